This design comes from an exercise in tuning for small area, a short achievable clock period and few clock cycles per item on the open sky130 flow, not from production work.
RTL that was checked went through simulation tests only; none was proved equivalent to the original.
Order is by start time. A run may have started before the one above it ended, and the first run may already hold edits.
Some runs may be left out. An edit can pass the tests and still lose a function that they never use.
No functional check of the RTL was part of runs 2, 4, 6, 10, 12 and 17 to 19.
Power and IR drop assume default switching activity.

**design/flow/design.v**
```verilog
package ep_filter_pkg;
  localparam int unsigned DefPixW = 8;
  localparam int unsigned DefWin  = 3;
  localparam int unsigned DefWgtW = 4;
  function automatic integer clog2(input integer v);
    clog2 = $clog2(v);
  endfunction
  function automatic integer num_taps(input integer win);
    num_taps = win * win;
  endfunction
  function automatic integer centre_idx(input integer win);
    centre_idx = (win * win - 1) / 2;
  endfunction
  function automatic integer wmax(input integer wgt_w);
    wmax = (32'd1 << wgt_w) - 1;
  endfunction
  function automatic integer sw_width(input integer wgt_w, input integer win);
    sw_width = wgt_w + clog2(num_taps(win));
  endfunction
  function automatic integer sp_width(input integer pix_w, input integer wgt_w,
                                           input integer win);
    sp_width = pix_w + wgt_w + clog2(num_taps(win));
  endfunction
  function automatic integer lvl_cnt(input integer n, input integer l);
    lvl_cnt = (n + (32'd1 << l) - 1) >> l;
  endfunction
  function automatic integer lvl_off(input integer n, input integer l);
    integer acc;
    acc = 0;
    for (integer j = 0; j < l; j = j + 1) acc = acc + lvl_cnt(n, j);
    lvl_off = acc;
  endfunction
endpackage
module ep_div_stage #(
  parameter int unsigned REM_W = 8,
  parameter int unsigned Q_W   = 8
) (
  input  logic             clk,
  input  logic             rst_n,
  input  logic             en,
  input  logic [REM_W-1:0] rem_in,
  input  logic [REM_W-1:0] div_in,
  input  logic [Q_W-1:0]   dq_in,
  output logic [REM_W-1:0] rem_out,
  output logic [REM_W-1:0] div_out,
  output logic [Q_W-1:0]   dq_out
);
  logic [REM_W:0]   trial;
  logic [REM_W-1:0] diff;
  logic             ge;
  logic [REM_W-1:0] rem_q, div_q;
  logic [Q_W-1:0]   dq_q;
  always_comb begin
    trial = {rem_in, dq_in[Q_W-1]};
    ge    = (trial >= {1'b0, div_in});
    diff  = trial[REM_W-1:0] - div_in;
  end
  always_ff @(posedge clk or negedge rst_n) begin
    if (!rst_n) begin
      rem_q <= '0;
      div_q <= '0;
      dq_q  <= '0;
    end else if (en) begin
      rem_q <= ge ? diff : trial[REM_W-1:0];
      div_q <= div_in;
      dq_q  <= {dq_in[Q_W-2:0], ge};
    end
  end
  assign rem_out = rem_q;
  assign div_out = div_q;
  assign dq_out  = dq_q;
endmodule
module ep_filter_stream #(
  parameter int unsigned PIX_W = 8,
  parameter int unsigned WIN   = 3,
  parameter int unsigned WGT_W = 4
) (
  input  logic                     clk,
  input  logic                     rst_n,
  input  logic                     in_valid,
  output logic                     in_ready,
  input  logic [WIN*WIN*PIX_W-1:0] in_win,
  input  logic                     in_sof,
  input  logic                     in_eol,
  input  logic [3:0]               thr_shift,
  input  logic                     bypass,
  output logic                     out_valid,
  input  logic                     out_ready,
  output logic [PIX_W-1:0]         out_pix,
  output logic                     out_sof,
  output logic                     out_eol
);
  localparam int unsigned N    = ep_filter_pkg::num_taps(WIN);
  localparam int unsigned A    = ep_filter_pkg::clog2(N);
  localparam int unsigned SW_W = ep_filter_pkg::sw_width(WGT_W, WIN);
  localparam int unsigned SP_W = ep_filter_pkg::sp_width(PIX_W, WGT_W, WIN);
  localparam int unsigned WMAX = ep_filter_pkg::wmax(WGT_W);
  localparam int unsigned CTR  = ep_filter_pkg::centre_idx(WIN);
  localparam int unsigned L    = 3 + A + PIX_W;
  localparam int unsigned TOT  = ep_filter_pkg::lvl_off(N, A) + 1;
  localparam int unsigned DS   = A + 2;   
  logic en;
  assign en       = ~(out_valid & ~out_ready);
  assign in_ready = en;
  logic [PIX_W-1:0] cen;
  logic [PIX_W-1:0] pix_in [N];
  logic [WGT_W-1:0] w_d [N];
  logic [WGT_W-1:0] w_q [N];
  logic [PIX_W-1:0] p_q [N];
  assign cen = in_win[CTR*PIX_W +: PIX_W];
  always_comb begin
    logic [PIX_W-1:0] dif, dsh;
    dif = '0;
    dsh = '0;
    for (int unsigned k = 0; k < N; k++) begin
      pix_in[k] = in_win[k*PIX_W +: PIX_W];
      dif       = (pix_in[k] > cen) ? pix_in[k] - cen : cen - pix_in[k];
      dsh       = dif >> thr_shift;
      w_d[k]    = (32'(dsh) >= WMAX) ? '0 : WGT_W'(WMAX - 32'(dsh));
    end
  end
  always_ff @(posedge clk or negedge rst_n) begin
    if (!rst_n) begin
      for (int unsigned k = 0; k < N; k++) begin
        w_q[k] <= '0;
        p_q[k] <= '0;
      end
    end else if (en) begin
      for (int unsigned k = 0; k < N; k++) begin
        w_q[k] <= w_d[k];
        p_q[k] <= pix_in[k];
      end
    end
  end
  logic [SW_W-1:0] tw_d [TOT];
  logic [SW_W-1:0] tw_q [TOT];
  logic [SP_W-1:0] tp_d [TOT];
  logic [SP_W-1:0] tp_q [TOT];
  always_comb begin
    int unsigned src, dst;
    src  = 0;
    dst  = 0;
    for (int unsigned n = 0; n < TOT; n++) begin
      tw_d[n] = tw_q[n];
      tp_d[n] = tp_q[n];
    end
    for (int unsigned k = 0; k < N; k++) begin
      tw_d[k] = SW_W'(w_q[k]);
      tp_d[k] = SP_W'(w_q[k]) * SP_W'(p_q[k]);
    end
    for (int unsigned l = 1; l <= A; l++) begin
      for (int unsigned i = 0; i < ep_filter_pkg::lvl_cnt(N, l); i++) begin
        src = ep_filter_pkg::lvl_off(N, l - 1) + 2 * i;
        dst = ep_filter_pkg::lvl_off(N, l) + i;
        if (2 * i + 1 < ep_filter_pkg::lvl_cnt(N, l - 1)) begin
          tw_d[dst] = tw_q[src] + tw_q[src+1];
          tp_d[dst] = tp_q[src] + tp_q[src+1];
        end else begin
          tw_d[dst] = tw_q[src];
          tp_d[dst] = tp_q[src];
        end
      end
    end
  end
  always_ff @(posedge clk or negedge rst_n) begin
    if (!rst_n) begin
      for (int unsigned n = 0; n < TOT; n++) begin
        tw_q[n] <= '0;
        tp_q[n] <= '0;
      end
    end else if (en) begin
      for (int unsigned n = 0; n < TOT; n++) begin
        tw_q[n] <= tw_d[n];
        tp_q[n] <= tp_d[n];
      end
    end
  end
  logic [SP_W-1:0]  dividend;
  logic             ovf;
  logic [SW_W-1:0]  rem [PIX_W+1];
  logic [SW_W-1:0]  dv  [PIX_W+1];
  logic [PIX_W-1:0] dq  [PIX_W+1];
  assign dividend = tp_q[TOT-1] + SP_W'(tw_q[TOT-1] >> 1);
  assign rem[0]   = dividend[SP_W-1:PIX_W];
  assign dq[0]    = dividend[PIX_W-1:0];
  assign dv[0]    = tw_q[TOT-1];
  assign ovf      = (rem[0] >= dv[0]);
  for (genvar j = 0; j < int'(PIX_W); j++) begin : g_div
    ep_div_stage #(
      .REM_W (SW_W),
      .Q_W   (PIX_W)
    ) u_stage (
      .clk     (clk),
      .rst_n   (rst_n),
      .en      (en),
      .rem_in  (rem[j]),
      .div_in  (dv[j]),
      .dq_in   (dq[j]),
      .rem_out (rem[j+1]),
      .div_out (dv[j+1]),
      .dq_out  (dq[j+1])
    );
  end
  logic             vld_q  [L];
  logic             sof_q  [L];
  logic             eol_q  [L];
  logic             byp_q  [L-1];
  logic             sat_q  [L-1];
  logic [PIX_W-1:0] cpix_q [L-1];
  logic [PIX_W-1:0] out_pix_q;
  always_ff @(posedge clk or negedge rst_n) begin
    if (!rst_n) begin
      for (int unsigned s = 0; s < L; s++) begin
        vld_q[s] <= 1'b0;
        sof_q[s] <= 1'b0;
        eol_q[s] <= 1'b0;
      end
      for (int unsigned s = 0; s < L - 1; s++) begin
        byp_q[s]  <= 1'b0;
        sat_q[s]  <= 1'b0;
        cpix_q[s] <= '0;
      end
    end else if (en) begin
      vld_q[0]  <= in_valid;
      sof_q[0]  <= in_valid & in_sof;
      eol_q[0]  <= in_valid & in_eol;
      byp_q[0]  <= bypass;
      sat_q[0]  <= 1'b0;
      cpix_q[0] <= cen;
      for (int unsigned s = 1; s < L; s++) begin
        vld_q[s] <= vld_q[s-1];
        sof_q[s] <= sof_q[s-1];
        eol_q[s] <= eol_q[s-1];
      end
      for (int unsigned s = 1; s < L - 1; s++) begin
        byp_q[s]  <= byp_q[s-1];
        sat_q[s]  <= (s == DS) ? ovf : sat_q[s-1];
        cpix_q[s] <= cpix_q[s-1];
      end
    end
  end
  always_ff @(posedge clk or negedge rst_n) begin
    if (!rst_n) begin
      out_pix_q <= '0;
    end else if (en) begin
      if (byp_q[L-2]) begin
        out_pix_q <= cpix_q[L-2];
      end else if (sat_q[L-2]) begin
        out_pix_q <= '1;
      end else begin
        out_pix_q <= dq[PIX_W];
      end
    end
  end
  assign out_valid = vld_q[L-1];
  assign out_sof   = sof_q[L-1];
  assign out_eol   = eol_q[L-1];
  assign out_pix   = out_pix_q;
endmodule
```
**design/flow/run.sh**
```bash
#!/bin/bash
# synth_recipe.tcl (not shown) runs the flow's synth.tcl, then flattens the netlist and writes it again
# the make line also repeats each setting of config.mk as NAME=value (left out here)
make -C /OpenROAD-flow-scripts/flow DESIGN_CONFIG=/design/flow/config.mk WORK_HOME=/design/flow/orfs CLKGATE_MAP_FILE= SYNTH_SCRIPT=/design/flow/synth_recipe.tcl finish
```
**design/flow/config.mk**
```make
export PLATFORM = sky130hd
export DESIGN_NAME = ep_filter_stream
export DESIGN_NICKNAME = ep_filter_stream
export VERILOG_FILES = /design/flow/design.v
export SDC_FILE = /design/flow/constraint.sdc
export NUM_CORES = 4
export LEC_CHECK = 0
export CAP_MARGIN = 20
export CORE_MARGIN = 2
export CORE_UTILIZATION = 40
export SLEW_MARGIN = 20
```
**design/flow/constraint.sdc**
```tcl
create_clock -name core_clock -period 5.0 [get_ports {clk}]
set_input_delay 1.0000 -clock core_clock [delete_from_list [all_inputs] [get_ports {clk}]]
set_output_delay 1.0000 -clock core_clock [all_outputs]
set_load 0.01 [all_outputs]
```
==> insert_results.sql, run 1 <==
INSERT INTO impl_metrics (metric_group, metric, value, unit) VALUES
('logic_synthesis', 'netlist_area_before_placement', '0.0529', 'mm²'),
('grt', 'grt_pass1_vias', '40807', ''),
('timing', 'final_max_tran_viols', '0', ''),
('detailed_routing', 'number_of_nets_with_antenna_violations_after_detailed_routing', '0', ''),
('placement', 'place.detailed.hpwl', '100', 'mm'),
('timing', 'fmaxAchievable', '220', 'MHz'),
('floorplanning', 'die_width', '368', 'µm'),
('timing', 'worst-slew-pin-transition', '0.899', 'ns'),
('setup_path', 'setup.worst_path.end_class', 'register', ''),
('floorplanning', 'i_o_pin_cnt', '95', ''),
('setup_path', 'critical_path_peak_fanout', '10', ''),
('hold_path', 'class_of_the_worst_hold_path', 'input port to async pin', ''),
('logic_synthesis', 'synth_top_cell_by_area', 'dfrtp_1', ''),
('setup_path', 'worstSetupPathType', 'register to register', ''),
('clock_network', 'clockBufferDepth', '3', ''),
('timing', 'worst_slew_margin_rel', '0.401', ''),
('logic_synthesis', 'avgSynthCellArea', '8.68', 'µm²'),
('placement', 'finalWeightedCongestion', '0.892', ''),
('detailed_routing', 'detailroute.via_count', '40777', ''),
('detailed_routing', 'dr.first_iter.drc_count', '2501', ''),
('floorplanning', 'dieArea', '0.135', 'mm²'),
('logic_synthesis', 'part_of_the_yosys_area_used_for_sequential_elements', '0.382', ''),
('setup_path', 'ff2ff_path_depth', '19', ''),
('timing', 'finalSetupViolCount', '0', ''),
('clock_network', 'tritoncts_clock_tree', 'done', ''),
('clock_network', 'cts_root_buf', 'clkbuf_16', ''),
('floorplanning', 'fp.dieH', '368', 'µm'),
('detailed_routing', 'detailedRoute.firstPassIterationCount', '7', ''),
('logic_synthesis', 'synthDominantCellAreaShare', '0.382', ''),
('logic_synthesis', 'post_synth_most_frequent_cells', 'nand2_1, dfrtp_1, ha_1', ''),
('detailed_routing', 'routed_via_density', '5.12', ''),
('detailed_routing', 'wl_per_cell', '16.8', 'µm'),
('floorplanning', 'design.core.area', '0.131', 'mm²'),
('outcome', 'run_status', 'complete, no violations', ''),
('placement', 'total_cell_area_at_the_placement_stage', '0.0561', 'mm²'),
('grt', 'grt_pass1_wl', '221', 'mm'),
('logic_synthesis', 'asyncSetResetFlopFracSynth', '1.00', ''),
('logic_synthesis', 'post_synth_edffs', '0', ''),
('logic_synthesis', 'synth_top_flop_cell', 'dfrtp_1', ''),
('layout', 'antenna_cells_inserted', '0', ''),
('floorplanning', 'initial_core_util', '0.403', ''),
('grt', 'pin_count_of_the_biggest_net_entering_global_routing', '166', ''),
('timing', 'timing.final.crit_share', '0.910', ''),
('logic_synthesis', 'yosys_register_bits', '807', ''),
('setup_path', 'critical_path_required', '5.61', 'ns'),
('detailed_routing', 'detail_route.wirelength', '134', 'mm'),
('layout', 'synthToLayoutAreaGrowth', '12.3', '%'),
('clock_network', 'cts-buffers-inserted', '91', ''),
('logic_synthesis', 'synth-warning-count', '36', ''),
('detailed_routing', 'drc_errors', '0', ''),
('clock_network', 'clock_tree.htree_level_count', '3', ''),
('layout', 'num-nets-final', '6844', ''),
('clock_network', 'clk_pin_slew_worst_paths', '0.06', 'ns'),
('logic_synthesis', 'synth.lib_cells_used.distinct', '88', ''),
('setup_path', 'critPathLaunch', 'tw_q[19][1]$_DFFE_PN0N_', ''),
('floorplanning', 'fp-row-count', '133', ''),
('timing', 'skew', '0.0471', 'ns'),
('setup_path', 'start_kind', 'register', ''),
('layout', 'drive_above_1_share', '0.0593', ''),
('layout', 'postLayoutCellArea', '0.0594', 'mm²'),
('timing', 'finalHoldViolations', '0', ''),
('placement', 'buffer_ports.inserted', '94', ''),
('grt', 'globalRoute.totalOverflow', '0', ''),
('timing', 'layout_min_cycle_time', '4.55', 'ns'),
('grt', 'grt_antenna_before_repair', '1', ''),
('timing', 'grt_setup_unrepaired', 'no', ''),
('logic_synthesis', 'synthTopCellsByArea', 'dfrtp_1, ha_1, nand2_1', ''),
('timing', 'tns', '0', 'ns'),
('run', 'timing.max_cap.violations', '0', ''),
('clock_network', 'worstSkewPairLatency', '0.71', 'ns'),
('logic_synthesis', 'synth_cells', '6095', ''),
('clock_network', 'post-cts-setup-buffers', '0', ''),
('logic_synthesis', 'yosys.cell_count.top_type', 'nand2_1', ''),
('setup_path', 'rr_startpoint', 'tw_q[19][1]$_DFFE_PN0N_', ''),
('clock_network', 'cts_sinks', '807', ''),
('grt', 'grt_use_total', '0.200', ''),
('setup_path', 'critical_path_arrival', '5.16', 'ns');
flip-flops by register name, indices dropped and copies added (netlist names):
register and count:
sat_q 8, g_div.u_stage.dq_q 64, w_q 33, tw_d 12, vld_q 15, tw_q 80
p_q 72, out_pix_q 8, eol_q 15, tp_q 255, g_div.u_stage.div_q 56, sof_q 15
cpix_q 104, byp_q 14, g_div.u_stage.rem_q 56
worst paths after layout:
check	end	slack [ns]
worst max-delay path	g_div[0].u_stage.rem_q[0]$_DFFE_PN0N_	0.45
worst min-delay path	tp_q[14][9]$_DFFE_PN0N_	0.34
worst max register to register	g_div[0].u_stage.rem_q[0]$_DFFE_PN0N_	0.45
worst min register to register	g_div[1].u_stage.dq_q[3]$_DFFE_PN0N_	0.45
max in group asynchronous	g_div[6].u_stage.rem_q[1]$_DFFE_PN0N_	3.48
min in group core_clock	g_div[1].u_stage.dq_q[3]$_DFFE_PN0N_	0.45
cell usage in the layout, fill, tap and decap left out, types with 29 or more instances in the layout:
cell type        count
a211oi_1            33
a21o_1              90
a21oi_1            388
a31oi_1             30
and2_1             124
buf_4              111
clkbuf_16           91
clkdlybuf4s50_1     90
dfrtp_1            807
fa_1               149
ha_1               479
inv_1              413
mux2_2              30
mux2i_1            100
nand2_1           1536
nand2b_1            51
nand3_1             49
nand4_1             29
nor2_1             382
nor2b_1             52
nor3_1              63
o21a_1              39
o21ai_0            330
o21bai_1            38
o31ai_1             43
xnor2_1            135
xor2_1              89
layer usage:
layer / share of wire / wire [µm] / track usage / up-vias
met5: 0 / 0 / 0 / -
met4: 0.034 / 4580 / 0.0725 / 0
met3: 0.036 / 4800 / 0.0225 / 214
met2: 0.45 / 60300 / 0.321 / 679
met1: 0.48 / 64000 / 0.280 / 19422
li1: - / - / - / 20462
cell type report:
cell class / instances / area [µm²]
clock buffers: 122 / 2510
clock inverters: 44 / 762
fillers: 12926 / 71900
inverters: 417 / 1570
multi-input cells: 4593 / 30100
flip-flops and latches: 807 / 20200
well taps: 1755 / 2200
repair buffers: 223 / 2120
worst max-delay path: stages, from the launching register on:
cell,delay (ns)
dfrtp_1,0.40
ha_1,0.22
fa_1,0.42
a21o_1,0.18
a21oi_1,0.21
o21bai_1,0.09
a21o_1,0.21
a21oi_2,0.18
nand2b_1,0.14
xnor2_1,0.22
ha_1,0.32
nor2b_1,0.13
o21ai_1,0.14
a21boi_0,0.13
o21ai_0,0.22
a21oi_1,0.13
o21bai_1,0.18
a211o_2,0.45
mux2_2,0.30
a21oi_1,0.15
kinds of logic after synthesis:
logic type               count (synthesis)  synth area share
XOR/XNOR                               225            0.0374
AO/OA/AOI/OAI                         1216             0.144
multiplexers                           133            0.0266
adder cells (fa/ha/maj)                628             0.170
flip-flops                             807             0.382
buffers and inverters                  695            0.0502
AND/OR/NAND/NOR                       2391             0.191
what timing repair did:
| item | in CTS | in global routing |
|---|---|---|
| hold buffers | 0 | 0 |
| gates resized for setup | 0 | 3 |
| endpoints found under the hold margin | 0 | 0 |
| endpoints found under the setup margin | 0 | 8 |
stage by stage:
stage               hold slack, ns  instances  utilization  setup slack (ns)
floorplan                    0.430       6095            -             0.748
global placement             0.444       7795        0.428             0.276
detailed placement           0.449       7795        0.428             0.297
CTS                          0.346       7961        0.453             0.273
global route                 0.383       7961        0.453            0.0147
finish                       0.340       7961        0.453             0.452
Testbench counts, summed over its fixed seeds: cycles 16,120, items 16,000.
Power of run 1 is not shown: the default activity estimate is doubtful for this run.
==> run 2, diff against run 1 <==
==> design/flow/design.v (replaced) <==
package ep_filter_pkg;
  localparam int unsigned DefPixW = 8;
  localparam int unsigned DefWin  = 3;
  localparam int unsigned DefWgtW = 4;
endpackage
module ep_div_stage (
  input  logic [7:0] rem_in,
  input  logic [7:0] nq_in,
  input  logic [7:0] div_in,
  output logic [7:0] rem_out,
  output logic [7:0] nq_out
);
  logic [8:0] trial;
  logic [8:0] diff;
  logic       ge;
  always_comb begin
    trial   = {rem_in, nq_in[7]};
    diff    = trial - {1'b0, div_in};
    ge      = ~diff[8];
    rem_out = ge ? diff[7:0] : trial[7:0];
    nq_out  = {nq_in[6:0], ge};
  end
endmodule
module ep_fa (
  input  logic a,
  input  logic b,
  input  logic c,
  output logic s,
  output logic co
);
  assign s  = a ^ b ^ c;
  assign co = (a & b) | (a & c) | (b & c);
endmodule
module ep_filter_stream #(
  parameter int unsigned PIX_W = 8,
  parameter int unsigned WIN   = 3,
  parameter int unsigned WGT_W = 4
) (
  input  logic                     clk,
  input  logic                     rst_n,
  input  logic                     in_valid,
  output logic                     in_ready,
  input  logic [WIN*WIN*PIX_W-1:0] in_win,
  input  logic                     in_sof,
  input  logic                     in_eol,
  input  logic [3:0]               thr_shift,
  input  logic                     bypass,
  output logic                     out_valid,
  input  logic                     out_ready,
  output logic [PIX_W-1:0]         out_pix,
  output logic                     out_sof,
  output logic                     out_eol
);
  logic vld_c0;
  logic [7:0] p0_c1;
  logic [7:0] p1_c2;
  logic [7:0] p2_c3;
  logic [7:0] p3_c4;
  logic [7:0] p4_c5;
  logic [7:0] p5_c6;
  logic [7:0] p6_c7;
  logic [7:0] p7_c8;
  logic [7:0] p8_c9;
  logic [7:0] dif0_11;
  logic [7:0] dsh0_12;
  logic [7:0] gp0_13;
  logic [7:0] pp0_14;
  logic [8:0] gg0_15;
  logic [8:0] pg0_16;
  logic sg0_17;
  logic sp0_18;
  logic sg0_19;
  logic sp0_20;
  logic sg0_21;
  logic sp0_22;
  logic sg0_23;
  logic sp0_24;
  logic sg0_25;
  logic sp0_26;
  logic sg0_27;
  logic sp0_28;
  logic sg0_29;
  logic sp0_30;
  logic sg0_31;
  logic sp0_32;
  logic sg0_33;
  logic sp0_34;
  logic sg0_35;
  logic sp0_36;
  logic sg0_37;
  logic sp0_38;
  logic sg0_39;
  logic sp0_40;
  logic [3:0] w0_c40;
  logic [7:0] dif1_42;
  logic [7:0] dsh1_43;
  logic [7:0] gp1_44;
  logic [7:0] pp1_45;
  logic [8:0] gg1_46;
  logic [8:0] pg1_47;
  logic sg1_48;
  logic sp1_49;
  logic sg1_50;
  logic sp1_51;
  logic sg1_52;
  logic sp1_53;
  logic sg1_54;
  logic sp1_55;
  logic sg1_56;
  logic sp1_57;
  logic sg1_58;
  logic sp1_59;
  logic sg1_60;
  logic sp1_61;
  logic sg1_62;
  logic sp1_63;
  logic sg1_64;
  logic sp1_65;
  logic sg1_66;
  logic sp1_67;
  logic sg1_68;
  logic sp1_69;
  logic sg1_70;
  logic sp1_71;
  logic [3:0] w1_c71;
  logic [7:0] dif2_73;
  logic [7:0] dsh2_74;
  logic [7:0] gp2_75;
  logic [7:0] pp2_76;
  logic [8:0] gg2_77;
  logic [8:0] pg2_78;
  logic sg2_79;
  logic sp2_80;
  logic sg2_81;
  logic sp2_82;
  logic sg2_83;
  logic sp2_84;
  logic sg2_85;
  logic sp2_86;
  logic sg2_87;
  logic sp2_88;
  logic sg2_89;
  logic sp2_90;
  logic sg2_91;
  logic sp2_92;
  logic sg2_93;
  logic sp2_94;
  logic sg2_95;
  logic sp2_96;
  logic sg2_97;
  logic sp2_98;
  logic sg2_99;
  logic sp2_100;
  logic sg2_101;
  logic sp2_102;
  logic [3:0] w2_c102;
  logic [7:0] dif3_104;
  logic [7:0] dsh3_105;
  logic [7:0] gp3_106;
  logic [7:0] pp3_107;
  logic [8:0] gg3_108;
  logic [8:0] pg3_109;
  logic sg3_110;
  logic sp3_111;
  logic sg3_112;
  logic sp3_113;
  logic sg3_114;
  logic sp3_115;
  logic sg3_116;
  logic sp3_117;
  logic sg3_118;
  logic sp3_119;
  logic sg3_120;
  logic sp3_121;
  logic sg3_122;
  logic sp3_123;
  logic sg3_124;
  logic sp3_125;
  logic sg3_126;
  logic sp3_127;
  logic sg3_128;
  logic sp3_129;
  logic sg3_130;
  logic sp3_131;
  logic sg3_132;
  logic sp3_133;
  logic [3:0] w3_c133;
  logic [7:0] dif5_135;
  logic [7:0] dsh5_136;
  logic [7:0] gp5_137;
  logic [7:0] pp5_138;
  logic [8:0] gg5_139;
  logic [8:0] pg5_140;
  logic sg5_141;
  logic sp5_142;
  logic sg5_143;
  logic sp5_144;
  logic sg5_145;
  logic sp5_146;
  logic sg5_147;
  logic sp5_148;
  logic sg5_149;
  logic sp5_150;
  logic sg5_151;
  logic sp5_152;
  logic sg5_153;
  logic sp5_154;
  logic sg5_155;
  logic sp5_156;
  logic sg5_157;
  logic sp5_158;
  logic sg5_159;
  logic sp5_160;
  logic sg5_161;
  logic sp5_162;
  logic sg5_163;
  logic sp5_164;
  logic [3:0] w5_c164;
  logic [7:0] dif6_166;
  logic [7:0] dsh6_167;
  logic [7:0] gp6_168;
  logic [7:0] pp6_169;
  logic [8:0] gg6_170;
  logic [8:0] pg6_171;
  logic sg6_172;
  logic sp6_173;
  logic sg6_174;
  logic sp6_175;
  logic sg6_176;
  logic sp6_177;
  logic sg6_178;
  logic sp6_179;
  logic sg6_180;
  logic sp6_181;
  logic sg6_182;
  logic sp6_183;
  logic sg6_184;
  logic sp6_185;
  logic sg6_186;
  logic sp6_187;
  logic sg6_188;
  logic sp6_189;
  logic sg6_190;
  logic sp6_191;
  logic sg6_192;
  logic sp6_193;
  logic sg6_194;
  logic sp6_195;
  logic [3:0] w6_c195;
  logic [7:0] dif7_197;
  logic [7:0] dsh7_198;
  logic [7:0] gp7_199;
  logic [7:0] pp7_200;
  logic [8:0] gg7_201;
  logic [8:0] pg7_202;
  logic sg7_203;
  logic sp7_204;
  logic sg7_205;
  logic sp7_206;
  logic sg7_207;
  logic sp7_208;
  logic sg7_209;
  logic sp7_210;
  logic sg7_211;
  logic sp7_212;
  logic sg7_213;
  logic sp7_214;
  logic sg7_215;
  logic sp7_216;
  logic sg7_217;
  logic sp7_218;
  logic sg7_219;
  logic sp7_220;
  logic sg7_221;
  logic sp7_222;
  logic sg7_223;
  logic sp7_224;
  logic sg7_225;
  logic sp7_226;
  logic [3:0] w7_c226;
  logic [7:0] dif8_228;
  logic [7:0] dsh8_229;
  logic [7:0] gp8_230;
  logic [7:0] pp8_231;
  logic [8:0] gg8_232;
  logic [8:0] pg8_233;
  logic sg8_234;
  logic sp8_235;
  logic sg8_236;
  logic sp8_237;
  logic sg8_238;
  logic sp8_239;
  logic sg8_240;
  logic sp8_241;
  logic sg8_242;
  logic sp8_243;
  logic sg8_244;
  logic sp8_245;
  logic sg8_246;
  logic sp8_247;
  logic sg8_248;
  logic sp8_249;
  logic sg8_250;
  logic sp8_251;
  logic sg8_252;
  logic sp8_253;
  logic sg8_254;
  logic sp8_255;
  logic sg8_256;
  logic sp8_257;
  logic [3:0] w8_c257;
  logic vld_s1;
  logic sof_s1;
  logic eol_s1;
  logic [7:0] p0_s1;
  logic [7:0] p1_s1;
  logic [7:0] p2_s1;
  logic [7:0] p3_s1;
  logic [7:0] p4_s1;
  logic [7:0] p5_s1;
  logic [7:0] p6_s1;
  logic [7:0] p7_s1;
  logic [7:0] p8_s1;
  logic [3:0] w0_s1;
  logic [3:0] w1_s1;
  logic [3:0] w2_s1;
  logic [3:0] w3_s1;
  logic [3:0] w5_s1;
  logic [3:0] w6_s1;
  logic [3:0] w7_s1;
  logic [3:0] w8_s1;
  logic ds_259;
  logic dc_260;
  logic ds_261;
  logic dc_262;
  logic ds_263;
  logic dc_264;
  logic ds_265;
  logic dc_266;
  logic ds_267;
  logic dc_268;
  logic ds_269;
  logic dc_270;
  logic ds_271;
  logic dc_272;
  logic ds_273;
  logic dc_274;
  logic ds_275;
  logic dc_276;
  logic ds_277;
  logic dc_278;
  logic ds_279;
  logic dc_280;
  logic ds_281;
  logic dc_282;
  logic ds_283;
  logic dc_284;
  logic ds_285;
  logic dc_286;
  logic ds_287;
  logic dc_288;
  logic ds_289;
  logic dc_290;
  logic ds_291;
  logic dc_292;
  logic ds_293;
  logic dc_294;
  logic ds_295;
  logic dc_296;
  logic ds_297;
  logic dc_298;
  logic ds_299;
  logic dc_300;
  logic ds_301;
  logic dc_302;
  logic ds_303;
  logic dc_304;
  logic ds_305;
  logic dc_306;
  logic ds_307;
  logic dc_308;
  logic ds_309;
  logic dc_310;
  logic ds_311;
  logic dc_312;
  logic ds_313;
  logic dc_314;
  logic ds_315;
  logic dc_316;
  logic ds_317;
  logic dc_318;
  logic [7:0] dra_c318;
  logic [7:0] drb_c319;
  logic ts_321;
  logic tc_322;
  logic ts_323;
  logic tc_324;
  logic ts_325;
  logic tc_326;
  logic ts_327;
  logic tc_328;
  logic ts_329;
  logic tc_330;
  logic ts_331;
  logic tc_332;
  logic ts_333;
  logic tc_334;
  logic ts_335;
  logic tc_336;
  logic ts_337;
  logic tc_338;
  logic ts_339;
  logic tc_340;
  logic ts_341;
  logic tc_342;
  logic ts_343;
  logic tc_344;
  logic ts_345;
  logic tc_346;
  logic ts_347;
  logic tc_348;
  logic ts_349;
  logic tc_350;
  logic ts_351;
  logic tc_352;
  logic ts_353;
  logic tc_354;
  logic ts_355;
  logic tc_356;
  logic ts_357;
  logic tc_358;
  logic ts_359;
  logic tc_360;
  logic ts_361;
  logic tc_362;
  logic ts_363;
  logic tc_364;
  logic ts_365;
  logic tc_366;
  logic ts_367;
  logic tc_368;
  logic ts_369;
  logic tc_370;
  logic ts_371;
  logic tc_372;
  logic ts_373;
  logic tc_374;
  logic ts_375;
  logic tc_376;
  logic ts_377;
  logic tc_378;
  logic ts_379;
  logic tc_380;
  logic ts_381;
  logic tc_382;
  logic ts_383;
  logic tc_384;
  logic ts_385;
  logic tc_386;
  logic ts_387;
  logic tc_388;
  logic ts_389;
  logic tc_390;
  logic ts_391;
  logic tc_392;
  logic ts_393;
  logic tc_394;
  logic ts_395;
  logic tc_396;
  logic ts_397;
  logic tc_398;
  logic ts_399;
  logic tc_400;
  logic ts_401;
  logic tc_402;
  logic ts_403;
  logic tc_404;
  logic ts_405;
  logic tc_406;
  logic ts_407;
  logic tc_408;
  logic ts_409;
  logic tc_410;
  logic ts_411;
  logic tc_412;
  logic ts_413;
  logic tc_414;
  logic ts_415;
  logic tc_416;
  logic ts_417;
  logic tc_418;
  logic ts_419;
  logic tc_420;
  logic ts_421;
  logic tc_422;
  logic ts_423;
  logic tc_424;
  logic ts_425;
  logic tc_426;
  logic ts_427;
  logic tc_428;
  logic ts_429;
  logic tc_430;
  logic ts_431;
  logic tc_432;
  logic ts_433;
  logic tc_434;
  logic ts_435;
  logic tc_436;
  logic ts_437;
  logic tc_438;
  logic ts_439;
  logic tc_440;
  logic ts_441;
  logic tc_442;
  logic ts_443;
  logic tc_444;
  logic ts_445;
  logic tc_446;
  logic ts_447;
  logic tc_448;
  logic ts_449;
  logic tc_450;
  logic ts_451;
  logic tc_452;
  logic ts_453;
  logic tc_454;
  logic ts_455;
  logic tc_456;
  logic ts_457;
  logic tc_458;
  logic ts_459;
  logic tc_460;
  logic ts_461;
  logic tc_462;
  logic ts_463;
  logic tc_464;
  logic ts_465;
  logic tc_466;
  logic ts_467;
  logic tc_468;
  logic ts_469;
  logic tc_470;
  logic ts_471;
  logic tc_472;
  logic ts_473;
  logic tc_474;
  logic ts_475;
  logic tc_476;
  logic ts_477;
  logic tc_478;
  logic ts_479;
  logic tc_480;
  logic ts_481;
  logic tc_482;
  logic ts_483;
  logic tc_484;
  logic ts_485;
  logic tc_486;
  logic ts_487;
  logic tc_488;
  logic ts_489;
  logic tc_490;
  logic ts_491;
  logic tc_492;
  logic ts_493;
  logic tc_494;
  logic ts_495;
  logic tc_496;
  logic ts_497;
  logic tc_498;
  logic ts_499;
  logic tc_500;
  logic ts_501;
  logic tc_502;
  logic ts_503;
  logic tc_504;
  logic ts_505;
  logic tc_506;
  logic ts_507;
  logic tc_508;
  logic ts_509;
  logic tc_510;
  logic ts_511;
  logic tc_512;
  logic ts_513;
  logic tc_514;
  logic ts_515;
  logic tc_516;
  logic ts_517;
  logic tc_518;
  logic ts_519;
  logic tc_520;
  logic ts_521;
  logic tc_522;
  logic ts_523;
  logic tc_524;
  logic ts_525;
  logic tc_526;
  logic ts_527;
  logic tc_528;
  logic ts_529;
  logic tc_530;
  logic ts_531;
  logic tc_532;
  logic ts_533;
  logic tc_534;
  logic ts_535;
  logic tc_536;
  logic ts_537;
  logic tc_538;
  logic ts_539;
  logic tc_540;
  logic ts_541;
  logic tc_542;
  logic ts_543;
  logic tc_544;
  logic ts_545;
  logic tc_546;
  logic ts_547;
  logic tc_548;
  logic ts_549;
  logic tc_550;
  logic ts_551;
  logic tc_552;
  logic ts_553;
  logic tc_554;
  logic ts_555;
  logic tc_556;
  logic ts_557;
  logic tc_558;
  logic ts_559;
  logic tc_560;
  logic ts_561;
  logic tc_562;
  logic ts_563;
  logic tc_564;
  logic ts_565;
  logic tc_566;
  logic ts_567;
  logic tc_568;
  logic ts_569;
  logic tc_570;
  logic ts_571;
  logic tc_572;
  logic ts_573;
  logic tc_574;
  logic ts_575;
  logic tc_576;
  logic ts_577;
  logic tc_578;
  logic ts_579;
  logic tc_580;
  logic ts_581;
  logic tc_582;
  logic ts_583;
  logic tc_584;
  logic ts_585;
  logic tc_586;
  logic ts_587;
  logic tc_588;
  logic ts_589;
  logic tc_590;
  logic ts_591;
  logic tc_592;
  logic ts_593;
  logic tc_594;
  logic ts_595;
  logic tc_596;
  logic ts_597;
  logic tc_598;
  logic ts_599;
  logic tc_600;
  logic ts_601;
  logic tc_602;
  logic ts_603;
  logic tc_604;
  logic ts_605;
  logic tc_606;
  logic ts_607;
  logic tc_608;
  logic ts_609;
  logic tc_610;
  logic ts_611;
  logic tc_612;
  logic ts_613;
  logic tc_614;
  logic ts_615;
  logic tc_616;
  logic ts_617;
  logic tc_618;
  logic ts_619;
  logic tc_620;
  logic ts_621;
  logic tc_622;
  logic ts_623;
  logic tc_624;
  logic ts_625;
  logic tc_626;
  logic ts_627;
  logic tc_628;
  logic ts_629;
  logic tc_630;
  logic ts_631;
  logic tc_632;
  logic ts_633;
  logic tc_634;
  logic ts_635;
  logic tc_636;
  logic ts_637;
  logic tc_638;
  logic ts_639;
  logic tc_640;
  logic ts_641;
  logic tc_642;
  logic ts_643;
  logic tc_644;
  logic ts_645;
  logic tc_646;
  logic ts_647;
  logic tc_648;
  logic ts_649;
  logic tc_650;
  logic ts_651;
  logic tc_652;
  logic ts_653;
  logic tc_654;
  logic ts_655;
  logic tc_656;
  logic ts_657;
  logic tc_658;
  logic ts_659;
  logic tc_660;
  logic ts_661;
  logic tc_662;
  logic ts_663;
  logic tc_664;
  logic ts_665;
  logic tc_666;
  logic ts_667;
  logic tc_668;
  logic ts_669;
  logic tc_670;
  logic ts_671;
  logic tc_672;
  logic ts_673;
  logic tc_674;
  logic ts_675;
  logic tc_676;
  logic ts_677;
  logic tc_678;
  logic ts_679;
  logic tc_680;
  logic ts_681;
  logic tc_682;
  logic ts_683;
  logic tc_684;
  logic ts_685;
  logic tc_686;
  logic ts_687;
  logic tc_688;
  logic ts_689;
  logic tc_690;
  logic ts_691;
  logic tc_692;
  logic ts_693;
  logic tc_694;
  logic ts_695;
  logic tc_696;
  logic ts_697;
  logic tc_698;
  logic ts_699;
  logic tc_700;
  logic ts_701;
  logic tc_702;
  logic ts_703;
  logic tc_704;
  logic ts_705;
  logic tc_706;
  logic ts_707;
  logic tc_708;
  logic ts_709;
  logic tc_710;
  logic ts_711;
  logic tc_712;
  logic ts_713;
  logic tc_714;
  logic ts_715;
  logic tc_716;
  logic ts_717;
  logic tc_718;
  logic ts_719;
  logic tc_720;
  logic [121:0] tL4_c720;
  logic vld_s2;
  logic sof_s2;
  logic eol_s2;
  logic [7:0] dra_s2;
  logic [7:0] drb_s2;
  logic [121:0] tL4_s2;
  logic ts_722;
  logic tc_723;
  logic ts_724;
  logic tc_725;
  logic ts_726;
  logic tc_727;
  logic ts_728;
  logic tc_729;
  logic ts_730;
  logic tc_731;
  logic ts_732;
  logic tc_733;
  logic ts_734;
  logic tc_735;
  logic ts_736;
  logic tc_737;
  logic ts_738;
  logic tc_739;
  logic ts_740;
  logic tc_741;
  logic ts_742;
  logic tc_743;
  logic ts_744;
  logic tc_745;
  logic ts_746;
  logic tc_747;
  logic ts_748;
  logic tc_749;
  logic ts_750;
  logic tc_751;
  logic ts_752;
  logic tc_753;
  logic ts_754;
  logic tc_755;
  logic ts_756;
  logic tc_757;
  logic ts_758;
  logic tc_759;
  logic ts_760;
  logic tc_761;
  logic ts_762;
  logic tc_763;
  logic ts_764;
  logic tc_765;
  logic ts_766;
  logic tc_767;
  logic ts_768;
  logic tc_769;
  logic ts_770;
  logic tc_771;
  logic ts_772;
  logic tc_773;
  logic ts_774;
  logic tc_775;
  logic ts_776;
  logic tc_777;
  logic ts_778;
  logic tc_779;
  logic ts_780;
  logic tc_781;
  logic ts_782;
  logic tc_783;
  logic ts_784;
  logic tc_785;
  logic ts_786;
  logic tc_787;
  logic ts_788;
  logic tc_789;
  logic ts_790;
  logic tc_791;
  logic ts_792;
  logic tc_793;
  logic ts_794;
  logic tc_795;
  logic ts_796;
  logic tc_797;
  logic ts_798;
  logic tc_799;
  logic ts_800;
  logic tc_801;
  logic ts_802;
  logic tc_803;
  logic ts_804;
  logic tc_805;
  logic ts_806;
  logic tc_807;
  logic ts_808;
  logic tc_809;
  logic ts_810;
  logic tc_811;
  logic ts_812;
  logic tc_813;
  logic ts_814;
  logic tc_815;
  logic ts_816;
  logic tc_817;
  logic ts_818;
  logic tc_819;
  logic ts_820;
  logic tc_821;
  logic ts_822;
  logic tc_823;
  logic ts_824;
  logic tc_825;
  logic ts_826;
  logic tc_827;
  logic ts_828;
  logic tc_829;
  logic ts_830;
  logic tc_831;
  logic ts_832;
  logic tc_833;
  logic ts_834;
  logic tc_835;
  logic ts_836;
  logic tc_837;
  logic ts_838;
  logic tc_839;
  logic ts_840;
  logic tc_841;
  logic ts_842;
  logic tc_843;
  logic ts_844;
  logic tc_845;
  logic ts_846;
  logic tc_847;
  logic ts_848;
  logic tc_849;
  logic ts_850;
  logic tc_851;
  logic ts_852;
  logic tc_853;
  logic ts_854;
  logic tc_855;
  logic ts_856;
  logic tc_857;
  logic ts_858;
  logic tc_859;
  logic ts_860;
  logic tc_861;
  logic ts_862;
  logic tc_863;
  logic ts_864;
  logic tc_865;
  logic ts_866;
  logic tc_867;
  logic ts_868;
  logic tc_869;
  logic ts_870;
  logic tc_871;
  logic ts_872;
  logic tc_873;
  logic ts_874;
  logic tc_875;
  logic ts_876;
  logic tc_877;
  logic ts_878;
  logic tc_879;
  logic ts_880;
  logic tc_881;
  logic ts_882;
  logic tc_883;
  logic ts_884;
  logic tc_885;
  logic ts_886;
  logic tc_887;
  logic ts_888;
  logic tc_889;
  logic ts_890;
  logic tc_891;
  logic ts_892;
  logic tc_893;
  logic ts_894;
  logic tc_895;
  logic ts_896;
  logic tc_897;
  logic ts_898;
  logic tc_899;
  logic ts_900;
  logic tc_901;
  logic ts_902;
  logic tc_903;
  logic ts_904;
  logic tc_905;
  logic ts_906;
  logic tc_907;
  logic ts_908;
  logic tc_909;
  logic ts_910;
  logic tc_911;
  logic ts_912;
  logic tc_913;
  logic [7:0] dv_c913;
  logic [16:0] ra_c914;
  logic [16:0] rb_c915;
  logic vld_s3;
  logic sof_s3;
  logic eol_s3;
  logic [7:0] dv_s3;
  logic [16:0] ra_s3;
  logic [16:0] rb_s3;
  logic [16:0] nm2_917;
  logic [7:0] rem_c917;
  logic [7:0] nq_c918;
  logic vld_s4;
  logic sof_s4;
  logic eol_s4;
  logic [7:0] dv_s4;
  logic [7:0] rem_s4;
  logic [7:0] nq_s4;
  logic [8:0] dv3_c919;
  logic [9:0] tr_921;
  logic [10:0] ta_922;
  logic [10:0] tb_923;
  logic [10:0] tc_924;
  logic [7:0] rem_c924;
  logic [7:0] nq_c925;
  logic vld_s5;
  logic sof_s5;
  logic eol_s5;
  logic [7:0] dv_s5;
  logic [8:0] dv3_s5;
  logic [7:0] rem_s5;
  logic [7:0] nq_s5;
  logic [9:0] tr_927;
  logic [10:0] ta_928;
  logic [10:0] tb_929;
  logic [10:0] tc_930;
  logic [7:0] rem_c930;
  logic [7:0] nq_c931;
  logic vld_s6;
  logic sof_s6;
  logic eol_s6;
  logic [7:0] dv_s6;
  logic [8:0] dv3_s6;
  logic [7:0] rem_s6;
  logic [7:0] nq_s6;
  logic [9:0] tr_933;
  logic [10:0] ta_934;
  logic [10:0] tb_935;
  logic [10:0] tc_936;
  logic [7:0] rem_c936;
  logic [7:0] nq_c937;
  logic vld_s7;
  logic sof_s7;
  logic eol_s7;
  logic [7:0] dv_s7;
  logic [8:0] dv3_s7;
  logic [7:0] rem_s7;
  logic [7:0] nq_s7;
  logic [9:0] tr_939;
  logic [10:0] ta_940;
  logic [10:0] tb_941;
  logic [10:0] tc_942;
  logic [7:0] nq_c942;
  assign vld_c0 = in_valid & in_ready;
  assign p0_c1 = in_win[7:0];
  assign p1_c2 = in_win[15:8];
  assign p2_c3 = in_win[23:16];
  assign p3_c4 = in_win[31:24];
  assign p4_c5 = in_win[39:32];
  assign p5_c6 = in_win[47:40];
  assign p6_c7 = in_win[55:48];
  assign p7_c8 = in_win[63:56];
  assign p8_c9 = in_win[71:64];
  assign pp0_14 = in_win[7:0] ^ ~in_win[39:32];
  assign gp0_13 = in_win[7:0] & ~in_win[39:32];
  assign gg0_15[0] = 1'b0;
  assign pg0_16[0] = 1'b1;
  assign sg0_17 = gp0_13[1] | (pp0_14[1] & gp0_13[0]);
  assign sp0_18 = pp0_14[1] & pp0_14[0];
  assign sg0_19 = gp0_13[3] | (pp0_14[3] & gp0_13[2]);
  assign sp0_20 = pp0_14[3] & pp0_14[2];
  assign sg0_21 = gp0_13[5] | (pp0_14[5] & gp0_13[4]);
  assign sp0_22 = pp0_14[5] & pp0_14[4];
  assign sg0_23 = gp0_13[7] | (pp0_14[7] & gp0_13[6]);
  assign sp0_24 = pp0_14[7] & pp0_14[6];
  assign sg0_25 = gp0_13[2] | (pp0_14[2] & sg0_17);
  assign sp0_26 = pp0_14[2] & sp0_18;
  assign sg0_27 = sg0_19 | (sp0_20 & sg0_17);
  assign sp0_28 = sp0_20 & sp0_18;
  assign sg0_29 = gp0_13[6] | (pp0_14[6] & sg0_21);
  assign sp0_30 = pp0_14[6] & sp0_22;
  assign sg0_31 = sg0_23 | (sp0_24 & sg0_21);
  assign sp0_32 = sp0_24 & sp0_22;
  assign sg0_33 = gp0_13[4] | (pp0_14[4] & sg0_27);
  assign sp0_34 = pp0_14[4] & sp0_28;
  assign sg0_35 = sg0_21 | (sp0_22 & sg0_27);
  assign sp0_36 = sp0_22 & sp0_28;
  assign sg0_37 = sg0_29 | (sp0_30 & sg0_27);
  assign sp0_38 = sp0_30 & sp0_28;
  assign sg0_39 = sg0_31 | (sp0_32 & sg0_27);
  assign sp0_40 = sp0_32 & sp0_28;
  assign gg0_15[1] = gp0_13[0];
  assign pg0_16[1] = pp0_14[0];
  assign gg0_15[2] = sg0_17;
  assign pg0_16[2] = sp0_18;
  assign gg0_15[3] = sg0_25;
  assign pg0_16[3] = sp0_26;
  assign gg0_15[4] = sg0_27;
  assign pg0_16[4] = sp0_28;
  assign gg0_15[5] = sg0_33;
  assign pg0_16[5] = sp0_34;
  assign gg0_15[6] = sg0_35;
  assign pg0_16[6] = sp0_36;
  assign gg0_15[7] = sg0_37;
  assign pg0_16[7] = sp0_38;
  assign gg0_15[8] = sg0_39;
  assign pg0_16[8] = sp0_40;
  assign dif0_11 = gg0_15[8] ? (pp0_14 ^ (gg0_15[7:0] | pg0_16[7:0])) : ~(pp0_14 ^ gg0_15[7:0]);
  assign dsh0_12 = dif0_11 >> thr_shift;
  assign w0_c40 = (bypass || dsh0_12[7:4] != 4'd0) ? 4'd0 : ~dsh0_12[3:0];
  assign pp1_45 = in_win[15:8] ^ ~in_win[39:32];
  assign gp1_44 = in_win[15:8] & ~in_win[39:32];
  assign gg1_46[0] = 1'b0;
  assign pg1_47[0] = 1'b1;
  assign sg1_48 = gp1_44[1] | (pp1_45[1] & gp1_44[0]);
  assign sp1_49 = pp1_45[1] & pp1_45[0];
  assign sg1_50 = gp1_44[3] | (pp1_45[3] & gp1_44[2]);
  assign sp1_51 = pp1_45[3] & pp1_45[2];
  assign sg1_52 = gp1_44[5] | (pp1_45[5] & gp1_44[4]);
  assign sp1_53 = pp1_45[5] & pp1_45[4];
  assign sg1_54 = gp1_44[7] | (pp1_45[7] & gp1_44[6]);
  assign sp1_55 = pp1_45[7] & pp1_45[6];
  assign sg1_56 = gp1_44[2] | (pp1_45[2] & sg1_48);
  assign sp1_57 = pp1_45[2] & sp1_49;
  assign sg1_58 = sg1_50 | (sp1_51 & sg1_48);
  assign sp1_59 = sp1_51 & sp1_49;
  assign sg1_60 = gp1_44[6] | (pp1_45[6] & sg1_52);
  assign sp1_61 = pp1_45[6] & sp1_53;
  assign sg1_62 = sg1_54 | (sp1_55 & sg1_52);
  assign sp1_63 = sp1_55 & sp1_53;
  assign sg1_64 = gp1_44[4] | (pp1_45[4] & sg1_58);
  assign sp1_65 = pp1_45[4] & sp1_59;
  assign sg1_66 = sg1_52 | (sp1_53 & sg1_58);
  assign sp1_67 = sp1_53 & sp1_59;
  assign sg1_68 = sg1_60 | (sp1_61 & sg1_58);
  assign sp1_69 = sp1_61 & sp1_59;
  assign sg1_70 = sg1_62 | (sp1_63 & sg1_58);
  assign sp1_71 = sp1_63 & sp1_59;
  assign gg1_46[1] = gp1_44[0];
  assign pg1_47[1] = pp1_45[0];
  assign gg1_46[2] = sg1_48;
  assign pg1_47[2] = sp1_49;
  assign gg1_46[3] = sg1_56;
  assign pg1_47[3] = sp1_57;
  assign gg1_46[4] = sg1_58;
  assign pg1_47[4] = sp1_59;
  assign gg1_46[5] = sg1_64;
  assign pg1_47[5] = sp1_65;
  assign gg1_46[6] = sg1_66;
  assign pg1_47[6] = sp1_67;
  assign gg1_46[7] = sg1_68;
  assign pg1_47[7] = sp1_69;
  assign gg1_46[8] = sg1_70;
  assign pg1_47[8] = sp1_71;
  assign dif1_42 = gg1_46[8] ? (pp1_45 ^ (gg1_46[7:0] | pg1_47[7:0])) : ~(pp1_45 ^ gg1_46[7:0]);
  assign dsh1_43 = dif1_42 >> thr_shift;
  assign w1_c71 = (bypass || dsh1_43[7:4] != 4'd0) ? 4'd0 : ~dsh1_43[3:0];
  assign pp2_76 = in_win[23:16] ^ ~in_win[39:32];
  assign gp2_75 = in_win[23:16] & ~in_win[39:32];
  assign gg2_77[0] = 1'b0;
  assign pg2_78[0] = 1'b1;
  assign sg2_79 = gp2_75[1] | (pp2_76[1] & gp2_75[0]);
  assign sp2_80 = pp2_76[1] & pp2_76[0];
  assign sg2_81 = gp2_75[3] | (pp2_76[3] & gp2_75[2]);
  assign sp2_82 = pp2_76[3] & pp2_76[2];
  assign sg2_83 = gp2_75[5] | (pp2_76[5] & gp2_75[4]);
  assign sp2_84 = pp2_76[5] & pp2_76[4];
  assign sg2_85 = gp2_75[7] | (pp2_76[7] & gp2_75[6]);
  assign sp2_86 = pp2_76[7] & pp2_76[6];
  assign sg2_87 = gp2_75[2] | (pp2_76[2] & sg2_79);
  assign sp2_88 = pp2_76[2] & sp2_80;
  assign sg2_89 = sg2_81 | (sp2_82 & sg2_79);
  assign sp2_90 = sp2_82 & sp2_80;
  assign sg2_91 = gp2_75[6] | (pp2_76[6] & sg2_83);
  assign sp2_92 = pp2_76[6] & sp2_84;
  assign sg2_93 = sg2_85 | (sp2_86 & sg2_83);
  assign sp2_94 = sp2_86 & sp2_84;
  assign sg2_95 = gp2_75[4] | (pp2_76[4] & sg2_89);
  assign sp2_96 = pp2_76[4] & sp2_90;
  assign sg2_97 = sg2_83 | (sp2_84 & sg2_89);
  assign sp2_98 = sp2_84 & sp2_90;
  assign sg2_99 = sg2_91 | (sp2_92 & sg2_89);
  assign sp2_100 = sp2_92 & sp2_90;
  assign sg2_101 = sg2_93 | (sp2_94 & sg2_89);
  assign sp2_102 = sp2_94 & sp2_90;
  assign gg2_77[1] = gp2_75[0];
  assign pg2_78[1] = pp2_76[0];
  assign gg2_77[2] = sg2_79;
  assign pg2_78[2] = sp2_80;
  assign gg2_77[3] = sg2_87;
  assign pg2_78[3] = sp2_88;
  assign gg2_77[4] = sg2_89;
  assign pg2_78[4] = sp2_90;
  assign gg2_77[5] = sg2_95;
  assign pg2_78[5] = sp2_96;
  assign gg2_77[6] = sg2_97;
  assign pg2_78[6] = sp2_98;
  assign gg2_77[7] = sg2_99;
  assign pg2_78[7] = sp2_100;
  assign gg2_77[8] = sg2_101;
  assign pg2_78[8] = sp2_102;
  assign dif2_73 = gg2_77[8] ? (pp2_76 ^ (gg2_77[7:0] | pg2_78[7:0])) : ~(pp2_76 ^ gg2_77[7:0]);
  assign dsh2_74 = dif2_73 >> thr_shift;
  assign w2_c102 = (bypass || dsh2_74[7:4] != 4'd0) ? 4'd0 : ~dsh2_74[3:0];
  assign pp3_107 = in_win[31:24] ^ ~in_win[39:32];
  assign gp3_106 = in_win[31:24] & ~in_win[39:32];
  assign gg3_108[0] = 1'b0;
  assign pg3_109[0] = 1'b1;
  assign sg3_110 = gp3_106[1] | (pp3_107[1] & gp3_106[0]);
  assign sp3_111 = pp3_107[1] & pp3_107[0];
  assign sg3_112 = gp3_106[3] | (pp3_107[3] & gp3_106[2]);
  assign sp3_113 = pp3_107[3] & pp3_107[2];
  assign sg3_114 = gp3_106[5] | (pp3_107[5] & gp3_106[4]);
  assign sp3_115 = pp3_107[5] & pp3_107[4];
  assign sg3_116 = gp3_106[7] | (pp3_107[7] & gp3_106[6]);
  assign sp3_117 = pp3_107[7] & pp3_107[6];
  assign sg3_118 = gp3_106[2] | (pp3_107[2] & sg3_110);
  assign sp3_119 = pp3_107[2] & sp3_111;
  assign sg3_120 = sg3_112 | (sp3_113 & sg3_110);
  assign sp3_121 = sp3_113 & sp3_111;
  assign sg3_122 = gp3_106[6] | (pp3_107[6] & sg3_114);
  assign sp3_123 = pp3_107[6] & sp3_115;
  assign sg3_124 = sg3_116 | (sp3_117 & sg3_114);
  assign sp3_125 = sp3_117 & sp3_115;
  assign sg3_126 = gp3_106[4] | (pp3_107[4] & sg3_120);
  assign sp3_127 = pp3_107[4] & sp3_121;
  assign sg3_128 = sg3_114 | (sp3_115 & sg3_120);
  assign sp3_129 = sp3_115 & sp3_121;
  assign sg3_130 = sg3_122 | (sp3_123 & sg3_120);
  assign sp3_131 = sp3_123 & sp3_121;
  assign sg3_132 = sg3_124 | (sp3_125 & sg3_120);
  assign sp3_133 = sp3_125 & sp3_121;
  assign gg3_108[1] = gp3_106[0];
  assign pg3_109[1] = pp3_107[0];
  assign gg3_108[2] = sg3_110;
  assign pg3_109[2] = sp3_111;
  assign gg3_108[3] = sg3_118;
  assign pg3_109[3] = sp3_119;
  assign gg3_108[4] = sg3_120;
  assign pg3_109[4] = sp3_121;
  assign gg3_108[5] = sg3_126;
  assign pg3_109[5] = sp3_127;
  assign gg3_108[6] = sg3_128;
  assign pg3_109[6] = sp3_129;
  assign gg3_108[7] = sg3_130;
  assign pg3_109[7] = sp3_131;
  assign gg3_108[8] = sg3_132;
  assign pg3_109[8] = sp3_133;
  assign dif3_104 = gg3_108[8] ? (pp3_107 ^ (gg3_108[7:0] | pg3_109[7:0])) : ~(pp3_107 ^ gg3_108[7:0]);
  assign dsh3_105 = dif3_104 >> thr_shift;
  assign w3_c133 = (bypass || dsh3_105[7:4] != 4'd0) ? 4'd0 : ~dsh3_105[3:0];
  assign pp5_138 = in_win[47:40] ^ ~in_win[39:32];
  assign gp5_137 = in_win[47:40] & ~in_win[39:32];
  assign gg5_139[0] = 1'b0;
  assign pg5_140[0] = 1'b1;
  assign sg5_141 = gp5_137[1] | (pp5_138[1] & gp5_137[0]);
  assign sp5_142 = pp5_138[1] & pp5_138[0];
  assign sg5_143 = gp5_137[3] | (pp5_138[3] & gp5_137[2]);
  assign sp5_144 = pp5_138[3] & pp5_138[2];
  assign sg5_145 = gp5_137[5] | (pp5_138[5] & gp5_137[4]);
  assign sp5_146 = pp5_138[5] & pp5_138[4];
  assign sg5_147 = gp5_137[7] | (pp5_138[7] & gp5_137[6]);
  assign sp5_148 = pp5_138[7] & pp5_138[6];
  assign sg5_149 = gp5_137[2] | (pp5_138[2] & sg5_141);
  assign sp5_150 = pp5_138[2] & sp5_142;
  assign sg5_151 = sg5_143 | (sp5_144 & sg5_141);
  assign sp5_152 = sp5_144 & sp5_142;
  assign sg5_153 = gp5_137[6] | (pp5_138[6] & sg5_145);
  assign sp5_154 = pp5_138[6] & sp5_146;
  assign sg5_155 = sg5_147 | (sp5_148 & sg5_145);
  assign sp5_156 = sp5_148 & sp5_146;
  assign sg5_157 = gp5_137[4] | (pp5_138[4] & sg5_151);
  assign sp5_158 = pp5_138[4] & sp5_152;
  assign sg5_159 = sg5_145 | (sp5_146 & sg5_151);
  assign sp5_160 = sp5_146 & sp5_152;
  assign sg5_161 = sg5_153 | (sp5_154 & sg5_151);
  assign sp5_162 = sp5_154 & sp5_152;
  assign sg5_163 = sg5_155 | (sp5_156 & sg5_151);
  assign sp5_164 = sp5_156 & sp5_152;
  assign gg5_139[1] = gp5_137[0];
  assign pg5_140[1] = pp5_138[0];
  assign gg5_139[2] = sg5_141;
  assign pg5_140[2] = sp5_142;
  assign gg5_139[3] = sg5_149;
  assign pg5_140[3] = sp5_150;
  assign gg5_139[4] = sg5_151;
  assign pg5_140[4] = sp5_152;
  assign gg5_139[5] = sg5_157;
  assign pg5_140[5] = sp5_158;
  assign gg5_139[6] = sg5_159;
  assign pg5_140[6] = sp5_160;
  assign gg5_139[7] = sg5_161;
  assign pg5_140[7] = sp5_162;
  assign gg5_139[8] = sg5_163;
  assign pg5_140[8] = sp5_164;
  assign dif5_135 = gg5_139[8] ? (pp5_138 ^ (gg5_139[7:0] | pg5_140[7:0])) : ~(pp5_138 ^ gg5_139[7:0]);
  assign dsh5_136 = dif5_135 >> thr_shift;
  assign w5_c164 = (bypass || dsh5_136[7:4] != 4'd0) ? 4'd0 : ~dsh5_136[3:0];
  assign pp6_169 = in_win[55:48] ^ ~in_win[39:32];
  assign gp6_168 = in_win[55:48] & ~in_win[39:32];
  assign gg6_170[0] = 1'b0;
  assign pg6_171[0] = 1'b1;
  assign sg6_172 = gp6_168[1] | (pp6_169[1] & gp6_168[0]);
  assign sp6_173 = pp6_169[1] & pp6_169[0];
  assign sg6_174 = gp6_168[3] | (pp6_169[3] & gp6_168[2]);
  assign sp6_175 = pp6_169[3] & pp6_169[2];
  assign sg6_176 = gp6_168[5] | (pp6_169[5] & gp6_168[4]);
  assign sp6_177 = pp6_169[5] & pp6_169[4];
  assign sg6_178 = gp6_168[7] | (pp6_169[7] & gp6_168[6]);
  assign sp6_179 = pp6_169[7] & pp6_169[6];
  assign sg6_180 = gp6_168[2] | (pp6_169[2] & sg6_172);
  assign sp6_181 = pp6_169[2] & sp6_173;
  assign sg6_182 = sg6_174 | (sp6_175 & sg6_172);
  assign sp6_183 = sp6_175 & sp6_173;
  assign sg6_184 = gp6_168[6] | (pp6_169[6] & sg6_176);
  assign sp6_185 = pp6_169[6] & sp6_177;
  assign sg6_186 = sg6_178 | (sp6_179 & sg6_176);
  assign sp6_187 = sp6_179 & sp6_177;
  assign sg6_188 = gp6_168[4] | (pp6_169[4] & sg6_182);
  assign sp6_189 = pp6_169[4] & sp6_183;
  assign sg6_190 = sg6_176 | (sp6_177 & sg6_182);
  assign sp6_191 = sp6_177 & sp6_183;
  assign sg6_192 = sg6_184 | (sp6_185 & sg6_182);
  assign sp6_193 = sp6_185 & sp6_183;
  assign sg6_194 = sg6_186 | (sp6_187 & sg6_182);
  assign sp6_195 = sp6_187 & sp6_183;
  assign gg6_170[1] = gp6_168[0];
  assign pg6_171[1] = pp6_169[0];
  assign gg6_170[2] = sg6_172;
  assign pg6_171[2] = sp6_173;
  assign gg6_170[3] = sg6_180;
  assign pg6_171[3] = sp6_181;
  assign gg6_170[4] = sg6_182;
  assign pg6_171[4] = sp6_183;
  assign gg6_170[5] = sg6_188;
  assign pg6_171[5] = sp6_189;
  assign gg6_170[6] = sg6_190;
  assign pg6_171[6] = sp6_191;
  assign gg6_170[7] = sg6_192;
  assign pg6_171[7] = sp6_193;
  assign gg6_170[8] = sg6_194;
  assign pg6_171[8] = sp6_195;
  assign dif6_166 = gg6_170[8] ? (pp6_169 ^ (gg6_170[7:0] | pg6_171[7:0])) : ~(pp6_169 ^ gg6_170[7:0]);
  assign dsh6_167 = dif6_166 >> thr_shift;
  assign w6_c195 = (bypass || dsh6_167[7:4] != 4'd0) ? 4'd0 : ~dsh6_167[3:0];
  assign pp7_200 = in_win[63:56] ^ ~in_win[39:32];
  assign gp7_199 = in_win[63:56] & ~in_win[39:32];
  assign gg7_201[0] = 1'b0;
  assign pg7_202[0] = 1'b1;
  assign sg7_203 = gp7_199[1] | (pp7_200[1] & gp7_199[0]);
  assign sp7_204 = pp7_200[1] & pp7_200[0];
  assign sg7_205 = gp7_199[3] | (pp7_200[3] & gp7_199[2]);
  assign sp7_206 = pp7_200[3] & pp7_200[2];
  assign sg7_207 = gp7_199[5] | (pp7_200[5] & gp7_199[4]);
  assign sp7_208 = pp7_200[5] & pp7_200[4];
  assign sg7_209 = gp7_199[7] | (pp7_200[7] & gp7_199[6]);
  assign sp7_210 = pp7_200[7] & pp7_200[6];
  assign sg7_211 = gp7_199[2] | (pp7_200[2] & sg7_203);
  assign sp7_212 = pp7_200[2] & sp7_204;
  assign sg7_213 = sg7_205 | (sp7_206 & sg7_203);
  assign sp7_214 = sp7_206 & sp7_204;
  assign sg7_215 = gp7_199[6] | (pp7_200[6] & sg7_207);
  assign sp7_216 = pp7_200[6] & sp7_208;
  assign sg7_217 = sg7_209 | (sp7_210 & sg7_207);
  assign sp7_218 = sp7_210 & sp7_208;
  assign sg7_219 = gp7_199[4] | (pp7_200[4] & sg7_213);
  assign sp7_220 = pp7_200[4] & sp7_214;
  assign sg7_221 = sg7_207 | (sp7_208 & sg7_213);
  assign sp7_222 = sp7_208 & sp7_214;
  assign sg7_223 = sg7_215 | (sp7_216 & sg7_213);
  assign sp7_224 = sp7_216 & sp7_214;
  assign sg7_225 = sg7_217 | (sp7_218 & sg7_213);
  assign sp7_226 = sp7_218 & sp7_214;
  assign gg7_201[1] = gp7_199[0];
  assign pg7_202[1] = pp7_200[0];
  assign gg7_201[2] = sg7_203;
  assign pg7_202[2] = sp7_204;
  assign gg7_201[3] = sg7_211;
  assign pg7_202[3] = sp7_212;
  assign gg7_201[4] = sg7_213;
  assign pg7_202[4] = sp7_214;
  assign gg7_201[5] = sg7_219;
  assign pg7_202[5] = sp7_220;
  assign gg7_201[6] = sg7_221;
  assign pg7_202[6] = sp7_222;
  assign gg7_201[7] = sg7_223;
  assign pg7_202[7] = sp7_224;
  assign gg7_201[8] = sg7_225;
  assign pg7_202[8] = sp7_226;
  assign dif7_197 = gg7_201[8] ? (pp7_200 ^ (gg7_201[7:0] | pg7_202[7:0])) : ~(pp7_200 ^ gg7_201[7:0]);
  assign dsh7_198 = dif7_197 >> thr_shift;
  assign w7_c226 = (bypass || dsh7_198[7:4] != 4'd0) ? 4'd0 : ~dsh7_198[3:0];
  assign pp8_231 = in_win[71:64] ^ ~in_win[39:32];
  assign gp8_230 = in_win[71:64] & ~in_win[39:32];
  assign gg8_232[0] = 1'b0;
  assign pg8_233[0] = 1'b1;
  assign sg8_234 = gp8_230[1] | (pp8_231[1] & gp8_230[0]);
  assign sp8_235 = pp8_231[1] & pp8_231[0];
  assign sg8_236 = gp8_230[3] | (pp8_231[3] & gp8_230[2]);
  assign sp8_237 = pp8_231[3] & pp8_231[2];
  assign sg8_238 = gp8_230[5] | (pp8_231[5] & gp8_230[4]);
  assign sp8_239 = pp8_231[5] & pp8_231[4];
  assign sg8_240 = gp8_230[7] | (pp8_231[7] & gp8_230[6]);
  assign sp8_241 = pp8_231[7] & pp8_231[6];
  assign sg8_242 = gp8_230[2] | (pp8_231[2] & sg8_234);
  assign sp8_243 = pp8_231[2] & sp8_235;
  assign sg8_244 = sg8_236 | (sp8_237 & sg8_234);
  assign sp8_245 = sp8_237 & sp8_235;
  assign sg8_246 = gp8_230[6] | (pp8_231[6] & sg8_238);
  assign sp8_247 = pp8_231[6] & sp8_239;
  assign sg8_248 = sg8_240 | (sp8_241 & sg8_238);
  assign sp8_249 = sp8_241 & sp8_239;
  assign sg8_250 = gp8_230[4] | (pp8_231[4] & sg8_244);
  assign sp8_251 = pp8_231[4] & sp8_245;
  assign sg8_252 = sg8_238 | (sp8_239 & sg8_244);
  assign sp8_253 = sp8_239 & sp8_245;
  assign sg8_254 = sg8_246 | (sp8_247 & sg8_244);
  assign sp8_255 = sp8_247 & sp8_245;
  assign sg8_256 = sg8_248 | (sp8_249 & sg8_244);
  assign sp8_257 = sp8_249 & sp8_245;
  assign gg8_232[1] = gp8_230[0];
  assign pg8_233[1] = pp8_231[0];
  assign gg8_232[2] = sg8_234;
  assign pg8_233[2] = sp8_235;
  assign gg8_232[3] = sg8_242;
  assign pg8_233[3] = sp8_243;
  assign gg8_232[4] = sg8_244;
  assign pg8_233[4] = sp8_245;
  assign gg8_232[5] = sg8_250;
  assign pg8_233[5] = sp8_251;
  assign gg8_232[6] = sg8_252;
  assign pg8_233[6] = sp8_253;
  assign gg8_232[7] = sg8_254;
  assign pg8_233[7] = sp8_255;
  assign gg8_232[8] = sg8_256;
  assign pg8_233[8] = sp8_257;
  assign dif8_228 = gg8_232[8] ? (pp8_231 ^ (gg8_232[7:0] | pg8_233[7:0])) : ~(pp8_231 ^ gg8_232[7:0]);
  assign dsh8_229 = dif8_228 >> thr_shift;
  assign w8_c257 = (bypass || dsh8_229[7:4] != 4'd0) ? 4'd0 : ~dsh8_229[3:0];
  always_ff @(posedge clk or negedge rst_n) begin
    if (!rst_n) begin
      vld_s1 <= '0;
    end else begin
      vld_s1 <= vld_c0;
    end
  end
  always_ff @(posedge clk) begin
      sof_s1 <= in_sof;
      eol_s1 <= in_eol;
      p0_s1 <= p0_c1;
      p1_s1 <= p1_c2;
      p2_s1 <= p2_c3;
      p3_s1 <= p3_c4;
      p4_s1 <= p4_c5;
      p5_s1 <= p5_c6;
      p6_s1 <= p6_c7;
      p7_s1 <= p7_c8;
      p8_s1 <= p8_c9;
      w0_s1 <= w0_c40;
      w1_s1 <= w1_c71;
      w2_s1 <= w2_c102;
      w3_s1 <= w3_c133;
      w5_s1 <= w5_c164;
      w6_s1 <= w6_c195;
      w7_s1 <= w7_c226;
      w8_s1 <= w8_c257;
  end
  ep_fa u_ds_259 (.a(w0_s1[0]), .b(w1_s1[0]), .c(w2_s1[0]), .s(ds_259), .co(dc_260));
  assign ds_261 = w3_s1[0] ^ w5_s1[0];
  assign dc_262 = w3_s1[0] & w5_s1[0];
  ep_fa u_ds_263 (.a(w0_s1[1]), .b(w1_s1[1]), .c(w2_s1[1]), .s(ds_263), .co(dc_264));
  ep_fa u_ds_265 (.a(w3_s1[1]), .b(w5_s1[1]), .c(w6_s1[1]), .s(ds_265), .co(dc_266));
  assign ds_267 = w7_s1[1] ^ w8_s1[1];
  assign dc_268 = w7_s1[1] & w8_s1[1];
  ep_fa u_ds_269 (.a(w0_s1[2]), .b(w1_s1[2]), .c(w2_s1[2]), .s(ds_269), .co(dc_270));
  ep_fa u_ds_271 (.a(w3_s1[2]), .b(w5_s1[2]), .c(w6_s1[2]), .s(ds_271), .co(dc_272));
  ep_fa u_ds_273 (.a(w7_s1[2]), .b(w8_s1[2]), .c(1'b1), .s(ds_273), .co(dc_274));
  ep_fa u_ds_275 (.a(w0_s1[3]), .b(w1_s1[3]), .c(w2_s1[3]), .s(ds_275), .co(dc_276));
  ep_fa u_ds_277 (.a(w3_s1[3]), .b(w5_s1[3]), .c(w6_s1[3]), .s(ds_277), .co(dc_278));
  ep_fa u_ds_279 (.a(w7_s1[3]), .b(w8_s1[3]), .c(1'b1), .s(ds_279), .co(dc_280));
  ep_fa u_ds_281 (.a(ds_259), .b(ds_261), .c(w6_s1[0]), .s(ds_281), .co(dc_282));
  ep_fa u_ds_283 (.a(ds_263), .b(ds_265), .c(ds_267), .s(ds_283), .co(dc_284));
  assign ds_285 = 1'b1 ^ dc_260;
  assign dc_286 = 1'b1 & dc_260;
  ep_fa u_ds_287 (.a(ds_269), .b(ds_271), .c(ds_273), .s(ds_287), .co(dc_288));
  ep_fa u_ds_289 (.a(dc_264), .b(dc_266), .c(dc_268), .s(ds_289), .co(dc_290));
  ep_fa u_ds_291 (.a(ds_275), .b(ds_277), .c(ds_279), .s(ds_291), .co(dc_292));
  ep_fa u_ds_293 (.a(dc_270), .b(dc_272), .c(dc_274), .s(ds_293), .co(dc_294));
  assign ds_295 = dc_276 ^ dc_278;
  assign dc_296 = dc_276 & dc_278;
  assign ds_297 = ds_281 ^ w7_s1[0];
  assign dc_298 = ds_281 & w7_s1[0];
  ep_fa u_ds_299 (.a(ds_283), .b(ds_285), .c(dc_262), .s(ds_299), .co(dc_300));
  ep_fa u_ds_301 (.a(ds_287), .b(ds_289), .c(dc_284), .s(ds_301), .co(dc_302));
  ep_fa u_ds_303 (.a(ds_291), .b(ds_293), .c(dc_288), .s(ds_303), .co(dc_304));
  ep_fa u_ds_305 (.a(ds_295), .b(dc_280), .c(dc_292), .s(ds_305), .co(dc_306));
  assign ds_307 = ds_297 ^ w8_s1[0];
  assign dc_308 = ds_297 & w8_s1[0];
  ep_fa u_ds_309 (.a(ds_299), .b(dc_282), .c(dc_298), .s(ds_309), .co(dc_310));
  ep_fa u_ds_311 (.a(ds_301), .b(dc_286), .c(dc_300), .s(ds_311), .co(dc_312));
  ep_fa u_ds_313 (.a(ds_303), .b(dc_290), .c(dc_302), .s(ds_313), .co(dc_314));
  ep_fa u_ds_315 (.a(ds_305), .b(dc_294), .c(dc_304), .s(ds_315), .co(dc_316));
  assign ds_317 = dc_296 ^ dc_306;
  assign dc_318 = dc_296 & dc_306;
  assign dra_c318 = {1'b0, dc_318, ds_317, ds_315, ds_313, ds_311, ds_309, ds_307};
  assign drb_c319 = {1'b0, 1'b0, dc_316, dc_314, dc_312, dc_310, dc_308, 1'b1};
  ep_fa u_ts_321 (.a((w0_s1[0] & p0_s1[2])), .b((w0_s1[1] & p0_s1[1])), .c((w0_s1[2] & p0_s1[0])), .s(ts_321), .co(tc_322));
  ep_fa u_ts_323 (.a(w0_s1[3]), .b((w1_s1[0] & p1_s1[2])), .c((w1_s1[1] & p1_s1[1])), .s(ts_323), .co(tc_324));
  assign ts_325 = (w1_s1[2] & p1_s1[0]) ^ w1_s1[3];
  assign tc_326 = (w1_s1[2] & p1_s1[0]) & w1_s1[3];
  ep_fa u_ts_327 (.a((w0_s1[0] & p0_s1[3])), .b((w0_s1[1] & p0_s1[2])), .c((w0_s1[2] & p0_s1[1])), .s(ts_327), .co(tc_328));
  ep_fa u_ts_329 (.a((w0_s1[3] & p0_s1[0])), .b((w1_s1[0] & p1_s1[3])), .c((w1_s1[1] & p1_s1[2])), .s(ts_329), .co(tc_330));
  ep_fa u_ts_331 (.a((w1_s1[2] & p1_s1[1])), .b((w1_s1[3] & p1_s1[0])), .c((w2_s1[0] & p2_s1[3])), .s(ts_331), .co(tc_332));
  ep_fa u_ts_333 (.a((w2_s1[1] & p2_s1[2])), .b((w2_s1[2] & p2_s1[1])), .c((w2_s1[3] & p2_s1[0])), .s(ts_333), .co(tc_334));
  assign ts_335 = (w3_s1[0] & p3_s1[3]) ^ (w3_s1[1] & p3_s1[2]);
  assign tc_336 = (w3_s1[0] & p3_s1[3]) & (w3_s1[1] & p3_s1[2]);
  ep_fa u_ts_337 (.a((w0_s1[0] & p0_s1[4])), .b((w0_s1[1] & p0_s1[3])), .c((w0_s1[2] & p0_s1[2])), .s(ts_337), .co(tc_338));
  ep_fa u_ts_339 (.a((w0_s1[3] & p0_s1[1])), .b((w1_s1[0] & p1_s1[4])), .c((w1_s1[1] & p1_s1[3])), .s(ts_339), .co(tc_340));
  ep_fa u_ts_341 (.a((w1_s1[2] & p1_s1[2])), .b((w1_s1[3] & p1_s1[1])), .c((w2_s1[0] & p2_s1[4])), .s(ts_341), .co(tc_342));
  ep_fa u_ts_343 (.a((w2_s1[1] & p2_s1[3])), .b((w2_s1[2] & p2_s1[2])), .c((w2_s1[3] & p2_s1[1])), .s(ts_343), .co(tc_344));
  ep_fa u_ts_345 (.a((w3_s1[0] & p3_s1[4])), .b((w3_s1[1] & p3_s1[3])), .c((w3_s1[2] & p3_s1[2])), .s(ts_345), .co(tc_346));
  assign ts_347 = (w3_s1[3] & p3_s1[1]) ^ (w5_s1[0] & p5_s1[4]);
  assign tc_348 = (w3_s1[3] & p3_s1[1]) & (w5_s1[0] & p5_s1[4]);
  ep_fa u_ts_349 (.a((w0_s1[0] & p0_s1[5])), .b((w0_s1[1] & p0_s1[4])), .c((w0_s1[2] & p0_s1[3])), .s(ts_349), .co(tc_350));
  ep_fa u_ts_351 (.a((w0_s1[3] & p0_s1[2])), .b((w1_s1[0] & p1_s1[5])), .c((w1_s1[1] & p1_s1[4])), .s(ts_351), .co(tc_352));
  ep_fa u_ts_353 (.a((w1_s1[2] & p1_s1[3])), .b((w1_s1[3] & p1_s1[2])), .c((w2_s1[0] & p2_s1[5])), .s(ts_353), .co(tc_354));
  ep_fa u_ts_355 (.a((w2_s1[1] & p2_s1[4])), .b((w2_s1[2] & p2_s1[3])), .c((w2_s1[3] & p2_s1[2])), .s(ts_355), .co(tc_356));
  ep_fa u_ts_357 (.a((w3_s1[0] & p3_s1[5])), .b((w3_s1[1] & p3_s1[4])), .c((w3_s1[2] & p3_s1[3])), .s(ts_357), .co(tc_358));
  ep_fa u_ts_359 (.a((w3_s1[3] & p3_s1[2])), .b((w5_s1[0] & p5_s1[5])), .c((w5_s1[1] & p5_s1[4])), .s(ts_359), .co(tc_360));
  ep_fa u_ts_361 (.a((w0_s1[0] & p0_s1[6])), .b((w0_s1[1] & p0_s1[5])), .c((w0_s1[2] & p0_s1[4])), .s(ts_361), .co(tc_362));
  ep_fa u_ts_363 (.a((w0_s1[3] & p0_s1[3])), .b((w1_s1[0] & p1_s1[6])), .c((w1_s1[1] & p1_s1[5])), .s(ts_363), .co(tc_364));
  ep_fa u_ts_365 (.a((w1_s1[2] & p1_s1[4])), .b((w1_s1[3] & p1_s1[3])), .c((w2_s1[0] & p2_s1[6])), .s(ts_365), .co(tc_366));
  ep_fa u_ts_367 (.a((w2_s1[1] & p2_s1[5])), .b((w2_s1[2] & p2_s1[4])), .c((w2_s1[3] & p2_s1[3])), .s(ts_367), .co(tc_368));
  ep_fa u_ts_369 (.a((w3_s1[0] & p3_s1[6])), .b((w3_s1[1] & p3_s1[5])), .c((w3_s1[2] & p3_s1[4])), .s(ts_369), .co(tc_370));
  ep_fa u_ts_371 (.a((w3_s1[3] & p3_s1[3])), .b((w5_s1[0] & p5_s1[6])), .c((w5_s1[1] & p5_s1[5])), .s(ts_371), .co(tc_372));
  ep_fa u_ts_373 (.a((w0_s1[0] & p0_s1[7])), .b((w0_s1[1] & p0_s1[6])), .c((w0_s1[2] & p0_s1[5])), .s(ts_373), .co(tc_374));
  ep_fa u_ts_375 (.a((w0_s1[3] & p0_s1[4])), .b((w1_s1[0] & p1_s1[7])), .c((w1_s1[1] & p1_s1[6])), .s(ts_375), .co(tc_376));
  ep_fa u_ts_377 (.a((w1_s1[2] & p1_s1[5])), .b((w1_s1[3] & p1_s1[4])), .c((w2_s1[0] & p2_s1[7])), .s(ts_377), .co(tc_378));
  ep_fa u_ts_379 (.a((w2_s1[1] & p2_s1[6])), .b((w2_s1[2] & p2_s1[5])), .c((w2_s1[3] & p2_s1[4])), .s(ts_379), .co(tc_380));
  ep_fa u_ts_381 (.a((w3_s1[0] & p3_s1[7])), .b((w3_s1[1] & p3_s1[6])), .c((w3_s1[2] & p3_s1[5])), .s(ts_381), .co(tc_382));
  ep_fa u_ts_383 (.a((w3_s1[3] & p3_s1[4])), .b((w5_s1[0] & p5_s1[7])), .c((w5_s1[1] & p5_s1[6])), .s(ts_383), .co(tc_384));
  ep_fa u_ts_385 (.a((w0_s1[1] & p0_s1[7])), .b((w0_s1[2] & p0_s1[6])), .c((w0_s1[3] & p0_s1[5])), .s(ts_385), .co(tc_386));
  ep_fa u_ts_387 (.a((w1_s1[1] & p1_s1[7])), .b((w1_s1[2] & p1_s1[6])), .c((w1_s1[3] & p1_s1[5])), .s(ts_387), .co(tc_388));
  ep_fa u_ts_389 (.a((w0_s1[0] & p0_s1[1])), .b((w0_s1[1] & p0_s1[0])), .c(w0_s1[2]), .s(ts_389), .co(tc_390));
  ep_fa u_ts_391 (.a((w1_s1[0] & p1_s1[1])), .b((w1_s1[1] & p1_s1[0])), .c(w1_s1[2]), .s(ts_391), .co(tc_392));
  ep_fa u_ts_393 (.a((w2_s1[0] & p2_s1[1])), .b((w2_s1[1] & p2_s1[0])), .c(w2_s1[2]), .s(ts_393), .co(tc_394));
  ep_fa u_ts_395 (.a(ts_321), .b(ts_323), .c(ts_325), .s(ts_395), .co(tc_396));
  ep_fa u_ts_397 (.a((w2_s1[0] & p2_s1[2])), .b((w2_s1[1] & p2_s1[1])), .c((w2_s1[2] & p2_s1[0])), .s(ts_397), .co(tc_398));
  ep_fa u_ts_399 (.a(w2_s1[3]), .b((w3_s1[0] & p3_s1[2])), .c((w3_s1[1] & p3_s1[1])), .s(ts_399), .co(tc_400));
  ep_fa u_ts_401 (.a((w3_s1[2] & p3_s1[0])), .b(w3_s1[3]), .c((w5_s1[0] & p5_s1[2])), .s(ts_401), .co(tc_402));
  ep_fa u_ts_403 (.a((w5_s1[1] & p5_s1[1])), .b((w5_s1[2] & p5_s1[0])), .c(w5_s1[3]), .s(ts_403), .co(tc_404));
  ep_fa u_ts_405 (.a((w6_s1[0] & p6_s1[2])), .b((w6_s1[1] & p6_s1[1])), .c((w6_s1[2] & p6_s1[0])), .s(ts_405), .co(tc_406));
  ep_fa u_ts_407 (.a(ts_327), .b(ts_329), .c(ts_331), .s(ts_407), .co(tc_408));
  ep_fa u_ts_409 (.a(ts_333), .b(ts_335), .c((w3_s1[2] & p3_s1[1])), .s(ts_409), .co(tc_410));
  ep_fa u_ts_411 (.a((w3_s1[3] & p3_s1[0])), .b((w5_s1[0] & p5_s1[3])), .c((w5_s1[1] & p5_s1[2])), .s(ts_411), .co(tc_412));
  ep_fa u_ts_413 (.a((w5_s1[2] & p5_s1[1])), .b((w5_s1[3] & p5_s1[0])), .c((w6_s1[0] & p6_s1[3])), .s(ts_413), .co(tc_414));
  ep_fa u_ts_415 (.a((w6_s1[1] & p6_s1[2])), .b((w6_s1[2] & p6_s1[1])), .c((w6_s1[3] & p6_s1[0])), .s(ts_415), .co(tc_416));
  ep_fa u_ts_417 (.a((w7_s1[0] & p7_s1[3])), .b((w7_s1[1] & p7_s1[2])), .c((w7_s1[2] & p7_s1[1])), .s(ts_417), .co(tc_418));
  ep_fa u_ts_419 (.a((w7_s1[3] & p7_s1[0])), .b((w8_s1[0] & p8_s1[3])), .c((w8_s1[1] & p8_s1[2])), .s(ts_419), .co(tc_420));
  assign ts_421 = (w8_s1[2] & p8_s1[1]) ^ (w8_s1[3] & p8_s1[0]);
  assign tc_422 = (w8_s1[2] & p8_s1[1]) & (w8_s1[3] & p8_s1[0]);
  ep_fa u_ts_423 (.a(ts_337), .b(ts_339), .c(ts_341), .s(ts_423), .co(tc_424));
  ep_fa u_ts_425 (.a(ts_343), .b(ts_345), .c(ts_347), .s(ts_425), .co(tc_426));
  ep_fa u_ts_427 (.a((w5_s1[1] & p5_s1[3])), .b((w5_s1[2] & p5_s1[2])), .c((w5_s1[3] & p5_s1[1])), .s(ts_427), .co(tc_428));
  ep_fa u_ts_429 (.a((w6_s1[0] & p6_s1[4])), .b((w6_s1[1] & p6_s1[3])), .c((w6_s1[2] & p6_s1[2])), .s(ts_429), .co(tc_430));
  ep_fa u_ts_431 (.a((w6_s1[3] & p6_s1[1])), .b((w7_s1[0] & p7_s1[4])), .c((w7_s1[1] & p7_s1[3])), .s(ts_431), .co(tc_432));
  ep_fa u_ts_433 (.a((w7_s1[2] & p7_s1[2])), .b((w7_s1[3] & p7_s1[1])), .c((w8_s1[0] & p8_s1[4])), .s(ts_433), .co(tc_434));
  ep_fa u_ts_435 (.a((w8_s1[1] & p8_s1[3])), .b((w8_s1[2] & p8_s1[2])), .c((w8_s1[3] & p8_s1[1])), .s(ts_435), .co(tc_436));
  ep_fa u_ts_437 (.a(p4_s1[0]), .b(~p4_s1[4]), .c(tc_328), .s(ts_437), .co(tc_438));
  assign ts_439 = tc_330 ^ tc_332;
  assign tc_440 = tc_330 & tc_332;
  ep_fa u_ts_441 (.a(ts_349), .b(ts_351), .c(ts_353), .s(ts_441), .co(tc_442));
  ep_fa u_ts_443 (.a(ts_355), .b(ts_357), .c(ts_359), .s(ts_443), .co(tc_444));
  ep_fa u_ts_445 (.a((w5_s1[2] & p5_s1[3])), .b((w5_s1[3] & p5_s1[2])), .c((w6_s1[0] & p6_s1[5])), .s(ts_445), .co(tc_446));
  ep_fa u_ts_447 (.a((w6_s1[1] & p6_s1[4])), .b((w6_s1[2] & p6_s1[3])), .c((w6_s1[3] & p6_s1[2])), .s(ts_447), .co(tc_448));
  ep_fa u_ts_449 (.a((w7_s1[0] & p7_s1[5])), .b((w7_s1[1] & p7_s1[4])), .c((w7_s1[2] & p7_s1[3])), .s(ts_449), .co(tc_450));
  ep_fa u_ts_451 (.a((w7_s1[3] & p7_s1[2])), .b((w8_s1[0] & p8_s1[5])), .c((w8_s1[1] & p8_s1[4])), .s(ts_451), .co(tc_452));
  ep_fa u_ts_453 (.a((w8_s1[2] & p8_s1[3])), .b((w8_s1[3] & p8_s1[2])), .c(p4_s1[1]), .s(ts_453), .co(tc_454));
  ep_fa u_ts_455 (.a(~p4_s1[5]), .b(tc_338), .c(tc_340), .s(ts_455), .co(tc_456));
  ep_fa u_ts_457 (.a(tc_342), .b(tc_344), .c(tc_346), .s(ts_457), .co(tc_458));
  ep_fa u_ts_459 (.a(ts_361), .b(ts_363), .c(ts_365), .s(ts_459), .co(tc_460));
  ep_fa u_ts_461 (.a(ts_367), .b(ts_369), .c(ts_371), .s(ts_461), .co(tc_462));
  ep_fa u_ts_463 (.a((w5_s1[2] & p5_s1[4])), .b((w5_s1[3] & p5_s1[3])), .c((w6_s1[0] & p6_s1[6])), .s(ts_463), .co(tc_464));
  ep_fa u_ts_465 (.a((w6_s1[1] & p6_s1[5])), .b((w6_s1[2] & p6_s1[4])), .c((w6_s1[3] & p6_s1[3])), .s(ts_465), .co(tc_466));
  ep_fa u_ts_467 (.a((w7_s1[0] & p7_s1[6])), .b((w7_s1[1] & p7_s1[5])), .c((w7_s1[2] & p7_s1[4])), .s(ts_467), .co(tc_468));
  ep_fa u_ts_469 (.a((w7_s1[3] & p7_s1[3])), .b((w8_s1[0] & p8_s1[6])), .c((w8_s1[1] & p8_s1[5])), .s(ts_469), .co(tc_470));
  ep_fa u_ts_471 (.a((w8_s1[2] & p8_s1[4])), .b((w8_s1[3] & p8_s1[3])), .c(p4_s1[2]), .s(ts_471), .co(tc_472));
  ep_fa u_ts_473 (.a(~p4_s1[6]), .b(tc_350), .c(tc_352), .s(ts_473), .co(tc_474));
  ep_fa u_ts_475 (.a(tc_354), .b(tc_356), .c(tc_358), .s(ts_475), .co(tc_476));
  ep_fa u_ts_477 (.a(ts_373), .b(ts_375), .c(ts_377), .s(ts_477), .co(tc_478));
  ep_fa u_ts_479 (.a(ts_379), .b(ts_381), .c(ts_383), .s(ts_479), .co(tc_480));
  ep_fa u_ts_481 (.a((w5_s1[2] & p5_s1[5])), .b((w5_s1[3] & p5_s1[4])), .c((w6_s1[0] & p6_s1[7])), .s(ts_481), .co(tc_482));
  ep_fa u_ts_483 (.a((w6_s1[1] & p6_s1[6])), .b((w6_s1[2] & p6_s1[5])), .c((w6_s1[3] & p6_s1[4])), .s(ts_483), .co(tc_484));
  ep_fa u_ts_485 (.a((w7_s1[0] & p7_s1[7])), .b((w7_s1[1] & p7_s1[6])), .c((w7_s1[2] & p7_s1[5])), .s(ts_485), .co(tc_486));
  ep_fa u_ts_487 (.a((w7_s1[3] & p7_s1[4])), .b((w8_s1[0] & p8_s1[7])), .c((w8_s1[1] & p8_s1[6])), .s(ts_487), .co(tc_488));
  ep_fa u_ts_489 (.a((w8_s1[2] & p8_s1[5])), .b((w8_s1[3] & p8_s1[4])), .c(p4_s1[3]), .s(ts_489), .co(tc_490));
  ep_fa u_ts_491 (.a(~p4_s1[7]), .b(tc_362), .c(tc_364), .s(ts_491), .co(tc_492));
  ep_fa u_ts_493 (.a(tc_366), .b(tc_368), .c(tc_370), .s(ts_493), .co(tc_494));
  ep_fa u_ts_495 (.a(ts_385), .b(ts_387), .c((w2_s1[1] & p2_s1[7])), .s(ts_495), .co(tc_496));
  ep_fa u_ts_497 (.a((w2_s1[2] & p2_s1[6])), .b((w2_s1[3] & p2_s1[5])), .c((w3_s1[1] & p3_s1[7])), .s(ts_497), .co(tc_498));
  ep_fa u_ts_499 (.a((w3_s1[2] & p3_s1[6])), .b((w3_s1[3] & p3_s1[5])), .c((w5_s1[1] & p5_s1[7])), .s(ts_499), .co(tc_500));
  ep_fa u_ts_501 (.a((w5_s1[2] & p5_s1[6])), .b((w5_s1[3] & p5_s1[5])), .c((w6_s1[1] & p6_s1[7])), .s(ts_501), .co(tc_502));
  ep_fa u_ts_503 (.a((w6_s1[2] & p6_s1[6])), .b((w6_s1[3] & p6_s1[5])), .c((w7_s1[1] & p7_s1[7])), .s(ts_503), .co(tc_504));
  ep_fa u_ts_505 (.a((w7_s1[2] & p7_s1[6])), .b((w7_s1[3] & p7_s1[5])), .c((w8_s1[1] & p8_s1[7])), .s(ts_505), .co(tc_506));
  ep_fa u_ts_507 (.a((w8_s1[2] & p8_s1[6])), .b((w8_s1[3] & p8_s1[5])), .c(p4_s1[4]), .s(ts_507), .co(tc_508));
  ep_fa u_ts_509 (.a(1'b1), .b(tc_374), .c(tc_376), .s(ts_509), .co(tc_510));
  ep_fa u_ts_511 (.a(tc_378), .b(tc_380), .c(tc_382), .s(ts_511), .co(tc_512));
  ep_fa u_ts_513 (.a((w0_s1[2] & p0_s1[7])), .b((w0_s1[3] & p0_s1[6])), .c((w1_s1[2] & p1_s1[7])), .s(ts_513), .co(tc_514));
  ep_fa u_ts_515 (.a((w1_s1[3] & p1_s1[6])), .b((w2_s1[2] & p2_s1[7])), .c((w2_s1[3] & p2_s1[6])), .s(ts_515), .co(tc_516));
  ep_fa u_ts_517 (.a((w3_s1[2] & p3_s1[7])), .b((w3_s1[3] & p3_s1[6])), .c((w5_s1[2] & p5_s1[7])), .s(ts_517), .co(tc_518));
  ep_fa u_ts_519 (.a((w5_s1[3] & p5_s1[6])), .b((w6_s1[2] & p6_s1[7])), .c((w6_s1[3] & p6_s1[6])), .s(ts_519), .co(tc_520));
  ep_fa u_ts_521 (.a((w7_s1[2] & p7_s1[7])), .b((w7_s1[3] & p7_s1[6])), .c((w8_s1[2] & p8_s1[7])), .s(ts_521), .co(tc_522));
  ep_fa u_ts_523 (.a((w0_s1[0] & p0_s1[0])), .b(w0_s1[1]), .c((w1_s1[0] & p1_s1[0])), .s(ts_523), .co(tc_524));
  ep_fa u_ts_525 (.a(w1_s1[1]), .b((w2_s1[0] & p2_s1[0])), .c(w2_s1[1]), .s(ts_525), .co(tc_526));
  ep_fa u_ts_527 (.a(ts_389), .b(ts_391), .c(ts_393), .s(ts_527), .co(tc_528));
  ep_fa u_ts_529 (.a((w3_s1[0] & p3_s1[1])), .b((w3_s1[1] & p3_s1[0])), .c(w3_s1[2]), .s(ts_529), .co(tc_530));
  ep_fa u_ts_531 (.a((w5_s1[0] & p5_s1[1])), .b((w5_s1[1] & p5_s1[0])), .c(w5_s1[2]), .s(ts_531), .co(tc_532));
  ep_fa u_ts_533 (.a((w6_s1[0] & p6_s1[1])), .b((w6_s1[1] & p6_s1[0])), .c(w6_s1[2]), .s(ts_533), .co(tc_534));
  ep_fa u_ts_535 (.a(ts_395), .b(ts_397), .c(ts_399), .s(ts_535), .co(tc_536));
  ep_fa u_ts_537 (.a(ts_401), .b(ts_403), .c(ts_405), .s(ts_537), .co(tc_538));
  ep_fa u_ts_539 (.a(w6_s1[3]), .b((w7_s1[0] & p7_s1[2])), .c((w7_s1[1] & p7_s1[1])), .s(ts_539), .co(tc_540));
  ep_fa u_ts_541 (.a((w7_s1[2] & p7_s1[0])), .b(w7_s1[3]), .c((w8_s1[0] & p8_s1[2])), .s(ts_541), .co(tc_542));
  ep_fa u_ts_543 (.a((w8_s1[1] & p8_s1[1])), .b((w8_s1[2] & p8_s1[0])), .c(w8_s1[3]), .s(ts_543), .co(tc_544));
  ep_fa u_ts_545 (.a(ts_407), .b(ts_409), .c(ts_411), .s(ts_545), .co(tc_546));
  ep_fa u_ts_547 (.a(ts_413), .b(ts_415), .c(ts_417), .s(ts_547), .co(tc_548));
  ep_fa u_ts_549 (.a(ts_419), .b(ts_421), .c(~p4_s1[3]), .s(ts_549), .co(tc_550));
  ep_fa u_ts_551 (.a(1'b1), .b(tc_322), .c(tc_324), .s(ts_551), .co(tc_552));
  ep_fa u_ts_553 (.a(tc_326), .b(tc_396), .c(tc_398), .s(ts_553), .co(tc_554));
  assign ts_555 = tc_400 ^ tc_402;
  assign tc_556 = tc_400 & tc_402;
  ep_fa u_ts_557 (.a(ts_423), .b(ts_425), .c(ts_427), .s(ts_557), .co(tc_558));
  ep_fa u_ts_559 (.a(ts_429), .b(ts_431), .c(ts_433), .s(ts_559), .co(tc_560));
  ep_fa u_ts_561 (.a(ts_435), .b(ts_437), .c(ts_439), .s(ts_561), .co(tc_562));
  ep_fa u_ts_563 (.a(tc_334), .b(tc_336), .c(tc_408), .s(ts_563), .co(tc_564));
  ep_fa u_ts_565 (.a(tc_410), .b(tc_412), .c(tc_414), .s(ts_565), .co(tc_566));
  ep_fa u_ts_567 (.a(tc_416), .b(tc_418), .c(tc_420), .s(ts_567), .co(tc_568));
  ep_fa u_ts_569 (.a(ts_441), .b(ts_443), .c(ts_445), .s(ts_569), .co(tc_570));
  ep_fa u_ts_571 (.a(ts_447), .b(ts_449), .c(ts_451), .s(ts_571), .co(tc_572));
  ep_fa u_ts_573 (.a(ts_453), .b(ts_455), .c(ts_457), .s(ts_573), .co(tc_574));
  ep_fa u_ts_575 (.a(tc_348), .b(tc_424), .c(tc_426), .s(ts_575), .co(tc_576));
  ep_fa u_ts_577 (.a(tc_428), .b(tc_430), .c(tc_432), .s(ts_577), .co(tc_578));
  ep_fa u_ts_579 (.a(tc_434), .b(tc_436), .c(tc_438), .s(ts_579), .co(tc_580));
  ep_fa u_ts_581 (.a(ts_459), .b(ts_461), .c(ts_463), .s(ts_581), .co(tc_582));
  ep_fa u_ts_583 (.a(ts_465), .b(ts_467), .c(ts_469), .s(ts_583), .co(tc_584));
  ep_fa u_ts_585 (.a(ts_471), .b(ts_473), .c(ts_475), .s(ts_585), .co(tc_586));
  ep_fa u_ts_587 (.a(tc_360), .b(tc_442), .c(tc_444), .s(ts_587), .co(tc_588));
  ep_fa u_ts_589 (.a(tc_446), .b(tc_448), .c(tc_450), .s(ts_589), .co(tc_590));
  ep_fa u_ts_591 (.a(tc_452), .b(tc_454), .c(tc_456), .s(ts_591), .co(tc_592));
  ep_fa u_ts_593 (.a(ts_477), .b(ts_479), .c(ts_481), .s(ts_593), .co(tc_594));
  ep_fa u_ts_595 (.a(ts_483), .b(ts_485), .c(ts_487), .s(ts_595), .co(tc_596));
  ep_fa u_ts_597 (.a(ts_489), .b(ts_491), .c(ts_493), .s(ts_597), .co(tc_598));
  ep_fa u_ts_599 (.a(tc_372), .b(tc_460), .c(tc_462), .s(ts_599), .co(tc_600));
  ep_fa u_ts_601 (.a(tc_464), .b(tc_466), .c(tc_468), .s(ts_601), .co(tc_602));
  ep_fa u_ts_603 (.a(tc_470), .b(tc_472), .c(tc_474), .s(ts_603), .co(tc_604));
  ep_fa u_ts_605 (.a(ts_495), .b(ts_497), .c(ts_499), .s(ts_605), .co(tc_606));
  ep_fa u_ts_607 (.a(ts_501), .b(ts_503), .c(ts_505), .s(ts_607), .co(tc_608));
  ep_fa u_ts_609 (.a(ts_507), .b(ts_509), .c(ts_511), .s(ts_609), .co(tc_610));
  ep_fa u_ts_611 (.a(tc_384), .b(tc_478), .c(tc_480), .s(ts_611), .co(tc_612));
  ep_fa u_ts_613 (.a(tc_482), .b(tc_484), .c(tc_486), .s(ts_613), .co(tc_614));
  ep_fa u_ts_615 (.a(tc_488), .b(tc_490), .c(tc_492), .s(ts_615), .co(tc_616));
  ep_fa u_ts_617 (.a(ts_513), .b(ts_515), .c(ts_517), .s(ts_617), .co(tc_618));
  ep_fa u_ts_619 (.a(ts_519), .b(ts_521), .c((w8_s1[3] & p8_s1[6])), .s(ts_619), .co(tc_620));
  ep_fa u_ts_621 (.a(p4_s1[5]), .b(1'b1), .c(tc_386), .s(ts_621), .co(tc_622));
  ep_fa u_ts_623 (.a(tc_388), .b(tc_496), .c(tc_498), .s(ts_623), .co(tc_624));
  ep_fa u_ts_625 (.a(tc_500), .b(tc_502), .c(tc_504), .s(ts_625), .co(tc_626));
  ep_fa u_ts_627 (.a(tc_506), .b(tc_508), .c(tc_510), .s(ts_627), .co(tc_628));
  ep_fa u_ts_629 (.a((w0_s1[3] & p0_s1[7])), .b((w1_s1[3] & p1_s1[7])), .c((w2_s1[3] & p2_s1[7])), .s(ts_629), .co(tc_630));
  ep_fa u_ts_631 (.a((w3_s1[3] & p3_s1[7])), .b((w5_s1[3] & p5_s1[7])), .c((w6_s1[3] & p6_s1[7])), .s(ts_631), .co(tc_632));
  ep_fa u_ts_633 (.a((w7_s1[3] & p7_s1[7])), .b((w8_s1[3] & p8_s1[7])), .c(p4_s1[6]), .s(ts_633), .co(tc_634));
  ep_fa u_ts_635 (.a(1'b1), .b(tc_514), .c(tc_516), .s(ts_635), .co(tc_636));
  ep_fa u_ts_637 (.a(ts_523), .b(ts_525), .c((w3_s1[0] & p3_s1[0])), .s(ts_637), .co(tc_638));
  ep_fa u_ts_639 (.a(w3_s1[1]), .b((w5_s1[0] & p5_s1[0])), .c(w5_s1[1]), .s(ts_639), .co(tc_640));
  ep_fa u_ts_641 (.a(ts_527), .b(ts_529), .c(ts_531), .s(ts_641), .co(tc_642));
  ep_fa u_ts_643 (.a(ts_533), .b((w7_s1[0] & p7_s1[1])), .c((w7_s1[1] & p7_s1[0])), .s(ts_643), .co(tc_644));
  ep_fa u_ts_645 (.a(w7_s1[2]), .b((w8_s1[0] & p8_s1[1])), .c((w8_s1[1] & p8_s1[0])), .s(ts_645), .co(tc_646));
  ep_fa u_ts_647 (.a(ts_535), .b(ts_537), .c(ts_539), .s(ts_647), .co(tc_648));
  ep_fa u_ts_649 (.a(ts_541), .b(ts_543), .c(~p4_s1[2]), .s(ts_649), .co(tc_650));
  ep_fa u_ts_651 (.a(tc_390), .b(tc_392), .c(tc_394), .s(ts_651), .co(tc_652));
  assign ts_653 = tc_528 ^ tc_530;
  assign tc_654 = tc_528 & tc_530;
  ep_fa u_ts_655 (.a(ts_545), .b(ts_547), .c(ts_549), .s(ts_655), .co(tc_656));
  ep_fa u_ts_657 (.a(ts_551), .b(ts_553), .c(ts_555), .s(ts_657), .co(tc_658));
  ep_fa u_ts_659 (.a(tc_404), .b(tc_406), .c(tc_536), .s(ts_659), .co(tc_660));
  ep_fa u_ts_661 (.a(tc_538), .b(tc_540), .c(tc_542), .s(ts_661), .co(tc_662));
  ep_fa u_ts_663 (.a(ts_557), .b(ts_559), .c(ts_561), .s(ts_663), .co(tc_664));
  ep_fa u_ts_665 (.a(ts_563), .b(ts_565), .c(ts_567), .s(ts_665), .co(tc_666));
  ep_fa u_ts_667 (.a(tc_422), .b(tc_546), .c(tc_548), .s(ts_667), .co(tc_668));
  ep_fa u_ts_669 (.a(tc_550), .b(tc_552), .c(tc_554), .s(ts_669), .co(tc_670));
  ep_fa u_ts_671 (.a(ts_569), .b(ts_571), .c(ts_573), .s(ts_671), .co(tc_672));
  ep_fa u_ts_673 (.a(ts_575), .b(ts_577), .c(ts_579), .s(ts_673), .co(tc_674));
  ep_fa u_ts_675 (.a(tc_440), .b(tc_558), .c(tc_560), .s(ts_675), .co(tc_676));
  ep_fa u_ts_677 (.a(tc_562), .b(tc_564), .c(tc_566), .s(ts_677), .co(tc_678));
  ep_fa u_ts_679 (.a(ts_581), .b(ts_583), .c(ts_585), .s(ts_679), .co(tc_680));
  ep_fa u_ts_681 (.a(ts_587), .b(ts_589), .c(ts_591), .s(ts_681), .co(tc_682));
  ep_fa u_ts_683 (.a(tc_458), .b(tc_570), .c(tc_572), .s(ts_683), .co(tc_684));
  ep_fa u_ts_685 (.a(tc_574), .b(tc_576), .c(tc_578), .s(ts_685), .co(tc_686));
  ep_fa u_ts_687 (.a(ts_593), .b(ts_595), .c(ts_597), .s(ts_687), .co(tc_688));
  ep_fa u_ts_689 (.a(ts_599), .b(ts_601), .c(ts_603), .s(ts_689), .co(tc_690));
  ep_fa u_ts_691 (.a(tc_476), .b(tc_582), .c(tc_584), .s(ts_691), .co(tc_692));
  ep_fa u_ts_693 (.a(tc_586), .b(tc_588), .c(tc_590), .s(ts_693), .co(tc_694));
  ep_fa u_ts_695 (.a(ts_605), .b(ts_607), .c(ts_609), .s(ts_695), .co(tc_696));
  ep_fa u_ts_697 (.a(ts_611), .b(ts_613), .c(ts_615), .s(ts_697), .co(tc_698));
  ep_fa u_ts_699 (.a(tc_494), .b(tc_594), .c(tc_596), .s(ts_699), .co(tc_700));
  ep_fa u_ts_701 (.a(tc_598), .b(tc_600), .c(tc_602), .s(ts_701), .co(tc_702));
  ep_fa u_ts_703 (.a(ts_617), .b(ts_619), .c(ts_621), .s(ts_703), .co(tc_704));
  ep_fa u_ts_705 (.a(ts_623), .b(ts_625), .c(ts_627), .s(ts_705), .co(tc_706));
  ep_fa u_ts_707 (.a(tc_512), .b(tc_606), .c(tc_608), .s(ts_707), .co(tc_708));
  ep_fa u_ts_709 (.a(tc_610), .b(tc_612), .c(tc_614), .s(ts_709), .co(tc_710));
  ep_fa u_ts_711 (.a(ts_629), .b(ts_631), .c(ts_633), .s(ts_711), .co(tc_712));
  ep_fa u_ts_713 (.a(ts_635), .b(tc_518), .c(tc_520), .s(ts_713), .co(tc_714));
  ep_fa u_ts_715 (.a(tc_522), .b(tc_618), .c(tc_620), .s(ts_715), .co(tc_716));
  ep_fa u_ts_717 (.a(tc_622), .b(tc_624), .c(tc_626), .s(ts_717), .co(tc_718));
  assign ts_719 = p4_s1[7] ^ 1'b1;
  assign tc_720 = p4_s1[7] & 1'b1;
  assign tL4_c720 = {1'b1, 1'b1, 1'b1, tc_720, 1'b1, tc_718, tc_716, tc_714, tc_712, tc_636, tc_634, tc_632, tc_630, ts_719, tc_710, tc_708, tc_706, tc_704, tc_628, ts_717, ts_715, ts_713, ts_711, tc_702, tc_700, tc_698, tc_696, tc_616, ts_709, ts_707, ts_705, ts_703, tc_694, tc_692, tc_690, tc_688, tc_604, ts_701, ts_699, ts_697, ts_695, tc_686, tc_684, tc_682, tc_680, tc_592, ts_693, ts_691, ts_689, ts_687, tc_678, tc_676, tc_674, tc_672, tc_580, ts_685, ts_683, ts_681, ts_679, tc_670, tc_668, tc_666, tc_664, tc_568, ts_677, ts_675, ts_673, ts_671, tc_662, tc_660, tc_658, tc_656, tc_556, ts_669, ts_667, ts_665, ts_663, tc_654, tc_652, tc_650, tc_648, tc_544, ts_661, ts_659, ts_657, ts_655, tc_646, tc_644, tc_642, tc_534, tc_532, ts_653, ts_651, ts_649, ts_647, tc_640, tc_638, tc_526, tc_524, ~p4_s1[1], w8_s1[2], ts_645, ts_643, ts_641, ~p4_s1[0], w8_s1[1], (w8_s1[0] & p8_s1[0]), w7_s1[1], (w7_s1[0] & p7_s1[0]), w6_s1[1], (w6_s1[0] & p6_s1[0]), ts_639, ts_637, 1'b1, w8_s1[0], w7_s1[0], w6_s1[0], w5_s1[0], w3_s1[0], w2_s1[0], w1_s1[0], w0_s1[0]};
  always_ff @(posedge clk or negedge rst_n) begin
    if (!rst_n) begin
      vld_s2 <= '0;
    end else begin
      vld_s2 <= vld_s1;
    end
  end
  always_ff @(posedge clk) begin
      sof_s2 <= sof_s1;
      eol_s2 <= eol_s1;
      dra_s2 <= dra_c318;
      drb_s2 <= drb_c319;
      tL4_s2 <= tL4_c720;
  end
  ep_fa u_ts_722 (.a(tL4_s2[0]), .b(tL4_s2[1]), .c(tL4_s2[2]), .s(ts_722), .co(tc_723));
  assign ts_724 = tL4_s2[3] ^ tL4_s2[4];
  assign tc_725 = tL4_s2[3] & tL4_s2[4];
  ep_fa u_ts_726 (.a(tL4_s2[9]), .b(tL4_s2[10]), .c(tL4_s2[11]), .s(ts_726), .co(tc_727));
  ep_fa u_ts_728 (.a(tL4_s2[12]), .b(tL4_s2[13]), .c(tL4_s2[14]), .s(ts_728), .co(tc_729));
  assign ts_730 = tL4_s2[15] ^ tL4_s2[16];
  assign tc_731 = tL4_s2[15] & tL4_s2[16];
  ep_fa u_ts_732 (.a(tL4_s2[18]), .b(tL4_s2[19]), .c(tL4_s2[20]), .s(ts_732), .co(tc_733));
  ep_fa u_ts_734 (.a(tL4_s2[21]), .b(tL4_s2[22]), .c(tL4_s2[23]), .s(ts_734), .co(tc_735));
  ep_fa u_ts_736 (.a(tL4_s2[24]), .b(tL4_s2[25]), .c(tL4_s2[26]), .s(ts_736), .co(tc_737));
  ep_fa u_ts_738 (.a(tL4_s2[27]), .b(tL4_s2[28]), .c(tL4_s2[29]), .s(ts_738), .co(tc_739));
  ep_fa u_ts_740 (.a(tL4_s2[30]), .b(tL4_s2[31]), .c(tL4_s2[32]), .s(ts_740), .co(tc_741));
  ep_fa u_ts_742 (.a(tL4_s2[33]), .b(tL4_s2[34]), .c(tL4_s2[35]), .s(ts_742), .co(tc_743));
  ep_fa u_ts_744 (.a(tL4_s2[36]), .b(tL4_s2[37]), .c(tL4_s2[38]), .s(ts_744), .co(tc_745));
  ep_fa u_ts_746 (.a(tL4_s2[39]), .b(tL4_s2[40]), .c(tL4_s2[41]), .s(ts_746), .co(tc_747));
  ep_fa u_ts_748 (.a(tL4_s2[42]), .b(tL4_s2[43]), .c(tL4_s2[44]), .s(ts_748), .co(tc_749));
  ep_fa u_ts_750 (.a(tL4_s2[45]), .b(tL4_s2[46]), .c(tL4_s2[47]), .s(ts_750), .co(tc_751));
  ep_fa u_ts_752 (.a(tL4_s2[48]), .b(tL4_s2[49]), .c(tL4_s2[50]), .s(ts_752), .co(tc_753));
  ep_fa u_ts_754 (.a(tL4_s2[51]), .b(tL4_s2[52]), .c(tL4_s2[53]), .s(ts_754), .co(tc_755));
  ep_fa u_ts_756 (.a(tL4_s2[54]), .b(tL4_s2[55]), .c(tL4_s2[56]), .s(ts_756), .co(tc_757));
  ep_fa u_ts_758 (.a(tL4_s2[57]), .b(tL4_s2[58]), .c(tL4_s2[59]), .s(ts_758), .co(tc_759));
  ep_fa u_ts_760 (.a(tL4_s2[60]), .b(tL4_s2[61]), .c(tL4_s2[62]), .s(ts_760), .co(tc_761));
  ep_fa u_ts_762 (.a(tL4_s2[63]), .b(tL4_s2[64]), .c(tL4_s2[65]), .s(ts_762), .co(tc_763));
  ep_fa u_ts_764 (.a(tL4_s2[66]), .b(tL4_s2[67]), .c(tL4_s2[68]), .s(ts_764), .co(tc_765));
  ep_fa u_ts_766 (.a(tL4_s2[69]), .b(tL4_s2[70]), .c(tL4_s2[71]), .s(ts_766), .co(tc_767));
  ep_fa u_ts_768 (.a(tL4_s2[72]), .b(tL4_s2[73]), .c(tL4_s2[74]), .s(ts_768), .co(tc_769));
  ep_fa u_ts_770 (.a(tL4_s2[75]), .b(tL4_s2[76]), .c(tL4_s2[77]), .s(ts_770), .co(tc_771));
  ep_fa u_ts_772 (.a(tL4_s2[78]), .b(tL4_s2[79]), .c(tL4_s2[80]), .s(ts_772), .co(tc_773));
  ep_fa u_ts_774 (.a(tL4_s2[81]), .b(tL4_s2[82]), .c(tL4_s2[83]), .s(ts_774), .co(tc_775));
  ep_fa u_ts_776 (.a(tL4_s2[84]), .b(tL4_s2[85]), .c(tL4_s2[86]), .s(ts_776), .co(tc_777));
  ep_fa u_ts_778 (.a(tL4_s2[87]), .b(tL4_s2[88]), .c(tL4_s2[89]), .s(ts_778), .co(tc_779));
  ep_fa u_ts_780 (.a(tL4_s2[90]), .b(tL4_s2[91]), .c(tL4_s2[92]), .s(ts_780), .co(tc_781));
  ep_fa u_ts_782 (.a(tL4_s2[93]), .b(tL4_s2[94]), .c(tL4_s2[95]), .s(ts_782), .co(tc_783));
  ep_fa u_ts_784 (.a(tL4_s2[96]), .b(tL4_s2[97]), .c(tL4_s2[98]), .s(ts_784), .co(tc_785));
  ep_fa u_ts_786 (.a(tL4_s2[99]), .b(tL4_s2[100]), .c(tL4_s2[101]), .s(ts_786), .co(tc_787));
  ep_fa u_ts_788 (.a(tL4_s2[102]), .b(tL4_s2[103]), .c(tL4_s2[104]), .s(ts_788), .co(tc_789));
  ep_fa u_ts_790 (.a(tL4_s2[105]), .b(tL4_s2[106]), .c(tL4_s2[107]), .s(ts_790), .co(tc_791));
  ep_fa u_ts_792 (.a(tL4_s2[108]), .b(tL4_s2[109]), .c(tL4_s2[110]), .s(ts_792), .co(tc_793));
  ep_fa u_ts_794 (.a(tL4_s2[111]), .b(tL4_s2[112]), .c(tL4_s2[113]), .s(ts_794), .co(tc_795));
  ep_fa u_ts_796 (.a(tL4_s2[114]), .b(tL4_s2[115]), .c(tL4_s2[116]), .s(ts_796), .co(tc_797));
  ep_fa u_ts_798 (.a(ts_722), .b(ts_724), .c(tL4_s2[5]), .s(ts_798), .co(tc_799));
  ep_fa u_ts_800 (.a(ts_726), .b(ts_728), .c(ts_730), .s(ts_800), .co(tc_801));
  assign ts_802 = tL4_s2[17] ^ tc_723;
  assign tc_803 = tL4_s2[17] & tc_723;
  ep_fa u_ts_804 (.a(ts_732), .b(ts_734), .c(ts_736), .s(ts_804), .co(tc_805));
  ep_fa u_ts_806 (.a(tc_727), .b(tc_729), .c(tc_731), .s(ts_806), .co(tc_807));
  ep_fa u_ts_808 (.a(ts_738), .b(ts_740), .c(ts_742), .s(ts_808), .co(tc_809));
  ep_fa u_ts_810 (.a(tc_733), .b(tc_735), .c(tc_737), .s(ts_810), .co(tc_811));
  ep_fa u_ts_812 (.a(ts_744), .b(ts_746), .c(ts_748), .s(ts_812), .co(tc_813));
  ep_fa u_ts_814 (.a(tc_739), .b(tc_741), .c(tc_743), .s(ts_814), .co(tc_815));
  ep_fa u_ts_816 (.a(ts_750), .b(ts_752), .c(ts_754), .s(ts_816), .co(tc_817));
  ep_fa u_ts_818 (.a(tc_745), .b(tc_747), .c(tc_749), .s(ts_818), .co(tc_819));
  ep_fa u_ts_820 (.a(ts_756), .b(ts_758), .c(ts_760), .s(ts_820), .co(tc_821));
  ep_fa u_ts_822 (.a(tc_751), .b(tc_753), .c(tc_755), .s(ts_822), .co(tc_823));
  ep_fa u_ts_824 (.a(ts_762), .b(ts_764), .c(ts_766), .s(ts_824), .co(tc_825));
  ep_fa u_ts_826 (.a(tc_757), .b(tc_759), .c(tc_761), .s(ts_826), .co(tc_827));
  ep_fa u_ts_828 (.a(ts_768), .b(ts_770), .c(ts_772), .s(ts_828), .co(tc_829));
  ep_fa u_ts_830 (.a(tc_763), .b(tc_765), .c(tc_767), .s(ts_830), .co(tc_831));
  ep_fa u_ts_832 (.a(ts_774), .b(ts_776), .c(ts_778), .s(ts_832), .co(tc_833));
  ep_fa u_ts_834 (.a(tc_769), .b(tc_771), .c(tc_773), .s(ts_834), .co(tc_835));
  ep_fa u_ts_836 (.a(ts_780), .b(ts_782), .c(ts_784), .s(ts_836), .co(tc_837));
  ep_fa u_ts_838 (.a(tc_775), .b(tc_777), .c(tc_779), .s(ts_838), .co(tc_839));
  ep_fa u_ts_840 (.a(ts_786), .b(ts_788), .c(ts_790), .s(ts_840), .co(tc_841));
  ep_fa u_ts_842 (.a(tc_781), .b(tc_783), .c(tc_785), .s(ts_842), .co(tc_843));
  ep_fa u_ts_844 (.a(ts_792), .b(ts_794), .c(ts_796), .s(ts_844), .co(tc_845));
  ep_fa u_ts_846 (.a(tc_787), .b(tc_789), .c(tc_791), .s(ts_846), .co(tc_847));
  ep_fa u_ts_848 (.a(tL4_s2[117]), .b(tL4_s2[118]), .c(tc_793), .s(ts_848), .co(tc_849));
  assign ts_850 = tc_795 ^ tc_797;
  assign tc_851 = tc_795 & tc_797;
  assign ts_852 = ts_798 ^ tL4_s2[6];
  assign tc_853 = ts_798 & tL4_s2[6];
  ep_fa u_ts_854 (.a(ts_800), .b(ts_802), .c(tc_725), .s(ts_854), .co(tc_855));
  ep_fa u_ts_856 (.a(ts_804), .b(ts_806), .c(tc_801), .s(ts_856), .co(tc_857));
  ep_fa u_ts_858 (.a(ts_808), .b(ts_810), .c(tc_805), .s(ts_858), .co(tc_859));
  ep_fa u_ts_860 (.a(ts_812), .b(ts_814), .c(tc_809), .s(ts_860), .co(tc_861));
  ep_fa u_ts_862 (.a(ts_816), .b(ts_818), .c(tc_813), .s(ts_862), .co(tc_863));
  ep_fa u_ts_864 (.a(ts_820), .b(ts_822), .c(tc_817), .s(ts_864), .co(tc_865));
  ep_fa u_ts_866 (.a(ts_824), .b(ts_826), .c(tc_821), .s(ts_866), .co(tc_867));
  ep_fa u_ts_868 (.a(ts_828), .b(ts_830), .c(tc_825), .s(ts_868), .co(tc_869));
  ep_fa u_ts_870 (.a(ts_832), .b(ts_834), .c(tc_829), .s(ts_870), .co(tc_871));
  ep_fa u_ts_872 (.a(ts_836), .b(ts_838), .c(tc_833), .s(ts_872), .co(tc_873));
  ep_fa u_ts_874 (.a(ts_840), .b(ts_842), .c(tc_837), .s(ts_874), .co(tc_875));
  ep_fa u_ts_876 (.a(ts_844), .b(ts_846), .c(tc_841), .s(ts_876), .co(tc_877));
  ep_fa u_ts_878 (.a(ts_848), .b(ts_850), .c(tc_845), .s(ts_878), .co(tc_879));
  assign ts_880 = tL4_s2[119] ^ tc_849;
  assign tc_881 = tL4_s2[119] & tc_849;
  assign ts_882 = ts_852 ^ tL4_s2[7];
  assign tc_883 = ts_852 & tL4_s2[7];
  ep_fa u_ts_884 (.a(ts_854), .b(tc_799), .c(tc_853), .s(ts_884), .co(tc_885));
  ep_fa u_ts_886 (.a(ts_856), .b(tc_803), .c(tc_855), .s(ts_886), .co(tc_887));
  ep_fa u_ts_888 (.a(ts_858), .b(tc_807), .c(tc_857), .s(ts_888), .co(tc_889));
  ep_fa u_ts_890 (.a(ts_860), .b(tc_811), .c(tc_859), .s(ts_890), .co(tc_891));
  ep_fa u_ts_892 (.a(ts_862), .b(tc_815), .c(tc_861), .s(ts_892), .co(tc_893));
  ep_fa u_ts_894 (.a(ts_864), .b(tc_819), .c(tc_863), .s(ts_894), .co(tc_895));
  ep_fa u_ts_896 (.a(ts_866), .b(tc_823), .c(tc_865), .s(ts_896), .co(tc_897));
  ep_fa u_ts_898 (.a(ts_868), .b(tc_827), .c(tc_867), .s(ts_898), .co(tc_899));
  ep_fa u_ts_900 (.a(ts_870), .b(tc_831), .c(tc_869), .s(ts_900), .co(tc_901));
  ep_fa u_ts_902 (.a(ts_872), .b(tc_835), .c(tc_871), .s(ts_902), .co(tc_903));
  ep_fa u_ts_904 (.a(ts_874), .b(tc_839), .c(tc_873), .s(ts_904), .co(tc_905));
  ep_fa u_ts_906 (.a(ts_876), .b(tc_843), .c(tc_875), .s(ts_906), .co(tc_907));
  ep_fa u_ts_908 (.a(ts_878), .b(tc_847), .c(tc_877), .s(ts_908), .co(tc_909));
  ep_fa u_ts_910 (.a(ts_880), .b(tc_851), .c(tc_879), .s(ts_910), .co(tc_911));
  assign ts_912 = tL4_s2[120] ^ tc_881;
  assign tc_913 = tL4_s2[120] & tc_881;
  assign dv_c913 = dra_s2 + drb_s2;
  assign ra_c914 = {tL4_s2[121], ts_912, ts_910, ts_908, ts_906, ts_904, ts_902, ts_900, ts_898, ts_896, ts_894, ts_892, ts_890, ts_888, ts_886, ts_884, ts_882};
  assign rb_c915 = {tc_913, tc_911, tc_909, tc_907, tc_905, tc_903, tc_901, tc_899, tc_897, tc_895, tc_893, tc_891, tc_889, tc_887, tc_885, tc_883, tL4_s2[8]};
  always_ff @(posedge clk or negedge rst_n) begin
    if (!rst_n) begin
      vld_s3 <= '0;
    end else begin
      vld_s3 <= vld_s2;
    end
  end
  always_ff @(posedge clk) begin
      sof_s3 <= sof_s2;
      eol_s3 <= eol_s2;
      dv_s3 <= dv_c913;
      ra_s3 <= ra_c914;
      rb_s3 <= rb_c915;
  end
  assign nm2_917 = ra_s3 + rb_s3;
  assign rem_c917 = nm2_917[16:9];
  assign nq_c918 = nm2_917[8:1];
  always_ff @(posedge clk or negedge rst_n) begin
    if (!rst_n) begin
      vld_s4 <= '0;
    end else begin
      vld_s4 <= vld_s3;
    end
  end
  always_ff @(posedge clk) begin
      sof_s4 <= sof_s3;
      eol_s4 <= eol_s3;
      dv_s4 <= dv_s3;
      rem_s4 <= rem_c917;
      nq_s4 <= nq_c918;
  end
  assign dv3_c919 = {1'b0, dv_s4} + {dv_s4, 1'b0};
  assign tr_921 = {rem_s4, nq_s4[7:6]};
  assign ta_922 = {1'b0, tr_921} - {3'b0, dv_s4};
  assign tb_923 = {1'b0, tr_921} - {2'b0, dv_s4, 1'b0};
  assign tc_924 = {1'b0, tr_921} - {2'b0, dv3_c919};
  assign rem_c924 = ~tc_924[10] ? tc_924[7:0] : ~tb_923[10] ? tb_923[7:0] : ~ta_922[10] ? ta_922[7:0] : tr_921[7:0];
  assign nq_c925 = {nq_s4[5:0], ~tb_923[10], (~ta_922[10] & tb_923[10]) | ~tc_924[10]};
  always_ff @(posedge clk or negedge rst_n) begin
    if (!rst_n) begin
      vld_s5 <= '0;
    end else begin
      vld_s5 <= vld_s4;
    end
  end
  always_ff @(posedge clk) begin
      sof_s5 <= sof_s4;
      eol_s5 <= eol_s4;
      dv_s5 <= dv_s4;
      dv3_s5 <= dv3_c919;
      rem_s5 <= rem_c924;
      nq_s5 <= nq_c925;
  end
  assign tr_927 = {rem_s5, nq_s5[7:6]};
  assign ta_928 = {1'b0, tr_927} - {3'b0, dv_s5};
  assign tb_929 = {1'b0, tr_927} - {2'b0, dv_s5, 1'b0};
  assign tc_930 = {1'b0, tr_927} - {2'b0, dv3_s5};
  assign rem_c930 = ~tc_930[10] ? tc_930[7:0] : ~tb_929[10] ? tb_929[7:0] : ~ta_928[10] ? ta_928[7:0] : tr_927[7:0];
  assign nq_c931 = {nq_s5[5:0], ~tb_929[10], (~ta_928[10] & tb_929[10]) | ~tc_930[10]};
  always_ff @(posedge clk or negedge rst_n) begin
    if (!rst_n) begin
      vld_s6 <= '0;
    end else begin
      vld_s6 <= vld_s5;
    end
  end
  always_ff @(posedge clk) begin
      sof_s6 <= sof_s5;
      eol_s6 <= eol_s5;
      dv_s6 <= dv_s5;
      dv3_s6 <= dv3_s5;
      rem_s6 <= rem_c930;
      nq_s6 <= nq_c931;
  end
  assign tr_933 = {rem_s6, nq_s6[7:6]};
  assign ta_934 = {1'b0, tr_933} - {3'b0, dv_s6};
  assign tb_935 = {1'b0, tr_933} - {2'b0, dv_s6, 1'b0};
  assign tc_936 = {1'b0, tr_933} - {2'b0, dv3_s6};
  assign rem_c936 = ~tc_936[10] ? tc_936[7:0] : ~tb_935[10] ? tb_935[7:0] : ~ta_934[10] ? ta_934[7:0] : tr_933[7:0];
  assign nq_c937 = {nq_s6[5:0], ~tb_935[10], (~ta_934[10] & tb_935[10]) | ~tc_936[10]};
  always_ff @(posedge clk or negedge rst_n) begin
    if (!rst_n) begin
      vld_s7 <= '0;
    end else begin
      vld_s7 <= vld_s6;
    end
  end
  always_ff @(posedge clk) begin
      sof_s7 <= sof_s6;
      eol_s7 <= eol_s6;
      dv_s7 <= dv_s6;
      dv3_s7 <= dv3_s6;
      rem_s7 <= rem_c936;
      nq_s7 <= nq_c937;
  end
  assign tr_939 = {rem_s7, nq_s7[7:6]};
  assign ta_940 = {1'b0, tr_939} - {3'b0, dv_s7};
  assign tb_941 = {1'b0, tr_939} - {2'b0, dv_s7, 1'b0};
  assign tc_942 = {1'b0, tr_939} - {2'b0, dv3_s7};
  assign nq_c942 = {nq_s7[5:0], ~tb_941[10], (~ta_940[10] & tb_941[10]) | ~tc_942[10]};
  logic             take;
  logic [4-1:0]  owed;
  logic [8-1:0] wr_oh, rd_oh;
  logic             fifo_ne;
  logic [9:0]       fifo_mem [8];
  logic [9:0]       fifo_out;
  assign take     = out_valid & out_ready;
  assign in_ready = (owed != 4'd8) | take;
  always_ff @(posedge clk or negedge rst_n) begin
    if (!rst_n) begin
      owed <= '0;
    end else if ((in_valid & in_ready) != take) begin
      owed <= take ? owed - 1'b1 : owed + 1'b1;
    end
  end
  logic [4-1:0] held;
  always_ff @(posedge clk or negedge rst_n) begin
    if (!rst_n) begin
      wr_oh <= 8'd1;
      rd_oh <= 8'd1;
      held  <= '0;
    end else begin
      if (vld_s7) wr_oh <= {wr_oh[8-2:0], wr_oh[8-1]};
      if (take) rd_oh <= {rd_oh[8-2:0], rd_oh[8-1]};
      if (vld_s7 != take) held <= take ? held - 1'b1 : held + 1'b1;
    end
  end
  always_ff @(posedge clk) begin
    for (int i = 0; i < 8; i++) begin
      if (vld_s7 && wr_oh[i]) fifo_mem[i] <= {sof_s7, eol_s7, nq_c942};
    end
  end
  always_comb begin
    fifo_out = '0;
    for (int i = 0; i < 8; i++) begin
      fifo_out = fifo_out | (fifo_mem[i] & {10{rd_oh[i]}});
    end
  end
  assign out_valid = (held != '0);
  assign out_sof   = fifo_out[9];
  assign out_eol   = fifo_out[8];
  assign out_pix   = fifo_out[7:0];
endmodule
--- a/design/flow/config.mk
+++ b/design/flow/config.mk
@@ -10,2 +10,4 @@
 export CORE_UTILIZATION = 40
+export SETUP_SLACK_MARGIN = 1.8
 export SLEW_MARGIN = 20
+export SYNTH_HIERARCHICAL = 1
==> insert_results.sql, run 2 <==
INSERT INTO impl_metrics (metric_group, metric, value, unit) VALUES
('setup_path', 'rr_startpoint', 'w2_s1[0]$_SDFF_PP0_', ''),
('grt', 'grt_pass1_vias', '22580', ''),
('layout', 'layout.filler_cells', '6768', ''),
('timing', 'skew', '0.0256', 'ns'),
('setup_path', 'critical_path_peak_fanout', '5', ''),
('placement', 'buffer_ports.inserted', '94', ''),
('setup_path', 'critPathLaunch', 'in_win[33]', ''),
('timing', 'fmaxAchievable', '291', 'MHz'),
('timing', 'finalSetupViolCount', '0', ''),
('setup_path', 'critical_path_arrival', '3.96', 'ns'),
('timing', 'worst_slew_margin_rel', '0.261', ''),
('timing', 'grt_setup_unrepaired', 'yes', ''),
('layout', 'postLayoutCellArea', '0.0367', 'mm²'),
('setup_path', 'critical_path_required', '5.52', 'ns'),
('detailed_routing', 'drc_errors', '0', ''),
('clock_network', 'clockBufferDepth', '3', ''),
('setup_path', 'worstSetupEndpoint', 'w3_s1[1]$_SDFF_PP0_', ''),
('power_and_ir_drop', 'vdd.ir_drop.worst', '0.319', 'mV'),
('logic_synthesis', 'main_combinational_cell_family_by_area_after_synthesis', 'adder cells', ''),
('clock_network', 'cts_hold_buf', '0', ''),
('logic_synthesis', 'synth_top_flop_cell', 'dfxtp_1', ''),
('placement', 'place.detailed.hpwl', '64.3', 'mm'),
('setup_path', 'setup.worst_path.end_class', 'register', ''),
('timing', 'final_max_tran_viols', '0', ''),
('setup_path', 'start_kind', 'input port', ''),
('grt', 'grt_use_total', '0.213', ''),
('clock_network', 'cts_sinks', '518', ''),
('logic_synthesis', 'synthTopCellsByArea', 'dfxtp_1, fa_1, ha_1', ''),
('setup_path', 'r2r_setup_slack', '1.80', 'ns'),
('outcome', 'run_status', 'complete, no violations', ''),
('clock_network', 'cts-buffers-inserted', '54', ''),
('layout', 'reg_top3', 'tL4_s2 (117), fifo_mem (80)', ''),
('layout', 'registers.top_by_ff_count', 'tL4_s2', ''),
('logic_synthesis', 'avgSynthCellArea', '11.4', 'µm²'),
('timing', 'layout_min_cycle_time', '3.44', 'ns'),
('floorplanning', 'design.core.area', '0.0759', 'mm²'),
('layout', 'regArea', '0.0114', 'mm²'),
('detailed_routing', 'detail_route.wirelength', '83.9', 'mm'),
('layout', 'drive_above_1_share', '0.149', ''),
('logic_synthesis', 'post_synth_most_frequent_cells', 'dfxtp_1, fa_1, and2_1', ''),
('timing', 'worst-slew-pin-transition', '1.10', 'ns'),
('logic_synthesis', 'synth-warning-count', '8', ''),
('logic_synthesis', 'synth_top_cell_by_area', 'dfxtp_1', ''),
('power_and_ir_drop', 'p_leak', '0.0159', 'µW'),
('placement', 'finalWeightedCongestion', '0.898', ''),
('logic_synthesis', 'netlist_area_before_placement', '0.0307', 'mm²'),
('detailed_routing', 'dr.first_iter.drc_count', '1229', ''),
('timing', 'tns', '0', 'ns'),
('detailed_routing', 'detailedRoute.firstPassIterationCount', '5', ''),
('clock_network', 'clock_tree.htree_level_count', '2', ''),
('logic_synthesis', 'synth_xor_area_frac', '0.0331', ''),
('layout', 'synthToLayoutAreaGrowth', '19.8', '%'),
('layout', 'largest_register_ff_count', '117', ''),
('logic_synthesis', 'synthDominantCellAreaShare', '0.266', ''),
('grt', 'pin_count_of_the_biggest_net_entering_global_routing', '45', ''),
('floorplanning', 'initial_core_util', '0.404', ''),
('grt', 'grt_pass1_wl', '129', 'mm'),
('timing', 'finalHoldViolations', '0', ''),
('logic_synthesis', 'fraction_of_the_mapped_netlist_area_in_adder_cells', '0.311', ''),
('power_and_ir_drop', 'total_power', '23300', 'µW'),
('logic_synthesis', 'yosys.cell_count.top_type', 'dfxtp_1', ''),
('logic_synthesis', 'yosys_register_bits', '518', ''),
('setup_path', 'worstSetupPathType', 'input port to register', ''),
('detailed_routing', 'wl_per_cell', '21.0', 'µm'),
('grt', 'grt_antenna_before_repair', '4', ''),
('detailed_routing', 'routed_via_density', '5.26', ''),
('setup_path', 'ff2ff_path_depth', '5', ''),
('layout', 'multiInputGateArea', '0.0195', 'mm²'),
('detailed_routing', 'number_of_nets_with_antenna_violations_after_detailed_routing', '0', ''),
('clock_network', 'tritoncts_clock_tree', 'done', ''),
('grt', 'globalRoute.totalOverflow', '0', ''),
('placement', 'total_cell_area_at_the_placement_stage', '0.0331', 'mm²'),
('logic_synthesis', 'post_synthesis_compound_gate_area_fraction', '0.113', ''),
('logic_synthesis', 'synth_simple_gate_area_frac', '0.113', ''),
('clock_network', 'clk_pin_slew_worst_paths', '0.07', 'ns'),
('logic_synthesis', 'synth_cells', '2689', ''),
('timing', 'timing.final.crit_share', '0.688', ''),
('power_and_ir_drop', 'power_per_cell_area', '633', 'mW/mm²'),
('clock_network', 'worstSkewPairLatency', '0.62', 'ns'),
('run', 'timing.max_cap.violations', '0', ''),
('clock_network', 'cts_root_buf', 'clkbuf_16', ''),
('setup_path', 'timing.rr.end', 'tL4_s2[63]$_DFF_P_', ''),
('floorplanning', 'fp-row-count', '101', ''),
('layout', 'commonest_non_fill_non_tap_cells_in_the_layout', 'dfxtp_1, fa_1, and2_1, ha_1, inv_1', ''),
('logic_synthesis', 'synth.lib_cells_used.distinct', '79', ''),
('layout', 'num-nets-final', '3567', ''),
('floorplanning', 'fp.dieH', '281', 'µm'),
('logic_synthesis', 'synth_mux_area_frac', '0.0346', ''),
('floorplanning', 'i_o_pin_cnt', '95', ''),
('floorplanning', 'dieArea', '0.0789', 'mm²'),
('hold_path', 'class_of_the_worst_hold_path', 'register to register', ''),
('floorplanning', 'die_width', '281', 'µm'),
('logic_synthesis', 'part_of_the_yosys_area_used_for_sequential_elements', '0.369', ''),
('detailed_routing', 'detailroute.via_count', '21076', ''),
('logic_synthesis', 'post_synth_edffs', '80', ''),
('logic_synthesis', 'asyncSetResetFlopFracSynth', '0.0598', ''),
('layout', 'layout.cells.most_common', 'dfxtp_1', '');
## run 2: final cells by class
type | count | share of cell area
Timing Repair Buffer | 220 | 0.0559
Sequential cell | 518 | 0.309
Tap cell | 1030 | 0.0351
Inverter | 171 | 0.0184
Clock inverter | 34 | 0.00960
Multi-Input combinational cell | 1962 | 0.531
Clock buffer | 67 | 0.0406
Antenna cell | 2 | 0.000136
## run 2: how the worst min path moves through the flow
stage                      from                to  slack, ns  cells past startpoint
6_report       dv_s3[2]$_DFF_P_  dv_s4[2]$_DFF_P_       0.30                      0
5_1_grt        dv_s3[2]$_DFF_P_  dv_s4[2]$_DFF_P_       0.31                      0
4_1_cts        dv_s3[2]$_DFF_P_  dv_s4[2]$_DFF_P_       0.30                      0
3_5_place_dp   dv_s3[5]$_DFF_P_  dv_s4[5]$_DFF_P_       0.31                      0
2_1_floorplan  dv_s3[0]$_DFF_P_  dv_s4[0]$_DFF_P_       0.31                      0
3_3_place_gp     sof_s5$_DFF_P_    sof_s6$_DFF_P_       0.31                      0
## run 2: kinds of logic (layout without fill, tap and decap cells)
family | count (synthesis) | in the layout
AOI/OAI and AO/OA | 528 | 528
adders and majority gates | 557 | 557
muxes | 102 | 102
xor gates and xnor gates | 116 | 116
other | 1 | 9
and+or+nand+nor | 652 | 652
DFF | 518 | 518
buffers and inverters | 215 | 492
## run 2: routing by layer
metal | vias up | wire (µm) | track usage
li1 | 9703 | - | -
met1 | 10534 | 34800 | 0.266
met2 | 635 | 41000 | 0.367
met3 | 204 | 4370 | 0.0312
met4 | 0 | 3730 | 0.0967
met5 | - | 0 | 0
## run 2: where the power goes
part,switching [µW],internal [µW],leakage (µW)
clock network,1730,2350,0.000884
logic,6550,6090,0.0105
registers,888,5650,0.00449
## run 2: worst max-delay path, stage by stage
cell	delay, ns
buf_8	0.08
clkinvlp_4	0.19
buf_12	0.20
fa_2	0.39
a21o_1	0.25
a221oi_4	0.35
a21oi_4	0.12
mux2i_2	0.23
xor2_2	0.20
buf_4	0.15
nor2_2	0.04
a2111o_1	0.32
a21o_1	0.23
a311oi_2	0.20
## run 2: metrics by stage
step           cells  setup WS [ns]   util  hold WS [ns]
2_1_floorplan   2695           1.13      -         0.310
3_3_place_gp    3807          0.308  0.435         0.311
3_5_place_dp    3807          0.154  0.435         0.312
4_1_cts         3979           1.63  0.477         0.296
5_1_grt         4003           1.44  0.484         0.308
6_report        4004           1.56  0.484         0.303
## run 2: Yosys stat by module (local to each module, per instance)
module            cells  copies in the design  area (µm²)  flops+latches
ep_fa                 1                   303        20.0              0
ep_filter_stream   2386                     1       24600            518
## run 2: timing repair
action	CTS	global route
pin swaps	75	55
resized for setup	200	93
setup buffers	70	22
cloned	1	0
setup endpoints to repair	67	61
==> run 3, diff against run 2 <==
--- a/design/flow/design.v
+++ b/design/flow/design.v
@@ -64,248 +64,248 @@
   logic [7:0] dif0_11;
-  logic [7:0] dsh0_12;
-  logic [7:0] gp0_13;
-  logic [7:0] pp0_14;
-  logic [8:0] gg0_15;
-  logic [8:0] pg0_16;
-  logic sg0_17;
-  logic sp0_18;
-  logic sg0_19;
-  logic sp0_20;
-  logic sg0_21;
-  logic sp0_22;
-  logic sg0_23;
-  logic sp0_24;
-  logic sg0_25;
-  logic sp0_26;
-  logic sg0_27;
-  logic sp0_28;
-  logic sg0_29;
-  logic sp0_30;
-  logic sg0_31;
-  logic sp0_32;
-  logic sg0_33;
-  logic sp0_34;
-  logic sg0_35;
-  logic sp0_36;
-  logic sg0_37;
-  logic sp0_38;
-  logic sg0_39;
-  logic sp0_40;
-  logic [3:0] w0_c40;
-  logic [7:0] dif1_42;
-  logic [7:0] dsh1_43;
-  logic [7:0] gp1_44;
-  logic [7:0] pp1_45;
-  logic [8:0] gg1_46;
-  logic [8:0] pg1_47;
-  logic sg1_48;
-  logic sp1_49;
-  logic sg1_50;
-  logic sp1_51;
-  logic sg1_52;
-  logic sp1_53;
-  logic sg1_54;
-  logic sp1_55;
-  logic sg1_56;
-  logic sp1_57;
-  logic sg1_58;
-  logic sp1_59;
-  logic sg1_60;
-  logic sp1_61;
-  logic sg1_62;
-  logic sp1_63;
-  logic sg1_64;
-  logic sp1_65;
-  logic sg1_66;
-  logic sp1_67;
-  logic sg1_68;
-  logic sp1_69;
-  logic sg1_70;
-  logic sp1_71;
-  logic [3:0] w1_c71;
-  logic [7:0] dif2_73;
-  logic [7:0] dsh2_74;
-  logic [7:0] gp2_75;
-  logic [7:0] pp2_76;
-  logic [8:0] gg2_77;
-  logic [8:0] pg2_78;
-  logic sg2_79;
-  logic sp2_80;
-  logic sg2_81;
-  logic sp2_82;
-  logic sg2_83;
-  logic sp2_84;
-  logic sg2_85;
-  logic sp2_86;
-  logic sg2_87;
-  logic sp2_88;
-  logic sg2_89;
-  logic sp2_90;
-  logic sg2_91;
-  logic sp2_92;
-  logic sg2_93;
-  logic sp2_94;
-  logic sg2_95;
-  logic sp2_96;
-  logic sg2_97;
-  logic sp2_98;
-  logic sg2_99;
-  logic sp2_100;
-  logic sg2_101;
-  logic sp2_102;
-  logic [3:0] w2_c102;
-  logic [7:0] dif3_104;
-  logic [7:0] dsh3_105;
-  logic [7:0] gp3_106;
-  logic [7:0] pp3_107;
-  logic [8:0] gg3_108;
-  logic [8:0] pg3_109;
-  logic sg3_110;
-  logic sp3_111;
-  logic sg3_112;
-  logic sp3_113;
-  logic sg3_114;
-  logic sp3_115;
-  logic sg3_116;
-  logic sp3_117;
-  logic sg3_118;
-  logic sp3_119;
-  logic sg3_120;
-  logic sp3_121;
-  logic sg3_122;
-  logic sp3_123;
-  logic sg3_124;
-  logic sp3_125;
-  logic sg3_126;
-  logic sp3_127;
-  logic sg3_128;
-  logic sp3_129;
-  logic sg3_130;
-  logic sp3_131;
-  logic sg3_132;
-  logic sp3_133;
-  logic [3:0] w3_c133;
-  logic [7:0] dif5_135;
-  logic [7:0] dsh5_136;
-  logic [7:0] gp5_137;
-  logic [7:0] pp5_138;
-  logic [8:0] gg5_139;
-  logic [8:0] pg5_140;
-  logic sg5_141;
-  logic sp5_142;
-  logic sg5_143;
-  logic sp5_144;
-  logic sg5_145;
-  logic sp5_146;
-  logic sg5_147;
-  logic sp5_148;
-  logic sg5_149;
-  logic sp5_150;
-  logic sg5_151;
-  logic sp5_152;
-  logic sg5_153;
-  logic sp5_154;
-  logic sg5_155;
-  logic sp5_156;
-  logic sg5_157;
-  logic sp5_158;
-  logic sg5_159;
-  logic sp5_160;
-  logic sg5_161;
-  logic sp5_162;
-  logic sg5_163;
-  logic sp5_164;
-  logic [3:0] w5_c164;
-  logic [7:0] dif6_166;
-  logic [7:0] dsh6_167;
-  logic [7:0] gp6_168;
-  logic [7:0] pp6_169;
-  logic [8:0] gg6_170;
-  logic [8:0] pg6_171;
-  logic sg6_172;
-  logic sp6_173;
-  logic sg6_174;
-  logic sp6_175;
-  logic sg6_176;
-  logic sp6_177;
-  logic sg6_178;
-  logic sp6_179;
-  logic sg6_180;
-  logic sp6_181;
-  logic sg6_182;
-  logic sp6_183;
-  logic sg6_184;
-  logic sp6_185;
-  logic sg6_186;
-  logic sp6_187;
-  logic sg6_188;
-  logic sp6_189;
-  logic sg6_190;
-  logic sp6_191;
-  logic sg6_192;
-  logic sp6_193;
-  logic sg6_194;
-  logic sp6_195;
-  logic [3:0] w6_c195;
-  logic [7:0] dif7_197;
-  logic [7:0] dsh7_198;
-  logic [7:0] gp7_199;
-  logic [7:0] pp7_200;
-  logic [8:0] gg7_201;
-  logic [8:0] pg7_202;
-  logic sg7_203;
-  logic sp7_204;
-  logic sg7_205;
-  logic sp7_206;
-  logic sg7_207;
-  logic sp7_208;
-  logic sg7_209;
-  logic sp7_210;
-  logic sg7_211;
-  logic sp7_212;
-  logic sg7_213;
-  logic sp7_214;
-  logic sg7_215;
-  logic sp7_216;
-  logic sg7_217;
-  logic sp7_218;
-  logic sg7_219;
-  logic sp7_220;
-  logic sg7_221;
-  logic sp7_222;
-  logic sg7_223;
-  logic sp7_224;
-  logic sg7_225;
-  logic sp7_226;
-  logic [3:0] w7_c226;
-  logic [7:0] dif8_228;
-  logic [7:0] dsh8_229;
-  logic [7:0] gp8_230;
-  logic [7:0] pp8_231;
-  logic [8:0] gg8_232;
-  logic [8:0] pg8_233;
-  logic sg8_234;
-  logic sp8_235;
-  logic sg8_236;
-  logic sp8_237;
-  logic sg8_238;
-  logic sp8_239;
-  logic sg8_240;
-  logic sp8_241;
-  logic sg8_242;
-  logic sp8_243;
-  logic sg8_244;
-  logic sp8_245;
-  logic sg8_246;
-  logic sp8_247;
-  logic sg8_248;
-  logic sp8_249;
-  logic sg8_250;
-  logic sp8_251;
-  logic sg8_252;
-  logic sp8_253;
-  logic sg8_254;
-  logic sp8_255;
-  logic sg8_256;
-  logic sp8_257;
+  logic [7:0] gp0_12;
+  logic [7:0] pp0_13;
+  logic [8:0] gg0_14;
+  logic [8:0] pg0_15;
+  logic sg0_16;
+  logic sp0_17;
+  logic sg0_18;
+  logic sp0_19;
+  logic sg0_20;
+  logic sp0_21;
+  logic sg0_22;
+  logic sp0_23;
+  logic sg0_24;
+  logic sp0_25;
+  logic sg0_26;
+  logic sp0_27;
+  logic sg0_28;
+  logic sp0_29;
+  logic sg0_30;
+  logic sp0_31;
+  logic sg0_32;
+  logic sp0_33;
+  logic sg0_34;
+  logic sp0_35;
+  logic sg0_36;
+  logic sp0_37;
+  logic sg0_38;
+  logic sp0_39;
+  logic [7:0] dif1_40;
+  logic [7:0] gp1_41;
+  logic [7:0] pp1_42;
+  logic [8:0] gg1_43;
+  logic [8:0] pg1_44;
+  logic sg1_45;
+  logic sp1_46;
+  logic sg1_47;
+  logic sp1_48;
+  logic sg1_49;
+  logic sp1_50;
+  logic sg1_51;
+  logic sp1_52;
+  logic sg1_53;
+  logic sp1_54;
+  logic sg1_55;
+  logic sp1_56;
+  logic sg1_57;
+  logic sp1_58;
+  logic sg1_59;
+  logic sp1_60;
+  logic sg1_61;
+  logic sp1_62;
+  logic sg1_63;
+  logic sp1_64;
+  logic sg1_65;
+  logic sp1_66;
+  logic sg1_67;
+  logic sp1_68;
+  logic [7:0] dif2_69;
+  logic [7:0] gp2_70;
+  logic [7:0] pp2_71;
+  logic [8:0] gg2_72;
+  logic [8:0] pg2_73;
+  logic sg2_74;
+  logic sp2_75;
+  logic sg2_76;
+  logic sp2_77;
+  logic sg2_78;
+  logic sp2_79;
+  logic sg2_80;
+  logic sp2_81;
+  logic sg2_82;
+  logic sp2_83;
+  logic sg2_84;
+  logic sp2_85;
+  logic sg2_86;
+  logic sp2_87;
+  logic sg2_88;
+  logic sp2_89;
+  logic sg2_90;
+  logic sp2_91;
+  logic sg2_92;
+  logic sp2_93;
+  logic sg2_94;
+  logic sp2_95;
+  logic sg2_96;
+  logic sp2_97;
+  logic [7:0] dif3_98;
+  logic [7:0] gp3_99;
+  logic [7:0] pp3_100;
+  logic [8:0] gg3_101;
+  logic [8:0] pg3_102;
+  logic sg3_103;
+  logic sp3_104;
+  logic sg3_105;
+  logic sp3_106;
+  logic sg3_107;
+  logic sp3_108;
+  logic sg3_109;
+  logic sp3_110;
+  logic sg3_111;
+  logic sp3_112;
+  logic sg3_113;
+  logic sp3_114;
+  logic sg3_115;
+  logic sp3_116;
+  logic sg3_117;
+  logic sp3_118;
+  logic sg3_119;
+  logic sp3_120;
+  logic sg3_121;
+  logic sp3_122;
+  logic sg3_123;
+  logic sp3_124;
+  logic sg3_125;
+  logic sp3_126;
+  logic [7:0] dif5_127;
+  logic [7:0] gp5_128;
+  logic [7:0] pp5_129;
+  logic [8:0] gg5_130;
+  logic [8:0] pg5_131;
+  logic sg5_132;
+  logic sp5_133;
+  logic sg5_134;
+  logic sp5_135;
+  logic sg5_136;
+  logic sp5_137;
+  logic sg5_138;
+  logic sp5_139;
+  logic sg5_140;
+  logic sp5_141;
+  logic sg5_142;
+  logic sp5_143;
+  logic sg5_144;
+  logic sp5_145;
+  logic sg5_146;
+  logic sp5_147;
+  logic sg5_148;
+  logic sp5_149;
+  logic sg5_150;
+  logic sp5_151;
+  logic sg5_152;
+  logic sp5_153;
+  logic sg5_154;
+  logic sp5_155;
+  logic [7:0] dif6_156;
+  logic [7:0] gp6_157;
+  logic [7:0] pp6_158;
+  logic [8:0] gg6_159;
+  logic [8:0] pg6_160;
+  logic sg6_161;
+  logic sp6_162;
+  logic sg6_163;
+  logic sp6_164;
+  logic sg6_165;
+  logic sp6_166;
+  logic sg6_167;
+  logic sp6_168;
+  logic sg6_169;
+  logic sp6_170;
+  logic sg6_171;
+  logic sp6_172;
+  logic sg6_173;
+  logic sp6_174;
+  logic sg6_175;
+  logic sp6_176;
+  logic sg6_177;
+  logic sp6_178;
+  logic sg6_179;
+  logic sp6_180;
+  logic sg6_181;
+  logic sp6_182;
+  logic sg6_183;
+  logic sp6_184;
+  logic [7:0] dif7_185;
+  logic [7:0] gp7_186;
+  logic [7:0] pp7_187;
+  logic [8:0] gg7_188;
+  logic [8:0] pg7_189;
+  logic sg7_190;
+  logic sp7_191;
+  logic sg7_192;
+  logic sp7_193;
+  logic sg7_194;
+  logic sp7_195;
+  logic sg7_196;
+  logic sp7_197;
+  logic sg7_198;
+  logic sp7_199;
+  logic sg7_200;
+  logic sp7_201;
+  logic sg7_202;
+  logic sp7_203;
+  logic sg7_204;
+  logic sp7_205;
+  logic sg7_206;
+  logic sp7_207;
+  logic sg7_208;
+  logic sp7_209;
+  logic sg7_210;
+  logic sp7_211;
+  logic sg7_212;
+  logic sp7_213;
+  logic [7:0] dif8_214;
+  logic [7:0] gp8_215;
+  logic [7:0] pp8_216;
+  logic [8:0] gg8_217;
+  logic [8:0] pg8_218;
+  logic sg8_219;
+  logic sp8_220;
+  logic sg8_221;
+  logic sp8_222;
+  logic sg8_223;
+  logic sp8_224;
+  logic sg8_225;
+  logic sp8_226;
+  logic sg8_227;
+  logic sp8_228;
+  logic sg8_229;
+  logic sp8_230;
+  logic sg8_231;
+  logic sp8_232;
+  logic sg8_233;
+  logic sp8_234;
+  logic sg8_235;
+  logic sp8_236;
+  logic sg8_237;
+  logic sp8_238;
+  logic sg8_239;
+  logic sp8_240;
+  logic sg8_241;
+  logic sp8_242;
+  logic [7:0] dsh0_243;
+  logic [3:0] w0_c243;
+  logic [7:0] dsh1_245;
+  logic [3:0] w1_c245;
+  logic [7:0] dsh2_247;
+  logic [3:0] w2_c247;
+  logic [7:0] dsh3_249;
+  logic [3:0] w3_c249;
+  logic [7:0] dsh5_251;
+  logic [3:0] w5_c251;
+  logic [7:0] dsh6_253;
+  logic [3:0] w6_c253;
+  logic [7:0] dsh7_255;
+  logic [3:0] w7_c255;
+  logic [7:0] dsh8_257;
   logic [3:0] w8_c257;
@@ -1065,378 +1065,378 @@
   assign p8_c9 = in_win[71:64];
-  assign pp0_14 = in_win[7:0] ^ ~in_win[39:32];
-  assign gp0_13 = in_win[7:0] & ~in_win[39:32];
-  assign gg0_15[0] = 1'b0;
-  assign pg0_16[0] = 1'b1;
-  assign sg0_17 = gp0_13[1] | (pp0_14[1] & gp0_13[0]);
-  assign sp0_18 = pp0_14[1] & pp0_14[0];
-  assign sg0_19 = gp0_13[3] | (pp0_14[3] & gp0_13[2]);
-  assign sp0_20 = pp0_14[3] & pp0_14[2];
-  assign sg0_21 = gp0_13[5] | (pp0_14[5] & gp0_13[4]);
-  assign sp0_22 = pp0_14[5] & pp0_14[4];
-  assign sg0_23 = gp0_13[7] | (pp0_14[7] & gp0_13[6]);
-  assign sp0_24 = pp0_14[7] & pp0_14[6];
-  assign sg0_25 = gp0_13[2] | (pp0_14[2] & sg0_17);
-  assign sp0_26 = pp0_14[2] & sp0_18;
-  assign sg0_27 = sg0_19 | (sp0_20 & sg0_17);
-  assign sp0_28 = sp0_20 & sp0_18;
-  assign sg0_29 = gp0_13[6] | (pp0_14[6] & sg0_21);
-  assign sp0_30 = pp0_14[6] & sp0_22;
-  assign sg0_31 = sg0_23 | (sp0_24 & sg0_21);
-  assign sp0_32 = sp0_24 & sp0_22;
-  assign sg0_33 = gp0_13[4] | (pp0_14[4] & sg0_27);
-  assign sp0_34 = pp0_14[4] & sp0_28;
-  assign sg0_35 = sg0_21 | (sp0_22 & sg0_27);
-  assign sp0_36 = sp0_22 & sp0_28;
-  assign sg0_37 = sg0_29 | (sp0_30 & sg0_27);
-  assign sp0_38 = sp0_30 & sp0_28;
-  assign sg0_39 = sg0_31 | (sp0_32 & sg0_27);
-  assign sp0_40 = sp0_32 & sp0_28;
-  assign gg0_15[1] = gp0_13[0];
-  assign pg0_16[1] = pp0_14[0];
-  assign gg0_15[2] = sg0_17;
-  assign pg0_16[2] = sp0_18;
-  assign gg0_15[3] = sg0_25;
-  assign pg0_16[3] = sp0_26;
-  assign gg0_15[4] = sg0_27;
-  assign pg0_16[4] = sp0_28;
-  assign gg0_15[5] = sg0_33;
-  assign pg0_16[5] = sp0_34;
-  assign gg0_15[6] = sg0_35;
-  assign pg0_16[6] = sp0_36;
-  assign gg0_15[7] = sg0_37;
-  assign pg0_16[7] = sp0_38;
-  assign gg0_15[8] = sg0_39;
-  assign pg0_16[8] = sp0_40;
-  assign dif0_11 = gg0_15[8] ? (pp0_14 ^ (gg0_15[7:0] | pg0_16[7:0])) : ~(pp0_14 ^ gg0_15[7:0]);
-  assign dsh0_12 = dif0_11 >> thr_shift;
-  assign w0_c40 = (bypass || dsh0_12[7:4] != 4'd0) ? 4'd0 : ~dsh0_12[3:0];
-  assign pp1_45 = in_win[15:8] ^ ~in_win[39:32];
-  assign gp1_44 = in_win[15:8] & ~in_win[39:32];
-  assign gg1_46[0] = 1'b0;
-  assign pg1_47[0] = 1'b1;
-  assign sg1_48 = gp1_44[1] | (pp1_45[1] & gp1_44[0]);
-  assign sp1_49 = pp1_45[1] & pp1_45[0];
-  assign sg1_50 = gp1_44[3] | (pp1_45[3] & gp1_44[2]);
-  assign sp1_51 = pp1_45[3] & pp1_45[2];
-  assign sg1_52 = gp1_44[5] | (pp1_45[5] & gp1_44[4]);
-  assign sp1_53 = pp1_45[5] & pp1_45[4];
-  assign sg1_54 = gp1_44[7] | (pp1_45[7] & gp1_44[6]);
-  assign sp1_55 = pp1_45[7] & pp1_45[6];
-  assign sg1_56 = gp1_44[2] | (pp1_45[2] & sg1_48);
-  assign sp1_57 = pp1_45[2] & sp1_49;
-  assign sg1_58 = sg1_50 | (sp1_51 & sg1_48);
-  assign sp1_59 = sp1_51 & sp1_49;
-  assign sg1_60 = gp1_44[6] | (pp1_45[6] & sg1_52);
-  assign sp1_61 = pp1_45[6] & sp1_53;
-  assign sg1_62 = sg1_54 | (sp1_55 & sg1_52);
-  assign sp1_63 = sp1_55 & sp1_53;
-  assign sg1_64 = gp1_44[4] | (pp1_45[4] & sg1_58);
-  assign sp1_65 = pp1_45[4] & sp1_59;
-  assign sg1_66 = sg1_52 | (sp1_53 & sg1_58);
-  assign sp1_67 = sp1_53 & sp1_59;
-  assign sg1_68 = sg1_60 | (sp1_61 & sg1_58);
-  assign sp1_69 = sp1_61 & sp1_59;
-  assign sg1_70 = sg1_62 | (sp1_63 & sg1_58);
-  assign sp1_71 = sp1_63 & sp1_59;
-  assign gg1_46[1] = gp1_44[0];
-  assign pg1_47[1] = pp1_45[0];
-  assign gg1_46[2] = sg1_48;
-  assign pg1_47[2] = sp1_49;
-  assign gg1_46[3] = sg1_56;
-  assign pg1_47[3] = sp1_57;
-  assign gg1_46[4] = sg1_58;
-  assign pg1_47[4] = sp1_59;
-  assign gg1_46[5] = sg1_64;
-  assign pg1_47[5] = sp1_65;
-  assign gg1_46[6] = sg1_66;
-  assign pg1_47[6] = sp1_67;
-  assign gg1_46[7] = sg1_68;
-  assign pg1_47[7] = sp1_69;
-  assign gg1_46[8] = sg1_70;
-  assign pg1_47[8] = sp1_71;
-  assign dif1_42 = gg1_46[8] ? (pp1_45 ^ (gg1_46[7:0] | pg1_47[7:0])) : ~(pp1_45 ^ gg1_46[7:0]);
-  assign dsh1_43 = dif1_42 >> thr_shift;
-  assign w1_c71 = (bypass || dsh1_43[7:4] != 4'd0) ? 4'd0 : ~dsh1_43[3:0];
-  assign pp2_76 = in_win[23:16] ^ ~in_win[39:32];
-  assign gp2_75 = in_win[23:16] & ~in_win[39:32];
-  assign gg2_77[0] = 1'b0;
-  assign pg2_78[0] = 1'b1;
-  assign sg2_79 = gp2_75[1] | (pp2_76[1] & gp2_75[0]);
-  assign sp2_80 = pp2_76[1] & pp2_76[0];
-  assign sg2_81 = gp2_75[3] | (pp2_76[3] & gp2_75[2]);
-  assign sp2_82 = pp2_76[3] & pp2_76[2];
-  assign sg2_83 = gp2_75[5] | (pp2_76[5] & gp2_75[4]);
-  assign sp2_84 = pp2_76[5] & pp2_76[4];
-  assign sg2_85 = gp2_75[7] | (pp2_76[7] & gp2_75[6]);
-  assign sp2_86 = pp2_76[7] & pp2_76[6];
-  assign sg2_87 = gp2_75[2] | (pp2_76[2] & sg2_79);
-  assign sp2_88 = pp2_76[2] & sp2_80;
-  assign sg2_89 = sg2_81 | (sp2_82 & sg2_79);
-  assign sp2_90 = sp2_82 & sp2_80;
-  assign sg2_91 = gp2_75[6] | (pp2_76[6] & sg2_83);
-  assign sp2_92 = pp2_76[6] & sp2_84;
-  assign sg2_93 = sg2_85 | (sp2_86 & sg2_83);
-  assign sp2_94 = sp2_86 & sp2_84;
-  assign sg2_95 = gp2_75[4] | (pp2_76[4] & sg2_89);
-  assign sp2_96 = pp2_76[4] & sp2_90;
-  assign sg2_97 = sg2_83 | (sp2_84 & sg2_89);
-  assign sp2_98 = sp2_84 & sp2_90;
-  assign sg2_99 = sg2_91 | (sp2_92 & sg2_89);
-  assign sp2_100 = sp2_92 & sp2_90;
-  assign sg2_101 = sg2_93 | (sp2_94 & sg2_89);
-  assign sp2_102 = sp2_94 & sp2_90;
-  assign gg2_77[1] = gp2_75[0];
-  assign pg2_78[1] = pp2_76[0];
-  assign gg2_77[2] = sg2_79;
-  assign pg2_78[2] = sp2_80;
-  assign gg2_77[3] = sg2_87;
-  assign pg2_78[3] = sp2_88;
-  assign gg2_77[4] = sg2_89;
-  assign pg2_78[4] = sp2_90;
-  assign gg2_77[5] = sg2_95;
-  assign pg2_78[5] = sp2_96;
-  assign gg2_77[6] = sg2_97;
-  assign pg2_78[6] = sp2_98;
-  assign gg2_77[7] = sg2_99;
-  assign pg2_78[7] = sp2_100;
-  assign gg2_77[8] = sg2_101;
-  assign pg2_78[8] = sp2_102;
-  assign dif2_73 = gg2_77[8] ? (pp2_76 ^ (gg2_77[7:0] | pg2_78[7:0])) : ~(pp2_76 ^ gg2_77[7:0]);
-  assign dsh2_74 = dif2_73 >> thr_shift;
-  assign w2_c102 = (bypass || dsh2_74[7:4] != 4'd0) ? 4'd0 : ~dsh2_74[3:0];
-  assign pp3_107 = in_win[31:24] ^ ~in_win[39:32];
-  assign gp3_106 = in_win[31:24] & ~in_win[39:32];
-  assign gg3_108[0] = 1'b0;
-  assign pg3_109[0] = 1'b1;
-  assign sg3_110 = gp3_106[1] | (pp3_107[1] & gp3_106[0]);
-  assign sp3_111 = pp3_107[1] & pp3_107[0];
-  assign sg3_112 = gp3_106[3] | (pp3_107[3] & gp3_106[2]);
-  assign sp3_113 = pp3_107[3] & pp3_107[2];
-  assign sg3_114 = gp3_106[5] | (pp3_107[5] & gp3_106[4]);
-  assign sp3_115 = pp3_107[5] & pp3_107[4];
-  assign sg3_116 = gp3_106[7] | (pp3_107[7] & gp3_106[6]);
-  assign sp3_117 = pp3_107[7] & pp3_107[6];
-  assign sg3_118 = gp3_106[2] | (pp3_107[2] & sg3_110);
-  assign sp3_119 = pp3_107[2] & sp3_111;
-  assign sg3_120 = sg3_112 | (sp3_113 & sg3_110);
-  assign sp3_121 = sp3_113 & sp3_111;
-  assign sg3_122 = gp3_106[6] | (pp3_107[6] & sg3_114);
-  assign sp3_123 = pp3_107[6] & sp3_115;
-  assign sg3_124 = sg3_116 | (sp3_117 & sg3_114);
-  assign sp3_125 = sp3_117 & sp3_115;
-  assign sg3_126 = gp3_106[4] | (pp3_107[4] & sg3_120);
-  assign sp3_127 = pp3_107[4] & sp3_121;
-  assign sg3_128 = sg3_114 | (sp3_115 & sg3_120);
-  assign sp3_129 = sp3_115 & sp3_121;
-  assign sg3_130 = sg3_122 | (sp3_123 & sg3_120);
-  assign sp3_131 = sp3_123 & sp3_121;
-  assign sg3_132 = sg3_124 | (sp3_125 & sg3_120);
-  assign sp3_133 = sp3_125 & sp3_121;
-  assign gg3_108[1] = gp3_106[0];
-  assign pg3_109[1] = pp3_107[0];
-  assign gg3_108[2] = sg3_110;
-  assign pg3_109[2] = sp3_111;
-  assign gg3_108[3] = sg3_118;
-  assign pg3_109[3] = sp3_119;
-  assign gg3_108[4] = sg3_120;
-  assign pg3_109[4] = sp3_121;
-  assign gg3_108[5] = sg3_126;
-  assign pg3_109[5] = sp3_127;
-  assign gg3_108[6] = sg3_128;
-  assign pg3_109[6] = sp3_129;
-  assign gg3_108[7] = sg3_130;
-  assign pg3_109[7] = sp3_131;
-  assign gg3_108[8] = sg3_132;
-  assign pg3_109[8] = sp3_133;
-  assign dif3_104 = gg3_108[8] ? (pp3_107 ^ (gg3_108[7:0] | pg3_109[7:0])) : ~(pp3_107 ^ gg3_108[7:0]);
-  assign dsh3_105 = dif3_104 >> thr_shift;
-  assign w3_c133 = (bypass || dsh3_105[7:4] != 4'd0) ? 4'd0 : ~dsh3_105[3:0];
-  assign pp5_138 = in_win[47:40] ^ ~in_win[39:32];
-  assign gp5_137 = in_win[47:40] & ~in_win[39:32];
-  assign gg5_139[0] = 1'b0;
-  assign pg5_140[0] = 1'b1;
-  assign sg5_141 = gp5_137[1] | (pp5_138[1] & gp5_137[0]);
-  assign sp5_142 = pp5_138[1] & pp5_138[0];
-  assign sg5_143 = gp5_137[3] | (pp5_138[3] & gp5_137[2]);
-  assign sp5_144 = pp5_138[3] & pp5_138[2];
-  assign sg5_145 = gp5_137[5] | (pp5_138[5] & gp5_137[4]);
-  assign sp5_146 = pp5_138[5] & pp5_138[4];
-  assign sg5_147 = gp5_137[7] | (pp5_138[7] & gp5_137[6]);
-  assign sp5_148 = pp5_138[7] & pp5_138[6];
-  assign sg5_149 = gp5_137[2] | (pp5_138[2] & sg5_141);
-  assign sp5_150 = pp5_138[2] & sp5_142;
-  assign sg5_151 = sg5_143 | (sp5_144 & sg5_141);
-  assign sp5_152 = sp5_144 & sp5_142;
-  assign sg5_153 = gp5_137[6] | (pp5_138[6] & sg5_145);
-  assign sp5_154 = pp5_138[6] & sp5_146;
-  assign sg5_155 = sg5_147 | (sp5_148 & sg5_145);
-  assign sp5_156 = sp5_148 & sp5_146;
-  assign sg5_157 = gp5_137[4] | (pp5_138[4] & sg5_151);
-  assign sp5_158 = pp5_138[4] & sp5_152;
-  assign sg5_159 = sg5_145 | (sp5_146 & sg5_151);
-  assign sp5_160 = sp5_146 & sp5_152;
-  assign sg5_161 = sg5_153 | (sp5_154 & sg5_151);
-  assign sp5_162 = sp5_154 & sp5_152;
-  assign sg5_163 = sg5_155 | (sp5_156 & sg5_151);
-  assign sp5_164 = sp5_156 & sp5_152;
-  assign gg5_139[1] = gp5_137[0];
-  assign pg5_140[1] = pp5_138[0];
-  assign gg5_139[2] = sg5_141;
-  assign pg5_140[2] = sp5_142;
-  assign gg5_139[3] = sg5_149;
-  assign pg5_140[3] = sp5_150;
-  assign gg5_139[4] = sg5_151;
-  assign pg5_140[4] = sp5_152;
-  assign gg5_139[5] = sg5_157;
-  assign pg5_140[5] = sp5_158;
-  assign gg5_139[6] = sg5_159;
-  assign pg5_140[6] = sp5_160;
-  assign gg5_139[7] = sg5_161;
-  assign pg5_140[7] = sp5_162;
-  assign gg5_139[8] = sg5_163;
-  assign pg5_140[8] = sp5_164;
-  assign dif5_135 = gg5_139[8] ? (pp5_138 ^ (gg5_139[7:0] | pg5_140[7:0])) : ~(pp5_138 ^ gg5_139[7:0]);
-  assign dsh5_136 = dif5_135 >> thr_shift;
-  assign w5_c164 = (bypass || dsh5_136[7:4] != 4'd0) ? 4'd0 : ~dsh5_136[3:0];
-  assign pp6_169 = in_win[55:48] ^ ~in_win[39:32];
-  assign gp6_168 = in_win[55:48] & ~in_win[39:32];
-  assign gg6_170[0] = 1'b0;
-  assign pg6_171[0] = 1'b1;
-  assign sg6_172 = gp6_168[1] | (pp6_169[1] & gp6_168[0]);
-  assign sp6_173 = pp6_169[1] & pp6_169[0];
-  assign sg6_174 = gp6_168[3] | (pp6_169[3] & gp6_168[2]);
-  assign sp6_175 = pp6_169[3] & pp6_169[2];
-  assign sg6_176 = gp6_168[5] | (pp6_169[5] & gp6_168[4]);
-  assign sp6_177 = pp6_169[5] & pp6_169[4];
-  assign sg6_178 = gp6_168[7] | (pp6_169[7] & gp6_168[6]);
-  assign sp6_179 = pp6_169[7] & pp6_169[6];
-  assign sg6_180 = gp6_168[2] | (pp6_169[2] & sg6_172);
-  assign sp6_181 = pp6_169[2] & sp6_173;
-  assign sg6_182 = sg6_174 | (sp6_175 & sg6_172);
-  assign sp6_183 = sp6_175 & sp6_173;
-  assign sg6_184 = gp6_168[6] | (pp6_169[6] & sg6_176);
-  assign sp6_185 = pp6_169[6] & sp6_177;
-  assign sg6_186 = sg6_178 | (sp6_179 & sg6_176);
-  assign sp6_187 = sp6_179 & sp6_177;
-  assign sg6_188 = gp6_168[4] | (pp6_169[4] & sg6_182);
-  assign sp6_189 = pp6_169[4] & sp6_183;
-  assign sg6_190 = sg6_176 | (sp6_177 & sg6_182);
-  assign sp6_191 = sp6_177 & sp6_183;
-  assign sg6_192 = sg6_184 | (sp6_185 & sg6_182);
-  assign sp6_193 = sp6_185 & sp6_183;
-  assign sg6_194 = sg6_186 | (sp6_187 & sg6_182);
-  assign sp6_195 = sp6_187 & sp6_183;
-  assign gg6_170[1] = gp6_168[0];
-  assign pg6_171[1] = pp6_169[0];
-  assign gg6_170[2] = sg6_172;
-  assign pg6_171[2] = sp6_173;
-  assign gg6_170[3] = sg6_180;
-  assign pg6_171[3] = sp6_181;
-  assign gg6_170[4] = sg6_182;
-  assign pg6_171[4] = sp6_183;
-  assign gg6_170[5] = sg6_188;
-  assign pg6_171[5] = sp6_189;
-  assign gg6_170[6] = sg6_190;
-  assign pg6_171[6] = sp6_191;
-  assign gg6_170[7] = sg6_192;
-  assign pg6_171[7] = sp6_193;
-  assign gg6_170[8] = sg6_194;
-  assign pg6_171[8] = sp6_195;
-  assign dif6_166 = gg6_170[8] ? (pp6_169 ^ (gg6_170[7:0] | pg6_171[7:0])) : ~(pp6_169 ^ gg6_170[7:0]);
-  assign dsh6_167 = dif6_166 >> thr_shift;
-  assign w6_c195 = (bypass || dsh6_167[7:4] != 4'd0) ? 4'd0 : ~dsh6_167[3:0];
-  assign pp7_200 = in_win[63:56] ^ ~in_win[39:32];
-  assign gp7_199 = in_win[63:56] & ~in_win[39:32];
-  assign gg7_201[0] = 1'b0;
-  assign pg7_202[0] = 1'b1;
-  assign sg7_203 = gp7_199[1] | (pp7_200[1] & gp7_199[0]);
-  assign sp7_204 = pp7_200[1] & pp7_200[0];
-  assign sg7_205 = gp7_199[3] | (pp7_200[3] & gp7_199[2]);
-  assign sp7_206 = pp7_200[3] & pp7_200[2];
-  assign sg7_207 = gp7_199[5] | (pp7_200[5] & gp7_199[4]);
-  assign sp7_208 = pp7_200[5] & pp7_200[4];
-  assign sg7_209 = gp7_199[7] | (pp7_200[7] & gp7_199[6]);
-  assign sp7_210 = pp7_200[7] & pp7_200[6];
-  assign sg7_211 = gp7_199[2] | (pp7_200[2] & sg7_203);
-  assign sp7_212 = pp7_200[2] & sp7_204;
-  assign sg7_213 = sg7_205 | (sp7_206 & sg7_203);
-  assign sp7_214 = sp7_206 & sp7_204;
-  assign sg7_215 = gp7_199[6] | (pp7_200[6] & sg7_207);
-  assign sp7_216 = pp7_200[6] & sp7_208;
-  assign sg7_217 = sg7_209 | (sp7_210 & sg7_207);
-  assign sp7_218 = sp7_210 & sp7_208;
-  assign sg7_219 = gp7_199[4] | (pp7_200[4] & sg7_213);
-  assign sp7_220 = pp7_200[4] & sp7_214;
-  assign sg7_221 = sg7_207 | (sp7_208 & sg7_213);
-  assign sp7_222 = sp7_208 & sp7_214;
-  assign sg7_223 = sg7_215 | (sp7_216 & sg7_213);
-  assign sp7_224 = sp7_216 & sp7_214;
-  assign sg7_225 = sg7_217 | (sp7_218 & sg7_213);
-  assign sp7_226 = sp7_218 & sp7_214;
-  assign gg7_201[1] = gp7_199[0];
-  assign pg7_202[1] = pp7_200[0];
-  assign gg7_201[2] = sg7_203;
-  assign pg7_202[2] = sp7_204;
-  assign gg7_201[3] = sg7_211;
-  assign pg7_202[3] = sp7_212;
-  assign gg7_201[4] = sg7_213;
-  assign pg7_202[4] = sp7_214;
-  assign gg7_201[5] = sg7_219;
-  assign pg7_202[5] = sp7_220;
-  assign gg7_201[6] = sg7_221;
-  assign pg7_202[6] = sp7_222;
-  assign gg7_201[7] = sg7_223;
-  assign pg7_202[7] = sp7_224;
-  assign gg7_201[8] = sg7_225;
-  assign pg7_202[8] = sp7_226;
-  assign dif7_197 = gg7_201[8] ? (pp7_200 ^ (gg7_201[7:0] | pg7_202[7:0])) : ~(pp7_200 ^ gg7_201[7:0]);
-  assign dsh7_198 = dif7_197 >> thr_shift;
-  assign w7_c226 = (bypass || dsh7_198[7:4] != 4'd0) ? 4'd0 : ~dsh7_198[3:0];
-  assign pp8_231 = in_win[71:64] ^ ~in_win[39:32];
-  assign gp8_230 = in_win[71:64] & ~in_win[39:32];
-  assign gg8_232[0] = 1'b0;
-  assign pg8_233[0] = 1'b1;
-  assign sg8_234 = gp8_230[1] | (pp8_231[1] & gp8_230[0]);
-  assign sp8_235 = pp8_231[1] & pp8_231[0];
-  assign sg8_236 = gp8_230[3] | (pp8_231[3] & gp8_230[2]);
-  assign sp8_237 = pp8_231[3] & pp8_231[2];
-  assign sg8_238 = gp8_230[5] | (pp8_231[5] & gp8_230[4]);
-  assign sp8_239 = pp8_231[5] & pp8_231[4];
-  assign sg8_240 = gp8_230[7] | (pp8_231[7] & gp8_230[6]);
-  assign sp8_241 = pp8_231[7] & pp8_231[6];
-  assign sg8_242 = gp8_230[2] | (pp8_231[2] & sg8_234);
-  assign sp8_243 = pp8_231[2] & sp8_235;
-  assign sg8_244 = sg8_236 | (sp8_237 & sg8_234);
-  assign sp8_245 = sp8_237 & sp8_235;
-  assign sg8_246 = gp8_230[6] | (pp8_231[6] & sg8_238);
-  assign sp8_247 = pp8_231[6] & sp8_239;
-  assign sg8_248 = sg8_240 | (sp8_241 & sg8_238);
-  assign sp8_249 = sp8_241 & sp8_239;
-  assign sg8_250 = gp8_230[4] | (pp8_231[4] & sg8_244);
-  assign sp8_251 = pp8_231[4] & sp8_245;
-  assign sg8_252 = sg8_238 | (sp8_239 & sg8_244);
-  assign sp8_253 = sp8_239 & sp8_245;
-  assign sg8_254 = sg8_246 | (sp8_247 & sg8_244);
-  assign sp8_255 = sp8_247 & sp8_245;
-  assign sg8_256 = sg8_248 | (sp8_249 & sg8_244);
-  assign sp8_257 = sp8_249 & sp8_245;
-  assign gg8_232[1] = gp8_230[0];
-  assign pg8_233[1] = pp8_231[0];
-  assign gg8_232[2] = sg8_234;
-  assign pg8_233[2] = sp8_235;
-  assign gg8_232[3] = sg8_242;
-  assign pg8_233[3] = sp8_243;
-  assign gg8_232[4] = sg8_244;
-  assign pg8_233[4] = sp8_245;
-  assign gg8_232[5] = sg8_250;
-  assign pg8_233[5] = sp8_251;
-  assign gg8_232[6] = sg8_252;
-  assign pg8_233[6] = sp8_253;
-  assign gg8_232[7] = sg8_254;
-  assign pg8_233[7] = sp8_255;
-  assign gg8_232[8] = sg8_256;
-  assign pg8_233[8] = sp8_257;
-  assign dif8_228 = gg8_232[8] ? (pp8_231 ^ (gg8_232[7:0] | pg8_233[7:0])) : ~(pp8_231 ^ gg8_232[7:0]);
-  assign dsh8_229 = dif8_228 >> thr_shift;
-  assign w8_c257 = (bypass || dsh8_229[7:4] != 4'd0) ? 4'd0 : ~dsh8_229[3:0];
+  assign pp0_13 = in_win[7:0] ^ ~in_win[39:32];
+  assign gp0_12 = in_win[7:0] & ~in_win[39:32];
+  assign gg0_14[0] = 1'b0;
+  assign pg0_15[0] = 1'b1;
+  assign sg0_16 = gp0_12[1] | (pp0_13[1] & gp0_12[0]);
+  assign sp0_17 = pp0_13[1] & pp0_13[0];
+  assign sg0_18 = gp0_12[3] | (pp0_13[3] & gp0_12[2]);
+  assign sp0_19 = pp0_13[3] & pp0_13[2];
+  assign sg0_20 = gp0_12[5] | (pp0_13[5] & gp0_12[4]);
+  assign sp0_21 = pp0_13[5] & pp0_13[4];
+  assign sg0_22 = gp0_12[7] | (pp0_13[7] & gp0_12[6]);
+  assign sp0_23 = pp0_13[7] & pp0_13[6];
+  assign sg0_24 = gp0_12[2] | (pp0_13[2] & sg0_16);
+  assign sp0_25 = pp0_13[2] & sp0_17;
+  assign sg0_26 = sg0_18 | (sp0_19 & sg0_16);
+  assign sp0_27 = sp0_19 & sp0_17;
+  assign sg0_28 = gp0_12[6] | (pp0_13[6] & sg0_20);
+  assign sp0_29 = pp0_13[6] & sp0_21;
+  assign sg0_30 = sg0_22 | (sp0_23 & sg0_20);
+  assign sp0_31 = sp0_23 & sp0_21;
+  assign sg0_32 = gp0_12[4] | (pp0_13[4] & sg0_26);
+  assign sp0_33 = pp0_13[4] & sp0_27;
+  assign sg0_34 = sg0_20 | (sp0_21 & sg0_26);
+  assign sp0_35 = sp0_21 & sp0_27;
+  assign sg0_36 = sg0_28 | (sp0_29 & sg0_26);
+  assign sp0_37 = sp0_29 & sp0_27;
+  assign sg0_38 = sg0_30 | (sp0_31 & sg0_26);
+  assign sp0_39 = sp0_31 & sp0_27;
+  assign gg0_14[1] = gp0_12[0];
+  assign pg0_15[1] = pp0_13[0];
+  assign gg0_14[2] = sg0_16;
+  assign pg0_15[2] = sp0_17;
+  assign gg0_14[3] = sg0_24;
+  assign pg0_15[3] = sp0_25;
+  assign gg0_14[4] = sg0_26;
+  assign pg0_15[4] = sp0_27;
+  assign gg0_14[5] = sg0_32;
+  assign pg0_15[5] = sp0_33;
+  assign gg0_14[6] = sg0_34;
+  assign pg0_15[6] = sp0_35;
+  assign gg0_14[7] = sg0_36;
+  assign pg0_15[7] = sp0_37;
+  assign gg0_14[8] = sg0_38;
+  assign pg0_15[8] = sp0_39;
+  assign dif0_11 = gg0_14[8] ? (pp0_13 ^ (gg0_14[7:0] | pg0_15[7:0])) : ~(pp0_13 ^ gg0_14[7:0]);
+  assign pp1_42 = in_win[15:8] ^ ~in_win[39:32];
+  assign gp1_41 = in_win[15:8] & ~in_win[39:32];
+  assign gg1_43[0] = 1'b0;
+  assign pg1_44[0] = 1'b1;
+  assign sg1_45 = gp1_41[1] | (pp1_42[1] & gp1_41[0]);
+  assign sp1_46 = pp1_42[1] & pp1_42[0];
+  assign sg1_47 = gp1_41[3] | (pp1_42[3] & gp1_41[2]);
+  assign sp1_48 = pp1_42[3] & pp1_42[2];
+  assign sg1_49 = gp1_41[5] | (pp1_42[5] & gp1_41[4]);
+  assign sp1_50 = pp1_42[5] & pp1_42[4];
+  assign sg1_51 = gp1_41[7] | (pp1_42[7] & gp1_41[6]);
+  assign sp1_52 = pp1_42[7] & pp1_42[6];
+  assign sg1_53 = gp1_41[2] | (pp1_42[2] & sg1_45);
+  assign sp1_54 = pp1_42[2] & sp1_46;
+  assign sg1_55 = sg1_47 | (sp1_48 & sg1_45);
+  assign sp1_56 = sp1_48 & sp1_46;
+  assign sg1_57 = gp1_41[6] | (pp1_42[6] & sg1_49);
+  assign sp1_58 = pp1_42[6] & sp1_50;
+  assign sg1_59 = sg1_51 | (sp1_52 & sg1_49);
+  assign sp1_60 = sp1_52 & sp1_50;
+  assign sg1_61 = gp1_41[4] | (pp1_42[4] & sg1_55);
+  assign sp1_62 = pp1_42[4] & sp1_56;
+  assign sg1_63 = sg1_49 | (sp1_50 & sg1_55);
+  assign sp1_64 = sp1_50 & sp1_56;
+  assign sg1_65 = sg1_57 | (sp1_58 & sg1_55);
+  assign sp1_66 = sp1_58 & sp1_56;
+  assign sg1_67 = sg1_59 | (sp1_60 & sg1_55);
+  assign sp1_68 = sp1_60 & sp1_56;
+  assign gg1_43[1] = gp1_41[0];
+  assign pg1_44[1] = pp1_42[0];
+  assign gg1_43[2] = sg1_45;
+  assign pg1_44[2] = sp1_46;
+  assign gg1_43[3] = sg1_53;
+  assign pg1_44[3] = sp1_54;
+  assign gg1_43[4] = sg1_55;
+  assign pg1_44[4] = sp1_56;
+  assign gg1_43[5] = sg1_61;
+  assign pg1_44[5] = sp1_62;
+  assign gg1_43[6] = sg1_63;
+  assign pg1_44[6] = sp1_64;
+  assign gg1_43[7] = sg1_65;
+  assign pg1_44[7] = sp1_66;
+  assign gg1_43[8] = sg1_67;
+  assign pg1_44[8] = sp1_68;
+  assign dif1_40 = gg1_43[8] ? (pp1_42 ^ (gg1_43[7:0] | pg1_44[7:0])) : ~(pp1_42 ^ gg1_43[7:0]);
+  assign pp2_71 = in_win[23:16] ^ ~in_win[39:32];
+  assign gp2_70 = in_win[23:16] & ~in_win[39:32];
+  assign gg2_72[0] = 1'b0;
+  assign pg2_73[0] = 1'b1;
+  assign sg2_74 = gp2_70[1] | (pp2_71[1] & gp2_70[0]);
+  assign sp2_75 = pp2_71[1] & pp2_71[0];
+  assign sg2_76 = gp2_70[3] | (pp2_71[3] & gp2_70[2]);
+  assign sp2_77 = pp2_71[3] & pp2_71[2];
+  assign sg2_78 = gp2_70[5] | (pp2_71[5] & gp2_70[4]);
+  assign sp2_79 = pp2_71[5] & pp2_71[4];
+  assign sg2_80 = gp2_70[7] | (pp2_71[7] & gp2_70[6]);
+  assign sp2_81 = pp2_71[7] & pp2_71[6];
+  assign sg2_82 = gp2_70[2] | (pp2_71[2] & sg2_74);
+  assign sp2_83 = pp2_71[2] & sp2_75;
+  assign sg2_84 = sg2_76 | (sp2_77 & sg2_74);
+  assign sp2_85 = sp2_77 & sp2_75;
+  assign sg2_86 = gp2_70[6] | (pp2_71[6] & sg2_78);
+  assign sp2_87 = pp2_71[6] & sp2_79;
+  assign sg2_88 = sg2_80 | (sp2_81 & sg2_78);
+  assign sp2_89 = sp2_81 & sp2_79;
+  assign sg2_90 = gp2_70[4] | (pp2_71[4] & sg2_84);
+  assign sp2_91 = pp2_71[4] & sp2_85;
+  assign sg2_92 = sg2_78 | (sp2_79 & sg2_84);
+  assign sp2_93 = sp2_79 & sp2_85;
+  assign sg2_94 = sg2_86 | (sp2_87 & sg2_84);
+  assign sp2_95 = sp2_87 & sp2_85;
+  assign sg2_96 = sg2_88 | (sp2_89 & sg2_84);
+  assign sp2_97 = sp2_89 & sp2_85;
+  assign gg2_72[1] = gp2_70[0];
+  assign pg2_73[1] = pp2_71[0];
+  assign gg2_72[2] = sg2_74;
+  assign pg2_73[2] = sp2_75;
+  assign gg2_72[3] = sg2_82;
+  assign pg2_73[3] = sp2_83;
+  assign gg2_72[4] = sg2_84;
+  assign pg2_73[4] = sp2_85;
+  assign gg2_72[5] = sg2_90;
+  assign pg2_73[5] = sp2_91;
+  assign gg2_72[6] = sg2_92;
+  assign pg2_73[6] = sp2_93;
+  assign gg2_72[7] = sg2_94;
+  assign pg2_73[7] = sp2_95;
+  assign gg2_72[8] = sg2_96;
+  assign pg2_73[8] = sp2_97;
+  assign dif2_69 = gg2_72[8] ? (pp2_71 ^ (gg2_72[7:0] | pg2_73[7:0])) : ~(pp2_71 ^ gg2_72[7:0]);
+  assign pp3_100 = in_win[31:24] ^ ~in_win[39:32];
+  assign gp3_99 = in_win[31:24] & ~in_win[39:32];
+  assign gg3_101[0] = 1'b0;
+  assign pg3_102[0] = 1'b1;
+  assign sg3_103 = gp3_99[1] | (pp3_100[1] & gp3_99[0]);
+  assign sp3_104 = pp3_100[1] & pp3_100[0];
+  assign sg3_105 = gp3_99[3] | (pp3_100[3] & gp3_99[2]);
+  assign sp3_106 = pp3_100[3] & pp3_100[2];
+  assign sg3_107 = gp3_99[5] | (pp3_100[5] & gp3_99[4]);
+  assign sp3_108 = pp3_100[5] & pp3_100[4];
+  assign sg3_109 = gp3_99[7] | (pp3_100[7] & gp3_99[6]);
+  assign sp3_110 = pp3_100[7] & pp3_100[6];
+  assign sg3_111 = gp3_99[2] | (pp3_100[2] & sg3_103);
+  assign sp3_112 = pp3_100[2] & sp3_104;
+  assign sg3_113 = sg3_105 | (sp3_106 & sg3_103);
+  assign sp3_114 = sp3_106 & sp3_104;
+  assign sg3_115 = gp3_99[6] | (pp3_100[6] & sg3_107);
+  assign sp3_116 = pp3_100[6] & sp3_108;
+  assign sg3_117 = sg3_109 | (sp3_110 & sg3_107);
+  assign sp3_118 = sp3_110 & sp3_108;
+  assign sg3_119 = gp3_99[4] | (pp3_100[4] & sg3_113);
+  assign sp3_120 = pp3_100[4] & sp3_114;
+  assign sg3_121 = sg3_107 | (sp3_108 & sg3_113);
+  assign sp3_122 = sp3_108 & sp3_114;
+  assign sg3_123 = sg3_115 | (sp3_116 & sg3_113);
+  assign sp3_124 = sp3_116 & sp3_114;
+  assign sg3_125 = sg3_117 | (sp3_118 & sg3_113);
+  assign sp3_126 = sp3_118 & sp3_114;
+  assign gg3_101[1] = gp3_99[0];
+  assign pg3_102[1] = pp3_100[0];
+  assign gg3_101[2] = sg3_103;
+  assign pg3_102[2] = sp3_104;
+  assign gg3_101[3] = sg3_111;
+  assign pg3_102[3] = sp3_112;
+  assign gg3_101[4] = sg3_113;
+  assign pg3_102[4] = sp3_114;
+  assign gg3_101[5] = sg3_119;
+  assign pg3_102[5] = sp3_120;
+  assign gg3_101[6] = sg3_121;
+  assign pg3_102[6] = sp3_122;
+  assign gg3_101[7] = sg3_123;
+  assign pg3_102[7] = sp3_124;
+  assign gg3_101[8] = sg3_125;
+  assign pg3_102[8] = sp3_126;
+  assign dif3_98 = gg3_101[8] ? (pp3_100 ^ (gg3_101[7:0] | pg3_102[7:0])) : ~(pp3_100 ^ gg3_101[7:0]);
+  assign pp5_129 = in_win[47:40] ^ ~in_win[39:32];
+  assign gp5_128 = in_win[47:40] & ~in_win[39:32];
+  assign gg5_130[0] = 1'b0;
+  assign pg5_131[0] = 1'b1;
+  assign sg5_132 = gp5_128[1] | (pp5_129[1] & gp5_128[0]);
+  assign sp5_133 = pp5_129[1] & pp5_129[0];
+  assign sg5_134 = gp5_128[3] | (pp5_129[3] & gp5_128[2]);
+  assign sp5_135 = pp5_129[3] & pp5_129[2];
+  assign sg5_136 = gp5_128[5] | (pp5_129[5] & gp5_128[4]);
+  assign sp5_137 = pp5_129[5] & pp5_129[4];
+  assign sg5_138 = gp5_128[7] | (pp5_129[7] & gp5_128[6]);
+  assign sp5_139 = pp5_129[7] & pp5_129[6];
+  assign sg5_140 = gp5_128[2] | (pp5_129[2] & sg5_132);
+  assign sp5_141 = pp5_129[2] & sp5_133;
+  assign sg5_142 = sg5_134 | (sp5_135 & sg5_132);
+  assign sp5_143 = sp5_135 & sp5_133;
+  assign sg5_144 = gp5_128[6] | (pp5_129[6] & sg5_136);
+  assign sp5_145 = pp5_129[6] & sp5_137;
+  assign sg5_146 = sg5_138 | (sp5_139 & sg5_136);
+  assign sp5_147 = sp5_139 & sp5_137;
+  assign sg5_148 = gp5_128[4] | (pp5_129[4] & sg5_142);
+  assign sp5_149 = pp5_129[4] & sp5_143;
+  assign sg5_150 = sg5_136 | (sp5_137 & sg5_142);
+  assign sp5_151 = sp5_137 & sp5_143;
+  assign sg5_152 = sg5_144 | (sp5_145 & sg5_142);
+  assign sp5_153 = sp5_145 & sp5_143;
+  assign sg5_154 = sg5_146 | (sp5_147 & sg5_142);
+  assign sp5_155 = sp5_147 & sp5_143;
+  assign gg5_130[1] = gp5_128[0];
+  assign pg5_131[1] = pp5_129[0];
+  assign gg5_130[2] = sg5_132;
+  assign pg5_131[2] = sp5_133;
+  assign gg5_130[3] = sg5_140;
+  assign pg5_131[3] = sp5_141;
+  assign gg5_130[4] = sg5_142;
+  assign pg5_131[4] = sp5_143;
+  assign gg5_130[5] = sg5_148;
+  assign pg5_131[5] = sp5_149;
+  assign gg5_130[6] = sg5_150;
+  assign pg5_131[6] = sp5_151;
+  assign gg5_130[7] = sg5_152;
+  assign pg5_131[7] = sp5_153;
+  assign gg5_130[8] = sg5_154;
+  assign pg5_131[8] = sp5_155;
+  assign dif5_127 = gg5_130[8] ? (pp5_129 ^ (gg5_130[7:0] | pg5_131[7:0])) : ~(pp5_129 ^ gg5_130[7:0]);
+  assign pp6_158 = in_win[55:48] ^ ~in_win[39:32];
+  assign gp6_157 = in_win[55:48] & ~in_win[39:32];
+  assign gg6_159[0] = 1'b0;
+  assign pg6_160[0] = 1'b1;
+  assign sg6_161 = gp6_157[1] | (pp6_158[1] & gp6_157[0]);
+  assign sp6_162 = pp6_158[1] & pp6_158[0];
+  assign sg6_163 = gp6_157[3] | (pp6_158[3] & gp6_157[2]);
+  assign sp6_164 = pp6_158[3] & pp6_158[2];
+  assign sg6_165 = gp6_157[5] | (pp6_158[5] & gp6_157[4]);
+  assign sp6_166 = pp6_158[5] & pp6_158[4];
+  assign sg6_167 = gp6_157[7] | (pp6_158[7] & gp6_157[6]);
+  assign sp6_168 = pp6_158[7] & pp6_158[6];
+  assign sg6_169 = gp6_157[2] | (pp6_158[2] & sg6_161);
+  assign sp6_170 = pp6_158[2] & sp6_162;
+  assign sg6_171 = sg6_163 | (sp6_164 & sg6_161);
+  assign sp6_172 = sp6_164 & sp6_162;
+  assign sg6_173 = gp6_157[6] | (pp6_158[6] & sg6_165);
+  assign sp6_174 = pp6_158[6] & sp6_166;
+  assign sg6_175 = sg6_167 | (sp6_168 & sg6_165);
+  assign sp6_176 = sp6_168 & sp6_166;
+  assign sg6_177 = gp6_157[4] | (pp6_158[4] & sg6_171);
+  assign sp6_178 = pp6_158[4] & sp6_172;
+  assign sg6_179 = sg6_165 | (sp6_166 & sg6_171);
+  assign sp6_180 = sp6_166 & sp6_172;
+  assign sg6_181 = sg6_173 | (sp6_174 & sg6_171);
+  assign sp6_182 = sp6_174 & sp6_172;
+  assign sg6_183 = sg6_175 | (sp6_176 & sg6_171);
+  assign sp6_184 = sp6_176 & sp6_172;
+  assign gg6_159[1] = gp6_157[0];
+  assign pg6_160[1] = pp6_158[0];
+  assign gg6_159[2] = sg6_161;
+  assign pg6_160[2] = sp6_162;
+  assign gg6_159[3] = sg6_169;
+  assign pg6_160[3] = sp6_170;
+  assign gg6_159[4] = sg6_171;
+  assign pg6_160[4] = sp6_172;
+  assign gg6_159[5] = sg6_177;
+  assign pg6_160[5] = sp6_178;
+  assign gg6_159[6] = sg6_179;
+  assign pg6_160[6] = sp6_180;
+  assign gg6_159[7] = sg6_181;
+  assign pg6_160[7] = sp6_182;
+  assign gg6_159[8] = sg6_183;
+  assign pg6_160[8] = sp6_184;
+  assign dif6_156 = gg6_159[8] ? (pp6_158 ^ (gg6_159[7:0] | pg6_160[7:0])) : ~(pp6_158 ^ gg6_159[7:0]);
+  assign pp7_187 = in_win[63:56] ^ ~in_win[39:32];
+  assign gp7_186 = in_win[63:56] & ~in_win[39:32];
+  assign gg7_188[0] = 1'b0;
+  assign pg7_189[0] = 1'b1;
+  assign sg7_190 = gp7_186[1] | (pp7_187[1] & gp7_186[0]);
+  assign sp7_191 = pp7_187[1] & pp7_187[0];
+  assign sg7_192 = gp7_186[3] | (pp7_187[3] & gp7_186[2]);
+  assign sp7_193 = pp7_187[3] & pp7_187[2];
+  assign sg7_194 = gp7_186[5] | (pp7_187[5] & gp7_186[4]);
+  assign sp7_195 = pp7_187[5] & pp7_187[4];
+  assign sg7_196 = gp7_186[7] | (pp7_187[7] & gp7_186[6]);
+  assign sp7_197 = pp7_187[7] & pp7_187[6];
+  assign sg7_198 = gp7_186[2] | (pp7_187[2] & sg7_190);
+  assign sp7_199 = pp7_187[2] & sp7_191;
+  assign sg7_200 = sg7_192 | (sp7_193 & sg7_190);
+  assign sp7_201 = sp7_193 & sp7_191;
+  assign sg7_202 = gp7_186[6] | (pp7_187[6] & sg7_194);
+  assign sp7_203 = pp7_187[6] & sp7_195;
+  assign sg7_204 = sg7_196 | (sp7_197 & sg7_194);
+  assign sp7_205 = sp7_197 & sp7_195;
+  assign sg7_206 = gp7_186[4] | (pp7_187[4] & sg7_200);
+  assign sp7_207 = pp7_187[4] & sp7_201;
+  assign sg7_208 = sg7_194 | (sp7_195 & sg7_200);
+  assign sp7_209 = sp7_195 & sp7_201;
+  assign sg7_210 = sg7_202 | (sp7_203 & sg7_200);
+  assign sp7_211 = sp7_203 & sp7_201;
+  assign sg7_212 = sg7_204 | (sp7_205 & sg7_200);
+  assign sp7_213 = sp7_205 & sp7_201;
+  assign gg7_188[1] = gp7_186[0];
+  assign pg7_189[1] = pp7_187[0];
+  assign gg7_188[2] = sg7_190;
+  assign pg7_189[2] = sp7_191;
+  assign gg7_188[3] = sg7_198;
+  assign pg7_189[3] = sp7_199;
+  assign gg7_188[4] = sg7_200;
+  assign pg7_189[4] = sp7_201;
+  assign gg7_188[5] = sg7_206;
+  assign pg7_189[5] = sp7_207;
+  assign gg7_188[6] = sg7_208;
+  assign pg7_189[6] = sp7_209;
+  assign gg7_188[7] = sg7_210;
+  assign pg7_189[7] = sp7_211;
+  assign gg7_188[8] = sg7_212;
+  assign pg7_189[8] = sp7_213;
+  assign dif7_185 = gg7_188[8] ? (pp7_187 ^ (gg7_188[7:0] | pg7_189[7:0])) : ~(pp7_187 ^ gg7_188[7:0]);
+  assign pp8_216 = in_win[71:64] ^ ~in_win[39:32];
+  assign gp8_215 = in_win[71:64] & ~in_win[39:32];
+  assign gg8_217[0] = 1'b0;
+  assign pg8_218[0] = 1'b1;
+  assign sg8_219 = gp8_215[1] | (pp8_216[1] & gp8_215[0]);
+  assign sp8_220 = pp8_216[1] & pp8_216[0];
+  assign sg8_221 = gp8_215[3] | (pp8_216[3] & gp8_215[2]);
+  assign sp8_222 = pp8_216[3] & pp8_216[2];
+  assign sg8_223 = gp8_215[5] | (pp8_216[5] & gp8_215[4]);
+  assign sp8_224 = pp8_216[5] & pp8_216[4];
+  assign sg8_225 = gp8_215[7] | (pp8_216[7] & gp8_215[6]);
+  assign sp8_226 = pp8_216[7] & pp8_216[6];
+  assign sg8_227 = gp8_215[2] | (pp8_216[2] & sg8_219);
+  assign sp8_228 = pp8_216[2] & sp8_220;
+  assign sg8_229 = sg8_221 | (sp8_222 & sg8_219);
+  assign sp8_230 = sp8_222 & sp8_220;
+  assign sg8_231 = gp8_215[6] | (pp8_216[6] & sg8_223);
+  assign sp8_232 = pp8_216[6] & sp8_224;
+  assign sg8_233 = sg8_225 | (sp8_226 & sg8_223);
+  assign sp8_234 = sp8_226 & sp8_224;
+  assign sg8_235 = gp8_215[4] | (pp8_216[4] & sg8_229);
+  assign sp8_236 = pp8_216[4] & sp8_230;
+  assign sg8_237 = sg8_223 | (sp8_224 & sg8_229);
+  assign sp8_238 = sp8_224 & sp8_230;
+  assign sg8_239 = sg8_231 | (sp8_232 & sg8_229);
+  assign sp8_240 = sp8_232 & sp8_230;
+  assign sg8_241 = sg8_233 | (sp8_234 & sg8_229);
+  assign sp8_242 = sp8_234 & sp8_230;
+  assign gg8_217[1] = gp8_215[0];
+  assign pg8_218[1] = pp8_216[0];
+  assign gg8_217[2] = sg8_219;
+  assign pg8_218[2] = sp8_220;
+  assign gg8_217[3] = sg8_227;
+  assign pg8_218[3] = sp8_228;
+  assign gg8_217[4] = sg8_229;
+  assign pg8_218[4] = sp8_230;
+  assign gg8_217[5] = sg8_235;
+  assign pg8_218[5] = sp8_236;
+  assign gg8_217[6] = sg8_237;
+  assign pg8_218[6] = sp8_238;
+  assign gg8_217[7] = sg8_239;
+  assign pg8_218[7] = sp8_240;
+  assign gg8_217[8] = sg8_241;
+  assign pg8_218[8] = sp8_242;
+  assign dif8_214 = gg8_217[8] ? (pp8_216 ^ (gg8_217[7:0] | pg8_218[7:0])) : ~(pp8_216 ^ gg8_217[7:0]);
+  assign dsh0_243 = dif0_11 >> thr_shift;
+  assign w0_c243 = (bypass || dsh0_243[7:4] != 4'd0) ? 4'd0 : ~dsh0_243[3:0];
+  assign dsh1_245 = dif1_40 >> thr_shift;
+  assign w1_c245 = (bypass || dsh1_245[7:4] != 4'd0) ? 4'd0 : ~dsh1_245[3:0];
+  assign dsh2_247 = dif2_69 >> thr_shift;
+  assign w2_c247 = (bypass || dsh2_247[7:4] != 4'd0) ? 4'd0 : ~dsh2_247[3:0];
+  assign dsh3_249 = dif3_98 >> thr_shift;
+  assign w3_c249 = (bypass || dsh3_249[7:4] != 4'd0) ? 4'd0 : ~dsh3_249[3:0];
+  assign dsh5_251 = dif5_127 >> thr_shift;
+  assign w5_c251 = (bypass || dsh5_251[7:4] != 4'd0) ? 4'd0 : ~dsh5_251[3:0];
+  assign dsh6_253 = dif6_156 >> thr_shift;
+  assign w6_c253 = (bypass || dsh6_253[7:4] != 4'd0) ? 4'd0 : ~dsh6_253[3:0];
+  assign dsh7_255 = dif7_185 >> thr_shift;
+  assign w7_c255 = (bypass || dsh7_255[7:4] != 4'd0) ? 4'd0 : ~dsh7_255[3:0];
+  assign dsh8_257 = dif8_214 >> thr_shift;
+  assign w8_c257 = (bypass || dsh8_257[7:4] != 4'd0) ? 4'd0 : ~dsh8_257[3:0];
   always_ff @(posedge clk or negedge rst_n) begin
@@ -1460,9 +1460,9 @@
       p8_s1 <= p8_c9;
-      w0_s1 <= w0_c40;
-      w1_s1 <= w1_c71;
-      w2_s1 <= w2_c102;
-      w3_s1 <= w3_c133;
-      w5_s1 <= w5_c164;
-      w6_s1 <= w6_c195;
-      w7_s1 <= w7_c226;
+      w0_s1 <= w0_c243;
+      w1_s1 <= w1_c245;
+      w2_s1 <= w2_c247;
+      w3_s1 <= w3_c249;
+      w5_s1 <= w5_c251;
+      w6_s1 <= w6_c253;
+      w7_s1 <= w7_c255;
       w8_s1 <= w8_c257;
==> insert_results.sql, run 3 <==
INSERT INTO impl_metrics (metric_group, metric, value, unit) VALUES
('logic_synthesis', 'yosys_register_bits', '518', ''),
('hold_path', 'hold_depth', '0', ''),
('detailed_routing', 'wl_per_cell', '21.0', 'µm'),
('floorplanning', 'initial_core_util', '0.404', ''),
('clock_network', 'cts_sinks', '518', ''),
('timing', 'worst_slew_margin_rel', '0.261', ''),
('placement', 'finalWeightedCongestion', '0.898', ''),
('timing', 'tns', '0', 'ns'),
('hold_path', 'holdPathEnd', 'dv_s4[2]$_DFF_P_', ''),
('clock_network', 'clk_pin_slew_worst_paths', '0.07', 'ns'),
('layout', 'drive_above_1_share', '0.149', ''),
('setup_path', 'timing.rr.end', 'tL4_s2[63]$_DFF_P_', ''),
('placement', 'pre_cts_slack', '0.154', 'ns'),
('logic_synthesis', 'part_of_the_yosys_area_used_for_sequential_elements', '0.369', ''),
('logic_synthesis', 'post_synth_most_frequent_cells', 'dfxtp_1, fa_1, and2_1', ''),
('timing', 'fmaxAchievable', '291', 'MHz'),
('layout', 'commonest_non_fill_non_tap_cells_in_the_layout', 'dfxtp_1, fa_1, and2_1, ha_1, inv_1', ''),
('layout', 'largest_register_ff_count', '117', ''),
('power_and_ir_drop', 'vdd.ir_drop.worst', '0.319', 'mV'),
('clock_network', 'clock_tree.htree_level_count', '2', ''),
('detailed_routing', 'detailedRoute.firstPassIterationCount', '5', ''),
('setup_path', 'setup.worst_path.end_class', 'register', ''),
('setup_path', 'start_kind', 'input port', ''),
('outcome', 'run_status', 'complete, no violations', ''),
('power_and_ir_drop', 'p_clk_frac', '0.175', ''),
('floorplanning', 'fp-row-count', '101', ''),
('hold_path', 'class_of_the_worst_hold_path', 'register to register', ''),
('layout', 'reg_top3', 'tL4_s2 (117), fifo_mem (80)', ''),
('floorplanning', 'dieArea', '0.0789', 'mm²'),
('clock_network', 'worstSkewPairLatency', '0.62', 'ns'),
('setup_path', 'critical_path_peak_fanout', '5', ''),
('grt', 'grt_pass1_vias', '22580', ''),
('power_and_ir_drop', 'intPower', '14100', 'µW'),
('power_and_ir_drop', 'power.switching', '9170', 'µW'),
('setup_path', 'rr_startpoint', 'w2_s1[0]$_SDFF_PP0_', ''),
('clock_network', 'cts-buffers-inserted', '54', ''),
('floorplanning', 'design.core.area', '0.0759', 'mm²'),
('power_and_ir_drop', 'p_seq_frac', '0.281', ''),
('logic_synthesis', 'synthDominantCellAreaShare', '0.266', ''),
('layout', 'num-nets-final', '3567', ''),
('floorplanning', 'fp.dieH', '281', 'µm'),
('hold_path', 'min_from', 'dv_s3[2]$_DFF_P_', ''),
('logic_synthesis', 'post_synth_edffs', '80', ''),
('clock_network', 'clockBufferDepth', '3', ''),
('layout', 'layout.cells.most_common', 'dfxtp_1', ''),
('logic_synthesis', 'synth_top_cell_by_area', 'dfxtp_1', ''),
('logic_synthesis', 'netlist_area_before_placement', '0.0307', 'mm²'),
('logic_synthesis', 'synth-warning-count', '8', ''),
('placement', 'place.detailed.hpwl', '64.3', 'mm'),
('detailed_routing', 'drc_errors', '0', ''),
('detailed_routing', 'detail_route.wirelength', '83.9', 'mm'),
('grt', 'pin_count_of_the_biggest_net_entering_global_routing', '45', ''),
('floorplanning', 'die_width', '281', 'µm'),
('setup_path', 'critical_path_arrival', '3.96', 'ns'),
('logic_synthesis', 'synthTopCellsByArea', 'dfxtp_1, fa_1, ha_1', ''),
('setup_path', 'ff2ff_path_depth', '5', ''),
('detailed_routing', 'dr.first_iter.drc_count', '1229', ''),
('timing', 'finalHoldViolations', '0', ''),
('timing', 'skew', '0.0256', 'ns'),
('run', 'timing.max_cap.violations', '0', ''),
('clock_network', 'cts_root_buf', 'clkbuf_16', ''),
('logic_synthesis', 'asyncSetResetFlopFracSynth', '0.0598', ''),
('logic_synthesis', 'synth_cells', '2689', ''),
('power_and_ir_drop', 'p_leak', '0.0159', 'µW'),
('setup_path', 'critical_path_required', '5.52', 'ns'),
('power_and_ir_drop', 'combinationalPowerShare', '0.544', ''),
('timing', 'timing.final.crit_share', '0.688', ''),
('detailed_routing', 'number_of_nets_with_antenna_violations_after_detailed_routing', '0', ''),
('layout', 'synthToLayoutAreaGrowth', '19.8', '%'),
('timing', 'setup_slack', '1.56', 'ns'),
('timing', 'worst-slew-pin-transition', '1.10', 'ns'),
('setup_path', 'r2r_setup_slack', '1.80', 'ns'),
('timing', 'grt_setup_unrepaired', 'yes', ''),
('grt', 'globalRoute.totalOverflow', '0', ''),
('layout', 'registers.top_by_ff_count', 'tL4_s2', ''),
('power_and_ir_drop', 'power_per_cell_area', '633', 'mW/mm²'),
('grt', 'grt_antenna_before_repair', '4', ''),
('placement', 'total_cell_area_at_the_placement_stage', '0.0331', 'mm²'),
('grt', 'grt_use_total', '0.213', ''),
('timing', 'layout_min_cycle_time', '3.44', 'ns'),
('clock_network', 'tritoncts_clock_tree', 'done', ''),
('floorplanning', 'i_o_pin_cnt', '95', ''),
('detailed_routing', 'routed_via_density', '5.26', ''),
('logic_synthesis', 'yosys.cell_count.top_type', 'dfxtp_1', ''),
('timing', 'finalSetupViolCount', '0', ''),
('power_and_ir_drop', 'netSwitchingFraction', '0.394', ''),
('grt', 'grt_pass1_wl', '129', 'mm'),
('setup_path', 'worstSetupPathType', 'input port to register', ''),
('detailed_routing', 'detailroute.via_count', '21076', ''),
('timing', 'final_max_tran_viols', '0', ''),
('layout', 'postLayoutCellArea', '0.0367', 'mm²'),
('logic_synthesis', 'synth_top_flop_cell', 'dfxtp_1', ''),
('logic_synthesis', 'synth.lib_cells_used.distinct', '79', ''),
('placement', 'buffer_ports.inserted', '94', ''),
('logic_synthesis', 'avgSynthCellArea', '11.4', 'µm²');
run 3: cell counts in the layout (fill, tap and decap cells not counted):
No cell type changed its count.
run 3: power groups by stage:
stage          Sequential (µW)  Clock [µW]  Combinational [µW]
2_1_floorplan             6240           0                9020
3_3_place_gp              6590           0               11600
4_1_cts                   6550        4170               12600
5_1_grt                   6670        4340               14400
6_report                  6540        4070               12600
3_5_place_dp              6630           0               11900
run 3: stage by stage:
step	power (µW)	hold WS, ns	utilization	instances
6_report	23300	0.303	0.484	4004
5_1_grt	25400	0.308	0.484	4003
4_1_cts	23300	0.296	0.477	3979
3_5_place_dp	18600	0.312	0.435	3807
3_3_place_gp	18200	0.311	0.435	3807
2_1_floorplan	15300	0.310	-	2695
run 3: repair_timing:
item / CTS / global route
setup buffers: 70 / 22
cloned: 1 / 0
resized for setup: 200 / 93
pin swaps: 75 / 55
hold buffers: 0 / 0
endpoints found under the setup margin: 67 / 61
run 3: layout make-up:
type                            instances  area [µm²]
Fill cell                            6768       39200
Multi-Input combinational cell       1962       19500
Sequential cell                       518       11400
Timing Repair Buffer                  220        2060
Clock buffer                           67        1490
Tap cell                             1030        1290
Inverter                              171         674
Clock inverter                         34         353
Antenna cell                            2        5.00
run 3: modules after synthesis, one instance, submodules excluded:
| module | flip-flops and latches | times used | cells |
|---|---|---|---|
| ep_fa | 0 | 303 | 1 |
| ep_filter_stream | 518 | 1 | 2386 |
run 3: how the worst max path moves through the flow:
| stage | startpoint | end | slack (ns) | cells past startpoint |
|---|---|---|---|---|
| floorplan | in_win[33] | w3_s1[1]$_SDFF_PP0_ | 1.13 | 11 |
| global placement | in_win[33] | w0_s1[1]$_SDFF_PP0_ | 0.31 | 14 |
| detailed placement | in_win[33] | w0_s1[1]$_SDFF_PP0_ | 0.15 | 14 |
| CTS | in_win[27] | w3_s1[1]$_SDFF_PP0_ | 1.63 | 11 |
| global route | in_win[33] | w3_s1[1]$_SDFF_PP0_ | 1.44 | 14 |
| finish | in_win[33] | w3_s1[1]$_SDFF_PP0_ | 1.56 | 14 |
run 3: layer usage:
layer,routed length (µm),up-vias,part of all wire,track usage
met5,0,-,0,0
met2,41000,635,0.49,0.367
met1,34800,10534,0.42,0.266
li1,-,9703,-,-
met3,4370,204,0.052,0.0312
met4,3730,0,0.045,0.0967
run 3: kinds of logic (layout without fill, tap and decap cells):
family	count (synthesis)	after routing	synth area share
xor+xnor	116	116	0.0331
flops	518	518	0.369
other cells	1	9	0.000122
simple gates	652	652	0.113
fa+ha+maj	557	557	0.311
mux	102	102	0.0346
compound gates	528	528	0.113
buf+inv	215	492	0.0263
run 3: worst max-delay path, cell delays in order:
cell and delay [ns]:
buf_8 0.08, clkinvlp_4 0.19, buf_12 0.20, fa_2 0.39, a21o_1 0.25, a221oi_4 0.35
a21oi_4 0.12, mux2i_2 0.23, xor2_2 0.20, buf_4 0.15, nor2_2 0.04, a2111o_1 0.32
a21o_1 0.23, a311oi_2 0.20
Testbench counts for the RTL of run 3, summed over its fixed seeds: cycles 16,064, items 16,000.
## Run 4: large edit since run 3, in outline
design/flow/design.v: 1981 -> 1985 lines; modules unchanged: 2
  ep_filter_stream: edited, 1948 -> 1952 lines, not shown
--- a/design/flow/config.mk
+++ b/design/flow/config.mk
@@ -10,3 +10,3 @@
 export CORE_UTILIZATION = 40
-export SETUP_SLACK_MARGIN = 1.8
+export SETUP_SLACK_MARGIN = 2.0
 export SLEW_MARGIN = 20
==> insert_results.sql, run 4 <==
INSERT INTO impl_metrics (metric_group, metric, value, unit) VALUES
('outcome', 'run_status', 'complete, no violations', ''),
('clock_network', 'cts_root_buf', 'clkbuf_16', ''),
('setup_path', 'critical_path_arrival', '4.13', 'ns'),
('timing', 'finalSetupViolCount', '0', ''),
('setup_path', 'ff2ff_path_depth', '8', ''),
('detailed_routing', 'number_of_nets_with_antenna_violations_after_detailed_routing', '0', ''),
('setup_path', 'critical_path.cell_chain', 'buf_12, mux2i_1, mux4_2, o21a_4, fa_2, fa_2, fa_1, fa_1', ''),
('layout', 'commonest_non_fill_non_tap_cells_in_the_layout', 'dfxtp_1, fa_1, and2_1, ha_1, inv_1', ''),
('clock_network', 'cts_sinks', '594', ''),
('logic_synthesis', 'part_of_the_yosys_area_used_for_sequential_elements', '0.397', ''),
('timing', 'finalHoldViolations', '0', ''),
('grt', 'grt_pass1_vias', '22814', ''),
('setup_path', 'worstSetupPathType', 'register to register', ''),
('power_and_ir_drop', 'power_per_cell_area', '689', 'mW/mm²'),
('layout', 'registers.top_by_ff_count', 'tL3_s2', ''),
('logic_synthesis', 'synth_cells', '2714', ''),
('floorplanning', 'fp-row-count', '104', ''),
('setup_path', 'critical_path_peak_fanout', '37', ''),
('setup_path', 'start_kind', 'register', ''),
('grt', 'grt_antenna_before_repair', '0', ''),
('logic_synthesis', 'netlist_area_before_placement', '0.0323', 'mm²'),
('setup_path', 'setup.worst_path.end_class', 'register', ''),
('hold_path', 'hold_depth', '0', ''),
('clock_network', 'clockBufferDepth', '3', ''),
('clock_network', 'worstSkewPairLatency', '0.61', 'ns'),
('logic_synthesis', 'synth-warning-count', '8', ''),
('detailed_routing', 'dr.first_iter.drc_count', '1126', ''),
('layout', 'layout.filler_cells', '7100', ''),
('detailed_routing', 'detailroute.via_count', '20936', ''),
('clock_network', 'cts-buffers-inserted', '66', ''),
('grt', 'grt.met2_usage', '0.363', ''),
('timing', 'tns', '0', 'ns'),
('layout', 'instances_no_fill', '4064', ''),
('floorplanning', 'i_o_pin_cnt', '95', ''),
('floorplanning', 'fp.dieH', '288', 'µm'),
('placement', 'number_of_placed_instances_taps_included', '3836', ''),
('setup_path', 'cp_depth', '8', ''),
('layout', 'layout.cells.most_common', 'dfxtp_1', ''),
('power_and_ir_drop', 'p_leak', '0.0166', 'µW'),
('logic_synthesis', 'synthDominantCellAreaShare', '0.299', ''),
('logic_synthesis', 'yosys.cell_count.top_type', 'dfxtp_1', ''),
('placement', 'pre_cts_slack', '0.602', 'ns'),
('layout', 'synthToLayoutAreaGrowth', '19.8', '%'),
('floorplanning', 'initial_core_util', '0.403', ''),
('detailed_routing', 'detail_route.wirelength', '87.8', 'mm'),
('logic_synthesis', 'post_synth_most_frequent_cells', 'dfxtp_1, fa_1, and2_1', ''),
('timing', 'worst-slew-pin-transition', '0.809', 'ns'),
('floorplanning', 'design.core.area', '0.0803', 'mm²'),
('layout', 'num-nets-final', '3592', ''),
('placement', 'total_cell_area_at_the_placement_stage', '0.0348', 'mm²'),
('setup_path', 'critical_path.max_stage_delay', '0.55', 'ns'),
('setup_path', 'worst-path-buf-inv', '1', ''),
('timing', 'worst_slew_margin_rel', '0.459', ''),
('hold_path', 'class_of_the_worst_hold_path', 'register to register', ''),
('clock_network', 'clock_tree.htree_level_count', '3', ''),
('grt', 'grt_pass1_wl', '134', 'mm'),
('layout', 'drive_above_1_share', '0.171', ''),
('placement', 'finalWeightedCongestion', '0.910', ''),
('logic_synthesis', 'yosys_register_bits', '594', ''),
('setup_path', 'r2r_setup_slack', '1.35', 'ns'),
('detailed_routing', 'routed_via_density', '5.15', ''),
('timing', 'setup_slack', '1.35', 'ns'),
('timing', 'layout_min_cycle_time', '3.65', 'ns'),
('logic_synthesis', 'asyncSetResetFlopFracSynth', '0.0522', ''),
('power_and_ir_drop', 'total_power', '26700', 'µW'),
('timing', 'grt_setup_unrepaired', 'yes', ''),
('layout', 'largest_register_ff_count', '156', ''),
('placement', 'place.detailed.hpwl', '67.9', 'mm'),
('grt', 'globalRoute.busiestLayer', 'met2', ''),
('floorplanning', 'die_width', '288', 'µm'),
('logic_synthesis', 'synthTopCellsByArea', 'dfxtp_1, fa_1, ha_1', ''),
('timing', 'timing.final.crit_share', '0.731', ''),
('logic_synthesis', 'post_synth_edffs', '80', ''),
('timing', 'final_max_tran_viols', '0', ''),
('grt', 'globalRoute.totalOverflow', '0', ''),
('grt', 'globalRouteMet1Util', '0.263', ''),
('logic_synthesis', 'synth.lib_cells_used.distinct', '78', ''),
('timing', 'fmaxAchievable', '274', 'MHz'),
('detailed_routing', 'detailedRoute.firstPassIterationCount', '5', ''),
('grt', 'pin_count_of_the_biggest_net_entering_global_routing', '38', ''),
('setup_path', 'cp_top_family', 'adder cells', ''),
('floorplanning', 'dieArea', '0.0832', 'mm²'),
('layout', 'reg_top3', 'tL3_s2 (156), fifo_mem (80)', ''),
('run', 'timing.max_cap.violations', '0', ''),
('detailed_routing', 'drc_errors', '0', ''),
('setup_path', 'timing.critical_path.slowest_stage_cell', 'fa_2', ''),
('placement', 'buffer_ports.inserted', '94', ''),
('power_and_ir_drop', 'vdd.ir_drop.worst', '0.479', 'mV'),
('logic_synthesis', 'synth_top_cell_by_area', 'dfxtp_1', ''),
('timing', 'skew', '0.0164', 'ns'),
('setup_path', 'critical_path_required', '5.48', 'ns'),
('detailed_routing', 'wl_per_cell', '21.6', 'µm'),
('layout', 'postLayoutCellArea', '0.0388', 'mm²'),
('clock_network', 'clk_pin_slew_worst_paths', '0.06', 'ns'),
('logic_synthesis', 'avgSynthCellArea', '11.9', 'µm²'),
('grt', 'met3_track_demand_over_resource_in_global_routing', '0.0341', ''),
('logic_synthesis', 'synth_top_flop_cell', 'dfxtp_1', ''),
('grt', 'grt_use_total', '0.213', ''),
('clock_network', 'tritoncts_clock_tree', 'done', '');
run 4: through the flow:
step                      utilization  hold WS, ns
after floorplan                     -        0.309
after global placement          0.434        0.311
after detailed placement        0.434        0.312
after CTS                       0.476        0.322
after global routing            0.483        0.323
final                           0.483        0.311
run 4: cell families after synthesis:
group | Yosys count | share of synthesized area
fa+ha+maj | 557 | 0.295
compound gates | 464 | 0.0968
flops | 594 | 0.397
simple gates | 644 | 0.108
xor+xnor | 117 | 0.0317
other cells | 1 | 0.000116
buf+inv | 214 | 0.0265
mux | 123 | 0.0455
run 4: report_power, final:
group	internal [µW]	switching (µW)
combinational	7010	7610
clock	2730	2010
sequential	6410	935
run 4: per-layer routing:
| layer | vias to the layer above | share of wire | routed length (µm) |
|---|---|---|---|
| met5 | - | 0 | 0 |
| met4 | 0 | 0.054 | 4780 |
| met3 | 190 | 0.043 | 3760 |
| met2 | 532 | 0.49 | 42600 |
| met1 | 10486 | 0.42 | 36700 |
| li1 | 9728 | - | - |
run 4: path summary, 6_finish.rpt:
check                                       end              start
max reg2reg                   dra_s2[1]$_DFF_P_  thr_s1[1]$_DFF_P_
max                           dra_s2[1]$_DFF_P_  thr_s1[1]$_DFF_P_
min reg2reg                    dv_s4[4]$_DFF_P_   dv_s3[4]$_DFF_P_
min                            dv_s4[4]$_DFF_P_   dv_s3[4]$_DFF_P_
max in group asynchronous  wr_oh[0]$_DFFE_PN1P_              rst_n
min in group asynchronous  rd_oh[2]$_DFFE_PN0P_              rst_n
run 4: area by class of cell:
cell class	count	area, µm²	share of cell area
inverter	162	639	0.0165
clock buffer	95	1820	0.0470
clock inverter	23	290	0.00749
tap	1060	1330	0.0342
timing repair buffer	215	2140	0.0551
antenna	2	5.00	0.000129
multi-input combinational	1913	19700	0.507
sequential	594	12900	0.332
run 4: modules after synthesis, one instance, submodules excluded:
module	flip-flops and latches	times used	cells inside
ep_filter_stream	594	1	2411
ep_fa	0	303	1
run 4: repair_timing:
item | 4_1_cts | 5_1_grt
setup endpoints to repair | 212 | 151
resized for setup | 184 | 79
pin swaps | 88 | 83
gates cloned | 2 | 0
hold buffers | 0 | 0
setup buffers | 74 | 32
## Run 5: large edit since run 4, in outline
design/flow/design.v: 1985 -> 1981 lines; modules unchanged: 2
  ep_filter_stream: edited, 1952 -> 1948 lines, not shown
==> insert_results.sql, run 5 <==
INSERT INTO impl_metrics (metric_group, metric, value, unit) VALUES
('logic_synthesis', 'avgSynthCellArea', '11.4', 'µm²'),
('logic_synthesis', 'post_synth_edffs', '80', ''),
('setup_path', 'critical_path_peak_fanout', '5', ''),
('logic_synthesis', 'netlist_area_before_placement', '0.0317', 'mm²'),
('setup_path', 'worstSetupPathType', 'input port to register', ''),
('floorplanning', 'fp-row-count', '103', ''),
('logic_synthesis', 'yosys_register_bits', '538', ''),
('floorplanning', 'die_width', '285', 'µm'),
('detailed_routing', 'detail_route.wirelength', '90.5', 'mm'),
('logic_synthesis', 'synth_top_flop_cell', 'dfxtp_1', ''),
('clock_network', 'cts_sinks', '538', ''),
('logic_synthesis', 'yosys.cell_count.top_type', 'dfxtp_1', ''),
('floorplanning', 'design.core.area', '0.0786', 'mm²'),
('clock_network', 'clockBufferDepth', '3', ''),
('setup_path', 'timing.rr.end', 'tL4_s2[36]$_DFF_P_', ''),
('grt', 'pin_count_of_the_biggest_net_entering_global_routing', '55', ''),
('logic_synthesis', 'asyncSetResetFlopFracSynth', '0.0576', ''),
('clock_network', 'cts_hold_buf', '0', ''),
('logic_synthesis', 'synthDominantCellAreaShare', '0.270', ''),
('setup_path', 'start_kind', 'input port', ''),
('layout', 'registers.top_by_ff_count', 'tL4_s2', ''),
('floorplanning', 'initial_core_util', '0.403', ''),
('timing', 'finalHoldViolations', '0', ''),
('clock_network', 'cts_root_buf', 'clkbuf_16', ''),
('layout', 'commonest_non_fill_non_tap_cells_in_the_layout', 'dfxtp_1, fa_1, and2_1, inv_1, ha_1', ''),
('detailed_routing', 'number_of_nets_with_antenna_violations_after_detailed_routing', '0', ''),
('floorplanning', 'dieArea', '0.0814', 'mm²'),
('timing', 'skew', '0.0483', 'ns'),
('layout', 'synthToLayoutAreaGrowth', '21.7', '%'),
('setup_path', 'critical_path_arrival', '3.86', 'ns'),
('timing', 'timing.final.crit_share', '0.665', ''),
('power_and_ir_drop', 'vdd.ir_drop.worst', '0.359', 'mV'),
('placement', 'pre_cts_slack', '0.328', 'ns'),
('logic_synthesis', 'post_synth_most_frequent_cells', 'dfxtp_1, fa_1, and2_1', ''),
('detailed_routing', 'dr.first_iter.drc_count', '1465', ''),
('grt', 'grt_antenna_before_repair', '8', ''),
('floorplanning', 'fp.dieH', '285', 'µm'),
('detailed_routing', 'detailedRoute.firstPassIterationCount', '6', ''),
('detailed_routing', 'drc_errors', '0', ''),
('grt', 'grt_pass1_vias', '23875', ''),
('grt', 'globalRoute.totalOverflow', '0', ''),
('clock_network', 'clk_pin_slew_worst_paths', '0.06', 'ns'),
('clock_network', 'cts-buffers-inserted', '58', ''),
('logic_synthesis', 'synth-warning-count', '8', ''),
('layout', 'drive_above_1_share', '0.183', ''),
('setup_path', 'ff2ff_path_depth', '5', ''),
('run', 'timing.max_cap.violations', '0', ''),
('logic_synthesis', 'synth_top_cell_by_area', 'dfxtp_1', ''),
('detailed_routing', 'detailroute.via_count', '22475', ''),
('grt', 'grt_use_total', '0.221', ''),
('timing', 'finalSetupViolCount', '0', ''),
('grt', 'grt_pass1_wl', '139', 'mm'),
('logic_synthesis', 'part_of_the_yosys_area_used_for_sequential_elements', '0.371', ''),
('floorplanning', 'i_o_pin_cnt', '95', ''),
('timing', 'tns', '0', 'ns'),
('placement', 'finalWeightedCongestion', '0.942', ''),
('power_and_ir_drop', 'power_per_cell_area', '611', 'mW/mm²'),
('timing', 'grt_setup_unrepaired', 'yes', ''),
('layout', 'reg_top3', 'tL4_s2 (137), fifo_mem (80)', ''),
('setup_path', 'r2r_setup_slack', '1.99', 'ns'),
('setup_path', 'rr_startpoint', 'w1_s1[0]$_SDFF_PP0_', ''),
('timing', 'setup_slack', '1.67', 'ns'),
('hold_path', 'class_of_the_worst_hold_path', 'register to register', ''),
('outcome', 'run_status', 'complete, no violations', ''),
('timing', 'fmaxAchievable', '301', 'MHz'),
('layout', 'num-nets-final', '3690', ''),
('logic_synthesis', 'synthTopCellsByArea', 'dfxtp_1, fa_1, ha_1', ''),
('clock_network', 'worstSkewPairLatency', '0.66', 'ns'),
('setup_path', 'critical_path_required', '5.53', 'ns'),
('power_and_ir_drop', 'p_leak', '0.0162', 'µW'),
('timing', 'worst_slew_margin_rel', '0.294', ''),
('placement', 'buffer_ports.inserted', '94', ''),
('timing', 'worst-slew-pin-transition', '1.05', 'ns'),
('detailed_routing', 'wl_per_cell', '21.8', 'µm'),
('timing', 'layout_min_cycle_time', '3.33', 'ns'),
('setup_path', 'setup.worst_path.end_class', 'register', ''),
('detailed_routing', 'routed_via_density', '5.42', ''),
('timing', 'final_max_tran_viols', '0', ''),
('clock_network', 'tritoncts_clock_tree', 'done', ''),
('layout', 'antenna_cells_inserted', '0', ''),
('setup_path', 'critPathLaunch', 'in_win[32]', ''),
('setup_path', 'worstSetupEndpoint', 'w1_s1[0]$_SDFF_PP0_', ''),
('layout', 'layout.cells.most_common', 'dfxtp_1', ''),
('layout', 'largest_register_ff_count', '137', ''),
('logic_synthesis', 'synth_cells', '2782', ''),
('logic_synthesis', 'synth.lib_cells_used.distinct', '74', ''),
('placement', 'place.detailed.hpwl', '67.9', 'mm'),
('clock_network', 'clock_tree.htree_level_count', '2', '');
[run 5: cell types whose count changed after synthesis, moves of 18 or more]
| cell | delta |
|---|---|
| dfxtp_1 | -56 |
| xor2_1 | -41 |
| o21a_1 | -30 |
| a31oi_1 | +21 |
| nand3_1 | +30 |
| o21ai_0 | +35 |
| or3_1 | +20 |
| nand2b_1 | -18 |
| a21boi_0 | +28 |
| o211ai_1 | +27 |
[run 5: metrics by stage]
step / hold slack (ns) / cells / power [µW] / util / instance area (µm²)
3_5_place_dp: 0.312 / 3908 / 18800 / 0.432 / 34000
6_report: 0.324 / 4148 / 23500 / 0.490 / 38500
3_3_place_gp: 0.313 / 3908 / 18300 / 0.432 / 34000
4_1_cts: 0.326 / 4106 / 23600 / 0.481 / 37800
5_1_grt: 0.329 / 4148 / 25600 / 0.490 / 38500
2_1_floorplan: 0.310 / 2788 / 15300 / - / 31700
[run 5: power breakdown]
| part | total [µW] | switching, µW | internal [µW] |
|---|---|---|---|
| clock | 4280 | 1830 | 2450 |
| combinational | 12500 | 6610 | 5900 |
| sequential | 6730 | 930 | 5800 |
| total | 23500 | 9370 | 14200 |
[run 5: worst min path at each step]
stage                     slack (ns)  cells after the start                to        startpoint
after floorplan                 0.31                      0    eol_s2$_DFF_P_    eol_s1$_DFF_P_
after global placement          0.31                      0  nq_s6[6]$_DFF_P_  nq_s5[4]$_DFF_P_
after detailed placement        0.31                      0  nq_s7[2]$_DFF_P_  nq_s6[0]$_DFF_P_
after CTS                       0.33                      0    eol_s3$_DFF_P_    eol_s2$_DFF_P_
after global routing            0.33                      0  nq_s7[7]$_DFF_P_  nq_s6[5]$_DFF_P_
final                           0.32                      0  nq_s7[3]$_DFF_P_  nq_s6[1]$_DFF_P_
[run 5: final cells by class]
| class | instances | area [µm²] |
|---|---|---|
| fillers | 7026 | 40100 |
| flip-flops and latches | 538 | 11800 |
| clock inverters | 31 | 354 |
| well taps | 1050 | 1310 |
| clock buffers | 76 | 1580 |
| repair buffers | 249 | 2310 |
| inverters | 176 | 689 |
| multi-input cells | 2028 | 20500 |
[run 5: per-module statistics from Yosys, one instance, submodules excluded]
module / area, µm² / cells inside
ep_fa: 20.0 / 1
ep_filter_stream: 25600 / 2479
[run 5: cell families (layout without fill, tap and decap cells)]
kind of cell / Yosys count / in the layout / synth area share
fa+ha+maj: 556 / 556 / 0.301
other cells: 1 / 7 / 0.000118
simple gates: 678 / 678 / 0.115
mux: 104 / 104 / 0.0346
compound gates: 593 / 593 / 0.128
buf+inv: 222 / 532 / 0.0267
xor+xnor: 90 / 90 / 0.0249
flops: 538 / 538 / 0.371
[run 5: timing repair]
action                     CTS  global route
hold endpoints to repair     0             0
setup endpoints to repair   97            66
resized for setup          370            99
pin swaps                  106            78
setup buffers               90            42
gates cloned                 1             0
[run 5: worst max-delay path, cell delays in order]
cell and delay, ns:
buf_8 0.08, clkinvlp_4 0.08, buf_8 0.15, ha_4 0.16, fa_2 0.38, a211oi_4 0.26, nor2_2 0.08, o41ai_4 0.36
buf_4 0.22, mux2i_2 0.24, nand2b_4 0.16, a21oi_2 0.05, o32a_1 0.43, a221oi_2 0.18
[run 5: per-layer routing]
metal	vias to the layer above	wire, µm	part of all wire	track usage
li1	10260	-	-	-
met1	11253	37200	0.41	0.281
met2	729	43500	0.48	0.372
met3	231	5080	0.056	0.0297
met4	2	4750	0.052	0.107
met5	-	13	0.00014	0
Testbench counts for the RTL of run 5, summed over its fixed seeds: cycles 16,064, items 16,000.
==> run 6: too many edits to list; what changed since run 5 <==
design/flow/design.v: 1981 -> 1985 lines; modules unchanged: 2
  ep_filter_stream: edited, 1948 -> 1952 lines, not shown
==> insert_results.sql, run 6 <==
INSERT INTO impl_metrics (metric_group, metric, value, unit) VALUES
('clock_network', 'cts_hold_buf', '0', ''),
('timing', 'tns', '0', 'ns'),
('logic_synthesis', 'post_synth_most_frequent_cells', 'dfxtp_1, fa_1, and2_1', ''),
('setup_path', 'critical_path_peak_fanout', '6', ''),
('grt', 'pin_count_of_the_biggest_net_entering_global_routing', '37', ''),
('outcome', 'run_status', 'complete, no violations', ''),
('placement', 'finalWeightedCongestion', '0.915', ''),
('timing', 'worst_slew_margin_rel', '0.270', ''),
('power_and_ir_drop', 'vdd.ir_drop.worst', '0.433', 'mV'),
('layout', 'num-nets-final', '3667', ''),
('power_and_ir_drop', 'p_clk_frac', '0.197', ''),
('layout', 'synthToLayoutAreaGrowth', '21.6', '%'),
('floorplanning', 'i_o_pin_cnt', '95', ''),
('floorplanning', 'design.core.area', '0.0805', 'mm²'),
('timing', 'final_max_tran_viols', '0', ''),
('logic_synthesis', 'synthTopCellsByArea', 'dfxtp_1, fa_1, ha_1', ''),
('clock_network', 'cts-buffers-inserted', '69', ''),
('logic_synthesis', 'avgSynthCellArea', '11.7', 'µm²'),
('clock_network', 'clockBufferDepth', '3', ''),
('setup_path', 'r2r_setup_slack', '1.65', 'ns'),
('placement', 'number_of_placed_instances_taps_included', '3901', ''),
('detailed_routing', 'wl_per_cell', '21.2', 'µm'),
('power_and_ir_drop', 'netSwitchingFraction', '0.389', ''),
('timing', 'timing.final.crit_share', '0.669', ''),
('logic_synthesis', 'synth_top_flop_cell', 'dfxtp_1', ''),
('clock_network', 'tritoncts_clock_tree', 'done', ''),
('layout', 'registers.top_by_ff_count', 'tL3_s2', ''),
('setup_path', 'timing.rr.end', 'tL3_s2[100]$_DFF_P_', ''),
('layout', 'commonest_non_fill_non_tap_cells_in_the_layout', 'dfxtp_1, fa_1, ha_1, and2_1, inv_1', ''),
('floorplanning', 'fp.dieH', '289', 'µm'),
('power_and_ir_drop', 'p_seq_frac', '0.284', ''),
('timing', 'skew', '0.0169', 'ns'),
('setup_path', 'rr_startpoint', 'thr_s1[0]$_DFF_P_', ''),
('layout', 'largest_register_ff_count', '173', ''),
('logic_synthesis', 'synth_top_cell_by_area', 'dfxtp_1', ''),
('setup_path', 'ff2ff_path_depth', '11', ''),
('clock_network', 'worstSkewPairLatency', '0.62', 'ns'),
('floorplanning', 'fp-row-count', '104', ''),
('timing', 'worst-slew-pin-transition', '1.09', 'ns'),
('layout', 'drive_above_1_share', '0.204', ''),
('setup_path', 'start_kind', 'register', ''),
('power_and_ir_drop', 'intPower', '16000', 'µW'),
('power_and_ir_drop', 'p_leak', '0.0170', 'µW'),
('logic_synthesis', 'post_synth_edffs', '80', ''),
('clock_network', 'cts_root_buf', 'clkbuf_16', ''),
('setup_path', 'worstSetupEndpoint', 'tL3_s2[100]$_DFF_P_', ''),
('logic_synthesis', 'asyncSetResetFlopFracSynth', '0.0507', ''),
('logic_synthesis', 'part_of_the_yosys_area_used_for_sequential_elements', '0.405', ''),
('clock_network', 'clock_tree.htree_level_count', '3', ''),
('clock_network', 'clk_pin_slew_worst_paths', '0.06', 'ns'),
('grt', 'grt_antenna_before_repair', '5', ''),
('grt', 'grt_pass1_vias', '23052', ''),
('floorplanning', 'dieArea', '0.0838', 'mm²'),
('run', 'timing.max_cap.violations', '0', ''),
('timing', 'finalHoldViolations', '0', ''),
('logic_synthesis', 'netlist_area_before_placement', '0.0326', 'mm²'),
('detailed_routing', 'dr.first_iter.drc_count', '1345', ''),
('logic_synthesis', 'yosys_register_bits', '611', ''),
('clock_network', 'cts_sinks', '611', ''),
('detailed_routing', 'drc_errors', '0', ''),
('setup_path', 'critPathLaunch', 'thr_s1[0]$_DFF_P_', ''),
('grt', 'globalRoute.totalOverflow', '0', ''),
('layout', 'layout.cells.most_common', 'dfxtp_1', ''),
('detailed_routing', 'detail_route.wirelength', '87.8', 'mm'),
('logic_synthesis', 'yosys.cell_count.top_type', 'dfxtp_1', ''),
('detailed_routing', 'detailedRoute.firstPassIterationCount', '6', ''),
('detailed_routing', 'number_of_nets_with_antenna_violations_after_detailed_routing', '0', ''),
('hold_path', 'class_of_the_worst_hold_path', 'register to register', ''),
('placement', 'buffer_ports.inserted', '94', ''),
('power_and_ir_drop', 'combinationalPowerShare', '0.519', ''),
('timing', 'fmaxAchievable', '299', 'MHz'),
('detailed_routing', 'routed_via_density', '5.29', ''),
('power_and_ir_drop', 'power_per_cell_area', '662', 'mW/mm²'),
('timing', 'grt_setup_unrepaired', 'yes', ''),
('detailed_routing', 'detailroute.via_count', '21945', ''),
('setup_path', 'critical_path_arrival', '3.82', 'ns'),
('setup_path', 'setup.worst_path.end_class', 'register', ''),
('timing', 'finalSetupViolCount', '0', ''),
('timing', 'layout_min_cycle_time', '3.35', 'ns'),
('layout', 'layout.filler_cells', '6974', ''),
('grt', 'grt_use_total', '0.207', ''),
('setup_path', 'critical_path_required', '5.48', 'ns'),
('layout', 'reg_top3', 'tL3_s2 (173), fifo_mem (80)', ''),
('logic_synthesis', 'synth-warning-count', '8', ''),
('layout', 'instances_no_fill', '4146', ''),
('logic_synthesis', 'synth.lib_cells_used.distinct', '70', ''),
('power_and_ir_drop', 'power.switching', '10200', 'µW'),
('logic_synthesis', 'synthDominantCellAreaShare', '0.307', ''),
('floorplanning', 'initial_core_util', '0.405', ''),
('placement', 'place.detailed.hpwl', '65.4', 'mm'),
('grt', 'grt_pass1_wl', '132', 'mm'),
('floorplanning', 'die_width', '289', 'µm'),
('setup_path', 'worstSetupPathType', 'register to register', ''),
('logic_synthesis', 'synth_cells', '2780', '');
==> run 6: cell count changes after synthesis, sizes merged, moves of 31 or more <==
| cell | previous run | this run |
|---|---|---|
| a31oi | 38 | 7 |
| dfxtp | 427 | 500 |
| nand3 | 36 | 3 |
| o21ai | 117 | 153 |
| inv | 176 | 142 |
==> run 6: cell type report <==
class	count	area, µm²	share of cell area
Antenna cell	1	2.50	0.0000632
Clock buffer	87	1940	0.0489
Clock inverter	39	419	0.0106
Inverter	143	564	0.0142
Multi-Input combinational cell	1981	19800	0.500
Sequential cell	611	13200	0.334
Tap cell	1060	1330	0.0335
Timing Repair Buffer	224	2310	0.0584
==> run 6: cells by family (layout without fill, tap and decap cells) <==
group | after synthesis | in the layout | share of synthesized area
simple gates | 647 | 647 | 0.106
flops | 611 | 611 | 0.405
fa+ha+maj | 554 | 554 | 0.291
compound gates | 550 | 553 | 0.108
buf+inv | 197 | 493 | 0.0237
mux | 118 | 118 | 0.0380
xor+xnor | 102 | 102 | 0.0274
other cells | 1 | 8 | 0.000115
==> run 6: worst max-delay path, cell delays in order (launching register included) <==
cell and delay (ns):
dfxtp_4 0.42, buf_12 0.15, buf_12 0.14, mux2i_2 0.27, nand2_1 0.09, and3_1 0.18, a21oi_2 0.12, o21a_4 0.20
and2_4 0.16, fa_2 0.43, fa_2 0.60, fa_2 0.42
==> run 6: modules after synthesis (local to each module, per instance) <==
module / copies in the design / cells inside / flip-flops and latches / cell area [µm²]
ep_filter_stream: 1 / 2477 / 611 / 26500
ep_fa: 303 / 1 / 0 / 20.0
==> run 6: through the flow <==
step | hold WS [ns] | power, µW | area (µm²) | util | setup WS, ns
after CTS | 0.327 | 26300 | 38700 | 0.481 | 1.72
after global placement | 0.313 | 20400 | 34900 | 0.434 | 0.926
after detailed placement | 0.312 | 20800 | 34900 | 0.434 | 0.868
final | 0.321 | 26200 | 39600 | 0.492 | 1.65
after floorplan | 0.310 | 17100 | 32900 | - | 1.76
after global routing | 0.329 | 28600 | 39600 | 0.492 | 1.57
==> run 6: how the worst min path moves through the flow <==
stage / startpoint / depth (start not counted) / endpoint / slack, ns
6_report: eol_s4$_DFF_P_ / 0 / eol_s5$_DFF_P_ / 0.32
2_1_floorplan: eol_s1$_DFF_P_ / 0 / eol_s2$_DFF_P_ / 0.31
5_1_grt: nq_s4[5]$_DFF_P_ / 0 / nq_s5[7]$_DFF_P_ / 0.33
3_3_place_gp: nq_s5[4]$_DFF_P_ / 0 / nq_s6[6]$_DFF_P_ / 0.31
3_5_place_dp: nq_s5[2]$_DFF_P_ / 0 / nq_s6[4]$_DFF_P_ / 0.31
4_1_cts: nq_s5[2]$_DFF_P_ / 0 / nq_s6[4]$_DFF_P_ / 0.33
==> run 6: power by group through the flow <==
stage          logic, µW  clock network [µW]  registers, µW
2_1_floorplan       9990                   0           7150
3_5_place_dp       13200                   0           7560
5_1_grt            15500                5480           7590
4_1_cts            13600                5290           7450
3_3_place_gp       12800                   0           7520
6_report           13600                5160           7440
==> run 6: what timing repair did <==
| action | in CTS | in global routing |
|---|---|---|
| setup buffers | 75 | 33 |
| endpoints found under the setup margin | 196 | 141 |
| pin swaps | 99 | 144 |
| gates resized for setup | 233 | 174 |
| gates cloned | 6 | 3 |
| hold endpoints to repair | 0 | 0 |
==> run 6: per-layer routing <==
layer	vias to the layer above	GRT usage	routed length (µm)
li1	10028	-	-
met1	11015	0.262	36300
met2	698	0.352	42700
met3	202	0.0360	4930
met4	2	0.0841	3860
met5	-	0	13
==> run 7, diff against run 6 <==
==> design/flow/design.v: back to that of run 5 <==
--- a/design/flow/config.mk
+++ b/design/flow/config.mk
@@ -7,2 +7,3 @@
 export LEC_CHECK = 0
+export ABC_AREA = 1
 export CAP_MARGIN = 20
@@ -10,3 +11,3 @@
 export CORE_UTILIZATION = 40
-export SETUP_SLACK_MARGIN = 2.0
+export SETUP_SLACK_MARGIN = 1.8
 export SLEW_MARGIN = 20
==> insert_results.sql, run 7 <==
INSERT INTO impl_metrics (metric_group, metric, value, unit) VALUES
('layout', 'drive_above_1_share', '0.0827', ''),
('layout', 'antenna_cells_inserted', '0', ''),
('floorplanning', 'design.core.area', '0.0808', 'mm²'),
('power_and_ir_drop', 'vdd.ir_drop.worst', '0.375', 'mV'),
('clock_network', 'cts_hold_buf', '0', ''),
('hold_path', 'class_of_the_worst_hold_path', 'register to register', ''),
('grt', 'grt_pass1_wl', '136', 'mm'),
('clock_network', 'cts_sinks', '538', ''),
('logic_synthesis', 'yosys.cell_count.top_type', 'nand2_1', ''),
('logic_synthesis', 'asyncSetResetFlopFracSynth', '0.0576', ''),
('detailed_routing', 'number_of_nets_with_antenna_violations_after_detailed_routing', '0', ''),
('layout', 'final_core_util', '0.470', ''),
('logic_synthesis', 'fraction_of_the_mapped_netlist_area_in_adder_cells', '0.290', ''),
('logic_synthesis', 'synth_top_flop_cell', 'dfxtp_1', ''),
('layout', 'layout.filler_cells', '7547', ''),
('logic_synthesis', 'post_synth_most_frequent_cells', 'nand2_1, inv_1, dfxtp_1', ''),
('outcome', 'run_status', 'complete, no violations', ''),
('clock_network', 'clockBufferDepth', '3', ''),
('detailed_routing', 'dr.first_iter.drc_count', '1628', ''),
('grt', 'grt_pass1_vias', '23908', ''),
('timing', 'worst_slew_margin_rel', '0.386', ''),
('timing', 'tns', '0', 'ns'),
('placement', 'buffer_ports.inserted', '94', ''),
('logic_synthesis', 'yosys_register_bits', '538', ''),
('setup_path', 'start_kind', 'register', ''),
('grt', 'grt_antenna_before_repair', '4', ''),
('logic_synthesis', 'synth_top_cell_by_area', 'dfxtp_1', ''),
('logic_synthesis', 'netlist_area_before_placement', '0.0328', 'mm²'),
('layout', 'num-nets-final', '4367', ''),
('placement', 'finalWeightedCongestion', '0.904', ''),
('timing', 'worst-slew-pin-transition', '0.920', 'ns'),
('grt', 'globalRoute.totalOverflow', '0', ''),
('layout', 'synthToLayoutAreaGrowth', '15.8', '%'),
('logic_synthesis', 'synth_cells', '3580', ''),
('run', 'timing.max_cap.violations', '0', ''),
('floorplanning', 'fp.dieH', '290', 'µm'),
('logic_synthesis', 'part_of_the_yosys_area_used_for_sequential_elements', '0.358', ''),
('detailed_routing', 'drc_errors', '0', ''),
('timing', 'fmaxAchievable', '316', 'MHz'),
('floorplanning', 'dieArea', '0.0843', 'mm²'),
('floorplanning', 'fp-row-count', '104', ''),
('setup_path', 'critical_path_peak_fanout', '6', ''),
('logic_synthesis', 'synthDominantCellAreaShare', '0.261', ''),
('timing', 'finalSetupViolCount', '0', ''),
('detailed_routing', 'detail_route.wirelength', '88.1', 'mm'),
('setup_path', 'critical_path_arrival', '2.16', 'ns'),
('logic_synthesis', 'avgSynthCellArea', '9.16', 'µm²'),
('setup_path', 'setup.worst_path.end_class', 'output port', ''),
('clock_network', 'cts-buffers-inserted', '55', ''),
('layout', 'commonest_non_fill_non_tap_cells_in_the_layout', 'nand2_1, inv_1, dfxtp_1, fa_1, ha_1', ''),
('placement', 'place.detailed.hpwl', '68.1', 'mm'),
('grt', 'grt_use_total', '0.208', ''),
('grt', 'pin_count_of_the_biggest_net_entering_global_routing', '53', ''),
('setup_path', 'critical_path_required', '4.00', 'ns'),
('logic_synthesis', 'post_synth_edffs', '80', ''),
('timing', 'finalHoldViolations', '0', ''),
('setup_path', 'ff2ff_path_depth', '6', ''),
('detailed_routing', 'detailedRoute.firstPassIterationCount', '6', ''),
('detailed_routing', 'detailroute.via_count', '23993', ''),
('timing', 'final_max_tran_viols', '0', ''),
('detailed_routing', 'wl_per_cell', '18.2', 'µm'),
('logic_synthesis', 'synth_simple_gate_area_frac', '0.165', ''),
('clock_network', 'cts_root_buf', 'clkbuf_16', ''),
('clock_network', 'worstSkewPairLatency', '0.66', 'ns'),
('logic_synthesis', 'synth_mux_area_frac', '0.00221', ''),
('logic_synthesis', 'main_combinational_cell_family_by_area_after_synthesis', 'adder cells', ''),
('timing', 'grt_setup_unrepaired', 'yes', ''),
('power_and_ir_drop', 'p_leak', '0.0191', 'µW'),
('floorplanning', 'die_width', '290', 'µm'),
('logic_synthesis', 'synth.lib_cells_used.distinct', '61', ''),
('timing', 'timing.final.crit_share', '0.632', ''),
('power_and_ir_drop', 'power_per_cell_area', '622', 'mW/mm²'),
('timing', 'layout_min_cycle_time', '3.16', 'ns'),
('logic_synthesis', 'post_synthesis_compound_gate_area_fraction', '0.0764', ''),
('setup_path', 'worstSetupPathType', 'register to output port', ''),
('logic_synthesis', 'synthTopCellsByArea', 'dfxtp_1, fa_1, nand2_1', ''),
('clock_network', 'clock_tree.htree_level_count', '2', ''),
('logic_synthesis', 'synth_xor_area_frac', '0.0318', ''),
('hold_path', 'hold_depth', '0', ''),
('layout', 'registers.top_by_ff_count', 'tL4_s2', ''),
('detailed_routing', 'routed_via_density', '4.96', ''),
('layout', 'reg_top3', 'tL4_s2 (137), fifo_mem (80)', ''),
('layout', 'layout.cells.most_common', 'nand2_1', ''),
('logic_synthesis', 'synth-warning-count', '8', ''),
('timing', 'skew', '0.0768', 'ns'),
('floorplanning', 'initial_core_util', '0.406', ''),
('layout', 'largest_register_ff_count', '137', ''),
('floorplanning', 'i_o_pin_cnt', '95', ''),
('clock_network', 'clk_pin_slew_worst_paths', '0.06', 'ns'),
('clock_network', 'tritoncts_clock_tree', 'done', '');
## run 7: changes by cell type after synthesis, sizes merged, moves of 31 or more
cell | before | now
o21a | 39 | 7
a21o | 53 | 10
nand2 | 125 | 853
a21oi | 132 | 163
dfxtp | 500 | 427
mux2 | 35 | 2
and2 | 269 | 1
nand3 | 3 | 216
a22oi | 43 | 5
o21ai | 153 | 118
clkbuf | 29 | 65
mux2i | 82 | 5
nand2b | 31 | 0
inv | 142 | 570
## run 7: final cells by class
type | count | area, µm² | area share
Timing Repair Buffer | 169 | 1680 | 0.0443
Tap cell | 1060 | 1330 | 0.0349
Clock inverter | 34 | 473 | 0.0125
Inverter | 571 | 2170 | 0.0573
Clock buffer | 69 | 1560 | 0.0412
Sequential cell | 538 | 11700 | 0.310
Multi-Input combinational cell | 2393 | 19000 | 0.500
## run 7: path summary, 6_finish.rpt
path,from,to,slack [ns]
max,rd_oh[5]$_DFFE_PN0P_,out_pix[6],1.84
min,nq_s4[3]$_DFF_P_,nq_s5[5]$_DFF_P_,0.30
max reg2reg,w3_s1[3]$_SDFF_PP0_,tL4_s2[72]$_DFF_P_,1.85
min reg2reg,nq_s4[3]$_DFF_P_,nq_s5[5]$_DFF_P_,0.30
max in group asynchronous,rst_n,wr_oh[0]$_DFFE_PN1P_,3.91
min in group asynchronous,rst_n,owed[3]$_DFFE_PN0P_,0.76
## run 7: kinds of logic (layout without fill, tap and decap cells)
| group | Yosys count | count (layout) |
|---|---|---|
| flip-flops | 538 | 538 |
| multiplexers | 7 | 7 |
| AND/OR/NAND/NOR | 1283 | 1283 |
| buffers and inverters | 655 | 843 |
| other | 1 | 7 |
| XOR/XNOR | 119 | 119 |
| AO/OA/AOI/OAI | 421 | 421 |
| adder cells (fa/ha/maj) | 556 | 556 |
## run 7: through the flow
stage	setup WS, ns	power (µW)	hold WS [ns]	cells	cell area (µm²)
after floorplan	1.69	15600	0.310	3586	32800
after global routing	1.68	26000	0.305	4834	38000
after CTS	1.68	23800	0.298	4813	37400
final	1.84	23600	0.297	4834	38000
after detailed placement	0.631	19100	0.312	4672	34900
after global placement	0.692	18800	0.310	4672	34900
## run 7: metal layers
metal	wire length (µm)	GRT usage	part of all wire
met1	37500	0.269	0.43
met2	41900	0.353	0.48
met3	5460	0.0314	0.062
met4	3280	0.0774	0.037
met5	9	0	0.00010
## run 7: timing repair
| action | in CTS | in global routing |
|---|---|---|
| setup buffers | 38 | 21 |
| resized for setup | 56 | 93 |
| hold endpoints to repair | 0 | 0 |
| pin swaps | 7 | 12 |
| endpoints found under the setup margin | 44 | 48 |
## run 7: worst max-delay path: stages, from the launching register on
cell and delay (ns):
dfrtp_2 0.45, buf_4 0.17, nand2_1 0.06, nand3_1 0.08, a221oi_1 0.24, nand4_1 0.19
dlygate4sd2_1 0.33
## run 7: per-module statistics from Yosys, one instance, submodules excluded
module | flops+latches | cell area (µm²) | copies in the design
ep_filter_stream | 538 | 26700 | 1
ep_fa | 0 | 20.0 | 303
## run 7: where the power goes
part / switching [µW] / internal [µW]
clock: 1840 / 2660
combinational: 6850 / 5440
sequential: 1000 / 5790
Testbench counts for the RTL of run 7, summed over its fixed seeds: cycles 16,064, items 16,000.
==> run 8, diff against run 7 <==
--- a/design/flow/config.mk
+++ b/design/flow/config.mk
@@ -7,3 +7,2 @@
 export LEC_CHECK = 0
-export ABC_AREA = 1
 export CAP_MARGIN = 20
@@ -11,2 +10,5 @@
 export CORE_UTILIZATION = 40
+export CTS_BUF_LIST = sky130_fd_sc_hd__clkbuf_8
+export CTS_CLUSTER_DIAMETER = 60
+export CTS_CLUSTER_SIZE = 18
 export SETUP_SLACK_MARGIN = 1.8
==> insert_results.sql, run 8 <==
INSERT INTO impl_metrics (metric_group, metric, value, unit) VALUES
('setup_path', 'setup.worst_path.end_class', 'register', ''),
('power_and_ir_drop', 'intPower', '12700', 'µW'),
('logic_synthesis', 'post_synth_edffs', '80', ''),
('timing', 'timing.final.crit_share', '0.651', ''),
('layout', 'drive_above_1_share', '0.153', ''),
('timing', 'final_max_tran_viols', '0', ''),
('setup_path', 'critical_path_required', '5.60', 'ns'),
('layout', 'registers.top_by_ff_count', 'tL4_s2', ''),
('logic_synthesis', 'synth_cells', '2782', ''),
('layout', 'layout.cells.most_common', 'dfxtp_1', ''),
('setup_path', 'timing.critical_path.slowest_stage_cell', 'o32a_1', ''),
('grt', 'grt_pass1_vias', '23605', ''),
('setup_path', 'worst-path-buf-inv', '4', ''),
('layout', 'synthToLayoutAreaGrowth', '17.3', '%'),
('placement', 'finalWeightedCongestion', '0.942', ''),
('detailed_routing', 'detailroute.via_count', '22282', ''),
('clock_network', 'cts_root_buf', 'clkbuf_8', ''),
('placement', 'number_of_placed_instances_taps_included', '3908', ''),
('power_and_ir_drop', 'p_clk_frac', '0.127', ''),
('outcome', 'run_status', 'complete, no violations', ''),
('detailed_routing', 'drc_errors', '0', ''),
('logic_synthesis', 'netlist_area_before_placement', '0.0317', 'mm²'),
('grt', 'grt_pass1_wl', '137', 'mm'),
('logic_synthesis', 'synth_top_cell_by_area', 'dfxtp_1', ''),
('timing', 'finalSetupViolCount', '0', ''),
('timing', 'finalHoldViolations', '0', ''),
('floorplanning', 'design.core.area', '0.0786', 'mm²'),
('layout', 'largest_register_ff_count', '137', ''),
('placement', 'buffer_ports.inserted', '94', ''),
('logic_synthesis', 'part_of_the_yosys_area_used_for_sequential_elements', '0.371', ''),
('floorplanning', 'fp.dieH', '285', 'µm'),
('floorplanning', 'dieArea', '0.0814', 'mm²'),
('placement', 'total_cell_area_at_the_placement_stage', '0.0340', 'mm²'),
('setup_path', 'critical_path.cell_chain', 'buf_8, clkinvlp_4, buf_12, ha_4, fa_2, a211oi_4, nor2_2, o41ai_4, buf_4, mux2i_2, nand2b_4, a21oi_2, o32a_1, a221oi_2', ''),
('timing', 'setup_slack', '1.75', 'ns'),
('layout', 'reg_top3', 'tL4_s2 (137), fifo_mem (80)', ''),
('run', 'timing.max_cap.violations', '0', ''),
('power_and_ir_drop', 'netSwitchingFraction', '0.418', ''),
('timing', 'skew', '0.0290', 'ns'),
('setup_path', 'critical_path_arrival', '3.86', 'ns'),
('power_and_ir_drop', 'combinationalPowerShare', '0.565', ''),
('detailed_routing', 'wl_per_cell', '21.7', 'µm'),
('detailed_routing', 'detailedRoute.firstPassIterationCount', '6', ''),
('clock_network', 'tritoncts_clock_tree', 'done', ''),
('logic_synthesis', 'avgSynthCellArea', '11.4', 'µm²'),
('timing', 'tns', '0', 'ns'),
('logic_synthesis', 'synthTopCellsByArea', 'dfxtp_1, fa_1, ha_1', ''),
('grt', 'pin_count_of_the_biggest_net_entering_global_routing', '55', ''),
('power_and_ir_drop', 'power.switching', '9100', 'µW'),
('logic_synthesis', 'post_synth_most_frequent_cells', 'dfxtp_1, fa_1, and2_1', ''),
('detailed_routing', 'number_of_nets_with_antenna_violations_after_detailed_routing', '0', ''),
('setup_path', 'cp_top_family', 'compound AO/OA/AOI/OAI gates', ''),
('clock_network', 'clk_pin_slew_worst_paths', '0.11', 'ns'),
('layout', 'postLayoutCellArea', '0.0371', 'mm²'),
('logic_synthesis', 'synth.lib_cells_used.distinct', '74', ''),
('grt', 'grt_use_total', '0.218', ''),
('setup_path', 'critical_path.max_stage_delay', '0.43', 'ns'),
('logic_synthesis', 'synthDominantCellAreaShare', '0.270', ''),
('setup_path', 'worstSetupPathType', 'input port to register', ''),
('placement', 'place.detailed.hpwl', '67.9', 'mm'),
('logic_synthesis', 'synth_top_flop_cell', 'dfxtp_1', ''),
('floorplanning', 'initial_core_util', '0.403', ''),
('power_and_ir_drop', 'vdd.ir_drop.worst', '0.335', 'mV'),
('layout', 'layout.filler_cells', '7148', ''),
('logic_synthesis', 'asyncSetResetFlopFracSynth', '0.0576', ''),
('clock_network', 'clockBufferDepth', '3', ''),
('timing', 'worst-slew-pin-transition', '1.07', 'ns'),
('timing', 'grt_setup_unrepaired', 'yes', ''),
('setup_path', 'critical_path_peak_fanout', '5', ''),
('floorplanning', 'fp-row-count', '103', ''),
('layout', 'num-nets-final', '3658', ''),
('layout', 'commonest_non_fill_non_tap_cells_in_the_layout', 'dfxtp_1, fa_1, and2_1, inv_1, ha_1', ''),
('timing', 'fmaxAchievable', '307', 'MHz'),
('timing', 'worst_slew_margin_rel', '0.284', ''),
('hold_path', 'class_of_the_worst_hold_path', 'register to register', ''),
('detailed_routing', 'detail_route.wirelength', '89.2', 'mm'),
('clock_network', 'worstSkewPairLatency', '0.69', 'ns'),
('grt', 'globalRoute.totalOverflow', '0', ''),
('timing', 'layout_min_cycle_time', '3.25', 'ns'),
('clock_network', 'cts_sinks', '538', ''),
('grt', 'grt_antenna_before_repair', '8', ''),
('detailed_routing', 'dr.first_iter.drc_count', '1582', ''),
('clock_network', 'cts-buffers-inserted', '46', ''),
('logic_synthesis', 'yosys_register_bits', '538', ''),
('setup_path', 'start_kind', 'input port', ''),
('floorplanning', 'die_width', '285', 'µm'),
('floorplanning', 'i_o_pin_cnt', '95', ''),
('power_and_ir_drop', 'p_leak', '0.0158', 'µW'),
('clock_network', 'cts_hold_buf', '0', ''),
('layout', 'instances_no_fill', '4104', ''),
('placement', 'pre_cts_slack', '0.328', 'ns'),
('power_and_ir_drop', 'p_seq_frac', '0.308', ''),
('logic_synthesis', 'synth-warning-count', '8', ''),
('logic_synthesis', 'yosys.cell_count.top_type', 'dfxtp_1', ''),
('power_and_ir_drop', 'power_per_cell_area', '586', 'mW/mm²'),
('clock_network', 'clock_tree.htree_level_count', '2', ''),
('detailed_routing', 'routed_via_density', '5.43', '');
[run 8: changes by cell type after synthesis, sizes merged, moves of 25 or more]
cell	before	now
mux2i	5	79
nand2	853	105
a21oi	163	115
nand3	216	36
clkbuf	65	40
xor2	55	18
and2	1	279
a21o	10	37
a211oi	6	31
inv	570	176
a22oi	5	45
[run 8: logic make-up after synthesis]
logic type	synth area share
AOI/OAI and AO/OA	0.128
xor gates and xnor gates	0.0249
adders and majority gates	0.301
buffers and inverters	0.0267
DFF	0.371
muxes	0.0346
other	0.000118
and+or+nand+nor	0.115
[run 8: stage by stage]
step | utilization | hold slack [ns] | power (µW)
after global routing | 0.472 | 0.337 | 23900
final | 0.472 | 0.329 | 21800
after detailed placement | 0.432 | 0.312 | 18800
after floorplan | - | 0.310 | 15300
after global placement | 0.432 | 0.313 | 18300
after CTS | 0.461 | 0.326 | 21900
[run 8: worst paths after layout]
check,startpoint,end,slack (ns),cells after the start
setup / recovery,in_win[32],w1_s1[0]$_SDFF_PP0_,1.75,14
hold / removal,eol_s2$_DFF_P_,eol_s3$_DFF_P_,0.33,0
setup reg to reg,w3_s1[1]$_SDFF_PP0_,tL4_s2[72]$_DFF_P_,1.85,5
hold reg to reg,eol_s2$_DFF_P_,eol_s3$_DFF_P_,0.33,0
max in group asynchronous,rst_n,wr_oh[0]$_DFFE_PN1P_,3.97,2
min in group asynchronous,rst_n,rd_oh[4]$_DFFE_PN0P_,0.71,2
[run 8: final cells by class]
type / instances / area [µm²] / area share
Antenna cell: 2 / 5.00 / 0.000135
Sequential cell: 538 / 11700 / 0.316
Inverter: 176 / 689 / 0.0186
Clock inverter: 32 / 347 / 0.00933
Clock buffer: 49 / 674 / 0.0182
Timing Repair Buffer: 229 / 2090 / 0.0562
Multi-Input combinational cell: 2028 / 20300 / 0.546
Tap cell: 1050 / 1310 / 0.0354
[run 8: Yosys stat by module, one instance, submodules excluded]
module	cell area (µm²)	flops+latches
ep_filter_stream	25600	538
ep_fa	20.0	0
[run 8: per-layer routing]
metal / wire (µm) / track usage / up-vias
met5: 0 / 0 / -
met4: 4380 / 0.102 / 0
met3: 4900 / 0.0286 / 213
met2: 42900 / 0.370 / 727
met1: 37100 / 0.276 / 11166
li1: - / - / 10176
[run 8: repair_timing]
action	in CTS	in global routing
resized for setup	210	160
pin swaps	55	80
gates cloned	0	0
setup buffers	69	44
hold endpoints to repair	0	0
setup endpoints to repair	51	63
[run 8: worst register-to-register path: stages (launching register included)]
cell and delay (ns):
dfxtp_1 0.82, and2_1 0.27, fa_1 0.45, fa_1 0.50, fa_1 0.51, fa_1 0.50
[run 8: power by group through the flow]
| stage | logic (µW) | registers, µW | clock network (µW) |
|---|---|---|---|
| after floorplan | 8930 | 6390 | 0 |
| after global placement | 11500 | 6780 | 0 |
| after detailed placement | 12000 | 6820 | 0 |
| after CTS | 12300 | 6720 | 2860 |
| after global routing | 14000 | 6840 | 3000 |
| final | 12300 | 6710 | 2760 |
==> run 9, diff against run 8 <==
--- a/design/flow/config.mk
+++ b/design/flow/config.mk
@@ -7,2 +7,3 @@
 export LEC_CHECK = 0
+export ABC_AREA = 1
 export CAP_MARGIN = 20
@@ -11,5 +12,5 @@
 export CTS_BUF_LIST = sky130_fd_sc_hd__clkbuf_8
-export CTS_CLUSTER_DIAMETER = 60
-export CTS_CLUSTER_SIZE = 18
-export SETUP_SLACK_MARGIN = 1.8
+export CTS_CLUSTER_DIAMETER = 50
+export CTS_CLUSTER_SIZE = 16
+export SETUP_SLACK_MARGIN = 2.0
 export SLEW_MARGIN = 20
==> insert_results.sql, run 9 <==
INSERT INTO impl_metrics (metric_group, metric, value, unit) VALUES
('outcome', 'run_status', 'complete, no violations', ''),
('layout', 'num-nets-final', '4375', ''),
('placement', 'pre_cts_slack', '0.604', 'ns'),
('setup_path', 'critical_path_arrival', '2.07', 'ns'),
('floorplanning', 'design.core.area', '0.0808', 'mm²'),
('logic_synthesis', 'fraction_of_the_mapped_netlist_area_in_adder_cells', '0.290', ''),
('grt', 'grt_antenna_before_repair', '2', ''),
('grt', 'pin_count_of_the_biggest_net_entering_global_routing', '72', ''),
('grt', 'grt_use_total', '0.208', ''),
('setup_path', 'setup.worst_path.end_class', 'output port', ''),
('grt', 'grt_pass1_vias', '24036', ''),
('layout', 'layout.cells.most_common', 'nand2_1', ''),
('layout', 'reg_top3', 'tL4_s2 (137), fifo_mem (80)', ''),
('logic_synthesis', 'synth-warning-count', '8', ''),
('floorplanning', 'die_width', '290', 'µm'),
('layout', 'synthToLayoutAreaGrowth', '14.8', '%'),
('timing', 'grt_setup_unrepaired', 'yes', ''),
('timing', 'finalHoldViolations', '0', ''),
('placement', 'finalWeightedCongestion', '0.898', ''),
('placement', 'buffer_ports.inserted', '94', ''),
('logic_synthesis', 'asyncSetResetFlopFracSynth', '0.0576', ''),
('placement', 'total_cell_area_at_the_placement_stage', '0.0349', 'mm²'),
('power_and_ir_drop', 'vdd.ir_drop.worst', '0.298', 'mV'),
('floorplanning', 'fp-row-count', '104', ''),
('timing', 'finalSetupViolCount', '0', ''),
('layout', 'final_core_util', '0.466', ''),
('grt', 'grt_pass1_wl', '136', 'mm'),
('run', 'timing.max_cap.violations', '0', ''),
('setup_path', 'cp_top_family', 'flip-flops', ''),
('timing', 'timing.final.crit_share', '0.615', ''),
('setup_path', 'worst-path-buf-inv', '3', ''),
('floorplanning', 'initial_core_util', '0.406', ''),
('setup_path', 'critPathLaunch', 'rd_oh[1]$_DFFE_PN0P_', ''),
('clock_network', 'cts_sinks', '538', ''),
('timing', 'setup_slack', '1.93', 'ns'),
('logic_synthesis', 'synth.lib_cells_used.distinct', '61', ''),
('hold_path', 'class_of_the_worst_hold_path', 'register to register', ''),
('clock_network', 'clock_tree.htree_level_count', '2', ''),
('logic_synthesis', 'synth_xor_area_frac', '0.0318', ''),
('layout', 'commonest_non_fill_non_tap_cells_in_the_layout', 'nand2_1, inv_1, dfxtp_1, fa_1, ha_1', ''),
('layout', 'registers.top_by_ff_count', 'tL4_s2', ''),
('power_and_ir_drop', 'power_per_cell_area', '592', 'mW/mm²'),
('logic_synthesis', 'yosys.cell_count.top_type', 'nand2_1', ''),
('layout', 'drive_above_1_share', '0.113', ''),
('logic_synthesis', 'synthTopCellsByArea', 'dfxtp_1, fa_1, nand2_1', ''),
('layout', 'postLayoutCellArea', '0.0376', 'mm²'),
('logic_synthesis', 'yosys_register_bits', '538', ''),
('clock_network', 'clockBufferDepth', '3', ''),
('floorplanning', 'dieArea', '0.0843', 'mm²'),
('logic_synthesis', 'post_synth_edffs', '80', ''),
('power_and_ir_drop', 'p_leak', '0.0189', 'µW'),
('logic_synthesis', 'synth_top_flop_cell', 'dfxtp_1', ''),
('timing', 'holdWs', '0.326', 'ns'),
('clock_network', 'cts_hold_buf', '0', ''),
('clock_network', 'tritoncts_clock_tree', 'done', ''),
('detailed_routing', 'detailedRoute.firstPassIterationCount', '6', ''),
('detailed_routing', 'detail_route.wirelength', '88.9', 'mm'),
('logic_synthesis', 'synth_top_cell_by_area', 'dfxtp_1', ''),
('timing', 'worst_slew_margin_rel', '0.282', ''),
('placement', 'place.detailed.hpwl', '67.8', 'mm'),
('timing', 'final_max_tran_viols', '0', ''),
('floorplanning', 'fp.dieH', '290', 'µm'),
('logic_synthesis', 'post_synth_most_frequent_cells', 'nand2_1, inv_1, dfxtp_1', ''),
('logic_synthesis', 'part_of_the_yosys_area_used_for_sequential_elements', '0.358', ''),
('detailed_routing', 'dr.first_iter.drc_count', '1724', ''),
('floorplanning', 'i_o_pin_cnt', '95', ''),
('setup_path', 'rr_startpoint', 'w0_s1[2]$_SDFF_PP0_', ''),
('logic_synthesis', 'synthDominantCellAreaShare', '0.261', ''),
('setup_path', 'critical_path_required', '4.00', 'ns'),
('logic_synthesis', 'netlist_area_before_placement', '0.0328', 'mm²'),
('timing', 'worst-slew-pin-transition', '1.08', 'ns'),
('clock_network', 'clk_pin_slew_worst_paths', '0.10', 'ns'),
('detailed_routing', 'number_of_nets_with_antenna_violations_after_detailed_routing', '0', ''),
('setup_path', 'start_kind', 'register', ''),
('timing', 'layout_min_cycle_time', '3.07', 'ns'),
('layout', 'largest_register_ff_count', '137', ''),
('clock_network', 'cts-buffers-inserted', '55', ''),
('hold_path', 'min_from', 'nq_s6[0]$_DFF_P_', ''),
('logic_synthesis', 'post_synthesis_compound_gate_area_fraction', '0.0764', ''),
('setup_path', 'worstSetupPathType', 'register to output port', ''),
('clock_network', 'worstSkewPairLatency', '0.71', 'ns'),
('logic_synthesis', 'synth_cells', '3580', ''),
('timing', 'fmaxAchievable', '325', 'MHz'),
('timing', 'tns', '0', 'ns'),
('logic_synthesis', 'avgSynthCellArea', '9.16', 'µm²'),
('setup_path', 'critical_path_peak_fanout', '6', ''),
('detailed_routing', 'wl_per_cell', '18.4', 'µm'),
('clock_network', 'cts_root_buf', 'clkbuf_8', ''),
('timing', 'skew', '0.0374', 'ns'),
('detailed_routing', 'drc_errors', '0', ''),
('logic_synthesis', 'main_combinational_cell_family_by_area_after_synthesis', 'adder cells', ''),
('setup_path', 'timing.critical_path.slowest_stage_cell', 'dfrtp_2', ''),
('logic_synthesis', 'synth_simple_gate_area_frac', '0.165', ''),
('setup_path', 'critical_path.max_stage_delay', '0.43', 'ns'),
('detailed_routing', 'detailroute.via_count', '24252', ''),
('logic_synthesis', 'synth_mux_area_frac', '0.00221', ''),
('layout', 'layout.filler_cells', '7689', ''),
('grt', 'globalRoute.totalOverflow', '0', ''),
('detailed_routing', 'routed_via_density', '5.01', ''),
('setup_path', 'critical_path.cell_chain', 'buf_12, buf_6, a22o_1, a221oi_2, nand3_1, buf_2', '');
## run 9: cell count changes in the layout (fill, tap and decap cells not counted), moves of 53 or more
cell and change:
mux2i_1 -53, and2_1 -278, nand3_1 +137, nand2_1 +719, inv_1 +376, a21oi_1 +57, buf_4 -58
## run 9: cell families after synthesis
logic type / after synthesis
buf+inv: 655
fa+ha+maj: 556
other cells: 1
mux: 7
flops: 538
xor+xnor: 119
compound gates: 421
simple gates: 1283
## run 9: metrics by stage
step                instances  total power, µW
CTS                      4813            22300
floorplan                3586            15600
global route             4841            24600
finish                   4841            22300
global placement         4670            18800
detailed placement       4670            19100
## run 9: cell type report
cell class | count | area [µm²] | share of cell area
Antenna cell | 1 | 2.50 | 0.0000665
Tap cell | 1060 | 1330 | 0.0353
Timing Repair Buffer | 176 | 1700 | 0.0451
Inverter | 571 | 2180 | 0.0580
Clock buffer | 60 | 826 | 0.0220
Clock inverter | 41 | 399 | 0.0106
Sequential cell | 538 | 11800 | 0.313
Multi-Input combinational cell | 2394 | 19400 | 0.516
## run 9: worst paths after layout
path,slack [ns],end,cells past startpoint
min in group asynchronous,0.69,owed[3]$_DFFE_PN0P_,2
worst max register to register,2.06,tL4_s2[27]$_DFF_P_,6
max in group asynchronous,3.96,wr_oh[0]$_DFFE_PN1P_,2
worst max-delay path,1.93,out_pix[0],6
worst min register to register,0.33,nq_s7[2]$_DFF_P_,0
worst min-delay path,0.33,nq_s7[2]$_DFF_P_,0
## run 9: power breakdown
group          leakage, µW  switching [µW]  total, µW  internal, µW
Clock             0.000648            1790       3070          1280
Combinational       0.0137            6950      12400          5470
Sequential         0.00458             996       6780          5780
## run 9: worst register-to-register path, stage by stage, from the launching register on
cell     delay [ns]
dfxtp_2        0.56
nand2_1        0.10
inv_1          0.08
fa_1           0.44
fa_1           0.57
fa_1           0.57
fa_1           0.52
## run 9: per-layer routing
| layer | up-vias | share of wire | global-route usage |
|---|---|---|---|
| met5 | - | 0.00011 | 0 |
| met4 | 2 | 0.046 | 0.0929 |
| met3 | 190 | 0.060 | 0.0265 |
| met2 | 830 | 0.46 | 0.342 |
| met1 | 11555 | 0.43 | 0.275 |
| li1 | 11675 | - | - |
## run 9: modules after synthesis, one instance, submodules excluded
module            cell area (µm²)  flip-flops and latches
ep_fa                        20.0                       0
ep_filter_stream            26700                     538
## run 9: timing repair
| action | 4_1_cts | 5_1_grt |
|---|---|---|
| resized for setup | 138 | 192 |
| hold endpoints to repair | 0 | 0 |
| setup buffers | 42 | 26 |
| pin swaps | 13 | 75 |
| cloned | 0 | 1 |
| endpoints found under the setup margin | 82 | 48 |
==> run 10, diff against run 9 <==
--- a/design/flow/design.v
+++ b/design/flow/design.v
@@ -647,87 +647,3 @@
   logic tc_574;
-  logic ts_575;
-  logic tc_576;
-  logic ts_577;
-  logic tc_578;
-  logic ts_579;
-  logic tc_580;
-  logic ts_581;
-  logic tc_582;
-  logic ts_583;
-  logic tc_584;
-  logic ts_585;
-  logic tc_586;
-  logic ts_587;
-  logic tc_588;
-  logic ts_589;
-  logic tc_590;
-  logic ts_591;
-  logic tc_592;
-  logic ts_593;
-  logic tc_594;
-  logic ts_595;
-  logic tc_596;
-  logic ts_597;
-  logic tc_598;
-  logic ts_599;
-  logic tc_600;
-  logic ts_601;
-  logic tc_602;
-  logic ts_603;
-  logic tc_604;
-  logic ts_605;
-  logic tc_606;
-  logic ts_607;
-  logic tc_608;
-  logic ts_609;
-  logic tc_610;
-  logic ts_611;
-  logic tc_612;
-  logic ts_613;
-  logic tc_614;
-  logic ts_615;
-  logic tc_616;
-  logic ts_617;
-  logic tc_618;
-  logic ts_619;
-  logic tc_620;
-  logic ts_621;
-  logic tc_622;
-  logic ts_623;
-  logic tc_624;
-  logic ts_625;
-  logic tc_626;
-  logic ts_627;
-  logic tc_628;
-  logic ts_629;
-  logic tc_630;
-  logic ts_631;
-  logic tc_632;
-  logic ts_633;
-  logic tc_634;
-  logic ts_635;
-  logic tc_636;
-  logic ts_637;
-  logic tc_638;
-  logic ts_639;
-  logic tc_640;
-  logic ts_641;
-  logic tc_642;
-  logic ts_643;
-  logic tc_644;
-  logic ts_645;
-  logic tc_646;
-  logic ts_647;
-  logic tc_648;
-  logic ts_649;
-  logic tc_650;
-  logic ts_651;
-  logic tc_652;
-  logic ts_653;
-  logic tc_654;
-  logic ts_655;
-  logic tc_656;
-  logic ts_657;
-  logic tc_658;
-  logic [157:0] tL4_c658;
+  logic [197:0] tL3_c574;
   logic vld_s2;
@@ -735,3 +651,87 @@
   logic eol_s2;
-  logic [157:0] tL4_s2;
+  logic [197:0] tL3_s2;
+  logic ts_576;
+  logic tc_577;
+  logic ts_578;
+  logic tc_579;
+  logic ts_580;
+  logic tc_581;
+  logic ts_582;
+  logic tc_583;
+  logic ts_584;
+  logic tc_585;
+  logic ts_586;
+  logic tc_587;
+  logic ts_588;
+  logic tc_589;
+  logic ts_590;
+  logic tc_591;
+  logic ts_592;
+  logic tc_593;
+  logic ts_594;
+  logic tc_595;
+  logic ts_596;
+  logic tc_597;
+  logic ts_598;
+  logic tc_599;
+  logic ts_600;
+  logic tc_601;
+  logic ts_602;
+  logic tc_603;
+  logic ts_604;
+  logic tc_605;
+  logic ts_606;
+  logic tc_607;
+  logic ts_608;
+  logic tc_609;
+  logic ts_610;
+  logic tc_611;
+  logic ts_612;
+  logic tc_613;
+  logic ts_614;
+  logic tc_615;
+  logic ts_616;
+  logic tc_617;
+  logic ts_618;
+  logic tc_619;
+  logic ts_620;
+  logic tc_621;
+  logic ts_622;
+  logic tc_623;
+  logic ts_624;
+  logic tc_625;
+  logic ts_626;
+  logic tc_627;
+  logic ts_628;
+  logic tc_629;
+  logic ts_630;
+  logic tc_631;
+  logic ts_632;
+  logic tc_633;
+  logic ts_634;
+  logic tc_635;
+  logic ts_636;
+  logic tc_637;
+  logic ts_638;
+  logic tc_639;
+  logic ts_640;
+  logic tc_641;
+  logic ts_642;
+  logic tc_643;
+  logic ts_644;
+  logic tc_645;
+  logic ts_646;
+  logic tc_647;
+  logic ts_648;
+  logic tc_649;
+  logic ts_650;
+  logic tc_651;
+  logic ts_652;
+  logic tc_653;
+  logic ts_654;
+  logic tc_655;
+  logic ts_656;
+  logic tc_657;
+  logic ts_658;
+  logic tc_659;
   logic ts_660;
@@ -1633,47 +1633,3 @@
   ep_fa u_ts_573 (.a(1'b1), .b(tc_452), .c(tc_454), .s(ts_573), .co(tc_574));
-  ep_fa u_ts_575 (.a(ts_461), .b(ts_463), .c((w3_s1[0] & p3_s1[0])), .s(ts_575), .co(tc_576));
-  ep_fa u_ts_577 (.a(w3_s1[1]), .b((w5_s1[0] & p5_s1[0])), .c(w5_s1[1]), .s(ts_577), .co(tc_578));
-  ep_fa u_ts_579 (.a(ts_465), .b(ts_467), .c(ts_469), .s(ts_579), .co(tc_580));
-  ep_fa u_ts_581 (.a(ts_471), .b((w7_s1[0] & p7_s1[1])), .c((w7_s1[1] & p7_s1[0])), .s(ts_581), .co(tc_582));
-  ep_fa u_ts_583 (.a(w7_s1[2]), .b((w8_s1[0] & p8_s1[1])), .c((w8_s1[1] & p8_s1[0])), .s(ts_583), .co(tc_584));
-  ep_fa u_ts_585 (.a(ts_473), .b(ts_475), .c(ts_477), .s(ts_585), .co(tc_586));
-  ep_fa u_ts_587 (.a(ts_479), .b(ts_481), .c(~p4_s1[2]), .s(ts_587), .co(tc_588));
-  ep_fa u_ts_589 (.a(tc_328), .b(tc_330), .c(tc_332), .s(ts_589), .co(tc_590));
-  assign ts_591 = tc_466 ^ tc_468;
-  assign tc_592 = tc_466 & tc_468;
-  ep_fa u_ts_593 (.a(ts_483), .b(ts_485), .c(ts_487), .s(ts_593), .co(tc_594));
-  ep_fa u_ts_595 (.a(ts_489), .b(ts_491), .c(ts_493), .s(ts_595), .co(tc_596));
-  ep_fa u_ts_597 (.a(tc_342), .b(tc_344), .c(tc_474), .s(ts_597), .co(tc_598));
-  ep_fa u_ts_599 (.a(tc_476), .b(tc_478), .c(tc_480), .s(ts_599), .co(tc_600));
-  ep_fa u_ts_601 (.a(ts_495), .b(ts_497), .c(ts_499), .s(ts_601), .co(tc_602));
-  ep_fa u_ts_603 (.a(ts_501), .b(ts_503), .c(ts_505), .s(ts_603), .co(tc_604));
-  ep_fa u_ts_605 (.a(tc_360), .b(tc_484), .c(tc_486), .s(ts_605), .co(tc_606));
-  ep_fa u_ts_607 (.a(tc_488), .b(tc_490), .c(tc_492), .s(ts_607), .co(tc_608));
-  ep_fa u_ts_609 (.a(ts_507), .b(ts_509), .c(ts_511), .s(ts_609), .co(tc_610));
-  ep_fa u_ts_611 (.a(ts_513), .b(ts_515), .c(ts_517), .s(ts_611), .co(tc_612));
-  ep_fa u_ts_613 (.a(tc_378), .b(tc_496), .c(tc_498), .s(ts_613), .co(tc_614));
-  ep_fa u_ts_615 (.a(tc_500), .b(tc_502), .c(tc_504), .s(ts_615), .co(tc_616));
-  ep_fa u_ts_617 (.a(ts_519), .b(ts_521), .c(ts_523), .s(ts_617), .co(tc_618));
-  ep_fa u_ts_619 (.a(ts_525), .b(ts_527), .c(ts_529), .s(ts_619), .co(tc_620));
-  ep_fa u_ts_621 (.a(tc_396), .b(tc_508), .c(tc_510), .s(ts_621), .co(tc_622));
-  ep_fa u_ts_623 (.a(tc_512), .b(tc_514), .c(tc_516), .s(ts_623), .co(tc_624));
-  ep_fa u_ts_625 (.a(ts_531), .b(ts_533), .c(ts_535), .s(ts_625), .co(tc_626));
-  ep_fa u_ts_627 (.a(ts_537), .b(ts_539), .c(ts_541), .s(ts_627), .co(tc_628));
-  ep_fa u_ts_629 (.a(tc_414), .b(tc_520), .c(tc_522), .s(ts_629), .co(tc_630));
-  ep_fa u_ts_631 (.a(tc_524), .b(tc_526), .c(tc_528), .s(ts_631), .co(tc_632));
-  ep_fa u_ts_633 (.a(ts_543), .b(ts_545), .c(ts_547), .s(ts_633), .co(tc_634));
-  ep_fa u_ts_635 (.a(ts_549), .b(ts_551), .c(ts_553), .s(ts_635), .co(tc_636));
-  ep_fa u_ts_637 (.a(tc_432), .b(tc_532), .c(tc_534), .s(ts_637), .co(tc_638));
-  ep_fa u_ts_639 (.a(tc_536), .b(tc_538), .c(tc_540), .s(ts_639), .co(tc_640));
-  ep_fa u_ts_641 (.a(ts_555), .b(ts_557), .c(ts_559), .s(ts_641), .co(tc_642));
-  ep_fa u_ts_643 (.a(ts_561), .b(ts_563), .c(ts_565), .s(ts_643), .co(tc_644));
-  ep_fa u_ts_645 (.a(tc_450), .b(tc_544), .c(tc_546), .s(ts_645), .co(tc_646));
-  ep_fa u_ts_647 (.a(tc_548), .b(tc_550), .c(tc_552), .s(ts_647), .co(tc_648));
-  ep_fa u_ts_649 (.a(ts_567), .b(ts_569), .c(ts_571), .s(ts_649), .co(tc_650));
-  ep_fa u_ts_651 (.a(ts_573), .b(tc_456), .c(tc_458), .s(ts_651), .co(tc_652));
-  ep_fa u_ts_653 (.a(tc_460), .b(tc_556), .c(tc_558), .s(ts_653), .co(tc_654));
-  ep_fa u_ts_655 (.a(tc_560), .b(tc_562), .c(tc_564), .s(ts_655), .co(tc_656));
-  assign ts_657 = p4_s1[7] ^ 1'b1;
-  assign tc_658 = p4_s1[7] & 1'b1;
-  assign tL4_c658 = {1'b1, w8_s1[3], w7_s1[3], w6_s1[3], w5_s1[3], w3_s1[3], w2_s1[3], w1_s1[3], w0_s1[3], 1'b1, w8_s1[2], w7_s1[2], w6_s1[2], w5_s1[2], w3_s1[2], w2_s1[2], w1_s1[2], w0_s1[2], 1'b1, w8_s1[1], w7_s1[1], w6_s1[1], w5_s1[1], w3_s1[1], w2_s1[1], w1_s1[1], w0_s1[1], 1'b1, w8_s1[0], w7_s1[0], w6_s1[0], w5_s1[0], w3_s1[0], w2_s1[0], w1_s1[0], w0_s1[0], 1'b1, 1'b1, 1'b1, tc_658, 1'b1, tc_656, tc_654, tc_652, tc_650, tc_574, tc_572, tc_570, tc_568, ts_657, tc_648, tc_646, tc_644, tc_642, tc_566, ts_655, ts_653, ts_651, ts_649, tc_640, tc_638, tc_636, tc_634, tc_554, ts_647, ts_645, ts_643, ts_641, tc_632, tc_630, tc_628, tc_626, tc_542, ts_639, ts_637, ts_635, ts_633, tc_624, tc_622, tc_620, tc_618, tc_530, ts_631, ts_629, ts_627, ts_625, tc_616, tc_614, tc_612, tc_610, tc_518, ts_623, ts_621, ts_619, ts_617, tc_608, tc_606, tc_604, tc_602, tc_506, ts_615, ts_613, ts_611, ts_609, tc_600, tc_598, tc_596, tc_594, tc_494, ts_607, ts_605, ts_603, ts_601, tc_592, tc_590, tc_588, tc_586, tc_482, ts_599, ts_597, ts_595, ts_593, tc_584, tc_582, tc_580, tc_472, tc_470, ts_591, ts_589, ts_587, ts_585, tc_578, tc_576, tc_464, tc_462, ~p4_s1[1], w8_s1[2], ts_583, ts_581, ts_579, ~p4_s1[0], w8_s1[1], (w8_s1[0] & p8_s1[0]), w7_s1[1], (w7_s1[0] & p7_s1[0]), w6_s1[1], (w6_s1[0] & p6_s1[0]), ts_577, ts_575, 1'b1, w8_s1[0], w7_s1[0], w6_s1[0], w5_s1[0], w3_s1[0], w2_s1[0], w1_s1[0], w0_s1[0]};
+  assign tL3_c574 = {1'b1, w8_s1[3], w7_s1[3], w6_s1[3], w5_s1[3], w3_s1[3], w2_s1[3], w1_s1[3], w0_s1[3], 1'b1, w8_s1[2], w7_s1[2], w6_s1[2], w5_s1[2], w3_s1[2], w2_s1[2], w1_s1[2], w0_s1[2], 1'b1, w8_s1[1], w7_s1[1], w6_s1[1], w5_s1[1], w3_s1[1], w2_s1[1], w1_s1[1], w0_s1[1], 1'b1, w8_s1[0], w7_s1[0], w6_s1[0], w5_s1[0], w3_s1[0], w2_s1[0], w1_s1[0], w0_s1[0], 1'b1, 1'b1, 1'b1, 1'b1, tc_574, tc_572, tc_570, tc_568, 1'b1, p4_s1[7], tc_566, tc_564, tc_562, tc_560, tc_558, tc_556, tc_460, tc_458, tc_456, ts_573, ts_571, ts_569, ts_567, tc_554, tc_552, tc_550, tc_548, tc_546, tc_544, tc_450, ts_565, ts_563, ts_561, ts_559, ts_557, ts_555, tc_542, tc_540, tc_538, tc_536, tc_534, tc_532, tc_432, ts_553, ts_551, ts_549, ts_547, ts_545, ts_543, tc_530, tc_528, tc_526, tc_524, tc_522, tc_520, tc_414, ts_541, ts_539, ts_537, ts_535, ts_533, ts_531, tc_518, tc_516, tc_514, tc_512, tc_510, tc_508, tc_396, ts_529, ts_527, ts_525, ts_523, ts_521, ts_519, tc_506, tc_504, tc_502, tc_500, tc_498, tc_496, tc_378, ts_517, ts_515, ts_513, ts_511, ts_509, ts_507, tc_494, tc_492, tc_490, tc_488, tc_486, tc_484, tc_360, ts_505, ts_503, ts_501, ts_499, ts_497, ts_495, tc_482, tc_480, tc_478, tc_476, tc_474, tc_344, tc_342, ts_493, ts_491, ts_489, ts_487, ts_485, ts_483, tc_472, tc_470, tc_468, tc_466, tc_332, tc_330, tc_328, ~p4_s1[2], ts_481, ts_479, ts_477, ts_475, ts_473, tc_464, tc_462, ~p4_s1[1], w8_s1[2], (w8_s1[1] & p8_s1[0]), (w8_s1[0] & p8_s1[1]), w7_s1[2], (w7_s1[1] & p7_s1[0]), (w7_s1[0] & p7_s1[1]), ts_471, ts_469, ts_467, ts_465, ~p4_s1[0], w8_s1[1], (w8_s1[0] & p8_s1[0]), w7_s1[1], (w7_s1[0] & p7_s1[0]), w6_s1[1], (w6_s1[0] & p6_s1[0]), w5_s1[1], (w5_s1[0] & p5_s1[0]), w3_s1[1], (w3_s1[0] & p3_s1[0]), ts_463, ts_461, 1'b1, w8_s1[0], w7_s1[0], w6_s1[0], w5_s1[0], w3_s1[0], w2_s1[0], w1_s1[0], w0_s1[0]};
   always_ff @(posedge clk or negedge rst_n) begin
@@ -1688,61 +1644,105 @@
       eol_s2 <= eol_s1;
-      tL4_s2 <= tL4_c658;
+      tL3_s2 <= tL3_c574;
   end
-  ep_fa u_ts_660 (.a(tL4_s2[0]), .b(tL4_s2[1]), .c(tL4_s2[2]), .s(ts_660), .co(tc_661));
-  assign ts_662 = tL4_s2[3] ^ tL4_s2[4];
-  assign tc_663 = tL4_s2[3] & tL4_s2[4];
-  ep_fa u_ts_664 (.a(tL4_s2[9]), .b(tL4_s2[10]), .c(tL4_s2[11]), .s(ts_664), .co(tc_665));
-  ep_fa u_ts_666 (.a(tL4_s2[12]), .b(tL4_s2[13]), .c(tL4_s2[14]), .s(ts_666), .co(tc_667));
-  assign ts_668 = tL4_s2[15] ^ tL4_s2[16];
-  assign tc_669 = tL4_s2[15] & tL4_s2[16];
-  ep_fa u_ts_670 (.a(tL4_s2[18]), .b(tL4_s2[19]), .c(tL4_s2[20]), .s(ts_670), .co(tc_671));
-  ep_fa u_ts_672 (.a(tL4_s2[21]), .b(tL4_s2[22]), .c(tL4_s2[23]), .s(ts_672), .co(tc_673));
-  ep_fa u_ts_674 (.a(tL4_s2[24]), .b(tL4_s2[25]), .c(tL4_s2[26]), .s(ts_674), .co(tc_675));
-  ep_fa u_ts_676 (.a(tL4_s2[27]), .b(tL4_s2[28]), .c(tL4_s2[29]), .s(ts_676), .co(tc_677));
-  ep_fa u_ts_678 (.a(tL4_s2[30]), .b(tL4_s2[31]), .c(tL4_s2[32]), .s(ts_678), .co(tc_679));
-  ep_fa u_ts_680 (.a(tL4_s2[33]), .b(tL4_s2[34]), .c(tL4_s2[35]), .s(ts_680), .co(tc_681));
-  ep_fa u_ts_682 (.a(tL4_s2[36]), .b(tL4_s2[37]), .c(tL4_s2[38]), .s(ts_682), .co(tc_683));
-  ep_fa u_ts_684 (.a(tL4_s2[39]), .b(tL4_s2[40]), .c(tL4_s2[41]), .s(ts_684), .co(tc_685));
-  ep_fa u_ts_686 (.a(tL4_s2[42]), .b(tL4_s2[43]), .c(tL4_s2[44]), .s(ts_686), .co(tc_687));
-  ep_fa u_ts_688 (.a(tL4_s2[45]), .b(tL4_s2[46]), .c(tL4_s2[47]), .s(ts_688), .co(tc_689));
-  ep_fa u_ts_690 (.a(tL4_s2[48]), .b(tL4_s2[49]), .c(tL4_s2[50]), .s(ts_690), .co(tc_691));
-  ep_fa u_ts_692 (.a(tL4_s2[51]), .b(tL4_s2[52]), .c(tL4_s2[53]), .s(ts_692), .co(tc_693));
-  ep_fa u_ts_694 (.a(tL4_s2[54]), .b(tL4_s2[55]), .c(tL4_s2[56]), .s(ts_694), .co(tc_695));
-  ep_fa u_ts_696 (.a(tL4_s2[57]), .b(tL4_s2[58]), .c(tL4_s2[59]), .s(ts_696), .co(tc_697));
-  ep_fa u_ts_698 (.a(tL4_s2[60]), .b(tL4_s2[61]), .c(tL4_s2[62]), .s(ts_698), .co(tc_699));
-  ep_fa u_ts_700 (.a(tL4_s2[63]), .b(tL4_s2[64]), .c(tL4_s2[65]), .s(ts_700), .co(tc_701));
-  ep_fa u_ts_702 (.a(tL4_s2[66]), .b(tL4_s2[67]), .c(tL4_s2[68]), .s(ts_702), .co(tc_703));
-  ep_fa u_ts_704 (.a(tL4_s2[69]), .b(tL4_s2[70]), .c(tL4_s2[71]), .s(ts_704), .co(tc_705));
-  ep_fa u_ts_706 (.a(tL4_s2[72]), .b(tL4_s2[73]), .c(tL4_s2[74]), .s(ts_706), .co(tc_707));
-  ep_fa u_ts_708 (.a(tL4_s2[75]), .b(tL4_s2[76]), .c(tL4_s2[77]), .s(ts_708), .co(tc_709));
-  ep_fa u_ts_710 (.a(tL4_s2[78]), .b(tL4_s2[79]), .c(tL4_s2[80]), .s(ts_710), .co(tc_711));
-  ep_fa u_ts_712 (.a(tL4_s2[81]), .b(tL4_s2[82]), .c(tL4_s2[83]), .s(ts_712), .co(tc_713));
-  ep_fa u_ts_714 (.a(tL4_s2[84]), .b(tL4_s2[85]), .c(tL4_s2[86]), .s(ts_714), .co(tc_715));
-  ep_fa u_ts_716 (.a(tL4_s2[87]), .b(tL4_s2[88]), .c(tL4_s2[89]), .s(ts_716), .co(tc_717));
-  ep_fa u_ts_718 (.a(tL4_s2[90]), .b(tL4_s2[91]), .c(tL4_s2[92]), .s(ts_718), .co(tc_719));
-  ep_fa u_ts_720 (.a(tL4_s2[93]), .b(tL4_s2[94]), .c(tL4_s2[95]), .s(ts_720), .co(tc_721));
-  ep_fa u_ts_722 (.a(tL4_s2[96]), .b(tL4_s2[97]), .c(tL4_s2[98]), .s(ts_722), .co(tc_723));
-  ep_fa u_ts_724 (.a(tL4_s2[99]), .b(tL4_s2[100]), .c(tL4_s2[101]), .s(ts_724), .co(tc_725));
-  ep_fa u_ts_726 (.a(tL4_s2[102]), .b(tL4_s2[103]), .c(tL4_s2[104]), .s(ts_726), .co(tc_727));
-  ep_fa u_ts_728 (.a(tL4_s2[105]), .b(tL4_s2[106]), .c(tL4_s2[107]), .s(ts_728), .co(tc_729));
-  ep_fa u_ts_730 (.a(tL4_s2[108]), .b(tL4_s2[109]), .c(tL4_s2[110]), .s(ts_730), .co(tc_731));
-  ep_fa u_ts_732 (.a(tL4_s2[111]), .b(tL4_s2[112]), .c(tL4_s2[113]), .s(ts_732), .co(tc_733));
-  ep_fa u_ts_734 (.a(tL4_s2[114]), .b(tL4_s2[115]), .c(tL4_s2[116]), .s(ts_734), .co(tc_735));
-  ep_fa u_ts_736 (.a(tL4_s2[122]), .b(tL4_s2[123]), .c(tL4_s2[124]), .s(ts_736), .co(tc_737));
-  assign ts_738 = tL4_s2[125] ^ tL4_s2[126];
-  assign tc_739 = tL4_s2[125] & tL4_s2[126];
-  ep_fa u_ts_740 (.a(tL4_s2[131]), .b(tL4_s2[132]), .c(tL4_s2[133]), .s(ts_740), .co(tc_741));
-  ep_fa u_ts_742 (.a(tL4_s2[134]), .b(tL4_s2[135]), .c(tL4_s2[136]), .s(ts_742), .co(tc_743));
-  assign ts_744 = tL4_s2[137] ^ tL4_s2[138];
-  assign tc_745 = tL4_s2[137] & tL4_s2[138];
-  ep_fa u_ts_746 (.a(tL4_s2[140]), .b(tL4_s2[141]), .c(tL4_s2[142]), .s(ts_746), .co(tc_747));
-  ep_fa u_ts_748 (.a(tL4_s2[143]), .b(tL4_s2[144]), .c(tL4_s2[145]), .s(ts_748), .co(tc_749));
-  ep_fa u_ts_750 (.a(tL4_s2[146]), .b(tL4_s2[147]), .c(tL4_s2[148]), .s(ts_750), .co(tc_751));
-  ep_fa u_ts_752 (.a(tL4_s2[149]), .b(tL4_s2[150]), .c(tL4_s2[151]), .s(ts_752), .co(tc_753));
-  ep_fa u_ts_754 (.a(tL4_s2[152]), .b(tL4_s2[153]), .c(tL4_s2[154]), .s(ts_754), .co(tc_755));
-  ep_fa u_ts_756 (.a(tL4_s2[155]), .b(tL4_s2[156]), .c(tL4_s2[157]), .s(ts_756), .co(tc_757));
-  ep_fa u_ts_758 (.a(ts_660), .b(ts_662), .c(tL4_s2[5]), .s(ts_758), .co(tc_759));
+  ep_fa u_ts_576 (.a(tL3_s2[9]), .b(tL3_s2[10]), .c(tL3_s2[11]), .s(ts_576), .co(tc_577));
+  ep_fa u_ts_578 (.a(tL3_s2[12]), .b(tL3_s2[13]), .c(tL3_s2[14]), .s(ts_578), .co(tc_579));
+  ep_fa u_ts_580 (.a(tL3_s2[22]), .b(tL3_s2[23]), .c(tL3_s2[24]), .s(ts_580), .co(tc_581));
+  ep_fa u_ts_582 (.a(tL3_s2[25]), .b(tL3_s2[26]), .c(tL3_s2[27]), .s(ts_582), .co(tc_583));
+  ep_fa u_ts_584 (.a(tL3_s2[28]), .b(tL3_s2[29]), .c(tL3_s2[30]), .s(ts_584), .co(tc_585));
+  ep_fa u_ts_586 (.a(tL3_s2[35]), .b(tL3_s2[36]), .c(tL3_s2[37]), .s(ts_586), .co(tc_587));
+  ep_fa u_ts_588 (.a(tL3_s2[38]), .b(tL3_s2[39]), .c(tL3_s2[40]), .s(ts_588), .co(tc_589));
+  ep_fa u_ts_590 (.a(tL3_s2[41]), .b(tL3_s2[42]), .c(tL3_s2[43]), .s(ts_590), .co(tc_591));
+  assign ts_592 = tL3_s2[44] ^ tL3_s2[45];
+  assign tc_593 = tL3_s2[44] & tL3_s2[45];
+  ep_fa u_ts_594 (.a(tL3_s2[48]), .b(tL3_s2[49]), .c(tL3_s2[50]), .s(ts_594), .co(tc_595));
+  ep_fa u_ts_596 (.a(tL3_s2[51]), .b(tL3_s2[52]), .c(tL3_s2[53]), .s(ts_596), .co(tc_597));
+  ep_fa u_ts_598 (.a(tL3_s2[54]), .b(tL3_s2[55]), .c(tL3_s2[56]), .s(ts_598), .co(tc_599));
+  ep_fa u_ts_600 (.a(tL3_s2[57]), .b(tL3_s2[58]), .c(tL3_s2[59]), .s(ts_600), .co(tc_601));
+  ep_fa u_ts_602 (.a(tL3_s2[61]), .b(tL3_s2[62]), .c(tL3_s2[63]), .s(ts_602), .co(tc_603));
+  ep_fa u_ts_604 (.a(tL3_s2[64]), .b(tL3_s2[65]), .c(tL3_s2[66]), .s(ts_604), .co(tc_605));
+  ep_fa u_ts_606 (.a(tL3_s2[67]), .b(tL3_s2[68]), .c(tL3_s2[69]), .s(ts_606), .co(tc_607));
+  ep_fa u_ts_608 (.a(tL3_s2[70]), .b(tL3_s2[71]), .c(tL3_s2[72]), .s(ts_608), .co(tc_609));
+  ep_fa u_ts_610 (.a(tL3_s2[74]), .b(tL3_s2[75]), .c(tL3_s2[76]), .s(ts_610), .co(tc_611));
+  ep_fa u_ts_612 (.a(tL3_s2[77]), .b(tL3_s2[78]), .c(tL3_s2[79]), .s(ts_612), .co(tc_613));
+  ep_fa u_ts_614 (.a(tL3_s2[80]), .b(tL3_s2[81]), .c(tL3_s2[82]), .s(ts_614), .co(tc_615));
+  ep_fa u_ts_616 (.a(tL3_s2[83]), .b(tL3_s2[84]), .c(tL3_s2[85]), .s(ts_616), .co(tc_617));
+  ep_fa u_ts_618 (.a(tL3_s2[87]), .b(tL3_s2[88]), .c(tL3_s2[89]), .s(ts_618), .co(tc_619));
+  ep_fa u_ts_620 (.a(tL3_s2[90]), .b(tL3_s2[91]), .c(tL3_s2[92]), .s(ts_620), .co(tc_621));
+  ep_fa u_ts_622 (.a(tL3_s2[93]), .b(tL3_s2[94]), .c(tL3_s2[95]), .s(ts_622), .co(tc_623));
+  ep_fa u_ts_624 (.a(tL3_s2[96]), .b(tL3_s2[97]), .c(tL3_s2[98]), .s(ts_624), .co(tc_625));
+  ep_fa u_ts_626 (.a(tL3_s2[100]), .b(tL3_s2[101]), .c(tL3_s2[102]), .s(ts_626), .co(tc_627));
+  ep_fa u_ts_628 (.a(tL3_s2[103]), .b(tL3_s2[104]), .c(tL3_s2[105]), .s(ts_628), .co(tc_629));
+  ep_fa u_ts_630 (.a(tL3_s2[106]), .b(tL3_s2[107]), .c(tL3_s2[108]), .s(ts_630), .co(tc_631));
+  ep_fa u_ts_632 (.a(tL3_s2[109]), .b(tL3_s2[110]), .c(tL3_s2[111]), .s(ts_632), .co(tc_633));
+  ep_fa u_ts_634 (.a(tL3_s2[113]), .b(tL3_s2[114]), .c(tL3_s2[115]), .s(ts_634), .co(tc_635));
+  ep_fa u_ts_636 (.a(tL3_s2[116]), .b(tL3_s2[117]), .c(tL3_s2[118]), .s(ts_636), .co(tc_637));
+  ep_fa u_ts_638 (.a(tL3_s2[119]), .b(tL3_s2[120]), .c(tL3_s2[121]), .s(ts_638), .co(tc_639));
+  ep_fa u_ts_640 (.a(tL3_s2[122]), .b(tL3_s2[123]), .c(tL3_s2[124]), .s(ts_640), .co(tc_641));
+  ep_fa u_ts_642 (.a(tL3_s2[126]), .b(tL3_s2[127]), .c(tL3_s2[128]), .s(ts_642), .co(tc_643));
+  ep_fa u_ts_644 (.a(tL3_s2[129]), .b(tL3_s2[130]), .c(tL3_s2[131]), .s(ts_644), .co(tc_645));
+  ep_fa u_ts_646 (.a(tL3_s2[132]), .b(tL3_s2[133]), .c(tL3_s2[134]), .s(ts_646), .co(tc_647));
+  ep_fa u_ts_648 (.a(tL3_s2[135]), .b(tL3_s2[136]), .c(tL3_s2[137]), .s(ts_648), .co(tc_649));
+  ep_fa u_ts_650 (.a(tL3_s2[139]), .b(tL3_s2[140]), .c(tL3_s2[141]), .s(ts_650), .co(tc_651));
+  ep_fa u_ts_652 (.a(tL3_s2[142]), .b(tL3_s2[143]), .c(tL3_s2[144]), .s(ts_652), .co(tc_653));
+  ep_fa u_ts_654 (.a(tL3_s2[145]), .b(tL3_s2[146]), .c(tL3_s2[147]), .s(ts_654), .co(tc_655));
+  ep_fa u_ts_656 (.a(tL3_s2[148]), .b(tL3_s2[149]), .c(tL3_s2[150]), .s(ts_656), .co(tc_657));
+  assign ts_658 = tL3_s2[152] ^ tL3_s2[153];
+  assign tc_659 = tL3_s2[152] & tL3_s2[153];
+  ep_fa u_ts_660 (.a(tL3_s2[0]), .b(tL3_s2[1]), .c(tL3_s2[2]), .s(ts_660), .co(tc_661));
+  assign ts_662 = tL3_s2[3] ^ tL3_s2[4];
+  assign tc_663 = tL3_s2[3] & tL3_s2[4];
+  ep_fa u_ts_664 (.a(ts_576), .b(ts_578), .c(tL3_s2[15]), .s(ts_664), .co(tc_665));
+  ep_fa u_ts_666 (.a(tL3_s2[16]), .b(tL3_s2[17]), .c(tL3_s2[18]), .s(ts_666), .co(tc_667));
+  assign ts_668 = tL3_s2[19] ^ tL3_s2[20];
+  assign tc_669 = tL3_s2[19] & tL3_s2[20];
+  ep_fa u_ts_670 (.a(ts_580), .b(ts_582), .c(ts_584), .s(ts_670), .co(tc_671));
+  ep_fa u_ts_672 (.a(tL3_s2[31]), .b(tL3_s2[32]), .c(tL3_s2[33]), .s(ts_672), .co(tc_673));
+  ep_fa u_ts_674 (.a(tL3_s2[34]), .b(tc_577), .c(tc_579), .s(ts_674), .co(tc_675));
+  ep_fa u_ts_676 (.a(ts_586), .b(ts_588), .c(ts_590), .s(ts_676), .co(tc_677));
+  ep_fa u_ts_678 (.a(ts_592), .b(tL3_s2[46]), .c(tL3_s2[47]), .s(ts_678), .co(tc_679));
+  ep_fa u_ts_680 (.a(tc_581), .b(tc_583), .c(tc_585), .s(ts_680), .co(tc_681));
+  ep_fa u_ts_682 (.a(ts_594), .b(ts_596), .c(ts_598), .s(ts_682), .co(tc_683));
+  ep_fa u_ts_684 (.a(ts_600), .b(tL3_s2[60]), .c(tc_587), .s(ts_684), .co(tc_685));
+  ep_fa u_ts_686 (.a(tc_589), .b(tc_591), .c(tc_593), .s(ts_686), .co(tc_687));
+  ep_fa u_ts_688 (.a(ts_602), .b(ts_604), .c(ts_606), .s(ts_688), .co(tc_689));
+  ep_fa u_ts_690 (.a(ts_608), .b(tL3_s2[73]), .c(tc_595), .s(ts_690), .co(tc_691));
+  ep_fa u_ts_692 (.a(tc_597), .b(tc_599), .c(tc_601), .s(ts_692), .co(tc_693));
+  ep_fa u_ts_694 (.a(ts_610), .b(ts_612), .c(ts_614), .s(ts_694), .co(tc_695));
+  ep_fa u_ts_696 (.a(ts_616), .b(tL3_s2[86]), .c(tc_603), .s(ts_696), .co(tc_697));
+  ep_fa u_ts_698 (.a(tc_605), .b(tc_607), .c(tc_609), .s(ts_698), .co(tc_699));
+  ep_fa u_ts_700 (.a(ts_618), .b(ts_620), .c(ts_622), .s(ts_700), .co(tc_701));
+  ep_fa u_ts_702 (.a(ts_624), .b(tL3_s2[99]), .c(tc_611), .s(ts_702), .co(tc_703));
+  ep_fa u_ts_704 (.a(tc_613), .b(tc_615), .c(tc_617), .s(ts_704), .co(tc_705));
+  ep_fa u_ts_706 (.a(ts_626), .b(ts_628), .c(ts_630), .s(ts_706), .co(tc_707));
+  ep_fa u_ts_708 (.a(ts_632), .b(tL3_s2[112]), .c(tc_619), .s(ts_708), .co(tc_709));
+  ep_fa u_ts_710 (.a(tc_621), .b(tc_623), .c(tc_625), .s(ts_710), .co(tc_711));
+  ep_fa u_ts_712 (.a(ts_634), .b(ts_636), .c(ts_638), .s(ts_712), .co(tc_713));
+  ep_fa u_ts_714 (.a(ts_640), .b(tL3_s2[125]), .c(tc_627), .s(ts_714), .co(tc_715));
+  ep_fa u_ts_716 (.a(tc_629), .b(tc_631), .c(tc_633), .s(ts_716), .co(tc_717));
+  ep_fa u_ts_718 (.a(ts_642), .b(ts_644), .c(ts_646), .s(ts_718), .co(tc_719));
+  ep_fa u_ts_720 (.a(ts_648), .b(tL3_s2[138]), .c(tc_635), .s(ts_720), .co(tc_721));
+  ep_fa u_ts_722 (.a(tc_637), .b(tc_639), .c(tc_641), .s(ts_722), .co(tc_723));
+  ep_fa u_ts_724 (.a(ts_650), .b(ts_652), .c(ts_654), .s(ts_724), .co(tc_725));
+  ep_fa u_ts_726 (.a(ts_656), .b(tL3_s2[151]), .c(tc_643), .s(ts_726), .co(tc_727));
+  ep_fa u_ts_728 (.a(tc_645), .b(tc_647), .c(tc_649), .s(ts_728), .co(tc_729));
+  ep_fa u_ts_730 (.a(ts_658), .b(tL3_s2[154]), .c(tL3_s2[155]), .s(ts_730), .co(tc_731));
+  ep_fa u_ts_732 (.a(tL3_s2[156]), .b(tL3_s2[157]), .c(tc_651), .s(ts_732), .co(tc_733));
+  ep_fa u_ts_734 (.a(tc_653), .b(tc_655), .c(tc_657), .s(ts_734), .co(tc_735));
+  ep_fa u_ts_736 (.a(tL3_s2[162]), .b(tL3_s2[163]), .c(tL3_s2[164]), .s(ts_736), .co(tc_737));
+  assign ts_738 = tL3_s2[165] ^ tL3_s2[166];
+  assign tc_739 = tL3_s2[165] & tL3_s2[166];
+  ep_fa u_ts_740 (.a(tL3_s2[171]), .b(tL3_s2[172]), .c(tL3_s2[173]), .s(ts_740), .co(tc_741));
+  ep_fa u_ts_742 (.a(tL3_s2[174]), .b(tL3_s2[175]), .c(tL3_s2[176]), .s(ts_742), .co(tc_743));
+  assign ts_744 = tL3_s2[177] ^ tL3_s2[178];
+  assign tc_745 = tL3_s2[177] & tL3_s2[178];
+  ep_fa u_ts_746 (.a(tL3_s2[180]), .b(tL3_s2[181]), .c(tL3_s2[182]), .s(ts_746), .co(tc_747));
+  ep_fa u_ts_748 (.a(tL3_s2[183]), .b(tL3_s2[184]), .c(tL3_s2[185]), .s(ts_748), .co(tc_749));
+  ep_fa u_ts_750 (.a(tL3_s2[186]), .b(tL3_s2[187]), .c(tL3_s2[188]), .s(ts_750), .co(tc_751));
+  ep_fa u_ts_752 (.a(tL3_s2[189]), .b(tL3_s2[190]), .c(tL3_s2[191]), .s(ts_752), .co(tc_753));
+  ep_fa u_ts_754 (.a(tL3_s2[192]), .b(tL3_s2[193]), .c(tL3_s2[194]), .s(ts_754), .co(tc_755));
+  ep_fa u_ts_756 (.a(tL3_s2[195]), .b(tL3_s2[196]), .c(tL3_s2[197]), .s(ts_756), .co(tc_757));
+  ep_fa u_ts_758 (.a(ts_660), .b(ts_662), .c(tL3_s2[5]), .s(ts_758), .co(tc_759));
   ep_fa u_ts_760 (.a(ts_664), .b(ts_666), .c(ts_668), .s(ts_760), .co(tc_761));
-  assign ts_762 = tL4_s2[17] ^ tc_661;
-  assign tc_763 = tL4_s2[17] & tc_661;
+  assign ts_762 = tL3_s2[21] ^ tc_661;
+  assign tc_763 = tL3_s2[21] & tc_661;
   ep_fa u_ts_764 (.a(ts_670), .b(ts_672), .c(ts_674), .s(ts_764), .co(tc_765));
@@ -1769,9 +1769,9 @@
   ep_fa u_ts_806 (.a(tc_725), .b(tc_727), .c(tc_729), .s(ts_806), .co(tc_807));
-  ep_fa u_ts_808 (.a(tL4_s2[117]), .b(tL4_s2[118]), .c(tc_731), .s(ts_808), .co(tc_809));
+  ep_fa u_ts_808 (.a(tL3_s2[158]), .b(tc_659), .c(tc_731), .s(ts_808), .co(tc_809));
   assign ts_810 = tc_733 ^ tc_735;
   assign tc_811 = tc_733 & tc_735;
-  ep_fa u_ts_812 (.a(ts_736), .b(ts_738), .c(tL4_s2[127]), .s(ts_812), .co(tc_813));
+  ep_fa u_ts_812 (.a(ts_736), .b(ts_738), .c(tL3_s2[167]), .s(ts_812), .co(tc_813));
   ep_fa u_ts_814 (.a(ts_740), .b(ts_742), .c(ts_744), .s(ts_814), .co(tc_815));
-  assign ts_816 = tL4_s2[139] ^ tc_737;
-  assign tc_817 = tL4_s2[139] & tc_737;
+  assign ts_816 = tL3_s2[179] ^ tc_737;
+  assign tc_817 = tL3_s2[179] & tc_737;
   ep_fa u_ts_818 (.a(ts_746), .b(ts_748), .c(ts_750), .s(ts_818), .co(tc_819));
@@ -1782,4 +1782,4 @@
   assign tc_827 = tc_753 & tc_755;
-  assign ts_828 = ts_758 ^ tL4_s2[6];
-  assign tc_829 = ts_758 & tL4_s2[6];
+  assign ts_828 = ts_758 ^ tL3_s2[6];
+  assign tc_829 = ts_758 & tL3_s2[6];
   ep_fa u_ts_830 (.a(ts_760), .b(ts_762), .c(tc_663), .s(ts_830), .co(tc_831));
@@ -1797,6 +1797,6 @@
   ep_fa u_ts_854 (.a(ts_808), .b(ts_810), .c(tc_805), .s(ts_854), .co(tc_855));
-  assign ts_856 = tL4_s2[119] ^ tc_809;
-  assign tc_857 = tL4_s2[119] & tc_809;
-  assign ts_858 = ts_812 ^ tL4_s2[128];
-  assign tc_859 = ts_812 & tL4_s2[128];
+  assign ts_856 = tL3_s2[159] ^ tc_809;
+  assign tc_857 = tL3_s2[159] & tc_809;
+  assign ts_858 = ts_812 ^ tL3_s2[168];
+  assign tc_859 = ts_812 & tL3_s2[168];
   ep_fa u_ts_860 (.a(ts_814), .b(ts_816), .c(tc_739), .s(ts_860), .co(tc_861));
@@ -1805,4 +1805,4 @@
   ep_fa u_ts_866 (.a(ts_826), .b(tc_757), .c(tc_823), .s(ts_866), .co(tc_867));
-  assign ts_868 = ts_828 ^ tL4_s2[7];
-  assign tc_869 = ts_828 & tL4_s2[7];
+  assign ts_868 = ts_828 ^ tL3_s2[7];
+  assign tc_869 = ts_828 & tL3_s2[7];
   ep_fa u_ts_870 (.a(ts_830), .b(tc_759), .c(tc_829), .s(ts_870), .co(tc_871));
@@ -1821,6 +1821,6 @@
   ep_fa u_ts_896 (.a(ts_856), .b(tc_811), .c(tc_855), .s(ts_896), .co(tc_897));
-  assign ts_898 = tL4_s2[120] ^ tc_857;
-  assign tc_899 = tL4_s2[120] & tc_857;
-  assign ts_900 = ts_858 ^ tL4_s2[129];
-  assign tc_901 = ts_858 & tL4_s2[129];
+  assign ts_898 = tL3_s2[160] ^ tc_857;
+  assign tc_899 = tL3_s2[160] & tc_857;
+  assign ts_900 = ts_858 ^ tL3_s2[169];
+  assign tc_901 = ts_858 & tL3_s2[169];
   ep_fa u_ts_902 (.a(ts_860), .b(tc_813), .c(tc_859), .s(ts_902), .co(tc_903));
@@ -1832,5 +1832,5 @@
   assign dra_c911 = {1'b0, tc_911, ts_910, ts_908, ts_906, ts_904, ts_902, ts_900};
-  assign drb_c912 = {1'b0, 1'b0, tc_909, tc_907, tc_905, tc_903, tc_901, tL4_s2[130]};
-  assign ra_c913 = {tL4_s2[121], ts_898, ts_896, ts_894, ts_892, ts_890, ts_888, ts_886, ts_884, ts_882, ts_880, ts_878, ts_876, ts_874, ts_872, ts_870, ts_868};
-  assign rb_c914 = {tc_899, tc_897, tc_895, tc_893, tc_891, tc_889, tc_887, tc_885, tc_883, tc_881, tc_879, tc_877, tc_875, tc_873, tc_871, tc_869, tL4_s2[8]};
+  assign drb_c912 = {1'b0, 1'b0, tc_909, tc_907, tc_905, tc_903, tc_901, tL3_s2[170]};
+  assign ra_c913 = {tL3_s2[161], ts_898, ts_896, ts_894, ts_892, ts_890, ts_888, ts_886, ts_884, ts_882, ts_880, ts_878, ts_876, ts_874, ts_872, ts_870, ts_868};
+  assign rb_c914 = {tc_899, tc_897, tc_895, tc_893, tc_891, tc_889, tc_887, tc_885, tc_883, tc_881, tc_879, tc_877, tc_875, tc_873, tc_871, tc_869, tL3_s2[8]};
   always_ff @(posedge clk or negedge rst_n) begin
@@ -1938,9 +1938,14 @@
   assign nq_c942 = {nq_s7[5:0], ~tb_941[10], (~ta_940[10] & tb_941[10]) | ~tc_942[10]};
-  logic             take;
-  logic [4-1:0]  owed;
-  logic [8-1:0] wr_oh, rd_oh;
-  logic             fifo_ne;
-  logic [9:0]       fifo_mem [8];
-  logic [9:0]       fifo_out;
-  assign take     = out_valid & out_ready;
+  logic              take;
+  logic [4-1:0]   owed;
+  logic [7-1:0] wr_oh, rd_oh;
+  logic [3-1:0]  held;
+  logic [9:0]        fifo_mem [7];
+  logic [9:0]        fifo_out;
+  logic [9:0]        res;
+  logic              load, from_fifo, to_fifo;
+  logic              oq_valid;
+  logic [9:0]        oq;
+  assign res      = {sof_s7, eol_s7, nq_c942};
+  assign take     = oq_valid & out_ready;
   assign in_ready = (owed != 4'd8) | take;
@@ -1953,12 +1958,16 @@
   end
-  logic [4-1:0] held;
+  assign load      = ~oq_valid | out_ready;
+  assign from_fifo = load & (held != '0);
+  assign to_fifo   = vld_s7 & ~(load & (held == '0));
   always_ff @(posedge clk or negedge rst_n) begin
     if (!rst_n) begin
-      wr_oh <= 8'd1;
-      rd_oh <= 8'd1;
-      held  <= '0;
+      wr_oh    <= 7'd1;
+      rd_oh    <= 7'd1;
+      held     <= '0;
+      oq_valid <= 1'b0;
     end else begin
-      if (vld_s7) wr_oh <= {wr_oh[8-2:0], wr_oh[8-1]};
-      if (take) rd_oh <= {rd_oh[8-2:0], rd_oh[8-1]};
-      if (vld_s7 != take) held <= take ? held - 1'b1 : held + 1'b1;
+      if (to_fifo) wr_oh <= {wr_oh[7-2:0], wr_oh[7-1]};
+      if (from_fifo) rd_oh <= {rd_oh[7-2:0], rd_oh[7-1]};
+      if (to_fifo != from_fifo) held <= from_fifo ? held - 1'b1 : held + 1'b1;
+      if (load) oq_valid <= (held != '0) | vld_s7;
     end
@@ -1966,5 +1975,6 @@
   always_ff @(posedge clk) begin
-    for (int i = 0; i < 8; i++) begin
-      if (vld_s7 && wr_oh[i]) fifo_mem[i] <= {sof_s7, eol_s7, nq_c942};
+    for (int i = 0; i < 7; i++) begin
+      if (to_fifo && wr_oh[i]) fifo_mem[i] <= res;
     end
+    if (load) oq <= (held != '0) ? fifo_out : res;
   end
@@ -1972,3 +1982,3 @@
     fifo_out = '0;
-    for (int i = 0; i < 8; i++) begin
+    for (int i = 0; i < 7; i++) begin
       fifo_out = fifo_out | (fifo_mem[i] & {10{rd_oh[i]}});
@@ -1976,6 +1986,6 @@
   end
-  assign out_valid = (held != '0);
-  assign out_sof   = fifo_out[9];
-  assign out_eol   = fifo_out[8];
-  assign out_pix   = fifo_out[7:0];
+  assign out_valid = oq_valid;
+  assign out_sof   = oq[9];
+  assign out_eol   = oq[8];
+  assign out_pix   = oq[7:0];
 endmodule
--- a/design/flow/config.mk
+++ b/design/flow/config.mk
@@ -14,3 +14,3 @@
 export CTS_CLUSTER_SIZE = 16
-export SETUP_SLACK_MARGIN = 2.0
+export SETUP_SLACK_MARGIN = 2.3
 export SLEW_MARGIN = 20
==> insert_results.sql, run 10 <==
INSERT INTO impl_metrics (metric_group, metric, value, unit) VALUES
('timing', 'tns', '0', 'ns'),
('layout', 'layout.filler_cells', '7796', ''),
('grt', 'globalRoute.totalOverflow', '0', ''),
('detailed_routing', 'number_of_nets_with_antenna_violations_after_detailed_routing', '0', ''),
('grt', 'grt_antenna_before_repair', '3', ''),
('grt', 'grt_pass1_vias', '24787', ''),
('logic_synthesis', 'yosys.cell_count.top_type', 'nand2_1', ''),
('setup_path', 'critical_path.max_stage_delay', '0.60', 'ns'),
('clock_network', 'cts-buffers-inserted', '67', ''),
('layout', 'drive_above_1_share', '0.162', ''),
('logic_synthesis', 'synth_mux_area_frac', '0.00216', ''),
('logic_synthesis', 'fraction_of_the_mapped_netlist_area_in_adder_cells', '0.283', ''),
('timing', 'finalHoldViolations', '0', ''),
('logic_synthesis', 'part_of_the_yosys_area_used_for_sequential_elements', '0.370', ''),
('logic_synthesis', 'synthDominantCellAreaShare', '0.277', ''),
('layout', 'instances_no_fill', '4936', ''),
('layout', 'num-nets-final', '4438', ''),
('detailed_routing', 'wl_per_cell', '18.5', 'µm'),
('layout', 'multiInputGateArea', '0.0201', 'mm²'),
('hold_path', 'class_of_the_worst_hold_path', 'register to register', ''),
('setup_path', 'critical_path_arrival', '3.58', 'ns'),
('outcome', 'run_status', 'complete, no violations', ''),
('setup_path', 'critical_path.most_common_cell', 'fa_2', ''),
('logic_synthesis', 'netlist_area_before_placement', '0.0335', 'mm²'),
('placement', 'number_of_placed_instances_taps_included', '4738', ''),
('logic_synthesis', 'synth_top_cell_by_area', 'dfxtp_1', ''),
('setup_path', 'cp_top_family', 'adder cells', ''),
('setup_path', 'worstSetupPathType', 'register to register', ''),
('floorplanning', 'die_width', '293', 'µm'),
('logic_synthesis', 'post_synth_most_frequent_cells', 'nand2_1, inv_1, dfxtp_1', ''),
('clock_network', 'cts_root_buf', 'clkbuf_8', ''),
('grt', 'pin_count_of_the_biggest_net_entering_global_routing', '57', ''),
('layout', 'reg_top3', 'tL3_s2 (173), fifo_mem (70)', ''),
('logic_synthesis', 'post_synthesis_compound_gate_area_fraction', '0.0784', ''),
('logic_synthesis', 'synth_simple_gate_area_frac', '0.161', ''),
('clock_network', 'cts_hold_buf', '0', ''),
('placement', 'pre_cts_slack', '0.595', 'ns'),
('logic_synthesis', 'synth.lib_cells_used.distinct', '65', ''),
('timing', 'holdWs', '0.285', 'ns'),
('floorplanning', 'initial_core_util', '0.402', ''),
('detailed_routing', 'detailroute.via_count', '24634', ''),
('detailed_routing', 'detailedRoute.firstPassIterationCount', '5', ''),
('clock_network', 'cts_sinks', '572', ''),
('logic_synthesis', 'synth_xor_area_frac', '0.0308', ''),
('floorplanning', 'fp.dieH', '293', 'µm'),
('logic_synthesis', 'avgSynthCellArea', '9.26', 'µm²'),
('power_and_ir_drop', 'netSwitchingFraction', '0.423', ''),
('timing', 'setup_slack', '2.00', 'ns'),
('detailed_routing', 'routed_via_density', '4.99', ''),
('setup_path', 'start_kind', 'register', ''),
('layout', 'synthToLayoutAreaGrowth', '17.5', '%'),
('layout', 'largest_register_ff_count', '173', ''),
('logic_synthesis', 'synth-warning-count', '8', ''),
('detailed_routing', 'detail_route.wirelength', '91.1', 'mm'),
('power_and_ir_drop', 'vdd.ir_drop.worst', '0.505', 'mV'),
('detailed_routing', 'drc_errors', '0', ''),
('layout', 'regArea', '0.0125', 'mm²'),
('timing', 'grt_setup_unrepaired', 'yes', ''),
('timing', 'finalSetupViolCount', '0', ''),
('timing', 'worst-slew-pin-transition', '1.04', 'ns'),
('power_and_ir_drop', 'p_clk_frac', '0.151', ''),
('setup_path', 'critical_path_peak_fanout', '1', ''),
('logic_synthesis', 'synthTopCellsByArea', 'dfxtp_1, fa_1, nand2_1', ''),
('timing', 'timing.final.crit_share', '0.601', ''),
('grt', 'grt_use_total', '0.210', ''),
('layout', 'layout.cells.most_common', 'nand2_1', ''),
('clock_network', 'tritoncts_clock_tree', 'done', ''),
('timing', 'skew', '0.0565', 'ns'),
('floorplanning', 'dieArea', '0.0861', 'mm²'),
('hold_path', 'min_from', 'nq_s5[1]$_DFF_P_', ''),
('power_and_ir_drop', 'p_seq_frac', '0.300', ''),
('power_and_ir_drop', 'power_per_cell_area', '610', 'mW/mm²'),
('power_and_ir_drop', 'power.switching', '10200', 'µW'),
('power_and_ir_drop', 'total_power', '24000', 'µW'),
('power_and_ir_drop', 'p_leak', '0.0192', 'µW'),
('timing', 'fmaxAchievable', '333', 'MHz'),
('setup_path', 'critPathLaunch', 'tL3_s2[82]$_DFF_P_', ''),
('run', 'timing.max_cap.violations', '0', ''),
('floorplanning', 'fp-row-count', '106', ''),
('logic_synthesis', 'synth_cells', '3619', ''),
('clock_network', 'worstSkewPairLatency', '0.71', 'ns'),
('timing', 'final_max_tran_viols', '0', ''),
('layout', 'commonest_non_fill_non_tap_cells_in_the_layout', 'nand2_1, inv_1, dfxtp_1, fa_1, nand3_1', ''),
('timing', 'layout_min_cycle_time', '3.00', 'ns'),
('timing', 'worst_slew_margin_rel', '0.308', ''),
('setup_path', 'critical_path.cell_chain', 'fa_1, fa_2, fa_1, fa_2, fa_2', ''),
('setup_path', 'critical_path_required', '5.57', 'ns'),
('clock_network', 'clockBufferDepth', '3', ''),
('clock_network', 'clock_tree.htree_level_count', '3', ''),
('layout', 'registers.top_by_ff_count', 'tL3_s2', ''),
('placement', 'place.detailed.hpwl', '68.7', 'mm'),
('logic_synthesis', 'asyncSetResetFlopFracSynth', '0.0507', ''),
('power_and_ir_drop', 'combinationalPowerShare', '0.549', ''),
('clock_network', 'clk_pin_slew_worst_paths', '0.09', 'ns'),
('setup_path', 'worst-path-buf-inv', '0', ''),
('grt', 'grt_pass1_wl', '138', 'mm'),
('placement', 'finalWeightedCongestion', '0.910', ''),
('detailed_routing', 'dr.first_iter.drc_count', '1570', ''),
('logic_synthesis', 'yosys_register_bits', '572', ''),
('power_and_ir_drop', 'intPower', '13900', 'µW'),
('setup_path', 'setup.worst_path.end_class', 'register', ''),
('logic_synthesis', 'post_synth_edffs', '80', ''),
('setup_path', 'timing.critical_path.slowest_stage_cell', 'fa_2', ''),
('placement', 'buffer_ports.inserted', '94', ''),
('logic_synthesis', 'synth_top_flop_cell', 'dfxtp_1', ''),
('setup_path', 'rr_startpoint', 'tL3_s2[82]$_DFF_P_', ''),
('floorplanning', 'i_o_pin_cnt', '95', ''),
('logic_synthesis', 'main_combinational_cell_family_by_area_after_synthesis', 'adder cells', ''),
('floorplanning', 'design.core.area', '0.0833', 'mm²');
run 10: logic make-up (layout without fill, tap and decap cells):
logic type	after synthesis	in the layout
mux	7	7
xor+xnor	118	118
buf+inv	651	875
fa+ha+maj	554	554
flops	572	572
compound gates	436	436
other cells	1	10
simple gates	1280	1284
run 10: Yosys stat by module, one instance, submodules excluded:
module	flip-flops and latches	area, µm²
ep_filter_stream	572	27500
ep_fa	0	20.0
run 10: stage by stage:
stage / util / instance area, µm²
2_1_floorplan: - / 33700
3_3_place_gp: 0.430 / 35800
3_5_place_dp: 0.430 / 35800
4_1_cts: 0.461 / 38400
5_1_grt: 0.473 / 39400
6_report: 0.473 / 39400
run 10: repair_timing:
| item | in CTS | in global routing |
|---|---|---|
| resized for setup | 233 | 225 |
| pin swaps | 65 | 137 |
| cloned | 3 | 2 |
| endpoints found under the setup margin | 69 | 73 |
| setup buffers | 44 | 25 |
run 10: final timing paths:
check                      cells after the start                   end  slack, ns
setup / recovery                               5      ra_s3[6]$_DFF_P_       2.00
hold / removal                                 0      nq_s6[3]$_DFF_P_       0.29
setup reg to reg                               5      ra_s3[6]$_DFF_P_       2.00
hold reg to reg                                0      nq_s6[3]$_DFF_P_       0.29
max in group asynchronous                      2  wr_oh[0]$_DFFE_PN1P_       4.00
min in group asynchronous                      2  rd_oh[5]$_DFFE_PN0P_       0.68
run 10: area by class of cell:
type | instances | area share
multi-input combinational | 2406 | 0.511
sequential | 572 | 0.316
inverter | 568 | 0.0551
timing repair buffer | 186 | 0.0445
tap | 1080 | 0.0343
clock buffer | 70 | 0.0245
clock inverter | 51 | 0.0139
antenna | 3 | 0.000191
run 10: power groups by stage:
| stage | logic [µW] | clock network, µW | registers [µW] |
|---|---|---|---|
| after floorplan | 9850 | 0 | 6770 |
| after global placement | 12700 | 0 | 7290 |
| after detailed placement | 12900 | 0 | 7310 |
| after CTS | 13200 | 3730 | 7210 |
| after global routing | 15300 | 3900 | 7340 |
| final | 13200 | 3620 | 7210 |
run 10: layer usage:
metal	vias to the layer above	share of wire	track usage	wire [µm]
li1	11845	-	-	-
met1	11749	0.41	0.256	37000
met2	804	0.49	0.366	44500
met3	234	0.055	0.0300	5010
met4	2	0.051	0.100	4640
met5	-	0.00014	0	13
run 10: worst reg2reg max path: cells and delay by family (launching register included):
family	cells	cell delay, ns
flip-flops	1	0.33
adder cells (fa/ha/maj)	5	2.57
==> run 11, diff against run 10 <==
==> design/flow/design.v: back to that of run 5 <==
--- a/design/flow/config.mk
+++ b/design/flow/config.mk
@@ -14,3 +14,3 @@
 export CTS_CLUSTER_SIZE = 16
-export SETUP_SLACK_MARGIN = 2.3
+export SETUP_SLACK_MARGIN = 1.8
 export SLEW_MARGIN = 20
==> insert_results.sql, run 11 <==
INSERT INTO impl_metrics (metric_group, metric, value, unit) VALUES
('detailed_routing', 'drc_errors', '0', ''),
('grt', 'pin_count_of_the_biggest_net_entering_global_routing', '53', ''),
('setup_path', 'worstSetupPathType', 'register to register', ''),
('detailed_routing', 'detail_route.wirelength', '87.7', 'mm'),
('floorplanning', 'fp-row-count', '104', ''),
('clock_network', 'clockBufferDepth', '3', ''),
('detailed_routing', 'wl_per_cell', '18.2', 'µm'),
('timing', 'final_max_tran_viols', '0', ''),
('setup_path', 'critical_path_arrival', '3.70', 'ns'),
('layout', 'largest_register_ff_count', '137', ''),
('hold_path', 'class_of_the_worst_hold_path', 'register to register', ''),
('timing', 'finalSetupViolCount', '0', ''),
('outcome', 'run_status', 'complete, no violations', ''),
('layout', 'reg_top3', 'tL4_s2 (137), fifo_mem (80)', ''),
('hold_path', 'min_from', 'nq_s5[3]$_DFF_P_', ''),
('timing', 'finalHoldViolations', '0', ''),
('logic_synthesis', 'synth_cells', '3580', ''),
('logic_synthesis', 'synthTopCellsByArea', 'dfxtp_1, fa_1, nand2_1', ''),
('power_and_ir_drop', 'p_leak', '0.0187', 'µW'),
('floorplanning', 'i_o_pin_cnt', '95', ''),
('clock_network', 'tritoncts_clock_tree', 'done', ''),
('clock_network', 'worstSkewPairLatency', '0.74', 'ns'),
('clock_network', 'cts_sinks', '538', ''),
('clock_network', 'cts_hold_buf', '0', ''),
('clock_network', 'cts_root_buf', 'clkbuf_8', ''),
('logic_synthesis', 'synth_top_cell_by_area', 'dfxtp_1', ''),
('grt', 'grt_use_total', '0.207', ''),
('clock_network', 'clock_tree.htree_level_count', '2', ''),
('timing', 'tns', '0', 'ns'),
('setup_path', 'setup.worst_path.end_class', 'register', ''),
('logic_synthesis', 'asyncSetResetFlopFracSynth', '0.0576', ''),
('detailed_routing', 'routed_via_density', '4.96', ''),
('placement', 'total_cell_area_at_the_placement_stage', '0.0349', 'mm²'),
('layout', 'multiInputGateArea', '0.0190', 'mm²'),
('logic_synthesis', 'synthDominantCellAreaShare', '0.261', ''),
('timing', 'grt_setup_unrepaired', 'yes', ''),
('grt', 'globalRoute.totalOverflow', '0', ''),
('layout', 'regArea', '0.0117', 'mm²'),
('logic_synthesis', 'netlist_area_before_placement', '0.0328', 'mm²'),
('detailed_routing', 'dr.first_iter.drc_count', '1562', ''),
('timing', 'worst_slew_margin_rel', '0.383', ''),
('setup_path', 'rr_startpoint', 'w1_s1[3]$_SDFF_PP0_', ''),
('detailed_routing', 'detailedRoute.firstPassIterationCount', '6', ''),
('timing', 'worst-slew-pin-transition', '0.925', 'ns'),
('layout', 'num-nets-final', '4356', ''),
('run', 'timing.max_cap.violations', '0', ''),
('layout', 'drive_above_1_share', '0.0784', ''),
('setup_path', 'critical_path_peak_fanout', '10', ''),
('placement', 'buffer_ports.inserted', '94', ''),
('setup_path', 'timing.critical_path.slowest_stage_cell', 'dfxtp_1', ''),
('timing', 'layout_min_cycle_time', '3.12', 'ns'),
('logic_synthesis', 'post_synth_most_frequent_cells', 'nand2_1, inv_1, dfxtp_1', ''),
('layout', 'commonest_non_fill_non_tap_cells_in_the_layout', 'nand2_1, inv_1, dfxtp_1, fa_1, ha_1', ''),
('timing', 'holdWs', '0.334', 'ns'),
('grt', 'grt_pass1_wl', '136', 'mm'),
('timing', 'fmaxAchievable', '321', 'MHz'),
('layout', 'layout.cells.most_common', 'nand2_1', ''),
('floorplanning', 'initial_core_util', '0.406', ''),
('setup_path', 'critical_path_required', '5.58', 'ns'),
('setup_path', 'critical_path.max_stage_delay', '0.80', 'ns'),
('floorplanning', 'design.core.area', '0.0808', 'mm²'),
('floorplanning', 'die_width', '290', 'µm'),
('placement', 'finalWeightedCongestion', '0.904', ''),
('floorplanning', 'fp.dieH', '290', 'µm'),
('logic_synthesis', 'yosys_register_bits', '538', ''),
('power_and_ir_drop', 'vdd.ir_drop.worst', '0.294', 'mV'),
('detailed_routing', 'detailroute.via_count', '23941', ''),
('logic_synthesis', 'part_of_the_yosys_area_used_for_sequential_elements', '0.358', ''),
('logic_synthesis', 'post_synth_edffs', '80', ''),
('floorplanning', 'dieArea', '0.0843', 'mm²'),
('timing', 'skew', '0.0839', 'ns'),
('layout', 'layout.filler_cells', '7685', ''),
('layout', 'registers.top_by_ff_count', 'tL4_s2', ''),
('setup_path', 'critical_path.cell_chain', 'nand2_1, inv_1, fa_1, fa_1, fa_1, fa_1', ''),
('clock_network', 'clk_pin_slew_worst_paths', '0.09', 'ns'),
('placement', 'place.detailed.hpwl', '68.1', 'mm'),
('detailed_routing', 'number_of_nets_with_antenna_violations_after_detailed_routing', '0', ''),
('timing', 'timing.final.crit_share', '0.624', ''),
('logic_synthesis', 'avgSynthCellArea', '9.16', 'µm²'),
('setup_path', 'critical_path.most_common_cell', 'fa_1', ''),
('setup_path', 'critPathLaunch', 'w1_s1[3]$_SDFF_PP0_', ''),
('logic_synthesis', 'synth_top_flop_cell', 'dfxtp_1', ''),
('layout', 'postLayoutCellArea', '0.0371', 'mm²'),
('grt', 'grt_antenna_before_repair', '5', ''),
('layout', 'synthToLayoutAreaGrowth', '13.0', '%'),
('power_and_ir_drop', 'power_per_cell_area', '601', 'mW/mm²'),
('logic_synthesis', 'synth.lib_cells_used.distinct', '61', ''),
('setup_path', 'start_kind', 'register', ''),
('grt', 'grt_pass1_vias', '23788', ''),
('logic_synthesis', 'yosys.cell_count.top_type', 'nand2_1', ''),
('clock_network', 'cts-buffers-inserted', '56', ''),
('logic_synthesis', 'synth-warning-count', '8', '');
## run 11: report_power, final
part / switching (µW) / internal (µW)
sequential: 1020 / 5780
combinational: 6820 / 5360
clock: 1820 / 1450
total: 9660 / 12600
## run 11: stage by stage
stage / worst slack [ns] / util / cells / power, µW
finish: 1.88 / 0.459 / 4824 / 22300
global placement: 0.692 / 0.432 / 4672 / 18800
detailed placement: 0.631 / 0.432 / 4672 / 19100
global route: 1.77 / 0.459 / 4824 / 24600
CTS: 1.77 / 0.454 / 4812 / 22500
floorplan: 1.69 / - / 3586 / 15600
## run 11: kinds of logic (layout without fill, tap and decap cells)
| group | after synthesis | count (layout) | share of synthesized area |
|---|---|---|---|
| adder cells (fa/ha/maj) | 556 | 556 | 0.290 |
| multiplexers | 7 | 7 | 0.00221 |
| buffers and inverters | 655 | 830 | 0.0761 |
| other | 1 | 9 | 0.000114 |
| XOR/XNOR | 119 | 119 | 0.0318 |
| AO/OA/AOI/OAI | 421 | 421 | 0.0764 |
| flip-flops | 538 | 538 | 0.358 |
| AND/OR/NAND/NOR | 1283 | 1284 | 0.165 |
## run 11: worst paths after layout
| check | endpoint | slack [ns] | depth (start not counted) |
|---|---|---|---|
| setup / recovery | tL4_s2[63]$_DFF_P_ | 1.88 | 6 |
| hold / removal | nq_s6[5]$_DFF_P_ | 0.33 | 0 |
| setup reg to reg | tL4_s2[63]$_DFF_P_ | 1.88 | 6 |
| hold reg to reg | nq_s6[5]$_DFF_P_ | 0.33 | 0 |
| max in group asynchronous | wr_oh[0]$_DFFE_PN1P_ | 3.98 | 2 |
| min in group asynchronous | owed[3]$_DFFE_PN0P_ | 0.68 | 2 |
## run 11: what timing repair did
action,in CTS,in global routing
setup buffers,37,9
pin swaps,9,13
gates cloned,0,1
gates resized for setup,64,83
endpoints found under the setup margin,44,49
## run 11: layout make-up
cell class              instances  area share
inverters                     571      0.0587
clock inverters                43      0.0136
repair buffers                156      0.0403
diodes                          2    0.000135
clock buffers                  60      0.0223
multi-input cells            2394       0.512
well taps                    1060      0.0358
flip-flops and latches        538       0.317
## run 11: per-module statistics from Yosys, one instance, submodules excluded
module / cells / times used / flops+latches / cell area [µm²]
ep_fa: 1 / 303 / 0 / 20.0
ep_filter_stream: 3277 / 1 / 538 / 26700
## run 11: layer usage
| layer | track usage | up-vias | wire [µm] |
|---|---|---|---|
| met5 | 0 | - | 9 |
| met4 | 0.0742 | 2 | 3460 |
| met3 | 0.0330 | 194 | 5340 |
| met2 | 0.353 | 729 | 41500 |
| met1 | 0.267 | 11390 | 37300 |
| li1 | - | 11626 | - |
## run 11: critical path: cells and delay by family (launching register included)
family / cells / cell delay [ns]
buffers and inverters: 1 / 0.11
adders and majority gates: 4 / 1.97
DFF: 1 / 0.80
and+or+nand+nor: 1 / 0.14
Testbench counts for the RTL of run 11, summed over its fixed seeds: cycles 16,064, items 16,000.
==> run 12, diff against run 11 <==
--- a/design/flow/design.v
+++ b/design/flow/design.v
@@ -1938,9 +1938,14 @@
   assign nq_c942 = {nq_s7[5:0], ~tb_941[10], (~ta_940[10] & tb_941[10]) | ~tc_942[10]};
-  logic             take;
-  logic [4-1:0]  owed;
-  logic [8-1:0] wr_oh, rd_oh;
-  logic             fifo_ne;
-  logic [9:0]       fifo_mem [8];
-  logic [9:0]       fifo_out;
-  assign take     = out_valid & out_ready;
+  logic              take;
+  logic [4-1:0]   owed;
+  logic [7-1:0] wr_oh, rd_oh;
+  logic [3-1:0]  held;
+  logic [9:0]        fifo_mem [7];
+  logic [9:0]        fifo_out;
+  logic [9:0]        res;
+  logic              load, from_fifo, to_fifo;
+  logic              oq_valid;
+  logic [9:0]        oq;
+  assign res      = {sof_s7, eol_s7, nq_c942};
+  assign take     = oq_valid & out_ready;
   assign in_ready = (owed != 4'd8) | take;
@@ -1953,12 +1958,16 @@
   end
-  logic [4-1:0] held;
+  assign load      = ~oq_valid | out_ready;
+  assign from_fifo = load & (held != '0);
+  assign to_fifo   = vld_s7 & ~(load & (held == '0));
   always_ff @(posedge clk or negedge rst_n) begin
     if (!rst_n) begin
-      wr_oh <= 8'd1;
-      rd_oh <= 8'd1;
-      held  <= '0;
+      wr_oh    <= 7'd1;
+      rd_oh    <= 7'd1;
+      held     <= '0;
+      oq_valid <= 1'b0;
     end else begin
-      if (vld_s7) wr_oh <= {wr_oh[8-2:0], wr_oh[8-1]};
-      if (take) rd_oh <= {rd_oh[8-2:0], rd_oh[8-1]};
-      if (vld_s7 != take) held <= take ? held - 1'b1 : held + 1'b1;
+      if (to_fifo) wr_oh <= {wr_oh[7-2:0], wr_oh[7-1]};
+      if (from_fifo) rd_oh <= {rd_oh[7-2:0], rd_oh[7-1]};
+      if (to_fifo != from_fifo) held <= from_fifo ? held - 1'b1 : held + 1'b1;
+      if (load) oq_valid <= (held != '0) | vld_s7;
     end
@@ -1966,5 +1975,6 @@
   always_ff @(posedge clk) begin
-    for (int i = 0; i < 8; i++) begin
-      if (vld_s7 && wr_oh[i]) fifo_mem[i] <= {sof_s7, eol_s7, nq_c942};
+    for (int i = 0; i < 7; i++) begin
+      if (to_fifo && wr_oh[i]) fifo_mem[i] <= res;
     end
+    if (load) oq <= (held != '0) ? fifo_out : res;
   end
@@ -1972,3 +1982,3 @@
     fifo_out = '0;
-    for (int i = 0; i < 8; i++) begin
+    for (int i = 0; i < 7; i++) begin
       fifo_out = fifo_out | (fifo_mem[i] & {10{rd_oh[i]}});
@@ -1976,6 +1986,6 @@
   end
-  assign out_valid = (held != '0);
-  assign out_sof   = fifo_out[9];
-  assign out_eol   = fifo_out[8];
-  assign out_pix   = fifo_out[7:0];
+  assign out_valid = oq_valid;
+  assign out_sof   = oq[9];
+  assign out_eol   = oq[8];
+  assign out_pix   = oq[7:0];
 endmodule
--- a/design/flow/config.mk
+++ b/design/flow/config.mk
@@ -14,3 +14,3 @@
 export CTS_CLUSTER_SIZE = 16
-export SETUP_SLACK_MARGIN = 1.8
+export SETUP_SLACK_MARGIN = 2.0
 export SLEW_MARGIN = 20
==> insert_results.sql, run 12 <==
INSERT INTO impl_metrics (metric_group, metric, value, unit) VALUES
('outcome', 'run_status', 'complete, no violations', ''),
('clock_network', 'cts_sinks', '536', ''),
('logic_synthesis', 'synthDominantCellAreaShare', '0.261', ''),
('setup_path', 'critical_path_arrival', '3.53', 'ns'),
('floorplanning', 'fp.dieH', '290', 'µm'),
('grt', 'grt_pass1_wl', '133', 'mm'),
('timing', 'worst-slew-pin-transition', '0.931', 'ns'),
('logic_synthesis', 'synth-warning-count', '8', ''),
('layout', 'synthToLayoutAreaGrowth', '15.2', '%'),
('layout', 'drive_above_1_share', '0.119', ''),
('logic_synthesis', 'avgSynthCellArea', '9.18', 'µm²'),
('logic_synthesis', 'asyncSetResetFlopFracSynth', '0.0541', ''),
('run', 'timing.max_cap.violations', '0', ''),
('timing', 'tns', '0', 'ns'),
('logic_synthesis', 'post_synth_most_frequent_cells', 'nand2_1, inv_1, dfxtp_1', ''),
('floorplanning', 'initial_core_util', '0.405', ''),
('setup_path', 'critical_path_peak_fanout', '10', ''),
('timing', 'finalSetupViolCount', '0', ''),
('setup_path', 'ff2ff_path_depth', '6', ''),
('logic_synthesis', 'post_synthesis_compound_gate_area_fraction', '0.0806', ''),
('logic_synthesis', 'synth_xor_area_frac', '0.0321', ''),
('layout', 'num-nets-final', '4360', ''),
('detailed_routing', 'number_of_nets_with_antenna_violations_after_detailed_routing', '0', ''),
('floorplanning', 'die_width', '290', 'µm'),
('clock_network', 'clock_tree.htree_level_count', '2', ''),
('hold_path', 'class_of_the_worst_hold_path', 'register to register', ''),
('placement', 'place.detailed.hpwl', '67.6', 'mm'),
('clock_network', 'clk_pin_slew_worst_paths', '0.09', 'ns'),
('floorplanning', 'design.core.area', '0.0808', 'mm²'),
('timing', 'timing.final.crit_share', '0.592', ''),
('layout', 'reg_top3', 'tL4_s2 (137), fifo_mem (70)', ''),
('power_and_ir_drop', 'vdd.ir_drop.worst', '0.330', 'mV'),
('layout', 'largest_register_ff_count', '137', ''),
('grt', 'globalRoute.totalOverflow', '0', ''),
('logic_synthesis', 'synth.lib_cells_used.distinct', '62', ''),
('timing', 'final_max_tran_viols', '0', ''),
('timing', 'finalHoldViolations', '0', ''),
('detailed_routing', 'detailroute.via_count', '24030', ''),
('layout', 'commonest_non_fill_non_tap_cells_in_the_layout', 'nand2_1, inv_1, dfxtp_1, fa_1, ha_1', ''),
('layout', 'layout.cells.most_common', 'nand2_1', ''),
('detailed_routing', 'drc_errors', '0', ''),
('setup_path', 'worstSetupPathType', 'register to register', ''),
('grt', 'grt_pass1_vias', '23877', ''),
('logic_synthesis', 'yosys_register_bits', '536', ''),
('clock_network', 'cts_root_buf', 'clkbuf_8', ''),
('logic_synthesis', 'main_combinational_cell_family_by_area_after_synthesis', 'adder cells', ''),
('detailed_routing', 'detail_route.wirelength', '86.2', 'mm'),
('timing', 'skew', '0.0904', 'ns'),
('timing', 'holdWs', '0.325', 'ns'),
('grt', 'pin_count_of_the_biggest_net_entering_global_routing', '60', ''),
('logic_synthesis', 'synth_top_flop_cell', 'dfxtp_1', ''),
('logic_synthesis', 'post_synth_edffs', '80', ''),
('logic_synthesis', 'fraction_of_the_mapped_netlist_area_in_adder_cells', '0.290', ''),
('grt', 'grt_use_total', '0.202', ''),
('setup_path', 'start_kind', 'register', ''),
('placement', 'finalWeightedCongestion', '0.927', ''),
('timing', 'setup_slack', '2.04', 'ns'),
('floorplanning', 'fp-row-count', '104', ''),
('detailed_routing', 'routed_via_density', '4.97', ''),
('logic_synthesis', 'synth_simple_gate_area_frac', '0.162', ''),
('placement', 'pre_cts_slack', '0.604', 'ns'),
('setup_path', 'critical_path_required', '5.57', 'ns'),
('logic_synthesis', 'synth_top_cell_by_area', 'dfxtp_1', ''),
('detailed_routing', 'dr.first_iter.drc_count', '1507', ''),
('detailed_routing', 'wl_per_cell', '17.8', 'µm'),
('hold_path', 'min_from', 'nq_s4[5]$_DFF_P_', ''),
('timing', 'grt_setup_unrepaired', 'yes', ''),
('logic_synthesis', 'part_of_the_yosys_area_used_for_sequential_elements', '0.357', ''),
('clock_network', 'cts_hold_buf', '0', ''),
('grt', 'grt_antenna_before_repair', '4', ''),
('clock_network', 'tritoncts_clock_tree', 'done', ''),
('logic_synthesis', 'yosys.cell_count.top_type', 'nand2_1', ''),
('setup_path', 'critPathLaunch', 'w3_s1[1]$_SDFF_PP0_', ''),
('logic_synthesis', 'synthTopCellsByArea', 'dfxtp_1, fa_1, nand2_1', ''),
('setup_path', 'rr_startpoint', 'w3_s1[1]$_SDFF_PP0_', ''),
('floorplanning', 'i_o_pin_cnt', '95', ''),
('detailed_routing', 'detailedRoute.firstPassIterationCount', '6', ''),
('layout', 'registers.top_by_ff_count', 'tL4_s2', ''),
('timing', 'fmaxAchievable', '338', 'MHz'),
('setup_path', 'setup.worst_path.end_class', 'register', ''),
('power_and_ir_drop', 'power_per_cell_area', '580', 'mW/mm²'),
('hold_path', 'hold_depth', '0', ''),
('timing', 'layout_min_cycle_time', '2.96', 'ns'),
('floorplanning', 'dieArea', '0.0841', 'mm²'),
('logic_synthesis', 'synth_cells', '3566', ''),
('power_and_ir_drop', 'p_leak', '0.0188', 'µW'),
('timing', 'worst_slew_margin_rel', '0.380', ''),
('layout', 'layout.filler_cells', '7648', ''),
('clock_network', 'worstSkewPairLatency', '0.73', 'ns'),
('logic_synthesis', 'netlist_area_before_placement', '0.0327', 'mm²'),
('logic_synthesis', 'synth_mux_area_frac', '0.00218', ''),
('clock_network', 'cts-buffers-inserted', '56', ''),
('placement', 'buffer_ports.inserted', '94', ''),
('clock_network', 'clockBufferDepth', '3', '');
## run 12: cell types whose count changed in the layout (fill, tap and decap cells not counted), moves of 14 or more
| cell | previous run | this run |
|---|---|---|
| ha_4 | 10 | 26 |
| ha_1 | 201 | 175 |
| nand2_1 | 845 | 800 |
| nand3_2 | 12 | 38 |
| nand2_2 | 5 | 33 |
| o21ai_1 | 10 | 27 |
| clkdlybuf4s50_1 | 62 | 48 |
| nor2_2 | 3 | 20 |
| nand3_1 | 196 | 166 |
## run 12: cells by family (layout without fill, tap and decap cells)
family	Yosys count	after routing
simple gates	1250	1252
buf+inv	657	853
fa+ha+maj	554	554
flops	536	536
compound gates	441	441
xor+xnor	120	120
mux	7	7
other cells	1	8
## run 12: area by class of cell
cell class              instances  area [µm²]  area share
inverters                     573        2190      0.0581
multi-input cells            2381       19500       0.517
clock buffers                  61         840      0.0223
well taps                    1060        1330      0.0352
diodes                          1        2.50   0.0000664
clock inverters                44         439      0.0116
flip-flops and latches        536       11700       0.310
repair buffers                175        1710      0.0452
## run 12: metal layers
metal / GRT usage / wire length (µm) / vias to the layer above
li1: - / - / 11642
met1: 0.264 / 37400 / 11470
met2: 0.347 / 41300 / 729
met3: 0.0257 / 4580 / 187
met4: 0.0681 / 2910 / 2
met5: 0 / 14 / -
## run 12: through the flow
stage | util | cells | total power [µW] | cell area (µm²)
global route | 0.467 | 4831 | 24100 | 37700
finish | 0.467 | 4831 | 21900 | 37700
global placement | 0.431 | 4663 | 18600 | 34800
CTS | 0.454 | 4801 | 22000 | 36700
floorplan | - | 3572 | 15400 | 32800
detailed placement | 0.431 | 4663 | 18800 | 34800
## run 12: final timing paths
path	slack (ns)	endpoint
worst max-delay path	2.04	tL4_s2[63]$_DFF_P_
worst max register to register	2.04	tL4_s2[63]$_DFF_P_
max in group asynchronous	3.99	wr_oh[0]$_DFFE_PN1P_
worst min register to register	0.32	nq_s5[7]$_DFF_P_
worst min-delay path	0.32	nq_s5[7]$_DFF_P_
min in group asynchronous	0.67	vld_s4$_DFF_PN0_
## run 12: critical path, stage by stage, from the launching register on
cell     delay, ns
dfxtp_2       0.60
nand2_1       0.11
inv_1         0.09
fa_1          0.45
fa_1          0.51
fa_1          0.52
fa_1          0.50
## run 12: modules after synthesis, one instance, submodules excluded
module,copies in the design,area [µm²],cells inside
ep_fa,303,20.0,1
ep_filter_stream,1,26700,3263
## run 12: repair_timing
action,CTS,global route
resized for setup,83,227
gates cloned,2,0
setup endpoints to repair,54,44
pin swaps,11,81
setup buffers,31,29
## run 12: power breakdown
part           total (µW)  internal (µW)  leakage [µW]  switching, µW
combinational       12000           5240        0.0135           6710
sequential           6800           5820       0.00459            983
clock                3110           1310      0.000675           1800
==> run 13: too many edits to list; what changed since run 12 <==
design/flow/design.v: 1991 -> 1962 lines; modules unchanged: 2
  ep_filter_stream: edited, 1958 -> 1929 lines, shown in part
==> module ep_filter_stream, changes in run 13, first 48 of 1157 lines <==
@@ -698,3 +698,125 @@
   logic tc_658;
-  logic [157:0] tL4_c658;
+  logic ts_659;
+  logic tc_660;
+  logic ts_661;
+  logic tc_662;
+  logic ts_663;
+  logic tc_664;
+  logic ts_665;
+  logic tc_666;
+  logic ts_667;
+  logic tc_668;
+  logic ts_669;
+  logic tc_670;
+  logic ts_671;
+  logic tc_672;
+  logic ts_673;
+  logic tc_674;
+  logic ts_675;
+  logic tc_676;
+  logic ts_677;
+  logic tc_678;
+  logic ts_679;
+  logic tc_680;
+  logic ts_681;
+  logic tc_682;
+  logic ts_683;
+  logic tc_684;
+  logic ts_685;
+  logic tc_686;
+  logic ts_687;
+  logic tc_688;
+  logic ts_689;
+  logic tc_690;
+  logic ts_691;
+  logic tc_692;
+  logic ts_693;
+  logic tc_694;
+  logic ts_695;
+  logic tc_696;
+  logic ts_697;
+  logic tc_698;
+  logic ts_699;
+  logic tc_700;
+  logic ts_701;
+  logic tc_702;
+  logic ts_703;
==> insert_results.sql, run 13 <==
INSERT INTO impl_metrics (metric_group, metric, value, unit) VALUES
('outcome', 'run_status', 'complete, no violations', ''),
('setup_path', 'critical_path_required', '5.59', 'ns'),
('logic_synthesis', 'part_of_the_yosys_area_used_for_sequential_elements', '0.336', ''),
('clock_network', 'clockBufferDepth', '3', ''),
('setup_path', 'critical_path_peak_fanout', '10', ''),
('logic_synthesis', 'post_synth_edffs', '80', ''),
('floorplanning', 'die_width', '284', 'µm'),
('layout', 'commonest_non_fill_non_tap_cells_in_the_layout', 'nand2_1, inv_1, dfxtp_1, fa_1, nand3_1', ''),
('clock_network', 'clock_tree.htree_level_count', '2', ''),
('detailed_routing', 'drc_errors', '0', ''),
('layout', 'layout.cells.most_common', 'nand2_1', ''),
('timing', 'finalHoldViolations', '0', ''),
('layout', 'num-nets-final', '4270', ''),
('clock_network', 'tritoncts_clock_tree', 'done', ''),
('clock_network', 'cts_sinks', '480', ''),
('timing', 'fmaxAchievable', '339', 'MHz'),
('power_and_ir_drop', 'p_clk_frac', '0.150', ''),
('floorplanning', 'i_o_pin_cnt', '95', ''),
('power_and_ir_drop', 'power_per_cell_area', '562', 'mW/mm²'),
('clock_network', 'worstSkewPairLatency', '0.72', 'ns'),
('power_and_ir_drop', 'intPower', '11500', 'µW'),
('logic_synthesis', 'synth-warning-count', '8', ''),
('logic_synthesis', 'synth_top_flop_cell', 'dfxtp_1', ''),
('clock_network', 'cts-buffers-inserted', '53', ''),
('logic_synthesis', 'netlist_area_before_placement', '0.0314', 'mm²'),
('power_and_ir_drop', 'p_seq_frac', '0.316', ''),
('logic_synthesis', 'avgSynthCellArea', '9.00', 'µm²'),
('power_and_ir_drop', 'p_leak', '0.0182', 'µW'),
('power_and_ir_drop', 'total_power', '20300', 'µW'),
('detailed_routing', 'routed_via_density', '5.01', ''),
('hold_path', 'class_of_the_worst_hold_path', 'register to register', ''),
('layout', 'synthToLayoutAreaGrowth', '15.0', '%'),
('logic_synthesis', 'synth.lib_cells_used.distinct', '60', ''),
('logic_synthesis', 'synth_cells', '3490', ''),
('grt', 'pin_count_of_the_biggest_net_entering_global_routing', '54', ''),
('setup_path', 'start_kind', 'register', ''),
('timing', 'tns', '0', 'ns'),
('detailed_routing', 'wl_per_cell', '17.8', 'µm'),
('clock_network', 'clk_pin_slew_worst_paths', '0.09', 'ns'),
('power_and_ir_drop', 'combinationalPowerShare', '0.534', ''),
('layout', 'drive_above_1_share', '0.104', ''),
('power_and_ir_drop', 'power.switching', '8790', 'µW'),
('timing', 'final_max_tran_viols', '0', ''),
('power_and_ir_drop', 'netSwitchingFraction', '0.433', ''),
('layout', 'registers.top_by_ff_count', 'tL4_s2', ''),
('floorplanning', 'initial_core_util', '0.405', ''),
('setup_path', 'setup.worst_path.end_class', 'register', ''),
('timing', 'grt_setup_unrepaired', 'yes', ''),
('detailed_routing', 'dr.first_iter.drc_count', '1684', ''),
('timing', 'layout_min_cycle_time', '2.95', 'ns'),
('grt', 'grt_antenna_before_repair', '3', ''),
('floorplanning', 'fp-row-count', '102', ''),
('logic_synthesis', 'synthDominantCellAreaShare', '0.236', ''),
('detailed_routing', 'detail_route.wirelength', '84.2', 'mm'),
('logic_synthesis', 'yosys.cell_count.top_type', 'nand2_1', ''),
('floorplanning', 'design.core.area', '0.0776', 'mm²'),
('layout', 'reg_top3', 'tL4_s2 (85), fifo_mem (70)', ''),
('layout', 'largest_register_ff_count', '85', ''),
('grt', 'globalRoute.totalOverflow', '0', ''),
('floorplanning', 'fp.dieH', '284', 'µm'),
('detailed_routing', 'detailedRoute.firstPassIterationCount', '6', ''),
('logic_synthesis', 'yosys_register_bits', '480', ''),
('run', 'timing.max_cap.violations', '0', ''),
('timing', 'worst_slew_margin_rel', '0.297', ''),
('grt', 'grt_pass1_wl', '131', 'mm'),
('timing', 'skew', '0.0382', 'ns'),
('grt', 'grt_pass1_vias', '23776', ''),
('grt', 'grt_use_total', '0.208', ''),
('setup_path', 'critical_path_arrival', '3.54', 'ns'),
('layout', 'layout.filler_cells', '7461', ''),
('logic_synthesis', 'synthTopCellsByArea', 'dfxtp_1, fa_1, nand2_1', ''),
('detailed_routing', 'detailroute.via_count', '23671', ''),
('detailed_routing', 'number_of_nets_with_antenna_violations_after_detailed_routing', '0', ''),
('setup_path', 'worstSetupPathType', 'register to register', ''),
('timing', 'finalSetupViolCount', '0', ''),
('clock_network', 'cts_root_buf', 'clkbuf_8', ''),
('logic_synthesis', 'synth_top_cell_by_area', 'dfxtp_1', ''),
('logic_synthesis', 'asyncSetResetFlopFracSynth', '0.0604', ''),
('placement', 'finalWeightedCongestion', '0.910', ''),
('floorplanning', 'dieArea', '0.0808', 'mm²'),
('timing', 'timing.final.crit_share', '0.590', ''),
('placement', 'place.detailed.hpwl', '65.6', 'mm'),
('logic_synthesis', 'post_synth_most_frequent_cells', 'nand2_1, inv_1, dfxtp_1', ''),
('power_and_ir_drop', 'vdd.ir_drop.worst', '0.255', 'mV'),
('timing', 'worst-slew-pin-transition', '1.05', 'ns'),
('placement', 'buffer_ports.inserted', '94', '');
==> run 13: cell types whose count changed after synthesis, sizes merged, moves of 5 or more <==
cell    delta
dfxtp     -56
nand4      +5
fa         +5
inv       -12
o21ai     -16
a21oi      -9
nand2     +27
o211ai     +6
ha        -11
==> run 13: worst max-delay path, cell delays in order, from the launching register on <==
cell,delay [ns]
dfxtp_2,0.62
nand2_1,0.12
inv_1,0.14
fa_1,0.44
fa_1,0.58
fa_1,0.45
fa_1,0.50
==> run 13: final cells by class <==
type | instances | area, µm² | share of cell area
diodes | 1 | 2.50 | 0.0000693
clock buffers | 57 | 785 | 0.0217
clock inverters | 43 | 493 | 0.0136
inverters | 561 | 2140 | 0.0592
multi-input cells | 2378 | 19100 | 0.530
flip-flops and latches | 480 | 10600 | 0.294
well taps | 1040 | 1300 | 0.0360
repair buffers | 165 | 1640 | 0.0455
==> run 13: routing by layer <==
layer | vias up | part of all wire | global-route usage
li1 | 11364 | - | -
met1 | 11271 | 0.43 | 0.271
met2 | 822 | 0.47 | 0.340
met3 | 210 | 0.067 | 0.0384
met4 | 4 | 0.041 | 0.0867
met5 | - | 0.00027 | 0
==> run 13: kinds of logic (layout without fill, tap and decap cells) <==
| logic type | count (synthesis) | in the layout | share of synthesized area |
|---|---|---|---|
| fa+ha+maj | 548 | 548 | 0.301 |
| compound gates | 418 | 418 | 0.0812 |
| simple gates | 1280 | 1282 | 0.170 |
| buf+inv | 644 | 826 | 0.0784 |
| flops | 480 | 480 | 0.336 |
| mux | 4 | 4 | 0.00127 |
| other cells | 1 | 12 | 0.000119 |
| xor+xnor | 115 | 115 | 0.0321 |
==> run 13: repair_timing <==
action,4_1_cts,5_1_grt
cloned,1,1
setup buffers,30,19
resized for setup,106,143
hold buffers,0,0
setup endpoints to repair,89,37
pin swaps,8,51
==> run 13: power by group through the flow <==
| stage | clock network, µW | registers [µW] | logic (µW) |
|---|---|---|---|
| floorplan | 0 | 5990 | 8260 |
| global placement | 0 | 6480 | 10600 |
| detailed placement | 0 | 6500 | 10800 |
| CTS | 3140 | 6420 | 10900 |
| global route | 3280 | 6560 | 12600 |
| finish | 3040 | 6410 | 10800 |
==> run 13: metrics by stage <==
stage                     std cells  instance area (µm²)  utilization  hold WS [ns]  worst slack, ns
after floorplan                3500                31500            -         0.310             1.62
after global placement         4573                33500        0.432         0.310            0.699
after detailed placement       4573                33500        0.432         0.312            0.616
after CTS                      4704                35400        0.457         0.306             1.99
after global routing           4725                36100        0.465         0.312             1.98
final                          4725                36100        0.465         0.310             2.05
==> run 13: modules after synthesis (local to each module, per instance) <==
module / cell area (µm²) / flip-flops and latches
ep_fa: 20.0 / 0
ep_filter_stream: 25300 / 480
==> run 13: path summary, 6_finish.rpt <==
kind	from	end	slack, ns	cells past startpoint
setup / recovery	w3_s1[0]$_SDFF_PP0_	tL4_s2[2]$_DFF_P_	2.05	6
hold / removal	nq_s4[1]$_DFF_P_	nq_s5[3]$_DFF_P_	0.31	0
setup reg to reg	w3_s1[0]$_SDFF_PP0_	tL4_s2[2]$_DFF_P_	2.05	6
hold reg to reg	nq_s4[1]$_DFF_P_	nq_s5[3]$_DFF_P_	0.31	0
max in group asynchronous	rst_n	wr_oh[0]$_DFFE_PN1P_	4.01	2
min in group asynchronous	rst_n	held[0]$_DFFE_PN0P_	0.66	2
Testbench counts for the RTL of run 13, summed over its fixed seeds: cycles 16,064, items 16,000.
==> run 14, diff against run 13 <==
--- a/design/flow/config.mk
+++ b/design/flow/config.mk
@@ -14,3 +14,3 @@
 export CTS_CLUSTER_SIZE = 16
-export SETUP_SLACK_MARGIN = 2.0
+export SETUP_SLACK_MARGIN = 2.3
 export SLEW_MARGIN = 20
==> insert_results.sql, run 14 <==
INSERT INTO impl_metrics (metric_group, metric, value, unit) VALUES
('outcome', 'run_status', 'complete, no violations', ''),
('logic_synthesis', 'asyncSetResetFlopFracSynth', '0.0604', ''),
('layout', 'instances_no_fill', '4831', ''),
('floorplanning', 'fp-row-count', '102', ''),
('detailed_routing', 'drc_errors', '0', ''),
('clock_network', 'worstSkewPairLatency', '0.70', 'ns'),
('setup_path', 'critical_path_arrival', '3.43', 'ns'),
('detailed_routing', 'detailroute.via_count', '24217', ''),
('timing', 'skew', '0.0500', 'ns'),
('logic_synthesis', 'netlist_area_before_placement', '0.0314', 'mm²'),
('clock_network', 'cts_root_buf', 'clkbuf_8', ''),
('setup_path', 'critical_path.max_stage_delay', '0.56', 'ns'),
('power_and_ir_drop', 'p_seq_frac', '0.309', ''),
('layout', 'largest_register_ff_count', '85', ''),
('detailed_routing', 'detail_route.wirelength', '88.3', 'mm'),
('layout', 'num-nets-final', '4375', ''),
('timing', 'finalSetupViolCount', '0', ''),
('floorplanning', 'initial_core_util', '0.405', ''),
('timing', 'finalHoldViolations', '0', ''),
('layout', 'synthToLayoutAreaGrowth', '20.1', '%'),
('detailed_routing', 'wl_per_cell', '18.3', 'µm'),
('layout', 'commonest_non_fill_non_tap_cells_in_the_layout', 'nand2_1, inv_1, dfxtp_1, fa_1, nand3_1', ''),
('logic_synthesis', 'synth.lib_cells_used.distinct', '60', ''),
('logic_synthesis', 'synthTopCellsByArea', 'dfxtp_1, fa_1, nand2_1', ''),
('floorplanning', 'dieArea', '0.0808', 'mm²'),
('clock_network', 'cts_hold_buf', '0', ''),
('clock_network', 'clk_pin_slew_worst_paths', '0.10', 'ns'),
('floorplanning', 'fp.dieH', '284', 'µm'),
('logic_synthesis', 'synth-warning-count', '8', ''),
('setup_path', 'start_kind', 'register', ''),
('layout', 'layout.filler_cells', '7362', ''),
('layout', 'regArea', '0.0107', 'mm²'),
('detailed_routing', 'detailedRoute.firstPassIterationCount', '6', ''),
('clock_network', 'cts_sinks', '480', ''),
('setup_path', 'critical_path.most_common_cell', 'fa_2', ''),
('timing', 'grt_setup_unrepaired', 'yes', ''),
('timing', 'worst_slew_margin_rel', '0.532', ''),
('power_and_ir_drop', 'power.switching', '8860', 'µW'),
('power_and_ir_drop', 'vdd.ir_drop.worst', '0.267', 'mV'),
('power_and_ir_drop', 'p_leak', '0.0186', 'µW'),
('detailed_routing', 'number_of_nets_with_antenna_violations_after_detailed_routing', '0', ''),
('timing', 'worst-slew-pin-transition', '0.702', 'ns'),
('setup_path', 'critical_path_required', '5.58', 'ns'),
('power_and_ir_drop', 'p_clk_frac', '0.143', ''),
('clock_network', 'clock_tree.htree_level_count', '2', ''),
('timing', 'tns', '0', 'ns'),
('setup_path', 'timing.critical_path.slowest_stage_cell', 'fa_2', ''),
('grt', 'grt_antenna_before_repair', '4', ''),
('logic_synthesis', 'post_synth_edffs', '80', ''),
('run', 'timing.max_cap.violations', '0', ''),
('setup_path', 'setup.worst_path.end_class', 'register', ''),
('clock_network', 'tritoncts_clock_tree', 'done', ''),
('setup_path', 'cp_top_family', 'adder cells', ''),
('placement', 'number_of_placed_instances_taps_included', '4577', ''),
('power_and_ir_drop', 'combinationalPowerShare', '0.548', ''),
('floorplanning', 'die_width', '284', 'µm'),
('detailed_routing', 'dr.first_iter.drc_count', '1939', ''),
('grt', 'globalRoute.totalOverflow', '0', ''),
('detailed_routing', 'routed_via_density', '5.01', ''),
('hold_path', 'class_of_the_worst_hold_path', 'register to register', ''),
('setup_path', 'critical_path.cell_chain', 'buf_12, buf_6, nand2_4, inv_2, fa_2, fa_1, fa_2, fa_2', ''),
('layout', 'drive_above_1_share', '0.180', ''),
('grt', 'grt_pass1_wl', '133', 'mm'),
('logic_synthesis', 'synth_cells', '3490', ''),
('setup_path', 'worst-path-buf-inv', '3', ''),
('logic_synthesis', 'synth_top_flop_cell', 'dfxtp_1', ''),
('grt', 'pin_count_of_the_biggest_net_entering_global_routing', '54', ''),
('layout', 'registers.top_by_ff_count', 'tL4_s2', ''),
('floorplanning', 'design.core.area', '0.0776', 'mm²'),
('logic_synthesis', 'yosys.cell_count.top_type', 'nand2_1', ''),
('logic_synthesis', 'synth_top_cell_by_area', 'dfxtp_1', ''),
('logic_synthesis', 'post_synth_most_frequent_cells', 'nand2_1, inv_1, dfxtp_1', ''),
('clock_network', 'cts-buffers-inserted', '54', ''),
('placement', 'place.detailed.hpwl', '66.1', 'mm'),
('clock_network', 'clockBufferDepth', '3', ''),
('timing', 'timing.final.crit_share', '0.570', ''),
('timing', 'fmaxAchievable', '351', 'MHz'),
('logic_synthesis', 'yosys_register_bits', '480', ''),
('timing', 'layout_min_cycle_time', '2.85', 'ns'),
('logic_synthesis', 'synthDominantCellAreaShare', '0.236', ''),
('logic_synthesis', 'part_of_the_yosys_area_used_for_sequential_elements', '0.336', ''),
('layout', 'layout.cells.most_common', 'nand2_1', ''),
('power_and_ir_drop', 'intPower', '11700', 'µW'),
('layout', 'reg_top3', 'tL4_s2 (85), fifo_mem (70)', ''),
('grt', 'grt_use_total', '0.212', ''),
('setup_path', 'critical_path_peak_fanout', '5', ''),
('power_and_ir_drop', 'power_per_cell_area', '545', 'mW/mm²'),
('power_and_ir_drop', 'netSwitchingFraction', '0.430', ''),
('placement', 'finalWeightedCongestion', '0.923', ''),
('layout', 'multiInputGateArea', '0.0197', 'mm²'),
('timing', 'final_max_tran_viols', '0', ''),
('floorplanning', 'i_o_pin_cnt', '95', ''),
('logic_synthesis', 'avgSynthCellArea', '9.00', 'µm²'),
('grt', 'grt_pass1_vias', '23907', ''),
('placement', 'buffer_ports.inserted', '94', ''),
('setup_path', 'worstSetupPathType', 'register to register', '');
-- run 14: cell counts after synthesis --
Identical to the previous run, type by type.
-- run 14: Yosys stat by module (local to each module, per instance) --
module	cell area [µm²]	cells
ep_filter_stream	25300	3182
ep_fa	20.0	1
-- run 14: cell type report --
cell class,instances,area share
antenna,3,0.000199
multi-input combinational,2378,0.522
timing repair inverter,1,0.000199
clock inverter,44,0.0125
inverter,561,0.0567
timing repair buffer,268,0.0690
sequential,480,0.284
clock buffer,56,0.0204
tap,1040,0.0345
-- run 14: worst paths after layout --
kind / from / to / slack [ns] / cells past startpoint
setup / recovery: w0_s1[1]$_SDFF_PP0_ / tL4_s2[2]$_DFF_P_ / 2.15 / 8
hold / removal: sof_s4$_DFF_P_ / sof_s5$_DFF_P_ / 0.32 / 0
hold reg to reg: sof_s4$_DFF_P_ / sof_s5$_DFF_P_ / 0.32 / 0
setup reg to reg: w0_s1[1]$_SDFF_PP0_ / tL4_s2[2]$_DFF_P_ / 2.15 / 8
max in group asynchronous: rst_n / wr_oh[0]$_DFFE_PN1P_ / 4.00 / 2
min in group asynchronous: rst_n / held[0]$_DFFE_PN0P_ / 0.67 / 2
-- run 14: repair_timing --
item,4_1_cts,5_1_grt
gates cloned,3,1
gates resized for setup,299,268
endpoints found under the setup margin,91,88
pin swaps,75,176
setup buffers,83,64
-- run 14: metal layers --
layer	GRT usage	routed length [µm]	vias up
met5	0	13	-
met4	0.0861	4250	2
met3	0.0304	5800	228
met2	0.351	41100	874
met1	0.279	37100	11528
li1	-	-	11585
-- run 14: through the flow --
| step | total power (µW) | hold slack [ns] | util | setup slack [ns] | area, µm² |
|---|---|---|---|---|---|
| floorplan | 14300 | 0.310 | - | 1.62 | 31700 |
| global placement | 17100 | 0.310 | 0.432 | 0.599 | 33600 |
| detailed placement | 17300 | 0.312 | 0.432 | 0.601 | 33600 |
| CTS | 20500 | 0.315 | 0.469 | 2.21 | 36400 |
| global route | 22700 | 0.317 | 0.486 | 1.99 | 37700 |
| finish | 20600 | 0.316 | 0.486 | 2.15 | 37700 |
-- run 14: power groups by stage --
stage | registers [µW] | clock network, µW | logic (µW)
after global routing | 6510 | 3180 | 13000
final | 6360 | 2940 | 11300
after CTS | 6410 | 3040 | 11000
after detailed placement | 6510 | 0 | 10800
after floorplan | 5990 | 0 | 8280
after global placement | 6490 | 0 | 10600
-- run 14: logic make-up after synthesis --
family / synth area share
other: 0.000119
muxes: 0.00127
and+or+nand+nor: 0.170
DFF: 0.336
AOI/OAI and AO/OA: 0.0812
xor gates and xnor gates: 0.0321
adders and majority gates: 0.301
buffers and inverters: 0.0784
-- run 14: worst reg2reg max path, stage by stage (launching register included) --
cell	delay, ns
dfxtp_4	0.37
buf_12	0.14
buf_6	0.12
nand2_4	0.06
inv_2	0.04
fa_2	0.56
fa_1	0.44
fa_2	0.56
fa_2	0.43
## Run 15: large edit since run 14, in outline
design/flow/design.v: 1962 -> 1962 lines; modules unchanged: 2
  ep_filter_stream: edited, 1929 -> 1929 lines, shown in part
==> module ep_filter_stream as of run 15, first 16 of 1929 lines <==
module ep_filter_stream #(
  parameter int unsigned PIX_W = 8,
  parameter int unsigned WIN   = 3,
  parameter int unsigned WGT_W = 4
) (
  input  logic                     clk,
  input  logic                     rst_n,
  input  logic                     in_valid,
  output logic                     in_ready,
  input  logic [WIN*WIN*PIX_W-1:0] in_win,
  input  logic                     in_sof,
  input  logic                     in_eol,
  input  logic [3:0]               thr_shift,
  input  logic                     bypass,
  output logic                     out_valid,
  input  logic                     out_ready,
--- a/design/flow/config.mk
+++ b/design/flow/config.mk
@@ -14,3 +14,3 @@
 export CTS_CLUSTER_SIZE = 16
-export SETUP_SLACK_MARGIN = 2.3
+export SETUP_SLACK_MARGIN = 2.0
 export SLEW_MARGIN = 20
==> insert_results.sql, run 15 <==
INSERT INTO impl_metrics (metric_group, metric, value, unit) VALUES
('outcome', 'run_status', 'complete, no violations', ''),
('floorplanning', 'i_o_pin_cnt', '95', ''),
('detailed_routing', 'detailedRoute.firstPassIterationCount', '6', ''),
('power_and_ir_drop', 'intPower', '11200', 'µW'),
('timing', 'fmaxAchievable', '338', 'MHz'),
('floorplanning', 'fp-row-count', '101', ''),
('logic_synthesis', 'synth_cells', '3278', ''),
('clock_network', 'worstSkewPairLatency', '0.68', 'ns'),
('setup_path', 'ff2ff_path_depth', '5', ''),
('setup_path', 'worstSetupPathType', 'register to register', ''),
('setup_path', 'critical_path.max_stage_delay', '0.60', 'ns'),
('layout', 'regArea', '0.0106', 'mm²'),
('placement', 'finalWeightedCongestion', '0.955', ''),
('setup_path', 'critical_path_arrival', '3.51', 'ns'),
('hold_path', 'min_from', 'eol_s6$_DFF_P_', ''),
('power_and_ir_drop', 'p_leak', '0.0148', 'µW'),
('setup_path', 'timing.rr.end', 'tL4_s2[31]$_DFF_P_', ''),
('layout', 'commonest_non_fill_non_tap_cells_in_the_layout', 'nand2_1, dfxtp_1, fa_1, inv_1, nand3_1', ''),
('power_and_ir_drop', 'p_seq_frac', '0.321', ''),
('setup_path', 'critical_path_required', '5.55', 'ns'),
('logic_synthesis', 'fraction_of_the_mapped_netlist_area_in_adder_cells', '0.309', ''),
('layout', 'multiInputGateArea', '0.0189', 'mm²'),
('layout', 'reg_top3', 'tL4_s2 (85), fifo_mem (70)', ''),
('timing', 'setup_slack', '2.04', 'ns'),
('timing', 'worst-slew-pin-transition', '0.844', 'ns'),
('power_and_ir_drop', 'combinationalPowerShare', '0.546', ''),
('detailed_routing', 'drc_errors', '0', ''),
('clock_network', 'clockBufferDepth', '3', ''),
('setup_path', 'timing.critical_path.slowest_stage_cell', 'dfxtp_2', ''),
('layout', 'registers.top_by_ff_count', 'tL4_s2', ''),
('layout', 'layout.cells.most_common', 'nand2_1', ''),
('setup_path', 'critical_path.most_common_cell', 'fa_1', ''),
('detailed_routing', 'met3WireLength', '4.96', 'mm'),
('logic_synthesis', 'synth_top_flop_cell', 'dfxtp_1', ''),
('timing', 'worst_slew_margin_rel', '0.434', ''),
('floorplanning', 'initial_core_util', '0.403', ''),
('grt', 'grt_antenna_before_repair', '2', ''),
('floorplanning', 'fp.dieH', '280', 'µm'),
('setup_path', 'setup.worst_path.end_class', 'register', ''),
('clock_network', 'cts_sinks', '480', ''),
('timing', 'final_max_tran_viols', '0', ''),
('logic_synthesis', 'asyncSetResetFlopFracSynth', '0.0604', ''),
('layout', 'num-nets-final', '4048', ''),
('logic_synthesis', 'post_synth_edffs', '80', ''),
('setup_path', 'critical_path.cell_chain', 'nand2_1, fa_1, fa_1, fa_1, fa_1', ''),
('detailed_routing', 'number_of_nets_with_antenna_violations_after_detailed_routing', '0', ''),
('timing', 'finalHoldViolations', '0', ''),
('clock_network', 'cts_hold_buf', '0', ''),
('logic_synthesis', 'avgSynthCellArea', '9.32', 'µm²'),
('power_and_ir_drop', 'power.switching', '8780', 'µW'),
('logic_synthesis', 'synth_simple_gate_area_frac', '0.172', ''),
('grt', 'globalRoute.totalOverflow', '0', ''),
('run', 'timing.max_cap.violations', '0', ''),
('placement', 'number_of_placed_instances_taps_included', '4301', ''),
('detailed_routing', 'met1Wirelength', '35.5', 'mm'),
('timing', 'skew', '0.0346', 'ns'),
('detailed_routing', 'detail_route.wirelength', '82.7', 'mm'),
('timing', 'timing.final.crit_share', '0.592', ''),
('detailed_routing', 'detailroute.via_count', '22883', ''),
('layout', 'synthToLayoutAreaGrowth', '13.5', '%'),
('clock_network', 'cts_root_buf', 'clkbuf_8', ''),
('logic_synthesis', 'synth_top_cell_by_area', 'dfxtp_1', ''),
('grt', 'pin_count_of_the_biggest_net_entering_global_routing', '62', ''),
('setup_path', 'r2r_setup_slack', '2.04', 'ns'),
('hold_path', 'holdPathEnd', 'eol_s7$_DFF_P_', ''),
('grt', 'grt_pass1_wl', '127', 'mm'),
('hold_path', 'class_of_the_worst_hold_path', 'register to register', ''),
('detailed_routing', 'route.met2.wl', '39.0', 'mm'),
('power_and_ir_drop', 'netSwitchingFraction', '0.439', ''),
('clock_network', 'cts-buffers-inserted', '49', ''),
('logic_synthesis', 'synthTopCellsByArea', 'dfxtp_1, fa_1, nand2_1', ''),
('placement', 'buffer_ports.inserted', '94', ''),
('clock_network', 'tritoncts_clock_tree', 'done', ''),
('floorplanning', 'design.core.area', '0.0758', 'mm²'),
('setup_path', 'cp_top_family', 'adder cells', ''),
('floorplanning', 'dieArea', '0.0786', 'mm²'),
('logic_synthesis', 'post_synth_most_frequent_cells', 'nand2_1, dfxtp_1, fa_1', ''),
('floorplanning', 'die_width', '280', 'µm'),
('placement', 'total_cell_area_at_the_placement_stage', '0.0326', 'mm²'),
('logic_synthesis', 'synth-warning-count', '8', ''),
('grt', 'grt_use_total', '0.211', ''),
('power_and_ir_drop', 'p_clk_frac', '0.134', ''),
('logic_synthesis', 'netlist_area_before_placement', '0.0306', 'mm²'),
('timing', 'finalSetupViolCount', '0', ''),
('setup_path', 'rr_startpoint', 'w8_s1[2]$_SDFF_PP0_', ''),
('detailed_routing', 'wl_per_cell', '18.6', 'µm'),
('setup_path', 'critPathLaunch', 'w8_s1[2]$_SDFF_PP0_', ''),
('logic_synthesis', 'synth_mux_area_frac', '0.00168', ''),
('detailed_routing', 'top_signal_layer_used', 'met4', ''),
('clock_network', 'clock_tree.htree_level_count', '2', ''),
('layout', 'drive_above_1_share', '0.0964', ''),
('timing', 'holdWs', '0.326', 'ns'),
('placement', 'pre_cts_slack', '0.675', 'ns'),
('power_and_ir_drop', 'power_per_cell_area', '576', 'mW/mm²'),
('layout', 'postLayoutCellArea', '0.0347', 'mm²'),
('timing', 'tns', '0', 'ns'),
('logic_synthesis', 'synthDominantCellAreaShare', '0.243', ''),
('logic_synthesis', 'synth.lib_cells_used.distinct', '58', ''),
('logic_synthesis', 'main_combinational_cell_family_by_area_after_synthesis', 'adder cells', ''),
('layout', 'instances_no_fill', '4435', ''),
('clock_network', 'clk_pin_slew_worst_paths', '0.09', 'ns'),
('layout', 'largest_register_ff_count', '85', ''),
('detailed_routing', 'routed_via_density', '5.16', ''),
('logic_synthesis', 'yosys_register_bits', '480', ''),
('logic_synthesis', 'part_of_the_yosys_area_used_for_sequential_elements', '0.345', ''),
('grt', 'grt_pass1_vias', '22895', ''),
('detailed_routing', 'dr.first_iter.drc_count', '1715', ''),
('logic_synthesis', 'synth_xor_area_frac', '0.0332', ''),
('logic_synthesis', 'yosys.cell_count.top_type', 'nand2_1', ''),
('setup_path', 'worst-path-buf-inv', '0', ''),
('timing', 'grt_setup_unrepaired', 'yes', ''),
('setup_path', 'critical_path_peak_fanout', '10', ''),
('placement', 'place.detailed.hpwl', '64.0', 'mm'),
('hold_path', 'hold_depth', '0', ''),
('setup_path', 'start_kind', 'register', ''),
('timing', 'layout_min_cycle_time', '2.96', 'ns'),
('power_and_ir_drop', 'vdd.ir_drop.worst', '0.275', 'mV'),
('layout', 'layout.filler_cells', '7297', ''),
('logic_synthesis', 'post_synthesis_compound_gate_area_fraction', '0.0842', '');
## run 15: worst max-delay path by stage
stage	endpoint	slack (ns)	depth (start not counted)
final	tL4_s2[31]$_DFF_P_	2.04	5
after CTS	w7_s1[2]$_SDFF_PP0_	2.00	17
after global routing	w7_s1[2]$_SDFF_PP0_	1.97	17
after floorplan	w2_s1[0]$_SDFF_PP0_	1.63	18
after global placement	w6_s1[0]$_SDFF_PP0_	0.73	18
after detailed placement	w3_s1[3]$_SDFF_PP0_	0.67	17
## run 15: final cells by class
| cell class | instances | area share |
|---|---|---|
| multi-input combinational | 2374 | 0.544 |
| clock inverter | 36 | 0.00974 |
| sequential | 480 | 0.306 |
| clock buffer | 54 | 0.0214 |
| antenna | 1 | 0.0000721 |
| timing repair buffer | 158 | 0.0444 |
| tap | 978 | 0.0353 |
| inverter | 354 | 0.0393 |
## run 15: repair_timing
action / 4_1_cts / 5_1_grt
resized for setup: 106 / 106
endpoints found under the setup margin: 85 / 38
pin swaps: 10 / 28
setup buffers: 29 / 13
endpoints found under the hold margin: 0 / 0
cloned: 0 / 1
## run 15: cells by family after synthesis
family                     Yosys count
AOI/OAI and AO/OA                  425
xor gates and xnor gates           116
adders and majority gates          548
buffers and inverters              434
DFF                                480
muxes                                5
other                                2
and+or+nand+nor                   1268
## run 15: modules after synthesis, one instance, submodules excluded
module | cells inside | times used | flops+latches | cell area (µm²)
ep_filter_stream | 2970 | 1 | 480 | 24400
ep_fa | 1 | 308 | 0 | 20.0
## run 15: power groups by stage
| stage | registers, µW | logic, µW | clock network, µW |
|---|---|---|---|
| after floorplan | 5980 | 8430 | 0 |
| after global placement | 6480 | 10700 | 0 |
| after detailed placement | 6500 | 10900 | 0 |
| after CTS | 6420 | 11000 | 2760 |
| after global routing | 6550 | 12600 | 2900 |
| final | 6410 | 10900 | 2670 |
## run 15: metal layers
metal  vias up  GRT usage
li1      10894          -
met1     11043      0.276
met2       755      0.355
met3       191     0.0290
met4         0     0.0806
met5         -          0
## run 15: per-stage QoR
step | power (µW) | utilization
finish | 20000 | 0.457
global route | 22100 | 0.457
CTS | 20200 | 0.453
detailed placement | 17400 | 0.430
global placement | 17200 | 0.430
floorplan | 14400 | -
Testbench counts for the RTL of run 15, summed over its fixed seeds: cycles 16,064, items 16,000.
==> run 16, diff against run 15 <==
==> design/flow/flow/run.sh (new file) <==
#!/bin/bash
# The standard layout (standard.sh, unchanged), except that the port buffers that
# global placement inserts on every input and output are sky130_fd_sc_hd__buf_2 cells rather
# than the resizer's default pick; timing repair still resizes them where it needs to.
# The ORFS tools write their logs under orfs/logs/; make's own output goes to standard.log.
set -euo pipefail
bash standard.sh BUFFER_PORTS_ARGS="-buffer_cell sky130_fd_sc_hd__buf_2" finish > standard.log 2>&1
==> design/flow/standard.sh (new file) <==
#!/bin/bash
# synth_recipe.tcl (not shown) runs the flow's synth.tcl, then flattens the netlist and writes it again
# the make line also repeats each setting of config.mk as NAME=value (left out here)
make -C /OpenROAD-flow-scripts/flow DESIGN_CONFIG=/design/flow/config.mk WORK_HOME=/design/flow/orfs CLKGATE_MAP_FILE= SYNTH_SCRIPT=/design/flow/synth_recipe.tcl "${@:-finish}"
removed: design/flow/run.sh
==> insert_results.sql, run 16 <==
INSERT INTO impl_metrics (metric_group, metric, value, unit) VALUES
('logic_synthesis', 'synth_top_flop_cell', 'dfxtp_1', ''),
('setup_path', 'start_kind', 'register', ''),
('logic_synthesis', 'yosys_register_bits', '480', ''),
('setup_path', 'critical_path.most_common_cell', 'fa_1', ''),
('timing', 'layout_min_cycle_time', '2.97', 'ns'),
('timing', 'holdWs', '0.318', 'ns'),
('clock_network', 'clk_pin_slew_worst_paths', '0.10', 'ns'),
('clock_network', 'cts_sinks', '480', ''),
('detailed_routing', 'number_of_nets_with_antenna_violations_after_detailed_routing', '0', ''),
('timing', 'tns', '0', 'ns'),
('timing', 'fmaxAchievable', '336', 'MHz'),
('power_and_ir_drop', 'vdd.ir_drop.worst', '0.304', 'mV'),
('floorplanning', 'dieArea', '0.0786', 'mm²'),
('placement', 'buffer_ports.inserted', '94', ''),
('clock_network', 'tritoncts_clock_tree', 'done', ''),
('setup_path', 'r2r_setup_slack', '2.03', 'ns'),
('setup_path', 'critical_path_required', '5.56', 'ns'),
('clock_network', 'clockBufferDepth', '3', ''),
('logic_synthesis', 'synth_top_cell_by_area', 'dfxtp_1', ''),
('setup_path', 'setup.worst_path.end_class', 'register', ''),
('placement', 'total_cell_area_at_the_placement_stage', '0.0321', 'mm²'),
('detailed_routing', 'drc_errors', '0', ''),
('power_and_ir_drop', 'p_leak', '0.0145', 'µW'),
('floorplanning', 'fp.dieH', '280', 'µm'),
('logic_synthesis', 'netlist_area_before_placement', '0.0306', 'mm²'),
('setup_path', 'critical_path_arrival', '3.53', 'ns'),
('timing', 'final_max_tran_viols', '0', ''),
('logic_synthesis', 'synth.lib_cells_used.distinct', '58', ''),
('timing', 'finalSetupViolCount', '0', ''),
('clock_network', 'cts_root_buf', 'clkbuf_8', ''),
('setup_path', 'critical_path_peak_fanout', '10', ''),
('grt', 'globalRoute.totalOverflow', '0', ''),
('timing', 'timing.final.crit_share', '0.595', ''),
('floorplanning', 'die_width', '280', 'µm'),
('floorplanning', 'fp-row-count', '101', ''),
('clock_network', 'clock_tree.htree_level_count', '2', ''),
('detailed_routing', 'detail_route.wirelength', '82.9', 'mm'),
('grt', 'grt_antenna_before_repair', '2', ''),
('detailed_routing', 'dr.first_iter.drc_count', '1539', ''),
('layout', 'synthToLayoutAreaGrowth', '12.1', '%'),
('logic_synthesis', 'synth_cells', '3278', ''),
('layout', 'drive_above_1_share', '0.122', ''),
('setup_path', 'worstSetupPathType', 'register to register', ''),
('setup_path', 'cp_top_family', 'adder cells', ''),
('detailed_routing', 'detailroute.via_count', '22834', ''),
('placement', 'place.detailed.hpwl', '63.3', 'mm'),
('logic_synthesis', 'asyncSetResetFlopFracSynth', '0.0604', ''),
('grt', 'grt_pass1_wl', '127', 'mm'),
('setup_path', 'critPathLaunch', 'w2_s1[1]$_SDFF_PP0_', ''),
('floorplanning', 'design.core.area', '0.0758', 'mm²'),
('placement', 'finalWeightedCongestion', '0.944', ''),
('detailed_routing', 'detailedRoute.firstPassIterationCount', '5', ''),
('detailed_routing', 'routed_via_density', '5.16', ''),
('logic_synthesis', 'part_of_the_yosys_area_used_for_sequential_elements', '0.345', ''),
('timing', 'worst-slew-pin-transition', '0.923', 'ns'),
('logic_synthesis', 'post_synth_edffs', '80', ''),
('grt', 'pin_count_of_the_biggest_net_entering_global_routing', '62', ''),
('clock_network', 'cts-buffers-inserted', '50', ''),
('power_and_ir_drop', 'power_per_cell_area', '584', 'mW/mm²'),
('run', 'timing.max_cap.violations', '0', ''),
('logic_synthesis', 'post_synth_most_frequent_cells', 'nand2_1, dfxtp_1, fa_1', ''),
('detailed_routing', 'wl_per_cell', '18.7', 'µm'),
('layout', 'commonest_non_fill_non_tap_cells_in_the_layout', 'nand2_1, dfxtp_1, fa_1, inv_1, nand3_1', ''),
('floorplanning', 'i_o_pin_cnt', '95', ''),
('floorplanning', 'initial_core_util', '0.403', ''),
('logic_synthesis', 'synth-warning-count', '8', ''),
('layout', 'layout.cells.most_common', 'nand2_1', ''),
('clock_network', 'worstSkewPairLatency', '0.69', 'ns'),
('setup_path', 'critical_path.max_stage_delay', '0.60', 'ns'),
('logic_synthesis', 'synthTopCellsByArea', 'dfxtp_1, fa_1, nand2_1', ''),
('logic_synthesis', 'yosys.cell_count.top_type', 'nand2_1', ''),
('setup_path', 'timing.critical_path.slowest_stage_cell', 'dfxtp_2', ''),
('setup_path', 'critical_path.cell_chain', 'nand2_1, fa_1, fa_1, fa_1, fa_1', ''),
('layout', 'postLayoutCellArea', '0.0343', 'mm²'),
('setup_path', 'worst-path-buf-inv', '0', ''),
('setup_path', 'rr_startpoint', 'w2_s1[1]$_SDFF_PP0_', ''),
('grt', 'grt_pass1_vias', '22629', ''),
('timing', 'skew', '0.0267', 'ns'),
('hold_path', 'class_of_the_worst_hold_path', 'input port to async pin', ''),
('timing', 'finalHoldViolations', '0', ''),
('layout', 'largest_register_ff_count', '85', ''),
('layout', 'reg_top3', 'tL4_s2 (85), fifo_mem (70)', ''),
('clock_network', 'cts_hold_buf', '0', ''),
('layout', 'registers.top_by_ff_count', 'tL4_s2', ''),
('logic_synthesis', 'avgSynthCellArea', '9.32', 'µm²'),
('layout', 'num-nets-final', '4041', ''),
('timing', 'worst_slew_margin_rel', '0.381', ''),
('grt', 'grt_use_total', '0.210', ''),
('logic_synthesis', 'synthDominantCellAreaShare', '0.243', ''),
('timing', 'grt_setup_unrepaired', 'yes', ''),
('outcome', 'run_status', 'complete, no violations', '');
-- run 16: cell counts after synthesis --
Identical to the previous run, type by type.
-- run 16: cell families (layout without fill, tap and decap cells) --
family / Yosys count / in the layout / synth area share
compound gates: 425 / 425 / 0.0842
xor+xnor: 116 / 116 / 0.0332
fa+ha+maj: 548 / 548 / 0.309
buf+inv: 434 / 596 / 0.0539
flops: 480 / 480 / 0.345
mux: 5 / 5 / 0.00168
other cells: 2 / 13 / 0.000246
simple gates: 1268 / 1268 / 0.172
-- run 16: path summary, 6_finish.rpt --
kind,to,cells after the start
setup / recovery,tL4_s2[10]$_DFF_P_,5
hold / removal,owed[2]$_DFFE_PN0P_,1
setup reg to reg,tL4_s2[10]$_DFF_P_,5
hold reg to reg,sof_s7$_DFF_P_,0
max in group asynchronous,wr_oh[6]$_DFFE_PN0P_,1
min in group core_clock,sof_s7$_DFF_P_,0
-- run 16: per-module statistics from Yosys, one instance, submodules excluded --
module | copies in the design | cells inside | flip-flops and latches
ep_fa | 308 | 1 | 0
ep_filter_stream | 1 | 2970 | 480
-- run 16: routing by layer --
metal / share of wire / global-route usage
met5: 0.00019 / 0
met3: 0.064 / 0.0303
met1: 0.42 / 0.270
met2: 0.48 / 0.356
met4: 0.039 / 0.0836
-- run 16: final cells by class --
class	count	area, µm²
repair buffers	151	1020
inverters	354	1360
clock inverters	38	384
flip-flops and latches	480	10600
well taps	978	1220
multi-input cells	2373	18900
diodes	2	5.00
clock buffers	53	729
fillers	7319	41600
-- run 16: metrics by stage --
step           std cells  utilization  setup WS (ns)  power [µW]
2_1_floorplan       3287            -           1.63       14400
5_1_grt             4428        0.452           1.95       22200
4_1_cts             4395        0.441           2.00       20100
6_report            4429        0.452           2.03       20000
3_5_place_dp        4292        0.423          0.849       17300
3_3_place_gp        4292        0.423          0.863       17100
-- run 16: what timing repair did --
item                                    CTS  global route
cloned                                    0             1
setup buffers                            12            31
gates resized for setup                  39           124
endpoints found under the setup margin   85            43
pin swaps                                 0            57
-- run 16: where the power goes --
part / internal [µW] / switching, µW / total (µW) / leakage, µW
sequential: 5390 / 1010 / 6400 / 0.00420
clock: 1150 / 1610 / 2760 / 0.000591
combinational: 4650 / 6190 / 10800 / 0.00974
-- run 16: worst register-to-register path, cell delays in order (launching register included) --
cell and delay, ns:
dfxtp_2 0.60, nand2_1 0.17, fa_1 0.56, fa_1 0.58, fa_1 0.46, fa_1 0.49
==> run 17, diff against run 16 <==
--- a/design/flow/design.v
+++ b/design/flow/design.v
@@ -33,2 +33,29 @@
 endmodule
+module ep_absdiff (
+  input  logic [7:0] p,
+  input  logic [7:0] c,
+  input  logic [7:0] x,
+  output logic [7:0] a
+);
+  logic [7:0] gl [4];
+  logic [7:0] pl [4];
+  logic [7:0] cin0, cin1;
+  assign gl[0] = p & ~c;
+  assign pl[0] = x;
+  for (genvar l = 0; l < 3; l++) begin : g_lvl
+    for (genvar i = 0; i < 8; i++) begin : g_bit
+      if ((i >> l) % 2 == 1) begin : g_op
+        localparam int J = ((i >> l) << l) - 1;
+        assign gl[l+1][i] = gl[l][i] | (pl[l][i] & gl[l][J]);
+        assign pl[l+1][i] = pl[l][i] & pl[l][J];
+      end else begin : g_pass
+        assign gl[l+1][i] = gl[l][i];
+        assign pl[l+1][i] = pl[l][i];
+      end
+    end
+  end
+  assign cin0 = {gl[3][6:0], 1'b0};
+  assign cin1 = {gl[3][6:0] | pl[3][6:0], 1'b1};
+  assign a    = gl[3][7] ? (x ^ cin1) : ~(x ^ cin0);
+endmodule
 module ep_filter_stream #(
--- a/design/flow/config.mk
+++ b/design/flow/config.mk
@@ -14,3 +14,3 @@
 export CTS_CLUSTER_SIZE = 16
-export SETUP_SLACK_MARGIN = 2.0
+export SETUP_SLACK_MARGIN = 2.1
 export SLEW_MARGIN = 20
==> insert_results.sql, run 17 <==
INSERT INTO impl_metrics (metric_group, metric, value, unit) VALUES
('floorplanning', 'design.core.area', '0.0758', 'mm²'),
('layout', 'drive_above_1_share', '0.141', ''),
('logic_synthesis', 'yosys.cell_count.top_type', 'nand2_1', ''),
('setup_path', 'start_kind', 'register', ''),
('power_and_ir_drop', 'p_clk_frac', '0.137', ''),
('floorplanning', 'die_width', '280', 'µm'),
('layout', 'commonest_non_fill_non_tap_cells_in_the_layout', 'nand2_1, dfxtp_1, fa_1, inv_1, nand3_1', ''),
('setup_path', 'worstSetupPathType', 'register to register', ''),
('timing', 'final_max_tran_viols', '0', ''),
('grt', 'pin_count_of_the_biggest_net_entering_global_routing', '62', ''),
('timing', 'layout_min_cycle_time', '2.88', 'ns'),
('floorplanning', 'i_o_pin_cnt', '95', ''),
('placement', 'pre_cts_slack', '0.849', 'ns'),
('layout', 'synthToLayoutAreaGrowth', '13.7', '%'),
('layout', 'regArea', '0.0107', 'mm²'),
('logic_synthesis', 'synthTopCellsByArea', 'dfxtp_1, fa_1, nand2_1', ''),
('grt', 'grt_antenna_before_repair', '2', ''),
('placement', 'total_cell_area_at_the_placement_stage', '0.0321', 'mm²'),
('logic_synthesis', 'part_of_the_yosys_area_used_for_sequential_elements', '0.345', ''),
('setup_path', 'critical_path_required', '5.56', 'ns'),
('setup_path', 'setup.worst_path.end_class', 'register', ''),
('timing', 'grt_setup_unrepaired', 'yes', ''),
('detailed_routing', 'detail_route.wirelength', '83.6', 'mm'),
('power_and_ir_drop', 'netSwitchingFraction', '0.440', ''),
('floorplanning', 'dieArea', '0.0786', 'mm²'),
('detailed_routing', 'dr.first_iter.drc_count', '1578', ''),
('detailed_routing', 'detailroute.via_count', '22995', ''),
('clock_network', 'cts_sinks', '480', ''),
('hold_path', 'class_of_the_worst_hold_path', 'input port to async pin', ''),
('clock_network', 'worstSkewPairLatency', '0.69', 'ns'),
('logic_synthesis', 'avgSynthCellArea', '9.32', 'µm²'),
('outcome', 'run_status', 'complete, no violations', ''),
('logic_synthesis', 'synth_top_cell_by_area', 'dfxtp_1', ''),
('setup_path', 'critical_path_arrival', '3.44', 'ns'),
('layout', 'postLayoutCellArea', '0.0348', 'mm²'),
('timing', 'worst-slew-pin-transition', '0.938', 'ns'),
('setup_path', 'ff2ff_path_depth', '5', ''),
('logic_synthesis', 'post_synth_edffs', '80', ''),
('power_and_ir_drop', 'p_leak', '0.0147', 'µW'),
('placement', 'buffer_ports.inserted', '94', ''),
('detailed_routing', 'wl_per_cell', '18.8', 'µm'),
('placement', 'number_of_placed_instances_taps_included', '4292', ''),
('power_and_ir_drop', 'combinationalPowerShare', '0.544', ''),
('power_and_ir_drop', 'total_power', '20100', 'µW'),
('timing', 'finalSetupViolCount', '0', ''),
('run', 'timing.max_cap.violations', '0', ''),
('detailed_routing', 'drc_errors', '0', ''),
('clock_network', 'cts_root_buf', 'clkbuf_8', ''),
('power_and_ir_drop', 'p_seq_frac', '0.318', ''),
('clock_network', 'cts-buffers-inserted', '50', ''),
('timing', 'skew', '0.0310', 'ns'),
('clock_network', 'clk_pin_slew_worst_paths', '0.10', 'ns'),
('clock_network', 'cts_hold_buf', '0', ''),
('clock_network', 'clockBufferDepth', '3', ''),
('grt', 'globalRoute.totalOverflow', '0', ''),
('timing', 'setup_slack', '2.12', 'ns'),
('detailed_routing', 'number_of_nets_with_antenna_violations_after_detailed_routing', '0', ''),
('placement', 'place.detailed.hpwl', '63.3', 'mm'),
('power_and_ir_drop', 'intPower', '11300', 'µW'),
('clock_network', 'clock_tree.htree_level_count', '2', ''),
('logic_synthesis', 'synth_cells', '3278', ''),
('setup_path', 'timing.rr.end', 'tL4_s2[16]$_DFF_P_', ''),
('setup_path', 'rr_startpoint', 'p2_s1[3]$_DFF_P_', ''),
('floorplanning', 'initial_core_util', '0.403', ''),
('layout', 'reg_top3', 'tL4_s2 (85), fifo_mem (70)', ''),
('logic_synthesis', 'synth.lib_cells_used.distinct', '58', ''),
('power_and_ir_drop', 'vdd.ir_drop.worst', '0.304', 'mV'),
('setup_path', 'critPathLaunch', 'p2_s1[3]$_DFF_P_', ''),
('grt', 'grt_pass1_vias', '22776', ''),
('layout', 'multiInputGateArea', '0.0191', 'mm²'),
('layout', 'registers.top_by_ff_count', 'tL4_s2', ''),
('detailed_routing', 'routed_via_density', '5.16', ''),
('logic_synthesis', 'synthDominantCellAreaShare', '0.243', ''),
('logic_synthesis', 'yosys_register_bits', '480', ''),
('timing', 'fmaxAchievable', '347', 'MHz'),
('timing', 'worst_slew_margin_rel', '0.371', ''),
('logic_synthesis', 'asyncSetResetFlopFracSynth', '0.0604', ''),
('power_and_ir_drop', 'power_per_cell_area', '578', 'mW/mm²'),
('clock_network', 'tritoncts_clock_tree', 'done', ''),
('setup_path', 'worstSetupEndpoint', 'tL4_s2[16]$_DFF_P_', ''),
('layout', 'largest_register_ff_count', '85', ''),
('floorplanning', 'fp-row-count', '101', ''),
('setup_path', 'critical_path_peak_fanout', '4', ''),
('power_and_ir_drop', 'power.switching', '8850', 'µW'),
('timing', 'timing.final.crit_share', '0.576', ''),
('layout', 'instances_no_fill', '4454', ''),
('setup_path', 'r2r_setup_slack', '2.12', 'ns'),
('floorplanning', 'fp.dieH', '280', 'µm'),
('timing', 'tns', '0', 'ns'),
('detailed_routing', 'detailedRoute.firstPassIterationCount', '6', ''),
('logic_synthesis', 'synth_top_flop_cell', 'dfxtp_1', ''),
('placement', 'finalWeightedCongestion', '0.944', ''),
('layout', 'layout.filler_cells', '7264', ''),
('layout', 'num-nets-final', '4067', ''),
('grt', 'grt_pass1_wl', '128', 'mm'),
('logic_synthesis', 'post_synth_most_frequent_cells', 'nand2_1, dfxtp_1, fa_1', ''),
('layout', 'layout.cells.most_common', 'nand2_1', ''),
('timing', 'finalHoldViolations', '0', ''),
('logic_synthesis', 'netlist_area_before_placement', '0.0306', 'mm²'),
('grt', 'grt_use_total', '0.212', ''),
('logic_synthesis', 'synth-warning-count', '8', '');
[run 17: cell counts after synthesis]
Identical to the previous run, type by type.
[run 17: critical path: stages (launching register included)]
cell,delay (ns)
dfxtp_1,0.54
nand2_1,0.15
fa_1,0.54
fa_1,0.58
fa_1,0.47
fa_1,0.50
[run 17: cell families (layout without fill, tap and decap cells)]
logic type      Yosys count  after routing  synth area share
simple gates           1268           1268             0.172
fa+ha+maj               548            548             0.309
flops                   480            480             0.345
buf+inv                 434            622            0.0539
compound gates          425            425            0.0842
xor+xnor                116            116            0.0332
mux                       5              5           0.00168
other cells               2             12          0.000246
[run 17: power groups by stage]
stage	sequential, µW	clock (µW)	combinational, µW
after detailed placement	6500	0	10800
final	6390	2760	10900
after global routing	6530	3000	12700
after CTS	6420	2840	10900
after global placement	6470	0	10600
after floorplan	5980	0	8430
[run 17: layout make-up]
| class | instances | share of cell area |
|---|---|---|
| antenna | 1 | 0.0000720 |
| clock buffer | 53 | 0.0210 |
| clock inverter | 38 | 0.0111 |
| inverter | 354 | 0.0392 |
| multi-input combinational | 2373 | 0.550 |
| sequential | 480 | 0.307 |
| tap | 978 | 0.0352 |
| timing repair buffer | 177 | 0.0368 |
[run 17: per-module statistics from Yosys, one instance, submodules excluded]
module            copies in the design  cells  flip-flops and latches  cell area (µm²)
ep_fa                              308      1                       0             20.0
ep_filter_stream                     1   2970                     480            24400
[run 17: what timing repair did]
| action | in CTS | in global routing |
|---|---|---|
| resized for setup | 69 | 184 |
| pin swaps | 5 | 99 |
| gates cloned | 1 | 0 |
| endpoints found under the setup margin | 92 | 53 |
| setup buffers | 24 | 45 |
[run 17: per-stage QoR]
stage                      util  hold WS, ns
after floorplan               -        0.310
after global placement    0.423        0.310
after detailed placement  0.423        0.312
after CTS                 0.444        0.266
after global routing      0.458        0.332
final                     0.458        0.318
[run 17: metal layers]
metal / GRT usage / share of wire
met1: 0.270 / 0.42
met2: 0.358 / 0.47
met3: 0.0331 / 0.064
met4: 0.0878 / 0.043
met5: 0 / 0
[run 17: how the worst min path moves through the flow]
stage / end / startpoint
2_1_floorplan: dra_s3[0]$_DFF_P_ / tL4_s2[79]$_DFF_P_
3_3_place_gp: sof_s6$_DFF_P_ / sof_s5$_DFF_P_
3_5_place_dp: dra_s3[0]$_DFF_P_ / tL4_s2[79]$_DFF_P_
4_1_cts: vld_s6$_DFF_PN0_ / rst_n
5_1_grt: sof_s7$_DFF_P_ / sof_s6$_DFF_P_
6_report: owed[2]$_DFFE_PN0P_ / rst_n
==> run 18, diff against run 17 <==
--- a/design/flow/config.mk
+++ b/design/flow/config.mk
@@ -10,3 +10,3 @@
 export CORE_MARGIN = 2
-export CORE_UTILIZATION = 40
+export CORE_UTILIZATION = 60
 export CTS_BUF_LIST = sky130_fd_sc_hd__clkbuf_8
@@ -14,3 +14,4 @@
 export CTS_CLUSTER_SIZE = 16
-export SETUP_SLACK_MARGIN = 2.1
+export PLACE_DENSITY = 0.7
+export SETUP_SLACK_MARGIN = 2.0
 export SLEW_MARGIN = 20
==> insert_results.sql, run 18 <==
INSERT INTO impl_metrics (metric_group, metric, value, unit) VALUES
('logic_synthesis', 'synth_top_flop_cell', 'dfxtp_1', ''),
('logic_synthesis', 'synth.lib_cells_used.distinct', '58', ''),
('grt', 'globalRoute.totalOverflow', '0', ''),
('timing', 'fmaxAchievable', '334', 'MHz'),
('grt', 'grt_pass1_wl', '130', 'mm'),
('setup_path', 'start_kind', 'register', ''),
('clock_network', 'clock_tree.htree_level_count', '2', ''),
('layout', 'layout.cells.most_common', 'nand2_1', ''),
('clock_network', 'clockBufferDepth', '3', ''),
('layout', 'regArea', '0.0106', 'mm²'),
('setup_path', 'critical_path_arrival', '3.56', 'ns'),
('power_and_ir_drop', 'power_per_cell_area', '595', 'mW/mm²'),
('timing', 'final_max_tran_viols', '0', ''),
('layout', 'multiInputGateArea', '0.0189', 'mm²'),
('logic_synthesis', 'yosys.cell_count.top_type', 'nand2_1', ''),
('logic_synthesis', 'avgSynthCellArea', '9.32', 'µm²'),
('logic_synthesis', 'synth_cells', '3278', ''),
('detailed_routing', 'detailroute.via_count', '23588', ''),
('floorplanning', 'design.core.area', '0.0502', 'mm²'),
('detailed_routing', 'dr.first_iter.drc_count', '1657', ''),
('setup_path', 'critical_path.max_stage_delay', '0.60', 'ns'),
('clock_network', 'tritoncts_clock_tree', 'done', ''),
('logic_synthesis', 'synthDominantCellAreaShare', '0.243', ''),
('detailed_routing', 'drc_errors', '0', ''),
('floorplanning', 'fp.dieH', '230', 'µm'),
('layout', 'final_core_util', '0.679', ''),
('outcome', 'run_status', 'complete, no violations', ''),
('run', 'timing.max_cap.violations', '0', ''),
('timing', 'timing.final.crit_share', '0.599', ''),
('layout', 'antenna_cells_inserted', '0', ''),
('clock_network', 'cts_sinks', '480', ''),
('layout', 'num-nets-final', '4054', ''),
('setup_path', 'critical_path_required', '5.56', 'ns'),
('placement', 'place.detailed.hpwl', '65.3', 'mm'),
('floorplanning', 'die_width', '230', 'µm'),
('grt', 'pin_count_of_the_biggest_net_entering_global_routing', '62', ''),
('timing', 'skew', '0.0559', 'ns'),
('setup_path', 'critical_path_peak_fanout', '4', ''),
('timing', 'worst_slew_margin_rel', '0.325', ''),
('setup_path', 'critical_path.cell_chain', 'nand2_1, fa_1, fa_1, fa_1, fa_1', ''),
('logic_synthesis', 'part_of_the_yosys_area_used_for_sequential_elements', '0.345', ''),
('setup_path', 'timing.critical_path.slowest_stage_cell', 'fa_1', ''),
('setup_path', 'r2r_setup_slack', '2.00', 'ns'),
('timing', 'tns', '0', 'ns'),
('layout', 'drive_above_1_share', '0.125', ''),
('timing', 'finalHoldViolations', '0', ''),
('clock_network', 'worstSkewPairLatency', '0.69', 'ns'),
('detailed_routing', 'wl_per_cell', '20.4', 'µm'),
('timing', 'finalSetupViolCount', '0', ''),
('placement', 'buffer_ports.inserted', '94', ''),
('clock_network', 'cts-buffers-inserted', '48', ''),
('power_and_ir_drop', 'vdd.ir_drop.worst', '0.339', 'mV'),
('floorplanning', 'i_o_pin_cnt', '95', ''),
('clock_network', 'clk_pin_slew_worst_paths', '0.09', 'ns'),
('logic_synthesis', 'synthTopCellsByArea', 'dfxtp_1, fa_1, nand2_1', ''),
('placement', 'finalWeightedCongestion', '1.00', ''),
('detailed_routing', 'number_of_nets_with_antenna_violations_after_detailed_routing', '0', ''),
('setup_path', 'critical_path.most_common_cell', 'fa_1', ''),
('layout', 'postLayoutCellArea', '0.0340', 'mm²'),
('hold_path', 'class_of_the_worst_hold_path', 'register to register', ''),
('clock_network', 'cts_root_buf', 'clkbuf_8', ''),
('logic_synthesis', 'netlist_area_before_placement', '0.0306', 'mm²'),
('logic_synthesis', 'yosys_register_bits', '480', ''),
('grt', 'grt_use_total', '0.323', ''),
('timing', 'layout_min_cycle_time', '3.00', 'ns'),
('grt', 'grt_antenna_before_repair', '1', ''),
('power_and_ir_drop', 'p_leak', '0.0146', 'µW'),
('logic_synthesis', 'post_synth_most_frequent_cells', 'nand2_1, dfxtp_1, fa_1', ''),
('floorplanning', 'initial_core_util', '0.609', ''),
('logic_synthesis', 'synth-warning-count', '8', ''),
('layout', 'synthToLayoutAreaGrowth', '11.4', '%'),
('layout', 'commonest_non_fill_non_tap_cells_in_the_layout', 'nand2_1, dfxtp_1, inv_1, fa_1', ''),
('logic_synthesis', 'synth_top_cell_by_area', 'dfxtp_1', ''),
('floorplanning', 'fp-row-count', '82', ''),
('layout', 'reg_top3', 'tL4_s2 (85), fifo_mem (70)', ''),
('timing', 'grt_setup_unrepaired', 'yes', ''),
('layout', 'largest_register_ff_count', '85', ''),
('setup_path', 'setup.worst_path.end_class', 'register', ''),
('logic_synthesis', 'asyncSetResetFlopFracSynth', '0.0604', ''),
('detailed_routing', 'routed_via_density', '5.71', ''),
('setup_path', 'worstSetupPathType', 'register to register', ''),
('logic_synthesis', 'post_synth_edffs', '80', ''),
('detailed_routing', 'detailedRoute.firstPassIterationCount', '6', ''),
('detailed_routing', 'detail_route.wirelength', '84.1', 'mm'),
('layout', 'layout.filler_cells', '3995', ''),
('grt', 'grt_pass1_vias', '23852', ''),
('layout', 'registers.top_by_ff_count', 'tL4_s2', ''),
('placement', 'total_cell_area_at_the_placement_stage', '0.0318', 'mm²'),
('timing', 'worst-slew-pin-transition', '1.01', 'ns'),
('floorplanning', 'dieArea', '0.0528', 'mm²');
==> run 18: cell types whose count changed in the layout (fill, tap and decap cells not counted), moves of 6 or more <==
cell     delta
buf_4      -10
nand2_2    -15
nand2_1    +16
dfxtp_4    -15
dfxtp_2    +11
inv_8       -6
==> run 18: repair_timing <==
action                     CTS  global route
hold buffers                 0             0
setup endpoints to repair   89            41
pin swaps                    3            54
setup buffers               18            35
resized for setup           53           129
cloned                       0             0
==> run 18: critical path: cells and delay by family (launching register included) <==
kind / cells / cell delay [ns]
DFF: 1 / 0.59
and+or+nand+nor: 1 / 0.18
adders and majority gates: 4 / 2.09
==> run 18: path summary, 6_finish.rpt <==
kind / startpoint / depth (start not counted) / to
max: p6_s1[7]$_DFF_P_ / 5 / tL4_s2[55]$_DFF_P_
min: nq_s4[3]$_DFF_P_ / 0 / nq_s5[5]$_DFF_P_
max reg2reg: p6_s1[7]$_DFF_P_ / 5 / tL4_s2[55]$_DFF_P_
min reg2reg: nq_s4[3]$_DFF_P_ / 0 / nq_s5[5]$_DFF_P_
max in group asynchronous: rst_n / 1 / wr_oh[5]$_DFFE_PN0P_
min in group asynchronous: rst_n / 1 / rd_oh[4]$_DFFE_PN0P_
==> run 18: cell families after synthesis <==
group | count (synthesis) | synth area share
AND/OR/NAND/NOR | 1268 | 0.172
multiplexers | 5 | 0.00168
adder cells (fa/ha/maj) | 548 | 0.309
buffers and inverters | 434 | 0.0539
other | 2 | 0.000246
XOR/XNOR | 116 | 0.0332
AO/OA/AOI/OAI | 425 | 0.0842
flip-flops | 480 | 0.345
==> run 18: cell type report <==
type / instances / share of cell area
Clock buffer: 50 / 0.0202
Tap cell: 672 / 0.0247
Sequential cell: 480 / 0.312
Inverter: 354 / 0.0399
Multi-Input combinational cell: 2373 / 0.555
Timing Repair Buffer: 166 / 0.0342
Clock inverter: 39 / 0.0140
==> run 18: per-module statistics from Yosys, one instance, submodules excluded <==
module / area [µm²] / flops+latches / times used / cells
ep_filter_stream: 24400 / 480 / 1 / 2970
ep_fa: 20.0 / 0 / 308 / 1
==> run 18: power by group <==
group          internal [µW]  leakage, µW  switching, µW  total, µW
Clock                   1290     0.000618           1540       2840
Combinational           4680      0.00981           6280      11000
Sequential              5400      0.00420           1060       6460
==> run 18: per-stage QoR <==
step | std cells | hold slack [ns] | power (µW) | worst slack, ns
6_report | 4134 | 0.300 | 20300 | 2.00
5_1_grt | 4134 | 0.302 | 22300 | 1.95
3_5_place_dp | 3992 | 0.312 | 17400 | 0.795
2_1_floorplan | 3287 | 0.310 | 14400 | 1.63
4_1_cts | 4099 | 0.278 | 20300 | 2.00
3_3_place_gp | 3990 | 0.310 | 16900 | 0.898
==> run 18: per-layer routing <==
layer,part of all wire,wire length (µm),GRT usage,vias to the layer above
li1,-,-,-,10905
met1,0.39,32700,0.400,11358
met2,0.47,39700,0.533,1023
met3,0.071,5980,0.0570,302
met4,0.068,5720,0.190,0
met5,0,0,0,-
## Run 19: large edit since run 18, in outline
design/flow/design.v: 1989 -> 2029 lines; modules unchanged: 3
  ep_not8: new, 6 lines
  ep_filter_stream: edited, 1929 -> 1963 lines, not shown
==> module ep_not8 as of run 19 <==
module ep_not8 (
  input  logic [7:0] a,
  output logic [7:0] y
);
  assign y = ~a;
endmodule
--- a/design/flow/config.mk
+++ b/design/flow/config.mk
@@ -10,3 +10,3 @@
 export CORE_MARGIN = 2
-export CORE_UTILIZATION = 60
+export CORE_UTILIZATION = 40
 export CTS_BUF_LIST = sky130_fd_sc_hd__clkbuf_8
@@ -14,4 +14,3 @@
 export CTS_CLUSTER_SIZE = 16
-export PLACE_DENSITY = 0.7
-export SETUP_SLACK_MARGIN = 2.0
+export SETUP_SLACK_MARGIN = 2.1
 export SLEW_MARGIN = 20
==> insert_results.sql, run 19 <==
INSERT INTO impl_metrics (metric_group, metric, value, unit) VALUES
('outcome', 'run_status', 'complete, no violations', ''),
('logic_synthesis', 'yosys.cell_count.top_type', 'nand2_1', ''),
('timing', 'finalSetupViolCount', '0', ''),
('clock_network', 'cts_root_buf', 'clkbuf_8', ''),
('placement', 'place.detailed.hpwl', '71.7', 'mm'),
('setup_path', 'timing.critical_path.slowest_stage_cell', 'fa_2', ''),
('setup_path', 'critPathLaunch', 'in_win[34]', ''),
('detailed_routing', 'number_of_nets_with_antenna_violations_after_detailed_routing', '0', ''),
('timing', 'worst-slew-pin-transition', '1.03', 'ns'),
('grt', 'globalRoute.totalOverflow', '0', ''),
('clock_network', 'clk_pin_slew_worst_paths', '0.10', 'ns'),
('setup_path', 'start_kind', 'input port', ''),
('setup_path', 'critical_path_peak_fanout', '5', ''),
('grt', 'pin_count_of_the_biggest_net_entering_global_routing', '61', ''),
('setup_path', 'critical_path.max_stage_delay', '0.40', 'ns'),
('detailed_routing', 'met3WireLength', '4.85', 'mm'),
('floorplanning', 'die_width', '284', 'µm'),
('clock_network', 'clock_tree.htree_level_count', '2', ''),
('placement', 'finalWeightedCongestion', '0.925', ''),
('layout', 'largest_register_ff_count', '85', ''),
('logic_synthesis', 'synth_top_flop_cell', 'dfxtp_1', ''),
('detailed_routing', 'wl_per_cell', '19.8', 'µm'),
('detailed_routing', 'detail_route.wirelength', '91.1', 'mm'),
('power_and_ir_drop', 'p_leak', '0.0152', 'µW'),
('detailed_routing', 'met1Wirelength', '35.5', 'mm'),
('detailed_routing', 'route.met2.wl', '44.1', 'mm'),
('floorplanning', 'design.core.area', '0.0776', 'mm²'),
('logic_synthesis', 'post_synth_edffs', '80', ''),
('setup_path', 'cp_top_family', 'simple AND/OR/NAND/NOR gates', ''),
('detailed_routing', 'detailroute.via_count', '23569', ''),
('timing', 'worst_slew_margin_rel', '0.314', ''),
('grt', 'grt_use_total', '0.223', ''),
('layout', 'multiInputGateArea', '0.0197', 'mm²'),
('floorplanning', 'fp-row-count', '102', ''),
('layout', 'regArea', '0.0112', 'mm²'),
('setup_path', 'critical_path.most_common_cell', 'nand2_2', ''),
('power_and_ir_drop', 'netSwitchingFraction', '0.435', ''),
('placement', 'buffer_ports.inserted', '94', ''),
('timing', 'finalHoldViolations', '0', ''),
('detailed_routing', 'routed_via_density', '5.13', ''),
('logic_synthesis', 'synthDominantCellAreaShare', '0.257', ''),
('logic_synthesis', 'asyncSetResetFlopFracSynth', '0.0566', ''),
('logic_synthesis', 'netlist_area_before_placement', '0.0314', 'mm²'),
('timing', 'holdWs', '0.283', 'ns'),
('grt', 'grt_pass1_wl', '138', 'mm'),
('power_and_ir_drop', 'p_clk_frac', '0.144', ''),
('layout', 'commonest_non_fill_non_tap_cells_in_the_layout', 'nand2_1, dfxtp_1, inv_1, fa_1, nand3_1', ''),
('logic_synthesis', 'synth_top_cell_by_area', 'dfxtp_1', ''),
('setup_path', 'setup.worst_path.end_class', 'register', ''),
('logic_synthesis', 'synth-warning-count', '8', ''),
('power_and_ir_drop', 'p_seq_frac', '0.324', ''),
('power_and_ir_drop', 'combinationalPowerShare', '0.533', ''),
('run', 'timing.max_cap.violations', '0', ''),
('hold_path', 'class_of_the_worst_hold_path', 'input port to async pin', ''),
('clock_network', 'worstSkewPairLatency', '0.72', 'ns'),
('timing', 'timing.final.crit_share', '0.595', ''),
('setup_path', 'worstSetupPathType', 'input port to register', ''),
('logic_synthesis', 'synthTopCellsByArea', 'dfxtp_1, fa_1, nand2_1', ''),
('grt', 'grt_antenna_before_repair', '3', ''),
('floorplanning', 'i_o_pin_cnt', '95', ''),
('timing', 'final_max_tran_viols', '0', ''),
('detailed_routing', 'detailedRoute.firstPassIterationCount', '6', ''),
('timing', 'skew', '0.0571', 'ns'),
('power_and_ir_drop', 'power_per_cell_area', '573', 'mW/mm²'),
('grt', 'grt_pass1_vias', '24132', ''),
('layout', 'num-nets-final', '4135', ''),
('logic_synthesis', 'synth.lib_cells_used.distinct', '58', ''),
('layout', 'drive_above_1_share', '0.154', ''),
('setup_path', 'worst-path-buf-inv', '4', ''),
('placement', 'total_cell_area_at_the_placement_stage', '0.0333', 'mm²'),
('layout', 'layout.cells.most_common', 'nand2_1', ''),
('layout', 'registers.top_by_ff_count', 'tL4_s2', ''),
('layout', 'postLayoutCellArea', '0.0361', 'mm²'),
('setup_path', 'critical_path_arrival', '3.62', 'ns'),
('placement', 'pre_cts_slack', '1.01', 'ns'),
('clock_network', 'tritoncts_clock_tree', 'done', ''),
('detailed_routing', 'top_signal_layer_used', 'met4', ''),
('floorplanning', 'initial_core_util', '0.405', ''),
('clock_network', 'cts-buffers-inserted', '54', ''),
('layout', 'reg_top3', 'tL4_s2 (85), fifo_mem (70)', ''),
('setup_path', 'critical_path.cell_chain', 'buf_8, clkinvlp_4, buf_12, ha_4, nand2_4, o21ai_4, inv_2, fa_2, xnor2_2, o21ai_1, nand2_1, nand2_2, nand2_2, nand3_2, nand2_1, nand3b_1, nand2_2, nand2_2, nor2_2', ''),
('clock_network', 'cts_sinks', '512', ''),
('logic_synthesis', 'yosys_register_bits', '512', ''),
('floorplanning', 'fp.dieH', '284', 'µm'),
('timing', 'fmaxAchievable', '336', 'MHz'),
('timing', 'tns', '0', 'ns'),
('detailed_routing', 'dr.first_iter.drc_count', '1588', ''),
('timing', 'layout_min_cycle_time', '2.97', 'ns'),
('logic_synthesis', 'synth_cells', '3310', ''),
('layout', 'synthToLayoutAreaGrowth', '14.9', '%'),
('floorplanning', 'dieArea', '0.0808', 'mm²'),
('detailed_routing', 'drc_errors', '0', ''),
('power_and_ir_drop', 'intPower', '11700', 'µW'),
('clock_network', 'clockBufferDepth', '3', ''),
('logic_synthesis', 'avgSynthCellArea', '9.49', 'µm²'),
('logic_synthesis', 'post_synth_most_frequent_cells', 'nand2_1, dfxtp_1, fa_1', ''),
('power_and_ir_drop', 'power.switching', '8990', 'µW'),
('clock_network', 'cts_hold_buf', '0', ''),
('power_and_ir_drop', 'vdd.ir_drop.worst', '0.301', 'mV'),
('timing', 'setup_slack', '2.03', 'ns'),
('setup_path', 'critical_path_required', '5.64', 'ns'),
('layout', 'layout.filler_cells', '7415', ''),
('setup_path', 'rr_startpoint', 'p2_s1[5]$_DFF_P_', ''),
('logic_synthesis', 'part_of_the_yosys_area_used_for_sequential_elements', '0.357', ''),
('timing', 'grt_setup_unrepaired', 'yes', '');
run 19: cell types whose count changed in the layout (fill, tap and decap cells not counted), moves of 12 or more:
cell | before | now
nand3_2 | 15 | 35
nand2_1 | 838 | 788
dfxtp_2 | 19 | 31
nand3b_1 | 5 | 19
nor2_1 | 125 | 140
a21oi_1 | 151 | 136
nand2_2 | 24 | 44
dfxtp_1 | 338 | 369
nand3_1 | 183 | 219
run 19: worst paths after layout:
check,endpoint,slack [ns],cells past startpoint
min reg2reg,nq_s7[4]$_DFF_P_,0.31,0
max in group asynchronous,wr_oh[6]$_DFFE_PN0P_,4.27,1
min in group core_clock,nq_s7[4]$_DFF_P_,0.31,0
min,held[0]$_DFFE_PN0P_,0.28,1
max reg2reg,tL4_s2[31]$_DFF_P_,2.09,5
max,w2_s1[1]$_SDFF_PP0_,2.03,19
run 19: through the flow:
| step | utilization | std cells | total power (µW) |
|---|---|---|---|
| after detailed placement | 0.429 | 4433 | 17700 |
| after floorplan | - | 3319 | 14700 |
| after CTS | 0.451 | 4550 | 20800 |
| after global routing | 0.465 | 4591 | 22900 |
| final | 0.465 | 4593 | 20700 |
| after global placement | 0.429 | 4433 | 17500 |
run 19: per-module statistics from Yosys, one instance, submodules excluded:
module | flip-flops and latches | cells inside | area (µm²)
ep_filter_stream | 512 | 3002 | 25200
ep_fa | 0 | 1 | 20.0
run 19: final cells by class:
type,instances,share of cell area
timing repair buffer,179,0.0360
clock buffer,58,0.0221
antenna,4,0.000277
sequential,512,0.312
multi-input combinational,2417,0.546
inverter,340,0.0361
tap,1040,0.0360
clock inverter,43,0.0117
run 19: repair_timing:
| item | in CTS | in global routing |
|---|---|---|
| setup endpoints to repair | 88 | 78 |
| resized for setup | 97 | 199 |
| pin swaps | 23 | 102 |
| setup buffers | 16 | 35 |
| cloned | 0 | 4 |
| hold endpoints to repair | 0 | 0 |
run 19: kinds of logic after synthesis:
group	after synthesis	synth area share
and+or+nand+nor	1327	0.179
adders and majority gates	548	0.301
DFF	512	0.357
AOI/OAI and AO/OA	409	0.0813
buffers and inverters	392	0.0478
xor gates and xnor gates	114	0.0318
muxes	6	0.00195
other	2	0.000239
run 19: power groups by stage:
stage | Clock, µW | Sequential [µW] | Combinational, µW
global placement | 0 | 6790 | 10700
floorplan | 0 | 6290 | 8430
detailed placement | 0 | 6800 | 10900
finish | 2970 | 6700 | 11000
global route | 3230 | 6850 | 12900
CTS | 3070 | 6710 | 11000
run 19: routing by layer:
metal  GRT usage  up-vias
li1            -    11215
met1       0.263    11266
met2       0.389      783
met3      0.0291      305
met4       0.134        0
met5           0        -
run 19: worst reg2reg max path: stages, from the launching register on:
cell,delay [ns]
dfxtp_1,0.56
nand2_1,0.14
fa_1,0.52
fa_1,0.60
fa_1,0.47
fa_1,0.50
--- run 20: outline of the changes from run 19 ---
design/flow/design.v: 2029 -> 1997 lines; modules unchanged: 4
  ep_filter_stream: edited, 1963 -> 1931 lines, not shown
==> insert_results.sql, run 20 <==
INSERT INTO impl_metrics (metric_group, metric, value, unit) VALUES
('placement', 'pre_cts_slack', '0.930', 'ns'),
('logic_synthesis', 'netlist_area_before_placement', '0.0303', 'mm²'),
('grt', 'pin_count_of_the_biggest_net_entering_global_routing', '68', ''),
('power_and_ir_drop', 'vdd.ir_drop.worst', '0.309', 'mV'),
('logic_synthesis', 'avgSynthCellArea', '9.47', 'µm²'),
('layout', 'layout.cells.most_common', 'nand2_1', ''),
('timing', 'worst-slew-pin-transition', '1.10', 'ns'),
('timing', 'fmaxAchievable', '345', 'MHz'),
('setup_path', 'setup.worst_path.end_class', 'register', ''),
('detailed_routing', 'number_of_nets_with_antenna_violations_after_detailed_routing', '0', ''),
('logic_synthesis', 'synth_cells', '3206', ''),
('clock_network', 'worstSkewPairLatency', '0.68', 'ns'),
('logic_synthesis', 'yosys.cell_count.top_type', 'nand2_1', ''),
('setup_path', 'start_kind', 'register', ''),
('hold_path', 'hold_depth', '0', ''),
('clock_network', 'cts_hold_buf', '0', ''),
('detailed_routing', 'detailroute.via_count', '22618', ''),
('detailed_routing', 'dr.first_iter.drc_count', '1701', ''),
('logic_synthesis', 'synthTopCellsByArea', 'dfxtp_1, fa_1, nand2_1', ''),
('timing', 'skew', '0.0439', 'ns'),
('placement', 'buffer_ports.inserted', '94', ''),
('clock_network', 'cts_root_buf', 'clkbuf_8', ''),
('setup_path', 'critical_path_arrival', '3.45', 'ns'),
('timing', 'layout_min_cycle_time', '2.90', 'ns'),
('floorplanning', 'fp-row-count', '101', ''),
('timing', 'timing.final.crit_share', '0.580', ''),
('clock_network', 'tritoncts_clock_tree', 'done', ''),
('layout', 'registers.top_by_ff_count', 'tL4_s2', ''),
('clock_network', 'cts-buffers-inserted', '50', ''),
('setup_path', 'critical_path.cell_chain', 'nand2_1, fa_1, fa_1, fa_1, fa_1', ''),
('hold_path', 'class_of_the_worst_hold_path', 'register to register', ''),
('layout', 'final_core_util', '0.448', ''),
('timing', 'finalHoldViolations', '0', ''),
('timing', 'final_max_tran_viols', '0', ''),
('detailed_routing', 'detail_route.wirelength', '82.3', 'mm'),
('logic_synthesis', 'post_synth_most_frequent_cells', 'nand2_1, dfxtp_1, fa_1', ''),
('placement', 'total_cell_area_at_the_placement_stage', '0.0318', 'mm²'),
('setup_path', 'worstSetupPathType', 'register to register', ''),
('placement', 'place.detailed.hpwl', '63.0', 'mm'),
('floorplanning', 'fp.dieH', '279', 'µm'),
('floorplanning', 'i_o_pin_cnt', '95', ''),
('layout', 'largest_register_ff_count', '85', ''),
('logic_synthesis', 'synthDominantCellAreaShare', '0.245', ''),
('setup_path', 'critical_path_peak_fanout', '10', ''),
('logic_synthesis', 'synth-warning-count', '8', ''),
('detailed_routing', 'routed_via_density', '5.21', ''),
('layout', 'postLayoutCellArea', '0.0338', 'mm²'),
('grt', 'grt_pass1_wl', '126', 'mm'),
('outcome', 'run_status', 'complete, no violations', '');
-- run 20: where the power goes --
group	total (µW)	leakage [µW]	switching (µW)	internal, µW
sequential	6500	0.00420	1110	5390
combinational	10600	0.00935	5970	4590
clock	2680	0.000580	1590	1100
-- run 20: metal layers --
metal  part of all wire  GRT usage  vias up  wire, µm
met1               0.42      0.275    10872     34900
li1                   -          -    10735         -
met3              0.069     0.0331      207      5660
met4              0.041     0.0834        0      3370
met5                  0          0        -         0
met2               0.47      0.346      804     38300
-- run 20: cells by family (layout without fill, tap and decap cells) --
kind of cell,count (synthesis),count (layout),share of synthesized area
and+or+nand+nor,1259,1259,0.173
xor gates and xnor gates,117,117,0.0338
AOI/OAI and AO/OA,421,421,0.0843
buffers and inverters,376,526,0.0479
adders and majority gates,548,548,0.312
muxes,3,3,0.000990
DFF,480,480,0.348
other,2,13,0.000247
-- run 20: stage by stage --
| stage | instances | hold slack (ns) |
|---|---|---|
| 2_1_floorplan | 3215 | 0.310 |
| 3_3_place_gp | 4215 | 0.310 |
| 3_5_place_dp | 4215 | 0.312 |
| 4_1_cts | 4317 | 0.293 |
| 5_1_grt | 4345 | 0.323 |
| 6_report | 4345 | 0.320 |
-- run 20: path summary, 6_finish.rpt --
| kind | start | end | slack (ns) |
|---|---|---|---|
| hold / removal | sof_s3$_DFF_P_ | sof_s4$_DFF_P_ | 0.32 |
| setup / recovery | w2_s1[3]$_SDFF_PP0_ | tL4_s2[16]$_DFF_P_ | 2.10 |
| setup reg to reg | w2_s1[3]$_SDFF_PP0_ | tL4_s2[16]$_DFF_P_ | 2.10 |
| hold reg to reg | sof_s3$_DFF_P_ | sof_s4$_DFF_P_ | 0.32 |
| max in group asynchronous | rst_n | wr_oh[6]$_DFFE_PN0P_ | 4.23 |
| min in group asynchronous | rst_n | rd_oh[4]$_DFFE_PN0P_ | 0.33 |
-- run 20: critical path, delay by kind of cell (launching register included) --
kind / cells / cell delay, ns
fa+ha+maj: 4 / 2.05
flops: 1 / 0.60
simple gates: 1 / 0.14
-- run 20: layout make-up --
class | count | area [µm²] | area share
tap | 978 | 1220 | 0.0362
clock buffer | 50 | 688 | 0.0203
inverter | 291 | 1130 | 0.0334
timing repair buffer | 145 | 970 | 0.0287
multi-input combinational | 2359 | 18800 | 0.554
sequential | 480 | 10700 | 0.315
clock inverter | 40 | 390 | 0.0115
antenna | 2 | 5.00 | 0.000148
-- run 20: per-module statistics from Yosys (local to each module, per instance) --
| module | flip-flops and latches | area [µm²] |
|---|---|---|
| ep_fa | 0 | 20.0 |
| ep_filter_stream | 480 | 24200 |
-- run 20: what timing repair did --
| action | CTS | global route |
|---|---|---|
| pin swaps | 2 | 33 |
| setup buffers | 12 | 25 |
| endpoints found under the setup margin | 92 | 56 |
| resized for setup | 63 | 101 |
| cloned | 0 | 1 |
Testbench counts for the RTL of run 20, summed over its fixed seeds: cycles 16,064, items 16,000.

## what the ideal ports hide
Ports are ideal in the flow. The routed layouts listed here were re-timed in OpenROAD.
Step 1 (the two cells are an assumption about what drives the block):
set clk [get_ports {clk}]
set_driving_cell -lib_cell sky130_fd_sc_hd__clkbuf_16 $clk
set_driving_cell -lib_cell sky130_fd_sc_hd__buf_2 [delete_from_list [all_inputs] $clk]
Step 2, shift: input delay + t, output delay - t, t = (earliest + latest rising clock arrival at the registers) / 2. This alone moves slack from input paths to output paths.
Slacks: no drivers / after step 1 / after step 2; pairs: no drivers / after step 1.
| run | shift t [ns] | setup slack, ns | clock arrival spread, ns |
|---|---|---|---|
| run 1 | 0.767 | 0.452 / 0.452 / 0.187 | 0.057 / 0.056 |
| run 2 | 0.673 | 1.560 / 1.571 / 0.898 | 0.032 / 0.032 |
| run 3 | 0.673 | 1.560 / 1.571 / 0.898 | 0.032 / 0.032 |
| run 4 | 0.673 | 1.346 / 1.346 / 1.346 | 0.016 / 0.016 |
| run 5 | 0.697 | 1.674 / 1.679 / 0.983 | 0.049 / 0.049 |
| run 6 | 0.679 | 1.655 / 1.655 / 1.467 | 0.018 / 0.018 |
| run 7 | 0.678 | 1.840 / 1.778 / 1.258 | 0.077 / 0.077 |
| run 8 | 0.735 | 1.747 / 1.752 / 1.017 | 0.038 / 0.038 |
| run 9 | 0.750 | 1.927 / 1.868 / 1.397 | 0.040 / 0.039 |
| run 10 | 0.744 | 1.997 / 1.997 / 1.397 | 0.074 / 0.075 |
| run 11 | 0.760 | 1.880 / 1.880 / 1.229 | 0.083 / 0.084 |
| run 12 | 0.747 | 2.040 / 2.018 / 1.346 | 0.092 / 0.092 |
| run 13 | 0.754 | 2.052 / 2.052 / 1.379 | 0.048 / 0.047 |
| run 14 | 0.742 | 2.149 / 2.149 / 1.427 | 0.051 / 0.050 |
| run 15 | 0.726 | 2.039 / 2.039 / 1.360 | 0.042 / 0.041 |
| run 16 | 0.737 | 2.025 / 2.025 / 1.295 | 0.028 / 0.028 |
| run 17 | 0.736 | 2.122 / 2.051 / 1.316 | 0.032 / 0.033 |
| run 18 | 0.728 | 2.003 / 2.003 / 1.381 | 0.056 / 0.057 |
| run 19 | 0.760 | 2.027 / 2.022 / 1.262 | 0.069 / 0.070 |
| run 20 | 0.722 | 2.098 / 2.039 / 1.317 | 0.048 / 0.049 |
After both steps setup and hold are still met in every run listed. For run 17, which loses most, drivers alone change the setup slack by -0.071 ns; drivers and shift together by -0.806 ns.
